What follows belongs to an exercise in optimizing a design on an open flow for small area, a short achievable clock period and few clock cycles per item; a production flow would make more cautious choices. Where RTL was checked, it was by simulation tests only, not by an equivalence proof against the original. Runs are listed by start time; runs that overlapped did not see each other's results, and the first one shown may already differ from the original design. Not every run is shown, and edits may drop behaviour that the tests do not exercise. For runs 2, 5, 9, 11, 12, 15, 18 to 22, 24, 29 and 36 to 38, only the layout was checked, not whether the RTL still works. Power is estimated from default activity; no workload was simulated.

==> run.sh <==
#!/bin/bash
# synth_recipe.tcl (not shown) runs the flow's synth.tcl, then flattens the netlist and writes it again
# the make line also repeats each setting of config.mk as NAME=value (left out here)
make -C /OpenROAD-flow-scripts/flow DESIGN_CONFIG=/design/flow/config.mk WORK_HOME=/design/flow/orfs CLKGATE_MAP_FILE= SYNTH_SCRIPT=/design/flow/synth_recipe.tcl finish
==> config.mk <==
export PLATFORM = sky130hd
export DESIGN_NAME = fp_mult_stream
export DESIGN_NICKNAME = fp_mult_stream
export VERILOG_FILES = /design/flow/design.v
export SDC_FILE = /design/flow/constraint.sdc
export NUM_CORES = 4
export LEC_CHECK = 0
export CAP_MARGIN = 20
export CORE_MARGIN = 2
export CORE_UTILIZATION = 40
export SLEW_MARGIN = 20
==> constraint.sdc <==
create_clock -name core_clock -period 10.0 [get_ports {clk}]
set_input_delay 2.0000 -clock core_clock [delete_from_list [all_inputs] [get_ports {clk}]]
set_output_delay 2.0000 -clock core_clock [all_outputs]
set_load 0.01 [all_outputs]
==> design.v <==
module fp_mult_stream #(
    parameter int WIDTH      = 32,
    parameter int INT_WIDTH  = 16,
    parameter int FRAC_WIDTH = 16,
    parameter int SIGNED     = 1,
    parameter int STAGES     = 3,
    parameter int ROUND      = 1
) (
    input  logic              clk,
    input  logic              reset,
    input  logic              in_valid,
    output logic              in_ready,
    input  logic [WIDTH-1:0]  left,
    input  logic [WIDTH-1:0]  right,
    output logic              out_valid,
    input  logic              out_ready,
    output logic [WIDTH-1:0]  out,
    output logic              ovf
);
    localparam int PW = 2 * WIDTH;
    localparam int UW = PW - FRAC_WIDTH - WIDTH + 1;
    localparam logic [PW:0] ROUND_ADD =
        (ROUND != 0) ? ((PW + 1)'(1) << (FRAC_WIDTH - 1)) : '0;
    logic              adv;
    logic [STAGES:1]   valid_q;
    logic [WIDTH-1:0]  left_q;
    logic [WIDTH-1:0]  right_q;
    logic [PW-1:0]     prod_q [2:STAGES];
    logic [PW-1:0]     left_ext;
    logic [PW-1:0]     right_ext;
    logic [PW-1:0]     prod_full;
    logic              sign_ext;
    logic [PW:0]       rounded;
    logic [WIDTH-1:0]  slice;
    logic [UW-1:0]     upper;
    logic              ovf_c;
    logic [WIDTH-1:0]  out_c;
    logic              unused_frac;
    assign adv       = ~valid_q[STAGES] | out_ready;
    assign in_ready  = adv;
    assign out_valid = valid_q[STAGES];
    always_comb begin
        left_ext  = (SIGNED != 0) ? {{WIDTH{left_q[WIDTH-1]}}, left_q}
                                  : {{WIDTH{1'b0}}, left_q};
        right_ext = (SIGNED != 0) ? {{WIDTH{right_q[WIDTH-1]}}, right_q}
                                  : {{WIDTH{1'b0}}, right_q};
        prod_full = left_ext * right_ext;
    end
    always_ff @(posedge clk) begin
        if (reset) begin
            valid_q <= '0;
            left_q  <= '0;
            right_q <= '0;
            for (int i = 2; i <= STAGES; i++) begin
                prod_q[i] <= '0;
            end
        end else if (adv) begin
            valid_q[1] <= in_valid;
            valid_q[STAGES:2] <= valid_q[STAGES-1:1];
            if (in_valid) begin
                left_q  <= left;
                right_q <= right;
            end
            prod_q[2] <= prod_full;
            for (int i = 3; i <= STAGES; i++) begin
                prod_q[i] <= prod_q[i-1];
            end
        end
    end
    always_comb begin
        sign_ext = (SIGNED != 0) & prod_q[STAGES][PW-1];
        rounded  = {sign_ext, prod_q[STAGES]} + ROUND_ADD;
        slice    = rounded[FRAC_WIDTH +: WIDTH];
        upper    = rounded[PW:FRAC_WIDTH+WIDTH];
        if (SIGNED != 0) begin
            ovf_c = (upper != {UW{slice[WIDTH-1]}});
        end else begin
            ovf_c = |upper;
        end
        if (ovf_c) begin
            if (SIGNED != 0) begin
                out_c = prod_q[STAGES][PW-1] ? {1'b1, {(WIDTH-1){1'b0}}}
                                             : {1'b0, {(WIDTH-1){1'b1}}};
            end else begin
                out_c = '1;
            end
        end else begin
            out_c = slice;
        end
    end
    assign unused_frac = ^rounded[FRAC_WIDTH-1:0];
    assign out         = out_c;
    assign ovf         = ovf_c;
endmodule
==> impl_metrics.tcl, run 1 <==
set metrics [dict create \
    cts_resized 0 \
    final_area_um2 46400 \
    clock-sinks 165 \
    relSlewSlack_pct 24.3 \
    cp_cell_sequence "nand2_1, inv_1, fa_1, inv_1, fa_1, inv_1, fa_1, fa_1, inv_1, fa_1, inv_1, fa_1, fa_1, fa_1, ha_1, a21o_1, a31oi_1, a21boi_0, nand2_1, or4_1, and3_1, or3_1, a32o_1" \
    drc_errors 0 \
    area_growth_pct 7.23 \
    syn_nets 6149 \
    critPathLaunchType "flop" \
    r2r_start "right_q[5]" \
    drt_first_pass_iters 6 \
    fin_skew_ps 32.7 \
    grt_pass1_vias 34900 \
    clkTransAtPathRegs_ps 80 \
    die_w_um 333 \
    vias_per_cell 5.11 \
    crit_path_max_incr_delay_ps 940 \
    drive_gt1_share_pct 3.16 \
    gp_congestion 0.906 \
    min_period_over_period_pct 92.2 \
    crit_required_ps 10410 \
    clock_path_buffers 2 \
    dieArea_um2 111000 \
    core_um2 107000 \
    async_flop_share_pct 0 \
    critPathMaxFanout 21 \
    cp-end-kind "flop" \
    min_to "prod_q[2][32]" \
    cts-buffers-inserted 17 \
    power.density_nw_per_um2 113 \
    outcome "timing/DRC/antenna clean" \
    via_count 31600 \
    synth-seq-area-share_pct 7.63 \
    grt_setup_unrepaired "no" \
    maxCapViolCount 0 \
    ctsHoldBuffers 0 \
    worstSetupStartpoint "right_q[5]" \
    postCtsSetupRepairBufs 0 \
    fmax_mhz 109 \
    worst_slew_pin_slew_ps 1130 \
    cts_root_buffer "clkbuf_16" \
    synth_edf_count 0 \
    critPathBufInv 5 \
    crit_slowest_cell "dfxtp_1" \
    start_util_pct 40.4 \
    port_buffers 102 \
    syn_area_per_cell_um2 8.98 \
    synth_seq_cells 165 \
    die_h_um 333 \
    insertion_delay_ps 540 \
    hp-class "flop to flop" \
    ant_nets 0 \
    report.final.slew_viol_count 0 \
    grt_max_degree 82 \
    drt_wl_total_um 116000 \
    place_area_um2 45800 \
    syn-instance-count 4819 \
    crit_type "flop to flop" \
    drtIter0Drc 1761 \
    cts_tree "built" \
    num_rows 120 \
    period_minus_slack_ps 9220 \
    grt_pass1_wl_um 191000 \
    io_pins 103 \
    synth_flop_cell "dfxtp_1" \
    finalHoldViolations 0 \
    peakVddDrop_mv 0.114 \
    setup_viol 0 \
    wire_per_inst_um 18.8 \
    nNetsFinal 6089 \
    setup-tns-final_ps 0 \
    netlist_area_um2 43300 \
    power_mw 5.25 \
    timing.reg2reg.setup_slack_ps 780 \
    worst_path_dominant_cell_family "adder cells" \
    track_usage_pct 22.1 \
    reg2reg_to "prod_q[2][60]" \
    power_leakage_nw 22.6 \
    grt-ovfl-total 0 \
    crit_path_frequent_cell "fa_1" \
    hpwl_um 97300 \
    synth_cell_types 71 \
    hold_depth 2 \
    min_from "prod_q[2][32]" \
    synth_warnings 2 \
    antenna_found_initial 1 \
    arrival_ps 9630 \
    h-tree-depth 4 \
    r2r_cells 23 \
]
-- final cells by class --
type,instances,area [um^2]
Timing Repair Buffer,204,1800
Clock buffer,18,439
Sequential cell,165,3300
Tap cell,1403,1760
Antenna cell,1,2.50
Multi-Input combinational cell,3396,35300
Fill cell,10700,60800
Clock inverter,14,185
Inverter,975,3660
-- flip-flops by register name, indices dropped and copies added (netlist names) --
name and flops:
right_q 32, left_q 32, prod_q 98, valid_q 3
-- tightest hold or removal path, stage by stage, from the launching register on --
cell	delay (ps)
dfxtp_1	310
nand2_1	50
a21oi_1	50
-- cells by family after synthesis --
group / synth area share [%]
fa+ha+maj: 55.2
simple gates: 17.9
xor+xnor: 1.72
compound gates: 5.71
buf+inv: 11.0
mux: 0.835
flops: 7.63
-- through the flow --
step / setup WS, ps / utilization, % / std cells / hold WS [ps]
floorplan: 2070 / - / 4819 / 432
global placement: 1100 / 42.7 / 6141 / 442
detailed placement: 844 / 42.7 / 6142 / 445
CTS: 824 / 43.3 / 6174 / 455
global route: 267 / 43.3 / 6175 / 472
finish: 784 / 43.3 / 6176 / 454
-- cell usage after synthesis, types with 11 or more instances --
cell,instances,area share [%]
fa_1,1081,50
xnor2_1,48,0.97
or3_1,11,0.16
xor2_1,37,0.75
nand4_1,37,0.53
and2_1,517,7.5
nor3_1,22,0.25
nor2_1,86,0.75
mux2i_1,35,0.81
clkbuf_1,268,2.3
o21bai_1,11,0.19
a31oi_1,17,0.25
a21oi_1,214,2.5
nor2b_1,12,0.17
and3_1,13,0.19
ha_1,181,5.2
o211ai_1,17,0.29
buf_1,11,0.095
o21ai_0,56,0.65
a21o_1,30,0.52
dfxtp_1,165,7.6
a211oi_1,15,0.26
nand2_1,811,7.0
inv_1,974,8.4
nand3_1,45,0.52
-- cells in the final DEF (no fill, tap or decap), drive strengths merged, types with 37 or more instances in the layout --
cell type	netlist	layout
nand2	811	811
nand3	46	46
and2	517	517
xor2	37	37
ha	181	181
nand4	38	38
buf	15	103
fa	1081	1081
inv	974	982
dfxtp	165	165
nor2	86	86
a21oi	214	214
clkdlybuf4s50	0	101
o21ai	57	57
xnor2	48	48
-- worst max-delay path by stage --
stage                                to  slack, ps  cells after the start
after floorplan           prod_q[2][60]       2070                     24
after global placement    prod_q[2][60]       1100                     23
after detailed placement  prod_q[2][60]        840                     23
after CTS                 prod_q[2][60]        820                     23
after global routing      prod_q[2][60]        270                     23
final                     prod_q[2][60]        780                     23
-- power by group --
part	switching [mW]	internal [mW]	leakage [nW]
clock network	0.367	0.388	0.310
registers	0.184	0.793	1.36
logic	2.08	1.44	20.9
total	2.63	2.62	22.6
-- routing by layer --
metal / track usage (%) / vias to the layer above / wire [um]
met2: 41.4 / 614 / 62600
met5: 0 / - / 0
li1: - / 14100 / -
met3: 2.36 / 172 / 3840
met1: 25.9 / 16700 / 45300
met4: 7.78 / 0 / 4340
Testbench counts, summed over its fixed seeds: cycles 16,024, items 16,000.
## Run 2: large edit since run 1, in outline
design.v: 94 -> 2033 lines; modules unchanged: 0
  fp_mult_stream: edited, 94 -> 1698 lines, not shown
  fp_mult_stream_fa: new, 10 lines, not shown
  fp_mult_stream_ha: new, 9 lines
  fp_mult_stream_add: new, 316 lines, not shown
==> module fp_mult_stream_ha as of run 2 <==
module fp_mult_stream_ha (
    input  logic a,
    input  logic b,
    output logic s,
    output logic co
);
    assign s  = a ^ b;
    assign co = a & b;
endmodule
removed: run.sh
==> flow/run.sh (new file) <==
#!/bin/bash
# The standard layout (standard.sh), with repair_timing aiming for
# 6.0 ns of setup slack at the design's 10 ns clock.
set -euo pipefail
bash standard.sh SETUP_SLACK_MARGIN=6.0 finish > standard_flow.log 2>&1
==> standard.sh (new file) <==
#!/bin/bash
# synth_recipe.tcl (not shown) runs the flow's synth.tcl, then flattens the netlist and writes it again
# the make line also repeats each setting of config.mk as NAME=value (left out here)
make -C /OpenROAD-flow-scripts/flow DESIGN_CONFIG=/design/flow/config.mk WORK_HOME=/design/flow/orfs CLKGATE_MAP_FILE= SYNTH_SCRIPT=/design/flow/synth_recipe.tcl "${@:-finish}"
--- a/config.mk
+++ b/config.mk
@@ -7,2 +7,3 @@
 export LEC_CHECK = 0
+export ABC_AREA = 1
 export CAP_MARGIN = 20
@@ -11 +12,2 @@
 export SLEW_MARGIN = 20
+export SYNTH_HIERARCHICAL = 1
==> run 2 against run 1 <==
  * Still clean on timing, DRC and antenna
  * Sequential share of layout area increased by 17 points
  * Fmax rose by 130%
  * Final area fell by 21%
  * Power up 130%
  * Register-to-register slack gained 5300 ps
  * Critical endpoint is now res0_q[5]
  * Core utilization up 2.4 points
  * Largest cell class unchanged
==> impl_metrics.tcl, run 2 <==
set metrics [dict create \
    track_usage_pct 24.7 \
    r2r_cells 30 \
    grt_pass1_wl_um 155000 \
    maxCapViolCount 0 \
    start_util_pct 40.3 \
    synth_warnings 7 \
    hp-class "flop to flop" \
    finalHoldViolations 0 \
    relSlewSlack_pct 40.0 \
    drc_errors 0 \
    h-tree-depth 2 \
    top_layer "met5" \
    reg2reg_to "res0_q[5]" \
    worst_slew_pin_slew_ps 901 \
    min_period_over_period_pct 39.7 \
    timing.reg2reg.setup_slack_ps 6030 \
    dp_cells 4026 \
    vias_per_cell 5.79 \
    largest-register "cs_q" \
    fmax_mhz 252 \
    cts_tree "built" \
    whs_ps 475 \
    area_growth_pct 13.5 \
    io_pins 103 \
    setup-tns-final_ps 0 \
    drt_wl_total_um 102000 \
    critPathMaxFanout 8 \
    critPathLaunchType "flop" \
    via_count 23900 \
    reg_top3 "cs_q x143, res0_q x33, res1_q x33" \
    worstSetupStartpoint "cs_q[6]" \
    clock_path_buffers 3 \
    arrival_ps 4290 \
    place_area_um2 34200 \
    hpwl_um 63200 \
    period_minus_slack_ps 3970 \
    core_um2 80300 \
    grt-ovfl-total 0 \
    crit_required_ps 10320 \
    crit_type "flop to flop" \
    r2r_start "cs_q[6]" \
    met2_length_um 47800 \
    gp_congestion 0.877 \
    peakVddDrop_mv 0.273 \
    cts_root_buffer "clkbuf_16" \
    final_area_um2 36700 \
    crit_path_max_incr_delay_ps 410 \
    outcome "timing/DRC/antenna clean" \
    nNetsFinal 3707 \
    grt_setup_unrepaired "yes" \
    ant_nets 0 \
    diodes 0 \
    grt_pass1_vias 25100 \
    wl_met1_um 38500 \
    drtIter0Drc 2401 \
    wire_per_inst_um 24.7 \
    final.setup.worst_slack_ps 6030 \
    crit_path_frequent_cell "nand2_1" \
    cp-endpoint "res0_q[5]" \
    netlist_area_um2 32300 \
    drt_first_pass_iters 6 \
    final_cell_mix "xor2_1, o22ai_1, fa_1" \
    antenna_found_initial 0 \
    port_buffers 102 \
    pre_cts_ws_ps 5520 \
    clock-sinks 295 \
    crit_slowest_cell "edfxtp_1" \
    utilization_pct 45.7 \
    largest_reg_flops 143 \
    setup_viol 0 \
    fin_skew_ps 23.6 \
    cp-end-kind "flop" \
    syn_nets 3712 \
    grt_max_degree 113 \
    ctsHoldBuffers 0 \
    final_cells 4137 \
    num_rows 104 \
    cts-buffers-inserted 39 \
    power.density_nw_per_um2 328 \
    power_leakage_nw 15.3 \
    dieArea_um2 83100 \
    syn_area_per_cell_um2 10.6 \
    drive_gt1_share_pct 9.49 \
    wl_met3_um 9540 \
    final_common_cell "xor2_1" \
    die_w_um 288 \
    syn-instance-count 3051 \
    insertion_delay_ps 580 \
    die_h_um 288 \
    clkTransAtPathRegs_ps 60 \
    report.final.slew_viol_count 0 \
    power_mw 12.0 \
]
==> run 2: cell types whose count changed in the layout (fill, tap and decap cells not counted), sizes merged, moves of 43 or more <==
| cell | delta |
|---|---|
| inv | -719 |
| edfxtp | +290 |
| dfxtp | -160 |
| nand2 | -427 |
| o22ai | +496 |
| xnor2 | -43 |
| a21oi | -185 |
| fa | -642 |
| and2 | -516 |
| xor2 | +532 |
==> run 2: where the power goes <==
part | internal (mW) | switching (mW)
Clock | 0.914 | 0.584
Combinational | 3.45 | 4.70
Sequential | 2.23 | 0.140
Total | 6.59 | 5.43
==> run 2: final cells by class <==
class | instances | area (um^2)
multi-input combinational | 2226 | 21800
inverter | 265 | 1010
fill | 7400 | 43600
tap | 1060 | 1330
sequential | 295 | 8810
timing repair buffer | 219 | 2380
clock inverter | 27 | 325
clock buffer | 45 | 1020
==> run 2: repair_timing <==
item	CTS	global route
cloned	5	3
pin swaps	9	51
setup endpoints to repair	132	97
setup buffers	17	14
resized for setup	28	147
==> run 2: worst min-delay path by stage <==
stage / from / endpoint / depth (start not counted)
after floorplan: neg_q[0] / cs_q[1] / 0
after CTS: valid_q[2] / valid_q[2] / 2
after global routing: valid_q[1] / valid_q[1] / 2
after global placement: valid_q[1] / valid_q[1] / 2
final: valid_q[1] / valid_q[1] / 2
after detailed placement: valid_q[2] / valid_q[2] / 2
==> run 2: metal layers <==
layer | global-route usage, % | vias up
li1 | - | 10300
met1 | 30.2 | 11900
met2 | 40.1 | 1354
met3 | 6.11 | 374
met4 | 14.0 | 3
met5 | 0.227 | -
==> run 2: critical path, delay by kind of cell (launching register included) <==
family	cells	cell delay, ps
compound gates	3	320
fa+ha+maj	2	630
buf+inv	3	350
flops	1	410
simple gates	22	1990
==> inputs of run 3 (changes only) <==
--- a/design.v
+++ b/design.v
@@ -1674,7 +1674,7 @@
     wire [16:0] low_sum2 = {1'b0, {cs_q[29], cs_q[27], cs_q[25], cs_q[23], cs_q[21], cs_q[19], cs_q[17], cs_q[15], cs_q[13], cs_q[11], cs_q[9], cs_q[7], cs_q[5], cs_q[3], cs_q[2], cs_q[0]}} + {1'b0, {cs_q[30], cs_q[28], cs_q[26], cs_q[24], cs_q[22], cs_q[20], cs_q[18], cs_q[16], cs_q[14], cs_q[12], cs_q[10], cs_q[8], cs_q[6], cs_q[4], 1'b0, cs_q[1]}};
-    wire [48:0] add_a = {cs_q[141], cs_q[140], c2_509, c2_508, c2_507, c2_506, c2_505, c2_504, c2_503, c2_502, c2_501, c2_500, c2_499, c2_498, c2_497, c2_496, c2_495, c2_494, c2_493, c2_492, c2_491, c2_490, c2_489, c2_488, c2_487, c2_485, c2_484, c2_482, c2_481, c2_479, c2_477, c2_475, c2_473, c2_471, c2_469, s2_468, c2_466, c2_465, c2_464, c2_463, c2_462, c2_461, c2_460, c2_459, cs_q[39], cs_q[35], cs_q[33], cs_q[31], low_sum2[16]};
-    wire [48:0] add_b = {cs_q[142], c2_510, s2_510, s2_509, s2_508, s2_507, s2_506, s2_505, s2_504, s2_503, s2_502, s2_501, s2_500, s2_499, s2_498, s2_497, s2_496, s2_495, s2_494, s2_493, s2_492, s2_491, s2_490, s2_489, s2_488, s2_487, s2_485, s2_484, s2_482, s2_481, s2_479, s2_477, s2_475, s2_473, s2_471, s2_469, s2_467, s2_466, s2_465, s2_464, s2_463, s2_462, s2_461, s2_460, s2_459, cs_q[36], cs_q[34], cs_q[32], low_sum2[16]};
+    wire [47:0] add_a = {cs_q[141], cs_q[140], c2_509, c2_508, c2_507, c2_506, c2_505, c2_504, c2_503, c2_502, c2_501, c2_500, c2_499, c2_498, c2_497, c2_496, c2_495, c2_494, c2_493, c2_492, c2_491, c2_490, c2_489, c2_488, c2_487, c2_485, c2_484, c2_482, c2_481, c2_479, c2_477, c2_475, c2_473, c2_471, c2_469, s2_468, c2_466, c2_465, c2_464, c2_463, c2_462, c2_461, c2_460, c2_459, cs_q[39], cs_q[35], cs_q[33], cs_q[31]};
+    wire [47:0] add_b = {cs_q[142], c2_510, s2_510, s2_509, s2_508, s2_507, s2_506, s2_505, s2_504, s2_503, s2_502, s2_501, s2_500, s2_499, s2_498, s2_497, s2_496, s2_495, s2_494, s2_493, s2_492, s2_491, s2_490, s2_489, s2_488, s2_487, s2_485, s2_484, s2_482, s2_481, s2_479, s2_477, s2_475, s2_473, s2_471, s2_469, s2_467, s2_466, s2_465, s2_464, s2_463, s2_462, s2_461, s2_460, s2_459, cs_q[36], cs_q[34], cs_q[32]};
     wire [47:0] sum;
     wire        c47;                        
-    fp_mult_stream_add u_add (.a(add_a), .b(add_b), .s(sum), .c47(c47));
+    fp_mult_stream_add u_add (.a(add_a), .b(add_b), .cin(low_sum2[16]), .s(sum), .c47(c47));
     logic [16:0] hx, hy, hp;
@@ -1683,4 +1683,4 @@
     always_comb begin
-        hx = add_a[48:32];
-        hy = add_b[48:32];
+        hx = add_a[47:31];
+        hy = add_b[47:31];
         hp = hx ^ hy;
@@ -1718,4 +1718,5 @@
 module fp_mult_stream_add (
-    input  logic [48:0] a,
-    input  logic [48:0] b,
+    input  logic [47:0] a,
+    input  logic [47:0] b,
+    input  logic        cin,
     output logic [47:0] s,
@@ -1723,6 +1724,6 @@
 );
-    logic c32;
-    assign c47 = c32;
-    wire [48:0] fa_g0 = a & b;
-    wire [48:0] fa_p0 = a ^ b;
+    logic c31;
+    assign c47 = c31;
+    wire [47:0] fa_g0 = a & b;
+    wire [47:0] fa_p0 = a ^ b;
     wire fa_gn0 = fa_g0[1] | (fa_p0[1] & fa_g0[0]);
@@ -1773,261 +1774,251 @@
     wire fa_pn22 = fa_p0[45] & fa_p0[44];
-    wire fa_gn23 = fa_g0[47] | (fa_p0[47] & fa_g0[46]);
-    wire fa_pn23 = fa_p0[47] & fa_p0[46];
-    wire fa_gn24 = fa_g0[2] | (fa_p0[2] & fa_gn0);
-    wire fa_pn24 = fa_p0[2] & fa_pn0;
-    wire fa_gn25 = fa_gn1 | (fa_pn1 & fa_gn0);
-    wire fa_pn25 = fa_pn1 & fa_pn0;
-    wire fa_gn26 = fa_g0[6] | (fa_p0[6] & fa_gn2);
-    wire fa_pn26 = fa_p0[6] & fa_pn2;
-    wire fa_gn27 = fa_gn3 | (fa_pn3 & fa_gn2);
-    wire fa_pn27 = fa_pn3 & fa_pn2;
-    wire fa_gn28 = fa_g0[10] | (fa_p0[10] & fa_gn4);
-    wire fa_pn28 = fa_p0[10] & fa_pn4;
-    wire fa_gn29 = fa_gn5 | (fa_pn5 & fa_gn4);
-    wire fa_pn29 = fa_pn5 & fa_pn4;
-    wire fa_gn30 = fa_g0[14] | (fa_p0[14] & fa_gn6);
-    wire fa_pn30 = fa_p0[14] & fa_pn6;
-    wire fa_gn31 = fa_gn7 | (fa_pn7 & fa_gn6);
-    wire fa_pn31 = fa_pn7 & fa_pn6;
-    wire fa_gn32 = fa_g0[18] | (fa_p0[18] & fa_gn8);
-    wire fa_pn32 = fa_p0[18] & fa_pn8;
-    wire fa_gn33 = fa_gn9 | (fa_pn9 & fa_gn8);
-    wire fa_pn33 = fa_pn9 & fa_pn8;
-    wire fa_gn34 = fa_g0[22] | (fa_p0[22] & fa_gn10);
-    wire fa_pn34 = fa_p0[22] & fa_pn10;
-    wire fa_gn35 = fa_gn11 | (fa_pn11 & fa_gn10);
-    wire fa_pn35 = fa_pn11 & fa_pn10;
-    wire fa_gn36 = fa_g0[26] | (fa_p0[26] & fa_gn12);
-    wire fa_pn36 = fa_p0[26] & fa_pn12;
-    wire fa_gn37 = fa_gn13 | (fa_pn13 & fa_gn12);
-    wire fa_pn37 = fa_pn13 & fa_pn12;
-    wire fa_gn38 = fa_g0[30] | (fa_p0[30] & fa_gn14);
-    wire fa_pn38 = fa_p0[30] & fa_pn14;
-    wire fa_gn39 = fa_gn15 | (fa_pn15 & fa_gn14);
-    wire fa_pn39 = fa_pn15 & fa_pn14;
-    wire fa_gn40 = fa_g0[34] | (fa_p0[34] & fa_gn16);
-    wire fa_pn40 = fa_p0[34] & fa_pn16;
-    wire fa_gn41 = fa_gn17 | (fa_pn17 & fa_gn16);
-    wire fa_pn41 = fa_pn17 & fa_pn16;
-    wire fa_gn42 = fa_g0[38] | (fa_p0[38] & fa_gn18);
-    wire fa_pn42 = fa_p0[38] & fa_pn18;
-    wire fa_gn43 = fa_gn19 | (fa_pn19 & fa_gn18);
-    wire fa_pn43 = fa_pn19 & fa_pn18;
-    wire fa_gn44 = fa_g0[42] | (fa_p0[42] & fa_gn20);
-    wire fa_pn44 = fa_p0[42] & fa_pn20;
-    wire fa_gn45 = fa_gn21 | (fa_pn21 & fa_gn20);
-    wire fa_pn45 = fa_pn21 & fa_pn20;
-    wire fa_gn46 = fa_g0[46] | (fa_p0[46] & fa_gn22);
-    wire fa_pn46 = fa_p0[46] & fa_pn22;
-    wire fa_gn47 = fa_gn23 | (fa_pn23 & fa_gn22);
-    wire fa_pn47 = fa_pn23 & fa_pn22;
-    wire fa_gn48 = fa_g0[4] | (fa_p0[4] & fa_gn25);
-    wire fa_pn48 = fa_p0[4] & fa_pn25;
-    wire fa_gn49 = fa_gn2 | (fa_pn2 & fa_gn25);
-    wire fa_pn49 = fa_pn2 & fa_pn25;
-    wire fa_gn50 = fa_gn26 | (fa_pn26 & fa_gn25);
-    wire fa_pn50 = fa_pn26 & fa_pn25;
-    wire fa_gn51 = fa_gn27 | (fa_pn27 & fa_gn25);
-    wire fa_pn51 = fa_pn27 & fa_pn25;
-    wire fa_gn52 = fa_g0[12] | (fa_p0[12] & fa_gn29);
-    wire fa_pn52 = fa_p0[12] & fa_pn29;
-    wire fa_gn53 = fa_gn6 | (fa_pn6 & fa_gn29);
-    wire fa_pn53 = fa_pn6 & fa_pn29;
-    wire fa_gn54 = fa_gn30 | (fa_pn30 & fa_gn29);
-    wire fa_pn54 = fa_pn30 & fa_pn29;
-    wire fa_gn55 = fa_gn31 | (fa_pn31 & fa_gn29);
-    wire fa_pn55 = fa_pn31 & fa_pn29;
-    wire fa_gn56 = fa_g0[20] | (fa_p0[20] & fa_gn33);
-    wire fa_pn56 = fa_p0[20] & fa_pn33;
-    wire fa_gn57 = fa_gn10 | (fa_pn10 & fa_gn33);
-    wire fa_pn57 = fa_pn10 & fa_pn33;
-    wire fa_gn58 = fa_gn34 | (fa_pn34 & fa_gn33);
-    wire fa_pn58 = fa_pn34 & fa_pn33;
-    wire fa_gn59 = fa_gn35 | (fa_pn35 & fa_gn33);
-    wire fa_pn59 = fa_pn35 & fa_pn33;
-    wire fa_gn60 = fa_g0[28] | (fa_p0[28] & fa_gn37);
-    wire fa_pn60 = fa_p0[28] & fa_pn37;
-    wire fa_gn61 = fa_gn14 | (fa_pn14 & fa_gn37);
-    wire fa_pn61 = fa_pn14 & fa_pn37;
-    wire fa_gn62 = fa_gn38 | (fa_pn38 & fa_gn37);
-    wire fa_pn62 = fa_pn38 & fa_pn37;
-    wire fa_gn63 = fa_gn39 | (fa_pn39 & fa_gn37);
-    wire fa_pn63 = fa_pn39 & fa_pn37;
-    wire fa_gn64 = fa_g0[36] | (fa_p0[36] & fa_gn41);
-    wire fa_pn64 = fa_p0[36] & fa_pn41;
-    wire fa_gn65 = fa_gn18 | (fa_pn18 & fa_gn41);
-    wire fa_pn65 = fa_pn18 & fa_pn41;
-    wire fa_gn66 = fa_gn42 | (fa_pn42 & fa_gn41);
-    wire fa_pn66 = fa_pn42 & fa_pn41;
-    wire fa_gn67 = fa_gn43 | (fa_pn43 & fa_gn41);
-    wire fa_pn67 = fa_pn43 & fa_pn41;
-    wire fa_gn68 = fa_g0[44] | (fa_p0[44] & fa_gn45);
-    wire fa_pn68 = fa_p0[44] & fa_pn45;
-    wire fa_gn69 = fa_gn22 | (fa_pn22 & fa_gn45);
-    wire fa_pn69 = fa_pn22 & fa_pn45;
-    wire fa_gn70 = fa_gn46 | (fa_pn46 & fa_gn45);
-    wire fa_pn70 = fa_pn46 & fa_pn45;
-    wire fa_gn71 = fa_gn47 | (fa_pn47 & fa_gn45);
-    wire fa_pn71 = fa_pn47 & fa_pn45;
-    wire fa_gn72 = fa_g0[8] | (fa_p0[8] & fa_gn51);
-    wire fa_pn72 = fa_p0[8] & fa_pn51;
-    wire fa_gn73 = fa_gn4 | (fa_pn4 & fa_gn51);
-    wire fa_pn73 = fa_pn4 & fa_pn51;
-    wire fa_gn74 = fa_gn28 | (fa_pn28 & fa_gn51);
-    wire fa_pn74 = fa_pn28 & fa_pn51;
-    wire fa_gn75 = fa_gn29 | (fa_pn29 & fa_gn51);
-    wire fa_pn75 = fa_pn29 & fa_pn51;
-    wire fa_gn76 = fa_gn52 | (fa_pn52 & fa_gn51);
-    wire fa_pn76 = fa_pn52 & fa_pn51;
-    wire fa_gn77 = fa_gn53 | (fa_pn53 & fa_gn51);
-    wire fa_pn77 = fa_pn53 & fa_pn51;
-    wire fa_gn78 = fa_gn54 | (fa_pn54 & fa_gn51);
-    wire fa_pn78 = fa_pn54 & fa_pn51;
-    wire fa_gn79 = fa_gn55 | (fa_pn55 & fa_gn51);
-    wire fa_pn79 = fa_pn55 & fa_pn51;
-    wire fa_gn80 = fa_g0[24] | (fa_p0[24] & fa_gn59);
-    wire fa_pn80 = fa_p0[24] & fa_pn59;
-    wire fa_gn81 = fa_gn12 | (fa_pn12 & fa_gn59);
-    wire fa_pn81 = fa_pn12 & fa_pn59;
-    wire fa_gn82 = fa_gn36 | (fa_pn36 & fa_gn59);
-    wire fa_pn82 = fa_pn36 & fa_pn59;
-    wire fa_gn83 = fa_gn37 | (fa_pn37 & fa_gn59);
-    wire fa_pn83 = fa_pn37 & fa_pn59;
-    wire fa_gn84 = fa_gn60 | (fa_pn60 & fa_gn59);
-    wire fa_pn84 = fa_pn60 & fa_pn59;
-    wire fa_gn85 = fa_gn61 | (fa_pn61 & fa_gn59);
-    wire fa_pn85 = fa_pn61 & fa_pn59;
-    wire fa_gn86 = fa_gn62 | (fa_pn62 & fa_gn59);
-    wire fa_pn86 = fa_pn62 & fa_pn59;
-    wire fa_gn87 = fa_gn63 | (fa_pn63 & fa_gn59);
-    wire fa_pn87 = fa_pn63 & fa_pn59;
-    wire fa_gn88 = fa_g0[40] | (fa_p0[40] & fa_gn67);
-    wire fa_pn88 = fa_p0[40] & fa_pn67;
-    wire fa_gn89 = fa_gn20 | (fa_pn20 & fa_gn67);
-    wire fa_pn89 = fa_pn20 & fa_pn67;
-    wire fa_gn90 = fa_gn44 | (fa_pn44 & fa_gn67);
-    wire fa_pn90 = fa_pn44 & fa_pn67;
-    wire fa_gn91 = fa_gn45 | (fa_pn45 & fa_gn67);
-    wire fa_pn91 = fa_pn45 & fa_pn67;
-    wire fa_gn92 = fa_gn68 | (fa_pn68 & fa_gn67);
-    wire fa_pn92 = fa_pn68 & fa_pn67;
-    wire fa_gn93 = fa_gn69 | (fa_pn69 & fa_gn67);
-    wire fa_pn93 = fa_pn69 & fa_pn67;
-    wire fa_gn94 = fa_gn70 | (fa_pn70 & fa_gn67);
-    wire fa_pn94 = fa_pn70 & fa_pn67;
-    wire fa_gn95 = fa_gn71 | (fa_pn71 & fa_gn67);
-    wire fa_pn95 = fa_pn71 & fa_pn67;
-    wire fa_gn96 = fa_g0[16] | (fa_p0[16] & fa_gn79);
-    wire fa_pn96 = fa_p0[16] & fa_pn79;
-    wire fa_gn97 = fa_gn8 | (fa_pn8 & fa_gn79);
-    wire fa_pn97 = fa_pn8 & fa_pn79;
-    wire fa_gn98 = fa_gn32 | (fa_pn32 & fa_gn79);
-    wire fa_pn98 = fa_pn32 & fa_pn79;
-    wire fa_gn99 = fa_gn33 | (fa_pn33 & fa_gn79);
-    wire fa_pn99 = fa_pn33 & fa_pn79;
-    wire fa_gn100 = fa_gn56 | (fa_pn56 & fa_gn79);
-    wire fa_pn100 = fa_pn56 & fa_pn79;
-    wire fa_gn101 = fa_gn57 | (fa_pn57 & fa_gn79);
-    wire fa_pn101 = fa_pn57 & fa_pn79;
-    wire fa_gn102 = fa_gn58 | (fa_pn58 & fa_gn79);
-    wire fa_pn102 = fa_pn58 & fa_pn79;
-    wire fa_gn103 = fa_gn59 | (fa_pn59 & fa_gn79);
-    wire fa_pn103 = fa_pn59 & fa_pn79;
-    wire fa_gn104 = fa_gn80 | (fa_pn80 & fa_gn79);
-    wire fa_pn104 = fa_pn80 & fa_pn79;
-    wire fa_gn105 = fa_gn81 | (fa_pn81 & fa_gn79);
-    wire fa_pn105 = fa_pn81 & fa_pn79;
-    wire fa_gn106 = fa_gn82 | (fa_pn82 & fa_gn79);
-    wire fa_pn106 = fa_pn82 & fa_pn79;
-    wire fa_gn107 = fa_gn83 | (fa_pn83 & fa_gn79);
-    wire fa_pn107 = fa_pn83 & fa_pn79;
-    wire fa_gn108 = fa_gn84 | (fa_pn84 & fa_gn79);
-    wire fa_pn108 = fa_pn84 & fa_pn79;
-    wire fa_gn109 = fa_gn85 | (fa_pn85 & fa_gn79);
-    wire fa_pn109 = fa_pn85 & fa_pn79;
-    wire fa_gn110 = fa_gn86 | (fa_pn86 & fa_gn79);
-    wire fa_pn110 = fa_pn86 & fa_pn79;
-    wire fa_gn111 = fa_gn87 | (fa_pn87 & fa_gn79);
-    wire fa_pn111 = fa_pn87 & fa_pn79;
-    wire fa_gn112 = fa_g0[32] | (fa_p0[32] & fa_gn111);
-    wire fa_pn112 = fa_p0[32] & fa_pn111;
-    wire fa_gn113 = fa_gn16 | (fa_pn16 & fa_gn111);
-    wire fa_pn113 = fa_pn16 & fa_pn111;
-    wire fa_gn114 = fa_gn40 | (fa_pn40 & fa_gn111);
-    wire fa_pn114 = fa_pn40 & fa_pn111;
-    wire fa_gn115 = fa_gn41 | (fa_pn41 & fa_gn111);
-    wire fa_pn115 = fa_pn41 & fa_pn111;
-    wire fa_gn116 = fa_gn64 | (fa_pn64 & fa_gn111);
-    wire fa_pn116 = fa_pn64 & fa_pn111;
-    wire fa_gn117 = fa_gn65 | (fa_pn65 & fa_gn111);
-    wire fa_pn117 = fa_pn65 & fa_pn111;
-    wire fa_gn118 = fa_gn66 | (fa_pn66 & fa_gn111);
-    wire fa_pn118 = fa_pn66 & fa_pn111;
-    wire fa_gn119 = fa_gn67 | (fa_pn67 & fa_gn111);
-    wire fa_pn119 = fa_pn67 & fa_pn111;
-    wire fa_gn120 = fa_gn88 | (fa_pn88 & fa_gn111);
-    wire fa_pn120 = fa_pn88 & fa_pn111;
-    wire fa_gn121 = fa_gn89 | (fa_pn89 & fa_gn111);
-    wire fa_pn121 = fa_pn89 & fa_pn111;
-    wire fa_gn122 = fa_gn90 | (fa_pn90 & fa_gn111);
-    wire fa_pn122 = fa_pn90 & fa_pn111;
-    wire fa_gn123 = fa_gn91 | (fa_pn91 & fa_gn111);
-    wire fa_pn123 = fa_pn91 & fa_pn111;
-    wire fa_gn124 = fa_gn92 | (fa_pn92 & fa_gn111);
-    wire fa_pn124 = fa_pn92 & fa_pn111;
-    wire fa_gn125 = fa_gn93 | (fa_pn93 & fa_gn111);
-    wire fa_pn125 = fa_pn93 & fa_pn111;
-    wire fa_gn126 = fa_gn94 | (fa_pn94 & fa_gn111);
-    wire fa_pn126 = fa_pn94 & fa_pn111;
-    wire fa_gn127 = fa_gn95 | (fa_pn95 & fa_gn111);
-    wire fa_pn127 = fa_pn95 & fa_pn111;
-    assign s[0] = fa_p0[1] ^ fa_g0[0];
-    assign s[1] = fa_p0[2] ^ fa_gn0;
-    assign s[2] = fa_p0[3] ^ fa_gn24;
-    assign s[3] = fa_p0[4] ^ fa_gn25;
-    assign s[4] = fa_p0[5] ^ fa_gn48;
-    assign s[5] = fa_p0[6] ^ fa_gn49;
-    assign s[6] = fa_p0[7] ^ fa_gn50;
-    assign s[7] = fa_p0[8] ^ fa_gn51;
-    assign s[8] = fa_p0[9] ^ fa_gn72;
-    assign s[9] = fa_p0[10] ^ fa_gn73;
-    assign s[10] = fa_p0[11] ^ fa_gn74;
-    assign s[11] = fa_p0[12] ^ fa_gn75;
-    assign s[12] = fa_p0[13] ^ fa_gn76;
-    assign s[13] = fa_p0[14] ^ fa_gn77;
-    assign s[14] = fa_p0[15] ^ fa_gn78;
-    assign s[15] = fa_p0[16] ^ fa_gn79;
-    assign s[16] = fa_p0[17] ^ fa_gn96;
-    assign s[17] = fa_p0[18] ^ fa_gn97;
-    assign s[18] = fa_p0[19] ^ fa_gn98;
-    assign s[19] = fa_p0[20] ^ fa_gn99;
-    assign s[20] = fa_p0[21] ^ fa_gn100;
-    assign s[21] = fa_p0[22] ^ fa_gn101;
-    assign s[22] = fa_p0[23] ^ fa_gn102;
-    assign s[23] = fa_p0[24] ^ fa_gn103;
-    assign s[24] = fa_p0[25] ^ fa_gn104;
-    assign s[25] = fa_p0[26] ^ fa_gn105;
-    assign s[26] = fa_p0[27] ^ fa_gn106;
-    assign s[27] = fa_p0[28] ^ fa_gn107;
-    assign s[28] = fa_p0[29] ^ fa_gn108;
-    assign s[29] = fa_p0[30] ^ fa_gn109;
-    assign s[30] = fa_p0[31] ^ fa_gn110;
-    assign s[31] = fa_p0[32] ^ fa_gn111;
-    assign s[32] = fa_p0[33] ^ fa_gn112;
-    assign s[33] = fa_p0[34] ^ fa_gn113;
-    assign s[34] = fa_p0[35] ^ fa_gn114;
-    assign s[35] = fa_p0[36] ^ fa_gn115;
-    assign s[36] = fa_p0[37] ^ fa_gn116;
-    assign s[37] = fa_p0[38] ^ fa_gn117;
-    assign s[38] = fa_p0[39] ^ fa_gn118;
-    assign s[39] = fa_p0[40] ^ fa_gn119;
-    assign s[40] = fa_p0[41] ^ fa_gn120;
-    assign s[41] = fa_p0[42] ^ fa_gn121;
-    assign s[42] = fa_p0[43] ^ fa_gn122;
-    assign s[43] = fa_p0[44] ^ fa_gn123;
-    assign s[44] = fa_p0[45] ^ fa_gn124;
-    assign s[45] = fa_p0[46] ^ fa_gn125;
-    assign s[46] = fa_p0[47] ^ fa_gn126;
-    assign s[47] = fa_p0[48] ^ fa_gn127;
-    assign c32 = fa_gn111;
+    wire fa_gn23 = fa_g0[2] | (fa_p0[2] & fa_gn0);
+    wire fa_pn23 = fa_p0[2] & fa_pn0;
+    wire fa_gn24 = fa_gn1 | (fa_pn1 & fa_gn0);
+    wire fa_pn24 = fa_pn1 & fa_pn0;
+    wire fa_gn25 = fa_g0[6] | (fa_p0[6] & fa_gn2);
+    wire fa_pn25 = fa_p0[6] & fa_pn2;
+    wire fa_gn26 = fa_gn3 | (fa_pn3 & fa_gn2);
+    wire fa_pn26 = fa_pn3 & fa_pn2;
+    wire fa_gn27 = fa_g0[10] | (fa_p0[10] & fa_gn4);
+    wire fa_pn27 = fa_p0[10] & fa_pn4;
+    wire fa_gn28 = fa_gn5 | (fa_pn5 & fa_gn4);
+    wire fa_pn28 = fa_pn5 & fa_pn4;
+    wire fa_gn29 = fa_g0[14] | (fa_p0[14] & fa_gn6);
+    wire fa_pn29 = fa_p0[14] & fa_pn6;
+    wire fa_gn30 = fa_gn7 | (fa_pn7 & fa_gn6);
+    wire fa_pn30 = fa_pn7 & fa_pn6;
+    wire fa_gn31 = fa_g0[18] | (fa_p0[18] & fa_gn8);
+    wire fa_pn31 = fa_p0[18] & fa_pn8;
+    wire fa_gn32 = fa_gn9 | (fa_pn9 & fa_gn8);
+    wire fa_pn32 = fa_pn9 & fa_pn8;
+    wire fa_gn33 = fa_g0[22] | (fa_p0[22] & fa_gn10);
+    wire fa_pn33 = fa_p0[22] & fa_pn10;
+    wire fa_gn34 = fa_gn11 | (fa_pn11 & fa_gn10);
+    wire fa_pn34 = fa_pn11 & fa_pn10;
+    wire fa_gn35 = fa_g0[26] | (fa_p0[26] & fa_gn12);
+    wire fa_pn35 = fa_p0[26] & fa_pn12;
+    wire fa_gn36 = fa_gn13 | (fa_pn13 & fa_gn12);
+    wire fa_pn36 = fa_pn13 & fa_pn12;
+    wire fa_gn37 = fa_g0[30] | (fa_p0[30] & fa_gn14);
+    wire fa_pn37 = fa_p0[30] & fa_pn14;
+    wire fa_gn38 = fa_gn15 | (fa_pn15 & fa_gn14);
+    wire fa_pn38 = fa_pn15 & fa_pn14;
+    wire fa_gn39 = fa_g0[34] | (fa_p0[34] & fa_gn16);
+    wire fa_pn39 = fa_p0[34] & fa_pn16;
+    wire fa_gn40 = fa_gn17 | (fa_pn17 & fa_gn16);
+    wire fa_pn40 = fa_pn17 & fa_pn16;
+    wire fa_gn41 = fa_g0[38] | (fa_p0[38] & fa_gn18);
+    wire fa_pn41 = fa_p0[38] & fa_pn18;
+    wire fa_gn42 = fa_gn19 | (fa_pn19 & fa_gn18);
+    wire fa_pn42 = fa_pn19 & fa_pn18;
+    wire fa_gn43 = fa_g0[42] | (fa_p0[42] & fa_gn20);
+    wire fa_pn43 = fa_p0[42] & fa_pn20;
+    wire fa_gn44 = fa_gn21 | (fa_pn21 & fa_gn20);
+    wire fa_pn44 = fa_pn21 & fa_pn20;
+    wire fa_gn45 = fa_g0[46] | (fa_p0[46] & fa_gn22);
+    wire fa_pn45 = fa_p0[46] & fa_pn22;
+    wire fa_gn46 = fa_g0[4] | (fa_p0[4] & fa_gn24);
+    wire fa_pn46 = fa_p0[4] & fa_pn24;
+    wire fa_gn47 = fa_gn2 | (fa_pn2 & fa_gn24);
+    wire fa_pn47 = fa_pn2 & fa_pn24;
+    wire fa_gn48 = fa_gn25 | (fa_pn25 & fa_gn24);
+    wire fa_pn48 = fa_pn25 & fa_pn24;
+    wire fa_gn49 = fa_gn26 | (fa_pn26 & fa_gn24);
+    wire fa_pn49 = fa_pn26 & fa_pn24;
+    wire fa_gn50 = fa_g0[12] | (fa_p0[12] & fa_gn28);
+    wire fa_pn50 = fa_p0[12] & fa_pn28;
+    wire fa_gn51 = fa_gn6 | (fa_pn6 & fa_gn28);
+    wire fa_pn51 = fa_pn6 & fa_pn28;
+    wire fa_gn52 = fa_gn29 | (fa_pn29 & fa_gn28);
+    wire fa_pn52 = fa_pn29 & fa_pn28;
+    wire fa_gn53 = fa_gn30 | (fa_pn30 & fa_gn28);
+    wire fa_pn53 = fa_pn30 & fa_pn28;
+    wire fa_gn54 = fa_g0[20] | (fa_p0[20] & fa_gn32);
+    wire fa_pn54 = fa_p0[20] & fa_pn32;
+    wire fa_gn55 = fa_gn10 | (fa_pn10 & fa_gn32);
+    wire fa_pn55 = fa_pn10 & fa_pn32;
+    wire fa_gn56 = fa_gn33 | (fa_pn33 & fa_gn32);
+    wire fa_pn56 = fa_pn33 & fa_pn32;
+    wire fa_gn57 = fa_gn34 | (fa_pn34 & fa_gn32);
+    wire fa_pn57 = fa_pn34 & fa_pn32;
+    wire fa_gn58 = fa_g0[28] | (fa_p0[28] & fa_gn36);
+    wire fa_pn58 = fa_p0[28] & fa_pn36;
+    wire fa_gn59 = fa_gn14 | (fa_pn14 & fa_gn36);
+    wire fa_pn59 = fa_pn14 & fa_pn36;
+    wire fa_gn60 = fa_gn37 | (fa_pn37 & fa_gn36);
+    wire fa_pn60 = fa_pn37 & fa_pn36;
+    wire fa_gn61 = fa_gn38 | (fa_pn38 & fa_gn36);
+    wire fa_pn61 = fa_pn38 & fa_pn36;
+    wire fa_gn62 = fa_g0[36] | (fa_p0[36] & fa_gn40);
+    wire fa_pn62 = fa_p0[36] & fa_pn40;
+    wire fa_gn63 = fa_gn18 | (fa_pn18 & fa_gn40);
+    wire fa_pn63 = fa_pn18 & fa_pn40;
+    wire fa_gn64 = fa_gn41 | (fa_pn41 & fa_gn40);
+    wire fa_pn64 = fa_pn41 & fa_pn40;
+    wire fa_gn65 = fa_gn42 | (fa_pn42 & fa_gn40);
+    wire fa_pn65 = fa_pn42 & fa_pn40;
+    wire fa_gn66 = fa_g0[44] | (fa_p0[44] & fa_gn44);
+    wire fa_pn66 = fa_p0[44] & fa_pn44;
+    wire fa_gn67 = fa_gn22 | (fa_pn22 & fa_gn44);
+    wire fa_pn67 = fa_pn22 & fa_pn44;
+    wire fa_gn68 = fa_gn45 | (fa_pn45 & fa_gn44);
+    wire fa_pn68 = fa_pn45 & fa_pn44;
+    wire fa_gn69 = fa_g0[8] | (fa_p0[8] & fa_gn49);
+    wire fa_pn69 = fa_p0[8] & fa_pn49;
+    wire fa_gn70 = fa_gn4 | (fa_pn4 & fa_gn49);
+    wire fa_pn70 = fa_pn4 & fa_pn49;
+    wire fa_gn71 = fa_gn27 | (fa_pn27 & fa_gn49);
+    wire fa_pn71 = fa_pn27 & fa_pn49;
+    wire fa_gn72 = fa_gn28 | (fa_pn28 & fa_gn49);
+    wire fa_pn72 = fa_pn28 & fa_pn49;
+    wire fa_gn73 = fa_gn50 | (fa_pn50 & fa_gn49);
+    wire fa_pn73 = fa_pn50 & fa_pn49;
+    wire fa_gn74 = fa_gn51 | (fa_pn51 & fa_gn49);
+    wire fa_pn74 = fa_pn51 & fa_pn49;
+    wire fa_gn75 = fa_gn52 | (fa_pn52 & fa_gn49);
+    wire fa_pn75 = fa_pn52 & fa_pn49;
+    wire fa_gn76 = fa_gn53 | (fa_pn53 & fa_gn49);
+    wire fa_pn76 = fa_pn53 & fa_pn49;
+    wire fa_gn77 = fa_g0[24] | (fa_p0[24] & fa_gn57);
+    wire fa_pn77 = fa_p0[24] & fa_pn57;
+    wire fa_gn78 = fa_gn12 | (fa_pn12 & fa_gn57);
+    wire fa_pn78 = fa_pn12 & fa_pn57;
+    wire fa_gn79 = fa_gn35 | (fa_pn35 & fa_gn57);
+    wire fa_pn79 = fa_pn35 & fa_pn57;
+    wire fa_gn80 = fa_gn36 | (fa_pn36 & fa_gn57);
+    wire fa_pn80 = fa_pn36 & fa_pn57;
+    wire fa_gn81 = fa_gn58 | (fa_pn58 & fa_gn57);
+    wire fa_pn81 = fa_pn58 & fa_pn57;
+    wire fa_gn82 = fa_gn59 | (fa_pn59 & fa_gn57);
+    wire fa_pn82 = fa_pn59 & fa_pn57;
+    wire fa_gn83 = fa_gn60 | (fa_pn60 & fa_gn57);
+    wire fa_pn83 = fa_pn60 & fa_pn57;
+    wire fa_gn84 = fa_gn61 | (fa_pn61 & fa_gn57);
+    wire fa_pn84 = fa_pn61 & fa_pn57;
+    wire fa_gn85 = fa_g0[40] | (fa_p0[40] & fa_gn65);
+    wire fa_pn85 = fa_p0[40] & fa_pn65;
+    wire fa_gn86 = fa_gn20 | (fa_pn20 & fa_gn65);
+    wire fa_pn86 = fa_pn20 & fa_pn65;
+    wire fa_gn87 = fa_gn43 | (fa_pn43 & fa_gn65);
+    wire fa_pn87 = fa_pn43 & fa_pn65;
+    wire fa_gn88 = fa_gn44 | (fa_pn44 & fa_gn65);
+    wire fa_pn88 = fa_pn44 & fa_pn65;
+    wire fa_gn89 = fa_gn66 | (fa_pn66 & fa_gn65);
+    wire fa_pn89 = fa_pn66 & fa_pn65;
+    wire fa_gn90 = fa_gn67 | (fa_pn67 & fa_gn65);
+    wire fa_pn90 = fa_pn67 & fa_pn65;
+    wire fa_gn91 = fa_gn68 | (fa_pn68 & fa_gn65);
+    wire fa_pn91 = fa_pn68 & fa_pn65;
+    wire fa_gn92 = fa_g0[16] | (fa_p0[16] & fa_gn76);
+    wire fa_pn92 = fa_p0[16] & fa_pn76;
+    wire fa_gn93 = fa_gn8 | (fa_pn8 & fa_gn76);
+    wire fa_pn93 = fa_pn8 & fa_pn76;
+    wire fa_gn94 = fa_gn31 | (fa_pn31 & fa_gn76);
+    wire fa_pn94 = fa_pn31 & fa_pn76;
+    wire fa_gn95 = fa_gn32 | (fa_pn32 & fa_gn76);
+    wire fa_pn95 = fa_pn32 & fa_pn76;
+    wire fa_gn96 = fa_gn54 | (fa_pn54 & fa_gn76);
+    wire fa_pn96 = fa_pn54 & fa_pn76;
+    wire fa_gn97 = fa_gn55 | (fa_pn55 & fa_gn76);
+    wire fa_pn97 = fa_pn55 & fa_pn76;
+    wire fa_gn98 = fa_gn56 | (fa_pn56 & fa_gn76);
+    wire fa_pn98 = fa_pn56 & fa_pn76;
+    wire fa_gn99 = fa_gn57 | (fa_pn57 & fa_gn76);
+    wire fa_pn99 = fa_pn57 & fa_pn76;
+    wire fa_gn100 = fa_gn77 | (fa_pn77 & fa_gn76);
+    wire fa_pn100 = fa_pn77 & fa_pn76;
+    wire fa_gn101 = fa_gn78 | (fa_pn78 & fa_gn76);
+    wire fa_pn101 = fa_pn78 & fa_pn76;
+    wire fa_gn102 = fa_gn79 | (fa_pn79 & fa_gn76);
+    wire fa_pn102 = fa_pn79 & fa_pn76;
+    wire fa_gn103 = fa_gn80 | (fa_pn80 & fa_gn76);
+    wire fa_pn103 = fa_pn80 & fa_pn76;
+    wire fa_gn104 = fa_gn81 | (fa_pn81 & fa_gn76);
+    wire fa_pn104 = fa_pn81 & fa_pn76;
+    wire fa_gn105 = fa_gn82 | (fa_pn82 & fa_gn76);
+    wire fa_pn105 = fa_pn82 & fa_pn76;
+    wire fa_gn106 = fa_gn83 | (fa_pn83 & fa_gn76);
+    wire fa_pn106 = fa_pn83 & fa_pn76;
+    wire fa_gn107 = fa_gn84 | (fa_pn84 & fa_gn76);
+    wire fa_pn107 = fa_pn84 & fa_pn76;
+    wire fa_gn108 = fa_g0[32] | (fa_p0[32] & fa_gn107);
+    wire fa_pn108 = fa_p0[32] & fa_pn107;
+    wire fa_gn109 = fa_gn16 | (fa_pn16 & fa_gn107);
+    wire fa_pn109 = fa_pn16 & fa_pn107;
+    wire fa_gn110 = fa_gn39 | (fa_pn39 & fa_gn107);
+    wire fa_pn110 = fa_pn39 & fa_pn107;
+    wire fa_gn111 = fa_gn40 | (fa_pn40 & fa_gn107);
+    wire fa_pn111 = fa_pn40 & fa_pn107;
+    wire fa_gn112 = fa_gn62 | (fa_pn62 & fa_gn107);
+    wire fa_pn112 = fa_pn62 & fa_pn107;
+    wire fa_gn113 = fa_gn63 | (fa_pn63 & fa_gn107);
+    wire fa_pn113 = fa_pn63 & fa_pn107;
+    wire fa_gn114 = fa_gn64 | (fa_pn64 & fa_gn107);
+    wire fa_pn114 = fa_pn64 & fa_pn107;
+    wire fa_gn115 = fa_gn65 | (fa_pn65 & fa_gn107);
+    wire fa_pn115 = fa_pn65 & fa_pn107;
+    wire fa_gn116 = fa_gn85 | (fa_pn85 & fa_gn107);
+    wire fa_pn116 = fa_pn85 & fa_pn107;
+    wire fa_gn117 = fa_gn86 | (fa_pn86 & fa_gn107);
+    wire fa_pn117 = fa_pn86 & fa_pn107;
+    wire fa_gn118 = fa_gn87 | (fa_pn87 & fa_gn107);
+    wire fa_pn118 = fa_pn87 & fa_pn107;
+    wire fa_gn119 = fa_gn88 | (fa_pn88 & fa_gn107);
+    wire fa_pn119 = fa_pn88 & fa_pn107;
+    wire fa_gn120 = fa_gn89 | (fa_pn89 & fa_gn107);
+    wire fa_pn120 = fa_pn89 & fa_pn107;
+    wire fa_gn121 = fa_gn90 | (fa_pn90 & fa_gn107);
+    wire fa_pn121 = fa_pn90 & fa_pn107;
+    wire fa_gn122 = fa_gn91 | (fa_pn91 & fa_gn107);
+    wire fa_pn122 = fa_pn91 & fa_pn107;
+    assign s[0] = fa_p0[0] ^ cin;
+    assign s[1] = fa_p0[1] ^ (fa_g0[0] | (fa_p0[0] & cin));
+    assign s[2] = fa_p0[2] ^ (fa_gn0 | (fa_pn0 & cin));
+    assign s[3] = fa_p0[3] ^ (fa_gn23 | (fa_pn23 & cin));
+    assign s[4] = fa_p0[4] ^ (fa_gn24 | (fa_pn24 & cin));
+    assign s[5] = fa_p0[5] ^ (fa_gn46 | (fa_pn46 & cin));
+    assign s[6] = fa_p0[6] ^ (fa_gn47 | (fa_pn47 & cin));
+    assign s[7] = fa_p0[7] ^ (fa_gn48 | (fa_pn48 & cin));
+    assign s[8] = fa_p0[8] ^ (fa_gn49 | (fa_pn49 & cin));
+    assign s[9] = fa_p0[9] ^ (fa_gn69 | (fa_pn69 & cin));
+    assign s[10] = fa_p0[10] ^ (fa_gn70 | (fa_pn70 & cin));
+    assign s[11] = fa_p0[11] ^ (fa_gn71 | (fa_pn71 & cin));
+    assign s[12] = fa_p0[12] ^ (fa_gn72 | (fa_pn72 & cin));
+    assign s[13] = fa_p0[13] ^ (fa_gn73 | (fa_pn73 & cin));
+    assign s[14] = fa_p0[14] ^ (fa_gn74 | (fa_pn74 & cin));
+    assign s[15] = fa_p0[15] ^ (fa_gn75 | (fa_pn75 & cin));
+    assign s[16] = fa_p0[16] ^ (fa_gn76 | (fa_pn76 & cin));
+    assign s[17] = fa_p0[17] ^ (fa_gn92 | (fa_pn92 & cin));
+    assign s[18] = fa_p0[18] ^ (fa_gn93 | (fa_pn93 & cin));
+    assign s[19] = fa_p0[19] ^ (fa_gn94 | (fa_pn94 & cin));
+    assign s[20] = fa_p0[20] ^ (fa_gn95 | (fa_pn95 & cin));
+    assign s[21] = fa_p0[21] ^ (fa_gn96 | (fa_pn96 & cin));
+    assign s[22] = fa_p0[22] ^ (fa_gn97 | (fa_pn97 & cin));
+    assign s[23] = fa_p0[23] ^ (fa_gn98 | (fa_pn98 & cin));
+    assign s[24] = fa_p0[24] ^ (fa_gn99 | (fa_pn99 & cin));
+    assign s[25] = fa_p0[25] ^ (fa_gn100 | (fa_pn100 & cin));
+    assign s[26] = fa_p0[26] ^ (fa_gn101 | (fa_pn101 & cin));
+    assign s[27] = fa_p0[27] ^ (fa_gn102 | (fa_pn102 & cin));
+    assign s[28] = fa_p0[28] ^ (fa_gn103 | (fa_pn103 & cin));
+    assign s[29] = fa_p0[29] ^ (fa_gn104 | (fa_pn104 & cin));
+    assign s[30] = fa_p0[30] ^ (fa_gn105 | (fa_pn105 & cin));
+    assign s[31] = fa_p0[31] ^ (fa_gn106 | (fa_pn106 & cin));
+    assign s[32] = fa_p0[32] ^ (fa_gn107 | (fa_pn107 & cin));
+    assign s[33] = fa_p0[33] ^ (fa_gn108 | (fa_pn108 & cin));
+    assign s[34] = fa_p0[34] ^ (fa_gn109 | (fa_pn109 & cin));
+    assign s[35] = fa_p0[35] ^ (fa_gn110 | (fa_pn110 & cin));
+    assign s[36] = fa_p0[36] ^ (fa_gn111 | (fa_pn111 & cin));
+    assign s[37] = fa_p0[37] ^ (fa_gn112 | (fa_pn112 & cin));
+    assign s[38] = fa_p0[38] ^ (fa_gn113 | (fa_pn113 & cin));
+    assign s[39] = fa_p0[39] ^ (fa_gn114 | (fa_pn114 & cin));
+    assign s[40] = fa_p0[40] ^ (fa_gn115 | (fa_pn115 & cin));
+    assign s[41] = fa_p0[41] ^ (fa_gn116 | (fa_pn116 & cin));
+    assign s[42] = fa_p0[42] ^ (fa_gn117 | (fa_pn117 & cin));
+    assign s[43] = fa_p0[43] ^ (fa_gn118 | (fa_pn118 & cin));
+    assign s[44] = fa_p0[44] ^ (fa_gn119 | (fa_pn119 & cin));
+    assign s[45] = fa_p0[45] ^ (fa_gn120 | (fa_pn120 & cin));
+    assign s[46] = fa_p0[46] ^ (fa_gn121 | (fa_pn121 & cin));
+    assign s[47] = fa_p0[47] ^ (fa_gn122 | (fa_pn122 & cin));
+    assign c31 = (fa_gn106 | (fa_pn106 & cin));
 endmodule
--- a/config.mk
+++ b/config.mk
@@ -10,3 +10,4 @@
 export CORE_MARGIN = 2
-export CORE_UTILIZATION = 40
+export CORE_UTILIZATION = 65
+export PLACE_DENSITY = 0.75
 export SLEW_MARGIN = 20
==> run 3 against run 2 <==
  * Still clean
  * Clock power down 13%
  * Fmax down 1.5%
  * Final area down 1.2%
  * Largest power group unchanged
==> impl_metrics.tcl, run 3 <==
set metrics [dict create \
    outcome "timing/DRC/antenna clean" \
    grt_pass1_vias 26500 \
    num_rows 81 \
    hp-class "flop to flop" \
    power_mw 13.2 \
    gp_congestion 0.990 \
    ctsHoldBuffers 0 \
    port_buffers 102 \
    worst_slew_pin_slew_ps 1030 \
    vias_per_cell 6.99 \
    setup-tns-final_ps 0 \
    nNetsFinal 3729 \
    critPathMaxFanout 7 \
    hpwl_um 69000 \
    grt-ovfl-total 0 \
    syn-instance-count 3058 \
    cts_tree "built" \
    r2r_start "cs_q[72]" \
    io_pins 103 \
    h-tree-depth 2 \
    netlist_area_um2 32300 \
    start_util_pct 65.9 \
    hold_depth 2 \
    clock_path_buffers 3 \
    antenna_found_initial 6 \
    whs_ps 484 \
    timing.reg2reg.setup_slack_ps 5970 \
    cts-buffers-inserted 35 \
    grt_pass1_wl_um 161000 \
    fmax_mhz 248 \
    power.density_nw_per_um2 364 \
    relSlewSlack_pct 31.5 \
    min_to "valid_q[1]" \
    dieArea_um2 51500 \
    peakVddDrop_mv 0.233 \
    maxCapViolCount 0 \
    insertion_delay_ps 590 \
    die_w_um 227 \
    grt_setup_unrepaired "yes" \
    area_growth_pct 12.2 \
    fin_skew_ps 33.4 \
    ant_nets 0 \
    crit_required_ps 10430 \
    min_period_over_period_pct 40.3 \
    drive_gt1_share_pct 11.2 \
    min_from "valid_q[1]" \
    report.final.slew_viol_count 0 \
    crit_type "flop to flop" \
    utilization_pct 73.9 \
    reg_top3 "cs_q x143, res0_q x33, res1_q x33" \
    die_h_um 227 \
    power_leakage_nw 15.2 \
    core_um2 49100 \
    syn_nets 3716 \
    finalHoldViolations 0 \
    cts_root_buffer "clkbuf_16" \
    final_common_cell "xor2_1" \
    cp-end-kind "flop" \
    r2r_cells 23 \
    final_cell_mix "xor2_1, o22ai_1, fa_1" \
    via_count 26300 \
    drt_wl_total_um 112000 \
    grt_max_degree 170 \
    largest-register "cs_q" \
    critPathLaunchType "flop" \
    track_usage_pct 43.3 \
    drt_first_pass_iters 8 \
    reg2reg_to "res0_q[27]" \
    syn_area_per_cell_um2 10.6 \
    final_cells 3759 \
    clkTransAtPathRegs_ps 60 \
    arrival_ps 4460 \
    drc_errors 0 \
    drtIter0Drc 3659 \
    dp_cells 3635 \
    period_minus_slack_ps 4030 \
    clock-sinks 295 \
    largest_reg_flops 143 \
    setup_viol 0 \
    wire_per_inst_um 29.7 \
    synth_warnings 7 \
]
## run 3: area by class of cell
| cell class | instances | area, um^2 |
|---|---|---|
| inverter | 253 | 1010 |
| antenna | 3 | 7.51 |
| tap | 664 | 831 |
| sequential | 295 | 8810 |
| clock buffer | 39 | 891 |
| multi-input combinational | 2247 | 22000 |
| fill | 3403 | 12800 |
| clock inverter | 19 | 236 |
| timing repair buffer | 239 | 2490 |
## run 3: how the worst max path moves through the flow
| stage | endpoint | cells past startpoint | start |
|---|---|---|---|
| finish | res0_q[27] | 23 | cs_q[72] |
| global route | res0_q[27] | 23 | cs_q[72] |
| CTS | cs_q[80] | 9 | one_q[4] |
| detailed placement | cs_q[80] | 9 | a_q[31] |
| global placement | cs_q[94] | 9 | a_q[31] |
| floorplan | res0_q[0] | 2 | out_ready |
## run 3: routing by layer
layer  up-vias  part of all wire, %  GRT usage [%]
met5         -                0.041           2.37
met4         6                  7.5           25.5
met3       707                   16           18.8
met2      2512                   42           63.9
met1     12700                   34           52.8
li1      10400                    -              -
## run 3: power by group
group	total (mW)	internal, mW	switching (mW)
clock	1.31	0.750	0.559
combinational	9.47	3.84	5.63
sequential	2.41	2.23	0.175
## run 3: timing repair
item | in CTS | in global routing
cloned | 2 | 6
endpoints found under the setup margin | 142 | 123
setup buffers | 20 | 35
pin swaps | 6 | 43
resized for setup | 57 | 161
## run 3: critical path, cell delays in order (launching register included)
cell      delay (ps)
edfxtp_1         410
fa_1             500
fa_1             580
ha_4             230
nand2_2           60
nand2_2           70
nand3_2           60
nand2_2           60
nand2_2           80
nand2_4           90
a21oi_4          180
nand3_4          120
nand2_2           80
nand2_2           50
nor2_2            90
nand2_2           70
nor2_4           130
nand3_4          210
buf_6            200
nand2_8           90
nand2_1          210
nand2_4          130
nand2_2           50
nand2_2          100
## run 3: metrics by stage
step                setup WS, ps  instance area (um^2)
finish                      5970                 36300
floorplan                   6200                 32300
detailed placement          5470                 33700
CTS                         6000                 35300
global route                5810                 36200
global placement            5520                 33700
Testbench counts for the RTL of run 3, summed over its fixed seeds: cycles 16,024, items 16,000.
==> inputs of run 4 (changes only) <==
--- a/config.mk
+++ b/config.mk
@@ -10,4 +10,3 @@
 export CORE_MARGIN = 2
-export CORE_UTILIZATION = 65
-export PLACE_DENSITY = 0.75
+export CORE_UTILIZATION = 40
 export SLEW_MARGIN = 20
==> run 4 against run 3 <==
  * Synthesized cell count unchanged
  * Final area rose by 0.41%
  * Count of clock-buffer cells in the layout is 1 higher
  * Routed wire length is 8.8% lower
  * Clock power is 9% higher
  * Register-to-register slack better by 60 ps
  * Still clean
  * Core utilization down 29 points
  * Area after synthesis unchanged
  * Non-clock buffer count down 30
  * Largest power group unchanged
  * Final cell count up 9.8%
==> impl_metrics.tcl, run 4 <==
set metrics [dict create \
    critPathLaunchType "flop" \
    dp_cells 4035 \
    dieArea_um2 83100 \
    utilization_pct 45.3 \
    outcome "timing/DRC/antenna clean" \
    final_cells 4128 \
    clkPwrFrac_pct 11.7 \
    grt_pass1_vias 25500 \
    vias_per_cell 5.85 \
    p_comb_share_pct 69.1 \
    drive_gt1_share_pct 9.45 \
    cts_tree "built" \
    gp_congestion 0.859 \
    clock_path_buffers 3 \
    reg2reg_to "cs_q[92]" \
    setup-tns-final_ps 0 \
    min_to "valid_q[1]" \
    reg_top3 "cs_q x143, res0_q x33, res1_q x33" \
    syn_area_per_cell_um2 10.6 \
    worst_slew_pin_slew_ps 1050 \
    area_growth_pct 12.6 \
    syn-instance-count 3058 \
    fin_skew_ps 29.1 \
    relSlewSlack_pct 30.1 \
    min_from "valid_q[1]" \
    drt_first_pass_iters 6 \
    final_cell_mix "xor2_1, o22ai_1, fa_1" \
    grt_pass1_wl_um 154000 \
    finalHoldViolations 0 \
    port_buffers 102 \
    diodes 0 \
    insertion_delay_ps 590 \
    largest_reg_flops 143 \
    p_seq_share_pct 19.2 \
    ant_nets 0 \
    grt_max_degree 104 \
    io_pins 103 \
    netlist_area_um2 32300 \
    h-tree-depth 2 \
    timing.reg2reg.setup_slack_ps 6040 \
    r2r_cells 9 \
    nNetsFinal 3700 \
    antenna_found_initial 0 \
    ctsHoldBuffers 0 \
    final_common_cell "xor2_1" \
    fmax_mhz 252 \
    crit_type "flop to flop" \
    maxCapViolCount 0 \
    hp-class "flop to flop" \
    track_usage_pct 24.6 \
    peakVddDrop_mv 0.252 \
    grt_setup_unrepaired "yes" \
    via_count 24100 \
    die_w_um 288 \
    period_minus_slack_ps 3960 \
    start_util_pct 40.3 \
    power.density_nw_per_um2 337 \
    r2r_start "two_q[14]" \
    power.switching_mw 5.62 \
    drc_errors 0 \
    die_h_um 288 \
    report.final.slew_viol_count 0 \
    p_int_mw 6.66 \
    cts_root_buffer "clkbuf_16" \
    hpwl_um 64200 \
    syn_nets 3716 \
    drtIter0Drc 2479 \
    wire_per_inst_um 24.7 \
    setup_viol 0 \
    clock-sinks 295 \
    arrival_ps 4270 \
    crit_required_ps 10310 \
    grt-ovfl-total 0 \
    min_period_over_period_pct 39.6 \
    critPathMaxFanout 31 \
    num_rows 104 \
    clkTransAtPathRegs_ps 60 \
    hold_depth 2 \
    power_leakage_nw 15.0 \
    swShare_pct 45.8 \
    fillers 7444 \
    largest-register "cs_q" \
    cts-buffers-inserted 39 \
    core_um2 80300 \
    drt_wl_total_um 102000 \
    synth_warnings 7 \
    cp-end-kind "flop" \
]
[run 4: worst max-delay path, cell delays in order, from the launching register on]
cell and delay [ps]:
edfxtp_1 390, inv_1 70, buf_4 430, o22ai_1 210, xor2_1 210, fa_1 460, fa_1 470, fa_1 430
fa_1 540, fa_1 430
[run 4: power groups by stage]
stage | Clock, mW | Sequential (mW) | Combinational, mW
4_1_cts | 1.48 | 2.37 | 8.18
3_3_place_gp | 0 | 2.38 | 7.94
5_1_grt | 1.52 | 2.40 | 9.63
2_1_floorplan | 0 | 2.35 | 5.58
3_5_place_dp | 0 | 2.39 | 8.02
6_report | 1.43 | 2.36 | 8.48
[run 4: area by class of cell]
cell class | instances | area, um^2 | share of cell area (%)
multi-input combinational | 2243 | 21800 | 59.9
clock inverter | 27 | 302 | 0.828
tap | 1060 | 1330 | 3.64
inverter | 253 | 981 | 2.69
clock buffer | 40 | 1000 | 2.75
sequential | 295 | 8810 | 24.2
timing repair buffer | 209 | 2160 | 5.93
timing repair inverter | 1 | 7.51 | 0.0206
[run 4: what timing repair did]
item	CTS	global route
gates cloned	2	3
resized for setup	40	107
pin swaps	6	30
endpoints found under the setup margin	119	98
setup buffers	14	7
[run 4: through the flow]
stage	instance area, um^2	power, mW	hold slack (ps)	setup slack, ps
finish	36400	12.3	469	6040
detailed placement	34200	10.4	461	5460
global route	36400	13.5	494	5850
floorplan	32300	7.93	424	6200
global placement	34200	10.3	457	5500
CTS	35900	12.0	472	6000
[run 4: per-layer routing]
layer	GRT usage [%]	vias up	part of all wire (%)
li1	-	10300	-
met1	30.4	12100	37
met2	40.5	1414	47
met3	5.06	353	9.4
met4	13.3	0	5.8
met5	0.0568	-	0
[run 4: worst max path at each step]
stage | end | startpoint | slack (ps)
after floorplan | res0_q[0] | out_ready | 6200
after global placement | res0_q[1] | cs_q[60] | 5500
after detailed placement | res0_q[1] | cs_q[60] | 5460
after CTS | res0_q[31] | cs_q[72] | 6000
after global routing | res0_q[24] | cs_q[87] | 5850
final | cs_q[92] | two_q[14] | 6040
## Run 5: large edit since run 4, in outline
design.v: 2024 -> 2039 lines; modules unchanged: 3
  fp_mult_stream: edited, 1698 -> 1694 lines, shown in part
  fp_mult_stream_fx: new, 12 lines
  fp_mult_stream_x2: new, 7 lines
==> module fp_mult_stream, changes in run 5, first 13 of 1475 lines <==
@@ -29,3 +29,3 @@
     logic [15:0]       one_d, two_d, neg_d;
-    logic [142:0]      cs_q;
+    logic [152:0]      cs_q;
     logic              sgn_q;
@@ -661,3 +661,3 @@
     wire s1_8, c1_8;
-    fp_mult_stream_ha u_s1_8 (.a(s1_6), .b(c1_5), .s(s1_8), .co(c1_8));
+    fp_mult_stream_ha u_s1_8 (.a(s1_6), .b(s1_7), .s(s1_8), .co(c1_8));
     wire s1_9, c1_9;
@@ -681,5 +681,5 @@
     wire s1_18, c1_18;
-    fp_mult_stream_fa u_s1_18 (.a(c1_13), .b(s1_16), .c(c1_14), .s(s1_18), .co(c1_18));
==> module fp_mult_stream_fx as of run 5 <==
module fp_mult_stream_fx (
    input  logic a,
    input  logic b,
    input  logic c,
    output logic s,
    output logic co
);
    logic t;
    fp_mult_stream_x2 u_x (.a(a), .b(b), .y(t));
    assign s  = t ^ c;
    assign co = (a & b) | (a & c) | (b & c);
endmodule
==> module fp_mult_stream_x2 as of run 5 <==
module fp_mult_stream_x2 (
    input  logic a,
    input  logic b,
    output logic y
);
    assign y = a ^ b;
endmodule
==> flow/run.sh (replaced) <==
#!/bin/bash
# The standard layout (standard.sh), with repair_timing aiming for
# 6.3 ns of setup slack at the design's 10 ns clock.
set -euo pipefail
bash standard.sh SETUP_SLACK_MARGIN=6.3 finish > standard_flow.log 2>&1
--- a/config.mk
+++ b/config.mk
@@ -7,3 +7,2 @@
 export LEC_CHECK = 0
-export ABC_AREA = 1
 export CAP_MARGIN = 20
==> run 5 against run 4 <==
  * Power increased by 12%
  * Sequential share of layout area decreased by 0.31 points
  * Via count increased by 2.8%
  * Hold slack improved by 31 ps
  * Die area increased by 5.4%
  * Critical path depth increased by 8
  * Largest cell class unchanged
  * Highest routed layer unchanged
==> impl_metrics.tcl, run 5 <==
set metrics [dict create \
    min_period_over_period_pct 46.0 \
    hpwl_um 63700 \
    setup_viol 0 \
    gp_congestion 0.839 \
    syn-instance-count 3090 \
    die_h_um 296 \
    final_cell_mix "xor2_1, xnor2_1, a22oi_1" \
    worst_path_dominant_cell_family "compound AO/OA/AOI/OAI gates" \
    port_buffers 102 \
    reg2reg_to "res0_q[0]" \
    timing.reg2reg.setup_slack_ps 5400 \
    worstSetupStartpoint "cs_q[52]" \
    period_minus_slack_ps 4600 \
    synth_warnings 7 \
    nNetsFinal 3513 \
    critPathLaunchType "flop" \
    insertion_delay_ps 570 \
    h-tree-depth 2 \
    critPathBufInv 1 \
    final_common_cell "xor2_1" \
    die_w_um 296 \
    cp-endpoint "res0_q[0]" \
    r2r_start "cs_q[52]" \
    grt_setup_unrepaired "yes" \
    drc_errors 0 \
    grt-ovfl-total 0 \
    drive_gt1_share_pct 15.0 \
    critPathMaxFanout 31 \
    syn_nets 3534 \
    num_rows 107 \
    grt_max_degree 89 \
    cts_root_buffer "clkbuf_16" \
    syn_area_per_cell_um2 11.0 \
    ant_nets 0 \
    fin_skew_ps 14.4 \
    dieArea_um2 87600 \
    clkTransAtPathRegs_ps 60 \
    finalHoldViolations 0 \
    drt_first_pass_iters 7 \
    final_cells 4244 \
    drtIter0Drc 2614 \
    largest-register "cs_q" \
    ctsHoldBuffers 0 \
    vias_per_cell 5.85 \
    core_um2 84900 \
    crit_path_max_incr_delay_ps 600 \
    netlist_area_um2 34100 \
    relSlewSlack_pct 33.0 \
    peakVddDrop_mv 0.230 \
    outcome "timing/DRC/antenna clean" \
    report.final.slew_viol_count 0 \
    crit_slowest_cell "fa_2" \
    io_pins 103 \
    diodes 0 \
    crit_required_ps 10310 \
    largest_reg_flops 153 \
    cp_cell_sequence "fa_2, ha_4, ha_4, and3_4, a221o_1, a221oi_2, and3_4, a21boi_4, o31ai_4, a211oi_4, xnor2_2, nand4_1, nor4_4, a221oi_4, buf_12, a21o_1, mux2_2" \
    hp-class "flop to flop" \
    dp_cells 4139 \
    antenna_found_initial 0 \
    track_usage_pct 23.9 \
    r2r_cells 17 \
    cp-end-kind "flop" \
    area_growth_pct 11.8 \
    fillers 7965 \
    power_leakage_nw 14.1 \
    crit_type "flop to flop" \
    cts_tree "built" \
    start_util_pct 40.2 \
    via_count 24800 \
    clock-sinks 305 \
    worst_slew_pin_slew_ps 1010 \
    crit_cells 17 \
    fmax_mhz 217 \
    grt_pass1_wl_um 158000 \
    drt_wl_total_um 105000 \
    clock_path_buffers 3 \
    maxCapViolCount 0 \
    setup-tns-final_ps 0 \
    wire_per_inst_um 24.8 \
    arrival_ps 4920 \
    reg_top3 "cs_q x153, res0_q x33, res1_q x33" \
    grt_pass1_vias 25100 \
    power.density_nw_per_um2 361 \
    cts-buffers-inserted 39 \
]
## run 5: worst min-delay path: stages, from the launching register on
cell and delay [ps]:
dfxtp_1 320, mux2i_1 70, nor2_1 70
## run 5: worst min path at each step
stage / slack [ps] / cells past startpoint / from / endpoint
global route: 550 / 2 / res0_v_q / res0_v_q
detailed placement: 490 / 2 / valid_q[1] / valid_q[1]
floorplan: 420 / 0 / neg_q[0] / cs_q[1]
finish: 500 / 2 / valid_q[1] / valid_q[1]
global placement: 480 / 2 / valid_q[1] / valid_q[2]
CTS: 500 / 2 / valid_q[1] / valid_q[1]
## run 5: power by group
part	internal (mW)	total (mW)	switching, mW
Sequential	2.28	2.44	0.156
Combinational	4.44	9.87	5.43
Clock	0.868	1.45	0.585
## run 5: per-layer routing
metal / global-route usage, % / vias to the layer above / share of wire [%]
li1: - / 10900 / -
met1: 33.4 / 12300 / 43
met2: 37.0 / 1377 / 44
met3: 4.81 / 253 / 9.9
met4: 8.23 / 0 / 3.1
met5: 0 / - / 0
## run 5: through the flow
stage	cell area [um^2]	hold WS (ps)	setup WS, ps	utilization [%]	total power, mW
floorplan	34200	424	5680	-	9.33
global placement	36200	483	4500	42.7	11.6
detailed placement	36200	493	4510	42.7	11.7
CTS	38000	504	5400	44.8	13.7
global route	38100	546	5210	44.9	15.0
finish	38100	500	5400	44.9	13.8
## run 5: cell type report
cell class	instances	area (um^2)	area share (%)
tap	1144	1430	3.75
clock inverter	27	295	0.775
timing repair buffer	220	2020	5.30
inverter	74	285	0.748
clock buffer	45	1020	2.67
sequential	305	9110	23.9
multi-input combinational	2429	24000	62.9
## run 5: what timing repair did
action,CTS,global route
gates resized for setup,36,4
endpoints found under the hold margin,0,0
pin swaps,27,3
setup endpoints to repair,81,82
setup buffers,22,8
gates cloned,2,0
==> inputs of run 6 (changes only) <==
==> design.v: back to that of run 3 <==
==> flow/run.sh (replaced) <==
#!/bin/bash
set -euo pipefail
bash standard.sh SETUP_SLACK_MARGIN=6.0 finish > standard_flow.log 2>&1
--- a/config.mk
+++ b/config.mk
@@ -7,2 +7,3 @@
 export LEC_CHECK = 0
+export ABC_AREA = 1
 export CAP_MARGIN = 20
==> run 6 against run 5 <==
  * Combinational power decreased by 14%
  * Power decreased by 11%
  * Non-clock buffer count decreased by 11
  * Critical path depth shrank 8
  * Sequential power down 3%
  * Critical endpoint is now cs_q[92]
  * Largest cell class unchanged
==> impl_metrics.tcl, run 6 <==
set metrics [dict create \
    outcome "timing/DRC/antenna clean" \
    grt-ovfl-total 0 \
    track_usage_pct 24.6 \
    gp_congestion 0.859 \
    p_comb_share_pct 69.1 \
    hpwl_um 64200 \
    syn-instance-count 3058 \
    wire_per_inst_um 24.7 \
    swShare_pct 45.8 \
    multi_input_area_um2 21800 \
    power.density_nw_per_um2 337 \
    clock-sinks 295 \
    critPathLaunchType "flop" \
    arrival_ps 4270 \
    relSlewSlack_pct 30.1 \
    fmax_mhz 252 \
    min_period_over_period_pct 39.6 \
    final_common_cell "xor2_1" \
    fin_skew_ps 29.1 \
    die_w_um 288 \
    setup-tns-final_ps 0 \
    hold_depth 2 \
    drive_gt1_share_pct 9.45 \
    syn_area_per_cell_um2 10.6 \
    cp-end-kind "flop" \
    final.setup.worst_slack_ps 6040 \
    num_rows 104 \
    finalHoldViolations 0 \
    ctsHoldBuffers 0 \
    clock_path_buffers 3 \
    grt_pass1_vias 25500 \
    io_pins 103 \
    grt_max_degree 104 \
    start_util_pct 40.3 \
    core_um2 80300 \
    cts_tree "built" \
    report.final.slew_viol_count 0 \
    cts-buffers-inserted 39 \
    drt_wl_total_um 102000 \
    fillers 7444 \
    area_growth_pct 12.6 \
    maxCapViolCount 0 \
    pre_cts_ws_ps 5460 \
    hp-class "flop to flop" \
    dp_cells 4035 \
    grt_pass1_wl_um 154000 \
    largest-register "cs_q" \
    final_cell_mix "xor2_1, o22ai_1, fa_1" \
    crit_required_ps 10310 \
    critPathMaxFanout 31 \
    h-tree-depth 2 \
    power_leakage_nw 15.0 \
    netlist_area_um2 32300 \
    dieArea_um2 83100 \
    drc_errors 0 \
    peakVddDrop_mv 0.252 \
    clkPwrFrac_pct 11.7 \
    nNetsFinal 3700 \
    port_buffers 102 \
    period_minus_slack_ps 3960 \
    p_seq_share_pct 19.2 \
    largest_reg_flops 143 \
    drtIter0Drc 2479 \
    reg_top3 "cs_q x143, res0_q x33, res1_q x33" \
    worst_slew_pin_slew_ps 1050 \
    clkTransAtPathRegs_ps 60 \
    drt_first_pass_iters 6 \
    regArea_um2 8810 \
    syn_nets 3716 \
    final_cells 4128 \
    ant_nets 0 \
    synth_warnings 7 \
    power.switching_mw 5.62 \
    die_h_um 288 \
    grt_setup_unrepaired "yes" \
    vias_per_cell 5.85 \
    diodes 0 \
    insertion_delay_ps 590 \
    antenna_found_initial 0 \
    cts_root_buffer "clkbuf_16" \
    crit_type "flop to flop" \
    r2r_cells 9 \
    via_count 24100 \
    setup_viol 0 \
    p_int_mw 6.66 \
]
run 6: worst max-delay path: stages, from the launching register on:
cell and delay (ps):
edfxtp_1 390, inv_1 70, buf_4 430, o22ai_1 210, xor2_1 210, fa_1 460
fa_1 470, fa_1 430, fa_1 540, fa_1 430
run 6: path summary, 6_finish.rpt:
| check | to | from | slack (ps) |
|---|---|---|---|
| worst max register to register | cs_q[92] | two_q[14] | 6040 |
| worst min register to register | valid_q[1] | valid_q[1] | 470 |
| worst min-delay path | valid_q[1] | valid_q[1] | 470 |
| worst max-delay path | cs_q[92] | two_q[14] | 6040 |
run 6: per-stage QoR:
step / hold slack [ps] / instance area, um^2 / utilization [%] / power (mW)
4_1_cts: 472 / 35900 / 44.7 / 12.0
2_1_floorplan: 424 / 32300 / - / 7.93
3_3_place_gp: 457 / 34200 / 42.6 / 10.3
5_1_grt: 494 / 36400 / 45.3 / 13.5
3_5_place_dp: 461 / 34200 / 42.6 / 10.4
6_report: 469 / 36400 / 45.3 / 12.3
run 6: power groups by stage:
stage	Clock (mW)	Combinational, mW	Sequential, mW
4_1_cts	1.48	8.18	2.37
3_5_place_dp	0	8.02	2.39
5_1_grt	1.52	9.63	2.40
3_3_place_gp	0	7.94	2.38
6_report	1.43	8.48	2.36
2_1_floorplan	0	5.58	2.35
run 6: routing by layer:
metal	up-vias	part of all wire, %	track usage [%]
li1	10300	-	-
met1	12100	37	30.4
met2	1414	47	40.5
met3	353	9.4	5.06
met4	0	5.8	13.3
met5	-	0	0.0568
run 6: repair_timing:
action                     in CTS  in global routing
gates cloned                    2                  3
pin swaps                       6                 30
resized for setup              40                107
setup buffers                  14                  7
setup endpoints to repair     119                 98
run 6: layout make-up:
type / count / share of cell area [%]
timing repair inverter: 1 / 0.0206
inverter: 253 / 2.69
clock inverter: 27 / 0.828
sequential: 295 / 24.2
clock buffer: 40 / 2.75
timing repair buffer: 209 / 5.93
tap: 1060 / 3.64
multi-input combinational: 2243 / 59.9
Testbench counts for the RTL of run 6, summed over its fixed seeds: cycles 16,024, items 16,000.
==> inputs of run 7 (changes only) <==
==> flow/run.sh (replaced) <==
#!/bin/bash
set -euo pipefail
bash standard.sh SETUP_SLACK_MARGIN=6.0 "BUFFER_PORTS_ARGS=-buffer_cell sky130_fd_sc_hd__buf_2" finish > standard_flow.log 2>&1
==> run 7 against run 6 <==
  * Critical path depth decreased by 2
  * Routed wire length increased by 3.8%
  * Still clean
  * Final area decreased by 0.24%
  * Area after synthesis unchanged
  * Global-route usage grew 0.84 points
  * Largest power group unchanged
  * Count of clock-buffer cells in the layout increased by 5
  * Setup slack better by 13 ps
  * Synthesized cell count did not move
  * Hold slack got worse by 1.5 ps
  * Critical endpoint unchanged
==> impl_metrics.tcl, run 7 <==
set metrics [dict create \
    clock_path_buffers 3 \
    drtIter0Drc 2683 \
    start_util_pct 40.3 \
    drc_errors 0 \
    power_leakage_nw 15.2 \
    grt-ovfl-total 0 \
    reg_top3 "cs_q x143, res0_q x33, res1_q x33" \
    clock-sinks 295 \
    syn_area_per_cell_um2 10.6 \
    swShare_pct 45.9 \
    report.final.slew_viol_count 0 \
    finalHoldViolations 0 \
    io_pins 103 \
    critPathLaunchType "flop" \
    drive_gt1_share_pct 14.2 \
    vias_per_cell 5.88 \
    crit_cells 7 \
    final_cell_mix "xor2_1, o22ai_1, fa_1" \
    grt_pass1_wl_um 158000 \
    power.switching_mw 5.64 \
    syn-instance-count 3058 \
    cts_tree "built" \
    p_int_mw 6.65 \
    netlist_area_um2 32300 \
    p_seq_share_pct 19.2 \
    cts-buffers-inserted 39 \
    utilization_pct 45.2 \
    p_comb_share_pct 69.0 \
    port_buffers 102 \
    dieArea_um2 83100 \
    insertion_delay_ps 600 \
    h-tree-depth 2 \
    clkPwrFrac_pct 11.8 \
    grt_setup_unrepaired "yes" \
    core_um2 80300 \
    crit_slowest_cell "fa_1" \
    r2r_cells 7 \
    die_h_um 288 \
    final_common_cell "xor2_1" \
    peakVddDrop_mv 0.265 \
    worst_path_dominant_cell_family "adder cells" \
    crit_required_ps 10320 \
    arrival_ps 4270 \
    cp_cell_sequence "buf_4, xor2_1, fa_1, fa_1, fa_1, fa_1, fa_1" \
    reg2reg_to "cs_q[92]" \
    relSlewSlack_pct 33.7 \
    outcome "timing/DRC/antenna clean" \
    gp_congestion 0.876 \
    maxCapViolCount 0 \
    hp-class "flop to flop" \
    crit_path_frequent_cell "fa_1" \
    setup-tns-final_ps 0 \
    cp-endpoint "cs_q[92]" \
    grt_max_degree 100 \
    via_count 24400 \
    die_w_um 288 \
    cp-end-kind "flop" \
    critPathMaxFanout 34 \
    clkTransAtPathRegs_ps 60 \
    synth_warnings 7 \
    area_growth_pct 12.4 \
    grt_pass1_vias 25500 \
    track_usage_pct 25.4 \
    hpwl_um 64800 \
    cts_root_buffer "clkbuf_16" \
    ant_nets 0 \
    whs_ps 468 \
    drt_first_pass_iters 6 \
    setup_viol 0 \
    syn_nets 3716 \
    largest_reg_flops 143 \
    worstSetupStartpoint "neg_q[2]" \
    critPathBufInv 1 \
    crit_type "flop to flop" \
    power.density_nw_per_um2 339 \
    final_area_um2 36300 \
    period_minus_slack_ps 3950 \
    largest-register "cs_q" \
    r2r_start "neg_q[2]" \
    fillers 7408 \
    timing.reg2reg.setup_slack_ps 6050 \
    place_area_um2 33700 \
    drt_wl_total_um 106000 \
    fin_skew_ps 34.7 \
    worst_slew_pin_slew_ps 994 \
    nNetsFinal 3712 \
    min_period_over_period_pct 39.5 \
    crit_path_max_incr_delay_ps 570 \
    fmax_mhz 253 \
    wire_per_inst_um 25.5 \
    antenna_found_initial 1 \
    num_rows 104 \
]
-- run 7: cell types whose count changed in the layout (fill, tap and decap cells not counted), moves of 10 or more --
cell             delta
nand2_2            +13
clkinvlp_4         -10
clkdlybuf4s50_1   -102
nand2_4            +22
buf_2             +102
nand2_1            -36
-- run 7: cell type report --
type	instances	area [um^2]	area share, %
Sequential cell	295	8810	24.3
Antenna cell	1	2.50	0.00689
Timing Repair Buffer	221	1840	5.08
Clock inverter	25	297	0.817
Clock buffer	45	998	2.75
Multi-Input combinational cell	2244	22100	60.7
Tap cell	1060	1330	3.65
Inverter	253	978	2.69
-- run 7: worst min path at each step --
| stage | start | end | slack [ps] | cells past startpoint |
|---|---|---|---|---|
| after floorplan | neg_q[0] | cs_q[1] | 420 | 0 |
| after global placement | valid_q[1] | valid_q[1] | 450 | 2 |
| after detailed placement | valid_q[1] | valid_q[1] | 460 | 2 |
| after CTS | valid_q[1] | valid_q[1] | 470 | 2 |
| after global routing | valid_q[1] | valid_q[1] | 490 | 2 |
| final | valid_q[1] | valid_q[1] | 470 | 2 |
-- run 7: power groups by stage --
| stage | Sequential [mW] | Clock, mW | Combinational [mW] |
|---|---|---|---|
| after floorplan | 2.35 | 0 | 5.58 |
| after global placement | 2.39 | 0 | 7.76 |
| after detailed placement | 2.40 | 0 | 7.88 |
| after CTS | 2.37 | 1.48 | 8.01 |
| after global routing | 2.41 | 1.53 | 9.61 |
| final | 2.36 | 1.45 | 8.48 |
-- run 7: layer usage --
layer | routed length (um) | track usage (%) | vias to the layer above
li1 | - | - | 10300
met1 | 38800 | 30.6 | 12100
met2 | 49400 | 41.1 | 1543
met4 | 6380 | 14.2 | 0
met5 | 0 | 0.398 | -
met3 | 11000 | 7.11 | 389
-- run 7: timing repair --
action | CTS | global route
setup endpoints to repair | 137 | 94
pin swaps | 4 | 77
gates cloned | 2 | 5
resized for setup | 37 | 193
setup buffers | 18 | 14
hold buffers | 0 | 0
-- run 7: worst register-to-register path, cell delays in order, from the launching register on --
cell	delay, ps
edfxtp_1	320
buf_4	530
xor2_1	470
fa_1	490
fa_1	450
fa_1	430
fa_1	570
fa_1	420
-- run 7: metrics by stage --
step	total power, mW	setup slack, ps	instances
CTS	11.9	6000	4124
global placement	10.1	5480	4034
detailed placement	10.3	5430	4034
finish	12.3	6050	4144
floorplan	7.93	6200	3058
global route	13.5	5860	4143
==> inputs of run 8 (changes only) <==
==> flow/run.sh (replaced) <==
#!/bin/bash
set -euo pipefail
bash standard.sh SETUP_SLACK_MARGIN=6.3 "BUFFER_PORTS_ARGS=-buffer_cell sky130_fd_sc_hd__buf_2" finish > standard_flow.log 2>&1
==> run 8 against run 7 <==
  * Sequential power barely moved
  * Clock power shrank 5%
  * Fmax is 5.0% lower
  * Routed wire length rose by 18%
  * First-iteration DRC count increased by 40%
  * Highest routed layer is now met5
==> impl_metrics.tcl, run 8 <==
set metrics [dict create \
    setup_viol 0 \
    relSlewSlack_pct 30.6 \
    largest_reg_flops 143 \
    outcome "timing/DRC/antenna clean" \
    via_count 26400 \
    insertion_delay_ps 600 \
    crit_required_ps 10330 \
    clock_path_buffers 3 \
    pre_cts_ws_ps 5440 \
    nNetsFinal 3837 \
    die_h_um 288 \
    area_growth_pct 24.8 \
    grt_pass1_vias 26700 \
    fin_skew_ps 10.3 \
    start_util_pct 40.3 \
    cts-buffers-inserted 39 \
    synth_warnings 7 \
    setup-tns-final_ps 0 \
    utilization_pct 50.2 \
    peakVddDrop_mv 0.292 \
    power_leakage_nw 16.6 \
    critPathMaxFanout 7 \
    final_common_cell "xor2_1" \
    gp_congestion 0.864 \
    die_w_um 288 \
    finalHoldViolations 0 \
    clkTransAtPathRegs_ps 60 \
    maxCapViolCount 0 \
    grt_max_degree 84 \
    hp-class "flop to flop" \
    clock-sinks 295 \
    grt_setup_unrepaired "yes" \
    worst_slew_pin_slew_ps 1040 \
    grt_pass1_wl_um 168000 \
    power_mw 13.1 \
    syn_nets 3716 \
    largest-register "cs_q" \
    dieArea_um2 83100 \
    min_period_over_period_pct 41.6 \
    period_minus_slack_ps 4160 \
    arrival_ps 4490 \
    ant_nets 0 \
    wire_per_inst_um 29.2 \
    cp-end-kind "flop" \
    syn-instance-count 3058 \
    final.setup.worst_slack_ps 5840 \
    hpwl_um 64600 \
    reg_top3 "cs_q x143, res0_q x33, res1_q x33" \
    report.final.slew_viol_count 0 \
    vias_per_cell 6.19 \
    drc_errors 0 \
    crit_type "flop to flop" \
    h-tree-depth 2 \
    core_um2 80300 \
    final_area_um2 40300 \
    place_area_um2 33700 \
    drive_gt1_share_pct 26.8 \
    netlist_area_um2 32300 \
    cts_tree "built" \
    num_rows 104 \
    fmax_mhz 241 \
    drtIter0Drc 3751 \
    cts_root_buffer "clkbuf_16" \
    drt_wl_total_um 124000 \
    grt-ovfl-total 0 \
    syn_area_per_cell_um2 10.6 \
    fillers 6818 \
    drt_first_pass_iters 11 \
    antenna_found_initial 2 \
    io_pins 103 \
    final_cell_mix "xor2_1, o22ai_1, nand2_1" \
    port_buffers 102 \
    track_usage_pct 27.4 \
    critPathLaunchType "flop" \
    power.density_nw_per_um2 326 \
]
## run 8: layer usage
| layer | global-route usage, % | wire length, um | up-vias |
|---|---|---|---|
| met3 | 9.35 | 18100 | 738 |
| met4 | 17.7 | 10300 | 8 |
| li1 | - | - | 10600 |
| met1 | 32.0 | 42100 | 13000 |
| met2 | 43.0 | 53700 | 2074 |
| met5 | 1.88 | 207 | - |
## run 8: worst max-delay path, stage by stage (launching register included)
cell	delay [ps]
edfxtp_1	440
buf_12	170
o21ai_1	230
xor2_2	620
fa_1	530
fa_1	520
fa_1	430
fa_1	530
fa_2	430
## run 8: path summary, 6_finish.rpt
| path | startpoint | end | slack, ps | depth (start not counted) |
|---|---|---|---|---|
| worst max-delay path | a_q[31] | cs_q[80] | 5840 | 8 |
| worst min-delay path | valid_q[1] | valid_q[1] | 470 | 2 |
| worst max register to register | a_q[31] | cs_q[80] | 5840 | 8 |
| worst min register to register | valid_q[1] | valid_q[1] | 470 | 2 |
## run 8: cell type report
| type | count | area, um^2 | share of cell area, % |
|---|---|---|---|
| Sequential cell | 295 | 8810 | 21.8 |
| Inverter | 253 | 1020 | 2.53 |
| Antenna cell | 1 | 2.50 | 0.00620 |
| Multi-Input combinational cell | 2244 | 23300 | 57.9 |
| Clock buffer | 40 | 980 | 2.43 |
| Clock inverter | 30 | 253 | 0.627 |
| Timing Repair Buffer | 346 | 4600 | 11.4 |
| Tap cell | 1060 | 1330 | 3.29 |
## run 8: report_power, final
part	internal (mW)	switching (mW)
clock	0.774	0.603
combinational	4.12	5.29
sequential	2.23	0.143
## run 8: through the flow
| stage | std cells | hold WS (ps) |
|---|---|---|
| after floorplan | 3058 | 424 |
| after global placement | 4035 | 454 |
| after detailed placement | 4035 | 464 |
| after CTS | 4187 | 471 |
| after global routing | 4268 | 498 |
| final | 4269 | 467 |
## run 8: timing repair
| action | CTS | global route |
|---|---|---|
| gates resized for setup | 336 | 383 |
| setup buffers | 56 | 50 |
| endpoints found under the setup margin | 162 | 133 |
| hold buffers | 0 | 0 |
| gates cloned | 26 | 31 |
| pin swaps | 67 | 143 |
==> inputs of run 9 (changes only) <==
--- a/design.v
+++ b/design.v
@@ -29,3 +29,3 @@
     logic [15:0]       one_d, two_d, neg_d;
-    logic [142:0]      cs_q;
+    logic [118:0]      cs_q;
     logic              sgn_q;
@@ -1562,3 +1562,4 @@
     wire c1_458 = pp15[32] | c1_457;
-    wire [142:0] cs_d = {c1_458, pp15[33], s1_458, s1_457, c1_456, s1_456, c1_454, s1_454, c1_452, s1_452, c1_449, s1_449, c1_446, s1_446, c1_442, s1_442, c1_438, s1_438, c1_433, s1_433, c1_428, s1_428, c1_422, s1_422, c1_416, s1_416, c1_409, s1_409, c1_402, s1_402, c1_394, s1_394, c1_386, c1_378, s1_386, c1_377, s1_378, c1_369, s1_369, c1_360, c1_351, s1_360, c1_350, s1_351, c1_341, c1_331, s1_341, c1_330, s1_331, c1_320, s1_320, c1_309, c1_298, s1_309, c1_297, s1_308, s1_298, c1_286, c1_274, s1_286, c1_273, s1_285, s1_274, c1_261, s1_261, c1_248, s1_260, c1_235, s1_248, c1_234, s1_247, s1_235, c1_222, s1_234, s1_222, c1_209, s1_221, s1_209, c1_196, s1_208, s1_196, c1_184, s1_195, c1_172, s1_184, c1_171, s1_183, s1_172, c1_160, s1_160, c1_148, s1_148, c1_137, s1_137, c1_126, s1_126, c1_116, s1_116, c1_106, s1_106, c1_97, s1_97, c1_88, s1_88, c1_80, c1_79, s1_80, c1_71, s1_71, c1_63, s1_63, c1_55, s1_55, c1_48, s1_48, c1_41, s1_41, s1_40, s1_35, c1_29, s1_29, c1_24, s1_24, c1_19, s1_19, s1_18, s1_15, c1_11, s1_11, c1_8, s1_8, s1_7, s1_5, c1_3, s1_3, s1_2, s1_1, c1_0, s1_0, pp1[0], pp0[1], neg_q[0], pp0[0]};
+    wire [13:0] low_part = {1'b0, {c1_29, c1_24, c1_19, s1_18, c1_11, c1_8, s1_7, c1_3, s1_2, c1_0, pp1[0], pp0[1], pp0[0]}} + {1'b0, {s1_35, s1_29, s1_24, s1_19, s1_15, s1_11, s1_8, s1_5, s1_3, s1_1, s1_0, 1'b0, neg_q[0]}};
+    wire [118:0] cs_d = {c1_458, pp15[33], s1_458, s1_457, c1_456, s1_456, c1_454, s1_454, c1_452, s1_452, c1_449, s1_449, c1_446, s1_446, c1_442, s1_442, c1_438, s1_438, c1_433, s1_433, c1_428, s1_428, c1_422, s1_422, c1_416, s1_416, c1_409, s1_409, c1_402, s1_402, c1_394, s1_394, c1_386, c1_378, s1_386, c1_377, s1_378, c1_369, s1_369, c1_360, c1_351, s1_360, c1_350, s1_351, c1_341, c1_331, s1_341, c1_330, s1_331, c1_320, s1_320, c1_309, c1_298, s1_309, c1_297, s1_308, s1_298, c1_286, c1_274, s1_286, c1_273, s1_285, s1_274, c1_261, s1_261, c1_248, s1_260, c1_235, s1_248, c1_234, s1_247, s1_235, c1_222, s1_234, s1_222, c1_209, s1_221, s1_209, c1_196, s1_208, s1_196, c1_184, s1_195, c1_172, s1_184, c1_171, s1_183, s1_172, c1_160, s1_160, c1_148, s1_148, c1_137, s1_137, c1_126, s1_126, c1_116, s1_116, c1_106, s1_106, c1_97, s1_97, c1_88, s1_88, c1_80, c1_79, s1_80, c1_71, s1_71, c1_63, s1_63, c1_55, s1_55, c1_48, s1_48, c1_41, low_part[13], s1_41, s1_40};
     always_ff @(posedge clk) begin
@@ -1570,37 +1571,37 @@
     wire s2_459, c2_459;
-    fp_mult_stream_ha u_s2_459 (.a(cs_q[37]), .b(cs_q[38]), .s(s2_459), .co(c2_459));
+    fp_mult_stream_ha u_s2_459 (.a(cs_q[0]), .b(cs_q[1]), .s(s2_459), .co(c2_459));
     wire s2_460, c2_460;
-    fp_mult_stream_ha u_s2_460 (.a(cs_q[40]), .b(cs_q[41]), .s(s2_460), .co(c2_460));
+    fp_mult_stream_ha u_s2_460 (.a(cs_q[3]), .b(cs_q[4]), .s(s2_460), .co(c2_460));
     wire s2_461, c2_461;
-    fp_mult_stream_ha u_s2_461 (.a(cs_q[42]), .b(cs_q[43]), .s(s2_461), .co(c2_461));
+    fp_mult_stream_ha u_s2_461 (.a(cs_q[5]), .b(cs_q[6]), .s(s2_461), .co(c2_461));
     wire s2_462, c2_462;
-    fp_mult_stream_ha u_s2_462 (.a(cs_q[44]), .b(cs_q[45]), .s(s2_462), .co(c2_462));
+    fp_mult_stream_ha u_s2_462 (.a(cs_q[7]), .b(cs_q[8]), .s(s2_462), .co(c2_462));
     wire s2_463, c2_463;
-    fp_mult_stream_ha u_s2_463 (.a(cs_q[46]), .b(cs_q[47]), .s(s2_463), .co(c2_463));
+    fp_mult_stream_ha u_s2_463 (.a(cs_q[9]), .b(cs_q[10]), .s(s2_463), .co(c2_463));
     wire s2_464, c2_464;
-    fp_mult_stream_ha u_s2_464 (.a(cs_q[48]), .b(cs_q[49]), .s(s2_464), .co(c2_464));
+    fp_mult_stream_ha u_s2_464 (.a(cs_q[11]), .b(cs_q[12]), .s(s2_464), .co(c2_464));
     wire s2_465, c2_465;
-    fp_mult_stream_ha u_s2_465 (.a(cs_q[50]), .b(cs_q[51]), .s(s2_465), .co(c2_465));
+    fp_mult_stream_fa u_s2_465 (.a(cs_q[13]), .b(cs_q[14]), .c(cs_q[15]), .s(s2_465), .co(c2_465));
     wire s2_466, c2_466;
-    fp_mult_stream_ha u_s2_466 (.a(cs_q[52]), .b(cs_q[53]), .s(s2_466), .co(c2_466));
+    fp_mult_stream_ha u_s2_466 (.a(cs_q[16]), .b(cs_q[17]), .s(s2_466), .co(c2_466));
     wire s2_467, c2_467;
-    fp_mult_stream_ha u_s2_467 (.a(cs_q[54]), .b(cs_q[55]), .s(s2_467), .co(c2_467));
+    fp_mult_stream_ha u_s2_467 (.a(cs_q[18]), .b(cs_q[19]), .s(s2_467), .co(c2_467));
     wire s2_468, c2_468;
-    fp_mult_stream_fa u_s2_468 (.a(cs_q[56]), .b(cs_q[57]), .c(cs_q[58]), .s(s2_468), .co(c2_468));
+    fp_mult_stream_ha u_s2_468 (.a(cs_q[20]), .b(cs_q[21]), .s(s2_468), .co(c2_468));
     wire s2_469, c2_469;
-    fp_mult_stream_ha u_s2_469 (.a(cs_q[59]), .b(c2_467), .s(s2_469), .co(c2_469));
+    fp_mult_stream_ha u_s2_469 (.a(cs_q[22]), .b(cs_q[23]), .s(s2_469), .co(c2_469));
     wire s2_470, c2_470;
-    fp_mult_stream_fa u_s2_470 (.a(cs_q[60]), .b(cs_q[61]), .c(cs_q[62]), .s(s2_470), .co(c2_470));
+    fp_mult_stream_ha u_s2_470 (.a(cs_q[24]), .b(cs_q[25]), .s(s2_470), .co(c2_470));
     wire s2_471, c2_471;
-    fp_mult_stream_ha u_s2_471 (.a(c2_468), .b(s2_470), .s(s2_471), .co(c2_471));
+    fp_mult_stream_ha u_s2_471 (.a(cs_q[26]), .b(cs_q[27]), .s(s2_471), .co(c2_471));
     wire s2_472, c2_472;
-    fp_mult_stream_fa u_s2_472 (.a(cs_q[63]), .b(cs_q[64]), .c(cs_q[65]), .s(s2_472), .co(c2_472));
+    fp_mult_stream_ha u_s2_472 (.a(cs_q[28]), .b(cs_q[29]), .s(s2_472), .co(c2_472));
     wire s2_473, c2_473;
-    fp_mult_stream_ha u_s2_473 (.a(c2_470), .b(s2_472), .s(s2_473), .co(c2_473));
+    fp_mult_stream_ha u_s2_473 (.a(cs_q[30]), .b(cs_q[31]), .s(s2_473), .co(c2_473));
     wire s2_474, c2_474;
-    fp_mult_stream_fa u_s2_474 (.a(cs_q[66]), .b(cs_q[67]), .c(cs_q[68]), .s(s2_474), .co(c2_474));
+    fp_mult_stream_fa u_s2_474 (.a(cs_q[32]), .b(cs_q[33]), .c(cs_q[34]), .s(s2_474), .co(c2_474));
     wire s2_475, c2_475;
-    fp_mult_stream_ha u_s2_475 (.a(c2_472), .b(s2_474), .s(s2_475), .co(c2_475));
+    fp_mult_stream_ha u_s2_475 (.a(cs_q[35]), .b(c2_473), .s(s2_475), .co(c2_475));
     wire s2_476, c2_476;
-    fp_mult_stream_fa u_s2_476 (.a(cs_q[69]), .b(cs_q[70]), .c(cs_q[71]), .s(s2_476), .co(c2_476));
+    fp_mult_stream_fa u_s2_476 (.a(cs_q[36]), .b(cs_q[37]), .c(cs_q[38]), .s(s2_476), .co(c2_476));
     wire s2_477, c2_477;
@@ -1608,7 +1609,7 @@
     wire s2_478, c2_478;
-    fp_mult_stream_fa u_s2_478 (.a(cs_q[72]), .b(cs_q[73]), .c(cs_q[74]), .s(s2_478), .co(c2_478));
+    fp_mult_stream_fa u_s2_478 (.a(cs_q[39]), .b(cs_q[40]), .c(cs_q[41]), .s(s2_478), .co(c2_478));
     wire s2_479, c2_479;
-    fp_mult_stream_fa u_s2_479 (.a(cs_q[75]), .b(c2_476), .c(s2_478), .s(s2_479), .co(c2_479));
+    fp_mult_stream_ha u_s2_479 (.a(c2_476), .b(s2_478), .s(s2_479), .co(c2_479));
     wire s2_480, c2_480;
-    fp_mult_stream_fa u_s2_480 (.a(cs_q[76]), .b(cs_q[77]), .c(cs_q[78]), .s(s2_480), .co(c2_480));
+    fp_mult_stream_fa u_s2_480 (.a(cs_q[42]), .b(cs_q[43]), .c(cs_q[44]), .s(s2_480), .co(c2_480));
     wire s2_481, c2_481;
@@ -1616,62 +1617,74 @@
     wire s2_482, c2_482;
-    fp_mult_stream_fa u_s2_482 (.a(cs_q[79]), .b(cs_q[80]), .c(c2_480), .s(s2_482), .co(c2_482));
+    fp_mult_stream_fa u_s2_482 (.a(cs_q[45]), .b(cs_q[46]), .c(cs_q[47]), .s(s2_482), .co(c2_482));
     wire s2_483, c2_483;
-    fp_mult_stream_fa u_s2_483 (.a(cs_q[81]), .b(cs_q[82]), .c(cs_q[83]), .s(s2_483), .co(c2_483));
+    fp_mult_stream_ha u_s2_483 (.a(c2_480), .b(s2_482), .s(s2_483), .co(c2_483));
     wire s2_484, c2_484;
-    fp_mult_stream_ha u_s2_484 (.a(cs_q[84]), .b(s2_483), .s(s2_484), .co(c2_484));
+    fp_mult_stream_fa u_s2_484 (.a(cs_q[48]), .b(cs_q[49]), .c(cs_q[50]), .s(s2_484), .co(c2_484));
     wire s2_485, c2_485;
-    fp_mult_stream_fa u_s2_485 (.a(cs_q[85]), .b(cs_q[86]), .c(c2_483), .s(s2_485), .co(c2_485));
+    fp_mult_stream_fa u_s2_485 (.a(cs_q[51]), .b(c2_482), .c(s2_484), .s(s2_485), .co(c2_485));
     wire s2_486, c2_486;
-    fp_mult_stream_fa u_s2_486 (.a(cs_q[87]), .b(cs_q[88]), .c(cs_q[89]), .s(s2_486), .co(c2_486));
+    fp_mult_stream_fa u_s2_486 (.a(cs_q[52]), .b(cs_q[53]), .c(cs_q[54]), .s(s2_486), .co(c2_486));
     wire s2_487, c2_487;
-    fp_mult_stream_ha u_s2_487 (.a(cs_q[90]), .b(s2_486), .s(s2_487), .co(c2_487));
+    fp_mult_stream_ha u_s2_487 (.a(c2_484), .b(s2_486), .s(s2_487), .co(c2_487));
     wire s2_488, c2_488;
-    fp_mult_stream_fa u_s2_488 (.a(cs_q[91]), .b(cs_q[92]), .c(c2_486), .s(s2_488), .co(c2_488));
+    fp_mult_stream_fa u_s2_488 (.a(cs_q[55]), .b(cs_q[56]), .c(c2_486), .s(s2_488), .co(c2_488));
     wire s2_489, c2_489;
-    fp_mult_stream_ha u_s2_489 (.a(cs_q[93]), .b(cs_q[94]), .s(s2_489), .co(c2_489));
+    fp_mult_stream_fa u_s2_489 (.a(cs_q[57]), .b(cs_q[58]), .c(cs_q[59]), .s(s2_489), .co(c2_489));
     wire s2_490, c2_490;
-    fp_mult_stream_fa u_s2_490 (.a(cs_q[95]), .b(cs_q[96]), .c(cs_q[97]), .s(s2_490), .co(c2_490));
+    fp_mult_stream_ha u_s2_490 (.a(cs_q[60]), .b(s2_489), .s(s2_490), .co(c2_490));
     wire s2_491, c2_491;
-    fp_mult_stream_ha u_s2_491 (.a(cs_q[98]), .b(cs_q[99]), .s(s2_491), .co(c2_491));
+    fp_mult_stream_fa u_s2_491 (.a(cs_q[61]), .b(cs_q[62]), .c(c2_489), .s(s2_491), .co(c2_491));
     wire s2_492, c2_492;
-    fp_mult_stream_fa u_s2_492 (.a(cs_q[100]), .b(cs_q[101]), .c(cs_q[102]), .s(s2_492), .co(c2_492));
+    fp_mult_stream_fa u_s2_492 (.a(cs_q[63]), .b(cs_q[64]), .c(cs_q[65]), .s(s2_492), .co(c2_492));
     wire s2_493, c2_493;
-    fp_mult_stream_ha u_s2_493 (.a(cs_q[103]), .b(cs_q[104]), .s(s2_493), .co(c2_493));
+    fp_mult_stream_ha u_s2_493 (.a(cs_q[66]), .b(s2_492), .s(s2_493), .co(c2_493));
     wire s2_494, c2_494;
-    fp_mult_stream_ha u_s2_494 (.a(cs_q[105]), .b(cs_q[106]), .s(s2_494), .co(c2_494));
+    fp_mult_stream_fa u_s2_494 (.a(cs_q[67]), .b(cs_q[68]), .c(c2_492), .s(s2_494), .co(c2_494));
     wire s2_495, c2_495;
-    fp_mult_stream_fa u_s2_495 (.a(cs_q[107]), .b(cs_q[108]), .c(cs_q[109]), .s(s2_495), .co(c2_495));
+    fp_mult_stream_ha u_s2_495 (.a(cs_q[69]), .b(cs_q[70]), .s(s2_495), .co(c2_495));
     wire s2_496, c2_496;
-    fp_mult_stream_ha u_s2_496 (.a(cs_q[110]), .b(cs_q[111]), .s(s2_496), .co(c2_496));
+    fp_mult_stream_fa u_s2_496 (.a(cs_q[71]), .b(cs_q[72]), .c(cs_q[73]), .s(s2_496), .co(c2_496));
     wire s2_497, c2_497;
-    fp_mult_stream_ha u_s2_497 (.a(cs_q[112]), .b(cs_q[113]), .s(s2_497), .co(c2_497));
+    fp_mult_stream_ha u_s2_497 (.a(cs_q[74]), .b(cs_q[75]), .s(s2_497), .co(c2_497));
     wire s2_498, c2_498;
-    fp_mult_stream_ha u_s2_498 (.a(cs_q[114]), .b(cs_q[115]), .s(s2_498), .co(c2_498));
+    fp_mult_stream_fa u_s2_498 (.a(cs_q[76]), .b(cs_q[77]), .c(cs_q[78]), .s(s2_498), .co(c2_498));
     wire s2_499, c2_499;
-    fp_mult_stream_ha u_s2_499 (.a(cs_q[116]), .b(cs_q[117]), .s(s2_499), .co(c2_499));
+    fp_mult_stream_ha u_s2_499 (.a(cs_q[79]), .b(cs_q[80]), .s(s2_499), .co(c2_499));
     wire s2_500, c2_500;
-    fp_mult_stream_ha u_s2_500 (.a(cs_q[118]), .b(cs_q[119]), .s(s2_500), .co(c2_500));
+    fp_mult_stream_ha u_s2_500 (.a(cs_q[81]), .b(cs_q[82]), .s(s2_500), .co(c2_500));
     wire s2_501, c2_501;
-    fp_mult_stream_ha u_s2_501 (.a(cs_q[120]), .b(cs_q[121]), .s(s2_501), .co(c2_501));
+    fp_mult_stream_fa u_s2_501 (.a(cs_q[83]), .b(cs_q[84]), .c(cs_q[85]), .s(s2_501), .co(c2_501));
     wire s2_502, c2_502;
-    fp_mult_stream_ha u_s2_502 (.a(cs_q[122]), .b(cs_q[123]), .s(s2_502), .co(c2_502));
+    fp_mult_stream_ha u_s2_502 (.a(cs_q[86]), .b(cs_q[87]), .s(s2_502), .co(c2_502));
     wire s2_503, c2_503;
-    fp_mult_stream_ha u_s2_503 (.a(cs_q[124]), .b(cs_q[125]), .s(s2_503), .co(c2_503));
+    fp_mult_stream_ha u_s2_503 (.a(cs_q[88]), .b(cs_q[89]), .s(s2_503), .co(c2_503));
     wire s2_504, c2_504;
-    fp_mult_stream_ha u_s2_504 (.a(cs_q[126]), .b(cs_q[127]), .s(s2_504), .co(c2_504));
+    fp_mult_stream_ha u_s2_504 (.a(cs_q[90]), .b(cs_q[91]), .s(s2_504), .co(c2_504));
     wire s2_505, c2_505;
-    fp_mult_stream_ha u_s2_505 (.a(cs_q[128]), .b(cs_q[129]), .s(s2_505), .co(c2_505));
+    fp_mult_stream_ha u_s2_505 (.a(cs_q[92]), .b(cs_q[93]), .s(s2_505), .co(c2_505));
     wire s2_506, c2_506;
-    fp_mult_stream_ha u_s2_506 (.a(cs_q[130]), .b(cs_q[131]), .s(s2_506), .co(c2_506));
+    fp_mult_stream_ha u_s2_506 (.a(cs_q[94]), .b(cs_q[95]), .s(s2_506), .co(c2_506));
     wire s2_507, c2_507;
-    fp_mult_stream_ha u_s2_507 (.a(cs_q[132]), .b(cs_q[133]), .s(s2_507), .co(c2_507));
+    fp_mult_stream_ha u_s2_507 (.a(cs_q[96]), .b(cs_q[97]), .s(s2_507), .co(c2_507));
     wire s2_508, c2_508;
-    fp_mult_stream_ha u_s2_508 (.a(cs_q[134]), .b(cs_q[135]), .s(s2_508), .co(c2_508));
+    fp_mult_stream_ha u_s2_508 (.a(cs_q[98]), .b(cs_q[99]), .s(s2_508), .co(c2_508));
     wire s2_509, c2_509;
-    fp_mult_stream_ha u_s2_509 (.a(cs_q[136]), .b(cs_q[137]), .s(s2_509), .co(c2_509));
+    fp_mult_stream_ha u_s2_509 (.a(cs_q[100]), .b(cs_q[101]), .s(s2_509), .co(c2_509));
     wire s2_510, c2_510;
-    fp_mult_stream_ha u_s2_510 (.a(cs_q[138]), .b(cs_q[139]), .s(s2_510), .co(c2_510));
-    wire [16:0] low_sum2 = {1'b0, {cs_q[29], cs_q[27], cs_q[25], cs_q[23], cs_q[21], cs_q[19], cs_q[17], cs_q[15], cs_q[13], cs_q[11], cs_q[9], cs_q[7], cs_q[5], cs_q[3], cs_q[2], cs_q[0]}} + {1'b0, {cs_q[30], cs_q[28], cs_q[26], cs_q[24], cs_q[22], cs_q[20], cs_q[18], cs_q[16], cs_q[14], cs_q[12], cs_q[10], cs_q[8], cs_q[6], cs_q[4], 1'b0, cs_q[1]}};
-    wire [47:0] add_a = {cs_q[141], cs_q[140], c2_509, c2_508, c2_507, c2_506, c2_505, c2_504, c2_503, c2_502, c2_501, c2_500, c2_499, c2_498, c2_497, c2_496, c2_495, c2_494, c2_493, c2_492, c2_491, c2_490, c2_489, c2_488, c2_487, c2_485, c2_484, c2_482, c2_481, c2_479, c2_477, c2_475, c2_473, c2_471, c2_469, s2_468, c2_466, c2_465, c2_464, c2_463, c2_462, c2_461, c2_460, c2_459, cs_q[39], cs_q[35], cs_q[33], cs_q[31]};
-    wire [47:0] add_b = {cs_q[142], c2_510, s2_510, s2_509, s2_508, s2_507, s2_506, s2_505, s2_504, s2_503, s2_502, s2_501, s2_500, s2_499, s2_498, s2_497, s2_496, s2_495, s2_494, s2_493, s2_492, s2_491, s2_490, s2_489, s2_488, s2_487, s2_485, s2_484, s2_482, s2_481, s2_479, s2_477, s2_475, s2_473, s2_471, s2_469, s2_467, s2_466, s2_465, s2_464, s2_463, s2_462, s2_461, s2_460, s2_459, cs_q[36], cs_q[34], cs_q[32]};
+    fp_mult_stream_ha u_s2_510 (.a(cs_q[102]), .b(cs_q[103]), .s(s2_510), .co(c2_510));
+    wire s2_511, c2_511;
+    fp_mult_stream_ha u_s2_511 (.a(cs_q[104]), .b(cs_q[105]), .s(s2_511), .co(c2_511));
+    wire s2_512, c2_512;
+    fp_mult_stream_ha u_s2_512 (.a(cs_q[106]), .b(cs_q[107]), .s(s2_512), .co(c2_512));
+    wire s2_513, c2_513;
+    fp_mult_stream_ha u_s2_513 (.a(cs_q[108]), .b(cs_q[109]), .s(s2_513), .co(c2_513));
+    wire s2_514, c2_514;
+    fp_mult_stream_ha u_s2_514 (.a(cs_q[110]), .b(cs_q[111]), .s(s2_514), .co(c2_514));
+    wire s2_515, c2_515;
+    fp_mult_stream_ha u_s2_515 (.a(cs_q[112]), .b(cs_q[113]), .s(s2_515), .co(c2_515));
+    wire s2_516, c2_516;
+    fp_mult_stream_ha u_s2_516 (.a(cs_q[114]), .b(cs_q[115]), .s(s2_516), .co(c2_516));
+    wire [16:0] low_sum2 = {1'b0, {c2_460, c2_459, cs_q[2], 1'b0, 1'b0, 1'b0, 1'b0, 1'b0, 1'b0, 1'b0, 1'b0, 1'b0, 1'b0, 1'b0, 1'b0, 1'b0}} + {1'b0, {s2_461, s2_460, s2_459, 1'b0, 1'b0, 1'b0, 1'b0, 1'b0, 1'b0, 1'b0, 1'b0, 1'b0, 1'b0, 1'b0, 1'b0, 1'b0}};
+    wire [47:0] add_a = {cs_q[117], cs_q[116], c2_515, c2_514, c2_513, c2_512, c2_511, c2_510, c2_509, c2_508, c2_507, c2_506, c2_505, c2_504, c2_503, c2_502, c2_501, c2_500, c2_499, c2_498, c2_497, c2_496, c2_495, c2_494, c2_493, c2_491, c2_490, c2_488, c2_487, c2_485, c2_483, c2_481, c2_479, c2_477, c2_475, s2_474, c2_472, c2_471, c2_470, c2_469, c2_468, c2_467, c2_466, c2_465, c2_464, c2_463, c2_462, c2_461};
+    wire [47:0] add_b = {cs_q[118], c2_516, s2_516, s2_515, s2_514, s2_513, s2_512, s2_511, s2_510, s2_509, s2_508, s2_507, s2_506, s2_505, s2_504, s2_503, s2_502, s2_501, s2_500, s2_499, s2_498, s2_497, s2_496, s2_495, s2_494, s2_493, s2_491, s2_490, s2_488, s2_487, s2_485, s2_483, s2_481, s2_479, s2_477, s2_475, s2_473, s2_472, s2_471, s2_470, s2_469, s2_468, s2_467, s2_466, s2_465, s2_464, s2_463, s2_462};
     wire [47:0] sum;
==> flow/run.sh (replaced) <==
#!/bin/bash
set -euo pipefail
bash standard.sh SETUP_SLACK_MARGIN=6.0 "BUFFER_PORTS_ARGS=-buffer_cell sky130_fd_sc_hd__buf_2" finish > standard_flow.log 2>&1
==> run 9 against run 8 <==
  * Area after synthesis down 0.94%
  * Final cell count down 2.4%
  * Register-to-register slack better by 170 ps
  * Sequential cell count decreased by 24
  * Hold slack better by 3.6 ps
  * Die area fell by 0.92%
  * Critical path depth grew 3
  * Count of clock-buffer cells in the layout shrank 1
  * Sequential share of layout area increased by 0.62 points
  * Setup slack improved by 170 ps
  * First-iteration DRC count decreased by 27%
  * Critical path type unchanged
  * Via count is 9.1% lower
==> impl_metrics.tcl, run 9 <==
set metrics [dict create \
    track_usage_pct 24.5 \
    die_h_um 287 \
    final_area_um2 36000 \
    diodes 0 \
    h-tree-depth 2 \
    core_um2 79100 \
    via_count 24000 \
    drt_wl_total_um 102000 \
    cp_cell_sequence "buf_4, clkinvlp_4, buf_4, o22ai_1, xor2_1, ha_1, inv_1, fa_1, fa_1, fa_1, ha_1" \
    syn-instance-count 3070 \
    finalHoldViolations 0 \
    setup_viol 0 \
    drive_gt1_share_pct 16.2 \
    ant_nets 0 \
    io_pins 103 \
    hpwl_um 64600 \
    utilization_pct 45.5 \
    largest_reg_flops 119 \
    syn_area_per_cell_um2 10.4 \
    drc_errors 0 \
    drtIter0Drc 2733 \
    port_buffers 102 \
    crit_type "flop to flop" \
    critPathLaunchType "flop" \
    grt_setup_unrepaired "yes" \
    cts_tree "built" \
    netlist_area_um2 32000 \
    clock-sinks 271 \
    whs_ps 470 \
    clock_path_buffers 3 \
    dieArea_um2 82300 \
    cts-buffers-inserted 34 \
    pre_cts_ws_ps 5490 \
    place_area_um2 33200 \
    min_period_over_period_pct 39.8 \
    reg_top3 "cs_q x119, res0_q x33, res1_q x33" \
    die_w_um 287 \
    worst_path_dominant_cell_family "adder cells" \
    power.density_nw_per_um2 345 \
    grt_pass1_vias 24400 \
    setup-tns-final_ps 0 \
    antenna_found_initial 0 \
    crit_path_max_incr_delay_ps 540 \
    dp_cells 4020 \
    report.final.slew_viol_count 0 \
    start_util_pct 40.5 \
    synth_warnings 7 \
    fmax_mhz 251 \
    crit_required_ps 10320 \
    hp-class "flop to flop" \
    insertion_delay_ps 580 \
    cp-end-kind "flop" \
    outcome "timing/DRC/antenna clean" \
    power_leakage_nw 15.1 \
    num_rows 103 \
    nNetsFinal 3757 \
    gp_congestion 0.879 \
    maxCapViolCount 0 \
    worst_slew_pin_slew_ps 1010 \
    area_growth_pct 12.5 \
    wire_per_inst_um 24.4 \
    crit_path_frequent_cell "fa_1" \
    grt-ovfl-total 0 \
    final_cell_mix "xor2_1, o22ai_1, fa_1" \
    grt_max_degree 126 \
    fin_skew_ps 38.4 \
    arrival_ps 4310 \
    drt_first_pass_iters 7 \
    vias_per_cell 5.76 \
    relSlewSlack_pct 32.6 \
    critPathBufInv 4 \
    final_common_cell "xor2_1" \
    final.setup.worst_slack_ps 6020 \
    period_minus_slack_ps 3980 \
    cts_root_buffer "clkbuf_16" \
    clkTransAtPathRegs_ps 60 \
    final_cells 4168 \
    critPathMaxFanout 12 \
    power_mw 12.4 \
    syn_nets 3733 \
    largest-register "cs_q" \
    peakVddDrop_mv 0.175 \
    grt_pass1_wl_um 154000 \
    crit_slowest_cell "fa_1" \
]
## run 9: final cells by class
type                    count  area [um^2]
repair buffers            246         2080
fillers                  7416        43100
clock inverters            21          256
flip-flops and latches    271         8090
repair inverters           10         77.6
multi-input cells        2271        22200
clock buffers              39          891
well taps                1050         1310
inverters                 260         1100
## run 9: timing repair
action,in CTS,in global routing
setup buffers,37,38
pin swaps,4,45
hold buffers,0,0
cloned,11,2
setup endpoints to repair,140,118
gates resized for setup,42,161
## run 9: worst min-delay path, delay by kind of cell, from the launching register on
| family | cells | cell delay (ps) |
|---|---|---|
| AO/OA/AOI/OAI | 1 | 60 |
| buffers and inverters | 1 | 60 |
| flip-flops | 1 | 310 |
## run 9: power breakdown
part	switching, mW	leakage, nW	total [mW]	internal [mW]
clock network	0.525	0.554	1.30	0.774
registers	0.139	2.83	2.21	2.07
logic	5.15	11.8	8.90	3.75
## run 9: path summary, 6_finish.rpt
| path | start | to | slack (ps) | cells past startpoint |
|---|---|---|---|---|
| worst max-delay path | two_q[1] | cs_q[8] | 6020 | 11 |
| worst min-delay path | valid_q[2] | valid_q[2] | 470 | 2 |
| worst max register to register | two_q[1] | cs_q[8] | 6020 | 11 |
| worst min register to register | valid_q[2] | valid_q[2] | 470 | 2 |
## run 9: metal layers
layer / part of all wire [%] / track usage [%]
met1: 41 / 33.9
met2: 42 / 35.0
met3: 13 / 8.75
met4: 4.2 / 9.67
met5: 0 / 0
==> inputs of run 10 (changes only) <==
--- a/design.v
+++ b/design.v
@@ -23,4 +23,4 @@
     logic              res1_v_d;
-    logic [32:0]       res0_q, res1_q;      
-    logic [32:0]       res_c;
+    logic [33:0]       res0_q, res1_q;      
+    logic [33:0]       res_c;
     logic              push;
@@ -35,3 +35,3 @@
     assign out_valid = res0_v_q;
-    assign out       = res0_q[31:0];
+    assign out       = res0_q[32] ? {res0_q[33], {31{~res0_q[33]}}} : res0_q[31:0];
     assign ovf       = res0_q[32];
@@ -1708,3 +1708,3 @@
         ovf_c  = ~all_eq;
-        res_c  = {ovf_c, ovf_c ? {sgn_q, {31{~sgn_q}}} : sum[31:0]};
+        res_c  = {sgn_q, ovf_c, sum[31:0]};
     end
==> run 10 against run 9 <==
  * Hold slack better by 2.4 ps
  * Sequential power up 21%
  * Die area down 0.34%
  * Critical endpoint is now cs_q[56]
  * Sequential cell count up 2
==> impl_metrics.tcl, run 10 <==
set metrics [dict create \
    report.final.slew_viol_count 0 \
    synth_warnings 7 \
    antenna_found_initial 1 \
    gp_congestion 0.888 \
    critPathLaunchType "flop" \
    final_cells 4100 \
    via_count 24100 \
    reg_top3 "cs_q x119, res0_q x34, res1_q x34" \
    cts_root_buffer "clkbuf_16" \
    hp-class "flop to flop" \
    r2r_start "neg_q[12]" \
    cp-end-kind "flop" \
    vias_per_cell 5.89 \
    clock_path_buffers 3 \
    period_minus_slack_ps 4000 \
    crit_type "flop to flop" \
    cts-buffers-inserted 36 \
    grt_pass1_wl_um 156000 \
    cts_tree "built" \
    reg2reg_to "cs_q[56]" \
    timing.reg2reg.setup_slack_ps 6000 \
    drc_errors 0 \
    worst_slew_pin_slew_ps 967 \
    final_common_cell "xor2_1" \
    port_buffers 102 \
    area_growth_pct 9.95 \
    peakVddDrop_mv 0.170 \
    outcome "timing/DRC/antenna clean" \
    grt_max_degree 78 \
    dp_cells 4001 \
    r2r_cells 7 \
    finalHoldViolations 0 \
    clock-sinks 273 \
    critPathMaxFanout 34 \
    netlist_area_um2 31900 \
    insertion_delay_ps 560 \
    dieArea_um2 82000 \
    largest-register "cs_q" \
    drt_first_pass_iters 8 \
    setup-tns-final_ps 0 \
    setup_viol 0 \
    drtIter0Drc 2676 \
    largest_reg_flops 119 \
    wire_per_inst_um 25.3 \
    syn-instance-count 3040 \
    power.density_nw_per_um2 362 \
    cp-endpoint "cs_q[56]" \
    grt-ovfl-total 0 \
    track_usage_pct 25.2 \
    start_util_pct 40.4 \
    drt_wl_total_um 104000 \
    final_cell_mix "xor2_1, o22ai_1, fa_1" \
    power_leakage_nw 14.9 \
    fmax_mhz 250 \
    grt_pass1_vias 24800 \
    clkTransAtPathRegs_ps 60 \
    num_rows 103 \
    grt_setup_unrepaired "yes" \
    ctsHoldBuffers 0 \
    core_um2 79000 \
    relSlewSlack_pct 35.5 \
    die_w_um 286 \
    worstSetupStartpoint "neg_q[12]" \
    fin_skew_ps 14.1 \
    hpwl_um 63700 \
    die_h_um 286 \
    crit_required_ps 10280 \
    maxCapViolCount 0 \
    syn_area_per_cell_um2 10.5 \
    nNetsFinal 3686 \
    drive_gt1_share_pct 11.2 \
    arrival_ps 4280 \
    syn_nets 3703 \
    fillers 7416 \
    min_period_over_period_pct 40.0 \
    ant_nets 0 \
    io_pins 103 \
    h-tree-depth 2 \
]
[run 10: cell types whose count changed in the layout (fill, tap and decap cells not counted), sizes merged, moves of 6 or more]
| cell | before | now |
|---|---|---|
| xnor2 | 5 | 11 |
| clkinv | 9 | 19 |
| nand2 | 378 | 363 |
| clkinvlp | 22 | 11 |
| clkbuf | 42 | 48 |
| buf | 243 | 201 |
| nand3 | 42 | 34 |
[run 10: metrics by stage]
step	cell area (um^2)	setup slack [ps]	utilization (%)	power (mW)	hold WS, ps
2_1_floorplan	31900	6120	-	8.78	427
3_3_place_gp	33000	5570	41.8	11.0	461
3_5_place_dp	33000	5540	41.8	11.2	468
4_1_cts	34600	6000	43.8	12.7	478
5_1_grt	35100	5950	44.4	14.2	494
6_report	35100	6000	44.4	12.7	472
[run 10: area by class of cell]
class	count	area, um^2	share of cell area [%]
Multi-Input combinational cell	2242	21500	61.4
Sequential cell	273	8150	23.2
Antenna cell	1	2.50	0.00713
Inverter	256	1010	2.88
Tap cell	1050	1310	3.75
Clock inverter	25	318	0.906
Timing Repair Buffer	210	1800	5.13
Timing Repair inverter	4	30.0	0.0856
Clock buffer	39	912	2.60
[run 10: critical path: stages (launching register included)]
cell,delay [ps]
edfxtp_1,320
buf_4,630
xor2_1,200
fa_1,580
fa_1,560
fa_1,460
fa_1,520
fa_1,430
[run 10: worst min-delay path by stage]
stage | start | cells past startpoint | to
after floorplan | sgn_q | 0 | res1_q[33]
after global placement | valid_q[2] | 2 | valid_q[2]
after detailed placement | valid_q[2] | 2 | valid_q[2]
after CTS | valid_q[2] | 2 | valid_q[2]
after global routing | valid_q[2] | 2 | valid_q[2]
final | valid_q[2] | 2 | valid_q[2]
[run 10: per-layer routing]
metal | up-vias | global-route usage [%] | part of all wire, %
met3 | 392 | 8.41 | 13
met2 | 1671 | 37.4 | 42
li1 | 10200 | - | -
met5 | - | 0 | 0
met4 | 0 | 10.4 | 4.7
met1 | 11900 | 33.7 | 40
[run 10: power by group]
group / switching (mW) / internal (mW) / total, mW / leakage [nW]
Sequential: 0.152 / 2.52 / 2.67 / 2.85
Clock: 0.531 / 0.823 / 1.35 / 0.596
Combinational: 5.08 / 3.60 / 8.69 / 11.5
Total: 5.77 / 6.95 / 12.7 / 14.9
[run 10: what timing repair did]
action | in CTS | in global routing
gates resized for setup | 47 | 116
cloned | 4 | 3
setup buffers | 20 | 7
endpoints found under the setup margin | 106 | 47
pin swaps | 1 | 2
Testbench counts for the RTL of run 10, summed over its fixed seeds: cycles 16,024, items 16,000.
==> inputs of run 11 (changes only) <==
--- a/design.v
+++ b/design.v
@@ -23,4 +23,4 @@
     logic              res1_v_d;
-    logic [33:0]       res0_q, res1_q;      
-    logic [33:0]       res_c;
+    logic [32:0]       res0_q, res1_q;      
+    logic [32:0]       res_c;
     logic              push;
@@ -35,3 +35,3 @@
     assign out_valid = res0_v_q;
-    assign out       = res0_q[32] ? {res0_q[33], {31{~res0_q[33]}}} : res0_q[31:0];
+    assign out       = res0_q[31:0];
     assign ovf       = res0_q[32];
@@ -1708,3 +1708,3 @@
         ovf_c  = ~all_eq;
-        res_c  = {sgn_q, ovf_c, sum[31:0]};
+        res_c  = {ovf_c, ovf_c ? {sgn_q, {31{~sgn_q}}} : sum[31:0]};
     end
==> flow/run.sh (replaced) <==
#!/bin/bash
set -euo pipefail
bash standard.sh SETUP_SLACK_MARGIN=5.8 "BUFFER_PORTS_ARGS=-buffer_cell sky130_fd_sc_hd__buf_2" finish > standard_flow.log 2>&1
==> run 11 against run 10 <==
  * Critical path depth up 2
  * Sequential share of layout area down 0.30 points
  * Sequential cell count down 2
  * Fmax down 5.2%
  * Highest routed layer unchanged
  * Via count down 1.3%
  * Still clean
  * Final area up 0.56%
  * Hold slack worse by 1.3 ps
==> impl_metrics.tcl, run 11 <==
set metrics [dict create \
    clock-sinks 271 \
    final.setup.worst_slack_ps 5780 \
    largest_reg_flops 119 \
    die_h_um 287 \
    clkTransAtPathRegs_ps 60 \
    nNetsFinal 3738 \
    min_period_over_period_pct 42.2 \
    cts_root_buffer "clkbuf_16" \
    drtIter0Drc 2872 \
    insertion_delay_ps 570 \
    grt_pass1_wl_um 152000 \
    io_pins 103 \
    grt_pass1_vias 24200 \
    r2r_start "one_q[1]" \
    via_count 23800 \
    critPathMaxFanout 11 \
    netlist_area_um2 32000 \
    worst_path_dominant_cell_family "adder cells" \
    fmax_mhz 237 \
    period_minus_slack_ps 4220 \
    dieArea_um2 82300 \
    worstSetupStartpoint "one_q[1]" \
    relSlewSlack_pct 32.3 \
    port_buffers 102 \
    cp_cell_sequence "clkinvlp_4, buf_12, o22ai_1, xor2_1, fa_2, fa_1, fa_2, fa_1, fa_1" \
    crit_slowest_cell "fa_2" \
    finalHoldViolations 0 \
    cts-buffers-inserted 34 \
    ant_nets 0 \
    track_usage_pct 24.3 \
    start_util_pct 40.5 \
    grt_max_degree 126 \
    clock_path_buffers 3 \
    area_growth_pct 10.2 \
    hpwl_um 64600 \
    wire_per_inst_um 24.2 \
    final_cell_mix "xor2_1, o22ai_1, fa_1" \
    grt_setup_unrepaired "yes" \
    final_common_cell "xor2_1" \
    drive_gt1_share_pct 14.7 \
    crit_path_max_incr_delay_ps 560 \
    timing.reg2reg.setup_slack_ps 5780 \
    diodes 0 \
    h-tree-depth 2 \
    synth_warnings 7 \
    critPathLaunchType "flop" \
    fillers 7489 \
    drc_errors 0 \
    power.density_nw_per_um2 346 \
    syn_area_per_cell_um2 10.4 \
    outcome "timing/DRC/antenna clean" \
    power_mw 12.2 \
    report.final.slew_viol_count 0 \
    critPathBufInv 2 \
    crit_path_frequent_cell "fa_1" \
    drt_first_pass_iters 5 \
    cp-end-kind "flop" \
    antenna_found_initial 0 \
    maxCapViolCount 0 \
    fin_skew_ps 35.0 \
    cts_tree "built" \
    drt_wl_total_um 100000 \
    gp_congestion 0.879 \
    arrival_ps 4500 \
    reg_top3 "cs_q x119, res0_q x33, res1_q x33" \
    setup_viol 0 \
    worst_slew_pin_slew_ps 1010 \
    hp-class "flop to flop" \
    peakVddDrop_mv 0.175 \
    whs_ps 471 \
    num_rows 103 \
    power_leakage_nw 14.9 \
    setup-tns-final_ps 0 \
    syn_nets 3733 \
    syn-instance-count 3070 \
    grt-ovfl-total 0 \
    pre_cts_ws_ps 5490 \
    die_w_um 287 \
    crit_required_ps 10280 \
    crit_type "flop to flop" \
    vias_per_cell 5.74 \
    core_um2 79100 \
    min_from "valid_q[2]" \
    largest-register "cs_q" \
]
## run 11: per-stage QoR
stage	area, um^2	utilization, %	cells
5_1_grt	35300	44.6	4149
4_1_cts	34600	43.7	4100
3_3_place_gp	33200	41.9	4020
3_5_place_dp	33200	41.9	4020
2_1_floorplan	32000	-	3070
6_report	35300	44.6	4149
## run 11: repair_timing
action,4_1_cts,5_1_grt
cloned,8,4
pin swaps,2,15
setup buffers,12,45
gates resized for setup,20,45
hold buffers,0,0
endpoints found under the setup margin,118,101
## run 11: area by class of cell
type	instances	area (um^2)	share of cell area, %
inverters	260	1030	2.92
clock buffers	39	891	2.53
repair buffers	229	1680	4.76
well taps	1050	1310	3.72
flip-flops and latches	271	8090	22.9
repair inverters	8	60.1	0.170
clock inverters	21	256	0.727
multi-input cells	2271	22000	62.2
## run 11: report_power, final
group | internal [mW] | switching (mW) | leakage, nW
registers | 2.07 | 0.141 | 2.83
logic | 3.63 | 5.06 | 11.5
clock network | 0.774 | 0.522 | 0.554
total | 6.47 | 5.72 | 14.9
## run 11: path summary, 6_finish.rpt
check,endpoint,cells after the start
worst min register to register,valid_q[2],2
worst max register to register,cs_q[27],9
worst min-delay path,valid_q[2],2
worst max-delay path,cs_q[27],9
## run 11: layer usage
metal / routed length (um) / track usage (%) / vias to the layer above
met5: 0 / 0 / -
met3: 13100 / 8.48 / 258
met2: 41500 / 34.4 / 1556
met1: 41500 / 33.8 / 11700
met4: 4350 / 9.56 / 0
li1: - / - / 10400
## run 11: worst min-delay path, stage by stage (launching register included)
cell and delay [ps]:
dfxtp_1 310, inv_1 60, a21oi_1 60
## Run 12: large edit since run 11, in outline
design.v: 2037 -> 2035 lines; modules unchanged: 3
  fp_mult_stream: edited, 1711 -> 1709 lines, shown in part
==> module fp_mult_stream, changes in run 12, first 25 of 1462 lines <==
@@ -23,4 +23,4 @@
     logic              res1_v_d;
-    logic [32:0]       res0_q, res1_q;      
-    logic [32:0]       res_c;
+    logic [33:0]       res0_q, res1_q;      
+    logic [33:0]       res_c;
     logic              push;
@@ -29,3 +29,3 @@
     logic [15:0]       one_d, two_d, neg_d;
-    logic [118:0]      cs_q;
+    logic [153:0]      cs_q;
     logic              sgn_q;
@@ -35,3 +35,3 @@
     assign out_valid = res0_v_q;
-    assign out       = res0_q[31:0];
+    assign out       = res0_q[32] ? {res0_q[33], {31{~res0_q[33]}}} : res0_q[31:0];
     assign ovf       = res0_q[32];
@@ -755,325 +755,325 @@
     wire s1_55, c1_55;
-    fp_mult_stream_fa u_s1_55 (.a(c1_46), .b(s1_54), .c(c1_47), .s(s1_55), .co(c1_55));
+    fp_mult_stream_fa u_s1_55 (.a(neg_q[8]), .b(pp0[16]), .c(pp1[14]), .s(s1_55), .co(c1_55));
     wire s1_56, c1_56;
-    fp_mult_stream_fa u_s1_56 (.a(neg_q[8]), .b(pp0[16]), .c(pp1[14]), .s(s1_56), .co(c1_56));
+    fp_mult_stream_fa u_s1_56 (.a(pp2[12]), .b(pp3[10]), .c(pp4[8]), .s(s1_56), .co(c1_56));
     wire s1_57, c1_57;
==> flow/run.sh (replaced) <==
#!/bin/bash
set -euo pipefail
bash standard.sh SETUP_SLACK_MARGIN=6.2 "BUFFER_PORTS_ARGS=-buffer_cell sky130_fd_sc_hd__buf_2" finish > standard_flow.log 2>&1
==> run 12 against run 11 <==
  * Hold slack lost 8.7 ps
  * Sequential cell count grew 37
  * Global-route usage is 0.090 points lower
  * Area after synthesis up 2.7%
  * Critical path type is now flop to output port
  * Die area up 2.7%
  * Clock power rose by about 10%
  * Still clean on timing, DRC and antenna
  * Synthesized cell count down 0.33%
  * Final cell count grew 0.14%
  * Via count increased by 1.6%
  * Core utilization rose by 0.28 points
  * First-iteration DRC count fell by 2.0%
==> impl_metrics.tcl, run 12 <==
set metrics [dict create \
    crit_type "flop to output port" \
    drt_wl_total_um 103000 \
    swShare_pct 45.9 \
    start_util_pct 40.3 \
    arrival_ps 1880 \
    cts_tree "built" \
    largest_reg_flops 154 \
    area_growth_pct 11.4 \
    syn_nets 3722 \
    reg_top3 "cs_q x154, res0_q x34, res1_q x34" \
    grt_pass1_wl_um 156000 \
    dieArea_um2 84500 \
    die_h_um 291 \
    die_w_um 291 \
    clock_path_buffers 3 \
    finalHoldViolations 0 \
    syn_area_per_cell_um2 10.7 \
    netlist_area_um2 32900 \
    io_pins 103 \
    fin_skew_ps 26.2 \
    relSlewSlack_pct 38.3 \
    p_comb_share_pct 70.5 \
    via_count 24200 \
    insertion_delay_ps 580 \
    power_mw 15.3 \
    worst_slew_pin_slew_ps 926 \
    cp-end-kind "output port" \
    hpwl_um 64000 \
    power_leakage_nw 15.3 \
    critPathLaunchType "flop" \
    reg2reg_to "cs_q[97]" \
    synth_warnings 7 \
    final_common_cell "xor2_1" \
    core_um2 81700 \
    drc_errors 0 \
    syn-instance-count 3060 \
    final_cell_mix "xor2_1, o22ai_1, fa_1" \
    period_minus_slack_ps 3880 \
    fmax_mhz 258 \
    power.switching_mw 7.04 \
    drive_gt1_share_pct 13.3 \
    h-tree-depth 2 \
    hold_depth 0 \
    peakVddDrop_mv 0.289 \
    gp_congestion 0.882 \
    r2r_cells 9 \
    clock-sinks 308 \
    drt_first_pass_iters 7 \
    num_rows 105 \
    outcome "timing/DRC/antenna clean" \
    report.final.slew_viol_count 0 \
    nNetsFinal 3719 \
    cts_root_buffer "clkbuf_16" \
    wire_per_inst_um 24.8 \
    min_to "res1_q[33]" \
    r2r_start "one_q[9]" \
    grt_max_degree 114 \
    p_int_mw 8.29 \
    clkPwrFrac_pct 9.3 \
    grt_pass1_vias 25200 \
    crit_required_ps 8000 \
    p_seq_share_pct 20.2 \
    track_usage_pct 24.2 \
    timing.reg2reg.setup_slack_ps 6220 \
    setup-tns-final_ps 0 \
    min_from "sgn_q" \
    vias_per_cell 5.83 \
    port_buffers 102 \
    grt_setup_unrepaired "yes" \
    clkTransAtPathRegs_ps 60 \
    antenna_found_initial 1 \
    hp-class "flop to flop" \
    setup_viol 0 \
    cts-buffers-inserted 40 \
    grt-ovfl-total 0 \
    maxCapViolCount 0 \
    min_period_over_period_pct 38.8 \
    largest-register "cs_q" \
    critPathMaxFanout 7 \
    ant_nets 0 \
    drtIter0Drc 2814 \
    power.density_nw_per_um2 418 \
]
-- run 12: worst max-delay path by stage --
stage,from,to,slack (ps)
floorplan,cs_q[54],res0_q[32],6430
global placement,res0_q[32],out[6],5610
detailed placement,res0_q[32],out[29],5440
CTS,res0_q[32],out[29],6020
global route,res0_q[32],out[21],6010
finish,res0_q[32],out[26],6120
-- run 12: what timing repair did --
item | in CTS | in global routing
gates resized for setup | 86 | 143
hold buffers | 0 | 0
setup buffers | 22 | 15
setup endpoints to repair | 96 | 58
endpoints found under the hold margin | 0 | 0
pin swaps | 6 | 28
cloned | 3 | 0
-- run 12: routing by layer --
| layer | share of wire (%) | GRT usage (%) | vias to the layer above |
|---|---|---|---|
| met5 | 0.013 | 0 | - |
| met4 | 4.5 | 10.4 | 2 |
| met3 | 12 | 8.03 | 343 |
| met2 | 43 | 36.7 | 1631 |
| met1 | 39 | 31.6 | 11900 |
| li1 | - | - | 10400 |
-- run 12: worst max-delay path, stage by stage, from the launching register on --
cell	delay, ps
edfxtp_1	450
clkinvlp_4	150
nor2_4	140
buf_6	140
clkinvlp_4	90
buf_6	150
nand2_1	50
buf_2	120
-- run 12: final cells by class --
type,instances,area [um^2]
Fill cell,7661,45100
Timing Repair Buffer,223,1940
Inverter,245,955
Multi-Input combinational cell,2237,21900
Clock buffer,46,1040
Tap cell,1070,1340
Clock inverter,23,250
Sequential cell,308,9200
Antenna cell,1,2.50
Timing Repair inverter,2,15.0
-- run 12: power groups by stage --
stage	sequential [mW]	clock (mW)	combinational [mW]
finish	3.09	1.43	10.8
global route	3.15	1.53	12.3
CTS	3.10	1.49	10.2
detailed placement	3.13	0	9.70
global placement	3.11	0	9.54
floorplan	3.07	0	6.95
-- run 12: per-stage QoR --
step                      utilization, %  setup WS, ps  cells  hold WS (ps)  instance area (um^2)
after floorplan                        -          6430   3060           427                 32900
after global placement              41.7          5610   4045           455                 34000
after detailed placement            41.7          5440   4045           447                 34000
after CTS                           44.0          6020   4139           464                 36000
after global routing                44.9          6010   4154           471                 36700
final                               44.9          6120   4155           462                 36700
==> inputs of run 13 (changes only) <==
==> design.v: back to that of run 10 <==
==> run 13 against run 12 <==
  * Sequential share of layout area decreased by 3.1 points
  * Critical path depth increased by 3
  * Final area increased by 1.2%
  * Final cell count is the same
  * Largest power group unchanged
  * Highest routed layer unchanged
==> impl_metrics.tcl, run 13 <==
set metrics [dict create \
    outcome "timing/DRC/antenna clean" \
    syn_area_per_cell_um2 10.5 \
    nNetsFinal 3741 \
    cp-endpoint "cs_q[70]" \
    grt_pass1_vias 25400 \
    cp_cell_sequence "clkinv_4, buf_4, buf_16, o22ai_2, xor2_1, fa_1, fa_2, fa_1, fa_1, fa_1" \
    num_rows 103 \
    setup_viol 0 \
    via_count 25000 \
    clock-sinks 273 \
    ctsHoldBuffers 0 \
    peakVddDrop_mv 0.196 \
    power.density_nw_per_um2 357 \
    antenna_found_initial 0 \
    final_cell_mix "xor2_1, o22ai_1, fa_1" \
    die_w_um 286 \
    insertion_delay_ps 580 \
    h-tree-depth 2 \
    r2r_start "one_q[5]" \
    min_period_over_period_pct 39.7 \
    cts-buffers-inserted 36 \
    io_pins 103 \
    finalHoldViolations 0 \
    final_common_cell "xor2_1" \
    die_h_um 286 \
    cts_tree "built" \
    report.final.slew_viol_count 0 \
    relSlewSlack_pct 30.5 \
    synth_warnings 7 \
    syn_nets 3703 \
    cp-end-kind "flop" \
    port_buffers 102 \
    grt_max_degree 119 \
    crit_slowest_cell "fa_1" \
    hp-class "flop to flop" \
    syn-instance-count 3040 \
    fmax_mhz 252 \
    worst_slew_pin_slew_ps 1040 \
    fin_skew_ps 44.6 \
    wl_met3_um 15700 \
    clock_path_buffers 3 \
    drive_gt1_share_pct 18.2 \
    drt_wl_total_um 110000 \
    core_um2 79000 \
    cts_root_buffer "clkbuf_16" \
    power_leakage_nw 15.5 \
    grt_pass1_wl_um 160000 \
    drtIter0Drc 3094 \
    crit_type "flop to flop" \
    vias_per_cell 6.01 \
    ant_nets 0 \
    worstSetupStartpoint "one_q[5]" \
    grt_setup_unrepaired "yes" \
    maxCapViolCount 0 \
    power_mw 13.2 \
    top_layer "met5" \
    track_usage_pct 25.9 \
    diodes 0 \
    met2_length_um 46700 \
    largest_reg_flops 119 \
    wire_per_inst_um 26.5 \
    crit_required_ps 10280 \
    grt-ovfl-total 0 \
    drc_errors 0 \
    setup-tns-final_ps 0 \
    dieArea_um2 82000 \
    wl_met1_um 41600 \
    area_growth_pct 16.3 \
    drt_first_pass_iters 8 \
    netlist_area_um2 31900 \
    reg_top3 "cs_q x119, res0_q x34, res1_q x34" \
    critPathLaunchType "flop" \
    period_minus_slack_ps 3970 \
    critPathMaxFanout 8 \
    hpwl_um 63600 \
    crit_path_frequent_cell "fa_1" \
    crit_path_max_incr_delay_ps 630 \
    reg2reg_to "cs_q[70]" \
    r2r_cells 10 \
    start_util_pct 40.4 \
    clkTransAtPathRegs_ps 50 \
    timing.reg2reg.setup_slack_ps 6030 \
    arrival_ps 4250 \
    gp_congestion 0.894 \
    largest-register "cs_q" \
]
## run 13: critical path, delay by kind of cell (launching register included)
family                     cells  cell delay [ps]
AOI/OAI and AO/OA              1              150
DFF                            1              470
xor gates and xnor gates       1              100
buffers and inverters          3              480
adders and majority gates      5             2460
## run 13: where the power goes
group          internal, mW  switching [mW]
sequential             2.52           0.153
combinational          3.93            5.32
clock                 0.785           0.536
total                  7.24            6.01
## run 13: per-stage QoR
step,instances,utilization [%],worst slack [ps],area [um^2],hold WS (ps)
detailed placement,3999,41.7,5530,33000,435
CTS,4120,45.5,6090,35900,452
global placement,3999,41.7,5570,33000,432
global route,4155,47.0,5970,37100,474
finish,4155,47.0,6030,37100,447
floorplan,3040,-,6380,31900,427
## run 13: layer usage
layer	track usage, %	vias up
met4	11.0	2
met3	8.93	471
met2	38.4	2024
met1	34.3	12200
met5	0.465	-
li1	-	10300
## run 13: timing repair
item                                    CTS  global route
gates resized for setup                 290           192
endpoints found under the setup margin  125            89
setup buffers                            41            25
pin swaps                                26            59
cloned                                   15            10
## run 13: how the worst min path moves through the flow
stage | end | slack (ps) | start | cells after the start
after global placement | res1_q[33] | 430 | sgn_q | 0
after CTS | res1_q[33] | 450 | sgn_q | 0
after global routing | res1_q[33] | 470 | sgn_q | 0
after detailed placement | res1_q[33] | 440 | sgn_q | 0
final | res1_q[33] | 450 | sgn_q | 0
after floorplan | res1_q[33] | 430 | sgn_q | 0
## run 13: final cells by class
class	instances	area (um^2)
well taps	1050	1310
clock buffers	42	945
repair buffers	261	2920
fillers	7169	41900
flip-flops and latches	273	8150
clock inverters	23	236
repair inverters	8	70.1
multi-input cells	2242	22300
inverters	256	1150
Testbench counts for the RTL of run 13, summed over its fixed seeds: cycles 16,024, items 16,000.
==> inputs of run 14 (changes only) <==
==> flow/run.sh (replaced) <==
#!/bin/bash
set -euo pipefail
bash standard.sh SETUP_SLACK_MARGIN=6.0 "BUFFER_PORTS_ARGS=-buffer_cell sky130_fd_sc_hd__buf_2" finish > standard_flow.log 2>&1
==> run 14 against run 13 <==
  * Still clean on timing, DRC and antenna
  * Critical path depth decreased by 3
  * Global-route usage decreased by 0.70 points
  * Clock power about the same
  * Register-to-register slack got worse by 40 ps
  * Sequential cell count unchanged
  * First-iteration DRC count decreased by 14%
  * Routed wire length decreased by 5.8%
  * Power decreased by 4.0%
  * Final cell count decreased by 1.3%
  * Area after synthesis unchanged
  * Fmax decreased by 0.88%
  * Largest cell class unchanged
  * Highest routed layer is now met4
==> impl_metrics.tcl, run 14 <==
set metrics [dict create \
    area_growth_pct 9.95 \
    grt_util_met3_pct 8.41 \
    grt_setup_unrepaired "yes" \
    critPathMaxFanout 34 \
    port_buffers 102 \
    grt_max_degree 78 \
    crit_slowest_cell "buf_4" \
    synth_warnings 7 \
    syn_area_per_cell_um2 10.5 \
    gp_congestion 0.888 \
    grt_pass1_vias 24800 \
    outcome "timing/DRC/antenna clean" \
    h-tree-depth 2 \
    dieArea_um2 82000 \
    arrival_ps 4280 \
    finalHoldViolations 0 \
    cts-buffers-inserted 36 \
    reg_top3 "cs_q x119, res0_q x34, res1_q x34" \
    power_mw 12.7 \
    final_area_um2 35100 \
    final_cell_mix "xor2_1, o22ai_1, fa_1" \
    fin_skew_ps 14.1 \
    die_w_um 286 \
    track_usage_pct 25.2 \
    power_leakage_nw 14.9 \
    cts_tree "built" \
    crit_required_ps 10280 \
    grt_pass1_wl_um 156000 \
    place_area_um2 33000 \
    io_pins 103 \
    clock-sinks 273 \
    cp_cell_sequence "buf_4, xor2_1, fa_1, fa_1, fa_1, fa_1, fa_1" \
    ant_nets 0 \
    grtUsageMet1_pct 33.7 \
    critPathLaunchType "flop" \
    syn-instance-count 3040 \
    final_common_cell "xor2_1" \
    vias_per_cell 5.89 \
    num_rows 103 \
    core_um2 79000 \
    wire_per_inst_um 25.3 \
    maxCapViolCount 0 \
    worst_slew_pin_slew_ps 967 \
    syn_nets 3703 \
    setup-tns-final_ps 0 \
    drtIter0Drc 2676 \
    crit_path_frequent_cell "fa_1" \
    antenna_found_initial 1 \
    setup_viol 0 \
    met2_usage_pct 37.4 \
    cts_root_buffer "clkbuf_16" \
    period_minus_slack_ps 4000 \
    fmax_mhz 250 \
    largest_reg_flops 119 \
    die_h_um 286 \
    drc_errors 0 \
    via_count 24100 \
    cp-end-kind "flop" \
    relSlewSlack_pct 35.5 \
    min_period_over_period_pct 40.0 \
    grt-ovfl-total 0 \
    clkTransAtPathRegs_ps 60 \
    drive_gt1_share_pct 11.2 \
    insertion_delay_ps 560 \
    hp-class "flop to flop" \
    grt_busiest_layer "met2" \
    largest-register "cs_q" \
    start_util_pct 40.4 \
    hpwl_um 63700 \
    drt_wl_total_um 104000 \
    clock_path_buffers 3 \
    crit_path_max_incr_delay_ps 630 \
    drt_first_pass_iters 8 \
    crit_type "flop to flop" \
    nNetsFinal 3686 \
    peakVddDrop_mv 0.170 \
    power.density_nw_per_um2 362 \
    report.final.slew_viol_count 0 \
    netlist_area_um2 31900 \
]
[run 14: layout make-up]
type                            instances  area (um^2)
Tap cell                             1050         1310
Timing Repair Buffer                  210         1800
Sequential cell                       273         8150
Clock inverter                         25          318
Clock buffer                           39          912
Multi-Input combinational cell       2242        21500
Inverter                              256         1010
Timing Repair inverter                  4         30.0
Antenna cell                            1         2.50
Fill cell                            7416        43900
[run 14: timing repair]
item / CTS / global route
hold buffers: 0 / 0
gates resized for setup: 47 / 116
setup buffers: 20 / 7
endpoints found under the hold margin: 0 / 0
pin swaps: 1 / 2
setup endpoints to repair: 106 / 47
cloned: 4 / 3
[run 14: path summary, 6_finish.rpt]
path              start         end  slack (ps)  depth (start not counted)
max           neg_q[12]    cs_q[56]        6000                          7
min          valid_q[2]  valid_q[2]         470                          2
max reg2reg   neg_q[12]    cs_q[56]        6000                          7
min reg2reg  valid_q[2]  valid_q[2]         470                          2
[run 14: layer usage]
metal	part of all wire (%)	routed length, um
met1	40	41400
met2	42	44000
met3	13	13400
met4	4.7	4870
met5	0	0
[run 14: report_power, final]
part           switching, mW  total (mW)  internal (mW)
sequential             0.152        2.67           2.52
combinational           5.08        8.69           3.60
clock                  0.531        1.35          0.823
[run 14: per-stage QoR]
| stage | utilization [%] | std cells | setup slack [ps] | hold slack, ps |
|---|---|---|---|---|
| final | 44.4 | 4100 | 6000 | 472 |
| after detailed placement | 41.8 | 4001 | 5540 | 468 |
| after global placement | 41.8 | 4001 | 5570 | 461 |
| after floorplan | - | 3040 | 6120 | 427 |
| after global routing | 44.4 | 4099 | 5950 | 494 |
| after CTS | 43.8 | 4089 | 6000 | 478 |
[run 14: critical path, delay by kind of cell, from the launching register on]
| kind | cells | cell delay, ps |
|---|---|---|
| xor gates and xnor gates | 1 | 200 |
| adders and majority gates | 5 | 2550 |
| buffers and inverters | 1 | 630 |
| DFF | 1 | 320 |
==> inputs of run 15 (changes only) <==
--- a/design.v
+++ b/design.v
@@ -31,2 +31,3 @@
     logic              sgn_q;
+    logic [15:0]       one_nq, two_nq, neg_nq;    
     assign en        = ~res1_v_q;
@@ -84,2 +85,9 @@
     end
+    always_ff @(posedge clk) begin
+        if (en) begin
+            one_nq <= ~one_d;
+            two_nq <= ~two_d;
+            neg_nq <= ~neg_d;
+        end
+    end
     wire [33:0] pp0;
@@ -102,19 +110,19 @@
     assign pp0[16] = ((one_q[0] & a_q[16]) | (two_q[0] & a_q[15])) ^ neg_q[0];
-    assign pp0[17] = ((one_q[0] & a_q[17]) | (two_q[0] & a_q[16])) ^ neg_q[0];
-    assign pp0[18] = ((one_q[0] & a_q[18]) | (two_q[0] & a_q[17])) ^ neg_q[0];
-    assign pp0[19] = ((one_q[0] & a_q[19]) | (two_q[0] & a_q[18])) ^ neg_q[0];
-    assign pp0[20] = ((one_q[0] & a_q[20]) | (two_q[0] & a_q[19])) ^ neg_q[0];
-    assign pp0[21] = ((one_q[0] & a_q[21]) | (two_q[0] & a_q[20])) ^ neg_q[0];
-    assign pp0[22] = ((one_q[0] & a_q[22]) | (two_q[0] & a_q[21])) ^ neg_q[0];
-    assign pp0[23] = ((one_q[0] & a_q[23]) | (two_q[0] & a_q[22])) ^ neg_q[0];
-    assign pp0[24] = ((one_q[0] & a_q[24]) | (two_q[0] & a_q[23])) ^ neg_q[0];
-    assign pp0[25] = ((one_q[0] & a_q[25]) | (two_q[0] & a_q[24])) ^ neg_q[0];
-    assign pp0[26] = ((one_q[0] & a_q[26]) | (two_q[0] & a_q[25])) ^ neg_q[0];
-    assign pp0[27] = ((one_q[0] & a_q[27]) | (two_q[0] & a_q[26])) ^ neg_q[0];
-    assign pp0[28] = ((one_q[0] & a_q[28]) | (two_q[0] & a_q[27])) ^ neg_q[0];
-    assign pp0[29] = ((one_q[0] & a_q[29]) | (two_q[0] & a_q[28])) ^ neg_q[0];
-    assign pp0[30] = ((one_q[0] & a_q[30]) | (two_q[0] & a_q[29])) ^ neg_q[0];
-    assign pp0[31] = ((one_q[0] & a_q[31]) | (two_q[0] & a_q[30])) ^ neg_q[0];
-    assign pp0[32] = ((one_q[0] & a_q[31]) | (two_q[0] & a_q[31])) ^ neg_q[0];
-    assign pp0[33] = ~(((one_q[0] | two_q[0]) & a_q[31]) ^ neg_q[0]);
+    assign pp0[17] = ((~one_nq[0] & a_q[17]) | (~two_nq[0] & a_q[16])) ^ ~neg_nq[0];
+    assign pp0[18] = ((~one_nq[0] & a_q[18]) | (~two_nq[0] & a_q[17])) ^ ~neg_nq[0];
+    assign pp0[19] = ((~one_nq[0] & a_q[19]) | (~two_nq[0] & a_q[18])) ^ ~neg_nq[0];
+    assign pp0[20] = ((~one_nq[0] & a_q[20]) | (~two_nq[0] & a_q[19])) ^ ~neg_nq[0];
+    assign pp0[21] = ((~one_nq[0] & a_q[21]) | (~two_nq[0] & a_q[20])) ^ ~neg_nq[0];
+    assign pp0[22] = ((~one_nq[0] & a_q[22]) | (~two_nq[0] & a_q[21])) ^ ~neg_nq[0];
+    assign pp0[23] = ((~one_nq[0] & a_q[23]) | (~two_nq[0] & a_q[22])) ^ ~neg_nq[0];
+    assign pp0[24] = ((~one_nq[0] & a_q[24]) | (~two_nq[0] & a_q[23])) ^ ~neg_nq[0];
+    assign pp0[25] = ((~one_nq[0] & a_q[25]) | (~two_nq[0] & a_q[24])) ^ ~neg_nq[0];
+    assign pp0[26] = ((~one_nq[0] & a_q[26]) | (~two_nq[0] & a_q[25])) ^ ~neg_nq[0];
+    assign pp0[27] = ((~one_nq[0] & a_q[27]) | (~two_nq[0] & a_q[26])) ^ ~neg_nq[0];
+    assign pp0[28] = ((~one_nq[0] & a_q[28]) | (~two_nq[0] & a_q[27])) ^ ~neg_nq[0];
+    assign pp0[29] = ((~one_nq[0] & a_q[29]) | (~two_nq[0] & a_q[28])) ^ ~neg_nq[0];
+    assign pp0[30] = ((~one_nq[0] & a_q[30]) | (~two_nq[0] & a_q[29])) ^ ~neg_nq[0];
+    assign pp0[31] = ((~one_nq[0] & a_q[31]) | (~two_nq[0] & a_q[30])) ^ ~neg_nq[0];
+    assign pp0[32] = ((~one_nq[0] & a_q[31]) | (~two_nq[0] & a_q[31])) ^ ~neg_nq[0];
+    assign pp0[33] = ~(((~one_nq[0] | ~two_nq[0]) & a_q[31]) ^ ~neg_nq[0]);
     wire [33:0] pp1;
@@ -137,19 +145,19 @@
     assign pp1[16] = ((one_q[1] & a_q[16]) | (two_q[1] & a_q[15])) ^ neg_q[1];
-    assign pp1[17] = ((one_q[1] & a_q[17]) | (two_q[1] & a_q[16])) ^ neg_q[1];
-    assign pp1[18] = ((one_q[1] & a_q[18]) | (two_q[1] & a_q[17])) ^ neg_q[1];
-    assign pp1[19] = ((one_q[1] & a_q[19]) | (two_q[1] & a_q[18])) ^ neg_q[1];
-    assign pp1[20] = ((one_q[1] & a_q[20]) | (two_q[1] & a_q[19])) ^ neg_q[1];
-    assign pp1[21] = ((one_q[1] & a_q[21]) | (two_q[1] & a_q[20])) ^ neg_q[1];
-    assign pp1[22] = ((one_q[1] & a_q[22]) | (two_q[1] & a_q[21])) ^ neg_q[1];
-    assign pp1[23] = ((one_q[1] & a_q[23]) | (two_q[1] & a_q[22])) ^ neg_q[1];
-    assign pp1[24] = ((one_q[1] & a_q[24]) | (two_q[1] & a_q[23])) ^ neg_q[1];
-    assign pp1[25] = ((one_q[1] & a_q[25]) | (two_q[1] & a_q[24])) ^ neg_q[1];
-    assign pp1[26] = ((one_q[1] & a_q[26]) | (two_q[1] & a_q[25])) ^ neg_q[1];
-    assign pp1[27] = ((one_q[1] & a_q[27]) | (two_q[1] & a_q[26])) ^ neg_q[1];
-    assign pp1[28] = ((one_q[1] & a_q[28]) | (two_q[1] & a_q[27])) ^ neg_q[1];
-    assign pp1[29] = ((one_q[1] & a_q[29]) | (two_q[1] & a_q[28])) ^ neg_q[1];
-    assign pp1[30] = ((one_q[1] & a_q[30]) | (two_q[1] & a_q[29])) ^ neg_q[1];
-    assign pp1[31] = ((one_q[1] & a_q[31]) | (two_q[1] & a_q[30])) ^ neg_q[1];
-    assign pp1[32] = ((one_q[1] & a_q[31]) | (two_q[1] & a_q[31])) ^ neg_q[1];
-    assign pp1[33] = ~(((one_q[1] | two_q[1]) & a_q[31]) ^ neg_q[1]);
+    assign pp1[17] = ((~one_nq[1] & a_q[17]) | (~two_nq[1] & a_q[16])) ^ ~neg_nq[1];
+    assign pp1[18] = ((~one_nq[1] & a_q[18]) | (~two_nq[1] & a_q[17])) ^ ~neg_nq[1];
+    assign pp1[19] = ((~one_nq[1] & a_q[19]) | (~two_nq[1] & a_q[18])) ^ ~neg_nq[1];
+    assign pp1[20] = ((~one_nq[1] & a_q[20]) | (~two_nq[1] & a_q[19])) ^ ~neg_nq[1];
+    assign pp1[21] = ((~one_nq[1] & a_q[21]) | (~two_nq[1] & a_q[20])) ^ ~neg_nq[1];
+    assign pp1[22] = ((~one_nq[1] & a_q[22]) | (~two_nq[1] & a_q[21])) ^ ~neg_nq[1];
+    assign pp1[23] = ((~one_nq[1] & a_q[23]) | (~two_nq[1] & a_q[22])) ^ ~neg_nq[1];
+    assign pp1[24] = ((~one_nq[1] & a_q[24]) | (~two_nq[1] & a_q[23])) ^ ~neg_nq[1];
+    assign pp1[25] = ((~one_nq[1] & a_q[25]) | (~two_nq[1] & a_q[24])) ^ ~neg_nq[1];
+    assign pp1[26] = ((~one_nq[1] & a_q[26]) | (~two_nq[1] & a_q[25])) ^ ~neg_nq[1];
+    assign pp1[27] = ((~one_nq[1] & a_q[27]) | (~two_nq[1] & a_q[26])) ^ ~neg_nq[1];
+    assign pp1[28] = ((~one_nq[1] & a_q[28]) | (~two_nq[1] & a_q[27])) ^ ~neg_nq[1];
+    assign pp1[29] = ((~one_nq[1] & a_q[29]) | (~two_nq[1] & a_q[28])) ^ ~neg_nq[1];
+    assign pp1[30] = ((~one_nq[1] & a_q[30]) | (~two_nq[1] & a_q[29])) ^ ~neg_nq[1];
+    assign pp1[31] = ((~one_nq[1] & a_q[31]) | (~two_nq[1] & a_q[30])) ^ ~neg_nq[1];
+    assign pp1[32] = ((~one_nq[1] & a_q[31]) | (~two_nq[1] & a_q[31])) ^ ~neg_nq[1];
+    assign pp1[33] = ~(((~one_nq[1] | ~two_nq[1]) & a_q[31]) ^ ~neg_nq[1]);
     wire [33:0] pp2;
@@ -172,19 +180,19 @@
     assign pp2[16] = ((one_q[2] & a_q[16]) | (two_q[2] & a_q[15])) ^ neg_q[2];
-    assign pp2[17] = ((one_q[2] & a_q[17]) | (two_q[2] & a_q[16])) ^ neg_q[2];
-    assign pp2[18] = ((one_q[2] & a_q[18]) | (two_q[2] & a_q[17])) ^ neg_q[2];
-    assign pp2[19] = ((one_q[2] & a_q[19]) | (two_q[2] & a_q[18])) ^ neg_q[2];
-    assign pp2[20] = ((one_q[2] & a_q[20]) | (two_q[2] & a_q[19])) ^ neg_q[2];
-    assign pp2[21] = ((one_q[2] & a_q[21]) | (two_q[2] & a_q[20])) ^ neg_q[2];
-    assign pp2[22] = ((one_q[2] & a_q[22]) | (two_q[2] & a_q[21])) ^ neg_q[2];
-    assign pp2[23] = ((one_q[2] & a_q[23]) | (two_q[2] & a_q[22])) ^ neg_q[2];
-    assign pp2[24] = ((one_q[2] & a_q[24]) | (two_q[2] & a_q[23])) ^ neg_q[2];
-    assign pp2[25] = ((one_q[2] & a_q[25]) | (two_q[2] & a_q[24])) ^ neg_q[2];
-    assign pp2[26] = ((one_q[2] & a_q[26]) | (two_q[2] & a_q[25])) ^ neg_q[2];
-    assign pp2[27] = ((one_q[2] & a_q[27]) | (two_q[2] & a_q[26])) ^ neg_q[2];
-    assign pp2[28] = ((one_q[2] & a_q[28]) | (two_q[2] & a_q[27])) ^ neg_q[2];
-    assign pp2[29] = ((one_q[2] & a_q[29]) | (two_q[2] & a_q[28])) ^ neg_q[2];
-    assign pp2[30] = ((one_q[2] & a_q[30]) | (two_q[2] & a_q[29])) ^ neg_q[2];
-    assign pp2[31] = ((one_q[2] & a_q[31]) | (two_q[2] & a_q[30])) ^ neg_q[2];
-    assign pp2[32] = ((one_q[2] & a_q[31]) | (two_q[2] & a_q[31])) ^ neg_q[2];
-    assign pp2[33] = ~(((one_q[2] | two_q[2]) & a_q[31]) ^ neg_q[2]);
+    assign pp2[17] = ((~one_nq[2] & a_q[17]) | (~two_nq[2] & a_q[16])) ^ ~neg_nq[2];
+    assign pp2[18] = ((~one_nq[2] & a_q[18]) | (~two_nq[2] & a_q[17])) ^ ~neg_nq[2];
+    assign pp2[19] = ((~one_nq[2] & a_q[19]) | (~two_nq[2] & a_q[18])) ^ ~neg_nq[2];
+    assign pp2[20] = ((~one_nq[2] & a_q[20]) | (~two_nq[2] & a_q[19])) ^ ~neg_nq[2];
+    assign pp2[21] = ((~one_nq[2] & a_q[21]) | (~two_nq[2] & a_q[20])) ^ ~neg_nq[2];
+    assign pp2[22] = ((~one_nq[2] & a_q[22]) | (~two_nq[2] & a_q[21])) ^ ~neg_nq[2];
+    assign pp2[23] = ((~one_nq[2] & a_q[23]) | (~two_nq[2] & a_q[22])) ^ ~neg_nq[2];
+    assign pp2[24] = ((~one_nq[2] & a_q[24]) | (~two_nq[2] & a_q[23])) ^ ~neg_nq[2];
+    assign pp2[25] = ((~one_nq[2] & a_q[25]) | (~two_nq[2] & a_q[24])) ^ ~neg_nq[2];
+    assign pp2[26] = ((~one_nq[2] & a_q[26]) | (~two_nq[2] & a_q[25])) ^ ~neg_nq[2];
+    assign pp2[27] = ((~one_nq[2] & a_q[27]) | (~two_nq[2] & a_q[26])) ^ ~neg_nq[2];
+    assign pp2[28] = ((~one_nq[2] & a_q[28]) | (~two_nq[2] & a_q[27])) ^ ~neg_nq[2];
+    assign pp2[29] = ((~one_nq[2] & a_q[29]) | (~two_nq[2] & a_q[28])) ^ ~neg_nq[2];
+    assign pp2[30] = ((~one_nq[2] & a_q[30]) | (~two_nq[2] & a_q[29])) ^ ~neg_nq[2];
+    assign pp2[31] = ((~one_nq[2] & a_q[31]) | (~two_nq[2] & a_q[30])) ^ ~neg_nq[2];
+    assign pp2[32] = ((~one_nq[2] & a_q[31]) | (~two_nq[2] & a_q[31])) ^ ~neg_nq[2];
+    assign pp2[33] = ~(((~one_nq[2] | ~two_nq[2]) & a_q[31]) ^ ~neg_nq[2]);
     wire [33:0] pp3;
@@ -207,19 +215,19 @@
     assign pp3[16] = ((one_q[3] & a_q[16]) | (two_q[3] & a_q[15])) ^ neg_q[3];
-    assign pp3[17] = ((one_q[3] & a_q[17]) | (two_q[3] & a_q[16])) ^ neg_q[3];
-    assign pp3[18] = ((one_q[3] & a_q[18]) | (two_q[3] & a_q[17])) ^ neg_q[3];
-    assign pp3[19] = ((one_q[3] & a_q[19]) | (two_q[3] & a_q[18])) ^ neg_q[3];
-    assign pp3[20] = ((one_q[3] & a_q[20]) | (two_q[3] & a_q[19])) ^ neg_q[3];
-    assign pp3[21] = ((one_q[3] & a_q[21]) | (two_q[3] & a_q[20])) ^ neg_q[3];
-    assign pp3[22] = ((one_q[3] & a_q[22]) | (two_q[3] & a_q[21])) ^ neg_q[3];
-    assign pp3[23] = ((one_q[3] & a_q[23]) | (two_q[3] & a_q[22])) ^ neg_q[3];
-    assign pp3[24] = ((one_q[3] & a_q[24]) | (two_q[3] & a_q[23])) ^ neg_q[3];
-    assign pp3[25] = ((one_q[3] & a_q[25]) | (two_q[3] & a_q[24])) ^ neg_q[3];
-    assign pp3[26] = ((one_q[3] & a_q[26]) | (two_q[3] & a_q[25])) ^ neg_q[3];
-    assign pp3[27] = ((one_q[3] & a_q[27]) | (two_q[3] & a_q[26])) ^ neg_q[3];
-    assign pp3[28] = ((one_q[3] & a_q[28]) | (two_q[3] & a_q[27])) ^ neg_q[3];
-    assign pp3[29] = ((one_q[3] & a_q[29]) | (two_q[3] & a_q[28])) ^ neg_q[3];
-    assign pp3[30] = ((one_q[3] & a_q[30]) | (two_q[3] & a_q[29])) ^ neg_q[3];
-    assign pp3[31] = ((one_q[3] & a_q[31]) | (two_q[3] & a_q[30])) ^ neg_q[3];
-    assign pp3[32] = ((one_q[3] & a_q[31]) | (two_q[3] & a_q[31])) ^ neg_q[3];
-    assign pp3[33] = ~(((one_q[3] | two_q[3]) & a_q[31]) ^ neg_q[3]);
+    assign pp3[17] = ((~one_nq[3] & a_q[17]) | (~two_nq[3] & a_q[16])) ^ ~neg_nq[3];
+    assign pp3[18] = ((~one_nq[3] & a_q[18]) | (~two_nq[3] & a_q[17])) ^ ~neg_nq[3];
+    assign pp3[19] = ((~one_nq[3] & a_q[19]) | (~two_nq[3] & a_q[18])) ^ ~neg_nq[3];
+    assign pp3[20] = ((~one_nq[3] & a_q[20]) | (~two_nq[3] & a_q[19])) ^ ~neg_nq[3];
+    assign pp3[21] = ((~one_nq[3] & a_q[21]) | (~two_nq[3] & a_q[20])) ^ ~neg_nq[3];
+    assign pp3[22] = ((~one_nq[3] & a_q[22]) | (~two_nq[3] & a_q[21])) ^ ~neg_nq[3];
+    assign pp3[23] = ((~one_nq[3] & a_q[23]) | (~two_nq[3] & a_q[22])) ^ ~neg_nq[3];
+    assign pp3[24] = ((~one_nq[3] & a_q[24]) | (~two_nq[3] & a_q[23])) ^ ~neg_nq[3];
+    assign pp3[25] = ((~one_nq[3] & a_q[25]) | (~two_nq[3] & a_q[24])) ^ ~neg_nq[3];
+    assign pp3[26] = ((~one_nq[3] & a_q[26]) | (~two_nq[3] & a_q[25])) ^ ~neg_nq[3];
+    assign pp3[27] = ((~one_nq[3] & a_q[27]) | (~two_nq[3] & a_q[26])) ^ ~neg_nq[3];
+    assign pp3[28] = ((~one_nq[3] & a_q[28]) | (~two_nq[3] & a_q[27])) ^ ~neg_nq[3];
+    assign pp3[29] = ((~one_nq[3] & a_q[29]) | (~two_nq[3] & a_q[28])) ^ ~neg_nq[3];
+    assign pp3[30] = ((~one_nq[3] & a_q[30]) | (~two_nq[3] & a_q[29])) ^ ~neg_nq[3];
+    assign pp3[31] = ((~one_nq[3] & a_q[31]) | (~two_nq[3] & a_q[30])) ^ ~neg_nq[3];
+    assign pp3[32] = ((~one_nq[3] & a_q[31]) | (~two_nq[3] & a_q[31])) ^ ~neg_nq[3];
+    assign pp3[33] = ~(((~one_nq[3] | ~two_nq[3]) & a_q[31]) ^ ~neg_nq[3]);
     wire [33:0] pp4;
@@ -242,19 +250,19 @@
     assign pp4[16] = ((one_q[4] & a_q[16]) | (two_q[4] & a_q[15])) ^ neg_q[4];
-    assign pp4[17] = ((one_q[4] & a_q[17]) | (two_q[4] & a_q[16])) ^ neg_q[4];
-    assign pp4[18] = ((one_q[4] & a_q[18]) | (two_q[4] & a_q[17])) ^ neg_q[4];
-    assign pp4[19] = ((one_q[4] & a_q[19]) | (two_q[4] & a_q[18])) ^ neg_q[4];
-    assign pp4[20] = ((one_q[4] & a_q[20]) | (two_q[4] & a_q[19])) ^ neg_q[4];
-    assign pp4[21] = ((one_q[4] & a_q[21]) | (two_q[4] & a_q[20])) ^ neg_q[4];
-    assign pp4[22] = ((one_q[4] & a_q[22]) | (two_q[4] & a_q[21])) ^ neg_q[4];
-    assign pp4[23] = ((one_q[4] & a_q[23]) | (two_q[4] & a_q[22])) ^ neg_q[4];
-    assign pp4[24] = ((one_q[4] & a_q[24]) | (two_q[4] & a_q[23])) ^ neg_q[4];
-    assign pp4[25] = ((one_q[4] & a_q[25]) | (two_q[4] & a_q[24])) ^ neg_q[4];
-    assign pp4[26] = ((one_q[4] & a_q[26]) | (two_q[4] & a_q[25])) ^ neg_q[4];
-    assign pp4[27] = ((one_q[4] & a_q[27]) | (two_q[4] & a_q[26])) ^ neg_q[4];
-    assign pp4[28] = ((one_q[4] & a_q[28]) | (two_q[4] & a_q[27])) ^ neg_q[4];
-    assign pp4[29] = ((one_q[4] & a_q[29]) | (two_q[4] & a_q[28])) ^ neg_q[4];
-    assign pp4[30] = ((one_q[4] & a_q[30]) | (two_q[4] & a_q[29])) ^ neg_q[4];
-    assign pp4[31] = ((one_q[4] & a_q[31]) | (two_q[4] & a_q[30])) ^ neg_q[4];
-    assign pp4[32] = ((one_q[4] & a_q[31]) | (two_q[4] & a_q[31])) ^ neg_q[4];
-    assign pp4[33] = ~(((one_q[4] | two_q[4]) & a_q[31]) ^ neg_q[4]);
+    assign pp4[17] = ((~one_nq[4] & a_q[17]) | (~two_nq[4] & a_q[16])) ^ ~neg_nq[4];
+    assign pp4[18] = ((~one_nq[4] & a_q[18]) | (~two_nq[4] & a_q[17])) ^ ~neg_nq[4];
+    assign pp4[19] = ((~one_nq[4] & a_q[19]) | (~two_nq[4] & a_q[18])) ^ ~neg_nq[4];
+    assign pp4[20] = ((~one_nq[4] & a_q[20]) | (~two_nq[4] & a_q[19])) ^ ~neg_nq[4];
+    assign pp4[21] = ((~one_nq[4] & a_q[21]) | (~two_nq[4] & a_q[20])) ^ ~neg_nq[4];
+    assign pp4[22] = ((~one_nq[4] & a_q[22]) | (~two_nq[4] & a_q[21])) ^ ~neg_nq[4];
+    assign pp4[23] = ((~one_nq[4] & a_q[23]) | (~two_nq[4] & a_q[22])) ^ ~neg_nq[4];
+    assign pp4[24] = ((~one_nq[4] & a_q[24]) | (~two_nq[4] & a_q[23])) ^ ~neg_nq[4];
+    assign pp4[25] = ((~one_nq[4] & a_q[25]) | (~two_nq[4] & a_q[24])) ^ ~neg_nq[4];
+    assign pp4[26] = ((~one_nq[4] & a_q[26]) | (~two_nq[4] & a_q[25])) ^ ~neg_nq[4];
+    assign pp4[27] = ((~one_nq[4] & a_q[27]) | (~two_nq[4] & a_q[26])) ^ ~neg_nq[4];
+    assign pp4[28] = ((~one_nq[4] & a_q[28]) | (~two_nq[4] & a_q[27])) ^ ~neg_nq[4];
+    assign pp4[29] = ((~one_nq[4] & a_q[29]) | (~two_nq[4] & a_q[28])) ^ ~neg_nq[4];
+    assign pp4[30] = ((~one_nq[4] & a_q[30]) | (~two_nq[4] & a_q[29])) ^ ~neg_nq[4];
+    assign pp4[31] = ((~one_nq[4] & a_q[31]) | (~two_nq[4] & a_q[30])) ^ ~neg_nq[4];
+    assign pp4[32] = ((~one_nq[4] & a_q[31]) | (~two_nq[4] & a_q[31])) ^ ~neg_nq[4];
+    assign pp4[33] = ~(((~one_nq[4] | ~two_nq[4]) & a_q[31]) ^ ~neg_nq[4]);
     wire [33:0] pp5;
@@ -277,19 +285,19 @@
     assign pp5[16] = ((one_q[5] & a_q[16]) | (two_q[5] & a_q[15])) ^ neg_q[5];
-    assign pp5[17] = ((one_q[5] & a_q[17]) | (two_q[5] & a_q[16])) ^ neg_q[5];
-    assign pp5[18] = ((one_q[5] & a_q[18]) | (two_q[5] & a_q[17])) ^ neg_q[5];
-    assign pp5[19] = ((one_q[5] & a_q[19]) | (two_q[5] & a_q[18])) ^ neg_q[5];
-    assign pp5[20] = ((one_q[5] & a_q[20]) | (two_q[5] & a_q[19])) ^ neg_q[5];
-    assign pp5[21] = ((one_q[5] & a_q[21]) | (two_q[5] & a_q[20])) ^ neg_q[5];
-    assign pp5[22] = ((one_q[5] & a_q[22]) | (two_q[5] & a_q[21])) ^ neg_q[5];
-    assign pp5[23] = ((one_q[5] & a_q[23]) | (two_q[5] & a_q[22])) ^ neg_q[5];
-    assign pp5[24] = ((one_q[5] & a_q[24]) | (two_q[5] & a_q[23])) ^ neg_q[5];
-    assign pp5[25] = ((one_q[5] & a_q[25]) | (two_q[5] & a_q[24])) ^ neg_q[5];
-    assign pp5[26] = ((one_q[5] & a_q[26]) | (two_q[5] & a_q[25])) ^ neg_q[5];
-    assign pp5[27] = ((one_q[5] & a_q[27]) | (two_q[5] & a_q[26])) ^ neg_q[5];
-    assign pp5[28] = ((one_q[5] & a_q[28]) | (two_q[5] & a_q[27])) ^ neg_q[5];
-    assign pp5[29] = ((one_q[5] & a_q[29]) | (two_q[5] & a_q[28])) ^ neg_q[5];
-    assign pp5[30] = ((one_q[5] & a_q[30]) | (two_q[5] & a_q[29])) ^ neg_q[5];
-    assign pp5[31] = ((one_q[5] & a_q[31]) | (two_q[5] & a_q[30])) ^ neg_q[5];
-    assign pp5[32] = ((one_q[5] & a_q[31]) | (two_q[5] & a_q[31])) ^ neg_q[5];
-    assign pp5[33] = ~(((one_q[5] | two_q[5]) & a_q[31]) ^ neg_q[5]);
+    assign pp5[17] = ((~one_nq[5] & a_q[17]) | (~two_nq[5] & a_q[16])) ^ ~neg_nq[5];
+    assign pp5[18] = ((~one_nq[5] & a_q[18]) | (~two_nq[5] & a_q[17])) ^ ~neg_nq[5];
+    assign pp5[19] = ((~one_nq[5] & a_q[19]) | (~two_nq[5] & a_q[18])) ^ ~neg_nq[5];
+    assign pp5[20] = ((~one_nq[5] & a_q[20]) | (~two_nq[5] & a_q[19])) ^ ~neg_nq[5];
+    assign pp5[21] = ((~one_nq[5] & a_q[21]) | (~two_nq[5] & a_q[20])) ^ ~neg_nq[5];
+    assign pp5[22] = ((~one_nq[5] & a_q[22]) | (~two_nq[5] & a_q[21])) ^ ~neg_nq[5];
+    assign pp5[23] = ((~one_nq[5] & a_q[23]) | (~two_nq[5] & a_q[22])) ^ ~neg_nq[5];
+    assign pp5[24] = ((~one_nq[5] & a_q[24]) | (~two_nq[5] & a_q[23])) ^ ~neg_nq[5];
+    assign pp5[25] = ((~one_nq[5] & a_q[25]) | (~two_nq[5] & a_q[24])) ^ ~neg_nq[5];
+    assign pp5[26] = ((~one_nq[5] & a_q[26]) | (~two_nq[5] & a_q[25])) ^ ~neg_nq[5];
+    assign pp5[27] = ((~one_nq[5] & a_q[27]) | (~two_nq[5] & a_q[26])) ^ ~neg_nq[5];
+    assign pp5[28] = ((~one_nq[5] & a_q[28]) | (~two_nq[5] & a_q[27])) ^ ~neg_nq[5];
+    assign pp5[29] = ((~one_nq[5] & a_q[29]) | (~two_nq[5] & a_q[28])) ^ ~neg_nq[5];
+    assign pp5[30] = ((~one_nq[5] & a_q[30]) | (~two_nq[5] & a_q[29])) ^ ~neg_nq[5];
+    assign pp5[31] = ((~one_nq[5] & a_q[31]) | (~two_nq[5] & a_q[30])) ^ ~neg_nq[5];
+    assign pp5[32] = ((~one_nq[5] & a_q[31]) | (~two_nq[5] & a_q[31])) ^ ~neg_nq[5];
+    assign pp5[33] = ~(((~one_nq[5] | ~two_nq[5]) & a_q[31]) ^ ~neg_nq[5]);
     wire [33:0] pp6;
@@ -312,19 +320,19 @@
     assign pp6[16] = ((one_q[6] & a_q[16]) | (two_q[6] & a_q[15])) ^ neg_q[6];
-    assign pp6[17] = ((one_q[6] & a_q[17]) | (two_q[6] & a_q[16])) ^ neg_q[6];
-    assign pp6[18] = ((one_q[6] & a_q[18]) | (two_q[6] & a_q[17])) ^ neg_q[6];
-    assign pp6[19] = ((one_q[6] & a_q[19]) | (two_q[6] & a_q[18])) ^ neg_q[6];
-    assign pp6[20] = ((one_q[6] & a_q[20]) | (two_q[6] & a_q[19])) ^ neg_q[6];
-    assign pp6[21] = ((one_q[6] & a_q[21]) | (two_q[6] & a_q[20])) ^ neg_q[6];
-    assign pp6[22] = ((one_q[6] & a_q[22]) | (two_q[6] & a_q[21])) ^ neg_q[6];
-    assign pp6[23] = ((one_q[6] & a_q[23]) | (two_q[6] & a_q[22])) ^ neg_q[6];
-    assign pp6[24] = ((one_q[6] & a_q[24]) | (two_q[6] & a_q[23])) ^ neg_q[6];
-    assign pp6[25] = ((one_q[6] & a_q[25]) | (two_q[6] & a_q[24])) ^ neg_q[6];
-    assign pp6[26] = ((one_q[6] & a_q[26]) | (two_q[6] & a_q[25])) ^ neg_q[6];
-    assign pp6[27] = ((one_q[6] & a_q[27]) | (two_q[6] & a_q[26])) ^ neg_q[6];
-    assign pp6[28] = ((one_q[6] & a_q[28]) | (two_q[6] & a_q[27])) ^ neg_q[6];
-    assign pp6[29] = ((one_q[6] & a_q[29]) | (two_q[6] & a_q[28])) ^ neg_q[6];
-    assign pp6[30] = ((one_q[6] & a_q[30]) | (two_q[6] & a_q[29])) ^ neg_q[6];
-    assign pp6[31] = ((one_q[6] & a_q[31]) | (two_q[6] & a_q[30])) ^ neg_q[6];
-    assign pp6[32] = ((one_q[6] & a_q[31]) | (two_q[6] & a_q[31])) ^ neg_q[6];
-    assign pp6[33] = ~(((one_q[6] | two_q[6]) & a_q[31]) ^ neg_q[6]);
+    assign pp6[17] = ((~one_nq[6] & a_q[17]) | (~two_nq[6] & a_q[16])) ^ ~neg_nq[6];
+    assign pp6[18] = ((~one_nq[6] & a_q[18]) | (~two_nq[6] & a_q[17])) ^ ~neg_nq[6];
+    assign pp6[19] = ((~one_nq[6] & a_q[19]) | (~two_nq[6] & a_q[18])) ^ ~neg_nq[6];
+    assign pp6[20] = ((~one_nq[6] & a_q[20]) | (~two_nq[6] & a_q[19])) ^ ~neg_nq[6];
+    assign pp6[21] = ((~one_nq[6] & a_q[21]) | (~two_nq[6] & a_q[20])) ^ ~neg_nq[6];
+    assign pp6[22] = ((~one_nq[6] & a_q[22]) | (~two_nq[6] & a_q[21])) ^ ~neg_nq[6];
+    assign pp6[23] = ((~one_nq[6] & a_q[23]) | (~two_nq[6] & a_q[22])) ^ ~neg_nq[6];
+    assign pp6[24] = ((~one_nq[6] & a_q[24]) | (~two_nq[6] & a_q[23])) ^ ~neg_nq[6];
+    assign pp6[25] = ((~one_nq[6] & a_q[25]) | (~two_nq[6] & a_q[24])) ^ ~neg_nq[6];
+    assign pp6[26] = ((~one_nq[6] & a_q[26]) | (~two_nq[6] & a_q[25])) ^ ~neg_nq[6];
+    assign pp6[27] = ((~one_nq[6] & a_q[27]) | (~two_nq[6] & a_q[26])) ^ ~neg_nq[6];
+    assign pp6[28] = ((~one_nq[6] & a_q[28]) | (~two_nq[6] & a_q[27])) ^ ~neg_nq[6];
+    assign pp6[29] = ((~one_nq[6] & a_q[29]) | (~two_nq[6] & a_q[28])) ^ ~neg_nq[6];
+    assign pp6[30] = ((~one_nq[6] & a_q[30]) | (~two_nq[6] & a_q[29])) ^ ~neg_nq[6];
+    assign pp6[31] = ((~one_nq[6] & a_q[31]) | (~two_nq[6] & a_q[30])) ^ ~neg_nq[6];
+    assign pp6[32] = ((~one_nq[6] & a_q[31]) | (~two_nq[6] & a_q[31])) ^ ~neg_nq[6];
+    assign pp6[33] = ~(((~one_nq[6] | ~two_nq[6]) & a_q[31]) ^ ~neg_nq[6]);
     wire [33:0] pp7;
@@ -347,19 +355,19 @@
     assign pp7[16] = ((one_q[7] & a_q[16]) | (two_q[7] & a_q[15])) ^ neg_q[7];
-    assign pp7[17] = ((one_q[7] & a_q[17]) | (two_q[7] & a_q[16])) ^ neg_q[7];
-    assign pp7[18] = ((one_q[7] & a_q[18]) | (two_q[7] & a_q[17])) ^ neg_q[7];
-    assign pp7[19] = ((one_q[7] & a_q[19]) | (two_q[7] & a_q[18])) ^ neg_q[7];
-    assign pp7[20] = ((one_q[7] & a_q[20]) | (two_q[7] & a_q[19])) ^ neg_q[7];
-    assign pp7[21] = ((one_q[7] & a_q[21]) | (two_q[7] & a_q[20])) ^ neg_q[7];
-    assign pp7[22] = ((one_q[7] & a_q[22]) | (two_q[7] & a_q[21])) ^ neg_q[7];
-    assign pp7[23] = ((one_q[7] & a_q[23]) | (two_q[7] & a_q[22])) ^ neg_q[7];
-    assign pp7[24] = ((one_q[7] & a_q[24]) | (two_q[7] & a_q[23])) ^ neg_q[7];
-    assign pp7[25] = ((one_q[7] & a_q[25]) | (two_q[7] & a_q[24])) ^ neg_q[7];
-    assign pp7[26] = ((one_q[7] & a_q[26]) | (two_q[7] & a_q[25])) ^ neg_q[7];
-    assign pp7[27] = ((one_q[7] & a_q[27]) | (two_q[7] & a_q[26])) ^ neg_q[7];
-    assign pp7[28] = ((one_q[7] & a_q[28]) | (two_q[7] & a_q[27])) ^ neg_q[7];
-    assign pp7[29] = ((one_q[7] & a_q[29]) | (two_q[7] & a_q[28])) ^ neg_q[7];
-    assign pp7[30] = ((one_q[7] & a_q[30]) | (two_q[7] & a_q[29])) ^ neg_q[7];
-    assign pp7[31] = ((one_q[7] & a_q[31]) | (two_q[7] & a_q[30])) ^ neg_q[7];
-    assign pp7[32] = ((one_q[7] & a_q[31]) | (two_q[7] & a_q[31])) ^ neg_q[7];
-    assign pp7[33] = ~(((one_q[7] | two_q[7]) & a_q[31]) ^ neg_q[7]);
+    assign pp7[17] = ((~one_nq[7] & a_q[17]) | (~two_nq[7] & a_q[16])) ^ ~neg_nq[7];
+    assign pp7[18] = ((~one_nq[7] & a_q[18]) | (~two_nq[7] & a_q[17])) ^ ~neg_nq[7];
+    assign pp7[19] = ((~one_nq[7] & a_q[19]) | (~two_nq[7] & a_q[18])) ^ ~neg_nq[7];
+    assign pp7[20] = ((~one_nq[7] & a_q[20]) | (~two_nq[7] & a_q[19])) ^ ~neg_nq[7];
+    assign pp7[21] = ((~one_nq[7] & a_q[21]) | (~two_nq[7] & a_q[20])) ^ ~neg_nq[7];
+    assign pp7[22] = ((~one_nq[7] & a_q[22]) | (~two_nq[7] & a_q[21])) ^ ~neg_nq[7];
+    assign pp7[23] = ((~one_nq[7] & a_q[23]) | (~two_nq[7] & a_q[22])) ^ ~neg_nq[7];
+    assign pp7[24] = ((~one_nq[7] & a_q[24]) | (~two_nq[7] & a_q[23])) ^ ~neg_nq[7];
+    assign pp7[25] = ((~one_nq[7] & a_q[25]) | (~two_nq[7] & a_q[24])) ^ ~neg_nq[7];
+    assign pp7[26] = ((~one_nq[7] & a_q[26]) | (~two_nq[7] & a_q[25])) ^ ~neg_nq[7];
+    assign pp7[27] = ((~one_nq[7] & a_q[27]) | (~two_nq[7] & a_q[26])) ^ ~neg_nq[7];
+    assign pp7[28] = ((~one_nq[7] & a_q[28]) | (~two_nq[7] & a_q[27])) ^ ~neg_nq[7];
+    assign pp7[29] = ((~one_nq[7] & a_q[29]) | (~two_nq[7] & a_q[28])) ^ ~neg_nq[7];
+    assign pp7[30] = ((~one_nq[7] & a_q[30]) | (~two_nq[7] & a_q[29])) ^ ~neg_nq[7];
+    assign pp7[31] = ((~one_nq[7] & a_q[31]) | (~two_nq[7] & a_q[30])) ^ ~neg_nq[7];
+    assign pp7[32] = ((~one_nq[7] & a_q[31]) | (~two_nq[7] & a_q[31])) ^ ~neg_nq[7];
+    assign pp7[33] = ~(((~one_nq[7] | ~two_nq[7]) & a_q[31]) ^ ~neg_nq[7]);
     wire [33:0] pp8;
@@ -382,19 +390,19 @@
     assign pp8[16] = ((one_q[8] & a_q[16]) | (two_q[8] & a_q[15])) ^ neg_q[8];
-    assign pp8[17] = ((one_q[8] & a_q[17]) | (two_q[8] & a_q[16])) ^ neg_q[8];
-    assign pp8[18] = ((one_q[8] & a_q[18]) | (two_q[8] & a_q[17])) ^ neg_q[8];
-    assign pp8[19] = ((one_q[8] & a_q[19]) | (two_q[8] & a_q[18])) ^ neg_q[8];
-    assign pp8[20] = ((one_q[8] & a_q[20]) | (two_q[8] & a_q[19])) ^ neg_q[8];
-    assign pp8[21] = ((one_q[8] & a_q[21]) | (two_q[8] & a_q[20])) ^ neg_q[8];
-    assign pp8[22] = ((one_q[8] & a_q[22]) | (two_q[8] & a_q[21])) ^ neg_q[8];
-    assign pp8[23] = ((one_q[8] & a_q[23]) | (two_q[8] & a_q[22])) ^ neg_q[8];
-    assign pp8[24] = ((one_q[8] & a_q[24]) | (two_q[8] & a_q[23])) ^ neg_q[8];
-    assign pp8[25] = ((one_q[8] & a_q[25]) | (two_q[8] & a_q[24])) ^ neg_q[8];
-    assign pp8[26] = ((one_q[8] & a_q[26]) | (two_q[8] & a_q[25])) ^ neg_q[8];
-    assign pp8[27] = ((one_q[8] & a_q[27]) | (two_q[8] & a_q[26])) ^ neg_q[8];
-    assign pp8[28] = ((one_q[8] & a_q[28]) | (two_q[8] & a_q[27])) ^ neg_q[8];
-    assign pp8[29] = ((one_q[8] & a_q[29]) | (two_q[8] & a_q[28])) ^ neg_q[8];
-    assign pp8[30] = ((one_q[8] & a_q[30]) | (two_q[8] & a_q[29])) ^ neg_q[8];
-    assign pp8[31] = ((one_q[8] & a_q[31]) | (two_q[8] & a_q[30])) ^ neg_q[8];
-    assign pp8[32] = ((one_q[8] & a_q[31]) | (two_q[8] & a_q[31])) ^ neg_q[8];
-    assign pp8[33] = ~(((one_q[8] | two_q[8]) & a_q[31]) ^ neg_q[8]);
+    assign pp8[17] = ((~one_nq[8] & a_q[17]) | (~two_nq[8] & a_q[16])) ^ ~neg_nq[8];
+    assign pp8[18] = ((~one_nq[8] & a_q[18]) | (~two_nq[8] & a_q[17])) ^ ~neg_nq[8];
+    assign pp8[19] = ((~one_nq[8] & a_q[19]) | (~two_nq[8] & a_q[18])) ^ ~neg_nq[8];
+    assign pp8[20] = ((~one_nq[8] & a_q[20]) | (~two_nq[8] & a_q[19])) ^ ~neg_nq[8];
+    assign pp8[21] = ((~one_nq[8] & a_q[21]) | (~two_nq[8] & a_q[20])) ^ ~neg_nq[8];
+    assign pp8[22] = ((~one_nq[8] & a_q[22]) | (~two_nq[8] & a_q[21])) ^ ~neg_nq[8];
+    assign pp8[23] = ((~one_nq[8] & a_q[23]) | (~two_nq[8] & a_q[22])) ^ ~neg_nq[8];
+    assign pp8[24] = ((~one_nq[8] & a_q[24]) | (~two_nq[8] & a_q[23])) ^ ~neg_nq[8];
+    assign pp8[25] = ((~one_nq[8] & a_q[25]) | (~two_nq[8] & a_q[24])) ^ ~neg_nq[8];
+    assign pp8[26] = ((~one_nq[8] & a_q[26]) | (~two_nq[8] & a_q[25])) ^ ~neg_nq[8];
+    assign pp8[27] = ((~one_nq[8] & a_q[27]) | (~two_nq[8] & a_q[26])) ^ ~neg_nq[8];
+    assign pp8[28] = ((~one_nq[8] & a_q[28]) | (~two_nq[8] & a_q[27])) ^ ~neg_nq[8];
+    assign pp8[29] = ((~one_nq[8] & a_q[29]) | (~two_nq[8] & a_q[28])) ^ ~neg_nq[8];
+    assign pp8[30] = ((~one_nq[8] & a_q[30]) | (~two_nq[8] & a_q[29])) ^ ~neg_nq[8];
+    assign pp8[31] = ((~one_nq[8] & a_q[31]) | (~two_nq[8] & a_q[30])) ^ ~neg_nq[8];
+    assign pp8[32] = ((~one_nq[8] & a_q[31]) | (~two_nq[8] & a_q[31])) ^ ~neg_nq[8];
+    assign pp8[33] = ~(((~one_nq[8] | ~two_nq[8]) & a_q[31]) ^ ~neg_nq[8]);
     wire [33:0] pp9;
@@ -417,19 +425,19 @@
     assign pp9[16] = ((one_q[9] & a_q[16]) | (two_q[9] & a_q[15])) ^ neg_q[9];
-    assign pp9[17] = ((one_q[9] & a_q[17]) | (two_q[9] & a_q[16])) ^ neg_q[9];
-    assign pp9[18] = ((one_q[9] & a_q[18]) | (two_q[9] & a_q[17])) ^ neg_q[9];
-    assign pp9[19] = ((one_q[9] & a_q[19]) | (two_q[9] & a_q[18])) ^ neg_q[9];
-    assign pp9[20] = ((one_q[9] & a_q[20]) | (two_q[9] & a_q[19])) ^ neg_q[9];
-    assign pp9[21] = ((one_q[9] & a_q[21]) | (two_q[9] & a_q[20])) ^ neg_q[9];
-    assign pp9[22] = ((one_q[9] & a_q[22]) | (two_q[9] & a_q[21])) ^ neg_q[9];
-    assign pp9[23] = ((one_q[9] & a_q[23]) | (two_q[9] & a_q[22])) ^ neg_q[9];
-    assign pp9[24] = ((one_q[9] & a_q[24]) | (two_q[9] & a_q[23])) ^ neg_q[9];
-    assign pp9[25] = ((one_q[9] & a_q[25]) | (two_q[9] & a_q[24])) ^ neg_q[9];
-    assign pp9[26] = ((one_q[9] & a_q[26]) | (two_q[9] & a_q[25])) ^ neg_q[9];
-    assign pp9[27] = ((one_q[9] & a_q[27]) | (two_q[9] & a_q[26])) ^ neg_q[9];
-    assign pp9[28] = ((one_q[9] & a_q[28]) | (two_q[9] & a_q[27])) ^ neg_q[9];
-    assign pp9[29] = ((one_q[9] & a_q[29]) | (two_q[9] & a_q[28])) ^ neg_q[9];
-    assign pp9[30] = ((one_q[9] & a_q[30]) | (two_q[9] & a_q[29])) ^ neg_q[9];
-    assign pp9[31] = ((one_q[9] & a_q[31]) | (two_q[9] & a_q[30])) ^ neg_q[9];
-    assign pp9[32] = ((one_q[9] & a_q[31]) | (two_q[9] & a_q[31])) ^ neg_q[9];
-    assign pp9[33] = ~(((one_q[9] | two_q[9]) & a_q[31]) ^ neg_q[9]);
+    assign pp9[17] = ((~one_nq[9] & a_q[17]) | (~two_nq[9] & a_q[16])) ^ ~neg_nq[9];
+    assign pp9[18] = ((~one_nq[9] & a_q[18]) | (~two_nq[9] & a_q[17])) ^ ~neg_nq[9];
+    assign pp9[19] = ((~one_nq[9] & a_q[19]) | (~two_nq[9] & a_q[18])) ^ ~neg_nq[9];
+    assign pp9[20] = ((~one_nq[9] & a_q[20]) | (~two_nq[9] & a_q[19])) ^ ~neg_nq[9];
+    assign pp9[21] = ((~one_nq[9] & a_q[21]) | (~two_nq[9] & a_q[20])) ^ ~neg_nq[9];
+    assign pp9[22] = ((~one_nq[9] & a_q[22]) | (~two_nq[9] & a_q[21])) ^ ~neg_nq[9];
+    assign pp9[23] = ((~one_nq[9] & a_q[23]) | (~two_nq[9] & a_q[22])) ^ ~neg_nq[9];
+    assign pp9[24] = ((~one_nq[9] & a_q[24]) | (~two_nq[9] & a_q[23])) ^ ~neg_nq[9];
+    assign pp9[25] = ((~one_nq[9] & a_q[25]) | (~two_nq[9] & a_q[24])) ^ ~neg_nq[9];
+    assign pp9[26] = ((~one_nq[9] & a_q[26]) | (~two_nq[9] & a_q[25])) ^ ~neg_nq[9];
+    assign pp9[27] = ((~one_nq[9] & a_q[27]) | (~two_nq[9] & a_q[26])) ^ ~neg_nq[9];
+    assign pp9[28] = ((~one_nq[9] & a_q[28]) | (~two_nq[9] & a_q[27])) ^ ~neg_nq[9];
+    assign pp9[29] = ((~one_nq[9] & a_q[29]) | (~two_nq[9] & a_q[28])) ^ ~neg_nq[9];
+    assign pp9[30] = ((~one_nq[9] & a_q[30]) | (~two_nq[9] & a_q[29])) ^ ~neg_nq[9];
+    assign pp9[31] = ((~one_nq[9] & a_q[31]) | (~two_nq[9] & a_q[30])) ^ ~neg_nq[9];
+    assign pp9[32] = ((~one_nq[9] & a_q[31]) | (~two_nq[9] & a_q[31])) ^ ~neg_nq[9];
+    assign pp9[33] = ~(((~one_nq[9] | ~two_nq[9]) & a_q[31]) ^ ~neg_nq[9]);
     wire [33:0] pp10;
@@ -452,19 +460,19 @@
     assign pp10[16] = ((one_q[10] & a_q[16]) | (two_q[10] & a_q[15])) ^ neg_q[10];
-    assign pp10[17] = ((one_q[10] & a_q[17]) | (two_q[10] & a_q[16])) ^ neg_q[10];
-    assign pp10[18] = ((one_q[10] & a_q[18]) | (two_q[10] & a_q[17])) ^ neg_q[10];
-    assign pp10[19] = ((one_q[10] & a_q[19]) | (two_q[10] & a_q[18])) ^ neg_q[10];
-    assign pp10[20] = ((one_q[10] & a_q[20]) | (two_q[10] & a_q[19])) ^ neg_q[10];
-    assign pp10[21] = ((one_q[10] & a_q[21]) | (two_q[10] & a_q[20])) ^ neg_q[10];
-    assign pp10[22] = ((one_q[10] & a_q[22]) | (two_q[10] & a_q[21])) ^ neg_q[10];
-    assign pp10[23] = ((one_q[10] & a_q[23]) | (two_q[10] & a_q[22])) ^ neg_q[10];
-    assign pp10[24] = ((one_q[10] & a_q[24]) | (two_q[10] & a_q[23])) ^ neg_q[10];
-    assign pp10[25] = ((one_q[10] & a_q[25]) | (two_q[10] & a_q[24])) ^ neg_q[10];
-    assign pp10[26] = ((one_q[10] & a_q[26]) | (two_q[10] & a_q[25])) ^ neg_q[10];
-    assign pp10[27] = ((one_q[10] & a_q[27]) | (two_q[10] & a_q[26])) ^ neg_q[10];
-    assign pp10[28] = ((one_q[10] & a_q[28]) | (two_q[10] & a_q[27])) ^ neg_q[10];
-    assign pp10[29] = ((one_q[10] & a_q[29]) | (two_q[10] & a_q[28])) ^ neg_q[10];
-    assign pp10[30] = ((one_q[10] & a_q[30]) | (two_q[10] & a_q[29])) ^ neg_q[10];
-    assign pp10[31] = ((one_q[10] & a_q[31]) | (two_q[10] & a_q[30])) ^ neg_q[10];
-    assign pp10[32] = ((one_q[10] & a_q[31]) | (two_q[10] & a_q[31])) ^ neg_q[10];
-    assign pp10[33] = ~(((one_q[10] | two_q[10]) & a_q[31]) ^ neg_q[10]);
+    assign pp10[17] = ((~one_nq[10] & a_q[17]) | (~two_nq[10] & a_q[16])) ^ ~neg_nq[10];
+    assign pp10[18] = ((~one_nq[10] & a_q[18]) | (~two_nq[10] & a_q[17])) ^ ~neg_nq[10];
+    assign pp10[19] = ((~one_nq[10] & a_q[19]) | (~two_nq[10] & a_q[18])) ^ ~neg_nq[10];
+    assign pp10[20] = ((~one_nq[10] & a_q[20]) | (~two_nq[10] & a_q[19])) ^ ~neg_nq[10];
+    assign pp10[21] = ((~one_nq[10] & a_q[21]) | (~two_nq[10] & a_q[20])) ^ ~neg_nq[10];
+    assign pp10[22] = ((~one_nq[10] & a_q[22]) | (~two_nq[10] & a_q[21])) ^ ~neg_nq[10];
+    assign pp10[23] = ((~one_nq[10] & a_q[23]) | (~two_nq[10] & a_q[22])) ^ ~neg_nq[10];
+    assign pp10[24] = ((~one_nq[10] & a_q[24]) | (~two_nq[10] & a_q[23])) ^ ~neg_nq[10];
+    assign pp10[25] = ((~one_nq[10] & a_q[25]) | (~two_nq[10] & a_q[24])) ^ ~neg_nq[10];
+    assign pp10[26] = ((~one_nq[10] & a_q[26]) | (~two_nq[10] & a_q[25])) ^ ~neg_nq[10];
+    assign pp10[27] = ((~one_nq[10] & a_q[27]) | (~two_nq[10] & a_q[26])) ^ ~neg_nq[10];
+    assign pp10[28] = ((~one_nq[10] & a_q[28]) | (~two_nq[10] & a_q[27])) ^ ~neg_nq[10];
+    assign pp10[29] = ((~one_nq[10] & a_q[29]) | (~two_nq[10] & a_q[28])) ^ ~neg_nq[10];
+    assign pp10[30] = ((~one_nq[10] & a_q[30]) | (~two_nq[10] & a_q[29])) ^ ~neg_nq[10];
+    assign pp10[31] = ((~one_nq[10] & a_q[31]) | (~two_nq[10] & a_q[30])) ^ ~neg_nq[10];
+    assign pp10[32] = ((~one_nq[10] & a_q[31]) | (~two_nq[10] & a_q[31])) ^ ~neg_nq[10];
+    assign pp10[33] = ~(((~one_nq[10] | ~two_nq[10]) & a_q[31]) ^ ~neg_nq[10]);
     wire [33:0] pp11;
@@ -487,19 +495,19 @@
     assign pp11[16] = ((one_q[11] & a_q[16]) | (two_q[11] & a_q[15])) ^ neg_q[11];
-    assign pp11[17] = ((one_q[11] & a_q[17]) | (two_q[11] & a_q[16])) ^ neg_q[11];
-    assign pp11[18] = ((one_q[11] & a_q[18]) | (two_q[11] & a_q[17])) ^ neg_q[11];
-    assign pp11[19] = ((one_q[11] & a_q[19]) | (two_q[11] & a_q[18])) ^ neg_q[11];
-    assign pp11[20] = ((one_q[11] & a_q[20]) | (two_q[11] & a_q[19])) ^ neg_q[11];
-    assign pp11[21] = ((one_q[11] & a_q[21]) | (two_q[11] & a_q[20])) ^ neg_q[11];
-    assign pp11[22] = ((one_q[11] & a_q[22]) | (two_q[11] & a_q[21])) ^ neg_q[11];
-    assign pp11[23] = ((one_q[11] & a_q[23]) | (two_q[11] & a_q[22])) ^ neg_q[11];
-    assign pp11[24] = ((one_q[11] & a_q[24]) | (two_q[11] & a_q[23])) ^ neg_q[11];
-    assign pp11[25] = ((one_q[11] & a_q[25]) | (two_q[11] & a_q[24])) ^ neg_q[11];
-    assign pp11[26] = ((one_q[11] & a_q[26]) | (two_q[11] & a_q[25])) ^ neg_q[11];
-    assign pp11[27] = ((one_q[11] & a_q[27]) | (two_q[11] & a_q[26])) ^ neg_q[11];
-    assign pp11[28] = ((one_q[11] & a_q[28]) | (two_q[11] & a_q[27])) ^ neg_q[11];
-    assign pp11[29] = ((one_q[11] & a_q[29]) | (two_q[11] & a_q[28])) ^ neg_q[11];
-    assign pp11[30] = ((one_q[11] & a_q[30]) | (two_q[11] & a_q[29])) ^ neg_q[11];
-    assign pp11[31] = ((one_q[11] & a_q[31]) | (two_q[11] & a_q[30])) ^ neg_q[11];
-    assign pp11[32] = ((one_q[11] & a_q[31]) | (two_q[11] & a_q[31])) ^ neg_q[11];
-    assign pp11[33] = ~(((one_q[11] | two_q[11]) & a_q[31]) ^ neg_q[11]);
+    assign pp11[17] = ((~one_nq[11] & a_q[17]) | (~two_nq[11] & a_q[16])) ^ ~neg_nq[11];
+    assign pp11[18] = ((~one_nq[11] & a_q[18]) | (~two_nq[11] & a_q[17])) ^ ~neg_nq[11];
+    assign pp11[19] = ((~one_nq[11] & a_q[19]) | (~two_nq[11] & a_q[18])) ^ ~neg_nq[11];
+    assign pp11[20] = ((~one_nq[11] & a_q[20]) | (~two_nq[11] & a_q[19])) ^ ~neg_nq[11];
+    assign pp11[21] = ((~one_nq[11] & a_q[21]) | (~two_nq[11] & a_q[20])) ^ ~neg_nq[11];
+    assign pp11[22] = ((~one_nq[11] & a_q[22]) | (~two_nq[11] & a_q[21])) ^ ~neg_nq[11];
+    assign pp11[23] = ((~one_nq[11] & a_q[23]) | (~two_nq[11] & a_q[22])) ^ ~neg_nq[11];
+    assign pp11[24] = ((~one_nq[11] & a_q[24]) | (~two_nq[11] & a_q[23])) ^ ~neg_nq[11];
+    assign pp11[25] = ((~one_nq[11] & a_q[25]) | (~two_nq[11] & a_q[24])) ^ ~neg_nq[11];
+    assign pp11[26] = ((~one_nq[11] & a_q[26]) | (~two_nq[11] & a_q[25])) ^ ~neg_nq[11];
+    assign pp11[27] = ((~one_nq[11] & a_q[27]) | (~two_nq[11] & a_q[26])) ^ ~neg_nq[11];
+    assign pp11[28] = ((~one_nq[11] & a_q[28]) | (~two_nq[11] & a_q[27])) ^ ~neg_nq[11];
+    assign pp11[29] = ((~one_nq[11] & a_q[29]) | (~two_nq[11] & a_q[28])) ^ ~neg_nq[11];
+    assign pp11[30] = ((~one_nq[11] & a_q[30]) | (~two_nq[11] & a_q[29])) ^ ~neg_nq[11];
+    assign pp11[31] = ((~one_nq[11] & a_q[31]) | (~two_nq[11] & a_q[30])) ^ ~neg_nq[11];
+    assign pp11[32] = ((~one_nq[11] & a_q[31]) | (~two_nq[11] & a_q[31])) ^ ~neg_nq[11];
+    assign pp11[33] = ~(((~one_nq[11] | ~two_nq[11]) & a_q[31]) ^ ~neg_nq[11]);
     wire [33:0] pp12;
@@ -522,19 +530,19 @@
     assign pp12[16] = ((one_q[12] & a_q[16]) | (two_q[12] & a_q[15])) ^ neg_q[12];
-    assign pp12[17] = ((one_q[12] & a_q[17]) | (two_q[12] & a_q[16])) ^ neg_q[12];
-    assign pp12[18] = ((one_q[12] & a_q[18]) | (two_q[12] & a_q[17])) ^ neg_q[12];
-    assign pp12[19] = ((one_q[12] & a_q[19]) | (two_q[12] & a_q[18])) ^ neg_q[12];
-    assign pp12[20] = ((one_q[12] & a_q[20]) | (two_q[12] & a_q[19])) ^ neg_q[12];
-    assign pp12[21] = ((one_q[12] & a_q[21]) | (two_q[12] & a_q[20])) ^ neg_q[12];
-    assign pp12[22] = ((one_q[12] & a_q[22]) | (two_q[12] & a_q[21])) ^ neg_q[12];
-    assign pp12[23] = ((one_q[12] & a_q[23]) | (two_q[12] & a_q[22])) ^ neg_q[12];
-    assign pp12[24] = ((one_q[12] & a_q[24]) | (two_q[12] & a_q[23])) ^ neg_q[12];
-    assign pp12[25] = ((one_q[12] & a_q[25]) | (two_q[12] & a_q[24])) ^ neg_q[12];
-    assign pp12[26] = ((one_q[12] & a_q[26]) | (two_q[12] & a_q[25])) ^ neg_q[12];
-    assign pp12[27] = ((one_q[12] & a_q[27]) | (two_q[12] & a_q[26])) ^ neg_q[12];
-    assign pp12[28] = ((one_q[12] & a_q[28]) | (two_q[12] & a_q[27])) ^ neg_q[12];
-    assign pp12[29] = ((one_q[12] & a_q[29]) | (two_q[12] & a_q[28])) ^ neg_q[12];
-    assign pp12[30] = ((one_q[12] & a_q[30]) | (two_q[12] & a_q[29])) ^ neg_q[12];
-    assign pp12[31] = ((one_q[12] & a_q[31]) | (two_q[12] & a_q[30])) ^ neg_q[12];
-    assign pp12[32] = ((one_q[12] & a_q[31]) | (two_q[12] & a_q[31])) ^ neg_q[12];
-    assign pp12[33] = ~(((one_q[12] | two_q[12]) & a_q[31]) ^ neg_q[12]);
+    assign pp12[17] = ((~one_nq[12] & a_q[17]) | (~two_nq[12] & a_q[16])) ^ ~neg_nq[12];
+    assign pp12[18] = ((~one_nq[12] & a_q[18]) | (~two_nq[12] & a_q[17])) ^ ~neg_nq[12];
+    assign pp12[19] = ((~one_nq[12] & a_q[19]) | (~two_nq[12] & a_q[18])) ^ ~neg_nq[12];
+    assign pp12[20] = ((~one_nq[12] & a_q[20]) | (~two_nq[12] & a_q[19])) ^ ~neg_nq[12];
+    assign pp12[21] = ((~one_nq[12] & a_q[21]) | (~two_nq[12] & a_q[20])) ^ ~neg_nq[12];
+    assign pp12[22] = ((~one_nq[12] & a_q[22]) | (~two_nq[12] & a_q[21])) ^ ~neg_nq[12];
+    assign pp12[23] = ((~one_nq[12] & a_q[23]) | (~two_nq[12] & a_q[22])) ^ ~neg_nq[12];
+    assign pp12[24] = ((~one_nq[12] & a_q[24]) | (~two_nq[12] & a_q[23])) ^ ~neg_nq[12];
+    assign pp12[25] = ((~one_nq[12] & a_q[25]) | (~two_nq[12] & a_q[24])) ^ ~neg_nq[12];
+    assign pp12[26] = ((~one_nq[12] & a_q[26]) | (~two_nq[12] & a_q[25])) ^ ~neg_nq[12];
+    assign pp12[27] = ((~one_nq[12] & a_q[27]) | (~two_nq[12] & a_q[26])) ^ ~neg_nq[12];
+    assign pp12[28] = ((~one_nq[12] & a_q[28]) | (~two_nq[12] & a_q[27])) ^ ~neg_nq[12];
+    assign pp12[29] = ((~one_nq[12] & a_q[29]) | (~two_nq[12] & a_q[28])) ^ ~neg_nq[12];
+    assign pp12[30] = ((~one_nq[12] & a_q[30]) | (~two_nq[12] & a_q[29])) ^ ~neg_nq[12];
+    assign pp12[31] = ((~one_nq[12] & a_q[31]) | (~two_nq[12] & a_q[30])) ^ ~neg_nq[12];
+    assign pp12[32] = ((~one_nq[12] & a_q[31]) | (~two_nq[12] & a_q[31])) ^ ~neg_nq[12];
+    assign pp12[33] = ~(((~one_nq[12] | ~two_nq[12]) & a_q[31]) ^ ~neg_nq[12]);
     wire [33:0] pp13;
@@ -557,19 +565,19 @@
     assign pp13[16] = ((one_q[13] & a_q[16]) | (two_q[13] & a_q[15])) ^ neg_q[13];
-    assign pp13[17] = ((one_q[13] & a_q[17]) | (two_q[13] & a_q[16])) ^ neg_q[13];
-    assign pp13[18] = ((one_q[13] & a_q[18]) | (two_q[13] & a_q[17])) ^ neg_q[13];
-    assign pp13[19] = ((one_q[13] & a_q[19]) | (two_q[13] & a_q[18])) ^ neg_q[13];
-    assign pp13[20] = ((one_q[13] & a_q[20]) | (two_q[13] & a_q[19])) ^ neg_q[13];
-    assign pp13[21] = ((one_q[13] & a_q[21]) | (two_q[13] & a_q[20])) ^ neg_q[13];
-    assign pp13[22] = ((one_q[13] & a_q[22]) | (two_q[13] & a_q[21])) ^ neg_q[13];
-    assign pp13[23] = ((one_q[13] & a_q[23]) | (two_q[13] & a_q[22])) ^ neg_q[13];
-    assign pp13[24] = ((one_q[13] & a_q[24]) | (two_q[13] & a_q[23])) ^ neg_q[13];
-    assign pp13[25] = ((one_q[13] & a_q[25]) | (two_q[13] & a_q[24])) ^ neg_q[13];
-    assign pp13[26] = ((one_q[13] & a_q[26]) | (two_q[13] & a_q[25])) ^ neg_q[13];
-    assign pp13[27] = ((one_q[13] & a_q[27]) | (two_q[13] & a_q[26])) ^ neg_q[13];
-    assign pp13[28] = ((one_q[13] & a_q[28]) | (two_q[13] & a_q[27])) ^ neg_q[13];
-    assign pp13[29] = ((one_q[13] & a_q[29]) | (two_q[13] & a_q[28])) ^ neg_q[13];
-    assign pp13[30] = ((one_q[13] & a_q[30]) | (two_q[13] & a_q[29])) ^ neg_q[13];
-    assign pp13[31] = ((one_q[13] & a_q[31]) | (two_q[13] & a_q[30])) ^ neg_q[13];
-    assign pp13[32] = ((one_q[13] & a_q[31]) | (two_q[13] & a_q[31])) ^ neg_q[13];
-    assign pp13[33] = ~(((one_q[13] | two_q[13]) & a_q[31]) ^ neg_q[13]);
+    assign pp13[17] = ((~one_nq[13] & a_q[17]) | (~two_nq[13] & a_q[16])) ^ ~neg_nq[13];
+    assign pp13[18] = ((~one_nq[13] & a_q[18]) | (~two_nq[13] & a_q[17])) ^ ~neg_nq[13];
+    assign pp13[19] = ((~one_nq[13] & a_q[19]) | (~two_nq[13] & a_q[18])) ^ ~neg_nq[13];
+    assign pp13[20] = ((~one_nq[13] & a_q[20]) | (~two_nq[13] & a_q[19])) ^ ~neg_nq[13];
+    assign pp13[21] = ((~one_nq[13] & a_q[21]) | (~two_nq[13] & a_q[20])) ^ ~neg_nq[13];
+    assign pp13[22] = ((~one_nq[13] & a_q[22]) | (~two_nq[13] & a_q[21])) ^ ~neg_nq[13];
+    assign pp13[23] = ((~one_nq[13] & a_q[23]) | (~two_nq[13] & a_q[22])) ^ ~neg_nq[13];
+    assign pp13[24] = ((~one_nq[13] & a_q[24]) | (~two_nq[13] & a_q[23])) ^ ~neg_nq[13];
+    assign pp13[25] = ((~one_nq[13] & a_q[25]) | (~two_nq[13] & a_q[24])) ^ ~neg_nq[13];
+    assign pp13[26] = ((~one_nq[13] & a_q[26]) | (~two_nq[13] & a_q[25])) ^ ~neg_nq[13];
+    assign pp13[27] = ((~one_nq[13] & a_q[27]) | (~two_nq[13] & a_q[26])) ^ ~neg_nq[13];
+    assign pp13[28] = ((~one_nq[13] & a_q[28]) | (~two_nq[13] & a_q[27])) ^ ~neg_nq[13];
+    assign pp13[29] = ((~one_nq[13] & a_q[29]) | (~two_nq[13] & a_q[28])) ^ ~neg_nq[13];
+    assign pp13[30] = ((~one_nq[13] & a_q[30]) | (~two_nq[13] & a_q[29])) ^ ~neg_nq[13];
+    assign pp13[31] = ((~one_nq[13] & a_q[31]) | (~two_nq[13] & a_q[30])) ^ ~neg_nq[13];
+    assign pp13[32] = ((~one_nq[13] & a_q[31]) | (~two_nq[13] & a_q[31])) ^ ~neg_nq[13];
+    assign pp13[33] = ~(((~one_nq[13] | ~two_nq[13]) & a_q[31]) ^ ~neg_nq[13]);
     wire [33:0] pp14;
@@ -592,19 +600,19 @@
     assign pp14[16] = ((one_q[14] & a_q[16]) | (two_q[14] & a_q[15])) ^ neg_q[14];
-    assign pp14[17] = ((one_q[14] & a_q[17]) | (two_q[14] & a_q[16])) ^ neg_q[14];
-    assign pp14[18] = ((one_q[14] & a_q[18]) | (two_q[14] & a_q[17])) ^ neg_q[14];
-    assign pp14[19] = ((one_q[14] & a_q[19]) | (two_q[14] & a_q[18])) ^ neg_q[14];
-    assign pp14[20] = ((one_q[14] & a_q[20]) | (two_q[14] & a_q[19])) ^ neg_q[14];
-    assign pp14[21] = ((one_q[14] & a_q[21]) | (two_q[14] & a_q[20])) ^ neg_q[14];
-    assign pp14[22] = ((one_q[14] & a_q[22]) | (two_q[14] & a_q[21])) ^ neg_q[14];
-    assign pp14[23] = ((one_q[14] & a_q[23]) | (two_q[14] & a_q[22])) ^ neg_q[14];
-    assign pp14[24] = ((one_q[14] & a_q[24]) | (two_q[14] & a_q[23])) ^ neg_q[14];
-    assign pp14[25] = ((one_q[14] & a_q[25]) | (two_q[14] & a_q[24])) ^ neg_q[14];
-    assign pp14[26] = ((one_q[14] & a_q[26]) | (two_q[14] & a_q[25])) ^ neg_q[14];
-    assign pp14[27] = ((one_q[14] & a_q[27]) | (two_q[14] & a_q[26])) ^ neg_q[14];
-    assign pp14[28] = ((one_q[14] & a_q[28]) | (two_q[14] & a_q[27])) ^ neg_q[14];
-    assign pp14[29] = ((one_q[14] & a_q[29]) | (two_q[14] & a_q[28])) ^ neg_q[14];
-    assign pp14[30] = ((one_q[14] & a_q[30]) | (two_q[14] & a_q[29])) ^ neg_q[14];
-    assign pp14[31] = ((one_q[14] & a_q[31]) | (two_q[14] & a_q[30])) ^ neg_q[14];
-    assign pp14[32] = ((one_q[14] & a_q[31]) | (two_q[14] & a_q[31])) ^ neg_q[14];
-    assign pp14[33] = ~(((one_q[14] | two_q[14]) & a_q[31]) ^ neg_q[14]);
+    assign pp14[17] = ((~one_nq[14] & a_q[17]) | (~two_nq[14] & a_q[16])) ^ ~neg_nq[14];
+    assign pp14[18] = ((~one_nq[14] & a_q[18]) | (~two_nq[14] & a_q[17])) ^ ~neg_nq[14];
+    assign pp14[19] = ((~one_nq[14] & a_q[19]) | (~two_nq[14] & a_q[18])) ^ ~neg_nq[14];
+    assign pp14[20] = ((~one_nq[14] & a_q[20]) | (~two_nq[14] & a_q[19])) ^ ~neg_nq[14];
+    assign pp14[21] = ((~one_nq[14] & a_q[21]) | (~two_nq[14] & a_q[20])) ^ ~neg_nq[14];
+    assign pp14[22] = ((~one_nq[14] & a_q[22]) | (~two_nq[14] & a_q[21])) ^ ~neg_nq[14];
+    assign pp14[23] = ((~one_nq[14] & a_q[23]) | (~two_nq[14] & a_q[22])) ^ ~neg_nq[14];
+    assign pp14[24] = ((~one_nq[14] & a_q[24]) | (~two_nq[14] & a_q[23])) ^ ~neg_nq[14];
+    assign pp14[25] = ((~one_nq[14] & a_q[25]) | (~two_nq[14] & a_q[24])) ^ ~neg_nq[14];
+    assign pp14[26] = ((~one_nq[14] & a_q[26]) | (~two_nq[14] & a_q[25])) ^ ~neg_nq[14];
+    assign pp14[27] = ((~one_nq[14] & a_q[27]) | (~two_nq[14] & a_q[26])) ^ ~neg_nq[14];
+    assign pp14[28] = ((~one_nq[14] & a_q[28]) | (~two_nq[14] & a_q[27])) ^ ~neg_nq[14];
+    assign pp14[29] = ((~one_nq[14] & a_q[29]) | (~two_nq[14] & a_q[28])) ^ ~neg_nq[14];
+    assign pp14[30] = ((~one_nq[14] & a_q[30]) | (~two_nq[14] & a_q[29])) ^ ~neg_nq[14];
+    assign pp14[31] = ((~one_nq[14] & a_q[31]) | (~two_nq[14] & a_q[30])) ^ ~neg_nq[14];
+    assign pp14[32] = ((~one_nq[14] & a_q[31]) | (~two_nq[14] & a_q[31])) ^ ~neg_nq[14];
+    assign pp14[33] = ~(((~one_nq[14] | ~two_nq[14]) & a_q[31]) ^ ~neg_nq[14]);
     wire [33:0] pp15;
@@ -627,19 +635,19 @@
     assign pp15[16] = ((one_q[15] & a_q[16]) | (two_q[15] & a_q[15])) ^ neg_q[15];
-    assign pp15[17] = ((one_q[15] & a_q[17]) | (two_q[15] & a_q[16])) ^ neg_q[15];
-    assign pp15[18] = ((one_q[15] & a_q[18]) | (two_q[15] & a_q[17])) ^ neg_q[15];
-    assign pp15[19] = ((one_q[15] & a_q[19]) | (two_q[15] & a_q[18])) ^ neg_q[15];
-    assign pp15[20] = ((one_q[15] & a_q[20]) | (two_q[15] & a_q[19])) ^ neg_q[15];
-    assign pp15[21] = ((one_q[15] & a_q[21]) | (two_q[15] & a_q[20])) ^ neg_q[15];
-    assign pp15[22] = ((one_q[15] & a_q[22]) | (two_q[15] & a_q[21])) ^ neg_q[15];
-    assign pp15[23] = ((one_q[15] & a_q[23]) | (two_q[15] & a_q[22])) ^ neg_q[15];
-    assign pp15[24] = ((one_q[15] & a_q[24]) | (two_q[15] & a_q[23])) ^ neg_q[15];
-    assign pp15[25] = ((one_q[15] & a_q[25]) | (two_q[15] & a_q[24])) ^ neg_q[15];
-    assign pp15[26] = ((one_q[15] & a_q[26]) | (two_q[15] & a_q[25])) ^ neg_q[15];
-    assign pp15[27] = ((one_q[15] & a_q[27]) | (two_q[15] & a_q[26])) ^ neg_q[15];
-    assign pp15[28] = ((one_q[15] & a_q[28]) | (two_q[15] & a_q[27])) ^ neg_q[15];
-    assign pp15[29] = ((one_q[15] & a_q[29]) | (two_q[15] & a_q[28])) ^ neg_q[15];
-    assign pp15[30] = ((one_q[15] & a_q[30]) | (two_q[15] & a_q[29])) ^ neg_q[15];
-    assign pp15[31] = ((one_q[15] & a_q[31]) | (two_q[15] & a_q[30])) ^ neg_q[15];
-    assign pp15[32] = ((one_q[15] & a_q[31]) | (two_q[15] & a_q[31])) ^ neg_q[15];
-    assign pp15[33] = ~(((one_q[15] | two_q[15]) & a_q[31]) ^ neg_q[15]);
+    assign pp15[17] = ((~one_nq[15] & a_q[17]) | (~two_nq[15] & a_q[16])) ^ ~neg_nq[15];
+    assign pp15[18] = ((~one_nq[15] & a_q[18]) | (~two_nq[15] & a_q[17])) ^ ~neg_nq[15];
+    assign pp15[19] = ((~one_nq[15] & a_q[19]) | (~two_nq[15] & a_q[18])) ^ ~neg_nq[15];
+    assign pp15[20] = ((~one_nq[15] & a_q[20]) | (~two_nq[15] & a_q[19])) ^ ~neg_nq[15];
+    assign pp15[21] = ((~one_nq[15] & a_q[21]) | (~two_nq[15] & a_q[20])) ^ ~neg_nq[15];
+    assign pp15[22] = ((~one_nq[15] & a_q[22]) | (~two_nq[15] & a_q[21])) ^ ~neg_nq[15];
+    assign pp15[23] = ((~one_nq[15] & a_q[23]) | (~two_nq[15] & a_q[22])) ^ ~neg_nq[15];
+    assign pp15[24] = ((~one_nq[15] & a_q[24]) | (~two_nq[15] & a_q[23])) ^ ~neg_nq[15];
+    assign pp15[25] = ((~one_nq[15] & a_q[25]) | (~two_nq[15] & a_q[24])) ^ ~neg_nq[15];
+    assign pp15[26] = ((~one_nq[15] & a_q[26]) | (~two_nq[15] & a_q[25])) ^ ~neg_nq[15];
+    assign pp15[27] = ((~one_nq[15] & a_q[27]) | (~two_nq[15] & a_q[26])) ^ ~neg_nq[15];
+    assign pp15[28] = ((~one_nq[15] & a_q[28]) | (~two_nq[15] & a_q[27])) ^ ~neg_nq[15];
+    assign pp15[29] = ((~one_nq[15] & a_q[29]) | (~two_nq[15] & a_q[28])) ^ ~neg_nq[15];
+    assign pp15[30] = ((~one_nq[15] & a_q[30]) | (~two_nq[15] & a_q[29])) ^ ~neg_nq[15];
+    assign pp15[31] = ((~one_nq[15] & a_q[31]) | (~two_nq[15] & a_q[30])) ^ ~neg_nq[15];
+    assign pp15[32] = ((~one_nq[15] & a_q[31]) | (~two_nq[15] & a_q[31])) ^ ~neg_nq[15];
+    assign pp15[33] = ~(((~one_nq[15] | ~two_nq[15]) & a_q[31]) ^ ~neg_nq[15]);
     wire s1_0, c1_0;
==> flow/run.sh (replaced) <==
#!/bin/bash
set -euo pipefail
bash standard.sh SETUP_SLACK_MARGIN=6.1 "BUFFER_PORTS_ARGS=-buffer_cell sky130_fd_sc_hd__buf_2" finish > standard_flow.log 2>&1
==> run 15 against run 14 <==
  * Final cell count is 6.4% higher
  * Clock power increased by 13%
  * Register-to-register slack improved by 110 ps
  * Via count rose by 3.7%
  * Final area rose by 11%
  * Largest power group unchanged
==> impl_metrics.tcl, run 15 <==
set metrics [dict create \
    report.final.slew_viol_count 0 \
    largest-register "cs_q" \
    min_period_over_period_pct 38.9 \
    vias_per_cell 5.73 \
    period_minus_slack_ps 3890 \
    final_cells 4364 \
    finalHoldViolations 0 \
    power.density_nw_per_um2 348 \
    hpwl_um 67800 \
    track_usage_pct 23.3 \
    drtIter0Drc 3060 \
    crit_required_ps 10320 \
    cts-buffers-inserted 41 \
    die_h_um 294 \
    grt-ovfl-total 0 \
    clkTransAtPathRegs_ps 60 \
    syn-instance-count 3107 \
    nNetsFinal 3915 \
    core_um2 83400 \
    outcome "timing/DRC/antenna clean" \
    cts_root_buffer "clkbuf_16" \
    via_count 25000 \
    final_cell_mix "xor2_1, o22ai_1, fa_1" \
    h-tree-depth 2 \
    drive_gt1_share_pct 17.3 \
    grt_pass1_wl_um 153000 \
    dp_cells 4086 \
    power_mw 13.5 \
    maxCapViolCount 0 \
    die_w_um 294 \
    crit_type "flop to flop" \
    critPathLaunchType "flop" \
    final_common_cell "xor2_1" \
    arrival_ps 4210 \
    worst_slew_pin_slew_ps 1010 \
    fillers 7584 \
    peakVddDrop_mv 0.174 \
    ctsHoldBuffers 0 \
    gp_congestion 0.877 \
    hp-class "flop to flop" \
    start_util_pct 40.3 \
    reg_top3 "cs_q x119, res0_q x34, res1_q x34" \
    fin_skew_ps 20.1 \
    syn_nets 3770 \
    fmax_mhz 257 \
    drt_wl_total_um 103000 \
    clock-sinks 321 \
    largest_reg_flops 119 \
    grt_max_degree 114 \
    dieArea_um2 86400 \
    antenna_found_initial 2 \
    insertion_delay_ps 580 \
    drt_first_pass_iters 8 \
    setup-tns-final_ps 0 \
    ant_nets 0 \
    area_growth_pct 15.3 \
    grt_pass1_vias 24500 \
    num_rows 106 \
    setup_viol 0 \
    netlist_area_um2 33600 \
    io_pins 103 \
    syn_area_per_cell_um2 10.8 \
    relSlewSlack_pct 32.9 \
    drc_errors 0 \
    synth_warnings 7 \
    cts_tree "built" \
    wire_per_inst_um 23.7 \
    grt_setup_unrepaired "yes" \
    critPathMaxFanout 8 \
    port_buffers 102 \
    cp-end-kind "flop" \
    clock_path_buffers 3 \
    power_leakage_nw 16.3 \
]
==> run 15: cell types whose count changed in the layout (fill, tap and decap cells not counted), moves of 15 or more <==
cell        change
buf_6          -29
mux2_2         -15
xnor2_1        +19
o21ai_0        +18
buf_4         +119
xor2_1         -15
nand2_1        -24
clkinvlp_4     +34
buf_12         +52
edfxtp_1       +48
==> run 15: final cells by class <==
cell class,count,area [um^2],area share (%)
repair buffers,352,3490,8.99
repair inverters,5,32.5,0.0839
multi-input cells,2244,21700,55.9
inverters,287,1270,3.27
well taps,1080,1350,3.49
diodes,1,2.50,0.00645
clock inverters,29,315,0.813
clock buffers,45,1060,2.74
flip-flops and latches,321,9590,24.7
==> run 15: what timing repair did <==
| item | 4_1_cts | 5_1_grt |
|---|---|---|
| gates cloned | 1 | 14 |
| resized for setup | 59 | 154 |
| pin swaps | 0 | 17 |
| setup endpoints to repair | 81 | 62 |
| setup buffers | 124 | 64 |
==> run 15: critical path: stages, from the launching register on <==
cell and delay (ps):
edfxtp_1 400, clkinvlp_4 250, buf_4 210, buf_4 150
o22ai_2 170, xor2_1 240, fa_1 520, fa_2 560
fa_1 420, fa_1 440, ha_1 270
==> run 15: worst paths after layout <==
kind | cells past startpoint | slack, ps | startpoint | endpoint
setup / recovery | 10 | 6110 | one_q[1] | cs_q[12]
hold / removal | 2 | 470 | valid_q[2] | valid_q[2]
setup reg to reg | 10 | 6110 | one_q[1] | cs_q[12]
hold reg to reg | 2 | 470 | valid_q[2] | valid_q[2]
==> run 15: per-stage QoR <==
| step | cell area (um^2) | setup WS (ps) | utilization (%) | hold slack [ps] |
|---|---|---|---|---|
| 2_1_floorplan | 33600 | 6160 | - | 427 |
| 3_3_place_gp | 34400 | 5590 | 41.3 | 462 |
| 3_5_place_dp | 34400 | 5810 | 41.3 | 469 |
| 4_1_cts | 37400 | 6100 | 44.8 | 477 |
| 5_1_grt | 38800 | 6010 | 46.5 | 514 |
| 6_report | 38800 | 6110 | 46.5 | 473 |
==> run 15: layer usage <==
layer	vias to the layer above	wire length (um)	global-route usage, %
met5	-	101	0.794
met4	4	3360	6.31
met3	285	13000	6.85
met2	1640	45600	35.5
met1	12300	41400	32.2
li1	10800	-	-
==> run 15: power breakdown <==
group	internal (mW)	switching (mW)
logic	3.83	5.18
registers	2.77	0.181
clock network	0.903	0.612
total	7.50	5.98
==> inputs of run 16 (changes only) <==
==> design.v: back to that of run 10 <==
==> flow/run.sh (replaced) <==
#!/bin/bash
set -euo pipefail
bash standard.sh SETUP_SLACK_MARGIN=6.0 "BUFFER_PORTS_ARGS=-buffer_cell sky130_fd_sc_hd__buf_2" finish > standard_flow.log 2>&1
--- a/config.mk
+++ b/config.mk
@@ -13 +13,2 @@
 export SYNTH_HIERARCHICAL = 1
+export TNS_END_PERCENT = 10
==> run 16 against run 15 <==
  * Still clean on timing, DRC and antenna
  * Power down 6.0%
  * Synthesized cell count down 2.2%
  * First-iteration DRC count down 10%
  * Global-route usage up 1.6 points
  * Area after synthesis down 5.1%
  * Final cell count down 6.2%
  * Core utilization down 2.5 points
==> impl_metrics.tcl, run 16 <==
set metrics [dict create \
    grt_util_met3_pct 7.66 \
    netlist_area_um2 31900 \
    cts_tree "built" \
    port_buffers 102 \
    syn_nets 3703 \
    outcome "timing/DRC/antenna clean" \
    via_count 23800 \
    drt_wl_total_um 102000 \
    syn-instance-count 3040 \
    grt_busiest_layer "met2" \
    clkTransAtPathRegs_ps 60 \
    largest_reg_flops 119 \
    num_rows 103 \
    report.final.slew_viol_count 0 \
    core_um2 79000 \
    wire_per_inst_um 24.8 \
    track_usage_pct 24.9 \
    clock-sinks 273 \
    power.density_nw_per_um2 364 \
    insertion_delay_ps 580 \
    arrival_ps 4370 \
    syn_area_per_cell_um2 10.5 \
    grt_pass1_wl_um 155000 \
    grt_setup_unrepaired "yes" \
    critPathMaxFanout 34 \
    cts_root_buffer "clkbuf_16" \
    met2_usage_pct 37.7 \
    grt_max_degree 78 \
    setup_viol 0 \
    io_pins 103 \
    final_cell_mix "xor2_1, o22ai_1, fa_1" \
    min_period_over_period_pct 40.8 \
    crit_required_ps 10290 \
    clock_path_buffers 3 \
    drtIter0Drc 2742 \
    diodes 0 \
    area_growth_pct 9.02 \
    antenna_found_initial 2 \
    period_minus_slack_ps 4080 \
    reg_top3 "cs_q x119, res0_q x34, res1_q x34" \
    power_mw 12.7 \
    cp-end-kind "flop" \
    maxCapViolCount 0 \
    die_w_um 286 \
    finalHoldViolations 0 \
    cts-buffers-inserted 37 \
    fillers 7406 \
    crit_type "flop to flop" \
    peakVddDrop_mv 0.180 \
    synth_warnings 7 \
    h-tree-depth 2 \
    final_common_cell "xor2_1" \
    drc_errors 0 \
    critPathLaunchType "flop" \
    start_util_pct 40.4 \
    fmax_mhz 245 \
    relSlewSlack_pct 31.9 \
    grtUsageMet1_pct 33.3 \
    power_leakage_nw 14.8 \
    drive_gt1_share_pct 11.1 \
    vias_per_cell 5.82 \
    drt_first_pass_iters 7 \
    dieArea_um2 82000 \
    hp-class "flop to flop" \
    grt_pass1_vias 24800 \
    gp_congestion 0.872 \
    fin_skew_ps 24.4 \
    grt-ovfl-total 0 \
    setup-tns-final_ps 0 \
    hpwl_um 63600 \
    ant_nets 0 \
    ctsHoldBuffers 0 \
    worst_slew_pin_slew_ps 1010 \
    nNetsFinal 3681 \
    die_h_um 286 \
    largest-register "cs_q" \
]
## run 16: timing repair
action	4_1_cts	5_1_grt
gates resized for setup	11	86
pin swaps	0	5
gates cloned	3	1
setup endpoints to repair	104	61
setup buffers	10	13
## run 16: stage by stage
stage | hold slack, ps | instances | setup WS, ps | util [%] | area [um^2]
finish | 471 | 4095 | 5920 | 44.0 | 34800
global route | 514 | 4095 | 5870 | 44.0 | 34800
CTS | 487 | 4081 | 5750 | 43.5 | 34400
detailed placement | 473 | 4002 | 5520 | 41.8 | 33000
global placement | 461 | 4002 | 5420 | 41.8 | 33000
floorplan | 427 | 3040 | 5130 | - | 31900
## run 16: path summary, 6_finish.rpt
path | end | from | slack, ps | cells after the start
hold reg to reg | res1_q[33] | sgn_q | 470 | 0
setup / recovery | cs_q[82] | neg_q[6] | 5920 | 10
setup reg to reg | cs_q[82] | neg_q[6] | 5920 | 10
hold / removal | res1_q[33] | sgn_q | 470 | 0
## run 16: final cells by class
class / instances / area, um^2 / share of cell area (%)
Timing Repair Buffer: 204 / 1510 / 4.34
Inverter: 256 / 998 / 2.87
Clock inverter: 24 / 243 / 0.698
Multi-Input combinational cell: 2242 / 21600 / 62.0
Tap cell: 1050 / 1310 / 3.78
Sequential cell: 273 / 8150 / 23.4
Timing Repair inverter: 4 / 30.0 / 0.0863
Clock buffer: 42 / 987 / 2.84
## run 16: power breakdown
group          internal [mW]  total [mW]  switching (mW)
Sequential              2.52        2.67           0.145
Clock                  0.817        1.36           0.543
Combinational           3.59        8.64            5.05
## run 16: critical path, cell delays in order (launching register included)
cell,delay (ps)
edfxtp_1,340
buf_6,480
inv_1,220
xor2_1,430
ha_1,220
inv_1,50
fa_1,380
fa_1,400
fa_1,530
fa_1,420
ha_1,330
## run 16: per-layer routing
layer,vias to the layer above,wire length [um],part of all wire [%]
met2,1607,43900,43
met4,0,4900,4.8
li1,10200,-,-
met5,-,0,0
met1,11600,40600,40
met3,369,12200,12
Testbench counts for the RTL of run 16, summed over its fixed seeds: cycles 16,024, items 16,000.
==> inputs of run 17 (changes only) <==
==> flow/run.sh (replaced) <==
#!/bin/bash
set -euo pipefail
bash standard.sh SETUP_SLACK_MARGIN=6.25 "BUFFER_PORTS_ARGS=-buffer_cell sky130_fd_sc_hd__buf_2" finish > standard_flow.log 2>&1
==> run 17 against run 16 <==
  * Critical path depth shrank 3
  * Still clean
  * First-iteration DRC count is 3.2% lower
  * Final area grew 3.0%
  * Critical path type unchanged
  * Critical endpoint is now cs_q[23]
  * Highest routed layer is now met5
  * Routed wire length increased by 2.8%
  * Fmax increased by 2.8%
==> impl_metrics.tcl, run 17 <==
set metrics [dict create \
    outcome "timing/DRC/antenna clean" \
    period_minus_slack_ps 3970 \
    wire_per_inst_um 25.2 \
    cts_root_buffer "clkbuf_16" \
    power.switching_mw 5.89 \
    wl_met3_um 13900 \
    drt_wl_total_um 104000 \
    die_h_um 286 \
    min_period_over_period_pct 39.7 \
    drt_first_pass_iters 6 \
    cts_tree "built" \
    critPathLaunchType "flop" \
    gp_congestion 0.885 \
    clkTransAtPathRegs_ps 60 \
    start_util_pct 40.4 \
    p_comb_share_pct 69.6 \
    largest_reg_flops 119 \
    final_common_cell "xor2_1" \
    grt_pass1_vias 24900 \
    top_layer "met5" \
    met2_length_um 45100 \
    utilization_pct 45.3 \
    fin_skew_ps 39.6 \
    arrival_ps 4280 \
    num_rows 103 \
    grt_setup_unrepaired "yes" \
    antenna_found_initial 2 \
    cp_cell_sequence "buf_4, inv_1, xor2_1, fa_1, fa_1, fa_1, fa_1" \
    syn_area_per_cell_um2 10.5 \
    vias_per_cell 5.86 \
    finalHoldViolations 0 \
    critPathMaxFanout 34 \
    clock-sinks 273 \
    reg_top3 "cs_q x119, res0_q x34, res1_q x34" \
    fmax_mhz 252 \
    insertion_delay_ps 580 \
    via_count 24200 \
    ant_nets 0 \
    crit_type "flop to flop" \
    track_usage_pct 25.0 \
    largest-register "cs_q" \
    syn-instance-count 3040 \
    area_growth_pct 12.2 \
    crit_path_frequent_cell "fa_1" \
    syn_nets 3703 \
    final_cell_mix "xor2_1, o22ai_1, fa_1" \
    core_um2 79000 \
    power_leakage_nw 15.2 \
    hp-class "flop to flop" \
    worst_slew_pin_slew_ps 949 \
    setup-tns-final_ps 0 \
    drive_gt1_share_pct 13.4 \
    peakVddDrop_mv 0.178 \
    swShare_pct 45.3 \
    dieArea_um2 82000 \
    port_buffers 102 \
    p_seq_share_pct 20.5 \
    die_w_um 286 \
    drtIter0Drc 2654 \
    h-tree-depth 2 \
    power.density_nw_per_um2 363 \
    grt-ovfl-total 0 \
    drc_errors 0 \
    report.final.slew_viol_count 0 \
    cts-buffers-inserted 37 \
    grt_pass1_wl_um 156000 \
    clock_path_buffers 3 \
    cp-end-kind "flop" \
    synth_warnings 7 \
    p_int_mw 7.12 \
    maxCapViolCount 0 \
    crit_path_max_incr_delay_ps 630 \
    hpwl_um 63600 \
    relSlewSlack_pct 36.7 \
    wl_met1_um 40400 \
    clkPwrFrac_pct 9.9 \
    nNetsFinal 3724 \
    netlist_area_um2 31900 \
    setup_viol 0 \
    io_pins 103 \
    crit_required_ps 10320 \
    grt_max_degree 78 \
    crit_slowest_cell "xor2_1" \
]
run 17: cell count changes in the layout (fill, tap and decap cells not counted), sizes merged:
cell    before  now
buf        202  237
bufbuf       0    2
clkbuf      44   54
clkinv      22   21
diode        0    1
inv        248  246
run 17: critical path: cells and delay by family (launching register included):
| kind | cells | cell delay, ps |
|---|---|---|
| DFF | 1 | 310 |
| adders and majority gates | 4 | 1950 |
| xor gates and xnor gates | 1 | 630 |
| buffers and inverters | 2 | 800 |
run 17: routing by layer:
layer	GRT usage [%]	vias up
met2	37.6	1744
met1	33.1	11800
met3	8.50	379
met5	0.174	-
met4	10.3	2
li1	-	10300
run 17: metrics by stage:
stage | power, mW | cell area (um^2) | hold WS, ps | std cells | setup WS, ps
2_1_floorplan | 8.78 | 31900 | 427 | 3040 | 6160
3_3_place_gp | 11.0 | 33000 | 464 | 4000 | 5510
3_5_place_dp | 11.2 | 33000 | 464 | 4001 | 5430
4_1_cts | 12.7 | 35100 | 477 | 4109 | 6130
5_1_grt | 14.4 | 35800 | 487 | 4140 | 5960
6_report | 13.0 | 35800 | 474 | 4140 | 6030
run 17: power by group through the flow:
| stage | sequential [mW] | combinational (mW) | clock, mW |
|---|---|---|---|
| 2_1_floorplan | 2.65 | 6.13 | 0 |
| 3_3_place_gp | 2.69 | 8.31 | 0 |
| 3_5_place_dp | 2.70 | 8.55 | 0 |
| 4_1_cts | 2.68 | 8.67 | 1.34 |
| 5_1_grt | 2.71 | 10.3 | 1.38 |
| 6_report | 2.67 | 9.05 | 1.29 |
run 17: path summary, 6_finish.rpt:
kind         startpoint          to  slack (ps)  cells past startpoint
max           neg_q[11]    cs_q[23]        6030                      7
min          valid_q[2]  valid_q[2]         470                      2
max reg2reg   neg_q[11]    cs_q[23]        6030                      7
min reg2reg  valid_q[2]  valid_q[2]         470                      2
run 17: layout make-up:
cell class | instances | area, um^2
diodes | 1 | 2.50
multi-input cells | 2242 | 21700
repair buffers | 246 | 2320
repair inverters | 5 | 38.8
fillers | 7323 | 43200
clock buffers | 47 | 1010
flip-flops and latches | 273 | 8150
well taps | 1050 | 1310
clock inverters | 20 | 163
inverters | 256 | 1080
run 17: timing repair:
item	CTS	global route
setup buffers	35	23
hold buffers	0	0
setup endpoints to repair	134	101
cloned	6	7
pin swaps	3	15
resized for setup	154	93
==> run 18: too many edits to list; what changed since run 17 <==
design.v: 2037 -> 2039 lines; modules unchanged: 3
  fp_mult_stream: edited, 1711 -> 1713 lines, shown in part
==> module fp_mult_stream, changes in run 18, first 17 of 1258 lines <==
@@ -29,3 +29,3 @@
     logic [15:0]       one_d, two_d, neg_d;
-    logic [118:0]      cs_q;
+    logic [137:0]      cs_q;
     logic              sgn_q;
@@ -877,353 +877,353 @@
     wire s1_116, c1_116;
-    fp_mult_stream_fa u_s1_116 (.a(s1_114), .b(c1_105), .c(s1_115), .s(s1_116), .co(c1_116));
+    fp_mult_stream_fa u_s1_116 (.a(pp0[23]), .b(pp1[21]), .c(pp2[19]), .s(s1_116), .co(c1_116));
     wire s1_117, c1_117;
-    fp_mult_stream_fa u_s1_117 (.a(pp0[23]), .b(pp1[21]), .c(pp2[19]), .s(s1_117), .co(c1_117));
+    fp_mult_stream_fa u_s1_117 (.a(pp3[17]), .b(pp4[15]), .c(pp5[13]), .s(s1_117), .co(c1_117));
     wire s1_118, c1_118;
-    fp_mult_stream_fa u_s1_118 (.a(pp3[17]), .b(pp4[15]), .c(pp5[13]), .s(s1_118), .co(c1_118));
+    fp_mult_stream_fa u_s1_118 (.a(pp6[11]), .b(pp7[9]), .c(pp8[7]), .s(s1_118), .co(c1_118));
     wire s1_119, c1_119;
-    fp_mult_stream_fa u_s1_119 (.a(pp6[11]), .b(pp7[9]), .c(pp8[7]), .s(s1_119), .co(c1_119));
==> flow/run.sh (replaced) <==
#!/bin/bash
set -euo pipefail
bash standard.sh SETUP_SLACK_MARGIN=6.1 "BUFFER_PORTS_ARGS=-buffer_cell sky130_fd_sc_hd__buf_2" finish > standard_flow.log 2>&1
--- a/config.mk
+++ b/config.mk
@@ -13,2 +13 @@
 export SYNTH_HIERARCHICAL = 1
-export TNS_END_PERCENT = 10
==> run 18 against run 17 <==
  * Critical path depth did not move
  * Count of clock-buffer cells in the layout down 2
  * Synthesized cell count grew 0.20%
  * Area after synthesis increased by 1.7%
  * Fmax up 1.6%
  * Die area rose by 1.7%
  * Setup slack improved by 63 ps
  * Final area is 0.51% lower
  * Sequential power up 7%
==> impl_metrics.tcl, run 18 <==
set metrics [dict create \
    final_cells 4115 \
    r2r_start "neg_q[13]" \
    min_from "valid_q[1]" \
    port_buffers 102 \
    cp-end-kind "flop" \
    final_common_cell "xor2_1" \
    num_rows 104 \
    synth_warnings 7 \
    grt_util_met3_pct 7.73 \
    drc_errors 0 \
    timing.reg2reg.setup_slack_ps 6090 \
    hp-class "flop to flop" \
    grt_pass1_vias 24700 \
    largest_reg_flops 138 \
    finalHoldViolations 0 \
    power_leakage_nw 15.0 \
    swShare_pct 45.6 \
    p_int_mw 7.19 \
    p_seq_share_pct 21.7 \
    hold_depth 2 \
    period_minus_slack_ps 3910 \
    grtUsageMet1_pct 32.4 \
    final_cell_mix "xor2_1, o22ai_1, fa_1" \
    start_util_pct 40.3 \
    grt-ovfl-total 0 \
    area_growth_pct 9.82 \
    fillers 7580 \
    maxCapViolCount 0 \
    crit_type "flop to flop" \
    syn-instance-count 3046 \
    ctsHoldBuffers 0 \
    crit_required_ps 10300 \
    utilization_pct 44.3 \
    setup_viol 0 \
    peakVddDrop_mv 0.177 \
    reg2reg_to "cs_q[42]" \
    clkTransAtPathRegs_ps 60 \
    reg_top3 "cs_q x138, res0_q x34, res1_q x34" \
    drt_wl_total_um 100000 \
    syn_nets 3710 \
    grt_pass1_wl_um 152000 \
    fmax_mhz 256 \
    critPathMaxFanout 34 \
    met2_usage_pct 36.0 \
    cts_tree "built" \
    clock_path_buffers 3 \
    setup-tns-final_ps 0 \
    ant_nets 0 \
    grt_setup_unrepaired "yes" \
    h-tree-depth 2 \
    cts-buffers-inserted 37 \
    drt_first_pass_iters 6 \
    core_um2 80400 \
    gp_congestion 0.885 \
    diodes 0 \
    cts_root_buffer "clkbuf_16" \
    relSlewSlack_pct 32.6 \
    netlist_area_um2 32400 \
    nNetsFinal 3693 \
    via_count 24000 \
    io_pins 103 \
    power.density_nw_per_um2 371 \
    critPathLaunchType "flop" \
    die_w_um 289 \
    dp_cells 4020 \
    drtIter0Drc 2561 \
    outcome "timing/DRC/antenna clean" \
    place_area_um2 33600 \
    insertion_delay_ps 580 \
    power.switching_mw 6.02 \
    die_h_um 289 \
    final_area_um2 35600 \
    report.final.slew_viol_count 0 \
    clkPwrFrac_pct 10.8 \
    arrival_ps 4200 \
    track_usage_pct 24.1 \
    min_period_over_period_pct 39.1 \
    worst_slew_pin_slew_ps 1010 \
    drive_gt1_share_pct 11.4 \
    grt_max_degree 86 \
    clock-sinks 292 \
    wire_per_inst_um 24.3 \
    vias_per_cell 5.83 \
    antenna_found_initial 0 \
    syn_area_per_cell_um2 10.6 \
    largest-register "cs_q" \
    r2r_cells 7 \
    p_comb_share_pct 67.6 \
    dieArea_um2 83400 \
    min_to "valid_q[1]" \
    grt_busiest_layer "met2" \
    fin_skew_ps 45.9 \
    hpwl_um 63000 \
]
## run 18: critical path, stage by stage (launching register included)
cell and delay (ps):
edfxtp_1 330, buf_4 610, inv_1 200, xor2_1 480, fa_1 610, fa_1 460
fa_1 540, fa_1 400
## run 18: how the worst max path moves through the flow
stage                from         to  slack (ps)  cells after the start
3_5_place_dp   res0_q[32]    out[23]        5460                      5
2_1_floorplan   out_ready  res0_q[0]        6160                      2
3_3_place_gp   res0_q[32]    out[23]        5660                      5
4_1_cts          one_q[5]  cs_q[102]        6100                      7
5_1_grt        res0_q[32]    out[14]        6030                      6
6_report        neg_q[13]   cs_q[42]        6090                      7
## run 18: power by group through the flow
stage / Combinational, mW / Clock [mW] / Sequential (mW)
after floorplan: 6.26 / 0 / 2.84
after global placement: 8.68 / 0 / 2.89
after detailed placement: 8.82 / 0 / 2.90
after CTS: 8.91 / 1.46 / 2.87
after global routing: 10.4 / 1.50 / 2.91
final: 8.93 / 1.42 / 2.86
## run 18: final cells by class
| cell class | instances | area [um^2] | area share [%] |
|---|---|---|---|
| flip-flops and latches | 292 | 8720 | 24.5 |
| clock inverters | 20 | 275 | 0.773 |
| multi-input cells | 2239 | 21600 | 60.5 |
| inverters | 245 | 955 | 2.68 |
| clock buffers | 45 | 998 | 2.80 |
| well taps | 1060 | 1330 | 3.72 |
| repair inverters | 4 | 30.0 | 0.0843 |
| repair buffers | 210 | 1750 | 4.92 |
## run 18: routing by layer
metal  up-vias  part of all wire (%)
li1      10300                     -
met1     11900                    40
met2      1544                    43
met3       331                    12
met4         0                   4.3
met5         -                     0
## run 18: repair_timing
item	CTS	global route
pin swaps	0	9
gates resized for setup	31	100
gates cloned	4	2
setup buffers	15	9
setup endpoints to repair	112	52
## run 18: stage by stage
stage	worst slack, ps	hold slack (ps)	total power, mW
finish	6090	469	13.2
global route	6030	507	14.8
CTS	6100	472	13.2
detailed placement	5460	462	11.7
global placement	5660	455	11.6
floorplan	6160	427	9.10
==> inputs of run 19 (changes only) <==
--- a/config.mk
+++ b/config.mk
@@ -11,2 +11,3 @@
 export CORE_UTILIZATION = 40
+export CTS_BUF_LIST = sky130_fd_sc_hd__clkbuf_8
 export SLEW_MARGIN = 20
==> run 19 against run 18 <==
  * Still clean on timing, DRC and antenna
  * Largest cell class unchanged
  * Sequential power about the same
  * Highest routed layer is now met5
  * Core utilization increased by 0.10 points
  * Combinational power about the same
==> impl_metrics.tcl, run 19 <==
set metrics [dict create \
    clock-sinks 292 \
    largest_reg_flops 138 \
    crit_slowest_cell "edfxtp_1" \
    via_count 24100 \
    io_pins 103 \
    fillers 7568 \
    insertion_delay_ps 680 \
    cp-end-kind "output port" \
    power.density_nw_per_um2 365 \
    hpwl_um 63000 \
    arrival_ps 1950 \
    ant_nets 0 \
    worst_path_dominant_cell_family "buffers and inverters" \
    grt_pass1_wl_um 153000 \
    finalHoldViolations 0 \
    cts-buffers-inserted 56 \
    cp-endpoint "out[3]" \
    clkTransAtPathRegs_ps 60 \
    final_cells 4156 \
    drc_errors 0 \
    multi_input_area_um2 21700 \
    maxCapViolCount 0 \
    peakVddDrop_mv 0.231 \
    worst_slew_pin_slew_ps 1000 \
    final_common_cell "xor2_1" \
    start_util_pct 40.3 \
    syn_area_per_cell_um2 10.6 \
    dieArea_um2 83400 \
    grt-ovfl-total 0 \
    power_mw 13.0 \
    r2r_cells 7 \
    regArea_um2 8720 \
    nNetsFinal 3715 \
    track_usage_pct 24.2 \
    reg2reg_to "cs_q[42]" \
    wl_met3_um 12300 \
    cts_root_buffer "clkbuf_8" \
    syn-instance-count 3046 \
    cts_tree "built" \
    final.setup.worst_slack_ps 6050 \
    worstSetupStartpoint "res0_q[32]" \
    area_growth_pct 10.1 \
    timing.reg2reg.setup_slack_ps 6140 \
    vias_per_cell 5.80 \
    drive_gt1_share_pct 12.5 \
    netlist_area_um2 32400 \
    critPathMaxFanout 8 \
    grt_setup_unrepaired "yes" \
    h-tree-depth 2 \
    port_buffers 102 \
    wl_met1_um 40300 \
    place_area_um2 33600 \
    final_area_um2 35700 \
    crit_required_ps 8000 \
    num_rows 104 \
    die_w_um 289 \
    crit_type "flop to output port" \
    min_from "valid_q[1]" \
    wire_per_inst_um 24.1 \
    crit_path_frequent_cell "clkinvlp_4" \
    grt_pass1_vias 24900 \
    setup_viol 0 \
    synth_warnings 7 \
    dp_cells 4020 \
    power_leakage_nw 15.1 \
    ctsHoldBuffers 0 \
    grt_max_degree 86 \
    gp_congestion 0.885 \
    hp-class "flop to flop" \
    critPathLaunchType "flop" \
    final_cell_mix "xor2_1, o22ai_1, fa_1" \
    drt_wl_total_um 100000 \
    met2_length_um 43200 \
    drtIter0Drc 2549 \
    setup-tns-final_ps 0 \
    core_um2 80400 \
    min_period_over_period_pct 39.5 \
    largest-register "cs_q" \
    relSlewSlack_pct 33.2 \
    outcome "timing/DRC/antenna clean" \
    report.final.slew_viol_count 0 \
    clock_path_buffers 3 \
    crit_path_max_incr_delay_ps 410 \
    period_minus_slack_ps 3950 \
    crit_cells 6 \
    drt_first_pass_iters 6 \
    cp_cell_sequence "clkinvlp_4, nor2_4, clkinvlp_4, buf_16, nand2_4, buf_6" \
    fin_skew_ps 35.5 \
    die_h_um 289 \
    reg_top3 "cs_q x138, res0_q x34, res1_q x34" \
    antenna_found_initial 3 \
    top_layer "met5" \
    critPathBufInv 4 \
    syn_nets 3710 \
    r2r_start "neg_q[13]" \
    fmax_mhz 253 \
    pre_cts_ws_ps 5460 \
]
-- run 19: cell count changes in the layout (fill, tap and decap cells not counted), sizes merged --
cell	change
clkinv	+15
diode	+1
clkinvlp	+2
clkbuf	+7
bufinv	-1
inv	+10
buf	+7
-- run 19: repair_timing --
action                                  4_1_cts  5_1_grt
setup buffers                                17       10
gates cloned                                  5        1
pin swaps                                     0        9
endpoints found under the setup margin      111       70
gates resized for setup                      56      125
-- run 19: worst min-delay path by stage --
stage	to	slack, ps	cells past startpoint
after floorplan	res1_q[33]	430	0
after global placement	valid_q[1]	460	2
after detailed placement	valid_q[1]	460	2
after CTS	valid_q[1]	470	2
after global routing	valid_q[1]	510	2
final	valid_q[1]	470	2
-- run 19: layout make-up --
cell class	count	area share, %
antenna	1	0.00701
timing repair inverter	4	0.0841
tap	1060	3.71
inverter	245	2.67
multi-input combinational	2239	60.8
sequential	292	24.4
clock buffer	56	2.16
clock inverter	46	0.999
timing repair buffer	213	5.12
-- run 19: worst register-to-register path: cells and delay by family (launching register included) --
kind / cells / cell delay, ps
adder cells (fa/ha/maj): 4 / 2010
buffers and inverters: 2 / 820
XOR/XNOR: 1 / 460
flip-flops: 1 / 330
-- run 19: power breakdown --
group	switching [mW]	internal [mW]
clock network	0.555	0.658
registers	0.176	2.69
logic	5.31	3.64
-- run 19: through the flow --
stage | hold slack [ps] | utilization, %
6_report | 468 | 44.4
5_1_grt | 509 | 44.4
4_1_cts | 471 | 43.7
3_5_place_dp | 462 | 41.7
3_3_place_gp | 455 | 41.7
2_1_floorplan | 427 | -
-- run 19: metal layers --
metal  track usage [%]  vias up
met2              36.2     1527
li1                  -    10300
met4              10.2        2
met1              31.9    11900
met5                 0        -
met3              8.32      355
## Run 20: large edit since run 19, in outline
design.v: 2039 -> 2070 lines; modules unchanged: 3
  fp_mult_stream: edited, 1713 -> 1725 lines, shown in part
  fp_mult_stream_fx: new, 12 lines
  fp_mult_stream_x2: new, 7 lines
==> module fp_mult_stream, changes in run 20, first 12 of 1475 lines <==
@@ -29,3 +29,3 @@
     logic [15:0]       one_d, two_d, neg_d;
-    logic [137:0]      cs_q;
+    logic [125:0]      cs_q;
     logic              sgn_q;
@@ -661,3 +661,3 @@
     wire s1_8, c1_8;
-    fp_mult_stream_ha u_s1_8 (.a(s1_6), .b(c1_5), .s(s1_8), .co(c1_8));
+    fp_mult_stream_ha u_s1_8 (.a(s1_6), .b(s1_7), .s(s1_8), .co(c1_8));
     wire s1_9, c1_9;
@@ -681,5 +681,5 @@
     wire s1_18, c1_18;
==> module fp_mult_stream_fx as of run 20 <==
module fp_mult_stream_fx (
    input  logic a,
    input  logic b,
    input  logic c,
    output logic s,
    output logic co
);
    logic t;
    fp_mult_stream_x2 u_x (.a(a), .b(b), .y(t));
    assign s  = t ^ c;
    assign co = (a & b) | (a & c) | (b & c);
endmodule
==> module fp_mult_stream_x2 as of run 20 <==
module fp_mult_stream_x2 (
    input  logic a,
    input  logic b,
    output logic y
);
    assign y = a ^ b;
endmodule
==> flow/run.sh (replaced) <==
#!/bin/bash
set -euo pipefail
bash standard.sh SETUP_SLACK_MARGIN=6.2 "BUFFER_PORTS_ARGS=-buffer_cell sky130_fd_sc_hd__buf_2" finish > standard_flow.log 2>&1
--- a/config.mk
+++ b/config.mk
@@ -7,3 +7,2 @@
 export LEC_CHECK = 0
-export ABC_AREA = 1
 export CAP_MARGIN = 20
@@ -11,3 +10,2 @@
 export CORE_UTILIZATION = 40
-export CTS_BUF_LIST = sky130_fd_sc_hd__clkbuf_8
 export SLEW_MARGIN = 20
==> run 20 against run 19 <==
  * Critical path depth increased by 9
  * Final cell count up 1.5%
  * Non-clock buffer count rose by 16
  * Critical endpoint is now res0_q[32]
  * Register-to-register slack worse by 500 ps
  * Core utilization increased by 0.059 points
  * Routed wire length up 5.9%
  * Still clean on timing, DRC and antenna
  * Sequential share of layout area shrank 1.9 points
  * Via count rose by 2.8%
==> impl_metrics.tcl, run 20 <==
set metrics [dict create \
    outcome "timing/DRC/antenna clean" \
    cp-endpoint "res0_q[32]" \
    fin_skew_ps 35.7 \
    clock_path_buffers 3 \
    worstSetupStartpoint "cs_q[38]" \
    syn-instance-count 3122 \
    power.density_nw_per_um2 399 \
    fmax_mhz 229 \
    arrival_ps 4660 \
    h-tree-depth 2 \
    gp_congestion 0.849 \
    crit_type "flop to flop" \
    io_pins 103 \
    start_util_pct 40.2 \
    wire_per_inst_um 25.2 \
    grt_pass1_vias 25100 \
    utilization_pct 44.5 \
    critPathMaxFanout 3 \
    clkTransAtPathRegs_ps 50 \
    area_growth_pct 10.5 \
    drive_gt1_share_pct 19.6 \
    antenna_found_initial 1 \
    peakVddDrop_mv 0.224 \
    p_int_mw 8.29 \
    port_buffers 102 \
    die_w_um 294 \
    dieArea_um2 86300 \
    grt-ovfl-total 0 \
    setup-tns-final_ps 0 \
    diodes 0 \
    r2r_start "cs_q[38]" \
    syn_nets 3563 \
    swShare_pct 44.0 \
    grt_max_degree 72 \
    cp_cell_sequence "fa_2, ha_4, ha_4, and3_4, a221o_1, a221oi_2, and3_4, a21boi_4, o31ai_4, a211oi_4, xnor2_2, nand4_1, or4_1, o22a_1, mux2_4" \
    final_area_um2 37100 \
    syn_area_per_cell_um2 10.8 \
    grt_pass1_wl_um 158000 \
    hp-class "flop to flop" \
    reg2reg_to "res0_q[32]" \
    setup_viol 0 \
    p_seq_share_pct 18.8 \
    track_usage_pct 24.1 \
    insertion_delay_ps 580 \
    min_period_over_period_pct 43.6 \
    drtIter0Drc 2446 \
    clock-sinks 280 \
    drc_errors 0 \
    whs_ps 453 \
    period_minus_slack_ps 4360 \
    power.switching_mw 6.52 \
    nNetsFinal 3550 \
    critPathLaunchType "flop" \
    via_count 24800 \
    power_leakage_nw 14.0 \
    report.final.slew_viol_count 0 \
    finalHoldViolations 0 \
    drt_wl_total_um 106000 \
    core_um2 83400 \
    die_h_um 294 \
    cts-buffers-inserted 38 \
    r2r_cells 15 \
    num_rows 106 \
    p_comb_share_pct 72.2 \
    final_cell_mix "xor2_1, xnor2_1, a22oi_1" \
    hpwl_um 63700 \
    worst_slew_pin_slew_ps 954 \
    place_area_um2 35100 \
    reg_top3 "cs_q x126, res0_q x34, res1_q x34" \
    power_mw 14.8 \
    synth_warnings 7 \
    crit_path_max_incr_delay_ps 620 \
    netlist_area_um2 33600 \
    ant_nets 0 \
    vias_per_cell 5.87 \
    grt_setup_unrepaired "yes" \
    cts_root_buffer "clkbuf_16" \
    clkPwrFrac_pct 9.0 \
    relSlewSlack_pct 36.4 \
    crit_slowest_cell "fa_2" \
    largest_reg_flops 126 \
    crit_required_ps 10300 \
    drt_first_pass_iters 7 \
    maxCapViolCount 0 \
    cts_tree "built" \
    largest-register "cs_q" \
    timing.reg2reg.setup_slack_ps 5640 \
    final_common_cell "xor2_1" \
    cp-end-kind "flop" \
]
[run 20: cell count changes in the layout (fill, tap and decap cells not counted), sizes merged, moves of 20 or more]
| cell | delta |
|---|---|
| nand3 | -28 |
| fa | -229 |
| maj3 | +229 |
| mux2 | +20 |
| xnor2 | +519 |
| inv | -141 |
| nor2 | -58 |
| xor2 | -20 |
| o22ai | -496 |
| o21ai | +38 |
| nand2 | -334 |
| a22oi | +495 |
[run 20: worst min-delay path by stage]
stage / start / to / cells after the start
after floorplan: sgn_q / res1_q[33] / 0
after global placement: sgn_q / res1_q[33] / 0
after detailed placement: sgn_q / res1_q[33] / 0
after CTS: sgn_q / res1_q[33] / 0
after global routing: sgn_q / res1_q[33] / 0
final: sgn_q / res1_q[33] / 0
[run 20: routing by layer]
layer  share of wire (%)  wire length (um)  up-vias  track usage, %
met5                   0                 0        -               0
li1                    -                 -    10900               -
met3                 7.9              8360      272            4.17
met2                  46             48700     1179            39.0
met4                 4.8              5050        0            10.9
met1                  41             44000    12400            31.5
[run 20: layout make-up]
| cell class | count | area [um^2] |
|---|---|---|
| inverter | 104 | 394 |
| clock buffer | 42 | 987 |
| timing repair buffer | 229 | 1700 |
| tap | 1080 | 1350 |
| multi-input combinational | 2456 | 24100 |
| fill | 7791 | 46300 |
| clock inverter | 27 | 223 |
| sequential | 280 | 8360 |
[run 20: power groups by stage]
stage / clock [mW] / combinational [mW] / sequential [mW]
after floorplan: 0 / 7.66 / 2.76
after global placement: 0 / 10.0 / 2.80
after detailed placement: 0 / 10.2 / 2.81
after CTS: 1.38 / 10.4 / 2.79
after global routing: 1.42 / 11.8 / 2.82
final: 1.33 / 10.7 / 2.78
[run 20: timing repair]
| item | 4_1_cts | 5_1_grt |
|---|---|---|
| hold buffers | 0 | 0 |
| pin swaps | 12 | 7 |
| endpoints found under the hold margin | 0 | 0 |
| cloned | 3 | 2 |
| resized for setup | 48 | 81 |
| setup buffers | 25 | 8 |
| setup endpoints to repair | 73 | 44 |
[run 20: critical path, delay by kind of cell, from the launching register on]
family / cells / cell delay, ps
XOR/XNOR: 1 / 160
AO/OA/AOI/OAI: 6 / 1340
adder cells (fa/ha/maj): 3 / 1060
AND/OR/NAND/NOR: 4 / 870
multiplexers: 1 / 260
flip-flops: 1 / 410
[run 20: through the flow]
stage,instances,worst slack (ps)
after floorplan,3122,5350
after global placement,4111,5160
after detailed placement,4111,5170
after CTS,4208,5610
after global routing,4218,5440
final,4218,5640
==> inputs of run 21 (changes only) <==
==> design.v: back to that of run 18 <==
==> flow/run.sh (replaced) <==
#!/bin/bash
set -euo pipefail
bash standard.sh SETUP_SLACK_MARGIN=6.1 "BUFFER_PORTS_ARGS=-buffer_cell sky130_fd_sc_hd__buf_2" finish > standard_flow.log 2>&1
--- a/config.mk
+++ b/config.mk
@@ -7,6 +7,8 @@
 export LEC_CHECK = 0
-export CAP_MARGIN = 20
+export ABC_AREA = 1
+export CAP_MARGIN = 0
 export CORE_MARGIN = 2
 export CORE_UTILIZATION = 40
-export SLEW_MARGIN = 20
+export CTS_BUF_LIST = sky130_fd_sc_hd__clkbuf_8
+export SLEW_MARGIN = 0
 export SYNTH_HIERARCHICAL = 1
==> run 21 against run 20 <==
  * Sequential power up 3%
  * Setup slack better by 410 ps
  * Via count shrank 2.7%
  * Area after synthesis decreased by 3.4%
  * Critical path depth decreased by 9
  * Die area is 3.3% lower
  * Clock power shrank 9%
  * Power shrank 12%
  * Still clean
  * Global-route usage grew 0.074 points
  * Largest cell class unchanged
  * Highest routed layer is now met5
  * Count of clock-buffer cells in the layout rose by 14
  * Critical endpoint is now out[3]
==> impl_metrics.tcl, run 21 <==
set metrics [dict create \
    largest-register "cs_q" \
    power_mw 13.0 \
    dp_cells 4020 \
    fmax_mhz 253 \
    r2r_start "neg_q[13]" \
    clock-sinks 292 \
    port_buffers 102 \
    hpwl_um 63000 \
    grt_max_degree 86 \
    wl_met1_um 40300 \
    drtIter0Drc 2549 \
    drt_wl_total_um 100000 \
    peakVddDrop_mv 0.231 \
    hold_depth 2 \
    final_area_um2 35700 \
    synth_warnings 7 \
    hp-class "flop to flop" \
    r2r_cells 7 \
    vias_per_cell 5.80 \
    min_to "valid_q[1]" \
    num_rows 104 \
    wire_per_inst_um 24.1 \
    met2_length_um 43200 \
    ant_nets 0 \
    area_growth_pct 10.1 \
    min_period_over_period_pct 39.5 \
    final_cell_mix "xor2_1, o22ai_1, fa_1" \
    period_minus_slack_ps 3950 \
    gp_congestion 0.885 \
    worst_slew_pin_slew_ps 1000 \
    ctsHoldBuffers 0 \
    report.final.slew_viol_count 0 \
    grt_setup_unrepaired "yes" \
    reg2reg_to "cs_q[42]" \
    pre_cts_ws_ps 5460 \
    setup-tns-final_ps 0 \
    syn_area_per_cell_um2 10.6 \
    crit_required_ps 8000 \
    outcome "timing/DRC/antenna clean" \
    grt-ovfl-total 0 \
    drive_gt1_share_pct 12.5 \
    crit_type "flop to output port" \
    syn_nets 3710 \
    drt_first_pass_iters 6 \
    cp-end-kind "output port" \
    die_h_um 289 \
    relSlewSlack_pct 33.2 \
    clkTransAtPathRegs_ps 60 \
    grt_pass1_vias 24900 \
    start_util_pct 40.3 \
    grt_pass1_wl_um 153000 \
    wl_met3_um 12300 \
    fin_skew_ps 35.5 \
    reg_top3 "cs_q x138, res0_q x34, res1_q x34" \
    drc_errors 0 \
    critPathMaxFanout 8 \
    power.density_nw_per_um2 365 \
    finalHoldViolations 0 \
    top_layer "met5" \
    dieArea_um2 83400 \
    largest_reg_flops 138 \
    insertion_delay_ps 680 \
    place_area_um2 33600 \
    nNetsFinal 3715 \
    antenna_found_initial 3 \
    syn-instance-count 3046 \
    via_count 24100 \
    min_from "valid_q[1]" \
    maxCapViolCount 0 \
    final.setup.worst_slack_ps 6050 \
    final_common_cell "xor2_1" \
    core_um2 80400 \
    io_pins 103 \
    h-tree-depth 2 \
    track_usage_pct 24.2 \
    cts_root_buffer "clkbuf_8" \
    clock_path_buffers 3 \
    power_leakage_nw 15.1 \
    timing.reg2reg.setup_slack_ps 6140 \
    critPathLaunchType "flop" \
    cts-buffers-inserted 56 \
    arrival_ps 1950 \
    setup_viol 0 \
    die_w_um 289 \
    final_cells 4156 \
    netlist_area_um2 32400 \
    cts_tree "built" \
]
run 21: cell types whose count changed in the layout (fill, tap and decap cells not counted), moves of 22 or more:
cell / change
a22oi_1: -495
buf_4: -44
buf_6: +39
clkbuf_16: -40
clkbuf_8: +58
fa_1: +225
inv_1: +141
maj3_2: -229
nand2_1: +306
nand2_4: +22
nand3_1: +26
nor2_1: +54
o22ai_1: +483
xnor2_1: -518
run 21: worst max path at each step:
stage | startpoint | to | slack [ps] | depth (start not counted)
finish | res0_q[32] | out[3] | 6050 | 6
global route | res0_q[32] | out[3] | 5940 | 6
CTS | res0_q[32] | out[2] | 6000 | 7
detailed placement | res0_q[32] | out[23] | 5460 | 5
global placement | res0_q[32] | out[23] | 5660 | 5
floorplan | out_ready | res0_q[0] | 6160 | 2
run 21: cell type report:
type | count | area, um^2
fill | 7568 | 44700
multi-input combinational | 2239 | 21700
sequential | 292 | 8720
timing repair buffer | 213 | 1830
tap | 1060 | 1330
inverter | 245 | 955
clock buffer | 56 | 771
clock inverter | 46 | 357
timing repair inverter | 4 | 30.0
antenna | 1 | 2.50
run 21: report_power, final:
group / internal (mW) / total, mW / leakage (nW) / switching, mW
clock: 0.658 / 1.21 / 0.606 / 0.555
combinational: 3.64 / 8.95 / 11.4 / 5.31
sequential: 2.69 / 2.86 / 3.06 / 0.176
total: 6.99 / 13.0 / 15.1 / 6.04
run 21: worst max-delay path, cell delays in order, from the launching register on:
cell	delay (ps)
edfxtp_1	410
clkinvlp_4	150
nor2_4	160
clkinvlp_4	190
buf_16	210
nand2_4	60
buf_6	90
run 21: timing repair:
action | CTS | global route
gates resized for setup | 56 | 125
endpoints found under the hold margin | 0 | 0
cloned | 5 | 1
setup buffers | 17 | 10
setup endpoints to repair | 111 | 70
pin swaps | 0 | 9
run 21: layer usage:
layer,up-vias,track usage [%]
met5,-,0
met4,2,10.2
met3,355,8.32
met2,1527,36.2
met1,11900,31.9
li1,10300,-
run 21: per-stage QoR:
stage	util, %	hold slack (ps)
finish	44.4	468
detailed placement	41.7	462
global placement	41.7	455
global route	44.4	509
CTS	43.7	471
floorplan	-	427
==> inputs of run 22 (changes only) <==
--- a/config.mk
+++ b/config.mk
@@ -8,7 +8,8 @@
 export ABC_AREA = 1
-export CAP_MARGIN = 0
+export CAP_MARGIN = 20
 export CORE_MARGIN = 2
-export CORE_UTILIZATION = 40
+export CORE_UTILIZATION = 55
 export CTS_BUF_LIST = sky130_fd_sc_hd__clkbuf_8
-export SLEW_MARGIN = 0
+export PLACE_DENSITY = 0.8
+export SLEW_MARGIN = 20
 export SYNTH_HIERARCHICAL = 1
==> run 22 against run 21 <==
  * Power is 0.80% lower
  * Synthesized cell count is the same
  * Non-clock buffer count rose by 15
  * Largest cell class unchanged
  * Clock skew fell by 0.91 ps
  * Final area shrank 1.0%
  * Sequential cell count stayed put
  * Setup slack worse by 55 ps
  * Routed wire length shrank 4.2%
  * First-iteration DRC count rose by 54%
  * Sequential power hardly changed
  * Die area fell by 27%
  * Core utilization increased by 16 points
==> impl_metrics.tcl, run 22 <==
set metrics [dict create \
    wl_met1_um 33300 \
    met2_length_um 40500 \
    fillers 4651 \
    power.density_nw_per_um2 366 \
    period_minus_slack_ps 4000 \
    synth_warnings 7 \
    cts_root_buffer "clkbuf_8" \
    worst_slew_pin_slew_ps 942 \
    final_common_cell "xor2_1" \
    core_um2 58700 \
    insertion_delay_ps 650 \
    finalHoldViolations 0 \
    netlist_area_um2 32400 \
    num_rows 89 \
    setup_viol 0 \
    p_int_mw 6.93 \
    grt_pass1_vias 25900 \
    p_comb_share_pct 68.9 \
    grt_pass1_wl_um 146000 \
    crit_required_ps 10370 \
    port_buffers 102 \
    wl_met3_um 15100 \
    ant_nets 0 \
    ctsHoldBuffers 0 \
    clock-sinks 292 \
    track_usage_pct 31.6 \
    syn-instance-count 3046 \
    io_pins 103 \
    power_leakage_nw 15.1 \
    reg_top3 "cs_q x138, res0_q x34, res1_q x34" \
    arrival_ps 4370 \
    setup-tns-final_ps 0 \
    antenna_found_initial 2 \
    cts-buffers-inserted 53 \
    die_h_um 247 \
    hpwl_um 60600 \
    nNetsFinal 3726 \
    clock_path_buffers 3 \
    power_mw 12.9 \
    clkTransAtPathRegs_ps 60 \
    fmax_mhz 250 \
    vias_per_cell 6.55 \
    dieArea_um2 60900 \
    hp-class "flop to flop" \
    grt_max_degree 134 \
    maxCapViolCount 0 \
    final_cell_mix "xor2_1, o22ai_1, fa_1" \
    drc_errors 0 \
    clkPwrFrac_pct 8.8 \
    outcome "timing/DRC/antenna clean" \
    critPathLaunchType "flop" \
    syn_area_per_cell_um2 10.6 \
    multi_input_area_um2 21700 \
    drive_gt1_share_pct 12.9 \
    via_count 25400 \
    grt-ovfl-total 0 \
    syn_nets 3710 \
    report.final.slew_viol_count 0 \
    p_seq_share_pct 22.3 \
    fin_skew_ps 34.6 \
    top_layer "met5" \
    cts_tree "built" \
    drt_first_pass_iters 14 \
    critPathMaxFanout 10 \
    swShare_pct 46.4 \
    gp_congestion 0.962 \
    cp-end-kind "flop" \
    drt_wl_total_um 95900 \
    power.switching_mw 5.99 \
    pre_cts_ws_ps 5490 \
    dp_cells 3732 \
    peakVddDrop_mv 0.209 \
    h-tree-depth 2 \
    grt_setup_unrepaired "yes" \
    largest-register "cs_q" \
    largest_reg_flops 138 \
    die_w_um 247 \
    final_cells 3881 \
    start_util_pct 55.3 \
    area_growth_pct 8.97 \
    crit_type "flop to flop" \
    drtIter0Drc 3932 \
    wire_per_inst_um 24.7 \
    relSlewSlack_pct 37.2 \
    min_period_over_period_pct 40.0 \
    final.setup.worst_slack_ps 6000 \
    regArea_um2 8720 \
]
## run 22: metrics by stage
| stage | hold WS [ps] | area [um^2] | util, % |
|---|---|---|---|
| floorplan | 427 | 32400 | - |
| global placement | 432 | 33200 | 56.5 |
| detailed placement | 447 | 33200 | 56.6 |
| CTS | 463 | 34800 | 59.2 |
| global route | 489 | 35300 | 60.2 |
| finish | 466 | 35400 | 60.2 |
## run 22: what timing repair did
item / 4_1_cts / 5_1_grt
resized for setup: 56 / 109
setup endpoints to repair: 88 / 76
setup buffers: 26 / 15
gates cloned: 4 / 3
pin swaps: 1 / 7
## run 22: power groups by stage
stage	sequential [mW]	combinational, mW	clock, mW
5_1_grt	2.92	10.1	1.22
3_5_place_dp	2.90	8.67	0
4_1_cts	2.88	8.74	1.17
2_1_floorplan	2.84	6.26	0
6_report	2.88	8.91	1.14
3_3_place_gp	2.88	8.26	0
## run 22: critical path: stages (launching register included)
cell and delay (ps):
edfxtp_1 490, clkinvlp_4 160, buf_4 210, buf_4 160, clkbuf_16 170, o22ai_1 200
xor2_1 110, fa_1 530, fa_1 480, fa_1 510, fa_1 410, ha_1 290
## run 22: worst paths after layout
kind,start,endpoint,slack [ps],depth (start not counted)
worst max-delay path,one_q[3],cs_q[37],6000,11
worst min-delay path,sgn_q,res1_q[33],470,0
worst max register to register,one_q[3],cs_q[37],6000,11
worst min register to register,sgn_q,res1_q[33],470,0
## run 22: layout make-up
type,count,area share [%]
timing repair inverter,3,0.0637
sequential,292,24.7
inverter,245,2.71
timing repair buffer,228,5.49
multi-input combinational,2239,61.4
tap,773,2.74
clock buffer,53,2.06
antenna,2,0.0142
clock inverter,46,0.895
## run 22: per-layer routing
metal	vias up	track usage, %
li1	10400	-
met1	12000	38.9
met2	2312	46.1
met3	747	13.9
met4	6	17.9
met5	-	0.572
==> inputs of run 23 (changes only) <==
--- a/design.v
+++ b/design.v
@@ -31,2 +31,3 @@
     logic              sgn_q;
+    logic              res0_nov_q, res0_nsg_q;
     assign en        = ~res1_v_q;
@@ -35,3 +36,5 @@
     assign out_valid = res0_v_q;
-    assign out       = res0_q[32] ? {res0_q[33], {31{~res0_q[33]}}} : res0_q[31:0];
+    assign out[15:0]  = res0_q[32] ? {16{~res0_q[33]}} : res0_q[15:0];
+    assign out[30:16] = res0_nov_q ? res0_q[30:16] : {15{res0_nsg_q}};
+    assign out[31]    = res0_nov_q ? res0_q[31] : ~res0_nsg_q;
     assign ovf       = res0_q[32];
@@ -65,2 +68,13 @@
     end
+    always_ff @(posedge clk) begin
+        if (res1_v_q) begin
+            if (out_ready) begin
+                res0_nov_q <= ~res1_q[32];
+                res0_nsg_q <= ~res1_q[33];
+            end
+        end else if (push & (~res0_v_q | out_ready)) begin
+            res0_nov_q <= ~res_c[32];
+            res0_nsg_q <= ~res_c[33];
+        end
+    end
     always_comb begin
@@ -1723,2 +1737,21 @@
 endmodule
+module fp_mult_stream_fx (
+    input  logic a,
+    input  logic b,
+    input  logic c,
+    output logic s,
+    output logic co
+);
+    logic t;
+    fp_mult_stream_x2 u_x (.a(a), .b(b), .y(t));
+    assign s  = t ^ c;
+    assign co = (a & b) | (a & c) | (b & c);
+endmodule
+module fp_mult_stream_x2 (
+    input  logic a,
+    input  logic b,
+    output logic y
+);
+    assign y = a ^ b;
+endmodule
 module fp_mult_stream_ha (
==> flow/run.sh (replaced) <==
#!/bin/bash
set -euo pipefail
bash standard.sh SETUP_SLACK_MARGIN=6.2 "BUFFER_PORTS_ARGS=-buffer_cell sky130_fd_sc_hd__buf_2" finish > standard_flow.log 2>&1
--- a/config.mk
+++ b/config.mk
@@ -10,5 +10,4 @@
 export CORE_MARGIN = 2
-export CORE_UTILIZATION = 55
+export CORE_UTILIZATION = 40
 export CTS_BUF_LIST = sky130_fd_sc_hd__clkbuf_8
-export PLACE_DENSITY = 0.8
 export SLEW_MARGIN = 20
==> run 23 against run 22 <==
  * Sequential share of layout area down 0.12 points
  * Largest cell class unchanged
  * Critical path type unchanged
  * Critical endpoint is now cs_q[59]
  * Critical path depth is 3 lower
  * Final area is 1.2% higher
  * Via count shrank 6.7%
  * Non-clock buffer count shrank 25
==> impl_metrics.tcl, run 23 <==
set metrics [dict create \
    min_from "sgn_q" \
    start_util_pct 40.4 \
    drt_first_pass_iters 6 \
    worstSetupStartpoint "two_q[5]" \
    cp-endpoint "cs_q[59]" \
    ctsHoldBuffers 0 \
    drtIter0Drc 2465 \
    port_buffers 102 \
    critPathMaxFanout 31 \
    io_pins 103 \
    dieArea_um2 83700 \
    final_cell_mix "xor2_1, o22ai_1, fa_1" \
    drt_wl_total_um 99300 \
    r2r_cells 8 \
    synth_warnings 7 \
    worst_path_dominant_cell_family "adder cells" \
    setup_viol 0 \
    core_um2 80500 \
    drc_errors 0 \
    grt-ovfl-total 0 \
    cp_cell_sequence "inv_6, o22ai_1, xor2_1, fa_1, fa_1, fa_1, fa_1, fa_2" \
    largest_reg_flops 138 \
    clkTransAtPathRegs_ps 60 \
    crit_type "flop to flop" \
    grt_pass1_wl_um 150000 \
    crit_cells 8 \
    maxCapViolCount 0 \
    final_common_cell "xor2_1" \
    crit_required_ps 10380 \
    cp-end-kind "flop" \
    syn_area_per_cell_um2 10.7 \
    cts_root_buffer "clkbuf_8" \
    gp_congestion 0.917 \
    outcome "timing/DRC/antenna clean" \
    hpwl_um 64800 \
    track_usage_pct 23.6 \
    netlist_area_um2 32500 \
    report.final.slew_viol_count 0 \
    grt_max_degree 136 \
    cts-buffers-inserted 57 \
    die_w_um 289 \
    num_rows 104 \
    clock-sinks 294 \
    die_h_um 289 \
    cts_tree "built" \
    syn-instance-count 3049 \
    fin_skew_ps 28.3 \
    power_leakage_nw 15.2 \
    largest-register "cs_q" \
    power.density_nw_per_um2 369 \
    drive_gt1_share_pct 12.3 \
    relSlewSlack_pct 35.2 \
    final.setup.worst_slack_ps 6210 \
    critPathLaunchType "flop" \
    finalHoldViolations 0 \
    r2r_start "two_q[5]" \
    wire_per_inst_um 23.9 \
    setup-tns-final_ps 0 \
    min_period_over_period_pct 37.9 \
    nNetsFinal 3707 \
    period_minus_slack_ps 3790 \
    worst_slew_pin_slew_ps 972 \
    clock_path_buffers 3 \
    crit_path_max_incr_delay_ps 530 \
    timing.reg2reg.setup_slack_ps 6210 \
    reg_top3 "cs_q x138, res0_q x34, res1_q x34" \
    syn_nets 3713 \
    h-tree-depth 2 \
    antenna_found_initial 4 \
    critPathBufInv 1 \
    crit_slowest_cell "fa_1" \
    grt_pass1_vias 24400 \
    reg2reg_to "cs_q[59]" \
    peakVddDrop_mv 0.219 \
    ant_nets 0 \
    via_count 23700 \
    hp-class "flop to flop" \
    area_growth_pct 9.91 \
    arrival_ps 4170 \
    vias_per_cell 5.71 \
    pre_cts_ws_ps 5600 \
    insertion_delay_ps 670 \
    crit_path_frequent_cell "fa_1" \
    grt_setup_unrepaired "yes" \
    fmax_mhz 264 \
]
## run 23: per-layer routing
layer / track usage [%] / part of all wire, % / vias to the layer above
met5: 0.795 / 0.10 / -
met4: 9.76 / 4.3 / 4
met3: 7.64 / 12 / 327
met2: 35.3 / 44 / 1479
met1: 31.4 / 40 / 11600
li1: - / - / 10300
## run 23: power by group
part / switching [mW] / internal, mW
registers: 0.180 / 2.70
clock network: 0.552 / 0.664
logic: 5.40 / 3.71
total: 6.13 / 7.07
## run 23: timing repair
action / 4_1_cts / 5_1_grt
gates resized for setup: 85 / 133
gates cloned: 1 / 4
setup endpoints to repair: 121 / 52
pin swaps: 0 / 4
setup buffers: 19 / 3
## run 23: layout make-up
| class | count | area, um^2 |
|---|---|---|
| Antenna cell | 3 | 7.51 |
| Sequential cell | 294 | 8780 |
| Inverter | 266 | 1080 |
| Fill cell | 7593 | 44800 |
| Clock inverter | 47 | 329 |
| Timing Repair Buffer | 203 | 1820 |
| Multi-Input combinational cell | 2220 | 21600 |
| Timing Repair inverter | 1 | 7.51 |
| Clock buffer | 60 | 826 |
| Tap cell | 1060 | 1330 |
## run 23: worst min path at each step
stage                       endpoint  slack, ps  depth (start not counted)
after floorplan           res1_q[33]        420                          0
after CTS                 valid_q[2]        460                          2
after global routing      res1_q[33]        470                          0
after detailed placement  res1_q[33]        450                          0
after global placement    res1_q[33]        450                          0
final                     res1_q[33]        460                          0
## run 23: per-stage QoR
stage	power, mW	instance area, um^2	utilization [%]	hold slack, ps	std cells
after floorplan	9.14	32600	-	421	3049
after global placement	11.6	33600	41.7	446	4017
after detailed placement	11.8	33600	41.7	452	4017
after CTS	13.1	35200	43.7	464	4144
after global routing	14.7	35800	44.4	470	4154
final	13.2	35800	44.4	462	4154
Testbench counts for the RTL of run 23, summed over its fixed seeds: cycles 16,024, items 16,000.
--- run 24: outline of the changes from run 23 ---
design.v: 2072 -> 2068 lines; modules unchanged: 5
  fp_mult_stream: edited, 1727 -> 1723 lines, shown in part
==> module fp_mult_stream, changes in run 24, first 19 of 1445 lines <==
@@ -29,3 +29,3 @@
     logic [15:0]       one_d, two_d, neg_d;
-    logic [137:0]      cs_q;
+    logic [153:0]      cs_q;
     logic              sgn_q;
@@ -769,323 +769,323 @@
     wire s1_55, c1_55;
-    fp_mult_stream_fa u_s1_55 (.a(c1_46), .b(s1_54), .c(c1_47), .s(s1_55), .co(c1_55));
+    fp_mult_stream_fa u_s1_55 (.a(neg_q[8]), .b(pp0[16]), .c(pp1[14]), .s(s1_55), .co(c1_55));
     wire s1_56, c1_56;
-    fp_mult_stream_fa u_s1_56 (.a(neg_q[8]), .b(pp0[16]), .c(pp1[14]), .s(s1_56), .co(c1_56));
+    fp_mult_stream_fa u_s1_56 (.a(pp2[12]), .b(pp3[10]), .c(pp4[8]), .s(s1_56), .co(c1_56));
     wire s1_57, c1_57;
-    fp_mult_stream_fa u_s1_57 (.a(pp2[12]), .b(pp3[10]), .c(pp4[8]), .s(s1_57), .co(c1_57));
+    fp_mult_stream_fa u_s1_57 (.a(pp5[6]), .b(pp6[4]), .c(pp7[2]), .s(s1_57), .co(c1_57));
     wire s1_58, c1_58;
-    fp_mult_stream_fa u_s1_58 (.a(pp5[6]), .b(pp6[4]), .c(pp7[2]), .s(s1_58), .co(c1_58));
+    fp_mult_stream_fa u_s1_58 (.a(pp8[0]), .b(c1_49), .c(c1_50), .s(s1_58), .co(c1_58));
     wire s1_59, c1_59;
==> flow/run.sh (replaced) <==
#!/bin/bash
set -euo pipefail
bash standard.sh SETUP_SLACK_MARGIN=6.3 "BUFFER_PORTS_ARGS=-buffer_cell sky130_fd_sc_hd__buf_2" finish > standard_flow.log 2>&1
==> run 24 against run 23 <==
  * Highest routed layer unchanged
  * Largest cell class unchanged
  * Sequential cell count up 16
  * Non-clock buffer count up 20
  * Routed wire length up 6.7%
  * Setup slack better by 61 ps
  * Sequential share of layout area up 0.42 points
  * First-iteration DRC count up 3.7%
  * Die area up 1.4%
==> impl_metrics.tcl, run 24 <==
set metrics [dict create \
    dieArea_um2 84800 \
    gp_congestion 0.876 \
    place_area_um2 34200 \
    area_growth_pct 12.4 \
    via_count 24600 \
    period_minus_slack_ps 3730 \
    grt_pass1_vias 25700 \
    syn-instance-count 3063 \
    crit_required_ps 8000 \
    track_usage_pct 24.6 \
    antenna_found_initial 2 \
    cp-end-kind "output port" \
    hp-class "flop to flop" \
    arrival_ps 1730 \
    grt_pass1_wl_um 159000 \
    report.final.slew_viol_count 0 \
    critPathMaxFanout 8 \
    final_cell_mix "xor2_1, o22ai_1, fa_1" \
    die_h_um 291 \
    power_leakage_nw 15.7 \
    setup_viol 0 \
    critPathLaunchType "flop" \
    drc_errors 0 \
    crit_type "flop to output port" \
    synth_warnings 7 \
    syn_nets 3725 \
    drt_wl_total_um 106000 \
    largest_reg_flops 154 \
    relSlewSlack_pct 35.9 \
    largest-register "cs_q" \
    insertion_delay_ps 710 \
    power.density_nw_per_um2 420 \
    maxCapViolCount 0 \
    finalHoldViolations 0 \
    nNetsFinal 3743 \
    worst_slew_pin_slew_ps 952 \
    netlist_area_um2 33000 \
    crit_path_max_incr_delay_ps 410 \
    die_w_um 291 \
    drive_gt1_share_pct 14.5 \
    cts-buffers-inserted 61 \
    setup-tns-final_ps 0 \
    io_pins 103 \
    cp_cell_sequence "buf_12, clkinv_8, nand2_8, o21a_1, buf_6" \
    clock_path_buffers 3 \
    ant_nets 0 \
    grt_setup_unrepaired "yes" \
    fin_skew_ps 51.5 \
    drtIter0Drc 2557 \
    grt_max_degree 111 \
    final_area_um2 37100 \
    hpwl_um 65900 \
    min_period_over_period_pct 37.3 \
    wire_per_inst_um 25.2 \
    start_util_pct 40.3 \
    num_rows 105 \
    outcome "timing/DRC/antenna clean" \
    clock-sinks 310 \
    port_buffers 102 \
    cts_tree "built" \
    crit_slowest_cell "edfxtp_1" \
    clkTransAtPathRegs_ps 60 \
    drt_first_pass_iters 6 \
    final_common_cell "xor2_1" \
    syn_area_per_cell_um2 10.8 \
    peakVddDrop_mv 0.322 \
    vias_per_cell 5.85 \
    core_um2 81800 \
    cts_root_buffer "clkbuf_8" \
    fmax_mhz 268 \
    ctsHoldBuffers 0 \
    grt-ovfl-total 0 \
    reg_top3 "cs_q x154, res0_q x34, res1_q x34" \
    h-tree-depth 2 \
]
-- run 24: stage by stage --
step | power [mW] | utilization, % | instances | worst slack, ps | hold slack, ps
after floorplan | 10.0 | - | 3063 | 6420 | 421
after global placement | 12.8 | 41.7 | 4051 | 5780 | 443
after detailed placement | 13.0 | 41.7 | 4051 | 5750 | 456
after CTS | 15.0 | 44.2 | 4184 | 6250 | 459
after global routing | 17.3 | 45.3 | 4202 | 6180 | 478
final | 15.6 | 45.3 | 4202 | 6270 | 460
-- run 24: critical path, delay by kind of cell (launching register included) --
kind                   cells  cell delay [ps]
DFF                        1              410
buffers and inverters      3              370
and+or+nand+nor            1               90
AOI/OAI and AO/OA          1              150
-- run 24: power by group --
group          total [mW]  internal [mW]  switching, mW
clock                1.37          0.784          0.588
combinational        11.1           4.63           6.45
sequential           3.12           2.90          0.220
total                15.6           8.32           7.26
-- run 24: path summary, 6_finish.rpt --
| path | from | endpoint | slack (ps) | cells after the start |
|---|---|---|---|---|
| min | sgn_q | res1_q[33] | 460 | 0 |
| min reg2reg | sgn_q | res1_q[33] | 460 | 0 |
| max | res0_nov_q | out[31] | 6270 | 5 |
| max reg2reg | one_q[5] | cs_q[114] | 6280 | 6 |
-- run 24: cell type report --
type / instances / area, um^2
fillers: 7559 / 44700
multi-input cells: 2219 / 22000
flip-flops and latches: 310 / 9260
repair buffers: 223 / 2180
well taps: 1070 / 1340
inverters: 266 / 1040
clock buffers: 62 / 853
clock inverters: 48 / 425
diodes: 4 / 10.0
-- run 24: per-layer routing --
metal	GRT usage, %	vias up	share of wire, %
li1	-	10400	-
met1	31.3	12000	38
met2	37.1	1749	43
met3	8.78	431	13
met4	12.1	4	6.0
met5	0	-	0.025
-- run 24: timing repair --
| item | CTS | global route |
|---|---|---|
| pin swaps | 25 | 37 |
| gates cloned | 3 | 6 |
| resized for setup | 131 | 204 |
| setup buffers | 20 | 8 |
| endpoints found under the setup margin | 100 | 71 |
==> inputs of run 25 (changes only) <==
==> design.v: back to that of run 23 <==
==> run 25 against run 24 <==
  * Core utilization up 0.83 points
  * Sequential cell count decreased by 16
  * Combinational power shrank 14%
  * Routed wire length shrank 1.8%
  * Setup slack worse by 5.0 ps
  * Highest routed layer unchanged
  * Still clean on timing, DRC and antenna
  * Non-clock buffer count grew 12
  * Critical path depth grew 3
  * Global-route usage is 0.72 points lower
  * Clock skew shrank 23 ps
  * Area after synthesis down 1.4%
  * First-iteration DRC count increased by 13%
  * Count of clock-buffer cells in the layout fell by 2
==> impl_metrics.tcl, run 25 <==
set metrics [dict create \
    min_period_over_period_pct 37.3 \
    cts_root_buffer "clkbuf_8" \
    final_cell_mix "xor2_1, o22ai_1, fa_1" \
    fmax_mhz 268 \
    cts_tree "built" \
    hp-class "flop to flop" \
    crit_path_max_incr_delay_ps 530 \
    netlist_area_um2 32500 \
    area_growth_pct 14.2 \
    drtIter0Drc 2899 \
    relSlewSlack_pct 35.6 \
    syn_area_per_cell_um2 10.7 \
    power_leakage_nw 15.7 \
    outcome "timing/DRC/antenna clean" \
    drt_wl_total_um 104000 \
    cp_cell_sequence "buf_4, o21ai_2, xor2_1, fa_1, fa_1, fa_1, fa_1, fa_1" \
    largest-register "cs_q" \
    gp_congestion 0.917 \
    period_minus_slack_ps 3730 \
    insertion_delay_ps 670 \
    clock_path_buffers 3 \
    setup-tns-final_ps 0 \
    finalHoldViolations 0 \
    largest_reg_flops 138 \
    drc_errors 0 \
    ant_nets 0 \
    critPathBufInv 1 \
    p_int_mw 7.34 \
    dp_cells 4017 \
    cp-end-kind "flop" \
    vias_per_cell 5.80 \
    peakVddDrop_mv 0.224 \
    cts-buffers-inserted 57 \
    clock-sinks 294 \
    timing.reg2reg.setup_slack_ps 6270 \
    ctsHoldBuffers 0 \
    core_um2 80500 \
    drive_gt1_share_pct 16.5 \
    synth_warnings 7 \
    maxCapViolCount 0 \
    swShare_pct 46.2 \
    grt_pass1_wl_um 151000 \
    min_from "sgn_q" \
    fillers 7427 \
    power.switching_mw 6.30 \
    critPathMaxFanout 2 \
    final_area_um2 37200 \
    r2r_start "one_q[4]" \
    crit_path_frequent_cell "fa_1" \
    power_mw 13.6 \
    crit_required_ps 10400 \
    arrival_ps 4130 \
    final_cells 4189 \
    report.final.slew_viol_count 0 \
    h-tree-depth 2 \
    crit_type "flop to flop" \
    grt_max_degree 136 \
    reg_top3 "cs_q x138, res0_q x34, res1_q x34" \
    setup_viol 0 \
    drt_first_pass_iters 8 \
    crit_slowest_cell "fa_1" \
    port_buffers 102 \
    grt_setup_unrepaired "yes" \
    place_area_um2 33600 \
    io_pins 103 \
    hold_depth 0 \
    hpwl_um 64800 \
    num_rows 104 \
    die_w_um 289 \
    grt-ovfl-total 0 \
    reg2reg_to "cs_q[97]" \
    wire_per_inst_um 24.8 \
    power.density_nw_per_um2 367 \
    worst_path_dominant_cell_family "adder cells" \
    track_usage_pct 23.9 \
    syn_nets 3713 \
    p_comb_share_pct 70.0 \
    start_util_pct 40.4 \
    die_h_um 289 \
    final_common_cell "xor2_1" \
    antenna_found_initial 5 \
    grt_pass1_vias 24700 \
    syn-instance-count 3049 \
    fin_skew_ps 28.2 \
    via_count 24300 \
    nNetsFinal 3742 \
    p_seq_share_pct 21.1 \
    clkTransAtPathRegs_ps 70 \
    min_to "res1_q[33]" \
    dieArea_um2 83700 \
    critPathLaunchType "flop" \
    worst_slew_pin_slew_ps 966 \
    r2r_cells 8 \
    crit_cells 8 \
    clkPwrFrac_pct 8.9 \
]
[run 25: layout make-up]
cell class | instances | area [um^2] | share of cell area [%]
timing repair inverter | 3 | 25.0 | 0.0673
clock buffer | 60 | 826 | 2.22
timing repair buffer | 235 | 2550 | 6.86
sequential | 294 | 8780 | 23.6
tap | 1060 | 1330 | 3.57
antenna | 3 | 7.51 | 0.0202
inverter | 266 | 1240 | 3.35
multi-input combinational | 2221 | 22100 | 59.4
clock inverter | 47 | 329 | 0.885
[run 25: repair_timing]
action / 4_1_cts / 5_1_grt
hold endpoints to repair: 0 / 0
pin swaps: 19 / 36
setup endpoints to repair: 139 / 70
resized for setup: 188 / 251
setup buffers: 25 / 15
cloned: 6 / 16
[run 25: how the worst max path moves through the flow]
stage	start	endpoint	slack, ps
after floorplan	neg_q[6]	cs_q[89]	6530
after global placement	one_q[8]	cs_q[59]	5560
after detailed placement	a_q[31]	cs_q[97]	5600
after CTS	res0_q[32]	out[0]	6240
after global routing	a_q[31]	cs_q[89]	6190
final	one_q[4]	cs_q[97]	6270
[run 25: power by group through the flow]
stage	logic, mW	registers (mW)	clock network (mW)
finish	9.54	2.88	1.22
global route	10.9	2.93	1.31
CTS	9.01	2.89	1.26
detailed placement	8.89	2.91	0
global placement	8.73	2.89	0
floorplan	6.29	2.85	0
[run 25: per-layer routing]
metal  routed length, um  vias to the layer above  global-route usage (%)  part of all wire [%]
li1                    -                    10400                       -                     -
met1               40900                    11900                    31.2                    39
met2               45100                     1627                    35.6                    43
met3               12700                      404                    8.23                    12
met4                5230                        6                    10.9                   5.0
met5                 109                        -                   0.284                  0.10
[run 25: through the flow]
step	setup slack, ps	utilization (%)	hold WS, ps
after CTS	6240	44.3	464
after global placement	5560	41.7	446
after floorplan	6530	-	421
after global routing	6190	46.2	470
final	6270	46.2	462
after detailed placement	5600	41.7	452
Testbench counts for the RTL of run 25, summed over its fixed seeds: cycles 16,024, items 16,000.
==> inputs of run 26 (changes only) <==
==> flow/run.sh (replaced) <==
#!/bin/bash
set -euo pipefail
bash standard.sh SETUP_SLACK_MARGIN=6.2 "BUFFER_PORTS_ARGS=-buffer_cell sky130_fd_sc_hd__buf_2" finish > standard_flow.log 2>&1
==> run 26 against run 25 <==
  * Fmax decreased by 1.5%
  * Clock power about the same
  * Combinational power decreased by 4.5%
  * Critical path depth unchanged
  * Highest routed layer unchanged
  * Global-route usage decreased by 0.27 points
  * Sequential power about the same
  * Largest cell class unchanged
  * Final cell count decreased by 0.84%
  * Sequential share of layout area increased by 0.93 points
  * Die area unchanged
  * Register-to-register slack got worse by 60 ps
  * Non-clock buffer count decreased by 32
  * First-iteration DRC count decreased by 15%
==> impl_metrics.tcl, run 26 <==
set metrics [dict create \
    dieArea_um2 83700 \
    syn_nets 3713 \
    ant_nets 0 \
    setup-tns-final_ps 0 \
    min_period_over_period_pct 37.9 \
    cp_cell_sequence "inv_6, o22ai_1, xor2_1, fa_1, fa_1, fa_1, fa_1, fa_2" \
    dp_cells 4017 \
    port_buffers 102 \
    crit_path_max_incr_delay_ps 530 \
    syn_area_per_cell_um2 10.7 \
    nNetsFinal 3707 \
    finalHoldViolations 0 \
    drtIter0Drc 2465 \
    met2_length_um 43300 \
    ctsHoldBuffers 0 \
    crit_required_ps 10380 \
    gp_congestion 0.917 \
    clkTransAtPathRegs_ps 60 \
    peakVddDrop_mv 0.219 \
    crit_path_frequent_cell "fa_1" \
    reg_top3 "cs_q x138, res0_q x34, res1_q x34" \
    synth_warnings 7 \
    area_growth_pct 9.91 \
    cts-buffers-inserted 57 \
    wl_met1_um 40100 \
    crit_slowest_cell "fa_1" \
    start_util_pct 40.4 \
    relSlewSlack_pct 35.2 \
    die_h_um 289 \
    die_w_um 289 \
    pre_cts_ws_ps 5600 \
    netlist_area_um2 32500 \
    largest-register "cs_q" \
    drive_gt1_share_pct 12.3 \
    worst_path_dominant_cell_family "adder cells" \
    outcome "timing/DRC/antenna clean" \
    power_leakage_nw 15.2 \
    wl_met3_um 11600 \
    hpwl_um 64800 \
    antenna_found_initial 4 \
    critPathMaxFanout 31 \
    grt_pass1_vias 24400 \
    via_count 23700 \
    setup_viol 0 \
    crit_type "flop to flop" \
    top_layer "met5" \
    fin_skew_ps 28.3 \
    track_usage_pct 23.6 \
    worst_slew_pin_slew_ps 972 \
    num_rows 104 \
    insertion_delay_ps 670 \
    arrival_ps 4170 \
    hp-class "flop to flop" \
    final_cell_mix "xor2_1, o22ai_1, fa_1" \
    final.setup.worst_slack_ps 6210 \
    largest_reg_flops 138 \
    fmax_mhz 264 \
    cts_tree "built" \
    final_common_cell "xor2_1" \
    final_cells 4154 \
    wire_per_inst_um 23.9 \
    grt-ovfl-total 0 \
    grt_pass1_wl_um 150000 \
    maxCapViolCount 0 \
    io_pins 103 \
    drt_wl_total_um 99300 \
    critPathLaunchType "flop" \
    drt_first_pass_iters 6 \
    clock-sinks 294 \
    drc_errors 0 \
    cp-end-kind "flop" \
    period_minus_slack_ps 3790 \
    power_mw 13.2 \
    h-tree-depth 2 \
    critPathBufInv 1 \
    syn-instance-count 3049 \
    grt_setup_unrepaired "yes" \
    power.density_nw_per_um2 369 \
    grt_max_degree 136 \
    clock_path_buffers 3 \
    vias_per_cell 5.71 \
    cts_root_buffer "clkbuf_8" \
    report.final.slew_viol_count 0 \
    core_um2 80500 \
]
run 26: power breakdown:
group	switching, mW	internal (mW)	total [mW]	leakage [nW]
clock network	0.552	0.664	1.22	0.650
registers	0.180	2.70	2.88	3.08
logic	5.40	3.71	9.11	11.5
total	6.13	7.07	13.2	15.2
run 26: cell type report:
class | count | area (um^2)
Inverter | 266 | 1080
Multi-Input combinational cell | 2220 | 21600
Antenna cell | 3 | 7.51
Tap cell | 1060 | 1330
Fill cell | 7593 | 44800
Clock inverter | 47 | 329
Timing Repair inverter | 1 | 7.51
Timing Repair Buffer | 203 | 1820
Clock buffer | 60 | 826
Sequential cell | 294 | 8780
run 26: metrics by stage:
| step | hold slack (ps) | util, % | cell area (um^2) |
|---|---|---|---|
| 3_3_place_gp | 446 | 41.7 | 33600 |
| 6_report | 462 | 44.4 | 35800 |
| 4_1_cts | 464 | 43.7 | 35200 |
| 3_5_place_dp | 452 | 41.7 | 33600 |
| 2_1_floorplan | 421 | - | 32600 |
| 5_1_grt | 470 | 44.4 | 35800 |
run 26: timing repair:
action,in CTS,in global routing
gates resized for setup,85,133
cloned,1,4
pin swaps,0,4
hold endpoints to repair,0,0
endpoints found under the setup margin,121,52
setup buffers,19,3
run 26: final timing paths:
check | startpoint | end | slack [ps] | cells past startpoint
hold / removal | sgn_q | res1_q[33] | 460 | 0
setup / recovery | two_q[5] | cs_q[59] | 6210 | 8
setup reg to reg | two_q[5] | cs_q[59] | 6210 | 8
hold reg to reg | sgn_q | res1_q[33] | 460 | 0
run 26: worst register-to-register path, stage by stage (launching register included):
cell and delay (ps):
edfxtp_1 480, inv_6 290, o22ai_1 180, xor2_1 180, fa_1 530, fa_1 490, fa_1 480, fa_1 400
fa_2 480
run 26: metal layers:
layer / track usage (%) / vias up
li1: - / 10300
met2: 35.3 / 1479
met5: 0.795 / -
met3: 7.64 / 327
met4: 9.76 / 4
met1: 31.4 / 11600
==> inputs of run 27 (changes only) <==
--- a/config.mk
+++ b/config.mk
@@ -12,2 +12,3 @@
 export CTS_BUF_LIST = sky130_fd_sc_hd__clkbuf_8
+export GPL_ROUTABILITY_DRIVEN = 0
 export SLEW_MARGIN = 20
==> run 27 against run 26 <==
  * Non-clock buffer count did not move
  * Area after synthesis unchanged
  * Routed wire length is the same
  * Fmax unchanged
  * Critical endpoint unchanged
  * Highest routed layer unchanged
==> impl_metrics.tcl, run 27 <==
set metrics [dict create \
    clock-sinks 294 \
    drc_errors 0 \
    final_cell_mix "xor2_1, o22ai_1, fa_1" \
    crit_slowest_cell "fa_1" \
    crit_required_ps 10380 \
    setup_viol 0 \
    largest-register "cs_q" \
    period_minus_slack_ps 3790 \
    crit_path_frequent_cell "fa_1" \
    dieArea_um2 83700 \
    crit_path_max_incr_delay_ps 530 \
    grt_pass1_vias 24400 \
    num_rows 104 \
    grt_pass1_wl_um 150000 \
    outcome "timing/DRC/antenna clean" \
    cts-buffers-inserted 57 \
    critPathLaunchType "flop" \
    regArea_um2 8780 \
    place_area_um2 33600 \
    final_common_cell "xor2_1" \
    drtIter0Drc 2465 \
    cp-endpoint "cs_q[59]" \
    finalHoldViolations 0 \
    fin_skew_ps 28.3 \
    ant_nets 0 \
    drive_gt1_share_pct 12.3 \
    grt-ovfl-total 0 \
    largest_reg_flops 138 \
    reg_top3 "cs_q x138, res0_q x34, res1_q x34" \
    min_period_over_period_pct 37.9 \
    drt_wl_total_um 99300 \
    report.final.slew_viol_count 0 \
    hpwl_um 64800 \
    crit_cells 8 \
    pre_cts_ws_ps 5600 \
    crit_type "flop to flop" \
    hp-class "flop to flop" \
    worst_path_dominant_cell_family "adder cells" \
    reg2reg_to "cs_q[59]" \
    grt_max_degree 136 \
    port_buffers 102 \
    relSlewSlack_pct 35.2 \
    final.setup.worst_slack_ps 6210 \
    r2r_cells 8 \
    cp_cell_sequence "inv_6, o22ai_1, xor2_1, fa_1, fa_1, fa_1, fa_1, fa_2" \
    drt_first_pass_iters 6 \
    fmax_mhz 264 \
    track_usage_pct 23.6 \
    critPathBufInv 1 \
    final_area_um2 35800 \
    h-tree-depth 2 \
    worst_slew_pin_slew_ps 972 \
    multi_input_area_um2 21600 \
    io_pins 103 \
    cts_root_buffer "clkbuf_8" \
    syn-instance-count 3049 \
    cts_tree "built" \
    die_w_um 289 \
    worstSetupStartpoint "two_q[5]" \
    vias_per_cell 5.71 \
    clkTransAtPathRegs_ps 60 \
    via_count 23700 \
    area_growth_pct 9.91 \
    synth_warnings 7 \
    ctsHoldBuffers 0 \
    antenna_found_initial 4 \
    core_um2 80500 \
    syn_area_per_cell_um2 10.7 \
    netlist_area_um2 32500 \
    power.density_nw_per_um2 369 \
    arrival_ps 4170 \
    critPathMaxFanout 31 \
    nNetsFinal 3707 \
    timing.reg2reg.setup_slack_ps 6210 \
    power_leakage_nw 15.2 \
    insertion_delay_ps 670 \
    die_h_um 289 \
    wire_per_inst_um 23.9 \
    clock_path_buffers 3 \
    peakVddDrop_mv 0.219 \
    syn_nets 3713 \
    maxCapViolCount 0 \
    fillers 7593 \
    r2r_start "two_q[5]" \
    cp-end-kind "flop" \
    setup-tns-final_ps 0 \
    start_util_pct 40.4 \
    grt_setup_unrepaired "yes" \
]
run 27: report_power, final:
part | internal (mW) | leakage (nW) | switching (mW) | total, mW
clock | 0.664 | 0.650 | 0.552 | 1.22
sequential | 2.70 | 3.08 | 0.180 | 2.88
combinational | 3.71 | 11.5 | 5.40 | 9.11
run 27: cell type report:
class | count | share of cell area (%)
Inverter | 266 | 3.02
Clock buffer | 60 | 2.31
Clock inverter | 47 | 0.920
Multi-Input combinational cell | 2220 | 60.4
Timing Repair inverter | 1 | 0.0210
Tap cell | 1060 | 3.71
Sequential cell | 294 | 24.5
Timing Repair Buffer | 203 | 5.08
Antenna cell | 3 | 0.0210
run 27: per-stage QoR:
step | hold slack [ps] | utilization [%] | total power, mW | instances
after global placement | 446 | 41.7 | 11.6 | 4017
after floorplan | 421 | - | 9.14 | 3049
after global routing | 470 | 44.4 | 14.7 | 4154
final | 462 | 44.4 | 13.2 | 4154
after detailed placement | 452 | 41.7 | 11.8 | 4017
after CTS | 464 | 43.7 | 13.1 | 4144
run 27: repair_timing:
action                                  in CTS  in global routing
endpoints found under the setup margin     121                 52
setup buffers                               19                  3
resized for setup                           85                133
pin swaps                                    0                  4
cloned                                       1                  4
run 27: per-layer routing:
| layer | up-vias | global-route usage [%] | wire length [um] |
|---|---|---|---|
| li1 | 10300 | - | - |
| met2 | 1479 | 35.3 | 43300 |
| met4 | 4 | 9.76 | 4240 |
| met5 | - | 0.795 | 99 |
| met1 | 11600 | 31.4 | 40100 |
| met3 | 327 | 7.64 | 11600 |
run 27: worst register-to-register path: cells and delay by family, from the launching register on:
family                     cells  cell delay, ps
AOI/OAI and AO/OA              1             180
xor gates and xnor gates       1             180
adders and majority gates      5            2380
buffers and inverters          1             290
DFF                            1             480
run 27: worst min path at each step:
stage          startpoint          to  depth (start not counted)
3_5_place_dp        sgn_q  res1_q[33]                          0
5_1_grt             sgn_q  res1_q[33]                          0
2_1_floorplan       sgn_q  res1_q[33]                          0
4_1_cts        valid_q[1]  valid_q[2]                          2
6_report            sgn_q  res1_q[33]                          0
3_3_place_gp        sgn_q  res1_q[33]                          0
==> inputs of run 28 (changes only) <==
--- a/config.mk
+++ b/config.mk
@@ -11,4 +11,5 @@
 export CORE_UTILIZATION = 40
-export CTS_BUF_LIST = sky130_fd_sc_hd__clkbuf_8
-export GPL_ROUTABILITY_DRIVEN = 0
+export CTS_BUF_LIST = sky130_fd_sc_hd__clkbuf_16
+export CTS_CLUSTER_DIAMETER = 120
+export CTS_CLUSTER_SIZE = 30
 export SLEW_MARGIN = 20
==> run 28 against run 27 <==
  * Still clean on timing, DRC and antenna
  * Routed wire length decreased by 1.4%
  * Count of clock-buffer cells in the layout decreased by 45
  * Critical path depth increased by 1
  * Sequential share of layout area increased by 0.49 points
  * Non-clock buffer count increased by 4
  * Via count decreased by 0.89%
  * First-iteration DRC count decreased by 6.4%
  * Critical path type unchanged
  * Largest cell class unchanged
  * Highest routed layer unchanged
==> impl_metrics.tcl, run 28 <==
set metrics [dict create \
    outcome "timing/DRC/antenna clean" \
    hold_depth 0 \
    ctsHoldBuffers 0 \
    crit_required_ps 10270 \
    reg2reg_to "cs_q[59]" \
    p_comb_share_pct 71.7 \
    grt_pass1_vias 24000 \
    track_usage_pct 23.3 \
    cts_root_buffer "clkbuf_16" \
    h-tree-depth 1 \
    syn-instance-count 3049 \
    met2_usage_pct 35.3 \
    drive_gt1_share_pct 11.1 \
    grt_busiest_layer "met2" \
    cts-buffers-inserted 15 \
    antenna_found_initial 2 \
    final_cell_mix "xor2_1, o22ai_1, fa_1" \
    insertion_delay_ps 560 \
    grt_pass1_wl_um 148000 \
    relSlewSlack_pct 36.0 \
    vias_per_cell 5.77 \
    timing.reg2reg.setup_slack_ps 6230 \
    arrival_ps 4050 \
    power.switching_mw 5.99 \
    hpwl_um 64800 \
    drt_first_pass_iters 6 \
    r2r_start "one_q[11]" \
    area_growth_pct 7.74 \
    syn_area_per_cell_um2 10.7 \
    start_util_pct 40.4 \
    fmax_mhz 265 \
    r2r_cells 9 \
    min_from "sgn_q" \
    clkPwrFrac_pct 5.7 \
    clock_path_buffers 3 \
    grt_setup_unrepaired "yes" \
    core_um2 80500 \
    final_common_cell "xor2_1" \
    netlist_area_um2 32500 \
    gp_congestion 0.917 \
    largest-register "cs_q" \
    finalHoldViolations 0 \
    maxCapViolCount 0 \
    p_seq_share_pct 22.6 \
    peakVddDrop_mv 0.198 \
    power_leakage_nw 14.7 \
    drtIter0Drc 2307 \
    num_rows 104 \
    worst_slew_pin_slew_ps 960 \
    period_minus_slack_ps 3770 \
    min_to "res1_q[33]" \
    report.final.slew_viol_count 0 \
    swShare_pct 47.2 \
    drt_wl_total_um 97900 \
    largest_reg_flops 138 \
    setup_viol 0 \
    port_buffers 102 \
    reg_top3 "cs_q x138, res0_q x34, res1_q x34" \
    die_h_um 289 \
    crit_type "flop to flop" \
    via_count 23500 \
    nNetsFinal 3670 \
    dieArea_um2 83700 \
    fin_skew_ps 31.5 \
    p_int_mw 6.69 \
    cp-end-kind "flop" \
    clock-sinks 294 \
    die_w_um 289 \
    clkTransAtPathRegs_ps 120 \
    ant_nets 0 \
    io_pins 103 \
    grt_util_met3_pct 7.12 \
    grtUsageMet1_pct 31.2 \
    synth_warnings 7 \
    pre_cts_ws_ps 5600 \
    syn_nets 3713 \
    critPathMaxFanout 31 \
    whs_ps 480 \
    cts_tree "built" \
    grt-ovfl-total 0 \
    final.setup.worst_slack_ps 6230 \
    hp-class "flop to flop" \
    drc_errors 0 \
    wire_per_inst_um 24.0 \
    power.density_nw_per_um2 361 \
    critPathLaunchType "flop" \
    setup-tns-final_ps 0 \
    grt_max_degree 136 \
    min_period_over_period_pct 37.7 \
]
## run 28: worst max path at each step
stage	endpoint	slack (ps)	startpoint	cells past startpoint
after global routing	res0_q[32]	6150	cs_q[38]	20
final	cs_q[59]	6230	one_q[11]	9
after global placement	cs_q[59]	5560	one_q[8]	8
after floorplan	cs_q[89]	6530	neg_q[6]	8
after CTS	cs_q[72]	6140	one_q[1]	7
after detailed placement	cs_q[97]	5600	a_q[31]	7
## run 28: per-stage QoR
| stage | instances | total power [mW] | util (%) | instance area, um^2 |
|---|---|---|---|---|
| 3_5_place_dp | 4017 | 11.8 | 41.7 | 33600 |
| 6_report | 4075 | 12.7 | 43.5 | 35100 |
| 4_1_cts | 4064 | 12.6 | 42.9 | 34600 |
| 5_1_grt | 4075 | 14.2 | 43.5 | 35100 |
| 3_3_place_gp | 4017 | 11.6 | 41.7 | 33600 |
| 2_1_floorplan | 3049 | 9.14 | - | 32600 |
## run 28: power groups by stage
stage	sequential (mW)	clock [mW]	combinational [mW]
after floorplan	2.85	0	6.29
after global placement	2.89	0	8.73
after detailed placement	2.91	0	8.89
after CTS	2.87	0.753	8.96
after global routing	2.92	0.785	10.5
final	2.87	0.721	9.09
## run 28: what timing repair did
item,4_1_cts,5_1_grt
endpoints found under the setup margin,125,43
cloned,1,3
pin swaps,0,8
setup buffers,21,7
gates resized for setup,87,116
## run 28: critical path, cell delays in order (launching register included)
cell,delay (ps)
edfxtp_1,440
inv_1,90
buf_6,290
o22ai_1,160
xor2_1,180
fa_1,520
fa_1,420
fa_1,470
fa_1,400
fa_2,470
## run 28: routing by layer
metal	share of wire (%)	up-vias
li1	-	10200
met1	41	11600
met2	44	1416
met3	11	273
met4	3.9	2
met5	0.011	-
## run 28: cell type report
class                           count  area, um^2
Antenna cell                        1        2.50
Clock buffer                       15         375
Clock inverter                     10        90.1
Fill cell                        7626       45500
Inverter                          266        1070
Multi-Input combinational cell   2220       21600
Sequential cell                   294        8780
Tap cell                         1060        1330
Timing Repair Buffer              207        1800
Timing Repair inverter              2        12.5
==> inputs of run 29 (changes only) <==
==> design.v: back to that of run 24 <==
==> flow/run.sh (replaced) <==
#!/bin/bash
set -euo pipefail
bash standard.sh SETUP_SLACK_MARGIN=6.35 "BUFFER_PORTS_ARGS=-buffer_cell sky130_fd_sc_hd__buf_2" finish > standard_flow.log 2>&1
==> run 29 against run 28 <==
  * First-iteration DRC count is 21% higher
  * Setup slack better by 69 ps
  * Via count is 4.3% higher
  * Fmax is 1.9% higher
  * Largest cell class unchanged
  * Highest routed layer unchanged
==> impl_metrics.tcl, run 29 <==
set metrics [dict create \
    diodes 0 \
    worst_slew_pin_slew_ps 959 \
    report.final.slew_viol_count 0 \
    fin_skew_ps 52.8 \
    cts_root_buffer "clkbuf_16" \
    io_pins 103 \
    grtUsageMet1_pct 31.6 \
    crit_type "flop to flop" \
    drive_gt1_share_pct 13.1 \
    met2_usage_pct 36.8 \
    nNetsFinal 3712 \
    timing.reg2reg.setup_slack_ps 6290 \
    reg_top3 "cs_q x154, res0_q x34, res1_q x34" \
    outcome "timing/DRC/antenna clean" \
    hp-class "flop to flop" \
    via_count 24500 \
    final_cell_mix "xor2_1, o22ai_1, fa_1" \
    drt_wl_total_um 106000 \
    grt_busiest_layer "met2" \
    wire_per_inst_um 25.7 \
    drt_first_pass_iters 8 \
    grt_pass1_wl_um 158000 \
    grt_util_met3_pct 7.86 \
    clock_path_buffers 3 \
    drc_errors 0 \
    syn-instance-count 3063 \
    core_um2 81800 \
    crit_required_ps 10330 \
    ant_nets 0 \
    hpwl_um 65900 \
    synth_warnings 7 \
    port_buffers 102 \
    start_util_pct 40.3 \
    drtIter0Drc 2795 \
    syn_area_per_cell_um2 10.8 \
    die_w_um 291 \
    critPathLaunchType "flop" \
    largest_reg_flops 154 \
    cts-buffers-inserted 18 \
    power_mw 15.3 \
    cts_tree "built" \
    finalHoldViolations 0 \
    syn_nets 3725 \
    num_rows 105 \
    insertion_delay_ps 590 \
    critPathMaxFanout 3 \
    grt_max_degree 111 \
    cp-end-kind "flop" \
    clkTransAtPathRegs_ps 110 \
    setup-tns-final_ps 0 \
    relSlewSlack_pct 36.1 \
    grt-ovfl-total 0 \
    final_common_cell "xor2_1" \
    power_leakage_nw 15.4 \
    netlist_area_um2 33000 \
    h-tree-depth 1 \
    r2r_cells 19 \
    gp_congestion 0.876 \
    clock-sinks 310 \
    maxCapViolCount 0 \
    period_minus_slack_ps 3710 \
    min_period_over_period_pct 37.1 \
    largest-register "cs_q" \
    peakVddDrop_mv 0.348 \
    arrival_ps 4040 \
    antenna_found_initial 3 \
    track_usage_pct 24.4 \
    fmax_mhz 270 \
    setup_viol 0 \
    grt_setup_unrepaired "yes" \
    die_h_um 291 \
    grt_pass1_vias 25300 \
    power.density_nw_per_um2 418 \
    hold_depth 0 \
    area_growth_pct 10.9 \
    vias_per_cell 5.93 \
    dieArea_um2 84800 \
]
run 29: worst max-delay path, stage by stage (launching register included):
cell      delay (ps)
edfxtp_1         440
fa_2             590
fa_1             450
ha_4             240
ha_4             290
nand2_4           60
nor2_4           140
nand2_4           80
nor2_4           200
nand3_2          120
nand3_4          120
inv_2             40
nand2_2           50
nand2_2           50
nor2_1            80
nand2_1           60
nor2_1           120
nand3_1          130
nand3_2          130
nand2_2           70
run 29: cell type report:
type | instances | area, um^2
inverters | 266 | 1030
flip-flops and latches | 310 | 9260
fillers | 7571 | 45300
well taps | 1070 | 1340
clock inverters | 13 | 269
repair buffers | 235 | 2310
clock buffers | 18 | 450
multi-input cells | 2219 | 21900
run 29: metrics by stage:
stage          hold WS, ps  std cells  util [%]  area (um^2)  setup WS, ps
6_report               478       4131      44.7        36600          6290
5_1_grt                502       4131      44.7        36600          6150
4_1_cts                480       4113      43.7        35700          6320
3_5_place_dp           456       4051      41.7        34200          5750
3_3_place_gp           443       4051      41.7        34200          5780
2_1_floorplan          421       3063         -        33000          6420
run 29: path summary, 6_finish.rpt:
kind,start,to
setup reg to reg,cs_q[62],res0_q[32]
hold / removal,sgn_q,res1_q[33]
setup / recovery,cs_q[62],res0_q[32]
hold reg to reg,sgn_q,res1_q[33]
run 29: layer usage:
layer | vias to the layer above | share of wire [%]
met1 | 12000 | 38
met2 | 1735 | 43
met5 | - | 0.029
met3 | 416 | 13
li1 | 10300 | -
met4 | 6 | 5.7
run 29: power by group:
| part | leakage [nW] | internal [mW] | switching, mW |
|---|---|---|---|
| sequential | 3.25 | 2.89 | 0.207 |
| clock | 0.343 | 0.444 | 0.517 |
| combinational | 11.8 | 4.71 | 6.54 |
| total | 15.4 | 8.05 | 7.26 |
run 29: timing repair:
| item | in CTS | in global routing |
|---|---|---|
| hold buffers | 0 | 0 |
| setup buffers | 28 | 11 |
| endpoints found under the setup margin | 107 | 63 |
| pin swaps | 25 | 42 |
| gates resized for setup | 128 | 197 |
| cloned | 3 | 7 |
==> inputs of run 30 (changes only) <==
==> design.v: back to that of run 23 <==
==> flow/run.sh (replaced) <==
#!/bin/bash
set -euo pipefail
bash standard.sh SETUP_SLACK_MARGIN=6.2 "BUFFER_PORTS_ARGS=-buffer_cell sky130_fd_sc_hd__buf_2" finish > standard_flow.log 2>&1
--- a/config.mk
+++ b/config.mk
@@ -12,4 +12,4 @@
 export CTS_BUF_LIST = sky130_fd_sc_hd__clkbuf_16
-export CTS_CLUSTER_DIAMETER = 120
-export CTS_CLUSTER_SIZE = 30
+export CTS_CLUSTER_DIAMETER = 100
+export CTS_CLUSTER_SIZE = 20
 export SLEW_MARGIN = 20
==> run 30 against run 29 <==
  * First-iteration DRC count shrank 15%
  * Hold slack worse by 14 ps
  * Clock skew shrank 24 ps
  * Sequential power down 7.4%
  * Combinational power is 19% lower
  * Global-route usage down 1.1 points
==> impl_metrics.tcl, run 30 <==
set metrics [dict create \
    largest_reg_flops 138 \
    reg_top3 "cs_q x138, res0_q x34, res1_q x34" \
    final.setup.worst_slack_ps 6140 \
    crit_required_ps 10280 \
    antenna_found_initial 4 \
    die_h_um 289 \
    insertion_delay_ps 580 \
    setup-tns-final_ps 0 \
    fin_skew_ps 29.1 \
    synth_warnings 7 \
    setup_viol 0 \
    grt_pass1_vias 24100 \
    pre_cts_ws_ps 5600 \
    fmax_mhz 259 \
    num_rows 104 \
    finalHoldViolations 0 \
    ant_nets 0 \
    final_cell_mix "xor2_1, o22ai_1, fa_1" \
    power_leakage_nw 14.8 \
    reg2reg_to "cs_q[59]" \
    worst_slew_pin_slew_ps 960 \
    power.density_nw_per_um2 366 \
    gp_congestion 0.917 \
    cp-end-kind "flop" \
    drive_gt1_share_pct 11.0 \
    final_common_cell "xor2_1" \
    start_util_pct 40.4 \
    die_w_um 289 \
    hpwl_um 64800 \
    largest-register "cs_q" \
    grt-ovfl-total 0 \
    grt_max_degree 136 \
    drt_first_pass_iters 6 \
    track_usage_pct 23.3 \
    h-tree-depth 1 \
    arrival_ps 4140 \
    r2r_start "one_q[5]" \
    hold_depth 0 \
    worstSetupStartpoint "one_q[5]" \
    grt_setup_unrepaired "yes" \
    drt_wl_total_um 97800 \
    timing.reg2reg.setup_slack_ps 6140 \
    clock-sinks 294 \
    cts_root_buffer "clkbuf_16" \
    drc_errors 0 \
    syn_nets 3713 \
    fillers 7631 \
    outcome "timing/DRC/antenna clean" \
    nNetsFinal 3671 \
    io_pins 103 \
    core_um2 80500 \
    via_count 23400 \
    drtIter0Drc 2374 \
    cp-endpoint "cs_q[59]" \
    syn_area_per_cell_um2 10.7 \
    critPathMaxFanout 31 \
    grt_pass1_wl_um 149000 \
    relSlewSlack_pct 36.0 \
    wire_per_inst_um 24.0 \
    r2r_cells 8 \
    maxCapViolCount 0 \
    report.final.slew_viol_count 0 \
    critPathLaunchType "flop" \
    cts_tree "built" \
    crit_type "flop to flop" \
    netlist_area_um2 32500 \
    dieArea_um2 83700 \
    syn-instance-count 3049 \
    port_buffers 102 \
    min_period_over_period_pct 38.6 \
    hp-class "flop to flop" \
    area_growth_pct 8.06 \
    clkTransAtPathRegs_ps 80 \
    peakVddDrop_mv 0.206 \
    cts-buffers-inserted 21 \
    vias_per_cell 5.75 \
    period_minus_slack_ps 3860 \
    clock_path_buffers 3 \
]
run 30: repair_timing:
action                     in CTS  in global routing
hold buffers                    0                  0
cloned                          1                  2
gates resized for setup        70                126
pin swaps                       0                  7
setup buffers                  19                  5
setup endpoints to repair     124                 53
run 30: per-layer routing:
layer / global-route usage (%) / part of all wire (%) / up-vias
li1: - / - / 10200
met1: 31.2 / 41 / 11600
met2: 35.2 / 44 / 1326
met3: 7.46 / 11 / 292
met4: 8.84 / 4.0 / 10
met5: 1.59 / 0.21 / -
run 30: worst max-delay path, stage by stage (launching register included):
cell	delay [ps]
edfxtp_1	480
inv_6	300
o22ai_1	160
xor2_1	180
fa_1	530
fa_1	480
fa_1	480
fa_1	400
fa_1	530
run 30: worst min path at each step:
| stage | from | end |
|---|---|---|
| floorplan | sgn_q | res1_q[33] |
| global placement | sgn_q | res1_q[33] |
| detailed placement | sgn_q | res1_q[33] |
| CTS | sgn_q | res1_q[33] |
| global route | sgn_q | res1_q[33] |
| finish | sgn_q | res1_q[33] |
run 30: final cells by class:
type	instances	area [um^2]	share of cell area, %
repair buffers	202	1710	4.85
well taps	1060	1330	3.77
clock inverters	11	121	0.345
diodes	1	2.50	0.00712
clock buffers	21	526	1.49
repair inverters	2	12.5	0.0356
multi-input cells	2220	21600	61.5
flip-flops and latches	294	8780	25.0
inverters	266	1070	3.03
run 30: metrics by stage:
step	cells	util, %	instance area [um^2]	total power, mW	hold slack (ps)
detailed placement	4017	41.7	33600	11.8	452
global placement	4017	41.7	33600	11.6	446
finish	4077	43.7	35200	12.9	464
floorplan	3049	-	32600	9.14	421
CTS	4069	43.1	34700	12.8	472
global route	4077	43.7	35200	14.4	477
run 30: power by group:
part,switching [mW],internal (mW)
combinational,5.41,3.71
sequential,0.179,2.69
clock,0.465,0.419
Testbench counts for the RTL of run 30, summed over its fixed seeds: cycles 16,024, items 16,000.
==> inputs of run 31 (changes only) <==
--- a/config.mk
+++ b/config.mk
@@ -12,4 +12,4 @@
 export CTS_BUF_LIST = sky130_fd_sc_hd__clkbuf_16
-export CTS_CLUSTER_DIAMETER = 100
-export CTS_CLUSTER_SIZE = 20
+export CTS_CLUSTER_DIAMETER = 110
+export CTS_CLUSTER_SIZE = 25
 export SLEW_MARGIN = 20
==> run 31 against run 30 <==
  * Final cell count about the same
  * Final area about the same
  * Power down 0.25%
  * Sequential power about the same
  * Count of clock-buffer cells in the layout down 3
  * Critical endpoint unchanged
  * Routed wire length up 0.60%
  * Area after synthesis unchanged
  * Highest routed layer unchanged
  * Register-to-register slack worse by 20 ps
  * Global-route usage about the same
  * Still clean
  * Critical path type unchanged
==> impl_metrics.tcl, run 31 <==
set metrics [dict create \
    core_um2 80500 \
    fmax_mhz 258 \
    wire_per_inst_um 24.1 \
    crit_path_max_incr_delay_ps 540 \
    fillers 7616 \
    netlist_area_um2 32500 \
    crit_type "flop to flop" \
    insertion_delay_ps 570 \
    grt_max_degree 136 \
    largest_reg_flops 138 \
    pre_cts_ws_ps 5600 \
    utilization_pct 43.6 \
    cp_cell_sequence "inv_6, o22ai_1, xor2_1, fa_1, fa_1, fa_1, fa_1, fa_1" \
    dieArea_um2 83700 \
    maxCapViolCount 0 \
    h-tree-depth 1 \
    synth_warnings 7 \
    crit_slowest_cell "fa_1" \
    timing.reg2reg.setup_slack_ps 6120 \
    grt_pass1_vias 24200 \
    reg_top3 "cs_q x138, res0_q x34, res1_q x34" \
    hpwl_um 64800 \
    worst_slew_pin_slew_ps 957 \
    drc_errors 0 \
    relSlewSlack_pct 36.2 \
    r2r_cells 8 \
    die_w_um 289 \
    grt_pass1_wl_um 149000 \
    outcome "timing/DRC/antenna clean" \
    min_to "res1_q[33]" \
    hold_depth 0 \
    whs_ps 474 \
    min_from "sgn_q" \
    final_common_cell "xor2_1" \
    gp_congestion 0.917 \
    final_cell_mix "xor2_1, o22ai_1, fa_1" \
    die_h_um 289 \
    critPathMaxFanout 31 \
    cp-end-kind "flop" \
    fin_skew_ps 37.2 \
    arrival_ps 4140 \
    setup_viol 0 \
    start_util_pct 40.4 \
    final_cells 4079 \
    clkTransAtPathRegs_ps 100 \
    clock_path_buffers 3 \
    critPathLaunchType "flop" \
    report.final.slew_viol_count 0 \
    cts_tree "built" \
    syn_area_per_cell_um2 10.7 \
    cts_root_buffer "clkbuf_16" \
    largest-register "cs_q" \
    min_period_over_period_pct 38.8 \
    crit_path_frequent_cell "fa_1" \
    ctsHoldBuffers 0 \
    drive_gt1_share_pct 10.9 \
    drtIter0Drc 2460 \
    finalHoldViolations 0 \
    cts-buffers-inserted 18 \
    r2r_start "one_q[5]" \
    crit_required_ps 10260 \
    setup-tns-final_ps 0 \
    num_rows 104 \
    clock-sinks 294 \
    peakVddDrop_mv 0.223 \
    drt_first_pass_iters 6 \
    track_usage_pct 23.4 \
    hp-class "flop to flop" \
    area_growth_pct 7.95 \
    grt_setup_unrepaired "yes" \
    syn-instance-count 3049 \
    drt_wl_total_um 98400 \
    power.density_nw_per_um2 365 \
    ant_nets 0 \
    vias_per_cell 5.75 \
    grt-ovfl-total 0 \
    nNetsFinal 3670 \
    port_buffers 102 \
    final.setup.worst_slack_ps 6120 \
    antenna_found_initial 3 \
    dp_cells 4017 \
    io_pins 103 \
    period_minus_slack_ps 3880 \
    power_leakage_nw 14.8 \
    via_count 23400 \
    syn_nets 3713 \
    reg2reg_to "cs_q[59]" \
]
[run 31: critical path: cells and delay by family (launching register included)]
family	cells	cell delay [ps]
AO/OA/AOI/OAI	1	160
XOR/XNOR	1	180
adder cells (fa/ha/maj)	5	2420
buffers and inverters	1	300
flip-flops	1	490
[run 31: worst max path at each step]
stage | from | end | slack, ps | depth (start not counted)
2_1_floorplan | neg_q[6] | cs_q[89] | 6530 | 8
3_3_place_gp | one_q[8] | cs_q[59] | 5560 | 8
3_5_place_dp | a_q[31] | cs_q[97] | 5600 | 7
4_1_cts | neg_q[6] | cs_q[97] | 6160 | 9
5_1_grt | one_q[6] | cs_q[59] | 6090 | 8
6_report | one_q[5] | cs_q[59] | 6120 | 8
[run 31: timing repair]
| action | 4_1_cts | 5_1_grt |
|---|---|---|
| cloned | 1 | 2 |
| pin swaps | 0 | 7 |
| setup buffers | 22 | 4 |
| gates resized for setup | 87 | 97 |
| endpoints found under the setup margin | 123 | 44 |
[run 31: area by class of cell]
cell class	count	area [um^2]	area share, %
Antenna cell	1	2.50	0.00712
Timing Repair inverter	1	7.51	0.0214
Clock buffer	18	450	1.28
Multi-Input combinational cell	2220	21600	61.5
Sequential cell	294	8780	25.0
Timing Repair Buffer	205	1740	4.95
Tap cell	1060	1330	3.77
Clock inverter	14	150	0.427
Inverter	266	1060	3.01
[run 31: metrics by stage]
step / power, mW / cell area [um^2]
CTS: 12.7 / 34700
global route: 14.3 / 35100
detailed placement: 11.8 / 33600
global placement: 11.6 / 33600
floorplan: 9.14 / 32600
finish: 12.8 / 35100
[run 31: where the power goes]
group	internal [mW]	total, mW	switching [mW]
logic	3.71	9.14	5.43
clock network	0.376	0.836	0.460
registers	2.69	2.87	0.178
total	6.77	12.8	6.07
[run 31: metal layers]
metal	vias up	track usage [%]	wire [um]	share of wire, %
li1	10200	-	-	-
met3	293	7.38	10900	11
met2	1365	35.2	43000	44
met4	8	9.33	3980	4.0
met5	-	1.53	209	0.21
met1	11600	31.2	40400	41
==> inputs of run 32 (changes only) <==
--- a/config.mk
+++ b/config.mk
@@ -12,4 +12,4 @@
 export CTS_BUF_LIST = sky130_fd_sc_hd__clkbuf_16
-export CTS_CLUSTER_DIAMETER = 110
-export CTS_CLUSTER_SIZE = 25
+export CTS_CLUSTER_DIAMETER = 80
+export CTS_CLUSTER_SIZE = 30
 export SLEW_MARGIN = 20
==> run 32 against run 31 <==
  * Hold slack got worse by 12 ps
  * Via count rose by 1.4%
  * Highest routed layer unchanged
  * Largest power group unchanged
  * Sequential cell count did not move
==> impl_metrics.tcl, run 32 <==
set metrics [dict create \
    outcome "timing/DRC/antenna clean" \
    period_minus_slack_ps 3830 \
    timing.reg2reg.setup_slack_ps 6170 \
    r2r_cells 8 \
    setup-tns-final_ps 0 \
    setup_viol 0 \
    grt_pass1_vias 24200 \
    die_w_um 289 \
    final.setup.worst_slack_ps 6170 \
    r2r_start "one_q[5]" \
    h-tree-depth 1 \
    drtIter0Drc 2386 \
    min_to "res1_q[33]" \
    p_int_mw 6.96 \
    antenna_found_initial 3 \
    cts-buffers-inserted 24 \
    cts_root_buffer "clkbuf_16" \
    core_um2 80500 \
    power.density_nw_per_um2 366 \
    regArea_um2 8780 \
    final_cell_mix "xor2_1, o22ai_1, fa_1" \
    track_usage_pct 23.4 \
    crit_slowest_cell "fa_1" \
    arrival_ps 4130 \
    die_h_um 289 \
    maxCapViolCount 0 \
    netlist_area_um2 32500 \
    dieArea_um2 83700 \
    clkPwrFrac_pct 8.3 \
    reg_top3 "cs_q x138, res0_q x34, res1_q x34" \
    min_from "sgn_q" \
    hold_depth 0 \
    largest_reg_flops 138 \
    reg2reg_to "cs_q[59]" \
    p_seq_share_pct 21.9 \
    cts_tree "built" \
    grt_max_degree 136 \
    hp-class "flop to flop" \
    fmax_mhz 261 \
    drt_wl_total_um 100000 \
    nNetsFinal 3685 \
    cp-end-kind "flop" \
    io_pins 103 \
    syn-instance-count 3049 \
    clock-sinks 294 \
    crit_path_frequent_cell "fa_1" \
    gp_congestion 0.917 \
    syn_nets 3713 \
    hpwl_um 64800 \
    clock_path_buffers 3 \
    drc_errors 0 \
    swShare_pct 46.9 \
    crit_path_max_incr_delay_ps 530 \
    crit_required_ps 10300 \
    grt_pass1_wl_um 149000 \
    syn_area_per_cell_um2 10.7 \
    power_leakage_nw 15.1 \
    synth_warnings 7 \
    num_rows 104 \
    p_comb_share_pct 69.8 \
    power.switching_mw 6.15 \
    grt-ovfl-total 0 \
    cp_cell_sequence "inv_6, o22ai_1, xor2_1, fa_1, fa_1, fa_1, fa_1, fa_2" \
    multi_input_area_um2 21700 \
    insertion_delay_ps 600 \
    drt_first_pass_iters 6 \
    peakVddDrop_mv 0.213 \
    finalHoldViolations 0 \
    vias_per_cell 5.80 \
    relSlewSlack_pct 35.0 \
    drive_gt1_share_pct 12.2 \
    pre_cts_ws_ps 5600 \
    fillers 7554 \
    via_count 23800 \
    wire_per_inst_um 24.4 \
    start_util_pct 40.4 \
    crit_type "flop to flop" \
    critPathLaunchType "flop" \
    min_period_over_period_pct 38.3 \
    fin_skew_ps 39.3 \
    report.final.slew_viol_count 0 \
    grt_setup_unrepaired "yes" \
    critPathMaxFanout 31 \
    clkTransAtPathRegs_ps 90 \
    largest-register "cs_q" \
    port_buffers 102 \
    final_common_cell "xor2_1" \
    area_growth_pct 9.91 \
    ant_nets 0 \
    worst_slew_pin_slew_ps 975 \
]
run 32: changes by cell type in the layout (fill, tap and decap cells not counted), moves of 4 or more:
cell / previous run / this run
inv_1: 247 / 241
buf_12: 15 / 21
inv_6: 6 / 11
buf_4: 38 / 34
clkbuf_16: 20 / 33
fa_1: 430 / 419
fa_2: 5 / 16
run 32: stage by stage:
step	hold WS (ps)	util, %	power [mW]	cell area (um^2)	std cells
after floorplan	421	-	9.14	32600	3049
after global placement	446	41.7	11.6	33600	4017
after detailed placement	452	41.7	11.8	33600	4017
after CTS	463	43.5	13.0	35000	4081
after global routing	468	44.4	14.6	35800	4101
final	462	44.4	13.1	35800	4101
run 32: area by class of cell:
cell class / instances / area share (%)
Antenna cell: 2 / 0.0140
Clock buffer: 25 / 1.75
Clock inverter: 19 / 0.836
Inverter: 266 / 2.99
Multi-Input combinational cell: 2220 / 60.6
Sequential cell: 294 / 24.5
Tap cell: 1060 / 3.71
Timing Repair Buffer: 213 / 5.54
Timing Repair inverter: 2 / 0.0350
run 32: power groups by stage:
stage          sequential, mW  clock, mW  combinational [mW]
5_1_grt                  2.92       1.17                10.5
3_3_place_gp             2.89          0                8.73
2_1_floorplan            2.85          0                6.29
4_1_cts                  2.88       1.13                8.97
6_report                 2.87       1.09                9.15
3_5_place_dp             2.91          0                8.89
run 32: repair_timing:
action / 4_1_cts / 5_1_grt
pin swaps: 0 / 15
resized for setup: 93 / 130
gates cloned: 1 / 9
setup buffers: 19 / 9
endpoints found under the setup margin: 132 / 50
endpoints found under the hold margin: 0 / 0
hold buffers: 0 / 0
run 32: worst max path at each step:
stage                    end       from  cells after the start  slack, ps
floorplan           cs_q[89]   neg_q[6]                      8       6530
global route        cs_q[59]  one_q[12]                      9       6140
finish              cs_q[59]   one_q[5]                      8       6170
CTS                 cs_q[97]   neg_q[6]                      9       6160
global placement    cs_q[59]   one_q[8]                      8       5560
detailed placement  cs_q[97]    a_q[31]                      7       5600
run 32: worst max-delay path, delay by kind of cell, from the launching register on:
family	cells	cell delay (ps)
buffers and inverters	1	310
adders and majority gates	5	2370
AOI/OAI and AO/OA	1	160
xor gates and xnor gates	1	180
DFF	1	500
run 32: layer usage:
metal	GRT usage (%)	share of wire (%)	up-vias
li1	-	-	10200
met1	31.3	41	11800
met2	35.4	44	1422
met3	7.44	11	302
met4	8.97	4.2	4
met5	0.682	0.096	-
==> inputs of run 33 (changes only) <==
--- a/config.mk
+++ b/config.mk
@@ -12,3 +12,3 @@
 export CTS_BUF_LIST = sky130_fd_sc_hd__clkbuf_16
-export CTS_CLUSTER_DIAMETER = 80
+export CTS_CLUSTER_DIAMETER = 100
 export CTS_CLUSTER_SIZE = 30
==> run 33 against run 32 <==
  * Die area unchanged
  * Still clean
  * Critical path type unchanged
  * Via count decreased by 1.2%
  * Final area decreased by 1.2%
  * Sequential cell count unchanged
  * Setup slack improved by 26 ps
  * Count of clock-buffer cells in the layout decreased by 5
  * Synthesized cell count unchanged
  * Area after synthesis unchanged
  * Register-to-register slack improved by 30 ps
==> impl_metrics.tcl, run 33 <==
set metrics [dict create \
    outcome "timing/DRC/antenna clean" \
    crit_path_frequent_cell "fa_1" \
    vias_per_cell 5.75 \
    final_area_um2 35300 \
    drtIter0Drc 2712 \
    final.setup.worst_slack_ps 6190 \
    power_leakage_nw 14.9 \
    maxCapViolCount 0 \
    clock-sinks 294 \
    final_cells 4084 \
    ctsHoldBuffers 0 \
    grtUsageMet1_pct 31.2 \
    grt_util_met3_pct 7.44 \
    utilization_pct 43.9 \
    gp_congestion 0.917 \
    worst_path_dominant_cell_family "adder cells" \
    fmax_mhz 263 \
    cts-buffers-inserted 20 \
    min_from "sgn_q" \
    min_period_over_period_pct 38.1 \
    period_minus_slack_ps 3810 \
    cts_root_buffer "clkbuf_16" \
    peakVddDrop_mv 0.228 \
    hp-class "flop to flop" \
    p_int_mw 6.84 \
    netlist_area_um2 32500 \
    reg_top3 "cs_q x138, res0_q x34, res1_q x34" \
    power.switching_mw 6.07 \
    clkPwrFrac_pct 7.3 \
    cp-end-kind "flop" \
    ant_nets 0 \
    dp_cells 4017 \
    setup_viol 0 \
    final_common_cell "xor2_1" \
    drt_first_pass_iters 5 \
    die_h_um 289 \
    syn_area_per_cell_um2 10.7 \
    cts_tree "built" \
    critPathBufInv 1 \
    r2r_start "one_q[7]" \
    port_buffers 102 \
    swShare_pct 47.0 \
    met2_usage_pct 35.4 \
    arrival_ps 4090 \
    drc_errors 0 \
    core_um2 80500 \
    clkTransAtPathRegs_ps 90 \
    fin_skew_ps 42.3 \
    nNetsFinal 3673 \
    die_w_um 289 \
    crit_required_ps 10290 \
    finalHoldViolations 0 \
    power.density_nw_per_um2 365 \
    io_pins 103 \
    grt_pass1_vias 24200 \
    area_growth_pct 8.60 \
    grt_setup_unrepaired "yes" \
    crit_type "flop to flop" \
    clock_path_buffers 3 \
    critPathMaxFanout 31 \
    critPathLaunchType "flop" \
    worst_slew_pin_slew_ps 949 \
    setup-tns-final_ps 0 \
    largest-register "cs_q" \
    via_count 23500 \
    final_cell_mix "xor2_1, o22ai_1, fa_1" \
    worstSetupStartpoint "one_q[7]" \
    antenna_found_initial 3 \
    p_seq_share_pct 22.2 \
    place_area_um2 33600 \
    p_comb_share_pct 70.5 \
    relSlewSlack_pct 36.8 \
    crit_path_max_incr_delay_ps 530 \
    insertion_delay_ps 600 \
    grt-ovfl-total 0 \
    grt_busiest_layer "met2" \
    grt_max_degree 136 \
    track_usage_pct 23.4 \
    crit_slowest_cell "fa_1" \
    grt_pass1_wl_um 149000 \
    synth_warnings 7 \
    start_util_pct 40.4 \
    h-tree-depth 1 \
    cp_cell_sequence "inv_4, o22ai_1, xor2_1, fa_1, fa_1, fa_1, fa_1, fa_1" \
    syn_nets 3713 \
    pre_cts_ws_ps 5600 \
    syn-instance-count 3049 \
    drt_wl_total_um 98700 \
    report.final.slew_viol_count 0 \
    num_rows 104 \
    drive_gt1_share_pct 11.1 \
    largest_reg_flops 138 \
    dieArea_um2 83700 \
    wire_per_inst_um 24.2 \
    hpwl_um 64800 \
]
run 33: timing repair:
item | CTS | global route
pin swaps | 0 | 5
setup buffers | 21 | 5
resized for setup | 87 | 122
endpoints found under the setup margin | 128 | 46
gates cloned | 1 | 3
run 33: worst paths after layout:
path	endpoint	slack, ps	cells past startpoint
max	cs_q[56]	6190	8
min	res1_q[33]	470	0
max reg2reg	cs_q[56]	6190	8
min reg2reg	res1_q[33]	470	0
run 33: power by group through the flow:
stage / sequential, mW / combinational (mW) / clock (mW)
6_report: 2.87 / 9.10 / 0.940
5_1_grt: 2.92 / 10.5 / 1.01
4_1_cts: 2.88 / 8.97 / 0.977
3_5_place_dp: 2.91 / 8.89 / 0
3_3_place_gp: 2.89 / 8.73 / 0
2_1_floorplan: 2.85 / 6.29 / 0
run 33: routing by layer:
layer	vias to the layer above	wire length, um
met5	-	23
met4	4	4220
met3	306	10800
met2	1361	43300
met1	11600	40400
li1	10200	-
run 33: final cells by class:
cell class | instances | area [um^2]
repair inverters | 1 | 7.51
clock inverters | 16 | 223
diodes | 1 | 2.50
inverters | 266 | 1070
flip-flops and latches | 294 | 8780
clock buffers | 20 | 500
fillers | 7591 | 45200
well taps | 1060 | 1330
repair buffers | 206 | 1820
multi-input cells | 2220 | 21600
run 33: stage by stage:
step | hold WS, ps | power [mW]
2_1_floorplan | 421 | 9.14
3_3_place_gp | 446 | 11.6
3_5_place_dp | 452 | 11.8
4_1_cts | 474 | 12.8
5_1_grt | 478 | 14.4
6_report | 470 | 12.9
run 33: worst reg2reg max path, cell delays in order, from the launching register on:
cell,delay [ps]
edfxtp_1,460
inv_4,370
o22ai_1,190
xor2_1,180
fa_1,520
fa_1,430
fa_1,460
fa_1,390
fa_1,530
==> inputs of run 34 (changes only) <==
==> flow/run.sh (replaced) <==
#!/bin/bash
set -euo pipefail
bash standard.sh SETUP_SLACK_MARGIN=6.25 "BUFFER_PORTS_ARGS=-buffer_cell sky130_fd_sc_hd__buf_2" finish > standard_flow.log 2>&1
--- a/config.mk
+++ b/config.mk
@@ -12,3 +12,3 @@
 export CTS_BUF_LIST = sky130_fd_sc_hd__clkbuf_16
-export CTS_CLUSTER_DIAMETER = 100
+export CTS_CLUSTER_DIAMETER = 120
 export CTS_CLUSTER_SIZE = 30
==> run 34 against run 33 <==
  * Non-clock buffer count up 32
  * Count of clock-buffer cells in the layout is 5 lower
  * Combinational power is 3.3% higher
  * Area after synthesis stayed put
  * Via count rose by 2.1%
  * Die area unchanged
  * Setup slack better by 49 ps
  * Synthesized cell count did not move
  * Critical path depth fell by 1
  * Global-route usage hardly changed
  * Critical endpoint is now cs_q[59]
  * Largest cell class unchanged
==> impl_metrics.tcl, run 34 <==
set metrics [dict create \
    gp_congestion 0.917 \
    via_count 24000 \
    cts-buffers-inserted 15 \
    ant_nets 0 \
    relSlewSlack_pct 35.4 \
    grt-ovfl-total 0 \
    area_growth_pct 10.9 \
    multi_input_area_um2 21800 \
    cp-end-kind "flop" \
    wire_per_inst_um 25.1 \
    insertion_delay_ps 560 \
    finalHoldViolations 0 \
    reg_top3 "cs_q x138, res0_q x34, res1_q x34" \
    cts_tree "built" \
    antenna_found_initial 5 \
    critPathLaunchType "flop" \
    dieArea_um2 83700 \
    hold_depth 0 \
    cts_root_buffer "clkbuf_16" \
    setup_viol 0 \
    nNetsFinal 3700 \
    power_leakage_nw 15.1 \
    num_rows 104 \
    grt_pass1_wl_um 149000 \
    die_h_um 289 \
    drt_first_pass_iters 6 \
    drt_wl_total_um 103000 \
    peakVddDrop_mv 0.199 \
    netlist_area_um2 32500 \
    drive_gt1_share_pct 13.6 \
    syn_area_per_cell_um2 10.7 \
    ctsHoldBuffers 0 \
    final.setup.worst_slack_ps 6240 \
    core_um2 80500 \
    crit_required_ps 10270 \
    io_pins 103 \
    port_buffers 102 \
    largest_reg_flops 138 \
    report.final.slew_viol_count 0 \
    grt_pass1_vias 24000 \
    grt_setup_unrepaired "yes" \
    clkTransAtPathRegs_ps 120 \
    min_period_over_period_pct 37.6 \
    vias_per_cell 5.84 \
    largest-register "cs_q" \
    synth_warnings 7 \
    fmax_mhz 266 \
    worst_slew_pin_slew_ps 969 \
    final_common_cell "xor2_1" \
    fillers 7496 \
    clock-sinks 294 \
    h-tree-depth 1 \
    power.density_nw_per_um2 360 \
    drtIter0Drc 2687 \
    hp-class "flop to flop" \
    outcome "timing/DRC/antenna clean" \
    track_usage_pct 23.4 \
    critPathMaxFanout 34 \
    maxCapViolCount 0 \
    setup-tns-final_ps 0 \
    regArea_um2 8780 \
    arrival_ps 4030 \
    crit_type "flop to flop" \
    fin_skew_ps 34.7 \
    die_w_um 289 \
    syn-instance-count 3049 \
    start_util_pct 40.4 \
    period_minus_slack_ps 3760 \
    r2r_cells 7 \
    clock_path_buffers 3 \
    pre_cts_ws_ps 5600 \
    syn_nets 3713 \
    grt_max_degree 136 \
    drc_errors 0 \
    hpwl_um 64800 \
    final_cell_mix "xor2_1, o22ai_1, fa_1" \
]
[run 34: cell type report]
| type | count | area share, % |
|---|---|---|
| sequential | 294 | 24.3 |
| tap | 1060 | 3.67 |
| clock buffer | 15 | 1.04 |
| inverter | 266 | 3.17 |
| timing repair buffer | 238 | 7.04 |
| timing repair inverter | 1 | 0.0208 |
| clock inverter | 10 | 0.250 |
| multi-input combinational | 2220 | 60.5 |
| antenna | 1 | 0.00693 |
[run 34: worst max-delay path: stages (launching register included)]
cell and delay, ps:
edfxtp_1 340, buf_4 540, xor2_1 200, fa_1 530
fa_1 420, fa_1 480, fa_2 370, fa_2 510
[run 34: timing repair]
action                     CTS  global route
setup endpoints to repair  135            53
setup buffers               21            23
pin swaps                    0            31
resized for setup          121           230
gates cloned                 1            17
[run 34: power by group]
part	internal, mW	switching, mW	total, mW	leakage (nW)
logic	3.89	5.51	9.40	11.8
clock network	0.291	0.430	0.721	0.217
registers	2.69	0.181	2.87	3.08
total	6.87	6.12	13.0	15.1
[run 34: worst paths after layout]
kind | start | end | slack (ps)
worst min-delay path | sgn_q | res1_q[33] | 480
worst max-delay path | neg_q[11] | cs_q[59] | 6240
worst min register to register | sgn_q | res1_q[33] | 480
worst max register to register | neg_q[11] | cs_q[59] | 6240
[run 34: layer usage]
layer | up-vias | GRT usage (%) | wire [um]
li1 | 10300 | - | -
met1 | 11800 | 31.3 | 41000
met2 | 1560 | 35.4 | 45000
met3 | 321 | 7.40 | 12500
met4 | 12 | 8.75 | 4410
met5 | - | 0.795 | 205
[run 34: stage by stage]
step | util, % | instance area [um^2] | hold slack (ps) | cells | power (mW)
floorplan | - | 32600 | 421 | 3049 | 9.14
global placement | 41.7 | 33600 | 446 | 4017 | 11.6
detailed placement | 41.7 | 33600 | 452 | 4017 | 11.8
CTS | 43.1 | 34700 | 481 | 4064 | 12.6
global route | 44.8 | 36100 | 485 | 4105 | 14.5
finish | 44.8 | 36100 | 478 | 4105 | 13.0
==> inputs of run 35 (changes only) <==
--- a/design.v
+++ b/design.v
@@ -1737,21 +1737,2 @@
 endmodule
-module fp_mult_stream_fx (
-    input  logic a,
-    input  logic b,
-    input  logic c,
-    output logic s,
-    output logic co
-);
-    logic t;
-    fp_mult_stream_x2 u_x (.a(a), .b(b), .y(t));
-    assign s  = t ^ c;
-    assign co = (a & b) | (a & c) | (b & c);
-endmodule
-module fp_mult_stream_x2 (
-    input  logic a,
-    input  logic b,
-    output logic y
-);
-    assign y = a ^ b;
-endmodule
 module fp_mult_stream_ha (
==> flow/run.sh (replaced) <==
#!/bin/bash
set -euo pipefail
bash standard.sh SETUP_SLACK_MARGIN=6.2 "BUFFER_PORTS_ARGS=-buffer_cell sky130_fd_sc_hd__buf_2" finish > standard_flow.log 2>&1
==> run 35 against run 34 <==
  * Still clean on timing, DRC and antenna
  * Synthesized cell count is the same
  * Final cell count shrank 0.73%
  * Count of clock-buffer cells in the layout is the same
==> impl_metrics.tcl, run 35 <==
set metrics [dict create \
    setup-tns-final_ps 0 \
    cts-buffers-inserted 15 \
    drt_wl_total_um 97900 \
    cp-end-kind "flop" \
    via_count 23500 \
    port_buffers 102 \
    track_usage_pct 23.3 \
    arrival_ps 4050 \
    power_mw 12.7 \
    critPathMaxFanout 31 \
    area_growth_pct 7.74 \
    ctsHoldBuffers 0 \
    peakVddDrop_mv 0.198 \
    cts_tree "built" \
    grt-ovfl-total 0 \
    power.density_nw_per_um2 361 \
    finalHoldViolations 0 \
    final_common_cell "xor2_1" \
    pre_cts_ws_ps 5600 \
    drive_gt1_share_pct 11.1 \
    insertion_delay_ps 560 \
    multi_input_area_um2 21600 \
    reg_top3 "cs_q x138, res0_q x34, res1_q x34" \
    synth_warnings 7 \
    crit_required_ps 10270 \
    whs_ps 480 \
    wire_per_inst_um 24.0 \
    dieArea_um2 83700 \
    cts_root_buffer "clkbuf_16" \
    h-tree-depth 1 \
    nNetsFinal 3670 \
    syn_area_per_cell_um2 10.7 \
    num_rows 104 \
    die_h_um 289 \
    fmax_mhz 265 \
    clock_path_buffers 3 \
    place_area_um2 33600 \
    crit_slowest_cell "fa_1" \
    netlist_area_um2 32500 \
    relSlewSlack_pct 36.0 \
    vias_per_cell 5.77 \
    syn-instance-count 3049 \
    drt_first_pass_iters 6 \
    start_util_pct 40.4 \
    drtIter0Drc 2307 \
    die_w_um 289 \
    drc_errors 0 \
    antenna_found_initial 2 \
    largest-register "cs_q" \
    power_leakage_nw 14.7 \
    grt_setup_unrepaired "yes" \
    io_pins 103 \
    cp_cell_sequence "inv_1, buf_6, o22ai_1, xor2_1, fa_1, fa_1, fa_1, fa_1, fa_2" \
    regArea_um2 8780 \
    gp_congestion 0.917 \
    fillers 7626 \
    ant_nets 0 \
    grt_pass1_vias 24000 \
    crit_type "flop to flop" \
    syn_nets 3713 \
    final.setup.worst_slack_ps 6230 \
    crit_path_max_incr_delay_ps 520 \
    final_cell_mix "xor2_1, o22ai_1, fa_1" \
    grt_pass1_wl_um 148000 \
    crit_path_frequent_cell "fa_1" \
    final_area_um2 35100 \
    critPathLaunchType "flop" \
    period_minus_slack_ps 3770 \
    core_um2 80500 \
    clock-sinks 294 \
    fin_skew_ps 31.5 \
    hpwl_um 64800 \
    setup_viol 0 \
    largest_reg_flops 138 \
    min_period_over_period_pct 37.7 \
    outcome "timing/DRC/antenna clean" \
    maxCapViolCount 0 \
    worst_slew_pin_slew_ps 960 \
    hp-class "flop to flop" \
    grt_max_degree 136 \
    clkTransAtPathRegs_ps 120 \
    report.final.slew_viol_count 0 \
]
-- run 35: cell types whose count changed in the layout (fill, tap and decap cells not counted), sizes merged --
cell    delta
buf       -23
inv        +3
bufinv     -2
clkbuf     -8
-- run 35: layout make-up --
type,instances,area share [%]
Timing Repair inverter,2,0.0357
Multi-Input combinational cell,2220,61.6
Inverter,266,3.04
Antenna cell,1,0.00714
Tap cell,1060,3.78
Timing Repair Buffer,207,5.13
Clock buffer,15,1.07
Clock inverter,10,0.257
Sequential cell,294,25.0
-- run 35: critical path: cells and delay by family (launching register included) --
family	cells	cell delay, ps
AO/OA/AOI/OAI	1	160
XOR/XNOR	1	180
adder cells (fa/ha/maj)	5	2280
buffers and inverters	2	380
flip-flops	1	440
-- run 35: final timing paths --
kind              from         end  slack, ps  cells after the start
max          one_q[11]    cs_q[59]       6230                      9
min              sgn_q  res1_q[33]        480                      0
max reg2reg  one_q[11]    cs_q[59]       6230                      9
min reg2reg      sgn_q  res1_q[33]        480                      0
-- run 35: where the power goes --
| group | internal [mW] | switching [mW] |
|---|---|---|
| Sequential | 2.69 | 0.179 |
| Clock | 0.291 | 0.430 |
| Combinational | 3.71 | 5.38 |
-- run 35: metal layers --
| layer | global-route usage [%] | wire [um] |
|---|---|---|
| met1 | 31.2 | 40200 |
| met3 | 7.12 | 10800 |
| met4 | 8.93 | 3790 |
| met5 | 0 | 11 |
| met2 | 35.3 | 43100 |
-- run 35: repair_timing --
item / 4_1_cts / 5_1_grt
cloned: 1 / 3
resized for setup: 87 / 116
pin swaps: 0 / 8
endpoints found under the setup margin: 125 / 43
setup buffers: 21 / 7
-- run 35: metrics by stage --
stage | cells | util, %
after floorplan | 3049 | -
after global placement | 4017 | 41.7
after detailed placement | 4017 | 41.7
after CTS | 4064 | 42.9
after global routing | 4075 | 43.5
final | 4075 | 43.5
Testbench counts for the RTL of run 35, summed over its fixed seeds: cycles 16,024, items 16,000.
## Run 36: large edit since run 35, in outline
design.v: 2053 -> 1971 lines; modules unchanged: 2
  fp_mult_stream: edited, 1727 -> 1725 lines, not shown
  fp_mult_stream_add: edited, 307 -> 227 lines, not shown
--- a/config.mk
+++ b/config.mk
@@ -12,3 +12,3 @@
 export CTS_BUF_LIST = sky130_fd_sc_hd__clkbuf_16
-export CTS_CLUSTER_DIAMETER = 120
+export CTS_CLUSTER_DIAMETER = 100
 export CTS_CLUSTER_SIZE = 30
==> run 36 against run 35 <==
  * Count of clock-buffer cells in the layout is 5 higher
  * Routed wire length increased by 7.9%
  * Critical path depth is 3 higher
  * First-iteration DRC count is 19% higher
  * Fmax is 6.0% lower
  * Global-route usage is 1.4 points higher
  * Non-clock buffer count rose by 74
  * Setup slack worse by 240 ps
  * Final area up 4.8%
  * Core utilization up 3.0 points
  * Critical path type unchanged
  * Largest power group unchanged
  * Highest routed layer unchanged
==> impl_metrics.tcl, run 36 <==
set metrics [dict create \
    period_minus_slack_ps 4010 \
    clkTransAtPathRegs_ps 100 \
    ant_nets 0 \
    clock-sinks 275 \
    min_period_over_period_pct 40.1 \
    crit_required_ps 10300 \
    regArea_um2 8210 \
    die_w_um 287 \
    drtIter0Drc 2739 \
    power.switching_mw 5.95 \
    area_growth_pct 15.0 \
    grt_pass1_wl_um 154000 \
    critPathMaxFanout 5 \
    fillers 7211 \
    report.final.slew_viol_count 0 \
    p_seq_share_pct 20.5 \
    clkPwrFrac_pct 6.8 \
    fin_skew_ps 30.6 \
    antenna_found_initial 2 \
    utilization_pct 46.5 \
    core_um2 79000 \
    final_cell_mix "xor2_1, o22ai_1, fa_1" \
    crit_path_max_incr_delay_ps 550 \
    num_rows 103 \
    met2_usage_pct 36.9 \
    cts_tree "built" \
    cts-buffers-inserted 20 \
    p_comb_share_pct 72.7 \
    peakVddDrop_mv 0.195 \
    power_mw 13.1 \
    dieArea_um2 82200 \
    drt_wl_total_um 106000 \
    critPathLaunchType "flop" \
    worst_slew_pin_slew_ps 999 \
    drc_errors 0 \
    synth_warnings 7 \
    die_h_um 287 \
    fmax_mhz 249 \
    cts_root_buffer "clkbuf_16" \
    setup_viol 0 \
    io_pins 103 \
    cp_cell_sequence "clkinvlp_4, buf_12, buf_6, buf_12, buf_12, o22ai_4, xor2_1, fa_1, fa_2, fa_2, fa_1, fa_2" \
    clock_path_buffers 3 \
    grt-ovfl-total 0 \
    grt_pass1_vias 24800 \
    largest_reg_flops 119 \
    multi_input_area_um2 22300 \
    gp_congestion 0.868 \
    relSlewSlack_pct 33.4 \
    port_buffers 102 \
    hpwl_um 63300 \
    syn-instance-count 3025 \
    power_leakage_nw 15.3 \
    h-tree-depth 1 \
    grt_setup_unrepaired "yes" \
    start_util_pct 40.5 \
    drt_first_pass_iters 6 \
    insertion_delay_ps 580 \
    setup-tns-final_ps 0 \
    largest-register "cs_q" \
    diodes 0 \
    nNetsFinal 3727 \
    arrival_ps 4320 \
    final_common_cell "xor2_1" \
    ctsHoldBuffers 0 \
    p_int_mw 7.17 \
    netlist_area_um2 32000 \
    syn_area_per_cell_um2 10.6 \
    grtUsageMet1_pct 33.3 \
    maxCapViolCount 0 \
    grt_max_degree 77 \
    swShare_pct 45.4 \
    finalHoldViolations 0 \
    crit_slowest_cell "fa_2" \
    wire_per_inst_um 25.6 \
    grt_util_met3_pct 7.54 \
    vias_per_cell 5.87 \
    via_count 24200 \
    crit_type "flop to flop" \
    hp-class "flop to flop" \
    track_usage_pct 24.7 \
    syn_nets 3688 \
    outcome "timing/DRC/antenna clean" \
    power.density_nw_per_um2 357 \
    drive_gt1_share_pct 19.0 \
    reg_top3 "cs_q x119, res0_q x34, res1_q x34" \
    cp-end-kind "flop" \
    grt_busiest_layer "met2" \
]
[run 36: critical path: cells and delay by family, from the launching register on]
kind            cells  cell delay [ps]
flops               1              430
fa+ha+maj           5             2310
buf+inv             5              670
xor+xnor            1              210
compound gates      1              130
[run 36: power groups by stage]
stage / logic [mW] / registers (mW) / clock network (mW)
after global placement: 8.34 / 2.70 / 0
final: 9.54 / 2.69 / 0.895
after detailed placement: 8.55 / 2.72 / 0
after floorplan: 6.17 / 2.67 / 0
after global routing: 10.8 / 2.73 / 0.964
after CTS: 8.99 / 2.69 / 0.930
[run 36: layout make-up]
class / count / share of cell area, %
timing repair buffer: 281 / 8.50
tap: 1050 / 3.57
inverter: 266 / 2.96
sequential: 275 / 22.3
multi-input combinational: 2216 / 60.7
clock buffer: 20 / 1.36
clock inverter: 15 / 0.507
timing repair inverter: 4 / 0.0817
[run 36: what timing repair did]
item	4_1_cts	5_1_grt
pin swaps	50	108
resized for setup	234	219
setup endpoints to repair	131	53
setup buffers	37	42
cloned	12	12
[run 36: per-layer routing]
metal | vias up | share of wire (%)
met5 | - | 0.023
met4 | 4 | 4.7
met3 | 364 | 14
met2 | 1752 | 43
met1 | 11900 | 39
li1 | 10200 | -
[run 36: path summary, 6_finish.rpt]
path,startpoint,end,slack (ps),depth (start not counted)
max,one_q[3],cs_q[29],5990,12
min,sgn_q,res1_q[33],460,0
max reg2reg,one_q[3],cs_q[29],5990,12
min reg2reg,sgn_q,res1_q[33],460,0
[run 36: metrics by stage]
| step | instances | worst slack [ps] | area, um^2 | hold WS [ps] |
|---|---|---|---|---|
| 2_1_floorplan | 3025 | 6400 | 32000 | 421 |
| 3_3_place_gp | 3989 | 5610 | 33100 | 440 |
| 3_5_place_dp | 3989 | 5550 | 33100 | 464 |
| 4_1_cts | 4073 | 6100 | 35300 | 467 |
| 5_1_grt | 4127 | 5950 | 36800 | 489 |
| 6_report | 4127 | 5990 | 36800 | 465 |
--- run 37: outline of the changes from run 36 ---
design.v: 1971 -> 2055 lines; modules unchanged: 2
  fp_mult_stream: edited, 1725 -> 1729 lines, shown in part
  fp_mult_stream_add: edited, 227 -> 307 lines, not shown
==> module fp_mult_stream, changes in run 37, first 20 of 525 lines <==
@@ -29,3 +29,3 @@
     logic [15:0]       one_d, two_d, neg_d;
-    logic [118:0]      cs_q;
+    logic [125:0]      cs_q;
     logic              sgn_q;
@@ -1206,28 +1206,28 @@
     fp_mult_stream_fa u_s1_273 (.a(s1_270), .b(c1_259), .c(s1_271), .s(s1_273), .co(c1_273));
-    wire s1_274, c1_274;
-    fp_mult_stream_fa u_s1_274 (.a(c1_260), .b(s1_272), .c(s1_273), .s(s1_274), .co(c1_274));
-    wire s1_275 = ~(pp2[32] ^ pp3[30]);
-    wire c1_275 = pp2[32] | pp3[30];
+    wire s1_274 = ~(pp2[32] ^ pp3[30]);
+    wire c1_274 = pp2[32] | pp3[30];
+    wire s1_275, c1_275;
+    fp_mult_stream_fa u_s1_275 (.a(pp4[28]), .b(pp5[26]), .c(pp6[24]), .s(s1_275), .co(c1_275));
     wire s1_276, c1_276;
-    fp_mult_stream_fa u_s1_276 (.a(pp4[28]), .b(pp5[26]), .c(pp6[24]), .s(s1_276), .co(c1_276));
+    fp_mult_stream_fa u_s1_276 (.a(pp7[22]), .b(pp8[20]), .c(pp9[18]), .s(s1_276), .co(c1_276));
     wire s1_277, c1_277;
-    fp_mult_stream_fa u_s1_277 (.a(pp7[22]), .b(pp8[20]), .c(pp9[18]), .s(s1_277), .co(c1_277));
--- a/config.mk
+++ b/config.mk
@@ -12,3 +12,3 @@
 export CTS_BUF_LIST = sky130_fd_sc_hd__clkbuf_16
-export CTS_CLUSTER_DIAMETER = 100
+export CTS_CLUSTER_DIAMETER = 120
 export CTS_CLUSTER_SIZE = 30
==> run 37 against run 36 <==
  * Clock power fell by 8.7%
  * Hold slack about the same
  * Combinational power is 6.1% lower
  * Synthesized cell count is 0.43% higher
  * Clock skew rose by 12 ps
  * Routed wire length about the same
  * Critical endpoint is now cs_q[92]
  * Largest cell class unchanged
  * Highest routed layer unchanged
==> impl_metrics.tcl, run 37 <==
set metrics [dict create \
    fillers 7451 \
    hp-class "flop to flop" \
    ant_nets 0 \
    largest_reg_flops 126 \
    vias_per_cell 5.92 \
    multi_input_area_um2 21900 \
    power.density_nw_per_um2 346 \
    finalHoldViolations 0 \
    arrival_ps 4260 \
    cts_tree "built" \
    wire_per_inst_um 25.8 \
    utilization_pct 45.1 \
    drc_errors 0 \
    io_pins 103 \
    drt_wl_total_um 106000 \
    reg2reg_to "cs_q[92]" \
    timing.reg2reg.setup_slack_ps 6040 \
    setup_viol 0 \
    hold_depth 0 \
    start_util_pct 40.2 \
    grt_pass1_vias 24100 \
    final_cell_mix "xor2_1, o22ai_1, fa_1" \
    reg_top3 "cs_q x126, res0_q x34, res1_q x34" \
    critPathLaunchType "flop" \
    netlist_area_um2 32200 \
    critPathMaxFanout 3 \
    outcome "timing/DRC/antenna clean" \
    num_rows 104 \
    final_area_um2 36200 \
    syn_nets 3703 \
    relSlewSlack_pct 29.7 \
    r2r_cells 7 \
    area_growth_pct 12.4 \
    hpwl_um 64900 \
    clkTransAtPathRegs_ps 110 \
    crit_path_frequent_cell "fa_1" \
    port_buffers 102 \
    min_period_over_period_pct 39.6 \
    nNetsFinal 3701 \
    grt_max_degree 165 \
    crit_slowest_cell "o21ai_1" \
    setup-tns-final_ps 0 \
    worstSetupStartpoint "one_q[5]" \
    largest-register "cs_q" \
    die_w_um 288 \
    min_from "sgn_q" \
    track_usage_pct 23.9 \
    via_count 24300 \
    clock_path_buffers 3 \
    syn_area_per_cell_um2 10.6 \
    final_common_cell "xor2_1" \
    antenna_found_initial 4 \
    core_um2 80200 \
    crit_path_max_incr_delay_ps 590 \
    grt_setup_unrepaired "yes" \
    grt_pass1_wl_um 151000 \
    maxCapViolCount 0 \
    fin_skew_ps 42.6 \
    dieArea_um2 82800 \
    drtIter0Drc 2802 \
    worst_path_dominant_cell_family "adder cells" \
    clock-sinks 282 \
    critPathBufInv 0 \
    synth_warnings 7 \
    regArea_um2 8420 \
    cts_root_buffer "clkbuf_16" \
    cp_cell_sequence "o21ai_1, xor2_1, fa_1, fa_1, fa_1, fa_1, fa_1" \
    worst_slew_pin_slew_ps 1050 \
    drive_gt1_share_pct 14.9 \
    insertion_delay_ps 570 \
    report.final.slew_viol_count 0 \
    drt_first_pass_iters 6 \
    gp_congestion 0.880 \
    crit_type "flop to flop" \
    crit_required_ps 10310 \
    grt-ovfl-total 0 \
    cp-end-kind "flop" \
    power_leakage_nw 15.2 \
    place_area_um2 33300 \
    syn-instance-count 3038 \
    cts-buffers-inserted 16 \
    period_minus_slack_ps 3960 \
    fmax_mhz 253 \
    h-tree-depth 1 \
    min_to "res1_q[33]" \
    die_h_um 288 \
    r2r_start "one_q[5]" \
    peakVddDrop_mv 0.195 \
]
-- run 37: area by class of cell --
class / instances / area share [%]
Timing Repair inverter: 1 / 0.0208
Timing Repair Buffer: 248 / 7.90
Clock buffer: 17 / 1.18
Inverter: 266 / 2.93
Multi-Input combinational cell: 2221 / 60.6
Clock inverter: 11 / 0.412
Tap cell: 1060 / 3.67
Sequential cell: 282 / 23.3
Antenna cell: 1 / 0.00692
-- run 37: what timing repair did --
action / CTS / global route
setup endpoints to repair: 124 / 60
gates resized for setup: 120 / 266
hold endpoints to repair: 0 / 0
hold buffers: 0 / 0
cloned: 1 / 22
pin swaps: 3 / 45
setup buffers: 24 / 20
-- run 37: through the flow --
step / hold slack (ps) / total power [mW] / setup WS [ps] / instances
after global routing: 498 / 13.9 / 6020 / 4106
after floorplan: 421 / 8.79 / 6460 / 3038
after CTS: 472 / 12.2 / 6150 / 4064
after detailed placement: 443 / 11.3 / 5640 / 4011
after global placement: 440 / 11.1 / 5630 / 4011
final: 465 / 12.5 / 6040 / 4107
-- run 37: metal layers --
metal	vias to the layer above	share of wire (%)	GRT usage [%]
met1	11900	38	32.2
met3	360	14	7.63
met5	-	0.071	0
met4	6	4.9	8.51
li1	10200	-	-
met2	1797	43	36.2
-- run 37: worst max path at each step --
stage                           to  slack [ps]  cells past startpoint
after floorplan           cs_q[69]        6460                      8
after global placement    cs_q[69]        5630                      8
after detailed placement  cs_q[33]        5640                      9
after CTS                 cs_q[33]        6150                      9
after global routing      cs_q[92]        6020                      7
final                     cs_q[92]        6040                      7
-- run 37: power breakdown --
group / total [mW] / switching [mW] / internal, mW
combinational: 8.96 / 5.23 / 3.72
sequential: 2.75 / 0.168 / 2.58
clock: 0.817 / 0.455 / 0.362
==> run 38: too many edits to list; what changed since run 37 <==
design.v: 2055 -> 2055 lines; modules unchanged: 3
  fp_mult_stream: edited, 1729 -> 1729 lines, not shown
==> run 38 against run 37 <==
  * Sequential cell count grew 19
  * Hold slack got worse by 8.9 ps
  * Non-clock buffer count decreased by 7
  * First-iteration DRC count fell by 3.8%
  * Final area shrank 1.4%
  * Clock skew grew 1.8 ps
  * Sequential share of layout area increased by 1.9 points
  * Register-to-register slack gained 90 ps
  * Power increased by 9.6%
  * Routed wire length shrank 2.1%
  * Largest cell class unchanged
==> impl_metrics.tcl, run 38 <==
set metrics [dict create \
    outcome "timing/DRC/antenna clean" \
    drc_errors 0 \
    period_minus_slack_ps 3860 \
    syn-instance-count 3057 \
    maxCapViolCount 0 \
    clkPwrFrac_pct 6.5 \
    die_h_um 290 \
    insertion_delay_ps 580 \
    cts_tree "built" \
    critPathLaunchType "flop" \
    crit_path_max_incr_delay_ps 640 \
    p_seq_share_pct 21.8 \
    setup-tns-final_ps 0 \
    syn_area_per_cell_um2 10.7 \
    gp_congestion 0.919 \
    p_comb_share_pct 71.7 \
    power.density_nw_per_um2 385 \
    dieArea_um2 84200 \
    crit_slowest_cell "fa_1" \
    dp_cells 4033 \
    peakVddDrop_mv 0.215 \
    p_int_mw 7.25 \
    fin_skew_ps 44.4 \
    netlist_area_um2 32800 \
    drive_gt1_share_pct 11.7 \
    track_usage_pct 24.1 \
    nNetsFinal 3717 \
    grt_setup_unrepaired "yes" \
    min_period_over_period_pct 38.6 \
    area_growth_pct 8.89 \
    crit_path_frequent_cell "fa_1" \
    drt_first_pass_iters 6 \
    clock-sinks 301 \
    vias_per_cell 5.89 \
    ant_nets 0 \
    crit_type "flop to flop" \
    power_leakage_nw 15.0 \
    reg_top3 "cs_q x145, res0_q x34, res1_q x34" \
    cp-end-kind "flop" \
    die_w_um 290 \
    worst_slew_pin_slew_ps 987 \
    relSlewSlack_pct 34.2 \
    hp-class "flop to flop" \
    largest-register "cs_q" \
    final_cell_mix "xor2_1, o22ai_1, fa_1" \
    final_common_cell "xor2_1" \
    finalHoldViolations 0 \
    start_util_pct 40.6 \
    clkTransAtPathRegs_ps 120 \
    h-tree-depth 1 \
    grt_pass1_vias 25000 \
    grt_pass1_wl_um 156000 \
    utilization_pct 44.2 \
    drt_wl_total_um 103000 \
    grt-ovfl-total 0 \
    antenna_found_initial 1 \
    cts-buffers-inserted 17 \
    report.final.slew_viol_count 0 \
    critPathMaxFanout 31 \
    setup_viol 0 \
    synth_warnings 7 \
    grt_max_degree 103 \
    wire_per_inst_um 25.1 \
    power.switching_mw 6.48 \
    core_um2 80800 \
    syn_nets 3722 \
    ctsHoldBuffers 0 \
    largest_reg_flops 145 \
    cp_cell_sequence "inv_1, buf_8, o22ai_1, xor2_1, fa_1, fa_1, fa_1, fa_1, ha_1" \
    cts_root_buffer "clkbuf_16" \
    fmax_mhz 259 \
    clock_path_buffers 3 \
    port_buffers 102 \
    fillers 7490 \
    via_count 24300 \
    num_rows 104 \
    drtIter0Drc 2695 \
    final_cells 4122 \
    swShare_pct 47.2 \
    hpwl_um 65900 \
    io_pins 103 \
    arrival_ps 4190 \
    crit_required_ps 10330 \
]
==> run 38: repair_timing <==
action                     CTS  global route
pin swaps                    0            14
cloned                       4             1
setup endpoints to repair  116            56
setup buffers               30            25
resized for setup           65           108
==> run 38: layout make-up <==
| class | count | area (um^2) | area share (%) |
|---|---|---|---|
| antenna | 1 | 2.50 | 0.00701 |
| clock buffer | 17 | 425 | 1.19 |
| clock inverter | 11 | 201 | 0.565 |
| inverter | 266 | 1040 | 2.90 |
| multi-input combinational | 2221 | 21700 | 60.7 |
| sequential | 301 | 8990 | 25.2 |
| tap | 1060 | 1330 | 3.72 |
| timing repair buffer | 241 | 2010 | 5.62 |
| timing repair inverter | 4 | 30.0 | 0.0842 |
==> run 38: metrics by stage <==
stage / setup WS (ps) / hold WS (ps) / total power [mW] / area (um^2)
floorplan: 6450 / 421 / 9.55 / 32800
detailed placement: 5750 / 434 / 12.3 / 33900
global placement: 5810 / 435 / 12.1 / 33900
global route: 6130 / 476 / 15.2 / 35700
finish: 6140 / 456 / 13.7 / 35700
CTS: 6200 / 459 / 13.3 / 35100
==> run 38: final timing paths <==
path | start | to | slack (ps) | cells past startpoint
worst max-delay path | two_q[7] | cs_q[67] | 6140 | 9
worst min-delay path | sgn_q | res1_q[33] | 460 | 0
worst max register to register | two_q[7] | cs_q[67] | 6140 | 9
worst min register to register | sgn_q | res1_q[33] | 460 | 0
==> run 38: worst max-delay path, delay by kind of cell, from the launching register on <==
kind	cells	cell delay [ps]
AO/OA/AOI/OAI	1	160
XOR/XNOR	1	180
adder cells (fa/ha/maj)	5	2310
buffers and inverters	2	450
flip-flops	1	490
==> run 38: power by group through the flow <==
stage	clock [mW]	combinational (mW)	sequential, mW
5_1_grt	0.960	11.2	3.04
3_5_place_dp	0	9.24	3.03
3_3_place_gp	0	9.07	3.02
4_1_cts	0.926	9.42	3.00
6_report	0.892	9.84	2.99
2_1_floorplan	0	6.59	2.96
==> run 38: routing by layer <==
layer	GRT usage, %	vias to the layer above	wire length (um)
met1	31.9	11800	40400
met5	0.510	-	53
met3	7.64	400	13300
li1	-	10300	-
met2	36.0	1746	44200
met4	11.4	2	5570
==> inputs of run 39 (changes only) <==
==> design.v: back to that of run 35 <==
==> flow/run.sh (replaced) <==
#!/bin/bash
set -euo pipefail
bash standard.sh SETUP_SLACK_MARGIN=6.1 "BUFFER_PORTS_ARGS=-buffer_cell sky130_fd_sc_hd__buf_2" finish > standard_flow.log 2>&1
==> run 39 against run 38 <==
  * Final cell count decreased by 1.3%
  * Sequential power decreased by 4%
  * Final area decreased by 2.8%
  * Still clean
  * Non-clock buffer count decreased by 41
  * Combinational power decreased by 9.2%
  * Critical path type unchanged
  * Core utilization decreased by 1.1 points
  * Die area decreased by 0.67%
  * Fmax decreased by 0.58%
  * Global-route usage decreased by 0.84 points
  * Power decreased by 8.8%
  * Synthesized cell count decreased by 0.26%
==> impl_metrics.tcl, run 39 <==
set metrics [dict create \
    outcome "timing/DRC/antenna clean" \
    area_growth_pct 6.62 \
    largest-register "cs_q" \
    grt_pass1_wl_um 148000 \
    largest_reg_flops 138 \
    syn_area_per_cell_um2 10.7 \
    grt_max_degree 136 \
    wire_per_inst_um 24.0 \
    gp_congestion 0.917 \
    antenna_found_initial 3 \
    synth_warnings 7 \
    fmax_mhz 257 \
    crit_required_ps 10260 \
    hpwl_um 64800 \
    whs_ps 478 \
    track_usage_pct 23.3 \
    ant_nets 0 \
    syn_nets 3713 \
    clock-sinks 294 \
    hp-class "flop to flop" \
    grt-ovfl-total 0 \
    cp_cell_sequence "inv_2, buf_12, o22ai_1, xor2_1, fa_1, fa_1, fa_1, fa_1, fa_1" \
    cts_root_buffer "clkbuf_16" \
    final_cells 4067 \
    finalHoldViolations 0 \
    dieArea_um2 83700 \
    relSlewSlack_pct 35.5 \
    utilization_pct 43.1 \
    crit_path_max_incr_delay_ps 510 \
    drtIter0Drc 2371 \
    drive_gt1_share_pct 9.81 \
    ctsHoldBuffers 0 \
    power.density_nw_per_um2 361 \
    reg_top3 "cs_q x138, res0_q x34, res1_q x34" \
    grtUsageMet1_pct 31.4 \
    drc_errors 0 \
    met2_usage_pct 35.3 \
    critPathMaxFanout 26 \
    start_util_pct 40.4 \
    die_h_um 289 \
    power_leakage_nw 14.6 \
    cts_tree "built" \
    cp-end-kind "flop" \
    critPathLaunchType "flop" \
    grt_setup_unrepaired "yes" \
    fin_skew_ps 28.4 \
    pre_cts_ws_ps 5600 \
    nNetsFinal 3662 \
    core_um2 80500 \
    min_period_over_period_pct 38.8 \
    netlist_area_um2 32500 \
    crit_slowest_cell "fa_1" \
    final_common_cell "xor2_1" \
    setup_viol 0 \
    setup-tns-final_ps 0 \
    report.final.slew_viol_count 0 \
    dp_cells 4017 \
    via_count 23400 \
    h-tree-depth 1 \
    peakVddDrop_mv 0.199 \
    final.setup.worst_slack_ps 6120 \
    cts-buffers-inserted 15 \
    die_w_um 289 \
    grt_busiest_layer "met2" \
    drt_first_pass_iters 7 \
    clock_path_buffers 3 \
    final_cell_mix "xor2_1, o22ai_1, fa_1" \
    grt_util_met3_pct 7.28 \
    power_mw 12.5 \
    grt_pass1_vias 23900 \
    num_rows 104 \
    syn-instance-count 3049 \
    worst_slew_pin_slew_ps 968 \
    insertion_delay_ps 550 \
    drt_wl_total_um 97600 \
    maxCapViolCount 0 \
    place_area_um2 33600 \
    clkTransAtPathRegs_ps 120 \
    arrival_ps 4150 \
    crit_type "flop to flop" \
    port_buffers 102 \
    crit_path_frequent_cell "fa_1" \
    period_minus_slack_ps 3880 \
    final_area_um2 34700 \
    vias_per_cell 5.75 \
    io_pins 103 \
]
[run 39: critical path: cells and delay by family (launching register included)]
family | cells | cell delay, ps
fa+ha+maj | 5 | 2330
compound gates | 1 | 130
flops | 1 | 460
xor+xnor | 1 | 260
buf+inv | 2 | 390
[run 39: power by group]
group / internal [mW] / switching, mW
clock network: 0.291 / 0.428
registers: 2.69 / 0.178
logic: 3.63 / 5.30
[run 39: final cells by class]
class / instances / area [um^2]
fillers: 7651 / 45800
multi-input cells: 2220 / 21500
flip-flops and latches: 294 / 8780
repair buffers: 200 / 1570
well taps: 1060 / 1330
inverters: 266 / 1060
clock buffers: 15 / 375
clock inverters: 10 / 90.1
repair inverters: 1 / 7.51
diodes: 1 / 2.50
[run 39: worst paths after layout]
| check | startpoint | end | cells after the start | slack [ps] |
|---|---|---|---|---|
| worst max-delay path | one_q[4] | cs_q[59] | 9 | 6120 |
| worst min-delay path | sgn_q | res1_q[33] | 0 | 480 |
| worst max register to register | one_q[4] | cs_q[59] | 9 | 6120 |
| worst min register to register | sgn_q | res1_q[33] | 0 | 480 |
[run 39: per-layer routing]
metal	share of wire (%)	wire, um	up-vias
met5	0.071	69	-
met2	44	42900	1368
met3	11	10800	297
li1	-	-	10200
met4	3.9	3820	4
met1	41	40000	11500
[run 39: repair_timing]
action                                  in CTS  in global routing
setup buffers                               19                  4
gates resized for setup                     28                 96
cloned                                       1                  0
pin swaps                                    0                  1
endpoints found under the setup margin     103                 59
Testbench counts for the RTL of run 39, summed over its fixed seeds: cycles 16,024, items 16,000.
==> inputs of run 40 (changes only) <==
==> flow/run.sh (replaced) <==
#!/bin/bash
set -euo pipefail
bash standard.sh SETUP_SLACK_MARGIN=6.3 "BUFFER_PORTS_ARGS=-buffer_cell sky130_fd_sc_hd__buf_2" finish > standard_flow.log 2>&1
==> run 40 against run 39 <==
  * Via count is 2.7% higher
  * Die area stayed put
  * Critical endpoint is now cs_q[97]
  * Count of clock-buffer cells in the layout did not move
==> impl_metrics.tcl, run 40 <==
set metrics [dict create \
    min_from "sgn_q" \
    clkTransAtPathRegs_ps 120 \
    io_pins 103 \
    drt_first_pass_iters 8 \
    insertion_delay_ps 560 \
    peakVddDrop_mv 0.199 \
    fin_skew_ps 29.9 \
    gp_congestion 0.917 \
    syn_nets 3713 \
    h-tree-depth 1 \
    area_growth_pct 10.8 \
    crit_type "flop to flop" \
    fmax_mhz 268 \
    final_common_cell "xor2_1" \
    start_util_pct 40.4 \
    cts-buffers-inserted 15 \
    hold_depth 0 \
    setup-tns-final_ps 0 \
    nNetsFinal 3696 \
    hpwl_um 64800 \
    drt_wl_total_um 102000 \
    multi_input_area_um2 21900 \
    cts_root_buffer "clkbuf_16" \
    r2r_cells 9 \
    die_w_um 289 \
    syn-instance-count 3049 \
    die_h_um 289 \
    largest_reg_flops 138 \
    drc_errors 0 \
    largest-register "cs_q" \
    via_count 24000 \
    dieArea_um2 83700 \
    arrival_ps 4030 \
    ant_nets 0 \
    grt_setup_unrepaired "yes" \
    setup_viol 0 \
    hp-class "flop to flop" \
    reg_top3 "cs_q x138, res0_q x34, res1_q x34" \
    drtIter0Drc 2643 \
    grt-ovfl-total 0 \
    power.density_nw_per_um2 362 \
    final_area_um2 36100 \
    netlist_area_um2 32500 \
    critPathMaxFanout 31 \
    num_rows 104 \
    maxCapViolCount 0 \
    finalHoldViolations 0 \
    drive_gt1_share_pct 14.0 \
    grt_pass1_vias 24200 \
    reg2reg_to "cs_q[97]" \
    worst_slew_pin_slew_ps 961 \
    final_cell_mix "xor2_1, o22ai_1, fa_1" \
    power_leakage_nw 15.1 \
    syn_area_per_cell_um2 10.7 \
    critPathLaunchType "flop" \
    vias_per_cell 5.85 \
    track_usage_pct 23.7 \
    grt_max_degree 136 \
    clock_path_buffers 3 \
    grt_pass1_wl_um 150000 \
    relSlewSlack_pct 35.9 \
    port_buffers 102 \
    cts_tree "built" \
    wire_per_inst_um 24.8 \
    min_to "res1_q[33]" \
    crit_required_ps 10290 \
    outcome "timing/DRC/antenna clean" \
    core_um2 80500 \
    fillers 7488 \
    antenna_found_initial 3 \
    ctsHoldBuffers 0 \
    regArea_um2 8780 \
    place_area_um2 33600 \
    period_minus_slack_ps 3730 \
    timing.reg2reg.setup_slack_ps 6270 \
    synth_warnings 7 \
    min_period_over_period_pct 37.3 \
    report.final.slew_viol_count 0 \
    r2r_start "two_q[15]" \
    utilization_pct 44.8 \
    power_mw 13.1 \
    clock-sinks 294 \
    cp-end-kind "flop" \
]
==> run 40: metal layers <==
layer  part of all wire [%]  global-route usage, %  vias up
met5                   0.16                   1.25        -
met4                    4.4                   8.94        8
met3                     12                   7.28      341
met2                     43                   35.8     1558
met1                     40                   31.9    11800
li1                       -                      -    10300
==> run 40: area by class of cell <==
cell class	instances	share of cell area, %
Multi-Input combinational cell	2220	60.7
Sequential cell	294	24.3
Timing Repair Buffer	233	6.70
Tap cell	1060	3.68
Inverter	266	3.22
Clock buffer	15	1.04
Clock inverter	10	0.250
Timing Repair inverter	2	0.0347
Antenna cell	2	0.0139
==> run 40: worst max path at each step <==
stage                  to  slack [ps]  cells after the start      start
3_3_place_gp     cs_q[59]        5560                      8   one_q[8]
4_1_cts          cs_q[59]        6270                      8   two_q[5]
3_5_place_dp     cs_q[97]        5600                      7    a_q[31]
2_1_floorplan    cs_q[89]        6530                      8   neg_q[6]
5_1_grt        res0_q[32]        6190                     20   cs_q[32]
6_report         cs_q[97]        6270                      9  two_q[15]
==> run 40: power breakdown <==
| part | switching (mW) | internal, mW |
|---|---|---|
| sequential | 0.181 | 2.69 |
| combinational | 5.51 | 3.95 |
| clock | 0.430 | 0.291 |
==> run 40: worst max-delay path, cell delays in order, from the launching register on <==
cell	delay, ps
edfxtp_1	390
inv_1	60
buf_4	440
o22ai_1	180
xor2_1	190
fa_1	430
fa_1	410
fa_1	380
fa_1	530
fa_1	430
==> run 40: through the flow <==
| step | hold slack, ps | setup slack [ps] | cells |
|---|---|---|---|
| floorplan | 421 | 6530 | 3049 |
| global placement | 446 | 5560 | 4017 |
| detailed placement | 452 | 5600 | 4017 |
| CTS | 481 | 6270 | 4071 |
| global route | 485 | 6190 | 4101 |
| finish | 480 | 6270 | 4102 |
==> run 40: what timing repair did <==
action,in CTS,in global routing
cloned,7,9
resized for setup,166,189
setup buffers,22,20
pin swaps,3,29
setup endpoints to repair,140,74

-- static timing again, ports no longer ideal --
No port has a modelled driver above. Below, the same layouts with a new extraction and two added sets of constraints. Step 1: set_driving_cell puts a clkbuf_16 on clk and a buf_2 on each other input, an assumption about the parent block. Step 2 also shifts input and output timing later by t, the mid clock arrival at the registers, as if the neighbouring blocks saw the same clock. Slacks: no drivers / after step 1 / after step 2; pairs: no drivers / after step 1.
| run | t, ns | slack for setup (ns) | worst setup path after step 2 | latest minus earliest clock arrival (ns) | cell pins on the clock port's net |
|---|---|---|---|---|---|
| run 1 | 0.596 | 0.784 / 0.784 / 0.784 | register to register | 0.032 / 0.032 | 1 |
| run 2 | 0.632 | 6.034 / 6.034 / 6.034 | register to register | 0.023 / 0.024 | 1 |
| run 3 | 0.633 | 5.974 / 5.974 / 5.974 | register to register | 0.033 / 0.033 | 1 |
| run 4 | 0.644 | 6.038 / 6.038 / 6.038 | register to register | 0.029 / 0.030 | 1 |
| run 5 | 0.634 | 5.397 / 5.397 / 5.397 | register to register | 0.014 / 0.014 | 1 |
| run 6 | 0.644 | 6.038 / 6.038 / 6.038 | register to register | 0.029 / 0.030 | 1 |
| run 7 | 0.643 | 6.051 / 6.051 / 6.051 | register to register | 0.036 / 0.036 | 1 |
| run 8 | 0.657 | 5.844 / 5.844 / 5.844 | register to register | 0.010 / 0.010 | 1 |
| run 9 | 0.630 | 6.015 / 6.015 / 6.015 | register to register | 0.040 / 0.040 | 1 |
| run 10 | 0.621 | 5.999 / 5.999 / 5.999 | register to register | 0.016 / 0.015 | 1 |
| run 11 | 0.627 | 5.778 / 5.778 / 5.778 | register to register | 0.035 / 0.035 | 1 |
| run 12 | 0.623 | 6.125 / 6.065 / 6.219 | register to register | 0.026 / 0.026 | 1 |
| run 13 | 0.627 | 6.034 / 6.034 / 6.034 | register to register | 0.045 / 0.044 | 1 |
| run 14 | 0.621 | 5.999 / 5.999 / 5.999 | register to register | 0.016 / 0.015 | 1 |
| run 15 | 0.634 | 6.109 / 6.109 / 6.109 | register to register | 0.020 / 0.020 | 1 |
| run 16 | 0.633 | 5.921 / 5.921 / 5.921 | register to register | 0.027 / 0.027 | 1 |
| run 17 | 0.629 | 6.031 / 6.031 / 6.031 | register to register | 0.039 / 0.039 | 1 |
| run 18 | 0.627 | 6.094 / 6.080 / 6.094 | register to register | 0.046 / 0.046 | 1 |
| run 19 | 0.728 | 6.053 / 5.989 / 6.140 | register to register | 0.036 / 0.036 | 1 |
| run 20 | 0.621 | 5.640 / 5.640 / 5.640 | register to register | 0.036 / 0.035 | 1 |
| run 21 | 0.728 | 6.053 / 5.989 / 6.140 | register to register | 0.036 / 0.036 | 1 |
| run 22 | 0.697 | 5.998 / 5.998 / 5.998 | register to register | 0.036 / 0.036 | 1 |
| run 23 | 0.711 | 6.213 / 6.213 / 6.213 | register to register | 0.028 / 0.028 | 1 |
| run 24 | 0.750 | 6.274 / 6.210 / 6.282 | register to register | 0.052 / 0.051 | 1 |
| run 25 | 0.717 | 6.269 / 6.269 / 6.269 | register to register | 0.028 / 0.028 | 1 |
| run 26 | 0.711 | 6.213 / 6.213 / 6.213 | register to register | 0.028 / 0.028 | 1 |
| run 27 | 0.711 | 6.213 / 6.213 / 6.213 | register to register | 0.028 / 0.028 | 1 |
| run 28 | 0.604 | 6.225 / 6.225 / 6.225 | register to register | 0.032 / 0.032 | 1 |
| run 29 | 0.629 | 6.295 / 6.295 / 6.295 | register to register | 0.053 / 0.053 | 1 |
| run 30 | 0.625 | 6.143 / 6.143 / 6.143 | register to register | 0.031 / 0.030 | 1 |
| run 31 | 0.620 | 6.119 / 6.119 / 6.119 | register to register | 0.039 / 0.038 | 1 |
| run 32 | 0.640 | 6.167 / 6.167 / 6.167 | register to register | 0.039 / 0.040 | 1 |
| run 33 | 0.636 | 6.194 / 6.194 / 6.194 | register to register | 0.049 / 0.050 | 1 |
| run 34 | 0.608 | 6.243 / 6.243 / 6.243 | register to register | 0.036 / 0.036 | 1 |
| run 35 | 0.604 | 6.225 / 6.225 / 6.225 | register to register | 0.032 / 0.032 | 1 |
| run 36 | 0.630 | 5.986 / 5.986 / 5.986 | register to register | 0.031 / 0.030 | 1 |
| run 37 | 0.605 | 6.045 / 6.045 / 6.045 | register to register | 0.042 / 0.043 | 1 |
| run 38 | 0.625 | 6.139 / 6.139 / 6.139 | register to register | 0.045 / 0.045 | 1 |
| run 39 | 0.603 | 6.116 / 6.116 / 6.116 | register to register | 0.029 / 0.029 | 1 |
| run 40 | 0.605 | 6.265 / 6.265 / 6.265 | register to register | 0.030 / 0.031 | 1 |
After both steps setup and hold are still met in every run listed.
